Source: an optimization exercise on an open RTL-to-GDS flow (aim: small area, a short achievable clock period and few clock cycles per item). Production flows keep margins and buffers that such runs may drop.
Function was checked by simulation only, so behaviour that the tests miss may differ from the original.
Order is by start time. A run may have started before the one above it ended, and the first run may already hold edits.
Some runs may be left out. An edit can pass the tests and still lose a function that they never use.
No activity file was given, so power comes from the tool's default toggle rates. The clock port is modelled as an ideal driver; clocking choices that lean on that would not hold on a real chip.

==> design/flow/design.v <==
`default_nettype none
package rsdf_pkg;
    localparam int BOUND_ENTRIES  = 16;
    localparam int REMOTE_ENTRIES = 16;
    localparam int MAX_ENTRIES    = (BOUND_ENTRIES > REMOTE_ENTRIES) ?
                                    BOUND_ENTRIES : REMOTE_ENTRIES;
    localparam int B_IDX_W = (BOUND_ENTRIES > 1)  ? $clog2(BOUND_ENTRIES)  : 1;
    localparam int R_IDX_W = (REMOTE_ENTRIES > 1) ? $clog2(REMOTE_ENTRIES) : 1;
    localparam int IDX_W   = (MAX_ENTRIES > 1)    ? $clog2(MAX_ENTRIES)    : 1;
    localparam int CNT_W   = $clog2(MAX_ENTRIES + 1);
    localparam int SSRC_W     = 32;
    localparam int PT_W       = 7;
    localparam int MID_W      = 64;
    localparam int MASK_W     = 64;
    localparam int IN_W       = 168;   
    localparam int OUT_W      = 8;     
    localparam int CFG_IDX_W  = 3;
    localparam int CFG_DATA_W = 64;
    typedef enum logic [CFG_IDX_W-1:0] {
        CFG_MID_VALID   = 3'd0,
        CFG_MID_HI      = 3'd1,
        CFG_MID_LO      = 3'd2,
        CFG_PT_MASK_HI  = 3'd3,
        CFG_PT_MASK_LO  = 3'd4
    } t_cfg_reg;
    typedef enum logic [1:0] {
        REASON_NONE   = 2'd0,
        REASON_MID    = 2'd1,
        REASON_REMOTE = 2'd2,
        REASON_PT     = 2'd3
    } t_reason;
    typedef enum logic [2:0] {
        S_IDLE,
        S_BSCAN,
        S_BUPD,
        S_RSCAN,
        S_RUPD,
        S_DONE
    } t_state;
    typedef struct packed {
        logic             found;
        logic [IDX_W-1:0] found_idx;
        logic             free;
        logic [IDX_W-1:0] free_idx;
        logic             other;      
    } t_scan_res;
endpackage
`default_nettype wire
`default_nettype none
module rsdf_match_unit (
    input  wire logic                        i_clk,
    input  wire logic                        i_rst_n,
    input  wire logic                        i_clr,
    input  wire logic                        i_step,
    input  wire logic [rsdf_pkg::IDX_W-1:0]  i_idx,
    input  wire logic                        i_ent_valid,
    input  wire logic [rsdf_pkg::SSRC_W-1:0] i_ent_ssrc,
    input  wire logic [rsdf_pkg::SSRC_W-1:0] i_key,
    output rsdf_pkg::t_scan_res              o_res
);
    rsdf_pkg::t_scan_res r_res;
    logic                hit;
    assign hit = i_ent_valid && (i_ent_ssrc == i_key);
    always_ff @(posedge i_clk) begin
        if (!i_rst_n || i_clr) begin
            r_res <= '0;
        end else if (i_step) begin
            if (hit && !r_res.found) begin
                r_res.found     <= 1'b1;
                r_res.found_idx <= i_idx;
            end
            if (!i_ent_valid && !r_res.free) begin
                r_res.free     <= 1'b1;
                r_res.free_idx <= i_idx;
            end
            if (i_ent_valid && !hit) begin
                r_res.other <= 1'b1;
            end
        end
    end
    assign o_res = r_res;
endmodule
`default_nettype wire
`default_nettype none
module rtp_stream_demux_filter_core (
    input  wire logic                            i_clk,
    input  wire logic                            i_rst_n,
    input  wire logic                            s_axis_tvalid,
    output logic                                 s_axis_tready,
    input  wire logic [rsdf_pkg::IN_W-1:0]       s_axis_tdata,
    input  wire logic [0:0]                      s_axis_tuser,
    output logic                                 m_axis_tvalid,
    input  wire logic                            m_axis_tready,
    output logic [rsdf_pkg::OUT_W-1:0]           m_axis_tdata,
    input  wire logic                            i_cfg_valid,
    output logic                                 o_cfg_ready,
    input  wire logic [rsdf_pkg::CFG_IDX_W-1:0]  i_cfg_index,
    input  wire logic [rsdf_pkg::CFG_DATA_W-1:0] i_cfg_data
);
    localparam int B_N = rsdf_pkg::BOUND_ENTRIES;
    localparam int R_N = rsdf_pkg::REMOTE_ENTRIES;
    logic                          r_mid_valid;
    logic [rsdf_pkg::MID_W-1:0]    r_mid_hi;
    logic [rsdf_pkg::MID_W-1:0]    r_mid_lo;
    logic [rsdf_pkg::MASK_W-1:0]   r_pt_hi;
    logic [rsdf_pkg::MASK_W-1:0]   r_pt_lo;
    logic [B_N-1:0]                r_bnd_valid;
    logic [rsdf_pkg::SSRC_W-1:0]   r_bnd_ssrc [B_N];
    logic [R_N-1:0]                r_rem_valid;
    logic [rsdf_pkg::SSRC_W-1:0]   r_rem_ssrc [R_N];
    rsdf_pkg::t_state              r_state, n_state;
    logic [rsdf_pkg::CNT_W-1:0]    r_cnt, n_cnt;
    logic                          r_func;
    logic [rsdf_pkg::SSRC_W-1:0]   r_ssrc;
    logic                          r_mid_present;
    logic                          r_mid_match;
    logic                          r_pt_ok;
    logic                          r_pass, n_pass;
    rsdf_pkg::t_reason             r_reason, n_reason;
    logic                          r_ovf, n_ovf;
    logic                          r_out_valid, n_out_valid;
    logic [rsdf_pkg::OUT_W-1:0]    r_out_data, n_out_data;
    logic                          in_acc;
    logic                          cfg_acc;
    logic                          mid_wr;
    logic                          scan_clr;
    logic                          scan_step;
    logic                          ent_valid;
    logic [rsdf_pkg::SSRC_W-1:0]   ent_ssrc;
    rsdf_pkg::t_scan_res           scan_res;
    logic                          bnd_wr;
    logic                          bnd_wr_val;
    logic [rsdf_pkg::B_IDX_W-1:0]  bnd_wr_idx;
    logic                          rem_wr;
    logic [rsdf_pkg::R_IDX_W-1:0]  rem_wr_idx;
    logic [rsdf_pkg::SSRC_W-1:0]   in_ssrc;
    logic [rsdf_pkg::PT_W-1:0]     in_pt;
    logic                          in_mid_present;
    logic [rsdf_pkg::MID_W-1:0]    in_mid_hi;
    logic [rsdf_pkg::MID_W-1:0]    in_mid_lo;
    logic                          in_pt_ok;
    assign in_ssrc        = s_axis_tdata[31:0];
    assign in_pt          = s_axis_tdata[38:32];
    assign in_mid_present = s_axis_tdata[39];
    assign in_mid_hi      = s_axis_tdata[103:40];
    assign in_mid_lo      = s_axis_tdata[167:104];
    assign in_pt_ok       = in_pt[6] ? r_pt_hi[in_pt[5:0]] : r_pt_lo[in_pt[5:0]];
    assign s_axis_tready = (r_state == rsdf_pkg::S_IDLE);
    assign in_acc        = s_axis_tvalid && s_axis_tready;
    assign o_cfg_ready   = 1'b1;
    assign cfg_acc       = i_cfg_valid && o_cfg_ready;
    assign mid_wr        = cfg_acc && ((i_cfg_index == rsdf_pkg::CFG_MID_VALID) ||
                                       (i_cfg_index == rsdf_pkg::CFG_MID_HI) ||
                                       (i_cfg_index == rsdf_pkg::CFG_MID_LO));
    assign m_axis_tvalid = r_out_valid;
    assign m_axis_tdata  = r_out_data;
    always_comb begin
        if (r_state == rsdf_pkg::S_BSCAN) begin
            ent_valid = r_bnd_valid[r_cnt[rsdf_pkg::B_IDX_W-1:0]];
            ent_ssrc  = r_bnd_ssrc[r_cnt[rsdf_pkg::B_IDX_W-1:0]];
        end else begin
            ent_valid = r_rem_valid[r_cnt[rsdf_pkg::R_IDX_W-1:0]];
            ent_ssrc  = r_rem_ssrc[r_cnt[rsdf_pkg::R_IDX_W-1:0]];
        end
    end
    rsdf_match_unit u_match (
        .i_clk       (i_clk),
        .i_rst_n     (i_rst_n),
        .i_clr       (scan_clr),
        .i_step      (scan_step),
        .i_idx       (r_cnt[rsdf_pkg::IDX_W-1:0]),
        .i_ent_valid (ent_valid),
        .i_ent_ssrc  (ent_ssrc),
        .i_key       (r_ssrc),
        .o_res       (scan_res)
    );
    always_ff @(posedge i_clk) begin
        if (!i_rst_n) begin
            r_mid_valid <= 1'b0;
            r_mid_hi    <= '0;
            r_mid_lo    <= '0;
            r_pt_hi     <= '0;
            r_pt_lo     <= '0;
        end else if (cfg_acc) begin
            case (i_cfg_index)
                rsdf_pkg::CFG_MID_VALID:  r_mid_valid <= i_cfg_data[0];
                rsdf_pkg::CFG_MID_HI:     r_mid_hi    <= i_cfg_data;
                rsdf_pkg::CFG_MID_LO:     r_mid_lo    <= i_cfg_data;
                rsdf_pkg::CFG_PT_MASK_HI: r_pt_hi     <= i_cfg_data;
                rsdf_pkg::CFG_PT_MASK_LO: r_pt_lo     <= i_cfg_data;
                default: ;
            endcase
        end
    end
    always_ff @(posedge i_clk) begin
        if (!i_rst_n) begin
            r_bnd_valid <= '0;
            r_rem_valid <= '0;
        end else begin
            if (mid_wr) begin
                r_bnd_valid <= '0;
            end else if (bnd_wr) begin
                r_bnd_valid[bnd_wr_idx] <= bnd_wr_val;
            end
            if (rem_wr) begin
                r_rem_valid[rem_wr_idx] <= 1'b1;
            end
        end
    end
    always_ff @(posedge i_clk) begin
        if (bnd_wr && bnd_wr_val) begin
            r_bnd_ssrc[bnd_wr_idx] <= r_ssrc;
        end
        if (rem_wr) begin
            r_rem_ssrc[rem_wr_idx] <= r_ssrc;
        end
    end
    always_ff @(posedge i_clk) begin
        if (in_acc) begin
            r_func        <= s_axis_tuser[0];
            r_ssrc        <= in_ssrc;
            r_mid_present <= in_mid_present;
            r_mid_match   <= in_mid_present && r_mid_valid &&
                             (in_mid_hi == r_mid_hi) && (in_mid_lo == r_mid_lo);
            r_pt_ok       <= in_pt_ok;
        end
        r_out_data <= n_out_data;
    end
    always_ff @(posedge i_clk) begin
        if (!i_rst_n) begin
            r_state     <= rsdf_pkg::S_IDLE;
            r_cnt       <= '0;
            r_pass      <= 1'b0;
            r_reason    <= rsdf_pkg::REASON_NONE;
            r_ovf       <= 1'b0;
            r_out_valid <= 1'b0;
        end else begin
            r_state     <= n_state;
            r_cnt       <= n_cnt;
            r_pass      <= n_pass;
            r_reason    <= n_reason;
            r_ovf       <= n_ovf;
            r_out_valid <= n_out_valid;
        end
    end
    always_comb begin
        n_state     = r_state;
        n_cnt       = r_cnt;
        n_pass      = r_pass;
        n_reason    = r_reason;
        n_ovf       = r_ovf;
        n_out_valid = r_out_valid && !m_axis_tready;
        n_out_data  = r_out_data;
        scan_clr    = 1'b0;
        scan_step   = 1'b0;
        bnd_wr      = 1'b0;
        bnd_wr_val  = 1'b0;
        bnd_wr_idx  = scan_res.found_idx[rsdf_pkg::B_IDX_W-1:0];
        rem_wr      = 1'b0;
        rem_wr_idx  = scan_res.free_idx[rsdf_pkg::R_IDX_W-1:0];
        case (r_state)
            rsdf_pkg::S_IDLE: begin
                if (in_acc) begin
                    scan_clr = 1'b1;
                    n_cnt    = '0;
                    n_pass   = 1'b0;
                    n_reason = rsdf_pkg::REASON_NONE;
                    n_ovf    = 1'b0;
                    n_state  = s_axis_tuser[0] ? rsdf_pkg::S_RSCAN : rsdf_pkg::S_BSCAN;
                end
            end
            rsdf_pkg::S_BSCAN: begin
                scan_step = 1'b1;
                if (r_cnt == rsdf_pkg::CNT_W'(B_N - 1)) begin
                    n_state = rsdf_pkg::S_BUPD;
                end else begin
                    n_cnt = r_cnt + 1'b1;
                end
            end
            rsdf_pkg::S_BUPD: begin
                if (scan_res.found && r_mid_present && !r_mid_match) begin
                    bnd_wr     = 1'b1;
                    bnd_wr_val = 1'b0;
                    n_state    = scan_res.other ? rsdf_pkg::S_DONE : rsdf_pkg::S_RSCAN;
                end else if (r_mid_match) begin
                    n_state = rsdf_pkg::S_DONE;
                    if (scan_res.found) begin
                        n_pass   = 1'b1;
                        n_reason = rsdf_pkg::REASON_MID;
                    end else if (scan_res.free) begin
                        bnd_wr     = 1'b1;
                        bnd_wr_val = 1'b1;
                        bnd_wr_idx = scan_res.free_idx[rsdf_pkg::B_IDX_W-1:0];
                        n_pass     = 1'b1;
                        n_reason   = rsdf_pkg::REASON_MID;
                    end else begin
                        n_ovf = 1'b1;
                    end
                end else if (scan_res.found || scan_res.other) begin
                    n_state = rsdf_pkg::S_DONE;
                    if (scan_res.found) begin
                        n_pass   = 1'b1;
                        n_reason = rsdf_pkg::REASON_MID;
                    end
                end else begin
                    n_state = rsdf_pkg::S_RSCAN;
                end
                if (n_state == rsdf_pkg::S_RSCAN) begin
                    scan_clr = 1'b1;
                    n_cnt    = '0;
                end
            end
            rsdf_pkg::S_RSCAN: begin
                scan_step = 1'b1;
                if (r_cnt == rsdf_pkg::CNT_W'(R_N - 1)) begin
                    n_state = rsdf_pkg::S_RUPD;
                end else begin
                    n_cnt = r_cnt + 1'b1;
                end
            end
            rsdf_pkg::S_RUPD: begin
                n_state = rsdf_pkg::S_DONE;
                if (r_func) begin
                    if (!scan_res.found) begin
                        rem_wr = scan_res.free;
                        n_ovf  = !scan_res.free;
                    end
                end else if (scan_res.found) begin
                    n_pass   = 1'b1;
                    n_reason = rsdf_pkg::REASON_REMOTE;
                end else if (r_pt_ok) begin
                    rem_wr   = scan_res.free;
                    n_ovf    = !scan_res.free;
                    n_pass   = 1'b1;
                    n_reason = rsdf_pkg::REASON_PT;
                end
            end
            rsdf_pkg::S_DONE: begin
                if (!r_out_valid || m_axis_tready) begin
                    n_out_valid = 1'b1;
                    n_out_data  = {4'b0000, r_ovf, r_reason, r_pass};
                    n_state     = rsdf_pkg::S_IDLE;
                end
            end
            default: begin
                n_state = rsdf_pkg::S_IDLE;
            end
        endcase
    end
endmodule
`default_nettype wire
==> design/flow/run.sh <==
#!/bin/bash
# synth_recipe.tcl (not shown) runs the flow's synth.tcl, then flattens the netlist and writes it again
# the make line also repeats each setting of config.mk as NAME=value (left out here)
make -C /OpenROAD-flow-scripts/flow DESIGN_CONFIG=/design/flow/config.mk WORK_HOME=/design/flow/orfs CLKGATE_MAP_FILE= SYNTH_SCRIPT=/design/flow/synth_recipe.tcl finish
==> design/flow/config.mk <==
export PLATFORM = sky130hd
export DESIGN_NAME = rtp_stream_demux_filter_core
export DESIGN_NICKNAME = rtp_stream_demux_filter_core
export VERILOG_FILES = /design/flow/design.v
export SDC_FILE = /design/flow/constraint.sdc
export NUM_CORES = 4
export LEC_CHECK = 0
export CAP_MARGIN = 20
export CORE_MARGIN = 2
export CORE_UTILIZATION = 40
export SLEW_MARGIN = 20
==> design/flow/constraint.sdc <==
create_clock -name core_clock -period 5.0 [get_ports {i_clk}]
set_input_delay 1.0000 -clock core_clock [delete_from_list [all_inputs] [get_ports {i_clk}]]
set_output_delay 1.0000 -clock core_clock [all_outputs]
set_load 0.01 [all_outputs]
==> run summary, run 1 <==
status = no timing/DRC/antenna violations
worst path cell trace = buf_4 -> buf_4 -> mux4_2 -> a22oi_1 -> o22ai_1 -> o31ai_1 -> o2111ai_1 -> nor4_2 -> nand4_2 -> mux2i_1
CTS sink count = 1381
Critical Path RT = 5.68 ns
post-layout total power = 0.02499 W
fin crit share = 91.13%
GR Overflow Total = 0
post-route ant nets = 0
critical path class = reg -> reg
Net Sw Power = 0.005929 W
Startpoint Class = register
ys async rst share = 0%
sequential-to-total area share from yosys stat = 68.30%
Pint = 0.01906 W
Hold Crit Start = r_reason[0]
hpwl dp = 113600 um
Netlist Area Pre-Place = 0.05607 mm2
Die ar. = 0.1432 mm2
area delta synth->final = 17.87%
Cells after Synth = 3821
Final Hold Vio Count = 0
core area = 0.1394 mm2
Final Core Density = 47.42%
Pre-Repair DR Iteration Count = 6
Root Buffer = clkbuf_16
slew margin rel. = 31.69%
Die Y-Extent = 378.4 um
slowest CP cell = dfxtp_4
Main synth FF type = edfxtp_1
max frequency = 219.5 MHz
Switching Share = 23.72%
Clock Tree Buf Depth = 3
Worst Tran Pin Value = 1.025 ns
most frequent CP cell = buf_4
initial DRC count = 4514
maximum VDD drop = 0.0002636 V
final WL = 179900 um
Ys Warns = 2
Synth area leader = edfxtp_1
global placement routability congestion = 0.9541
post-synthesis adder-cell area fraction = 0.2455%
largest family of logic cells by synthesized area = multiplexers
GR Util met1 = 33.04%
commonest non-fill, non-tap cell in the layout = edfxtp_1
number of synthesized flops with an enable pin = 1064
CP max stage delay = 0.87 ns
Hold Crit Class = reg -> reg
vias per cell = 5.792
Compound-Gate Fraction of Synth Area = 7.208%
Synth area leaders = edfxtp_1 57%, dfxtp_1 11%, mux4_2 9.1%
RSZ-0062 raised after global routing = false
TNS Setup = 0 ns
Sequential Power Share = 50.6%
largest net degree at the start of global routing = 150
Gate power share = 8.1%
hold path endpoint = r_out_data[1]
GR Layer Usage met3 = 5.141%
hold-critical path depth = 0
worst r2r path cells = 10
CTS Hold Bufs = 0
power density over the cells = 378.1 mW/mm2
residual DRC count = 0
number of global-route vias before repair = 34340
CP endpoint kind = register
Clock Skew = 0.02961 ns
portion of netlist area occupied by mux cells = 13.05%
Worst-path clk slew = 0.06 ns
num rows = 137
final net count = 4403
total track usage = 24.91%
post-synthesis register bit count = 1381
grt met2 use = 40.86%
first-pass GRT wire length = 253000 um
Slew Limit Fails = 0
Wirelength per Cell = 29.26 um
post-synthesis simple-gate area fraction = 7.308%
grt peak-use layer = met2
initial antenna violation count = 10
Starting Density = 40.23%
reg2reg end = u_match.r_res[6]
number of I/O pins = 252
cts repair resizes = 0
proportion of power drawn by the clock network = 41.4%
H-tree depth = 4
Avg Cell Area, Syn = 14.67 um2
Final min period = 4.557 ns
WP data arrival = 5.24 ns
CP Buf/Inv Count = 2
worst skew pair latency = 0.79 ns
Via Count = 35620
TritonCTS clock tree = done
Lkg Pwr = 20.75 nW
xor-xnor portion of the synthesized cell area = 1.187%
Netlist cell types = 84
delay-heaviest family, CP = compound AO/OA/AOI/OAI gates
most frequent cells in the layout = 1064 x edfxtp_1, 611 x nand2_1, 315 x a21oi_1
Crit Path Max Fanout = 36
Num CTS Buffers = 146
port bufs = 246
share of cells above drive strength 1 = 15.58%
Setup-failing EPs final = 0
die extent in x = 378.4 um
FF-to-FF setup slack = 0.44 ns
number of max-cap violations = 0
top-area cell type share of the netlist area = 56.98%
postcts setup bufs = 0
[worst max-delay path by stage]
stage	start	end	slack, ns	cells after the start
floorplan	r_state[0]	r_bnd_ssrc[0][0]	0.80	8
global placement	s_axis_tdata[95]	r_mid_match	0.67	8
detailed placement	register	u_match.r_res[9]	0.61	11
CTS	register	u_match.r_res[6]	0.55	11
global route	register	u_match.r_res[6]	0.42	10
finish	register	u_match.r_res[6]	0.44	10
[metal layers]
layer	routed length [um]	vias to the layer above	share of wire [%]
met2	86580	1774	48
met4	6087	10	3.4
met3	15590	323	8.7
met1	71550	18230	40
li1	-	15280	-
met5	84	-	0.047
[worst reg2reg max path: cells and delay by family, from the launching register on]
| family | cells | cell delay [ns] |
|---|---|---|
| buffers and inverters | 2 | 0.72 |
| muxes | 2 | 0.78 |
| AOI/OAI and AO/OA | 4 | 1.27 |
| DFF | 1 | 0.87 |
| and+or+nand+nor | 2 | 0.83 |
[power groups by stage]
stage	Combinational [W]	Clock (W)	Sequential [W]
floorplan	0.00110	0	0.0128
global placement	0.00198	0	0.0129
detailed placement	0.00199	0	0.0129
CTS	0.00200	0.0105	0.0126
global route	0.00212	0.0109	0.0126
finish	0.00201	0.0103	0.0126
[metrics by stage]
step | instance area, um2 | setup WS (ns) | hold WS (ns) | cells
after CTS | 66050 | 0.5544 | 0.4408 | 6144
final | 66090 | 0.4433 | 0.4415 | 6149
after detailed placement | 61520 | 0.6142 | 0.4262 | 5878
after global placement | 61460 | 0.6697 | 0.4266 | 5876
after floorplan | 56090 | 0.7985 | 0.4025 | 3824
after global routing | 66080 | 0.4178 | 0.4546 | 6145
[cells in the mapped netlist, types with 7 or more instances]
cell type,instances
nor2_1,121
buf_6,16
a21oi_1,315
nand3_1,36
ha_1,11
a22o_1,18
and3_1,10
mux2i_1,198
o22ai_1,37
edfxtp_1,1064
o211ai_1,9
buf_1,17
a2bb2oi_1,7
xnor2_1,46
mux4_2,227
o221ai_1,9
nand2_1,611
mux2_2,19
a221oi_1,41
o2111ai_1,9
nor2b_1,19
nor4_1,31
a211oi_1,7
nand2b_1,11
dfxtp_1,317
o2bb2ai_1,12
a22oi_1,67
nand4_1,31
o21ai_0,43
clkbuf_1,123
buf_4,32
nor3_1,21
buf_2,37
and2_1,11
inv_1,87
a31oi_1,18
xor2_1,30
[kinds of logic after synthesis]
kind of cell / after synthesis
AOI/OAI and AO/OA: 643
xor gates and xnor gates: 76
adders and majority gates: 11
buffers and inverters: 318
DFF: 1381
muxes: 445
other: 2
and+or+nand+nor: 945
[cell type report]
class	instances	area (um2)
timing repair buffer	407	3976
clock buffer	201	3941
sequential	1381	38310
antenna	4	10.01
multi-input combinational	2125	16570
tap	1876	2347
fill	12040	73270
inverter	90	345.3
clock inverter	65	593.1
[sequential cells by signal, indices dropped and copies added (netlist names), named ones only]
register / cells
r_bnd_ssrc: 512
r_rem_ssrc: 512
r_mid_hi: 64
r_mid_lo: 64
r_pt_hi: 64
r_pt_lo: 64
r_ssrc: 32
r_bnd_valid: 16
r_rem_valid: 16
u_match.r_res: 11
r_cnt: 5
r_out_data: 4
r_state: 3
r_reason: 2
r_func: 1
r_mid_match: 1
r_mid_present: 1
r_mid_valid: 1
r_out_valid: 1
r_ovf: 1
r_pass: 1
r_pt_ok: 1
Testbench counts, summed over its fixed seeds: cycles 95,373, items 4,800.
==> run 2, diff against run 1 <==
==> design/flow/design.v (replaced) <==
`default_nettype none
package rsdf_pkg;
    localparam int BOUND_ENTRIES  = 16;
    localparam int REMOTE_ENTRIES = 16;
    localparam int SSRC_W     = 32;
    localparam int PT_W       = 7;
    localparam int MID_W      = 64;
    localparam int MASK_W     = 64;
    localparam int IN_W       = 168;   
    localparam int OUT_W      = 8;     
    localparam int CFG_IDX_W  = 3;
    localparam int CFG_DATA_W = 64;
    localparam logic [CFG_IDX_W-1:0] CFG_MID_VALID  = 3'd0;
    localparam logic [CFG_IDX_W-1:0] CFG_MID_HI     = 3'd1;
    localparam logic [CFG_IDX_W-1:0] CFG_MID_LO     = 3'd2;
    localparam logic [CFG_IDX_W-1:0] CFG_PT_MASK_HI = 3'd3;
    localparam logic [CFG_IDX_W-1:0] CFG_PT_MASK_LO = 3'd4;
    localparam logic [1:0] REASON_NONE   = 2'd0;
    localparam logic [1:0] REASON_MID    = 2'd1;
    localparam logic [1:0] REASON_REMOTE = 2'd2;
    localparam logic [1:0] REASON_PT     = 2'd3;
endpackage
`default_nettype wire
`default_nettype none
module rtp_stream_demux_filter_core (
    input  wire logic                            i_clk,
    input  wire logic                            i_rst_n,
    input  wire logic                            s_axis_tvalid,
    output logic                                 s_axis_tready,
    input  wire logic [rsdf_pkg::IN_W-1:0]       s_axis_tdata,
    input  wire logic [0:0]                      s_axis_tuser,
    output logic                                 m_axis_tvalid,
    input  wire logic                            m_axis_tready,
    output logic [rsdf_pkg::OUT_W-1:0]           m_axis_tdata,
    input  wire logic                            i_cfg_valid,
    output logic                                 o_cfg_ready,
    input  wire logic [rsdf_pkg::CFG_IDX_W-1:0]  i_cfg_index,
    input  wire logic [rsdf_pkg::CFG_DATA_W-1:0] i_cfg_data
);
    localparam int B_N  = rsdf_pkg::BOUND_ENTRIES;
    localparam int R_N  = rsdf_pkg::REMOTE_ENTRIES;
    localparam int SW   = rsdf_pkg::SSRC_W;
    localparam int MG   = 16;                      
    localparam int FD   = 4;                       
    logic                          r_mid_valid;
    logic [rsdf_pkg::MID_W-1:0]    r_mid_hi;
    logic [rsdf_pkg::MID_W-1:0]    r_mid_lo;
    logic [rsdf_pkg::MASK_W-1:0]   r_pt_hi;
    logic [rsdf_pkg::MASK_W-1:0]   r_pt_lo;
    logic cfg_acc, mid_wr;
    assign o_cfg_ready = 1'b1;
    assign cfg_acc     = i_cfg_valid;
    assign mid_wr      = cfg_acc && (i_cfg_index <= rsdf_pkg::CFG_MID_LO);
    always_ff @(posedge i_clk) begin
        if (!i_rst_n) begin
            r_mid_valid <= 1'b0;
            r_mid_hi    <= '0;
            r_mid_lo    <= '0;
            r_pt_hi     <= '0;
            r_pt_lo     <= '0;
        end else if (cfg_acc) begin
            case (i_cfg_index)
                rsdf_pkg::CFG_MID_VALID:  r_mid_valid <= i_cfg_data[0];
                rsdf_pkg::CFG_MID_HI:     r_mid_hi    <= i_cfg_data;
                rsdf_pkg::CFG_MID_LO:     r_mid_lo    <= i_cfg_data;
                rsdf_pkg::CFG_PT_MASK_HI: r_pt_hi     <= i_cfg_data;
                rsdf_pkg::CFG_PT_MASK_LO: r_pt_lo     <= i_cfg_data;
                default: ;
            endcase
        end
    end
    logic [B_N-1:0] r_bnd_valid;
    logic [SW-1:0]  r_bnd_ssrc [B_N];
    logic [R_N-1:0] r_rem_valid;
    logic [SW-1:0]  r_rem_ssrc [R_N];
    logic          r_tready;
    logic [2:0]    r_inflight;         
    logic          in_acc;
    logic          out_pop;
    assign s_axis_tready = r_tready;
    assign in_acc        = s_axis_tvalid && r_tready;
    logic              r_a_v;
    logic              r_a_func;
    logic [SW-1:0]     r_a_ssrc;
    logic [6:0]        r_a_pt;
    logic              r_a_mp;
    logic [MG-1:0]     r_a_mideq;
    logic [2*rsdf_pkg::MID_W-1:0] in_mid, cfg_mid;
    assign in_mid  = s_axis_tdata[167:40];
    assign cfg_mid = {r_mid_lo, r_mid_hi};
    always_ff @(posedge i_clk) begin
        r_a_func <= s_axis_tuser[0];
        r_a_ssrc <= s_axis_tdata[31:0];
        r_a_pt   <= s_axis_tdata[38:32];
        r_a_mp   <= s_axis_tdata[39];
        for (int g = 0; g < MG; g++) begin
            r_a_mideq[g] <= (in_mid[8*g +: 8] == cfg_mid[8*g +: 8]);
        end
    end
    logic              r_b_v;
    logic              r_b_func;
    logic [SW-1:0]     r_b_ssrc;
    logic              r_b_mp;
    logic              r_b_mm;         
    logic              r_b_ptok;
    logic [B_N-1:0]    r_b_hitb;       
    logic              r_b_hitr;       
    logic [B_N-1:0]    b_hitb_after;
    logic              b_inr_after;
    logic [B_N-1:0]    a_cmpb;
    logic [R_N-1:0]    a_cmpr;
    logic              a_eqab;
    logic              a_ptok;
    always_comb begin
        for (int k = 0; k < B_N; k++) a_cmpb[k] = r_bnd_valid[k] && (r_bnd_ssrc[k] == r_a_ssrc);
        for (int k = 0; k < R_N; k++) a_cmpr[k] = r_rem_valid[k] && (r_rem_ssrc[k] == r_a_ssrc);
    end
    assign a_eqab = r_b_v && (r_a_ssrc == r_b_ssrc);
    assign a_ptok = r_a_pt[6] ? r_pt_hi[r_a_pt[5:0]] : r_pt_lo[r_a_pt[5:0]];
    always_ff @(posedge i_clk) begin
        r_b_func <= r_a_func;
        r_b_ssrc <= r_a_ssrc;
        r_b_mp   <= r_a_mp;
        r_b_mm   <= r_a_mp && r_mid_valid && (&r_a_mideq);
        r_b_ptok <= a_ptok;
        r_b_hitb <= a_eqab ? b_hitb_after : a_cmpb;
        r_b_hitr <= a_eqab ? b_inr_after  : (|a_cmpr);
    end
    logic           b_filt, fb, rem, addb, addb_ok, ovfb, other, anyb_after, inb_after;
    logic           bfull, rfull, addr, addr_ok;
    logic [B_N-1:0] bfree;
    logic [R_N-1:0] rfree;
    logic           res_pass, res_ovf;
    logic [1:0]     res_reason;
    always_comb begin
        bfree = ~r_bnd_valid & (r_bnd_valid + 1'b1);
        rfree = ~r_rem_valid & (r_rem_valid + 1'b1);
        bfull = &r_bnd_valid;
        rfull = &r_rem_valid;
        b_filt     = r_b_v && !r_b_func;
        fb         = |r_b_hitb;
        rem        = b_filt && fb && r_b_mp && !r_b_mm;
        addb       = b_filt && r_b_mm && !fb;
        addb_ok    = addb && !bfull;
        ovfb       = addb && bfull;
        other      = |(r_bnd_valid & ~r_b_hitb);
        inb_after  = (fb && !rem) || addb_ok;
        anyb_after = other || inb_after;
        res_pass   = 1'b0;
        res_reason = rsdf_pkg::REASON_NONE;
        addr       = 1'b0;
        if (r_b_func) begin
            addr = !r_b_hitr;
        end else if (anyb_after) begin
            res_pass   = inb_after;
            res_reason = inb_after ? rsdf_pkg::REASON_MID : rsdf_pkg::REASON_NONE;
        end else if (r_b_hitr) begin
            res_pass   = 1'b1;
            res_reason = rsdf_pkg::REASON_REMOTE;
        end else if (r_b_ptok) begin
            res_pass   = 1'b1;
            res_reason = rsdf_pkg::REASON_PT;
            addr       = 1'b1;
        end
        addr    = addr && r_b_v;
        addr_ok = addr && !rfull;
        res_ovf = ovfb || (addr && rfull);
        b_hitb_after = rem ? '0 : (addb_ok ? bfree : r_b_hitb);
        b_inr_after  = r_b_hitr || addr_ok;
    end
    always_ff @(posedge i_clk) begin
        if (!i_rst_n) begin
            r_bnd_valid <= '0;
            r_rem_valid <= '0;
        end else begin
            if (mid_wr) begin
                r_bnd_valid <= '0;
            end else if (rem) begin
                r_bnd_valid <= r_bnd_valid & ~r_b_hitb;
            end else if (addb_ok) begin
                r_bnd_valid <= r_bnd_valid | bfree;
            end
            if (addr_ok) begin
                r_rem_valid <= r_rem_valid | rfree;
            end
        end
    end
    always_ff @(posedge i_clk) begin
        for (int k = 0; k < B_N; k++) begin
            if (addb_ok && bfree[k]) r_bnd_ssrc[k] <= r_b_ssrc;
        end
        for (int k = 0; k < R_N; k++) begin
            if (addr_ok && rfree[k]) r_rem_ssrc[k] <= r_b_ssrc;
        end
    end
    logic [3:0]   r_q [FD];
    logic [2:0]   r_cnt;
    logic         r_out_v;
    logic [3:0]   res;
    logic [2:0]   wpos;
    assign res     = {res_ovf, res_reason, res_pass};
    assign out_pop = r_out_v && m_axis_tready;
    assign wpos    = r_cnt - {2'b00, out_pop};
    assign m_axis_tvalid = r_out_v;
    assign m_axis_tdata  = {4'b0000, r_q[0]};
    always_ff @(posedge i_clk) begin
        for (int i = 0; i < FD; i++) begin
            if (r_b_v && wpos == 3'(i)) begin
                r_q[i] <= res;
            end else if (out_pop) begin
                if (i < FD - 1) r_q[i] <= r_q[i + 1];
            end
        end
    end
    logic [2:0] cnt_n, infl_n;
    assign cnt_n  = wpos + {2'b00, r_b_v};
    assign infl_n = r_inflight + {2'b00, in_acc} - {2'b00, out_pop};
    always_ff @(posedge i_clk) begin
        if (!i_rst_n) begin
            r_a_v      <= 1'b0;
            r_b_v      <= 1'b0;
            r_cnt      <= '0;
            r_out_v    <= 1'b0;
            r_inflight <= '0;
            r_tready   <= 1'b1;
        end else begin
            r_a_v      <= in_acc;
            r_b_v      <= r_a_v;
            r_cnt      <= cnt_n;
            r_out_v    <= (cnt_n != 3'd0);
            r_inflight <= infl_n;
            r_tready   <= (infl_n < 3'(FD));
        end
    end
endmodule
`default_nettype wire
==> run summary, run 2 <==
status = no timing/DRC/antenna violations
r2r startpoint = r_bnd_valid[0]
number of I/O pins = 252 (unchanged)
sequential-to-total area share from yosys stat = 65.64% (-2.7 points)
first-pass GRT wire length = 265700 um (+5.0%)
number of synthesized flops with an enable pin = 1056 (-0.75%)
Root Buffer = clkbuf_16
Critical Path RT = 5.44 ns (-0.24 ns)
Final Non-Filler Cells = 6903 (+12%)
core area = 0.1498 mm2 (+7.5%)
Netlist Area Pre-Place = 0.06030 mm2 (+7.5%)
CP endpoint kind = register
FILL cells = 13100 (+8.8%)
Top Registers = r_bnd_ssrc: 512 flops, r_rem_ssrc: 512 flops
Wirelength per Cell = 27.95 um (-4.5%)
slew margin rel. = 28.59% (-3.1 points)
ys async rst share = 0% (unchanged)
post-synthesis register bit count = 1449 (+4.9%)
Synth area leader = edfxtp_1
Sequential Area = 0.03974 mm2 (+3.7%)
Ys Warns = 4 (+2)
Worst Setup Slack post-DPL = 1.281 ns (+0.6672 ns)
Die Y-Extent = 392.3 um (+3.7%)
Main synth FF type = edfxtp_1
Clock Tree Buf Depth = 3 (unchanged)
Netlist cell types = 54 (-36%)
top-area cell type share of the netlist area = 52.59% (-4.4 points)
Startpoint Class = register
Final Hold Vio Count = 0 (unchanged)
Final min period = 3.793 ns (-0.7632 ns)
worst r2r path cells = 9 (-1)
reg2reg end = r_rem_ssrc[4][0]
critical path class = reg -> reg
synth cell count leaders = 1056 x edfxtp_1, 940 x xnor2_1, 588 x nand2_1
die extent in x = 392.3 um (+3.7%)
Cells after Synth = 4461 (+17%)
Pre-Repair DR Iteration Count = 5 (-1)
Slew Limit Fails = 0 (unchanged)
commonest non-fill, non-tap cell in the layout = edfxtp_1
share of cells above drive strength 1 = 11.30% (-4.3 points)
port bufs = 246 (unchanged)
FF-to-FF setup slack = 1.21 ns (+0.76 ns)
Multi-input gate area = 0.01977 mm2 (+19%)
max frequency = 263.6 MHz (+20%)
largest net degree at the start of global routing = 153 (+2.0%)
num rows = 142 (+3.6%)
final net count = 5008 (+14%)
worst skew pair latency = 0.80 ns (about the same)
crit path from = r_bnd_valid[0]
residual DRC count = 0 (unchanged)
Num CTS Buffers = 146 (unchanged)
Cell Count Post-Placement = 6628 (+13%)
RSZ-0062 raised after global routing = false
CTS Hold Bufs = 0 (unchanged)
global placement routability congestion = 0.8274 (-13%)
TritonCTS clock tree = done
worst setup margin = 1.207 ns (+0.7632 ns)
Avg Cell Area, Syn = 13.52 um2 (-7.9%)
vias per cell = 5.456 (-5.8%)
CTS sink count = 1449 (+4.9%)
fin crit share = 75.87% (-15 points)
GR Overflow Total = 0 (unchanged)
cts repair resizes = 0 (unchanged)
final WL = 193000 um (+7.3%)
Via Count = 37660 (+5.7%)
count leader, synth = edfxtp_1
TNS Setup = 0 ns (unchanged)
post-layout total power = 0.02616 W (+4.7%)
Worst-path clk slew = 0.06 ns (about the same)
power density over the cells = 370.1 mW/mm2 (-2.1%)
initial DRC count = 4934 (+9.3%)
Setup-failing EPs final = 0 (unchanged)
post-route ant nets = 0 (unchanged)
area delta synth->final = 17.24%
worst hold margin = 0.3262 ns (-0.1153 ns)
WP data arrival = 4.23 ns (-1.01 ns)
total track usage = 24.75% (-0.16 points)
Crit Path Max Fanout = 32 (-11%)
Lkg Pwr = 21.72 nW (+4.7%)
H-tree depth = 4 (unchanged)
most frequent cells in the layout = 1056 x edfxtp_1, 940 x xnor2_1, 587 x nand2_1
Worst setup endpoint = r_rem_ssrc[4][0]
Clock Skew = 0.03379 ns (+0.004184 ns)
Worst Tran Pin Value = 1.071 ns (+0.04646 ns)
Synth area leaders = edfxtp_1 53%, xnor2_1 14%, dfxtp_1 13%
Hold Crit Class = reg -> reg
postcts setup bufs = 0 (unchanged)
Starting Density = 40.26% (about the same)
number of max-cap violations = 0 (unchanged)
maximum VDD drop = 0.0002787 V (+5.7%)
Die ar. = 0.1539 mm2 (+7.5%)
hpwl dp = 106800 um (-6.0%)
initial antenna violation count = 21 (+11)
number of global-route vias before repair = 35540 (+3.5%)
==> run 2: changes by cell type after synthesis, moves of 185 or more <==
cell / previous run / this run
xnor2_1: 46 / 940
a21oi_1: 315 / 19
a21boi_0: 2 / 259
nand4_1: 31 / 262
xor2_1: 30 / 242
mux2i_1: 198 / 0
mux4_2: 227 / 42
==> run 2: cell type report <==
cell class | count | share of cell area (%)
Sequential cell | 1449 | 56.21
Multi-Input combinational cell | 2740 | 27.96
Clock buffer | 198 | 5.832
Timing Repair Buffer | 400 | 5.279
Tap cell | 2016 | 3.568
Clock inverter | 73 | 1.016
Inverter | 23 | 0.1221
Antenna cell | 4 | 0.01416
==> run 2: metrics by stage <==
step / util (%) / cell area [um2]
floorplan: - / 60320
global placement: 43.96 / 65850
detailed placement: 43.96 / 65850
CTS: 47.19 / 70690
global route: 47.20 / 70690
finish: 47.20 / 70700
==> run 2: kinds of logic (layout without fill, tap and decap cells) <==
group           count (synthesis)  after routing  synth area share, %
simple gates                 1159           1159                9.298
buf+inv                       275            694                1.880
compound gates                335            335                4.092
fa+ha+maj                       7              7               0.1577
flops                        1449           1449                65.64
other cells                     2              9              0.01245
xor+xnor                     1182           1182                17.17
mux                            52             52                1.755
==> run 2: critical path, cell delays in order (launching register included) <==
cell     delay, ns
dfxtp_1       0.55
and4_4        0.31
nand4_1       0.19
nor4_2        0.79
o21ai_0       0.41
o21ai_1       0.22
buf_4         0.24
nand3_1       0.20
nor2_2        0.14
buf_4         0.38
==> run 2: power by group <==
group	internal (W)	total (W)	switching, W
sequential	0.0130	0.0133	0.000268
clock	0.00638	0.0111	0.00471
combinational	0.000724	0.00180	0.00107
total	0.0201	0.0262	0.00606
==> run 2: worst min path at each step <==
| stage | from | to | slack (ns) | cells past startpoint |
|---|---|---|---|---|
| global route | r_a_func | r_b_func | 0.34 | 0 |
| global placement | r_a_func | r_b_func | 0.32 | 0 |
| floorplan | r_a_func | r_b_func | 0.31 | 0 |
| CTS | r_a_func | r_b_func | 0.33 | 0 |
| detailed placement | r_a_func | r_b_func | 0.31 | 0 |
| finish | r_a_func | r_b_func | 0.33 | 0 |
==> run 2: per-layer routing <==
layer  part of all wire (%)  track usage, %  vias to the layer above
met5                  0.020               0                        -
met4                    2.7           7.762                        6
met3                    9.7           4.838                      323
met2                     47           38.96                     1867
met1                     41           34.44                    19070
li1                       -               -                    16400
Testbench counts for the RTL of run 2, summed over its fixed seeds: cycles 4,824, items 4,800.
==> run 3, diff against run 2 <==
--- a/design/flow/design.v
+++ b/design/flow/design.v
@@ -187,10 +187,10 @@
     end
     always_ff @(posedge i_clk) begin
         for (int k = 0; k < B_N; k++) begin
-            if (addb_ok && bfree[k]) r_bnd_ssrc[k] <= r_b_ssrc;
+            if (bfree[k]) r_bnd_ssrc[k] <= r_b_ssrc;
         end
         for (int k = 0; k < R_N; k++) begin
-            if (addr_ok && rfree[k]) r_rem_ssrc[k] <= r_b_ssrc;
+            if (rfree[k]) r_rem_ssrc[k] <= r_b_ssrc;
         end
     end
     logic [3:0]   r_q [FD];
--- a/design/flow/config.mk
+++ b/design/flow/config.mk
@@ -5,7 +5,9 @@
 export SDC_FILE = /design/flow/constraint.sdc
 export NUM_CORES = 4
 export LEC_CHECK = 0
+export ABC_AREA = 1
 export CAP_MARGIN = 20
 export CORE_MARGIN = 2
 export CORE_UTILIZATION = 40
+export SETUP_SLACK_MARGIN = 2.3
 export SLEW_MARGIN = 20
==> run summary, run 3 <==
status = no timing/DRC/antenna violations
Pre-Repair DR Iteration Count = 8 (+3)
RSZ-0062 raised after global routing = true
Die Y-Extent = 399.3 um (+1.8%)
CTS sink count = 1449 (unchanged)
Placed Area = 0.06757 mm2 (+2.6%)
Final Hold Vio Count = 0 (unchanged)
commonest non-fill, non-tap cell in the layout = nand2_1
post-route cell area = 0.07332 mm2 (+3.7%)
count leader, synth = nand2_1
Cells after Synth = 6085 (+36%)
num rows = 145 (+2.1%)
FILL cells = 14340 (+9.5%)
initial antenna violation count = 17 (-19%)
GR Overflow Total = 0 (unchanged)
WP data arrival = 3.23 ns (-1.00 ns)
first-pass GRT wire length = 321000 um (+21%)
total track usage = 28.25% (+3.5 points)
ys async rst share = 0% (unchanged)
Synth area leader = edfxtp_1
die extent in x = 399.3 um (+1.8%)
CP endpoint kind = register
final net count = 6612 (+32%)
H-tree depth = 4 (unchanged)
worst hold margin = 0.3880 ns (+0.06178 ns)
area delta synth->final = 17.29% (about the same)
Wirelength per Cell = 26.83 um (-4.0%)
maximum VDD drop = 0.0003286 V (+18%)
Clock Skew = 0.04383 ns (+0.01004 ns)
Critical Path RT = 5.52 ns (+0.08 ns)
TritonCTS clock tree = done
Netlist Area Pre-Place = 0.06251 mm2 (+3.7%)
hpwl dp = 132100 um (+24%)
most frequent cells in the layout = 1144 x nand2_1, 1056 x edfxtp_1, 935 x nor2_1
Worst Tran Pin Value = 1.216 ns (+0.1443 ns)
Switching Share = 24.35% (+1.2 points)
Sequential Power Share = 48.8% (-1.9 points)
Netlist cell types = 55 (+1.9%)
Setup-failing EPs final = 0 (unchanged)
Final min period = 2.702 ns (-1.092 ns)
Worst-path clk slew = 0.06 ns (about the same)
sequential-to-total area share from yosys stat = 63.31% (-2.3 points)
Lkg Pwr = 26.75 nW (+23%)
Slew Limit Fails = 0 (unchanged)
final WL = 229800 um (+19%)
TNS Setup = 0 ns (unchanged)
number of global-route vias before repair = 44920 (+26%)
Top Registers = r_bnd_ssrc: 512 flops, r_rem_ssrc: 512 flops
Starting Density = 40.16% (-0.10 points)
share of cells above drive strength 1 = 9.943% (-1.4 points)
Avg Cell Area, Syn = 10.27 um2 (-24%)
Clock Tree Buf Depth = 3 (unchanged)
Root Buffer = clkbuf_16
Synth area leaders = edfxtp_1 51%, dfxtp_1 13%, nand2_1 6.9%
proportion of power drawn by the clock network = 43.1% (+0.7 points)
max frequency = 370.1 MHz (+40%)
number of max-cap violations = 0 (unchanged)
number of synthesized flops with an enable pin = 1056 (unchanged)
Pint = 0.02060 W (+2.5%)
post-synthesis register bit count = 1449 (unchanged)
top-area cell type share of the netlist area = 50.73% (-1.9 points)
Via Count = 48790 (+30%)
Gate power share = 8.1% (+1.2 points)
Num CTS Buffers = 157 (+7.5%)
port bufs = 246 (unchanged)
Net Sw Power = 0.006631 W (+9.5%)
worst setup margin = 2.298 ns (+1.092 ns)
Final Core Density = 47.10% (-0.097 points)
core area = 0.1557 mm2 (+3.9%)
Multi-input gate area = 0.02037 mm2 (+3.1%)
largest net degree at the start of global routing = 103 (-33%)
Crit Path Max Fanout = 17 (-47%)
power density over the cells = 371.4 mW/mm2 (+0.36%)
slew margin rel. = 18.88% (-9.7 points)
fin crit share = 54.03% (-22 points)
residual DRC count = 0 (unchanged)
Worst Setup Slack post-DPL = 1.636 ns (+0.3550 ns)
initial DRC count = 7112 (+44%)
post-route ant nets = 0 (unchanged)
worst skew pair latency = 0.81 ns (about the same)
Startpoint Class = register
Ys Warns = 4 (unchanged)
vias per cell = 5.695 (+4.4%)
critical path class = reg -> reg
Hold Crit Class = reg -> reg
global placement routability congestion = 0.9109 (+10%)
synth cell count leaders = 1147 x nand2_1, 1056 x edfxtp_1, 953 x nor2_1
number of I/O pins = 252 (unchanged)
Sequential Area = 0.03969 mm2 (-0.14%)
Main synth FF type = edfxtp_1
Die ar. = 0.1595 mm2 (+3.6%)
-- run 3: cell count changes after synthesis, moves of 85 or more --
cell,delta
a21boi_0,-258
inv_1,+347
nand2_1,+559
nand4_1,-163
nor2_1,+905
o21ai_0,+550
o22ai_1,+155
or2_2,+85
xnor2_1,-621
xor2_1,-129
-- run 3: metal layers --
metal | global-route usage (%) | share of wire (%)
met4 | 12.36 | 4.5
met3 | 5.950 | 13
met2 | 43.72 | 44
met5 | 0 | 0.013
met1 | 38.32 | 39
-- run 3: logic make-up (layout without fill, tap and decap cells) --
family	Yosys count	in the layout	synth area share (%)
AND/OR/NAND/NOR	2531	2535	16.79
flip-flops	1449	1449	63.31
AO/OA/AOI/OAI	969	969	9.039
buffers and inverters	695	1100	4.645
XOR/XNOR	432	432	6.052
adder cells (fa/ha/maj)	7	7	0.1521
other	2	17	0.01201
-- run 3: power groups by stage --
| stage | clock network (W) | logic [W] | registers (W) |
|---|---|---|---|
| floorplan | 0 | 0.00106 | 0.0135 |
| global placement | 0 | 0.00210 | 0.0135 |
| detailed placement | 0 | 0.00211 | 0.0135 |
| CTS | 0.0119 | 0.00214 | 0.0133 |
| global route | 0.0123 | 0.00231 | 0.0133 |
| finish | 0.0117 | 0.00220 | 0.0133 |
-- run 3: final cells by class --
cell class                      count  share of cell area [%]
Antenna cell                       12                 0.04095
Clock buffer                      227                   6.162
Clock inverter                     65                  0.9078
Inverter                          392                   2.065
Multi-Input combinational cell   3948                   27.78
Sequential cell                  1449                   54.12
Tap cell                         2058                   3.512
Timing Repair Buffer              416                   5.411
-- run 3: worst max-delay path: stages (launching register included) --
cell      delay, ns
edfxtp_1       0.37
inv_1          0.13
nand4_1        0.15
nor2_1         0.11
nand2_1        0.17
nor2_1         0.39
nand2_4        0.20
nand4_4        0.12
nand2_4        0.21
nand3b_4       0.21
nand2_2        0.17
nand2_1        0.10
nand2_1        0.06
-- run 3: final timing paths --
path                 from         to  slack [ns]  depth (start not counted)
min              r_a_func   r_b_func        0.39                          0
min reg2reg      r_a_func   r_b_func        0.39                          0
max reg2reg  r_b_hitb[10]  r_q[0][3]        2.30                         12
max          r_b_hitb[10]  r_q[0][3]        2.30                         12
-- run 3: stage by stage --
step                      power [W]  cells
after global routing        0.02790   8556
after floorplan             0.01454   6088
after global placement      0.01564   8238
after detailed placement    0.01565   8238
after CTS                   0.02727   8541
final                       0.02723   8567
-- run 3: what timing repair did --
item                       in CTS  in global routing
gates cloned                    2                  2
setup endpoints to repair     228                200
resized for setup              51                 43
pin swaps                       4                  4
setup buffers                   9                 11
hold buffers                    0                  0
Testbench counts for the RTL of run 3, summed over its fixed seeds: cycles 4,824, items 4,800.
==> run 4, diff against run 3 <==
--- a/design/flow/config.mk
+++ b/design/flow/config.mk
@@ -5,7 +5,6 @@
 export SDC_FILE = /design/flow/constraint.sdc
 export NUM_CORES = 4
 export LEC_CHECK = 0
-export ABC_AREA = 1
 export CAP_MARGIN = 20
 export CORE_MARGIN = 2
 export CORE_UTILIZATION = 40
==> run summary, run 4 <==
status = no timing/DRC/antenna violations
Pre-Repair DR Iteration Count = 5 (-3)
post-synthesis register bit count = 1449 (unchanged)
area delta synth->final = 20.49%
Hold Crit Class = reg -> reg
Starting Density = 40.20% (about the same)
Netlist Area Pre-Place = 0.06014 mm2 (-3.8%)
post-route ant nets = 0 (unchanged)
maximum VDD drop = 0.0003349 V (+1.9%)
Worst Tran Pin Value = 0.9539 ns (-0.2616 ns)
core area = 0.1496 mm2 (-3.9%)
most frequent cells in the layout = 1056 x edfxtp_1, 1017 x xnor2_1, 577 x nand2_1
Crit Path Max Fanout = 22 (+5)
vias per cell = 5.442 (-4.4%)
CTS Hold Bufs = 0 (unchanged)
Top Registers = r_bnd_ssrc: 512 flops, r_rem_ssrc: 512 flops
fin crit share = 56.48% (+2.4 points)
initial DRC count = 3943 (-45%)
ys async rst share = 0% (unchanged)
max frequency = 354.1 MHz (-4.3%)
share of cells above drive strength 1 = 14.33% (+4.4 points)
hold-critical path depth = 0 (unchanged)
final WL = 194300 um (-15%)
total track usage = 24.87% (-3.4 points)
Net Sw Power = 0.006192 W (-6.6%)
Cell Count Post-Placement = 6606 (-20%)
Lkg Pwr = 22.67 nW (-15%)
Startpoint Class = register
worst r2r path cells = 8 (-4)
number of I/O pins = 252 (unchanged)
Sequential Power Share = 50.1% (+1.3 points)
Placed Area = 0.06566 mm2 (-2.8%)
number of global-route vias before repair = 36410 (-19%)
hold path endpoint = r_b_func
Switching Share = 23.52% (-0.83 points)
initial antenna violation count = 14 (-3)
r2r startpoint = r_a_ssrc[18]
Final Hold Vio Count = 0 (unchanged)
CTS sink count = 1449 (unchanged)
proportion of power drawn by the clock network = 41.9% (-1.2 points)
Die Y-Extent = 391.7 um (-1.9%)
residual DRC count = 0 (unchanged)
Cells after Synth = 4426 (-27%)
post-route cell area = 0.07246 mm2 (-1.2%)
Final min period = 2.824 ns (+0.1225 ns)
Clock Skew = 0.04294 ns (-0.0008933 ns)
first-pass GRT wire length = 269700 um (-16%)
GR Overflow Total = 0 (unchanged)
RSZ-0062 raised after global routing = true
hpwl dp = 106400 um (-19%)
Worst-path clk slew = 0.06 ns (about the same)
Worst Setup Slack post-DPL = 1.410 ns (-0.2260 ns)
Slew Limit Fails = 0 (unchanged)
commonest non-fill, non-tap cell in the layout = edfxtp_1
CP endpoint kind = register
Hold Crit Start = r_a_func
number of max-cap violations = 0 (unchanged)
Synth area leaders = edfxtp_1 53%, xnor2_1 15%, dfxtp_1 13%
Final Non-Filler Cells = 7006 (-18%)
TritonCTS clock tree = done
global placement routability congestion = 0.8026 (-12%)
sequential-to-total area share from yosys stat = 65.81% (+2.5 points)
Root Buffer = clkbuf_16
final net count = 5112 (-23%)
synth cell count leaders = 1056 x edfxtp_1, 1018 x xnor2_1, 577 x nand2_1
largest net degree at the start of global routing = 205 (+99%)
number of synthesized flops with an enable pin = 1056 (unchanged)
power density over the cells = 363.4 mW/mm2 (-2.2%)
Ys Warns = 4 (unchanged)
Setup-failing EPs final = 0 (unchanged)
worst setup margin = 2.176 ns (-0.1225 ns)
reg2reg end = r_b_hitr
FILL cells = 13150 (-8.3%)
TNS Setup = 0 ns (unchanged)
Clock Tree Buf Depth = 3 (unchanged)
Die ar. = 0.1535 mm2 (-3.8%)
num rows = 142 (-2.1%)
Pint = 0.02014 W (-2.3%)
Via Count = 38130 (-22%)
Netlist cell types = 50 (-9.1%)
WP data arrival = 3.54 ns (+0.31 ns)
Avg Cell Area, Syn = 13.59 um2 (+32%)
FF-to-FF setup slack = 2.18 ns (-0.12 ns)
port bufs = 246 (unchanged)
Gate power share = 8.1% (about the same)
worst skew pair latency = 0.79 ns (-0.02 ns)
H-tree depth = 4 (unchanged)
Final Core Density = 48.44% (+1.3 points)
Num CTS Buffers = 153 (-2.5%)
count leader, synth = edfxtp_1
Critical Path RT = 5.71 ns (+0.19 ns)
Wirelength per Cell = 27.73 um (+3.4%)
slew margin rel. = 36.41% (+18 points)
Synth area leader = edfxtp_1
die extent in x = 391.7 um (-1.9%)
top-area cell type share of the netlist area = 52.73% (+2.0 points)
critical path class = reg -> reg
Main synth FF type = edfxtp_1
-- run 4: cell types whose count changed after synthesis, sizes merged, moves of 167 or more --
cell / before / now
nand2: 1156 / 577
nor2: 964 / 64
o21ai: 564 / 16
inv: 389 / 28
nand4: 100 / 267
xnor2: 319 / 1018
a21boi: 1 / 262
-- run 4: per-stage QoR --
stage / hold slack (ns) / total power, W
finish: 0.3371 / 0.02633
global route: 0.3485 / 0.02704
CTS: 0.3368 / 0.02642
detailed placement: 0.3296 / 0.01536
global placement: 0.3220 / 0.01534
floorplan: 0.3096 / 0.01440
-- run 4: cell type report --
type,count,area (um2),area share [%]
antenna,7,17.52,0.02417
sequential,1449,39740,54.85
multi-input combinational,2711,20010,27.62
clock inverter,67,556.8,0.7684
timing repair buffer,521,5221,7.206
tap,2016,2522,3.481
clock buffer,207,4278,5.904
inverter,28,108.9,0.1502
-- run 4: worst max path at each step --
stage	from	endpoint	slack, ns
6_report	r_a_ssrc[18]	r_b_hitr	2.18
5_1_grt	r_a_ssrc[18]	r_b_hitr	2.22
4_1_cts	r_a_ssrc[30]	r_b_hitr	2.27
3_5_place_dp	r_a_ssrc[13]	r_b_hitr	1.41
3_3_place_gp	r_a_ssrc[12]	r_b_hitr	1.12
2_1_floorplan	r_rem_valid[1]	r_rem_ssrc[13][0]	1.85
-- run 4: timing repair --
item                       CTS  global route
gates cloned                 2             3
resized for setup           81            39
setup endpoints to repair  162           223
pin swaps                    4             4
setup buffers               87            27
-- run 4: critical path, stage by stage (launching register included) --
cell	delay, ns
dfxtp_2	0.42
buf_6	0.41
xnor2_1	0.17
nand4_1	0.11
nor4_1	0.50
nand4_1	0.26
o41ai_4	0.50
nor4_2	0.17
a41oi_1	0.18
-- run 4: power groups by stage --
stage / logic, W / registers [W] / clock network [W]
after floorplan: 0.000968 / 0.0134 / 0
after global placement: 0.00180 / 0.0135 / 0
after detailed placement: 0.00181 / 0.0135 / 0
after CTS: 0.00206 / 0.0132 / 0.0112
after global routing: 0.00221 / 0.0132 / 0.0116
final: 0.00212 / 0.0132 / 0.0110
-- run 4: per-layer routing --
metal  wire, um  GRT usage [%]
met2      92820          40.97
met3      15410          4.106
met5         73              0
met1      79310          33.28
met4       6693          8.587
-- run 4: cell families (layout without fill, tap and decap cells) --
kind of cell / count (synthesis) / after routing / share of synthesized area, %
flops: 1449 / 1449 / 65.81
xor+xnor: 1185 / 1185 / 17.26
simple gates: 1122 / 1123 / 8.934
compound gates: 336 / 336 / 4.132
buf+inv: 270 / 823 / 1.873
mux: 55 / 55 / 1.816
fa+ha+maj: 7 / 7 / 0.1581
other cells: 2 / 12 / 0.01249
==> run 5, diff against run 4 <==
--- a/design/flow/config.mk
+++ b/design/flow/config.mk
@@ -8,5 +8,5 @@
 export CAP_MARGIN = 20
 export CORE_MARGIN = 2
 export CORE_UTILIZATION = 40
-export SETUP_SLACK_MARGIN = 2.3
+export SETUP_SLACK_MARGIN = 2.7
 export SLEW_MARGIN = 20
==> run summary, run 5 <==
status = no timing/DRC/antenna violations
Final Non-Filler Cells = 7217 (+3.0%)
GR Util met1 = 35.86% (+2.6 points)
port bufs = 246 (unchanged)
ys async rst share = 0% (unchanged)
synth cell count leaders = 1056 x edfxtp_1, 1018 x xnor2_1, 577 x nand2_1
die extent in x = 391.7 um (unchanged)
Die ar. = 0.1535 mm2 (unchanged)
Final Hold Vio Count = 0 (unchanged)
commonest non-fill, non-tap cell in the layout = edfxtp_1
Slew Limit Fails = 0 (unchanged)
Crit Path Max Fanout = 6 (-73%)
Root Buffer = clkbuf_16
CP max stage delay = 0.53 ns (+0.03 ns)
Netlist Area Pre-Place = 0.06014 mm2 (unchanged)
hpwl dp = 106400 um (about the same)
Cells after Synth = 4426 (unchanged)
largest net degree at the start of global routing = 240 (+17%)
Worst-path clk slew = 0.06 ns (about the same)
Cell Count Post-Placement = 6592 (-0.21%)
Clock Tree Buf Depth = 3 (unchanged)
most frequent CP cell = mux4_2
Critical Path RT = 5.64 ns (-0.07 ns)
maximum VDD drop = 0.0003911 V (+17%)
H-tree depth = 4 (unchanged)
Top Registers = r_bnd_ssrc: 512 flops, r_rem_ssrc: 512 flops
post-synthesis register bit count = 1449 (unchanged)
share of cells above drive strength 1 = 20.23% (+5.9 points)
Wirelength per Cell = 28.92 um (+4.3%)
most frequent cells in the layout = 1056 x edfxtp_1, 982 x xnor2_1, 571 x nand2_1
Netlist cell types = 50 (unchanged)
Via Count = 39890 (+4.6%)
max frequency = 382.9 MHz (+8.1%)
TritonCTS clock tree = done
final WL = 208700 um (+7.4%)
fin crit share = 52.23% (-4.3 points)
Num CTS Buffers = 154 (+0.65%)
slew margin rel. = 32.96% (-3.4 points)
Main synth FF type = edfxtp_1
Pre-Repair DR Iteration Count = 5 (unchanged)
Startpoint Class = register
core area = 0.1496 mm2 (unchanged)
Synth area leader = edfxtp_1
global placement routability congestion = 0.8781 (+9.4%)
Hold Crit Class = reg -> reg
num rows = 142 (unchanged)
final net count = 5323 (+4.1%)
number of synthesized flops with an enable pin = 1056 (unchanged)
residual DRC count = 0 (unchanged)
Ys Warns = 4 (unchanged)
CTS Hold Bufs = 0 (unchanged)
worst skew pair latency = 0.79 ns (about the same)
grt peak-use layer = met2
initial DRC count = 4543 (+15%)
Starting Density = 40.20% (unchanged)
initial antenna violation count = 19 (+5)
worst path cell trace = buf_12 -> mux4_2 -> mux4_2 -> mux4_2 -> mux2_2
WP data arrival = 3.25 ns (-0.29 ns)
number of I/O pins = 252 (unchanged)
CP Buf/Inv Count = 1 (unchanged)
number of global-route vias before repair = 37740 (+3.7%)
total track usage = 26.61% (+1.7 points)
count leader, synth = edfxtp_1
Setup-failing EPs final = 0 (unchanged)
number of max-cap violations = 0 (unchanged)
delay-heaviest family, CP = multiplexers
Synth area leaders = edfxtp_1 53%, xnor2_1 15%, dfxtp_1 13%
CTS sink count = 1449 (unchanged)
Final min period = 2.612 ns (-0.2125 ns)
post-route ant nets = 0 (unchanged)
critical path class = reg -> reg
slowest CP cell = mux4_2
Worst Tran Pin Value = 1.006 ns (+0.05167 ns)
GR Overflow Total = 0 (unchanged)
TNS Setup = 0 ns (unchanged)
power density over the cells = 352.9 mW/mm2 (-2.9%)
first-pass GRT wire length = 286500 um (+6.2%)
sequential-to-total area share from yosys stat = 65.81% (unchanged)
Avg Cell Area, Syn = 13.59 um2 (unchanged)
top-area cell type share of the netlist area = 52.73% (unchanged)
area delta synth->final = 27.45%
Die Y-Extent = 391.7 um (unchanged)
grt met2 use = 43.18% (+2.2 points)
Clock Skew = 0.05240 ns (+0.009463 ns)
vias per cell = 5.528 (+1.6%)
Lkg Pwr = 24.77 nW (+9.3%)
RSZ-0062 raised after global routing = true
CP endpoint kind = register
GR Layer Usage met3 = 4.330% (+0.22 points)
==> run 5: per-stage QoR <==
step / area [um2] / setup slack, ns / power [W] / hold slack (ns) / util [%]
3_5_place_dp: 65800 / 1.457 / 0.01545 / 0.3192 / 43.99
4_1_cts: 74710 / 2.372 / 0.02700 / 0.3402 / 49.94
3_3_place_gp: 65800 / 1.564 / 0.01543 / 0.3171 / 43.99
5_1_grt: 76630 / 2.345 / 0.02774 / 0.3379 / 51.22
6_report: 76640 / 2.388 / 0.02705 / 0.3307 / 51.23
2_1_floorplan: 60570 / 2.505 / 0.01447 / 0.3096 / -
==> run 5: worst paths after layout <==
kind,from,slack [ns],endpoint,cells after the start
worst min register to register,r_a_func,0.33,r_b_func,0
worst min-delay path,r_a_func,0.33,r_b_func,0
worst max-delay path,r_a_pt[0],2.39,r_b_ptok,5
worst max register to register,r_a_pt[0],2.39,r_b_ptok,5
==> run 5: final cells by class <==
| class | instances | area [um2] |
|---|---|---|
| well taps | 2016 | 2522 |
| flip-flops and latches | 1449 | 39810 |
| repair buffers | 718 | 7918 |
| clock buffers | 222 | 4343 |
| diodes | 5 | 12.51 |
| inverters | 28 | 113.9 |
| fillers | 12600 | 72960 |
| clock inverters | 55 | 629.4 |
| multi-input cells | 2724 | 21290 |
==> run 5: routing by layer <==
| layer | part of all wire, % | wire [um] |
|---|---|---|
| met5 | 0.025 | 52 |
| met1 | 39 | 82040 |
| met4 | 4.7 | 9832 |
| met2 | 47 | 97210 |
| met3 | 9.4 | 19570 |
==> run 5: repair_timing <==
action | in CTS | in global routing
setup endpoints to repair | 636 | 562
setup buffers | 220 | 100
gates resized for setup | 271 | 154
hold endpoints to repair | 0 | 0
gates cloned | 13 | 10
pin swaps | 78 | 81
==> run 5: logic make-up (layout without fill, tap and decap cells) <==
| kind of cell | after synthesis | count (layout) | share of synthesized area, % |
|---|---|---|---|
| DFF | 1449 | 1449 | 65.81 |
| AOI/OAI and AO/OA | 336 | 336 | 4.132 |
| adders and majority gates | 7 | 7 | 0.1581 |
| muxes | 55 | 55 | 1.816 |
| other | 2 | 10 | 0.01249 |
| and+or+nand+nor | 1122 | 1136 | 8.934 |
| buffers and inverters | 270 | 1023 | 1.873 |
| xor gates and xnor gates | 1185 | 1185 | 17.26 |
==> run 5: where the power goes <==
part	switching (W)	internal [W]	leakage [nW]
Clock	0.00484	0.00652	2.43
Combinational	0.00142	0.00109	9.47
Sequential	0.000132	0.0130	12.9
Total	0.00640	0.0207	24.8
==> run 6, diff against run 5 <==
==> design/flow/flow/run.sh (new file) <==
#!/bin/bash
# Standard ORFS layout (standard.sh) with two changes:
#  - port buffers are buf_2 cells instead of the default delay buffer
#  - CTS without dummy loads
set -euo pipefail
export BUFFER_PORTS_ARGS="-buffer_cell sky130_fd_sc_hd__buf_2"
export CTS_ARGS="-sink_clustering_enable -repair_clock_nets -dont_use_dummy_load -buf_list sky130_fd_sc_hd__clkbuf_8"
bash standard.sh finish > flow_make.log 2>&1
==> design/flow/standard.sh (new file) <==
#!/bin/bash
# synth_recipe.tcl (not shown) runs the flow's synth.tcl, then flattens the netlist and writes it again
# the make line also repeats each setting of config.mk as NAME=value (left out here)
make -C /OpenROAD-flow-scripts/flow DESIGN_CONFIG=/design/flow/config.mk WORK_HOME=/design/flow/orfs CLKGATE_MAP_FILE= SYNTH_SCRIPT=/design/flow/synth_recipe.tcl "${@:-finish}"
==> design/flow/config.mk (replaced) <==
export PLATFORM = sky130hd
export DESIGN_NAME = rtp_stream_demux_filter_core
export DESIGN_NICKNAME = rtp_stream_demux_filter_core
export VERILOG_FILES = /design/flow/design.v
export SDC_FILE = /design/flow/constraint.sdc
export NUM_CORES = 4
export LEC_CHECK = 0
export CAP_MARGIN = 0
export CORE_MARGIN = 2
export CORE_UTILIZATION = 60
export CTS_BUF_LIST = sky130_fd_sc_hd__clkbuf_8
export SETUP_SLACK_MARGIN = 2.3
export SLEW_MARGIN = 0
removed: design/flow/run.sh
==> run summary, run 6 <==
slew margin rel. = 27.90% (-5.1 points)
ys async rst share = 0% (unchanged)
Netlist Area Pre-Place = 0.06014 mm2 (unchanged)
Lkg Pwr = 21.96 nW (-11%)
Pre-Repair DR Iteration Count = 6 (+1)
Synth area leaders = edfxtp_1 53%, xnor2_1 15%, dfxtp_1 13%
Via Count = 38910 (-2.5%)
Net Sw Power = 0.005572 W (-13%)
Avg Cell Area, Syn = 13.59 um2 (unchanged)
GR Util met1 = 50.62% (+15 points)
TNS Setup = 0 ns (unchanged)
CP endpoint kind = register
grt peak-use layer = met2
Wirelength per Cell = 31.23 um (+8.0%)
Num CTS Buffers = 228 (+48%)
commonest non-fill, non-tap cell in the layout = edfxtp_1
global placement routability congestion = 0.8730 (-0.58%)
max frequency = 372.8 MHz (-2.6%)
total track usage = 38.16% (+12 points)
CTS sink count = 1449 (unchanged)
critical path class = reg -> reg
Sequential Power Share = 56.5% (+7.8 points)
Final min period = 2.683 ns (+0.07093 ns)
Switching Share = 23.82% (+0.18 points)
Synth area leader = edfxtp_1
number of I/O pins = 252 (unchanged)
Pint = 0.01782 W (-14%)
Slew Limit Fails = 0 (unchanged)
Startpoint Class = register
share of cells above drive strength 1 = 19.69% (-0.54 points)
most frequent cells in the layout = 1056 x edfxtp_1, 1017 x xnor2_1, 577 x nand2_1
Ys Warns = 4 (unchanged)
Clock Skew = 0.05769 ns (+0.005281 ns)
worst skew pair latency = 0.90 ns (+0.11 ns)
power density over the cells = 340.2 mW/mm2 (-3.6%)
Starting Density = 60.31% (+20 points)
final WL = 195600 um (-6.3%)
count leader, synth = edfxtp_1
die extent in x = 320.6 um (-18%)
Clock Tree Buf Depth = 3 (unchanged)
Setup-failing EPs final = 0 (unchanged)
number of synthesized flops with an enable pin = 1056 (unchanged)
Root Buffer = clkbuf_8
Critical Path RT = 5.78 ns (+0.14 ns)
Worst-path clk slew = 0.06 ns (about the same)
worst hold margin = 0.2146 ns (-0.1161 ns)
number of max-cap violations = 0 (unchanged)
synth cell count leaders = 1056 x edfxtp_1, 1018 x xnor2_1, 577 x nand2_1
grt met2 use = 61.17% (+18 points)
largest net degree at the start of global routing = 133 (-45%)
Hold Crit Class = in -> reg
TritonCTS clock tree = done
residual DRC count = 0 (unchanged)
WP data arrival = 3.47 ns (+0.22 ns)
Die ar. = 0.1028 mm2 (-33%)
H-tree depth = 4 (unchanged)
Crit Path Max Fanout = 13 (+7)
final net count = 5207 (-2.2%)
port bufs = 246 (unchanged)
worst setup margin = 2.317 ns (-0.07093 ns)
first-pass GRT wire length = 273800 um (-4.4%)
hpwl dp = 106000 um (-0.38%)
status = no timing/DRC/antenna violations
Final Hold Vio Count = 0 (unchanged)
post-route cell area = 0.06875 mm2 (-10%)
Die Y-Extent = 320.6 um (-18%)
FF-to-FF setup slack = 2.32 ns (-0.07 ns)
area delta synth->final = 14.33%
Netlist cell types = 50 (unchanged)
num rows = 116 (-18%)
initial antenna violation count = 18 (-1)
maximum VDD drop = 0.0002482 V (-37%)
Top Registers = r_bnd_ssrc: 512 flops, r_rem_ssrc: 512 flops
Placed Area = 0.06349 mm2 (-3.5%)
post-synthesis register bit count = 1449 (unchanged)
fin crit share = 53.65% (+1.4 points)
Worst Tran Pin Value = 1.081 ns (+0.07595 ns)
Gate power share = 8.8% (-0.5 points)
number of global-route vias before repair = 36930 (-2.2%)
GR Overflow Total = 0 (unchanged)
Cells after Synth = 4426 (unchanged)
vias per cell = 6.211 (+12%)
post-route ant nets = 0 (unchanged)
core area = 0.09971 mm2 (-33%)
Main synth FF type = edfxtp_1
top-area cell type share of the netlist area = 52.73% (unchanged)
initial DRC count = 4995 (+9.9%)
proportion of power drawn by the clock network = 34.7% (-7.3 points)
Worst Setup Slack post-DPL = 1.786 ns (+0.3297 ns)
GR Layer Usage met3 = 7.710% (+3.4 points)
sequential-to-total area share from yosys stat = 65.81% (unchanged)
RSZ-0062 raised after global routing = false
[run 6: cell counts after synthesis]
Identical to the previous run, type by type.
[run 6: cell type report]
class,count,area (um2)
Tap cell,1298,1624
Multi-Input combinational cell,2710,19830
Timing Repair inverter,1,5.005
Fill cell,7111,30960
Sequential cell,1449,39760
Clock buffer,228,3138
Antenna cell,9,22.52
Inverter,28,108.9
Timing Repair Buffer,541,4268
[run 6: metrics by stage]
stage	instances	power, W	util (%)
3_5_place_dp	5883	0.01524	63.68
4_1_cts	6225	0.02337	68.48
3_3_place_gp	5883	0.01523	63.68
2_1_floorplan	4429	0.01440	-
5_1_grt	6259	0.02402	68.94
6_report	6264	0.02339	68.95
[run 6: what timing repair did]
action | CTS | global route
resized for setup | 35 | 24
setup endpoints to repair | 128 | 128
gates cloned | 2 | 0
setup buffers | 112 | 30
pin swaps | 1 | 1
hold buffers | 0 | 0
[run 6: worst max-delay path, cell delays in order (launching register included)]
cell and delay [ns]:
dfxtp_4 0.66, buf_4 0.28, xnor2_1 0.14, nand4_1 0.15, nor4_1 0.36, nand4_1 0.17, nor4_2 0.52, nor4_1 0.12
a41oi_1 0.18
[run 6: cell families (layout without fill, tap and decap cells)]
| group | Yosys count | after routing | share of synthesized area [%] |
|---|---|---|---|
| buf+inv | 270 | 798 | 1.873 |
| flops | 1449 | 1449 | 65.81 |
| xor+xnor | 1185 | 1185 | 17.26 |
| mux | 55 | 55 | 1.816 |
| other cells | 2 | 14 | 0.01249 |
| simple gates | 1122 | 1122 | 8.934 |
| fa+ha+maj | 7 | 7 | 0.1581 |
| compound gates | 336 | 336 | 4.132 |
[run 6: final timing paths]
kind / startpoint / end / cells past startpoint
min: s_axis_tdata[25] / r_a_ssrc[25] / 1
min reg2reg: r_a_func / r_b_func / 0
max reg2reg: r_a_ssrc[19] / r_b_hitr / 8
max: r_a_ssrc[19] / r_b_hitr / 8
[run 6: metal layers]
metal | vias up | part of all wire (%)
li1 | 16600 | -
met1 | 19490 | 37
met2 | 2343 | 47
met3 | 461 | 10
met4 | 10 | 5.0
met5 | - | 0.035
[run 6: power groups by stage]
stage	Combinational (W)	Clock, W	Sequential (W)
3_3_place_gp	0.00159	0	0.0136
3_5_place_dp	0.00161	0	0.0136
5_1_grt	0.00213	0.00867	0.0132
4_1_cts	0.00197	0.00817	0.0132
6_report	0.00205	0.00811	0.0132
2_1_floorplan	0.000968	0	0.0134
==> run 7, diff against run 6 <==
==> design/flow/run.sh (new file) <==
#!/bin/bash
# synth_recipe.tcl (not shown) runs the flow's synth.tcl, then flattens the netlist and writes it again
# the make line also repeats each setting of config.mk as NAME=value (left out here)
make -C /OpenROAD-flow-scripts/flow DESIGN_CONFIG=/design/flow/config.mk WORK_HOME=/design/flow/orfs CLKGATE_MAP_FILE= SYNTH_SCRIPT=/design/flow/synth_recipe.tcl finish
removed: design/flow/flow/run.sh
removed: design/flow/standard.sh
==> run summary, run 7 <==
Synth area leaders = edfxtp_1 53%, xnor2_1 15%, dfxtp_1 13%
CP endpoint kind = register
first-pass GRT wire length = 270900 um (-1.1%)
commonest non-fill, non-tap cell in the layout = edfxtp_1
Pre-Repair DR Iteration Count = 8 (+2)
Net Sw Power = 0.005996 W (+7.6%)
Worst-path clk slew = 0.07 ns (about the same)
critical path class = reg -> reg
max frequency = 366.9 MHz (-1.6%)
port bufs = 246 (unchanged)
Final min period = 2.726 ns (+0.04319 ns)
number of global-route vias before repair = 37470 (+1.5%)
vias per cell = 6.077 (-2.2%)
maximum VDD drop = 0.0002890 V (+16%)
die extent in x = 320.6 um (unchanged)
Via Count = 39180 (+0.69%)
post-synthesis register bit count = 1449 (unchanged)
WP data arrival = 3.53 ns (+0.06 ns)
hold-critical path depth = 0 (-1)
Setup-failing EPs final = 0 (unchanged)
fin crit share = 54.52% (+0.86 points)
TNS Setup = 0 ns (unchanged)
worst r2r path cells = 8 (unchanged)
Top Registers = r_bnd_ssrc: 512 flops, r_rem_ssrc: 512 flops
Gate power share = 8.5% (-0.3 points)
Final Core Density = 71.15% (+2.2 points)
Main synth FF type = edfxtp_1
FILL cells = 6999 (-1.6%)
Synth area leader = edfxtp_1
residual DRC count = 0 (unchanged)
post-route cell area = 0.07095 mm2 (+3.2%)
Placed Area = 0.06466 mm2 (+1.8%)
Hold Crit Class = reg -> reg
Cells after Synth = 4426 (unchanged)
Sequential Area = 0.03976 mm2 (about the same)
ys async rst share = 0% (unchanged)
num rows = 116 (unchanged)
Netlist Area Pre-Place = 0.06014 mm2 (unchanged)
r2r startpoint = r_a_ssrc[24]
reg2reg end = r_b_hitr
Starting Density = 60.31% (unchanged)
Lkg Pwr = 22.83 nW (+4.0%)
post-layout total power = 0.02485 W (+6.2%)
Clock Tree Buf Depth = 3 (unchanged)
Crit Path Max Fanout = 8 (-5)
H-tree depth = 4 (unchanged)
Num CTS Buffers = 223 (-2.2%)
Worst Setup Slack post-DPL = 1.515 ns (-0.2708 ns)
synth cell count leaders = 1056 x edfxtp_1, 1018 x xnor2_1, 577 x nand2_1
Ys Warns = 4 (unchanged)
core area = 0.09971 mm2 (unchanged)
Pint = 0.01885 W (+5.8%)
largest net degree at the start of global routing = 184 (+38%)
count leader, synth = edfxtp_1
Final Hold Vio Count = 0 (unchanged)
Clock Skew = 0.03046 ns (-0.02722 ns)
Critical Path RT = 5.81 ns (+0.03 ns)
TritonCTS clock tree = done
post-route ant nets = 0 (unchanged)
global placement routability congestion = 0.8587 (-1.6%)
top-area cell type share of the netlist area = 52.73% (unchanged)
Switching Share = 24.13% (+0.31 points)
Slew Limit Fails = 0 (unchanged)
Startpoint Class = register
Avg Cell Area, Syn = 13.59 um2 (unchanged)
proportion of power drawn by the clock network = 38.4% (+3.7 points)
Die ar. = 0.1028 mm2 (unchanged)
worst setup margin = 2.274 ns (-0.04319 ns)
final net count = 5196 (-0.21%)
Multi-input gate area = 0.01981 mm2 (about the same)
initial antenna violation count = 18 (unchanged)
CTS sink count = 1449 (unchanged)
Sequential Power Share = 53.1% (-3.4 points)
share of cells above drive strength 1 = 15.13% (-4.6 points)
hold path endpoint = r_b_func
sequential-to-total area share from yosys stat = 65.81% (unchanged)
Netlist cell types = 50 (unchanged)
hpwl dp = 105300 um (-0.72%)
Root Buffer = clkbuf_8
Worst Tran Pin Value = 0.9458 ns (-0.1357 ns)
GR Overflow Total = 0 (unchanged)
RSZ-0062 raised after global routing = true
Wirelength per Cell = 29.79 um (-4.6%)
Die Y-Extent = 320.6 um (unchanged)
total track usage = 37.40% (-0.77 points)
most frequent cells in the layout = 1056 x edfxtp_1, 1018 x xnor2_1, 577 x nand2_1
FF-to-FF setup slack = 2.27 ns (-0.04 ns)
initial DRC count = 4532 (-9.3%)
status = no timing/DRC/antenna violations
number of I/O pins = 252 (unchanged)
Hold Crit Start = r_a_func
worst skew pair latency = 0.89 ns (about the same)
slew margin rel. = 36.37% (+8.5 points)
power density over the cells = 350.3 mW/mm2 (+3.0%)
area delta synth->final = 17.98%
number of synthesized flops with an enable pin = 1056 (unchanged)
final WL = 192000 um (-1.9%)
number of max-cap violations = 0 (unchanged)
==> run 7: cell counts after synthesis <==
Identical to the previous run, type by type.
==> run 7: logic make-up after synthesis <==
logic type                 share of synthesized area, %
muxes                                             1.816
AOI/OAI and AO/OA                                 4.132
and+or+nand+nor                                   8.934
other                                           0.01249
DFF                                               65.81
xor gates and xnor gates                          17.26
adders and majority gates                        0.1581
buffers and inverters                             1.873
==> run 7: worst max path at each step <==
stage                   start                 to  depth (start not counted)  slack, ns
4_1_cts          r_a_ssrc[14]           r_b_hitr                          8       2.21
3_3_place_gp     r_a_ssrc[27]           r_b_hitr                          8       1.57
2_1_floorplan  r_rem_valid[1]  r_rem_ssrc[13][0]                          3       1.85
5_1_grt          r_a_ssrc[14]           r_b_hitr                          9       2.18
3_5_place_dp     r_a_ssrc[27]           r_b_hitr                          8       1.52
6_report         r_a_ssrc[24]           r_b_hitr                          8       2.27
==> run 7: power by group through the flow <==
stage	combinational, W	sequential, W	clock [W]
after floorplan	0.000968	0.0134	0
after global placement	0.00171	0.0136	0
after detailed placement	0.00172	0.0136	0
after CTS	0.00207	0.0132	0.00961
after global routing	0.00219	0.0132	0.0101
final	0.00212	0.0132	0.00954
==> run 7: routing by layer <==
| metal | routed length [um] | GRT usage [%] | vias up |
|---|---|---|---|
| met5 | 83 | 0 | - |
| met4 | 9151 | 16.52 | 14 |
| met3 | 19610 | 7.722 | 480 |
| met2 | 91400 | 61.06 | 2312 |
| met1 | 71750 | 48.58 | 19610 |
| li1 | - | - | 16760 |
==> run 7: area by class of cell <==
| cell class | instances | area share, % |
|---|---|---|
| timing repair buffer | 535 | 7.451 |
| tap | 1298 | 2.289 |
| timing repair inverter | 1 | 0.007054 |
| sequential | 1449 | 56.03 |
| antenna | 6 | 0.02116 |
| clock inverter | 156 | 1.016 |
| clock buffer | 263 | 5.102 |
| multi-input combinational | 2710 | 27.93 |
| inverter | 28 | 0.1534 |
==> run 7: through the flow <==
stage | cells | hold WS, ns
after global routing | 6445 | 0.3465
after global placement | 5879 | 0.3108
after detailed placement | 5879 | 0.3210
after CTS | 6429 | 0.3344
final | 6446 | 0.3313
after floorplan | 4429 | 0.3096
==> run 7: critical path: stages, from the launching register on <==
cell and delay (ns):
dfxtp_4 0.55, buf_4 0.31, xnor2_1 0.14, nand4_1 0.13, nor4_2 0.45, nand4_1 0.17, nor4_1 0.52, nor4_1 0.14
a41oi_1 0.22
==> run 7: timing repair <==
action / CTS / global route
setup buffers: 130 / 11
cloned: 1 / 0
setup endpoints to repair: 168 / 128
pin swaps: 0 / 2
endpoints found under the hold margin: 0 / 0
resized for setup: 41 / 28
hold buffers: 0 / 0
==> run 8, diff against run 7 <==
--- a/design/flow/design.v
+++ b/design/flow/design.v
@@ -40,8 +40,7 @@
     localparam int B_N  = rsdf_pkg::BOUND_ENTRIES;
     localparam int R_N  = rsdf_pkg::REMOTE_ENTRIES;
     localparam int SW   = rsdf_pkg::SSRC_W;
-    localparam int MG   = 16;                      
-    localparam int FD   = 4;                       
+    localparam int FD   = 3;                       
     logic                          r_mid_valid;
     logic [rsdf_pkg::MID_W-1:0]    r_mid_hi;
     logic [rsdf_pkg::MID_W-1:0]    r_mid_lo;
@@ -74,29 +73,11 @@
     logic [R_N-1:0] r_rem_valid;
     logic [SW-1:0]  r_rem_ssrc [R_N];
     logic          r_tready;
-    logic [2:0]    r_inflight;         
+    logic [1:0]    r_inflight;         
     logic          in_acc;
     logic          out_pop;
     assign s_axis_tready = r_tready;
     assign in_acc        = s_axis_tvalid && r_tready;
-    logic              r_a_v;
-    logic              r_a_func;
-    logic [SW-1:0]     r_a_ssrc;
-    logic [6:0]        r_a_pt;
-    logic              r_a_mp;
-    logic [MG-1:0]     r_a_mideq;
-    logic [2*rsdf_pkg::MID_W-1:0] in_mid, cfg_mid;
-    assign in_mid  = s_axis_tdata[167:40];
-    assign cfg_mid = {r_mid_lo, r_mid_hi};
-    always_ff @(posedge i_clk) begin
-        r_a_func <= s_axis_tuser[0];
-        r_a_ssrc <= s_axis_tdata[31:0];
-        r_a_pt   <= s_axis_tdata[38:32];
-        r_a_mp   <= s_axis_tdata[39];
-        for (int g = 0; g < MG; g++) begin
-            r_a_mideq[g] <= (in_mid[8*g +: 8] == cfg_mid[8*g +: 8]);
-        end
-    end
     logic              r_b_v;
     logic              r_b_func;
     logic [SW-1:0]     r_b_ssrc;
@@ -107,24 +88,33 @@
     logic              r_b_hitr;       
     logic [B_N-1:0]    b_hitb_after;
     logic              b_inr_after;
-    logic [B_N-1:0]    a_cmpb;
-    logic [R_N-1:0]    a_cmpr;
-    logic              a_eqab;
-    logic              a_ptok;
+    logic [SW-1:0]     in_ssrc;
+    logic [6:0]        in_pt;
+    logic              in_mp;
+    logic [B_N-1:0]    in_cmpb;
+    logic [R_N-1:0]    in_cmpr;
+    logic              in_eqb;
+    logic              in_ptok;
+    logic              in_mm;
+    assign in_ssrc = s_axis_tdata[31:0];
+    assign in_pt   = s_axis_tdata[38:32];
+    assign in_mp   = s_axis_tdata[39];
     always_comb begin
-        for (int k = 0; k < B_N; k++) a_cmpb[k] = r_bnd_valid[k] && (r_bnd_ssrc[k] == r_a_ssrc);
-        for (int k = 0; k < R_N; k++) a_cmpr[k] = r_rem_valid[k] && (r_rem_ssrc[k] == r_a_ssrc);
-    end
-    assign a_eqab = r_b_v && (r_a_ssrc == r_b_ssrc);
-    assign a_ptok = r_a_pt[6] ? r_pt_hi[r_a_pt[5:0]] : r_pt_lo[r_a_pt[5:0]];
-    always_ff @(posedge i_clk) begin
-        r_b_func <= r_a_func;
-        r_b_ssrc <= r_a_ssrc;
-        r_b_mp   <= r_a_mp;
-        r_b_mm   <= r_a_mp && r_mid_valid && (&r_a_mideq);
-        r_b_ptok <= a_ptok;
-        r_b_hitb <= a_eqab ? b_hitb_after : a_cmpb;
-        r_b_hitr <= a_eqab ? b_inr_after  : (|a_cmpr);
+        for (int k = 0; k < B_N; k++) in_cmpb[k] = r_bnd_valid[k] && (r_bnd_ssrc[k] == in_ssrc);
+        for (int k = 0; k < R_N; k++) in_cmpr[k] = r_rem_valid[k] && (r_rem_ssrc[k] == in_ssrc);
+    end
+    assign in_eqb  = r_b_v && (in_ssrc == r_b_ssrc);
+    assign in_ptok = in_pt[6] ? r_pt_hi[in_pt[5:0]] : r_pt_lo[in_pt[5:0]];
+    assign in_mm   = in_mp && r_mid_valid &&
+                     (s_axis_tdata[103:40] == r_mid_hi) && (s_axis_tdata[167:104] == r_mid_lo);
+    always_ff @(posedge i_clk) begin
+        r_b_func <= s_axis_tuser[0];
+        r_b_ssrc <= in_ssrc;
+        r_b_mp   <= in_mp;
+        r_b_mm   <= in_mm;
+        r_b_ptok <= in_ptok;
+        r_b_hitb <= in_eqb ? b_hitb_after : in_cmpb;
+        r_b_hitr <= in_eqb ? b_inr_after  : (|in_cmpr);
     end
     logic           b_filt, fb, rem, addb, addb_ok, ovfb, other, anyb_after, inb_after;
     logic           bfull, rfull, addr, addr_ok;
@@ -194,42 +184,40 @@
         end
     end
     logic [3:0]   r_q [FD];
-    logic [2:0]   r_cnt;
+    logic [1:0]   r_cnt;
     logic         r_out_v;
     logic [3:0]   res;
-    logic [2:0]   wpos;
+    logic [1:0]   wpos;
     assign res     = {res_ovf, res_reason, res_pass};
     assign out_pop = r_out_v && m_axis_tready;
-    assign wpos    = r_cnt - {2'b00, out_pop};
+    assign wpos    = r_cnt - {1'b0, out_pop};
     assign m_axis_tvalid = r_out_v;
     assign m_axis_tdata  = {4'b0000, r_q[0]};
     always_ff @(posedge i_clk) begin
         for (int i = 0; i < FD; i++) begin
-            if (r_b_v && wpos == 3'(i)) begin
+            if (r_b_v && wpos == 2'(i)) begin
                 r_q[i] <= res;
             end else if (out_pop) begin
                 if (i < FD - 1) r_q[i] <= r_q[i + 1];
             end
         end
     end
-    logic [2:0] cnt_n, infl_n;
-    assign cnt_n  = wpos + {2'b00, r_b_v};
-    assign infl_n = r_inflight + {2'b00, in_acc} - {2'b00, out_pop};
+    logic [1:0] cnt_n, infl_n;
+    assign cnt_n  = wpos + {1'b0, r_b_v};
+    assign infl_n = r_inflight + {1'b0, in_acc} - {1'b0, out_pop};
     always_ff @(posedge i_clk) begin
         if (!i_rst_n) begin
-            r_a_v      <= 1'b0;
             r_b_v      <= 1'b0;
             r_cnt      <= '0;
             r_out_v    <= 1'b0;
             r_inflight <= '0;
             r_tready   <= 1'b1;
         end else begin
-            r_a_v      <= in_acc;
-            r_b_v      <= r_a_v;
+            r_b_v      <= in_acc;
             r_cnt      <= cnt_n;
-            r_out_v    <= (cnt_n != 3'd0);
+            r_out_v    <= (cnt_n != 2'd0);
             r_inflight <= infl_n;
-            r_tready   <= (infl_n < 3'(FD));
+            r_tready   <= (infl_n < 2'(FD));
         end
     end
 endmodule
==> run summary, run 8 <==
initial antenna violation count = 12 (-6)
Synth area leaders = edfxtp_1 54%, xnor2_1 12%, dfxtp_1 11%
TritonCTS clock tree = done
vias per cell = 6.208 (+2.1%)
top-area cell type share of the netlist area = 53.65% (+0.92 points)
DR WL met2 = 89440 um (-2.1%)
Worst setup endpoint = r_b_hitb[7]
Lkg Pwr = 21.99 nW (-3.7%)
RSZ-0062 raised after global routing = true
global placement routability congestion = 0.9459 (+10%)
H-tree depth = 4 (unchanged)
CTS sink count = 1385 (-4.4%)
Crit Path Max Fanout = 8 (unchanged)
Starting Density = 60.71% (+0.40 points)
number of max-cap violations = 0 (unchanged)
Slew Limit Fails = 0 (unchanged)
Setup-failing EPs final = 0 (unchanged)
Clock Tree Buf Depth = 3 (unchanged)
first-pass GRT wire length = 265700 um (-1.9%)
hpwl dp = 109500 um (+4.1%)
TNS Setup = 0 ns (unchanged)
Worst Tran Pin Value = 1.299 ns (+0.3534 ns)
critical path class = reg -> reg
count leader, synth = edfxtp_1
number of global-route vias before repair = 36730 (-2.0%)
hold-critical path depth = 1 (+1)
CP endpoint kind = register
synth cell count leaders = 1052 x edfxtp_1, 834 x xnor2_1, 582 x nand2_1
met1 WL = 72150 um (+0.56%)
port bufs = 246 (unchanged)
Main synth FF type = edfxtp_1
final WL = 190800 um (-0.65%)
Synth area leader = edfxtp_1
Wirelength per Cell = 30.53 um (+2.5%)
Worst-path clk slew = 0.06 ns (about the same)
WL met3 = 20880 um (+6.5%)
Final Hold Vio Count = 0 (unchanged)
delay-heaviest family, CP = simple AND/OR/NAND/NOR gates
most frequent cells in the layout = 1052 x edfxtp_1, 826 x xnor2_1, 581 x nand2_1
largest net degree at the start of global routing = 118 (-36%)
commonest non-fill, non-tap cell in the layout = edfxtp_1
post-synthesis register bit count = 1385 (-4.4%)
sequential-to-total area share from yosys stat = 64.97% (-0.84 points)
maximum VDD drop = 0.0003276 V (+13%)
Top Registers = r_bnd_ssrc: 512 flops, r_rem_ssrc: 512 flops
Final min period = 2.742 ns (+0.01621 ns)
total track usage = 37.85% (+0.46 points)
Die Y-Extent = 317.3 um (-1.0%)
ys async rst share = 0% (unchanged)
die extent in x = 317.3 um (-1.0%)
slew margin rel. = 13.29% (-23 points)
Avg Cell Area, Syn = 13.34 um2 (-1.8%)
final net count = 5039 (-3.0%)
Cells after Synth = 4413 (-0.29%)
worst path cell trace = xnor2_4 -> nand4_1 -> nor4_4 -> buf_4 -> nand4_1 -> or4_4 -> or3_4
initial DRC count = 5398 (+19%)
area delta synth->final = 15.38%
Ys Warns = 4 (unchanged)
r2r startpoint = r_b_ssrc[30]
WP data arrival = 3.36 ns (-0.17 ns)
GR Overflow Total = 0 (unchanged)
Clock Skew = 0.02668 ns (-0.003783 ns)
Root Buffer = clkbuf_8
crit path from = r_b_ssrc[30]
uppermost layer routed = met5
worst r2r path cells = 7 (-1)
Die ar. = 0.1007 mm2 (-2.1%)
number of I/O pins = 252 (unchanged)
CP max stage delay = 0.54 ns (about the same)
CTS Hold Bufs = 0 (unchanged)
Netlist cell types = 53 (+6.0%)
CP Buf/Inv Count = 1 (unchanged)
residual DRC count = 0 (unchanged)
Netlist Area Pre-Place = 0.05888 mm2 (-2.1%)
reg2reg end = r_b_hitb[7]
status = no timing/DRC/antenna violations
post-layout total power = 0.02372 W (-4.5%)
Startpoint Class = register
Via Count = 38790 (-0.98%)
logic depth of the worst path, buffers included = 7 (-1)
max frequency = 364.7 MHz (-0.59%)
post-route ant nets = 0 (unchanged)
num rows = 114 (-1.7%)
slowest CP cell = or4_4
fin crit share = 54.84% (+0.32 points)
Hold Crit Class = in -> reg
worst skew pair latency = 0.91 ns (+0.02 ns)
FF-to-FF setup slack = 2.26 ns (-0.02 ns)
power density over the cells = 349.2 mW/mm2 (-0.31%)
share of cells above drive strength 1 = 12.50% (-2.6 points)
core area = 0.09699 mm2 (-2.7%)
Critical Path RT = 5.62 ns (-0.19 ns)
most frequent CP cell = nand4_1
number of synthesized flops with an enable pin = 1052 (-0.38%)
Pre-Repair DR Iteration Count = 6 (-2)
Num CTS Buffers = 215 (-3.6%)
run 8: changes by cell type after synthesis, moves of 18 or more:
cell,previous run,this run
dfxtp_1,393,333
inv_1,28,76
nand4_1,266,230
nor4_1,112,140
o22ai_1,6,24
xnor2_1,1018,834
xor2_1,167,295
run 8: timing repair:
action                                  4_1_cts  5_1_grt
setup buffers                                 2        5
pin swaps                                     7        5
endpoints found under the setup margin      216      266
cloned                                        2        0
resized for setup                            44       48
run 8: worst min path at each step:
stage                                start           end  slack, ns
final                     s_axis_tdata[13]  r_b_ssrc[13]       0.35
after global routing      s_axis_tdata[13]  r_b_ssrc[13]       0.32
after CTS                  s_axis_tdata[1]   r_b_ssrc[1]       0.32
after detailed placement       r_pt_hi[17]   r_pt_hi[17]       0.46
after global placement         r_pt_hi[17]   r_pt_hi[17]       0.45
after floorplan                 r_pt_hi[0]    r_pt_hi[0]       0.44
run 8: power by group:
group / internal, W / switching (W)
registers: 0.0125 / 0.0000792
clock network: 0.00464 / 0.00442
logic: 0.000736 / 0.00131
total: 0.0179 / 0.00581
run 8: layout make-up:
type / instances / area (um2)
Antenna cell: 5 / 12.51
Clock buffer: 238 / 3276
Clock inverter: 153 / 785.8
Fill cell: 6967 / 29060
Inverter: 76 / 289.0
Multi-Input combinational cell: 2711 / 19810
Sequential cell: 1385 / 38300
Tap cell: 1276 / 1597
Timing Repair Buffer: 405 / 3869
run 8: layer usage:
layer | GRT usage, % | vias up
li1 | - | 16480
met1 | 51.52 | 19370
met2 | 60.65 | 2480
met3 | 7.082 | 462
met4 | 15.00 | 4
met5 | 0 | -
run 8: kinds of logic (layout without fill, tap and decap cells):
family	Yosys count	count (layout)	share of synthesized area, %
other cells	2	10	0.01275
mux	48	48	1.719
buf+inv	322	872	2.229
xor+xnor	1129	1129	16.79
compound gates	389	389	4.943
flops	1385	1385	64.97
simple gates	1134	1136	9.244
fa+ha+maj	4	4	0.08500
run 8: per-stage QoR:
| stage | worst slack, ns | hold slack, ns | instance area (um2) | utilization [%] | std cells |
|---|---|---|---|---|---|
| 5_1_grt | 2.194 | 0.3211 | 67930 | 70.04 | 6248 |
| 2_1_floorplan | 1.994 | 0.4402 | 59410 | - | 4416 |
| 3_3_place_gp | 0.8905 | 0.4494 | 63400 | 65.36 | 5844 |
| 4_1_cts | 2.257 | 0.3157 | 67660 | 69.76 | 6239 |
| 6_report | 2.258 | 0.3460 | 67940 | 70.04 | 6249 |
| 3_5_place_dp | 0.8917 | 0.4556 | 63400 | 65.36 | 5844 |
Testbench counts for the RTL of run 8, summed over its fixed seeds: cycles 4,816, items 4,800.
==> run 9, diff against run 8 <==
==> design/flow/flow/run.sh (new file) <==
#!/bin/bash
# Standard ORFS layout (standard.sh) with two changes:
#  - port buffers are buf_2 cells instead of the default delay buffer
#  - CTS without dummy loads, larger sink clusters
set -euo pipefail
export BUFFER_PORTS_ARGS="-buffer_cell sky130_fd_sc_hd__buf_2"
export CTS_ARGS="-sink_clustering_enable -repair_clock_nets -dont_use_dummy_load -buf_list sky130_fd_sc_hd__clkbuf_16 -sink_clustering_size 30 -sink_clustering_max_diameter 100"
bash standard.sh finish > flow_make.log 2>&1
==> design/flow/standard.sh (new file) <==
#!/bin/bash
# synth_recipe.tcl (not shown) runs the flow's synth.tcl, then flattens the netlist and writes it again
# the make line also repeats each setting of config.mk as NAME=value (left out here)
make -C /OpenROAD-flow-scripts/flow DESIGN_CONFIG=/design/flow/config.mk WORK_HOME=/design/flow/orfs CLKGATE_MAP_FILE= SYNTH_SCRIPT=/design/flow/synth_recipe.tcl "${@:-finish}"
--- a/design/flow/config.mk
+++ b/design/flow/config.mk
@@ -8,6 +8,5 @@
 export CAP_MARGIN = 0
 export CORE_MARGIN = 2
 export CORE_UTILIZATION = 60
-export CTS_BUF_LIST = sky130_fd_sc_hd__clkbuf_8
-export SETUP_SLACK_MARGIN = 2.3
+export SETUP_SLACK_MARGIN = 2.6
 export SLEW_MARGIN = 0
removed: design/flow/run.sh
==> run summary, run 9 <==
CTS Hold Bufs = 0 (unchanged)
Worst Tran Pin Value = 0.9669 ns (-0.3323 ns)
r2r startpoint = r_b_ssrc[4]
H-tree depth = 2 (-2)
Critical Path RT = 5.57 ns (-0.05 ns)
Synth area leaders = edfxtp_1 54%, xnor2_1 12%, dfxtp_1 11%
sequential-to-total area share from yosys stat = 64.97% (unchanged)
Worst-path clk slew = 0.11 ns (+0.05 ns)
Die ar. = 0.1007 mm2 (unchanged)
largest family of logic cells by synthesized area = XOR/XNOR gates
Compound-Gate Fraction of Synth Area = 4.943% (unchanged)
Via Count = 38010 (-2.0%)
total track usage = 37.76% (-0.087 points)
Die Y-Extent = 317.3 um (unchanged)
synth cell count leaders = 1052 x edfxtp_1, 834 x xnor2_1, 582 x nand2_1
Num CTS Buffers = 52 (-76%)
count leader, synth = edfxtp_1
CP max stage delay = 0.59 ns (+0.05 ns)
RSZ-0062 raised after global routing = true
Hold Crit Class = in -> reg
worst r2r path cells = 10 (+3)
area delta synth->final = 10.70%
Root Buffer = clkbuf_16
maximum VDD drop = 0.0003564 V (+8.8%)
Final Hold Vio Count = 0 (unchanged)
hold-critical path depth = 1 (unchanged)
largest net degree at the start of global routing = 181 (+53%)
Slew Limit Fails = 0 (unchanged)
post-synthesis register bit count = 1385 (unchanged)
num rows = 114 (unchanged)
initial DRC count = 5339 (-1.1%)
worst skew pair latency = 0.71 ns (-0.20 ns)
Starting Density = 60.71% (unchanged)
CTS sink count = 1385 (unchanged)
portion of netlist area occupied by mux cells = 1.719% (unchanged)
FILL cells = 7185 (+3.1%)
commonest non-fill, non-tap cell in the layout = edfxtp_1
number of I/O pins = 252 (unchanged)
critical path class = reg -> reg
CP endpoint kind = register
first-pass GRT wire length = 265500 um (about the same)
power density over the cells = 304.3 mW/mm2 (-13%)
TritonCTS clock tree = done
Ys Warns = 4 (unchanged)
Synth area leader = edfxtp_1
vias per cell = 6.392 (+3.0%)
Avg Cell Area, Syn = 13.34 um2 (unchanged)
Setup-failing EPs final = 0 (unchanged)
slew margin rel. = 35.41% (+22 points)
Pre-Repair DR Iteration Count = 7 (+1)
most frequent cells in the layout = 1052 x edfxtp_1, 827 x xnor2_1, 569 x nand2_1
post-route ant nets = 0 (unchanged)
post-synthesis simple-gate area fraction = 9.244% (unchanged)
hpwl dp = 111000 um (+1.4%)
ys async rst share = 0% (unchanged)
final WL = 190700 um (about the same)
fin crit share = 57.83% (+3.0 points)
Clock Tree Buf Depth = 3 (unchanged)
final net count = 4914 (-2.5%)
Netlist Area Pre-Place = 0.05888 mm2 (unchanged)
number of global-route vias before repair = 35880 (-2.3%)
xor-xnor portion of the synthesized cell area = 16.79% (unchanged)
post-layout total power = 0.01983 W (-16%)
slowest CP cell = or4_4
WP data arrival = 3.46 ns (+0.10 ns)
Clock Skew = 0.03766 ns (+0.01099 ns)
port bufs = 246 (unchanged)
top-area cell type share of the netlist area = 53.65% (unchanged)
Main synth FF type = edfxtp_1
most frequent CP cell = nand4_1
die extent in x = 317.3 um (unchanged)
max frequency = 345.8 MHz (-5.2%)
Crit Path Max Fanout = 8 (unchanged)
Lkg Pwr = 20.58 nW (-6.4%)
post-synthesis adder-cell area fraction = 0.08500% (unchanged)
share of cells above drive strength 1 = 15.26% (+2.8 points)
number of synthesized flops with an enable pin = 1052 (unchanged)
Hold Crit Start = s_axis_tuser[0]
initial antenna violation count = 13 (+1)
residual DRC count = 0 (unchanged)
core area = 0.09699 mm2 (unchanged)
Top Registers = r_bnd_ssrc: 512 flops, r_rem_ssrc: 512 flops
TNS Setup = 0 ns (unchanged)
Startpoint Class = register
crit path from = r_b_ssrc[4]
Final min period = 2.892 ns (+0.1496 ns)
worst path cell trace = xnor2_4 -> nand4_1 -> nor4_2 -> buf_4 -> nand4_1 -> or4_4 -> buf_6 -> buf_16 -> a311oi_1 -> a41oi_1
status = no timing/DRC/antenna violations
global placement routability congestion = 0.9654 (+2.1%)
number of max-cap violations = 0 (unchanged)
Wirelength per Cell = 32.07 um (+5.1%)
Netlist cell types = 53 (unchanged)
Sequential Area = 0.03833 mm2 (about the same)
Multi-input gate area = 0.02019 mm2 (+2.0%)
Cells after Synth = 4413 (unchanged)
GR Overflow Total = 0 (unchanged)
[run 9: critical path, delay by kind of cell, from the launching register on]
| kind | cells | cell delay [ns] |
|---|---|---|
| buffers and inverters | 3 | 0.50 |
| and+or+nand+nor | 4 | 1.39 |
| DFF | 1 | 0.39 |
| AOI/OAI and AO/OA | 2 | 0.29 |
| xor gates and xnor gates | 1 | 0.18 |
[run 9: cell families after synthesis]
logic type / after synthesis
flops: 1385
simple gates: 1134
xor+xnor: 1129
compound gates: 389
buf+inv: 322
mux: 48
fa+ha+maj: 4
other cells: 2
[run 9: final timing paths]
check	endpoint	slack, ns
worst max-delay path	r_b_hitr	2.11
worst min-delay path	r_b_func	0.41
worst max register to register	r_b_hitr	2.11
worst min register to register	r_pt_hi[58]	0.46
[run 9: cell type report]
cell class | instances | area share (%)
Antenna cell | 4 | 0.01536
Inverter | 76 | 0.4434
Sequential cell | 1385 | 58.81
Tap cell | 1276 | 2.449
Clock buffer | 52 | 1.996
Timing Repair Buffer | 437 | 5.308
Multi-Input combinational cell | 2717 | 30.98
[run 9: what timing repair did]
item	in CTS	in global routing
endpoints found under the setup margin	476	393
setup buffers	29	17
resized for setup	135	64
pin swaps	20	13
cloned	15	0
[run 9: layer usage]
layer  GRT usage, %  vias to the layer above  part of all wire [%]
li1               -                    16080                     -
met1          51.99                    19300                    38
met2          62.22                     2252                    48
met3          5.269                      375                    10
met4          12.78                        6                   3.8
met5              0                        -                 0.017
[run 9: power breakdown]
part           switching, W  total (W)  internal [W]
logic               0.00131    0.00198      0.000668
registers         0.0000897     0.0126        0.0125
clock network       0.00337    0.00525       0.00188
total               0.00477     0.0198        0.0151
[run 9: metrics by stage]
stage               worst slack, ns  cells  hold slack [ns]  utilization (%)  area [um2]
floorplan                     1.994   4416           0.4402                -       59520
global placement              1.098   5830           0.4494            64.22       62290
detailed placement            1.076   5830           0.4544            64.22       62290
CTS                           2.174   5926           0.3793            66.68       64680
global route                  2.104   5943           0.3933            67.19       65170
finish                        2.108   5947           0.4081            67.20       65180
==> run 10, diff against run 9 <==
--- a/design/flow/design.v
+++ b/design/flow/design.v
@@ -50,23 +50,20 @@
     assign o_cfg_ready = 1'b1;
     assign cfg_acc     = i_cfg_valid;
     assign mid_wr      = cfg_acc && (i_cfg_index <= rsdf_pkg::CFG_MID_LO);
-    always_ff @(posedge i_clk) begin
-        if (!i_rst_n) begin
-            r_mid_valid <= 1'b0;
-            r_mid_hi    <= '0;
-            r_mid_lo    <= '0;
-            r_pt_hi     <= '0;
-            r_pt_lo     <= '0;
-        end else if (cfg_acc) begin
-            case (i_cfg_index)
-                rsdf_pkg::CFG_MID_VALID:  r_mid_valid <= i_cfg_data[0];
-                rsdf_pkg::CFG_MID_HI:     r_mid_hi    <= i_cfg_data;
-                rsdf_pkg::CFG_MID_LO:     r_mid_lo    <= i_cfg_data;
-                rsdf_pkg::CFG_PT_MASK_HI: r_pt_hi     <= i_cfg_data;
-                rsdf_pkg::CFG_PT_MASK_LO: r_pt_lo     <= i_cfg_data;
-                default: ;
-            endcase
-        end
+    logic [rsdf_pkg::CFG_DATA_W-1:0] cfg_d;
+    logic [4:0]                      cfg_en;
+    assign cfg_d = i_cfg_data & {rsdf_pkg::CFG_DATA_W{i_rst_n}};
+    always_comb begin
+        for (int i = 0; i < 5; i++) begin
+            cfg_en[i] = !i_rst_n || (cfg_acc && i_cfg_index == 3'(i));
+        end
+    end
+    always_ff @(posedge i_clk) begin
+        if (cfg_en[rsdf_pkg::CFG_MID_VALID])  r_mid_valid <= cfg_d[0];
+        if (cfg_en[rsdf_pkg::CFG_MID_HI])     r_mid_hi    <= cfg_d;
+        if (cfg_en[rsdf_pkg::CFG_MID_LO])     r_mid_lo    <= cfg_d;
+        if (cfg_en[rsdf_pkg::CFG_PT_MASK_HI]) r_pt_hi     <= cfg_d;
+        if (cfg_en[rsdf_pkg::CFG_PT_MASK_LO]) r_pt_lo     <= cfg_d;
     end
     logic [B_N-1:0] r_bnd_valid;
     logic [SW-1:0]  r_bnd_ssrc [B_N];
@@ -86,8 +83,9 @@
     logic              r_b_ptok;
     logic [B_N-1:0]    r_b_hitb;       
     logic              r_b_hitr;       
-    logic [B_N-1:0]    b_hitb_after;
-    logic              b_inr_after;
+    logic [B_N-1:0]    b_brm;
+    logic [B_N-1:0]    b_bwr;
+    logic              b_rwr;
     logic [SW-1:0]     in_ssrc;
     logic [6:0]        in_pt;
     logic              in_mp;
@@ -113,8 +111,8 @@
         r_b_mp   <= in_mp;
         r_b_mm   <= in_mm;
         r_b_ptok <= in_ptok;
-        r_b_hitb <= in_eqb ? b_hitb_after : in_cmpb;
-        r_b_hitr <= in_eqb ? b_inr_after  : (|in_cmpr);
+        r_b_hitb <= (in_cmpb & ~b_brm) | (b_bwr & {B_N{in_eqb}});
+        r_b_hitr <= (|in_cmpr) | (b_rwr && in_eqb);
     end
     logic           b_filt, fb, rem, addb, addb_ok, ovfb, other, anyb_after, inb_after;
     logic           bfull, rfull, addr, addr_ok;
@@ -155,8 +153,9 @@
         addr    = addr && r_b_v;
         addr_ok = addr && !rfull;
         res_ovf = ovfb || (addr && rfull);
-        b_hitb_after = rem ? '0 : (addb_ok ? bfree : r_b_hitb);
-        b_inr_after  = r_b_hitr || addr_ok;
+        b_brm = r_b_hitb & {B_N{rem}};
+        b_bwr = bfree & {B_N{addb_ok}};
+        b_rwr = addr_ok;
     end
     always_ff @(posedge i_clk) begin
         if (!i_rst_n) begin
==> design/flow/flow/run.sh (replaced) <==
#!/bin/bash
# Standard ORFS layout (standard.sh) with two changes:
#  - port buffers are buf_2 cells instead of the default delay buffer
#  - CTS without dummy loads, clkbuf_8 clock buffers
set -euo pipefail
export BUFFER_PORTS_ARGS="-buffer_cell sky130_fd_sc_hd__buf_2"
export CTS_ARGS="-sink_clustering_enable -repair_clock_nets -dont_use_dummy_load -buf_list sky130_fd_sc_hd__clkbuf_8"
bash standard.sh finish > flow_make.log 2>&1
==> run summary, run 10 <==
core area = 0.09501 mm2 (-2.0%)
top-area cell type share of the netlist area = 67.58% (+14 points)
hpwl dp = 102700 um (-7.5%)
area delta synth->final = 13.51%
final WL = 183900 um (-3.6%)
slew margin rel. = 25.97% (-9.4 points)
Wirelength per Cell = 34.36 um (+7.1%)
port bufs = 246 (unchanged)
Cells after Synth = 3603 (-18%)
CP endpoint kind = register
count leader, synth = edfxtp_1
Root Buffer = clkbuf_8
Hold Crit Class = in -> reg
number of I/O pins = 252 (unchanged)
GR Overflow Total = 0 (unchanged)
commonest non-fill, non-tap cell in the layout = edfxtp_1
initial DRC count = 5265 (-1.4%)
Num CTS Buffers = 215 (+310%)
largest net degree at the start of global routing = 101 (-44%)
Ys Warns = 4 (unchanged)
Final Hold Vio Count = 0 (unchanged)
first-pass GRT wire length = 255000 um (-4.0%)
max frequency = 365.3 MHz (+5.6%)
post-route cell area = 0.06521 mm2 (about the same)
ys async rst share = 0% (unchanged)
CP max stage delay = 0.59 ns (about the same)
Slew Limit Fails = 0 (unchanged)
Starting Density = 60.47% (-0.24 points)
worst path cell trace = xnor2_4 -> nand4_1 -> nor4_4 -> nand4_1 -> or4_4 -> or3_4 -> o31ai_4
TritonCTS clock tree = done
most frequent cells in the layout = 1293 x edfxtp_1, 853 x xnor2_1, 268 x xor2_1
critical path class = reg -> reg
status = no timing/DRC/antenna violations
Worst Tran Pin Value = 1.110 ns (+0.1436 ns)
Synth area leader = edfxtp_1
Sequential Area = 0.04077 mm2 (+6.4%)
Placed Area = 0.06095 mm2 (-2.2%)
Main synth FF type = edfxtp_1
number of global-route vias before repair = 34500 (-3.8%)
post-synthesis register bit count = 1385 (unchanged)
Worst-path clk slew = 0.06 ns (-0.05 ns)
number of synthesized flops with an enable pin = 1293 (+23%)
Multi-input gate area = 0.01654 mm2 (-18%)
worst skew pair latency = 0.89 ns (+0.18 ns)
Setup-failing EPs final = 0 (unchanged)
die extent in x = 313.4 um (-1.2%)
CP Buf/Inv Count = 0 (-3)
H-tree depth = 4 (+2)
Netlist Area Pre-Place = 0.05745 mm2 (-2.4%)
TNS Setup = 0 ns (unchanged)
Final min period = 2.738 ns (-0.1538 ns)
Synth area leaders = edfxtp_1 68%, xnor2_1 13%, xor2_1 4.1%
CTS sink count = 1385 (unchanged)
slowest CP cell = or4_4
vias per cell = 6.504 (+1.8%)
Crit Path Max Fanout = 8 (unchanged)
num rows = 113 (-0.88%)
most frequent CP cell = nand4_1
worst setup margin = 2.262 ns (+0.1538 ns)
Pre-Repair DR Iteration Count = 6 (-1)
Startpoint Class = register
FILL cells = 6475 (-9.9%)
Clock Skew = 0.05189 ns (+0.01422 ns)
Die Y-Extent = 313.4 um (-1.2%)
WP data arrival = 3.52 ns (+0.06 ns)
number of max-cap violations = 0 (unchanged)
Worst Setup Slack post-DPL = 0.6137 ns (-0.4618 ns)
Lkg Pwr = 20.94 nW (+1.7%)
Avg Cell Area, Syn = 15.95 um2 (+20%)
fin crit share = 54.76% (-3.1 points)
initial antenna violation count = 18 (+5)
RSZ-0062 raised after global routing = true
post-route ant nets = 0 (unchanged)
residual DRC count = 0 (unchanged)
Critical Path RT = 5.79 ns (+0.22 ns)
maximum VDD drop = 0.0002932 V (-18%)
total track usage = 37.65% (-0.11 points)
Die ar. = 0.09824 mm2 (-2.4%)
synth cell count leaders = 1293 x edfxtp_1, 862 x xnor2_1, 268 x xor2_1
CTS Hold Bufs = 0 (unchanged)
share of cells above drive strength 1 = 20.85% (+5.6 points)
global placement routability congestion = 0.9677 (+0.24%)
Clock Tree Buf Depth = 3 (unchanged)
Via Count = 34820 (-8.4%)
power density over the cells = 352.6 mW/mm2 (+16%)
Top Registers = r_bnd_ssrc: 512 flops, r_rem_ssrc: 512 flops
sequential-to-total area share from yosys stat = 70.79% (+5.8 points)
final net count = 4328 (-12%)
Netlist cell types = 64 (+21%)
delay-heaviest family, CP = simple AND/OR/NAND/NOR gates
[run 10: timing repair]
item,in CTS,in global routing
setup buffers,21,21
resized for setup,125,66
endpoints found under the setup margin,289,234
cloned,8,1
pin swaps,22,25
[run 10: path summary, 6_finish.rpt]
check	slack [ns]	cells after the start	startpoint	endpoint
worst max register to register	2.26	7	r_b_ssrc[8]	r_b_hitb[7]
worst min register to register	0.49	1	r_bnd_valid[7]	r_b_hitb[7]
worst min-delay path	0.25	1	s_axis_tuser[0]	r_b_func
worst max-delay path	2.26	7	r_b_ssrc[8]	r_b_hitb[7]
[run 10: final cells by class]
type | instances | area share [%]
repair inverters | 1 | 0.01343
well taps | 1265 | 2.427
multi-input cells | 1985 | 25.37
clock buffers | 215 | 4.538
inverters | 78 | 0.4739
flip-flops and latches | 1385 | 62.52
diodes | 7 | 0.02686
repair buffers | 417 | 4.636
[run 10: power by group]
group	total (W)	internal (W)	switching [W]	leakage [nW]
Clock	0.00769	0.00376	0.00393	1.55
Sequential	0.0132	0.0131	0.000146	12.7
Combinational	0.00211	0.000735	0.00137	6.70
Total	0.0230	0.0175	0.00545	20.9
[run 10: kinds of logic after synthesis]
family	count (synthesis)	share of synthesized area, %
buffers and inverters	243	1.747
adder cells (fa/ha/maj)	4	0.08712
flip-flops	1385	70.79
AO/OA/AOI/OAI	148	1.927
XOR/XNOR	1130	17.23
multiplexers	51	1.803
other	2	0.01307
AND/OR/NAND/NOR	640	6.405
[run 10: metal layers]
layer | vias to the layer above | GRT usage, % | part of all wire, % | routed length, um
met2 | 2467 | 58.91 | 47 | 85690
met1 | 17760 | 52.36 | 38 | 69480
met4 | 2 | 15.29 | 4.2 | 7776
met5 | - | 0 | 0.0071 | 13
li1 | 14110 | - | - | -
met3 | 479 | 7.640 | 11 | 20960
[run 10: through the flow]
stage,util (%),hold WS (ns),total power (W),cells
2_1_floorplan,-,0.4480,0.01453,3606
3_3_place_gp,64.15,0.4920,0.01539,5080
3_5_place_dp,64.15,0.4991,0.01545,5080
4_1_cts,68.14,0.1965,0.02299,5324
5_1_grt,68.63,0.2278,0.02359,5351
6_report,68.63,0.2532,0.02300,5353
Testbench counts for the RTL of run 10, summed over its fixed seeds: cycles 4,816, items 4,800.
==> run 11, diff against run 10 <==
==> design/flow/flow/run.sh (replaced) <==
#!/bin/bash
# Standard ORFS layout (standard.sh) with two changes:
#  - port buffers are buf_2 cells instead of the default delay buffer
#  - CTS without dummy loads, sink clusters of up to 20 within 60 um
set -euo pipefail
export BUFFER_PORTS_ARGS="-buffer_cell sky130_fd_sc_hd__buf_2"
export CTS_ARGS="-sink_clustering_enable -repair_clock_nets -dont_use_dummy_load -buf_list sky130_fd_sc_hd__clkbuf_16 -sink_clustering_size 20 -sink_clustering_max_diameter 60"
bash standard.sh finish > flow_make.log 2>&1
==> run summary, run 11 <==
largest family of logic cells by synthesized area = XOR/XNOR gates
Avg Cell Area, Syn = 15.95 um2 (unchanged)
number of max-cap violations = 0 (unchanged)
final net count = 4211 (-2.7%)
Via Count = 34310 (-1.4%)
Netlist cell types = 64 (unchanged)
TritonCTS clock tree = done
hpwl dp = 102700 um (unchanged)
Pre-Repair DR Iteration Count = 6 (unchanged)
Clock Skew = 0.07272 ns (+0.02083 ns)
Starting Density = 60.47% (unchanged)
area delta synth->final = 13.05%
Wirelength per Cell = 35.02 um (+1.9%)
Final Hold Vio Count = 0 (unchanged)
sequential-to-total area share from yosys stat = 70.79% (unchanged)
Compound-Gate Fraction of Synth Area = 1.927% (unchanged)
Die ar. = 0.09824 mm2 (unchanged)
port bufs = 246 (unchanged)
Final Core Density = 68.36% (-0.28 points)
post-synthesis adder-cell area fraction = 0.08712% (unchanged)
TNS Setup = 0 ns (unchanged)
total track usage = 37.43% (-0.22 points)
Netlist Area Pre-Place = 0.05745 mm2 (unchanged)
slew margin rel. = 34.50% (+8.5 points)
post-synthesis register bit count = 1385 (unchanged)
status = no timing/DRC/antenna violations
Cells after Synth = 3603 (unchanged)
num rows = 113 (unchanged)
Ys Warns = 4 (unchanged)
ys async rst share = 0% (unchanged)
Die Y-Extent = 313.4 um (unchanged)
most frequent CP cell = nand4_1
Critical Path RT = 5.58 ns (-0.21 ns)
global placement routability congestion = 0.9677 (unchanged)
Slew Limit Fails = 0 (unchanged)
CP endpoint kind = register
Synth area leaders = edfxtp_1 68%, xnor2_1 13%, xor2_1 4.1%
worst path cell trace = buf_2 -> xnor2_4 -> nand4_1 -> nor4_4 -> nand4_1 -> or4_4 -> or3_4 -> o31ai_4
power density over the cells = 349.8 mW/mm2 (-0.81%)
Clock Tree Buf Depth = 3 (unchanged)
GR Overflow Total = 0 (unchanged)
Num CTS Buffers = 106 (-51%)
count leader, synth = edfxtp_1
share of cells above drive strength 1 = 18.79% (-2.1 points)
xor-xnor portion of the synthesized cell area = 17.23% (unchanged)
post-synthesis simple-gate area fraction = 6.405% (unchanged)
Root Buffer = clkbuf_16
number of synthesized flops with an enable pin = 1293 (unchanged)
commonest non-fill, non-tap cell in the layout = edfxtp_1
final WL = 183300 um (-0.35%)
slowest CP cell = or4_4
Hold Crit Class = in -> reg
Lkg Pwr = 20.70 nW (-1.1%)
worst skew pair latency = 0.72 ns (-0.17 ns)
critical path class = in -> reg
most frequent cells in the layout = 1293 x edfxtp_1, 853 x xnor2_1, 268 x xor2_1
Final min period = 2.760 ns (+0.02170 ns)
Setup-failing EPs final = 0 (unchanged)
H-tree depth = 3 (-1)
core area = 0.09501 mm2 (unchanged)
top-area cell type share of the netlist area = 67.58% (unchanged)
synth cell count leaders = 1293 x edfxtp_1, 862 x xnor2_1, 268 x xor2_1
Top Registers = r_bnd_ssrc: 512 flops, r_rem_ssrc: 512 flops
maximum VDD drop = 0.0003404 V (+16%)
post-route ant nets = 0 (unchanged)
residual DRC count = 0 (unchanged)
CP max stage delay = 0.59 ns (about the same)
Worst Tran Pin Value = 0.9826 ns (-0.1279 ns)
initial antenna violation count = 13 (-5)
first-pass GRT wire length = 253600 um (-0.55%)
Crit Path Max Fanout = 8 (unchanged)
number of global-route vias before repair = 33620 (-2.5%)
initial DRC count = 5555 (+5.5%)
Startpoint Class = input port
number of I/O pins = 252 (unchanged)
largest net degree at the start of global routing = 102 (+0.99%)
RSZ-0062 raised after global routing = true
die extent in x = 313.4 um (unchanged)
post-layout total power = 0.02272 W (-1.2%)
Worst-path clk slew = 0.07 ns (about the same)
fin crit share = 55.19% (+0.43 points)
WP data arrival = 3.34 ns (-0.18 ns)
Main synth FF type = edfxtp_1
Synth area leader = edfxtp_1
max frequency = 362.4 MHz (-0.79%)
portion of netlist area occupied by mux cells = 1.803% (unchanged)
CTS sink count = 1385 (unchanged)
vias per cell = 6.557 (+0.82%)
run 11: cell types whose count changed in the layout (fill, tap and decap cells not counted), moves of 7 or more:
cell       before  now
buf_6          21   29
dfxtp_2        42   49
clkbuf_8      216    3
clkbuf_16       1  106
buf_4         119  107
run 11: logic make-up after synthesis:
| kind of cell | Yosys count |
|---|---|
| AOI/OAI and AO/OA | 148 |
| other | 2 |
| xor gates and xnor gates | 1130 |
| and+or+nand+nor | 640 |
| adders and majority gates | 4 |
| buffers and inverters | 243 |
| DFF | 1385 |
| muxes | 51 |
run 11: path summary, 6_finish.rpt:
kind              startpoint             end  slack (ns)  cells past startpoint
min reg2reg   r_rem_valid[2]  r_rem_valid[2]        0.51                      2
max reg2reg     r_b_ssrc[26]     r_b_hitb[7]        2.27                      7
min          s_axis_tuser[0]        r_b_func        0.44                      1
max          s_axis_tdata[8]     r_b_hitb[7]        2.24                      8
run 11: worst max-delay path: cells and delay by family:
kind            cells  cell delay, ns
compound gates      1            0.23
xor+xnor            1            0.22
buf+inv             1            0.16
simple gates        5            1.70
run 11: repair_timing:
item / in CTS / in global routing
setup buffers: 23 / 9
setup endpoints to repair: 282 / 214
pin swaps: 28 / 23
hold buffers: 0 / 0
cloned: 11 / 0
gates resized for setup: 115 / 102
run 11: power by group:
| group | internal, W | switching [W] |
|---|---|---|
| Sequential | 0.0130 | 0.000147 |
| Combinational | 0.000748 | 0.00138 |
| Clock | 0.00371 | 0.00369 |
| Total | 0.0175 | 0.00523 |
run 11: layout make-up:
type / instances / area (um2)
diodes: 4 / 10.01
clock buffers: 106 / 2653
fillers: 6438 / 30060
inverters: 78 / 309.0
multi-input cells: 1986 / 16620
flip-flops and latches: 1385 / 40760
well taps: 1265 / 1583
repair buffers: 408 / 3003
repair inverters: 1 / 8.758
run 11: through the flow:
stage               cell area (um2)  hold WS (ns)  setup WS [ns]  instances
global placement              60950        0.4920         0.5878       5080
global route                  64940        0.4163          2.283       5232
CTS                           64520        0.4062          2.258       5220
finish                        64950        0.4439          2.240       5233
floorplan                     58080        0.4480          1.841       3606
detailed placement            60950        0.4991         0.6137       5080
run 11: per-layer routing:
metal | GRT usage, % | up-vias | share of wire, %
li1 | - | 13900 | -
met1 | 52.45 | 17600 | 37
met2 | 59.60 | 2375 | 47
met3 | 6.854 | 434 | 12
met4 | 13.29 | 2 | 4.2
met5 | 0 | - | 0.0076
==> run 12, diff against run 11 <==
--- a/design/flow/design.v
+++ b/design/flow/design.v
@@ -81,11 +81,14 @@
     logic              r_b_mp;
     logic              r_b_mm;         
     logic              r_b_ptok;
-    logic [B_N-1:0]    r_b_hitb;       
-    logic              r_b_hitr;       
-    logic [B_N-1:0]    b_brm;
-    logic [B_N-1:0]    b_bwr;
-    logic              b_rwr;
+    logic [B_N-1:0]    r_b_cmpb;       
+    logic              r_b_fcmpb;      
+    logic              r_b_cmpr;       
+    logic              r_b_eqp;        
+    logic [B_N-1:0]    r_p_bwr;
+    logic              r_p_addb;
+    logic              r_p_rem;
+    logic              r_p_rwr;
     logic [SW-1:0]     in_ssrc;
     logic [6:0]        in_pt;
     logic              in_mp;
@@ -111,9 +114,14 @@
         r_b_mp   <= in_mp;
         r_b_mm   <= in_mm;
         r_b_ptok <= in_ptok;
-        r_b_hitb <= (in_cmpb & ~b_brm) | (b_bwr & {B_N{in_eqb}});
-        r_b_hitr <= (|in_cmpr) | (b_rwr && in_eqb);
-    end
+        r_b_cmpb  <= in_cmpb;
+        r_b_fcmpb <= |in_cmpb;
+        r_b_cmpr  <= |in_cmpr;
+        r_b_eqp   <= in_eqb;
+    end
+    logic [B_N-1:0] hitb;              
+    logic           hitr;              
+    logic [B_N-1:0] bwr;
     logic           b_filt, fb, rem, addb, addb_ok, ovfb, other, anyb_after, inb_after;
     logic           bfull, rfull, addr, addr_ok;
     logic [B_N-1:0] bfree;
@@ -125,24 +133,26 @@
         rfree = ~r_rem_valid & (r_rem_valid + 1'b1);
         bfull = &r_bnd_valid;
         rfull = &r_rem_valid;
+        hitb       = (r_b_cmpb & ~{B_N{r_b_eqp && r_p_rem}}) | (r_p_bwr & {B_N{r_b_eqp}});
+        fb         = (r_b_fcmpb && !(r_b_eqp && r_p_rem)) || (r_b_eqp && r_p_addb);
+        hitr       = r_b_cmpr || (r_b_eqp && r_p_rwr);
         b_filt     = r_b_v && !r_b_func;
-        fb         = |r_b_hitb;
         rem        = b_filt && fb && r_b_mp && !r_b_mm;
         addb       = b_filt && r_b_mm && !fb;
         addb_ok    = addb && !bfull;
         ovfb       = addb && bfull;
-        other      = |(r_bnd_valid & ~r_b_hitb);
+        other      = |(r_bnd_valid & ~hitb);
         inb_after  = (fb && !rem) || addb_ok;
         anyb_after = other || inb_after;
         res_pass   = 1'b0;
         res_reason = rsdf_pkg::REASON_NONE;
         addr       = 1'b0;
         if (r_b_func) begin
-            addr = !r_b_hitr;
+            addr = !hitr;
         end else if (anyb_after) begin
             res_pass   = inb_after;
             res_reason = inb_after ? rsdf_pkg::REASON_MID : rsdf_pkg::REASON_NONE;
-        end else if (r_b_hitr) begin
+        end else if (hitr) begin
             res_pass   = 1'b1;
             res_reason = rsdf_pkg::REASON_REMOTE;
         end else if (r_b_ptok) begin
@@ -153,9 +163,13 @@
         addr    = addr && r_b_v;
         addr_ok = addr && !rfull;
         res_ovf = ovfb || (addr && rfull);
-        b_brm = r_b_hitb & {B_N{rem}};
-        b_bwr = bfree & {B_N{addb_ok}};
-        b_rwr = addr_ok;
+        bwr = bfree & {B_N{addb_ok}};
+    end
+    always_ff @(posedge i_clk) begin
+        r_p_bwr  <= bwr;
+        r_p_addb <= addb_ok;
+        r_p_rem  <= rem;
+        r_p_rwr  <= addr_ok;
     end
     always_ff @(posedge i_clk) begin
         if (!i_rst_n) begin
@@ -165,9 +179,9 @@
             if (mid_wr) begin
                 r_bnd_valid <= '0;
             end else if (rem) begin
-                r_bnd_valid <= r_bnd_valid & ~r_b_hitb;
+                r_bnd_valid <= r_bnd_valid & ~hitb;
             end else if (addb_ok) begin
-                r_bnd_valid <= r_bnd_valid | bfree;
+                r_bnd_valid <= r_bnd_valid | bwr;
             end
             if (addr_ok) begin
                 r_rem_valid <= r_rem_valid | rfree;
==> run summary, run 12 <==
status = no timing/DRC/antenna violations
final WL = 185100 um (+0.97%)
synth cell count leaders = 1293 x edfxtp_1, 992 x xor2_1, 248 x nor4_1
Die ar. = 0.09972 mm2 (+1.5%)
Net Sw Power = 0.005306 W (+1.5%)
final net count = 4309 (+2.3%)
Die Y-Extent = 315.8 um (+0.75%)
Top Registers = r_bnd_ssrc: 512 flops, r_rem_ssrc: 512 flops
initial antenna violation count = 12 (-1)
Final min period = 2.536 ns (-0.2239 ns)
Startpoint Class = input port
Final Hold Vio Count = 0 (unchanged)
top-area cell type share of the netlist area = 66.57% (-1.0 points)
GR Layer Usage met3 = 6.664% (-0.19 points)
num rows = 114 (+0.88%)
Clock Skew = 0.06621 ns (-0.006506 ns)
core area = 0.09657 mm2 (+1.6%)
proportion of power drawn by the clock network = 33.1% (+0.5 points)
GR Util met1 = 52.54% (+0.095 points)
post-route ant nets = 0 (unchanged)
GR Overflow Total = 0 (unchanged)
number of max-cap violations = 0 (unchanged)
Synth area leaders = edfxtp_1 67%, xor2_1 15%, dfxtp_1 3.9%
global placement routability congestion = 0.9404 (-2.8%)
total track usage = 36.99% (-0.44 points)
worst r2r path cells = 7 (unchanged)
area delta synth->final = 12.52%
grt peak-use layer = met2
Slew Limit Fails = 0 (unchanged)
Netlist cell types = 63 (-1.6%)
Synth area leader = edfxtp_1
Sequential Power Share = 58.3% (+0.3 points)
Avg Cell Area, Syn = 15.72 um2 (-1.4%)
power density over the cells = 349.9 mW/mm2 (about the same)
first-pass GRT wire length = 253600 um (about the same)
share of cells above drive strength 1 = 17.82% (-0.97 points)
hold path endpoint = r_b_func
TritonCTS clock tree = done
r2r startpoint = r_rem_valid[1]
TNS Setup = 0 ns (unchanged)
Cells after Synth = 3710 (+3.0%)
number of I/O pins = 252 (unchanged)
hold-critical path depth = 1 (unchanged)
CTS Hold Bufs = 0 (unchanged)
Root Buffer = clkbuf_16
Worst Tran Pin Value = 1.394 ns (+0.4112 ns)
Worst-path clk slew = 0.08 ns (about the same)
critical path class = in -> reg
Critical Path RT = 5.62 ns (+0.04 ns)
H-tree depth = 3 (unchanged)
Hold Crit Start = s_axis_tuser[0]
vias per cell = 6.478 (-1.2%)
Starting Density = 60.40% (-0.066 points)
Clock Tree Buf Depth = 3 (unchanged)
Crit Path Max Fanout = 14 (+6)
port bufs = 246 (unchanged)
CTS sink count = 1406 (+1.5%)
WP data arrival = 3.16 ns (-0.18 ns)
hpwl dp = 112300 um (+9.3%)
Num CTS Buffers = 109 (+2.8%)
Wirelength per Cell = 34.64 um (-1.1%)
max frequency = 394.4 MHz (+8.8%)
Setup-failing EPs final = 0 (unchanged)
Switching Share = 23.11% (+0.10 points)
Netlist Area Pre-Place = 0.05833 mm2 (+1.5%)
Pint = 0.01766 W (+0.94%)
FF-to-FF setup slack = 2.59 ns (+0.32 ns)
residual DRC count = 0 (unchanged)
count leader, synth = edfxtp_1
slew margin rel. = 7.086% (-27 points)
ys async rst share = 0% (unchanged)
Hold Crit Class = in -> reg
largest net degree at the start of global routing = 65 (-36%)
Pre-Repair DR Iteration Count = 6 (unchanged)
Gate power share = 8.6% (-0.8 points)
most frequent cells in the layout = 1293 x edfxtp_1, 992 x xor2_1, 226 x nor4_1
Via Count = 34610 (+0.86%)
RSZ-0062 raised after global routing = true
Cell Count Post-Placement = 5194 (+2.2%)
CP endpoint kind = register
commonest non-fill, non-tap cell in the layout = edfxtp_1
sequential-to-total area share from yosys stat = 70.45% (-0.34 points)
number of global-route vias before repair = 33590 (-0.077%)
worst skew pair latency = 0.72 ns (about the same)
post-synthesis register bit count = 1406 (+1.5%)
maximum VDD drop = 0.0003587 V (+5.4%)
die extent in x = 315.8 um (+0.75%)
grt met2 use = 57.90% (-1.7 points)
initial DRC count = 5340 (-3.9%)
number of synthesized flops with an enable pin = 1293 (unchanged)
Main synth FF type = edfxtp_1
fin crit share = 50.71% (-4.5 points)
reg2reg end = r_rem_ssrc[15][27]
Final Non-Filler Cells = 5342 (+2.1%)
Ys Warns = 4 (unchanged)
Lkg Pwr = 22.80 nW (+10%)
## run 12: changes by cell type after synthesis, moves of 16 or more
cell / change
a21bo_2: +16
buf_1: -50
buf_2: +90
clkbuf_1: -35
dfxtp_1: +21
mux4_2: -18
nand3_1: +34
nand4_1: -165
nor3_1: +58
nor4_1: +127
xnor2_1: -732
xor2_1: +724
## run 12: cells by family (layout without fill, tap and decap cells)
group	count (synthesis)	after routing	share of synthesized area, %
and+or+nand+nor	705	713	6.830
AOI/OAI and AO/OA	170	170	2.250
xor gates and xnor gates	1122	1122	16.85
other	2	9	0.01288
muxes	50	50	1.560
buffers and inverters	251	592	1.965
adders and majority gates	4	4	0.08581
DFF	1406	1406	70.45
## run 12: final cells by class
cell class / instances / area (um2)
Timing Repair Buffer: 402 / 2998
Inverter: 81 / 307.8
Tap cell: 1276 / 1597
Antenna cell: 4 / 10.01
Multi-Input combinational cell: 2064 / 16830
Fill cell: 6584 / 30940
Sequential cell: 1406 / 41160
Clock buffer: 109 / 2728
## run 12: critical path, cell delays in order
cell and delay [ns]:
buf_4 0.35, buf_6 0.34, xor2_1 0.13, nor4_2 0.47, nand4_1 0.29, nor3_4 0.37
nor4_1 0.09, nand4_1 0.10
## run 12: worst max-delay path by stage
stage                      from           endpoint  slack [ns]  cells after the start
5_1_grt        s_axis_tdata[30]          r_b_fcmpb        2.51                      8
3_5_place_dp   s_axis_tdata[23]           r_b_cmpr        1.04                      8
4_1_cts          r_rem_valid[2]  r_rem_ssrc[15][2]        2.56                      6
2_1_floorplan       i_cfg_valid        r_mid_hi[0]        1.84                      2
6_report       s_axis_tdata[29]          r_b_fcmpb        2.46                      8
3_3_place_gp   s_axis_tdata[27]           r_b_cmpr        1.12                      9
## run 12: routing by layer
layer | up-vias | part of all wire [%]
met5 | - | 0
met4 | 0 | 4.0
met3 | 390 | 11
met2 | 2323 | 46
met1 | 17620 | 38
li1 | 14280 | -
## run 12: metrics by stage
| stage | power (W) | area (um2) | hold slack, ns | util [%] | setup WS [ns] |
|---|---|---|---|---|---|
| final | 0.02296 | 65630 | 0.4069 | 67.96 | 2.464 |
| after global routing | 0.02350 | 65620 | 0.3931 | 67.96 | 2.513 |
| after CTS | 0.02295 | 65320 | 0.3790 | 67.64 | 2.557 |
| after detailed placement | 0.01553 | 61740 | 0.4595 | 63.94 | 1.037 |
| after global placement | 0.01549 | 61740 | 0.4652 | 63.94 | 1.116 |
| after floorplan | 0.01461 | 58660 | 0.4743 | - | 1.842 |
## run 12: timing repair
item	in CTS	in global routing
resized for setup	133	48
setup endpoints to repair	490	306
setup buffers	21	5
cloned	8	1
endpoints found under the hold margin	0	0
pin swaps	15	6
## run 12: power by group through the flow
stage          combinational, W  sequential [W]  clock (W)
3_3_place_gp            0.00186          0.0136          0
3_5_place_dp            0.00189          0.0136          0
2_1_floorplan          0.000993          0.0136          0
4_1_cts                 0.00192          0.0134    0.00763
5_1_grt                 0.00206          0.0134    0.00803
6_report                0.00198          0.0134    0.00759
Testbench counts for the RTL of run 12, summed over its fixed seeds: cycles 4,816, items 4,800.
==> run 13, diff against run 12 <==
==> design/flow/flow/run.sh (replaced) <==
#!/bin/bash
# Standard ORFS layout (standard.sh) with two changes:
#  - port buffers are buf_2 cells instead of the default delay buffer
#  - CTS without dummy loads, clkbuf_8 clock buffers
set -euo pipefail
export BUFFER_PORTS_ARGS="-buffer_cell sky130_fd_sc_hd__buf_2"
export CTS_ARGS="-sink_clustering_enable -repair_clock_nets -dont_use_dummy_load -buf_list sky130_fd_sc_hd__clkbuf_8"
bash standard.sh finish > flow_make.log 2>&1
==> run summary, run 13 <==
core area = 0.09657 mm2 (unchanged)
hpwl dp = 112300 um (unchanged)
number of max-cap violations = 0 (unchanged)
critical path class = in -> reg
grt met2 use = 58.28% (+0.38 points)
Wirelength per Cell = 34.10 um (-1.6%)
Worst-path clk slew = 0.06 ns (-0.02 ns)
Synth area leaders = edfxtp_1 67%, xor2_1 15%, dfxtp_1 3.9%
maximum VDD drop = 0.0002979 V (-17%)
Final min period = 2.453 ns (-0.08222 ns)
Clock Skew = 0.08978 ns (+0.02357 ns)
Final Hold Vio Count = 0 (unchanged)
xor-xnor portion of the synthesized cell area = 16.85% (unchanged)
Starting Density = 60.40% (unchanged)
Ys Warns = 4 (unchanged)
H-tree depth = 4 (+1)
final net count = 4422 (+2.6%)
Die ar. = 0.09972 mm2 (unchanged)
commonest non-fill, non-tap cell in the layout = edfxtp_1
Net Sw Power = 0.005516 W (+4.0%)
max frequency = 407.6 MHz (+3.4%)
residual DRC count = 0 (unchanged)
Root Buffer = clkbuf_8
Critical Path RT = 5.85 ns (+0.23 ns)
post-route cell area = 0.06569 mm2 (about the same)
GR Layer Usage met3 = 7.674% (+1.0 points)
Lkg Pwr = 22.91 nW (+0.48%)
proportion of power drawn by the clock network = 33.8% (+0.7 points)
Pint = 0.01769 W (+0.20%)
worst skew pair latency = 0.92 ns (+0.20 ns)
Worst Tran Pin Value = 1.424 ns (+0.03042 ns)
Netlist cell types = 63 (unchanged)
Avg Cell Area, Syn = 15.72 um2 (unchanged)
Sequential Power Share = 57.8% (-0.5 points)
post-synthesis register bit count = 1406 (unchanged)
Gate power share = 8.4% (-0.2 points)
GR Util met1 = 52.56% (about the same)
global placement routability congestion = 0.9404 (unchanged)
Synth area leader = edfxtp_1
Cell Count Post-Placement = 5194 (unchanged)
count leader, synth = edfxtp_1
Clock Tree Buf Depth = 3 (unchanged)
Switching Share = 23.77% (+0.66 points)
CTS sink count = 1406 (unchanged)
Via Count = 35100 (+1.4%)
initial DRC count = 5234 (-2.0%)
Top Registers = r_bnd_ssrc: 512 flops, r_rem_ssrc: 512 flops
vias per cell = 6.434 (-0.69%)
Hold Crit Start = s_axis_tuser[0]
FILL cells = 6621 (+0.56%)
number of synthesized flops with an enable pin = 1293 (unchanged)
TNS Setup = 0 ns (unchanged)
power density over the cells = 353.3 mW/mm2 (+0.97%)
Final Core Density = 68.03% (about the same)
post-synthesis adder-cell area fraction = 0.08581% (unchanged)
WP data arrival = 3.30 ns (+0.14 ns)
port bufs = 246 (unchanged)
Main synth FF type = edfxtp_1
Startpoint Class = input port
Num CTS Buffers = 220 (+100%)
post-route ant nets = 0 (unchanged)
ys async rst share = 0% (unchanged)
worst r2r path cells = 7 (unchanged)
r2r startpoint = r_rem_valid[1]
final WL = 186000 um (+0.53%)
hold path endpoint = r_b_func
share of cells above drive strength 1 = 19.86% (+2.0 points)
largest net degree at the start of global routing = 65 (unchanged)
die extent in x = 315.8 um (unchanged)
TritonCTS clock tree = done
slowest CP cell = nor4_1
CP max stage delay = 0.40 ns (-0.07 ns)
first-pass GRT wire length = 255700 um (+0.84%)
post-synthesis simple-gate area fraction = 6.830% (unchanged)
status = no timing/DRC/antenna violations
Placed Area = 0.06174 mm2 (unchanged)
most frequent cells in the layout = 1293 x edfxtp_1, 992 x xor2_1, 231 x nor4_1
worst path cell trace = buf_4 -> buf_4 -> buf_4 -> xor2_1 -> nor4_1 -> nand4_1 -> nor3_4 -> nor4_1 -> nand4_1
Slew Limit Fails = 0 (unchanged)
Die Y-Extent = 315.8 um (unchanged)
Worst Setup Slack post-DPL = 1.037 ns (unchanged)
grt peak-use layer = met2
largest family of logic cells by synthesized area = XOR/XNOR gates
hold-critical path depth = 1 (unchanged)
initial antenna violation count = 16 (+4)
Cells after Synth = 3710 (unchanged)
worst setup margin = 2.547 ns (+0.08222 ns)
GR Overflow Total = 0 (unchanged)
sequential-to-total area share from yosys stat = 70.45% (unchanged)
total track usage = 37.39% (+0.40 points)
fin crit share = 49.07% (-1.6 points)
Setup-failing EPs final = 0 (unchanged)
portion of netlist area occupied by mux cells = 1.560% (unchanged)
number of global-route vias before repair = 34340 (+2.2%)
reg2reg end = r_rem_ssrc[9][19]
slew margin rel. = 5.058% (-2.0 points)
Netlist Area Pre-Place = 0.05833 mm2 (unchanged)
Compound-Gate Fraction of Synth Area = 2.250% (unchanged)
top-area cell type share of the netlist area = 66.57% (unchanged)
synth cell count leaders = 1293 x edfxtp_1, 992 x xor2_1, 248 x nor4_1
Hold Crit Class = in -> reg
FF-to-FF setup slack = 2.60 ns (about the same)
area delta synth->final = 12.63% (about the same)
Pre-Repair DR Iteration Count = 6 (unchanged)
num rows = 114 (unchanged)
Crit Path Max Fanout = 11 (-3)
most frequent CP cell = buf_4
CP endpoint kind = register
number of I/O pins = 252 (unchanged)
RSZ-0062 raised after global routing = false
Final Non-Filler Cells = 5455 (+2.1%)
run 13: cells by family (layout without fill, tap and decap cells):
family,after synthesis,after routing
xor gates and xnor gates,1122,1122
and+or+nand+nor,705,713
AOI/OAI and AO/OA,170,170
adders and majority gates,4,4
muxes,50,50
buffers and inverters,251,705
other,2,9
DFF,1406,1406
run 13: worst max-delay path, delay by kind of cell:
kind / cells / cell delay [ns]
XOR/XNOR: 1 / 0.08
buffers and inverters: 3 / 0.89
AND/OR/NAND/NOR: 5 / 1.29
run 13: worst max-delay path by stage:
stage	from	to	slack, ns
after floorplan	i_cfg_valid	r_mid_hi[0]	1.84
after global placement	s_axis_tdata[27]	r_b_cmpr	1.12
after detailed placement	s_axis_tdata[23]	r_b_cmpr	1.04
after CTS	r_rem_valid[1]	r_rem_ssrc[11][27]	2.57
after global routing	r_rem_valid[1]	r_rem_ssrc[9][7]	2.58
final	s_axis_tdata[3]	r_b_fcmpb	2.55
run 13: timing repair:
item	in CTS	in global routing
setup buffers	29	0
pin swaps	18	3
cloned	8	0
resized for setup	85	53
hold buffers	0	0
endpoints found under the setup margin	437	212
run 13: layout make-up:
cell class	instances	area, um2	area share, %
Antenna cell	4	10.01	0.01524
Clock buffer	220	3028	4.609
Inverter	81	304.0	0.4628
Multi-Input combinational cell	2064	16740	25.49
Sequential cell	1406	41160	62.66
Tap cell	1276	1597	2.430
Timing Repair Buffer	404	2848	4.335
run 13: power groups by stage:
| stage | combinational (W) | clock [W] | sequential [W] |
|---|---|---|---|
| 2_1_floorplan | 0.000993 | 0 | 0.0136 |
| 3_3_place_gp | 0.00186 | 0 | 0.0136 |
| 3_5_place_dp | 0.00189 | 0 | 0.0136 |
| 4_1_cts | 0.00191 | 0.00790 | 0.0134 |
| 5_1_grt | 0.00203 | 0.00836 | 0.0134 |
| 6_report | 0.00195 | 0.00784 | 0.0134 |
run 13: layer usage:
metal | share of wire [%] | wire length (um)
met3 | 11 | 21000
met2 | 47 | 86540
met1 | 38 | 71260
met5 | 0.027 | 51
met4 | 3.9 | 7184
run 13: metrics by stage:
stage                     hold slack (ns)  total power, W
after detailed placement           0.4595         0.01553
after global placement             0.4652         0.01549
final                              0.2646         0.02321
after CTS                          0.2031         0.02322
after floorplan                    0.4743         0.01461
after global routing               0.2303         0.02382
==> run 14, diff against run 13 <==
--- a/design/flow/config.mk
+++ b/design/flow/config.mk
@@ -8,5 +8,5 @@
 export CAP_MARGIN = 0
 export CORE_MARGIN = 2
 export CORE_UTILIZATION = 60
-export SETUP_SLACK_MARGIN = 2.6
+export SETUP_SLACK_MARGIN = 3.0
 export SLEW_MARGIN = 0
==> run summary, run 14 <==
hold path endpoint = r_b_func
Placed Area = 0.06188 mm2 (+0.23%)
post-layout total power = 0.02332 W (+0.49%)
maximum VDD drop = 0.0002895 V (-2.8%)
CP max stage delay = 0.55 ns (+0.15 ns)
delay-heaviest family, CP = compound AO/OA/AOI/OAI gates
Clock Tree Buf Depth = 3 (unchanged)
H-tree depth = 4 (unchanged)
Clock Skew = 0.06745 ns (-0.02233 ns)
Startpoint Class = register
TritonCTS clock tree = done
CP endpoint kind = register
post-route ant nets = 0 (unchanged)
Starting Density = 60.40% (unchanged)
Top Registers = r_bnd_ssrc: 512 flops, r_rem_ssrc: 512 flops
worst skew pair latency = 0.89 ns (-0.03 ns)
r2r startpoint = r_b_eqp
number of I/O pins = 252 (unchanged)
final net count = 4569 (+3.3%)
fin crit share = 49.32% (+0.25 points)
residual DRC count = 0 (unchanged)
CTS sink count = 1406 (unchanged)
GR Overflow Total = 0 (unchanged)
core area = 0.09657 mm2 (unchanged)
number of global-route vias before repair = 35850 (+4.4%)
FF-to-FF setup slack = 2.53 ns (-0.07 ns)
Cells after Synth = 3710 (unchanged)
Netlist cell types = 63 (unchanged)
final WL = 197500 um (+6.2%)
WP data arrival = 3.26 ns (-0.04 ns)
FILL cells = 6185 (-6.6%)
commonest non-fill, non-tap cell in the layout = edfxtp_1
largest net degree at the start of global routing = 65 (unchanged)
slew margin rel. = 9.129% (+4.1 points)
num rows = 114 (unchanged)
Worst-path clk slew = 0.06 ns (about the same)
reg2reg end = r_rem_valid[2]
count leader, synth = edfxtp_1
Lkg Pwr = 24.44 nW (+6.7%)
CTS Hold Bufs = 0 (unchanged)
Synth area leaders = edfxtp_1 67%, xor2_1 15%, dfxtp_1 3.9%
Sequential Area = 0.04121 mm2 (+0.12%)
synth cell count leaders = 1293 x edfxtp_1, 992 x xor2_1, 248 x nor4_1
sequential-to-total area share from yosys stat = 70.45% (unchanged)
Synth area leader = edfxtp_1
critical path class = reg -> reg
max frequency = 405.5 MHz (-0.52%)
hold-critical path depth = 1 (unchanged)
Pre-Repair DR Iteration Count = 9 (+3)
Slew Limit Fails = 0 (unchanged)
global placement routability congestion = 0.9646 (+2.6%)
most frequent cells in the layout = 1293 x edfxtp_1, 991 x xor2_1, 217 x clkbuf_8
Crit Path Max Fanout = 7 (-4)
Final Hold Vio Count = 0 (unchanged)
post-synthesis register bit count = 1406 (unchanged)
port bufs = 246 (unchanged)
initial DRC count = 5815 (+11%)
status = no timing/DRC/antenna violations
total track usage = 39.05% (+1.7 points)
power density over the cells = 336.9 mW/mm2 (-4.6%)
Die ar. = 0.09972 mm2 (unchanged)
CP Buf/Inv Count = 3 (unchanged)
Worst Setup Slack post-DPL = 1.190 ns (+0.1526 ns)
Via Count = 36670 (+4.5%)
Setup-failing EPs final = 0 (unchanged)
worst path cell trace = buf_6 -> buf_16 -> nand2_4 -> a32oi_2 -> and4_4 -> a41o_4 -> buf_12 -> nand4_4 -> o21ai_2
Multi-input gate area = 0.01787 mm2 (+6.7%)
hpwl dp = 112500 um (+0.19%)
slowest CP cell = dfxtp_4
Num CTS Buffers = 217 (-1.4%)
Netlist Area Pre-Place = 0.05833 mm2 (unchanged)
area delta synth->final = 18.68%
Hold Crit Start = s_axis_tuser[0]
Avg Cell Area, Syn = 15.72 um2 (unchanged)
Final min period = 2.466 ns (+0.01271 ns)
Wirelength per Cell = 35.25 um (+3.4%)
share of cells above drive strength 1 = 25.34% (+5.5 points)
worst setup margin = 2.534 ns (-0.01271 ns)
Main synth FF type = edfxtp_1
Root Buffer = clkbuf_8
RSZ-0062 raised after global routing = true
die extent in x = 315.8 um (unchanged)
first-pass GRT wire length = 266900 um (+4.4%)
Die Y-Extent = 315.8 um (unchanged)
Hold Crit Class = in -> reg
number of max-cap violations = 0 (unchanged)
Worst Tran Pin Value = 1.363 ns (-0.06107 ns)
TNS Setup = 0 ns (unchanged)
post-route cell area = 0.06922 mm2 (+5.4%)
initial antenna violation count = 15 (-1)
worst r2r path cells = 9 (+2)
Ys Warns = 4 (unchanged)
worst hold margin = 0.2318 ns (-0.03288 ns)
Critical Path RT = 5.80 ns (-0.05 ns)
number of synthesized flops with an enable pin = 1293 (unchanged)
vias per cell = 6.544 (+1.7%)
ys async rst share = 0% (unchanged)
top-area cell type share of the netlist area = 66.57% (unchanged)
-- run 14: cell counts after synthesis --
No cell type changed its count.
-- run 14: worst register-to-register path, stage by stage (launching register included) --
cell and delay, ns:
dfxtp_4 0.55, buf_6 0.20, buf_16 0.13, nand2_4 0.06, a32oi_2 0.24, and4_4 0.28
a41o_4 0.34, buf_12 0.15, nand4_4 0.22, o21ai_2 0.22
-- run 14: how the worst max path moves through the flow --
stage                                 from             end  slack (ns)  cells after the start
after floorplan                i_cfg_valid     r_mid_hi[0]        1.84                      2
after global placement    s_axis_tdata[28]        r_b_cmpr        1.11                      9
after detailed placement  s_axis_tdata[28]        r_b_cmpr        1.19                      9
after CTS                      r_mid_hi[7]          r_b_mm        2.55                      7
after global routing           r_mid_hi[7]          r_b_mm        2.51                      7
final                              r_b_eqp  r_rem_valid[2]        2.53                      9
-- run 14: cell type report --
class	instances	area share, %
diodes	5	0.01808
clock buffers	217	4.315
inverters	81	0.4410
multi-input cells	2077	25.82
flip-flops and latches	1406	59.53
well taps	1276	2.306
repair buffers	541	7.568
-- run 14: metrics by stage --
step	util [%]	cells
after floorplan	-	3713
after global placement	64.08	5200
after detailed placement	64.08	5200
after CTS	70.32	5557
after global routing	71.68	5601
final	71.68	5603
-- run 14: cell families after synthesis --
| group | after synthesis | share of synthesized area (%) |
|---|---|---|
| DFF | 1406 | 70.45 |
| xor gates and xnor gates | 1122 | 16.85 |
| and+or+nand+nor | 705 | 6.830 |
| buffers and inverters | 251 | 1.965 |
| AOI/OAI and AO/OA | 170 | 2.250 |
| muxes | 50 | 1.560 |
| adders and majority gates | 4 | 0.08581 |
| other | 2 | 0.01288 |
-- run 14: what timing repair did --
action / in CTS / in global routing
endpoints found under the setup margin: 837 / 567
setup buffers: 105 / 32
resized for setup: 331 / 167
gates cloned: 35 / 9
pin swaps: 60 / 52
-- run 14: routing by layer --
layer / wire (um) / GRT usage, % / vias up
li1: - / - / 14820
met1: 71850 / 53.10 / 18530
met2: 92580 / 62.12 / 2765
met3: 23810 / 8.271 / 557
met4: 9271 / 15.76 / 2
met5: 13 / 0 / -
-- run 14: where the power goes --
group | internal [W] | total, W | switching (W)
combinational | 0.000733 | 0.00212 | 0.00139
clock | 0.00379 | 0.00778 | 0.00399
sequential | 0.0132 | 0.0134 | 0.000202
total | 0.0177 | 0.0233 | 0.00558
==> run 15, diff against run 14 <==
--- a/design/flow/config.mk
+++ b/design/flow/config.mk
@@ -7,6 +7,7 @@
 export LEC_CHECK = 0
 export CAP_MARGIN = 0
 export CORE_MARGIN = 2
-export CORE_UTILIZATION = 60
-export SETUP_SLACK_MARGIN = 3.0
+export CORE_UTILIZATION = 75
+export PLACE_DENSITY = 0.8
+export SETUP_SLACK_MARGIN = 2.6
 export SLEW_MARGIN = 0
==> run summary, run 15 <==
port bufs = 246 (unchanged)
share of cells above drive strength 1 = 19.22% (-6.1 points)
Worst Tran Pin Value = 1.072 ns (-0.2907 ns)
Top Registers = r_bnd_ssrc: 512 flops, r_rem_ssrc: 512 flops
proportion of power drawn by the clock network = 33.0% (-0.4 points)
num rows = 102 (-11%)
Final min period = 2.522 ns (+0.05531 ns)
Crit Path Max Fanout = 6 (-1)
Via Count = 37690 (+2.8%)
uppermost layer routed = met5
synth cell count leaders = 1293 x edfxtp_1, 992 x xor2_1, 248 x nor4_1
CTS sink count = 1406 (unchanged)
number of synthesized flops with an enable pin = 1293 (unchanged)
first-pass GRT wire length = 256600 um (-3.9%)
CTS Hold Bufs = 0 (unchanged)
GR Overflow Total = 0 (unchanged)
critical path class = reg -> reg
Clock Skew = 0.1080 ns (+0.04058 ns)
power density over the cells = 352.9 mW/mm2 (+4.8%)
Slew Limit Fails = 0 (unchanged)
most frequent cells in the layout = 1293 x edfxtp_1, 991 x xor2_1, 237 x nor4_1
post-route cell area = 0.06515 mm2 (-5.9%)
Synth area leaders = edfxtp_1 67%, xor2_1 15%, dfxtp_1 3.9%
die extent in x = 282.9 um (-10%)
number of max-cap violations = 0 (unchanged)
Setup-failing EPs final = 0 (unchanged)
initial DRC count = 7117 (+22%)
RSZ-0062 raised after global routing = true
Die ar. = 0.08002 mm2 (-20%)
FF-to-FF setup slack = 2.48 ns (-0.06 ns)
maximum VDD drop = 0.0004520 V (+56%)
Wirelength per Cell = 36.09 um (+2.4%)
Avg Cell Area, Syn = 15.72 um2 (unchanged)
Die Y-Extent = 282.9 um (-10%)
Hold Crit Class = in -> reg
Gate power share = 8.5% (-0.6 points)
Lkg Pwr = 22.74 nW (-7.0%)
Worst Setup Slack post-DPL = 1.190 ns (+0.0002300 ns)
Critical Path RT = 5.52 ns (-0.28 ns)
max frequency = 396.6 MHz (-2.2%)
Root Buffer = clkbuf_8
area delta synth->final = 11.69%
sequential-to-total area share from yosys stat = 70.45% (unchanged)
ys async rst share = 0% (unchanged)
total track usage = 46.80% (+7.7 points)
Netlist cell types = 63 (unchanged)
Clock Tree Buf Depth = 3 (unchanged)
Switching Share = 24.01% (+0.091 points)
hpwl dp = 109500 um (-2.7%)
Main synth FF type = edfxtp_1
top-area cell type share of the netlist area = 66.57% (unchanged)
final net count = 4399 (-3.7%)
DR WL met2 = 84370 um (-8.9%)
Synth area leader = edfxtp_1
Sequential Power Share = 58.5% (+1.0 points)
WL met3 = 31410 um (+32%)
Ys Warns = 4 (unchanged)
Net Sw Power = 0.005520 W (-1.0%)
core area = 0.07721 mm2 (-20%)
Pint = 0.01747 W (-1.5%)
Netlist Area Pre-Place = 0.05833 mm2 (unchanged)
largest net degree at the start of global routing = 65 (unchanged)
post-synthesis register bit count = 1406 (unchanged)
post-route ant nets = 0 (unchanged)
WP data arrival = 3.04 ns (-0.22 ns)
TritonCTS clock tree = done
fin crit share = 50.43% (+1.1 points)
global placement routability congestion = 0.9669 (+0.24%)
CP endpoint kind = register
residual DRC count = 0 (unchanged)
Final Non-Filler Cells = 5208 (-7.0%)
slew margin rel. = 27.85% (+19 points)
TNS Setup = 0 ns (unchanged)
H-tree depth = 4 (unchanged)
Final Hold Vio Count = 0 (unchanged)
initial antenna violation count = 20 (+5)
Num CTS Buffers = 207 (-4.6%)
Starting Density = 75.54% (+15 points)
Startpoint Class = register
worst skew pair latency = 0.90 ns (about the same)
Pre-Repair DR Iteration Count = 6 (-3)
final WL = 188000 um (-4.8%)
Worst-path clk slew = 0.06 ns (about the same)
worst setup margin = 2.479 ns (-0.05531 ns)
number of I/O pins = 252 (unchanged)
Cell Count Post-Placement = 4950 (-4.8%)
status = no timing/DRC/antenna violations
commonest non-fill, non-tap cell in the layout = edfxtp_1
count leader, synth = edfxtp_1
number of global-route vias before repair = 37450 (+4.5%)
FILL cells = 3525 (-43%)
Placed Area = 0.06140 mm2 (-0.77%)
vias per cell = 7.237 (+11%)
Cells after Synth = 3710 (unchanged)
met1 WL = 58060 um (-19%)
## run 15: worst paths after layout
| check | startpoint | endpoint | cells past startpoint |
|---|---|---|---|
| worst min register to register | r_b_ssrc[1] | r_rem_ssrc[11][1] | 0 |
| worst max register to register | r_rem_valid[11] | r_rem_ssrc[14][0] | 5 |
| worst min-delay path | s_axis_tuser[0] | r_b_func | 1 |
| worst max-delay path | r_rem_valid[11] | r_rem_ssrc[14][0] | 5 |
## run 15: per-layer routing
layer  vias up  global-route usage, %
met5         -                      0
met4        10                  30.65
met3      1052                  14.93
met2      4061                  70.66
met1     18120                  59.05
li1      14450                      -
## run 15: area by class of cell
type | instances | area (um2) | share of cell area (%)
inverters | 81 | 304.0 | 0.4667
well taps | 1040 | 1301 | 1.997
diodes | 16 | 40.04 | 0.06146
repair buffers | 395 | 2819 | 4.327
flip-flops and latches | 1406 | 41200 | 63.24
clock buffers | 207 | 2849 | 4.373
multi-input cells | 2063 | 16640 | 25.54
## run 15: power groups by stage
| stage | clock (W) | combinational, W | sequential (W) |
|---|---|---|---|
| floorplan | 0 | 0.000993 | 0.0136 |
| global placement | 0 | 0.00175 | 0.0137 |
| detailed placement | 0 | 0.00181 | 0.0137 |
| CTS | 0.00749 | 0.00185 | 0.0134 |
| global route | 0.00796 | 0.00198 | 0.0135 |
| finish | 0.00758 | 0.00195 | 0.0135 |
## run 15: stage by stage
stage	hold slack, ns	power, W	utilization (%)
after floorplan	0.4743	0.01461	-
after global placement	0.4072	0.01542	79.53
after detailed placement	0.4217	0.01550	79.53
after CTS	0.2329	0.02279	83.99
after global routing	0.2679	0.02341	84.34
final	0.2635	0.02299	84.37
## run 15: critical path: stages (launching register included)
cell and delay (ns):
dfxtp_1 0.68, nand4_1 0.36, nor3_1 0.49, nand2_1 0.29
nor2_4 0.22, buf_4 0.16
## run 15: repair_timing
action,4_1_cts,5_1_grt
endpoints found under the hold margin,0,0
setup buffers,22,5
cloned,7,1
setup endpoints to repair,511,323
pin swaps,15,2
resized for setup,82,54
## run 15: kinds of logic after synthesis
kind of cell	count (synthesis)	share of synthesized area, %
compound gates	170	2.250
xor+xnor	1122	16.85
fa+ha+maj	4	0.08581
buf+inv	251	1.965
flops	1406	70.45
mux	50	1.560
other cells	2	0.01288
simple gates	705	6.830
==> run 16, diff against run 15 <==
==> design/flow/flow/run.sh (replaced) <==
#!/bin/bash
# Standard ORFS layout (standard.sh) with two changes:
#  - port buffers are buf_2 cells instead of the default delay buffer
#  - CTS without dummy loads, clkbuf_16 clock buffers, sink clusters of up to 25 within 90 um
set -euo pipefail
export BUFFER_PORTS_ARGS="-buffer_cell sky130_fd_sc_hd__buf_2"
export CTS_ARGS="-sink_clustering_enable -repair_clock_nets -dont_use_dummy_load -buf_list sky130_fd_sc_hd__clkbuf_16 -sink_clustering_size 25 -sink_clustering_max_diameter 90"
bash standard.sh finish > flow_make.log 2>&1
--- a/design/flow/config.mk
+++ b/design/flow/config.mk
@@ -7,7 +7,6 @@
 export LEC_CHECK = 0
 export CAP_MARGIN = 0
 export CORE_MARGIN = 2
-export CORE_UTILIZATION = 75
-export PLACE_DENSITY = 0.8
+export CORE_UTILIZATION = 60
 export SETUP_SLACK_MARGIN = 2.6
 export SLEW_MARGIN = 0
==> run summary, run 16 <==
post-route ant nets = 0 (unchanged)
final net count = 4282 (-2.7%)
Clock Tree Buf Depth = 3 (unchanged)
Cells after Synth = 3710 (unchanged)
Die ar. = 0.09972 mm2 (+25%)
most frequent cells in the layout = 1293 x edfxtp_1, 992 x xor2_1, 220 x nor4_1
port bufs = 246 (unchanged)
Pre-Repair DR Iteration Count = 5 (-1)
Sequential Power Share = 63.0% (+4.5 points)
fin crit share = 50.70% (+0.27 points)
Pint = 0.01622 W (-7.2%)
Top Registers = r_bnd_ssrc: 512 flops, r_rem_ssrc: 512 flops
post-synthesis register bit count = 1406 (unchanged)
Final min period = 2.535 ns (+0.01338 ns)
slew margin rel. = 7.707% (-20 points)
final WL = 185400 um (-1.4%)
core area = 0.09657 mm2 (+25%)
Starting Density = 60.40% (-15 points)
Ys Warns = 4 (unchanged)
Startpoint Class = input port
Critical Path RT = 5.61 ns (+0.09 ns)
global placement routability congestion = 0.9404 (-2.7%)
area delta synth->final = 11.08%
post-synthesis adder-cell area fraction = 0.08581% (unchanged)
maximum VDD drop = 0.0003906 V (-14%)
total track usage = 36.71% (-10 points)
Num CTS Buffers = 66 (-68%)
share of cells above drive strength 1 = 17.52% (-1.7 points)
Synth area leader = edfxtp_1
max frequency = 394.5 MHz (-0.53%)
Switching Share = 23.68% (-0.33 points)
largest family of logic cells by synthesized area = XOR/XNOR gates
Final Hold Vio Count = 0 (unchanged)
Worst Tran Pin Value = 1.384 ns (+0.3121 ns)
crit path from = s_axis_tdata[1]
WP data arrival = 3.14 ns (+0.10 ns)
power density over the cells = 328.0 mW/mm2 (-7.1%)
ys async rst share = 0% (unchanged)
number of global-route vias before repair = 33060 (-12%)
Setup-failing EPs final = 0 (unchanged)
count leader, synth = edfxtp_1
worst skew pair latency = 0.68 ns (-0.22 ns)
Net Sw Power = 0.005031 W (-8.9%)
Avg Cell Area, Syn = 15.72 um2 (unchanged)
Die Y-Extent = 315.8 um (+12%)
number of I/O pins = 252 (unchanged)
slowest CP cell = nor3_4
commonest non-fill, non-tap cell in the layout = edfxtp_1
number of max-cap violations = 0 (unchanged)
Root Buffer = clkbuf_16
Via Count = 34700 (-7.9%)
Hold Crit Start = s_axis_tuser[0]
Final Non-Filler Cells = 5313 (+2.0%)
most frequent CP cell = buf_4
num rows = 114 (+12%)
proportion of power drawn by the clock network = 27.7% (-5.3 points)
Netlist cell types = 63 (unchanged)
Compound-Gate Fraction of Synth Area = 2.250% (unchanged)
top-area cell type share of the netlist area = 66.57% (unchanged)
Synth area leaders = edfxtp_1 67%, xor2_1 15%, dfxtp_1 3.9%
synth cell count leaders = 1293 x edfxtp_1, 992 x xor2_1, 248 x nor4_1
Wirelength per Cell = 34.90 um (-3.3%)
initial antenna violation count = 14 (-30%)
CTS sink count = 1406 (unchanged)
critical path class = in -> reg
worst hold margin = 0.4308 ns (+0.1674 ns)
r2r startpoint = r_b_v
Hold Crit Class = in -> reg
hold-critical path depth = 1 (unchanged)
initial DRC count = 5253 (-26%)
Crit Path Max Fanout = 11 (+5)
post-synthesis simple-gate area fraction = 6.830% (unchanged)
die extent in x = 315.8 um (+12%)
vias per cell = 6.530 (-9.8%)
Lkg Pwr = 22.42 nW (-1.4%)
Slew Limit Fails = 0 (unchanged)
Main synth FF type = edfxtp_1
first-pass GRT wire length = 251500 um (-2.0%)
Cell Count Post-Placement = 5194 (+4.9%)
TNS Setup = 0 ns (unchanged)
TritonCTS clock tree = done
portion of netlist area occupied by mux cells = 1.560% (unchanged)
residual DRC count = 0 (unchanged)
Gate power share = 9.4% (+0.9 points)
Clock Skew = 0.04580 ns (-0.06224 ns)
xor-xnor portion of the synthesized cell area = 16.85% (unchanged)
status = no timing/DRC/antenna violations
number of synthesized flops with an enable pin = 1293 (unchanged)
worst r2r path cells = 5 (unchanged)
largest net degree at the start of global routing = 65 (unchanged)
CP max stage delay = 0.33 ns (-0.35 ns)
worst path cell trace = buf_4 -> buf_6 -> buf_4 -> xor2_1 -> nor4_2 -> nand3_1 -> nor3_4 -> nor4_1 -> nand4_1
Worst-path clk slew = 0.10 ns (+0.04 ns)
CP endpoint kind = register
GR Overflow Total = 0 (unchanged)
hpwl dp = 112300 um (+2.6%)
RSZ-0062 raised after global routing = true
sequential-to-total area share from yosys stat = 70.45% (unchanged)
H-tree depth = 3 (-1)
Netlist Area Pre-Place = 0.05833 mm2 (unchanged)
[run 16: cell counts after synthesis]
Identical to the previous run, type by type.
[run 16: per-layer routing]
| layer | track usage, % | routed length, um | vias up |
|---|---|---|---|
| met3 | 6.264 | 20730 | 360 |
| met4 | 12.39 | 7126 | 2 |
| met5 | 0 | 13 | - |
| met1 | 52.49 | 70520 | 17740 |
| met2 | 57.88 | 87020 | 2404 |
| li1 | - | - | 14190 |
[run 16: final cells by class]
class	instances	area [um2]
timing repair buffer	418	3169
clock buffer	66	1652
fill	6636	31780
tap	1276	1597
inverter	81	307.8
sequential	1406	41170
multi-input combinational	2064	16890
antenna	2	5.005
[run 16: path summary, 6_finish.rpt]
kind	to	slack, ns
setup / recovery	r_b_cmpr	2.47
hold / removal	r_b_func	0.43
setup reg to reg	r_q[0][3]	2.61
hold reg to reg	r_b_v	0.47
[run 16: what timing repair did]
item,in CTS,in global routing
setup buffers,23,16
cloned,8,4
endpoints found under the hold margin,0,0
endpoints found under the setup margin,502,246
pin swaps,15,12
hold buffers,0,0
gates resized for setup,120,77
[run 16: power by group through the flow]
stage                     logic (W)  clock network [W]  registers (W)
after global placement      0.00186                  0         0.0136
final                       0.00199            0.00588         0.0134
after CTS                   0.00192            0.00589         0.0134
after detailed placement    0.00189                  0         0.0136
after floorplan            0.000993                  0         0.0136
after global routing        0.00207            0.00625         0.0134
[run 16: cell families after synthesis]
logic type	Yosys count
xor+xnor	1122
other cells	2
fa+ha+maj	4
simple gates	705
mux	50
buf+inv	251
compound gates	170
flops	1406
[run 16: critical path: cells and delay by family]
family                    cells  cell delay [ns]
xor gates and xnor gates      1             0.12
and+or+nand+nor               5             1.10
buffers and inverters         3             0.89
[run 16: stage by stage]
step / util [%] / instance area (um2) / setup WS (ns) / power, W
after CTS: 66.46 / 64180 / 2.408 / 0.02119
after detailed placement: 63.94 / 61740 / 1.037 / 0.01553
after global placement: 63.94 / 61740 / 1.116 / 0.01549
after global routing: 67.09 / 64780 / 2.485 / 0.02172
final: 67.09 / 64790 / 2.465 / 0.02125
after floorplan: - / 58660 / 1.842 / 0.01461
==> run 17, diff against run 16 <==
--- a/design/flow/design.v
+++ b/design/flow/design.v
@@ -124,13 +124,17 @@
     logic [B_N-1:0] bwr;
     logic           b_filt, fb, rem, addb, addb_ok, ovfb, other, anyb_after, inb_after;
     logic           bfull, rfull, addr, addr_ok;
-    logic [B_N-1:0] bfree;
-    logic [R_N-1:0] rfree;
+    logic [B_N-1:0] r_bfree, bfree2;   
+    logic [R_N-1:0] r_rfree, rfree2;
+    logic [B_N-1:0] bfree_x;
+    logic [R_N-1:0] rfree_x;
     logic           res_pass, res_ovf;
     logic [1:0]     res_reason;
     always_comb begin
-        bfree = ~r_bnd_valid & (r_bnd_valid + 1'b1);
-        rfree = ~r_rem_valid & (r_rem_valid + 1'b1);
+        bfree_x = ~r_bnd_valid & ~r_bfree;
+        rfree_x = ~r_rem_valid & ~r_rfree;
+        bfree2  = bfree_x & (~bfree_x + 1'b1);
+        rfree2  = rfree_x & (~rfree_x + 1'b1);
         bfull = &r_bnd_valid;
         rfull = &r_rem_valid;
         hitb       = (r_b_cmpb & ~{B_N{r_b_eqp && r_p_rem}}) | (r_p_bwr & {B_N{r_b_eqp}});
@@ -163,7 +167,21 @@
         addr    = addr && r_b_v;
         addr_ok = addr && !rfull;
         res_ovf = ovfb || (addr && rfull);
-        bwr = bfree & {B_N{addb_ok}};
+        bwr = r_bfree & {B_N{addb_ok}};
+    end
+    always_ff @(posedge i_clk) begin
+        if (!i_rst_n || mid_wr) begin
+            r_bfree <= B_N'(1);
+        end else if (addb_ok) begin
+            r_bfree <= bfree2;
+        end else if (rem && bfull) begin
+            r_bfree <= hitb;
+        end
+        if (!i_rst_n) begin
+            r_rfree <= R_N'(1);
+        end else if (addr_ok) begin
+            r_rfree <= rfree2;
+        end
     end
     always_ff @(posedge i_clk) begin
         r_p_bwr  <= bwr;
@@ -184,16 +202,16 @@
                 r_bnd_valid <= r_bnd_valid | bwr;
             end
             if (addr_ok) begin
-                r_rem_valid <= r_rem_valid | rfree;
+                r_rem_valid <= r_rem_valid | r_rfree;
             end
         end
     end
     always_ff @(posedge i_clk) begin
         for (int k = 0; k < B_N; k++) begin
-            if (bfree[k]) r_bnd_ssrc[k] <= r_b_ssrc;
+            if (r_bfree[k]) r_bnd_ssrc[k] <= r_b_ssrc;
         end
         for (int k = 0; k < R_N; k++) begin
-            if (rfree[k]) r_rem_ssrc[k] <= r_b_ssrc;
+            if (r_rfree[k]) r_rem_ssrc[k] <= r_b_ssrc;
         end
     end
     logic [3:0]   r_q [FD];
==> design/flow/flow/run.sh (replaced) <==
#!/bin/bash
# Standard ORFS layout (standard.sh) with two changes:
#  - port buffers are buf_2 cells instead of the default delay buffer
#  - CTS without dummy loads, clkbuf_8 clock buffers
set -euo pipefail
export BUFFER_PORTS_ARGS="-buffer_cell sky130_fd_sc_hd__buf_2"
export CTS_ARGS="-sink_clustering_enable -repair_clock_nets -dont_use_dummy_load -buf_list sky130_fd_sc_hd__clkbuf_8"
bash standard.sh finish > flow_make.log 2>&1
==> run summary, run 17 <==
worst r2r path cells = 10 (+5)
hold-critical path depth = 1 (unchanged)
fin crit share = 51.32% (+0.62 points)
initial antenna violation count = 16 (+2)
TNS Setup = 0 ns (unchanged)
Lkg Pwr = 21.70 nW (-3.2%)
Die Y-Extent = 318.5 um (+0.84%)
Main synth FF type = edfxtp_1
critical path class = reg -> reg
reg2reg end = r_rfree[0]
CTS sink count = 1438 (+2.3%)
residual DRC count = 0 (unchanged)
Worst-path clk slew = 0.05 ns (-0.05 ns)
Netlist Area Pre-Place = 0.05933 mm2 (+1.7%)
hold path endpoint = r_b_func
number of max-cap violations = 0 (unchanged)
Root Buffer = clkbuf_8
number of I/O pins = 252 (unchanged)
Avg Cell Area, Syn = 15.73 um2 (about the same)
Cells after Synth = 3771 (+1.6%)
TritonCTS clock tree = done
worst skew pair latency = 0.91 ns (+0.23 ns)
maximum VDD drop = 0.0002817 V (-28%)
GR Overflow Total = 0 (unchanged)
Final min period = 2.566 ns (+0.03092 ns)
proportion of power drawn by the clock network = 33.1% (+5.4 points)
ys async rst share = 0% (unchanged)
Top Registers = r_bnd_ssrc: 512 flops, r_rem_ssrc: 512 flops
max frequency = 389.7 MHz (-1.2%)
total track usage = 37.82% (+1.1 points)
Final Core Density = 68.68% (+1.6 points)
Via Count = 36000 (+3.8%)
commonest non-fill, non-tap cell in the layout = edfxtp_1
slew margin rel. = 32.30% (+25 points)
Startpoint Class = register
number of synthesized flops with an enable pin = 1293 (unchanged)
Final Hold Vio Count = 0 (unchanged)
Slew Limit Fails = 0 (unchanged)
Hold Crit Class = in -> reg
final WL = 192300 um (+3.7%)
status = no timing/DRC/antenna violations
Synth area leaders = edfxtp_1 65%, xnor2_1 14%, dfxtp_1 4.9%
Netlist cell types = 69 (+9.5%)
post-route ant nets = 0 (unchanged)
top-area cell type share of the netlist area = 65.45% (-1.1 points)
number of global-route vias before repair = 35610 (+7.7%)
first-pass GRT wire length = 266100 um (+5.8%)
port bufs = 246 (unchanged)
FILL cells = 6675 (+0.59%)
most frequent cells in the layout = 1293 x edfxtp_1, 967 x xnor2_1, 259 x nand4_1
Crit Path Max Fanout = 7 (-4)
Critical Path RT = 5.67 ns (+0.06 ns)
Setup-failing EPs final = 0 (unchanged)
Cell Count Post-Placement = 5280 (+1.7%)
Starting Density = 60.46% (about the same)
Synth area leader = edfxtp_1
H-tree depth = 4 (+1)
Die ar. = 0.1014 mm2 (+1.7%)
Gate power share = 9.2% (-0.2 points)
RSZ-0062 raised after global routing = true
Final Non-Filler Cells = 5554 (+4.5%)
largest net degree at the start of global routing = 65 (unchanged)
Wirelength per Cell = 34.63 um (-0.77%)
Clock Tree Buf Depth = 3 (unchanged)
WP data arrival = 3.23 ns (+0.09 ns)
Clock Skew = 0.1055 ns (+0.05968 ns)
Net Sw Power = 0.005642 W (+12%)
Sequential Power Share = 57.8% (-5.2 points)
CP endpoint kind = register
initial DRC count = 5283 (+0.57%)
final net count = 4505 (+5.2%)
FF-to-FF setup slack = 2.43 ns (-0.18 ns)
Worst Tran Pin Value = 1.016 ns (-0.3689 ns)
global placement routability congestion = 0.9388 (-0.17%)
num rows = 115 (+0.88%)
r2r startpoint = r_b_eqp
Switching Share = 23.67% (about the same)
Ys Warns = 4 (unchanged)
count leader, synth = edfxtp_1
Pre-Repair DR Iteration Count = 6 (+1)
share of cells above drive strength 1 = 20.57% (+3.1 points)
Pint = 0.01819 W (+12%)
post-synthesis register bit count = 1438 (+2.3%)
die extent in x = 318.5 um (+0.84%)
crit path from = r_b_eqp
area delta synth->final = 13.61%
Num CTS Buffers = 221 (+230%)
hpwl dp = 116000 um (+3.3%)
sequential-to-total area share from yosys stat = 70.34% (-0.11 points)
Hold Crit Start = s_axis_tuser[0]
core area = 0.09813 mm2 (+1.6%)
power density over the cells = 353.6 mW/mm2 (+7.8%)
synth cell count leaders = 1293 x edfxtp_1, 968 x xnor2_1, 259 x nand4_1
vias per cell = 6.482 (-0.75%)
==> run 17: kinds of logic after synthesis <==
family / share of synthesized area [%]
XOR/XNOR: 16.74
other: 0.01266
adder cells (fa/ha/maj): 0.08436
AND/OR/NAND/NOR: 6.681
buffers and inverters: 1.921
flip-flops: 70.34
AO/OA/AOI/OAI: 2.455
multiplexers: 1.765
==> run 17: what timing repair did <==
action	in CTS	in global routing
setup endpoints to repair	115	64
gates cloned	7	4
pin swaps	21	18
resized for setup	139	79
setup buffers	18	15
hold buffers	0	0
==> run 17: critical path, cell delays in order (launching register included) <==
cell      delay (ns)
dfxtp_4         0.46
buf_12          0.17
buf_8           0.13
a21boi_0        0.10
a32oi_2         0.21
nand4_1         0.18
nor4_4          0.25
buf_6           0.19
a31o_4          0.29
mux2i_1         0.26
nand2_1         0.07
==> run 17: routing by layer <==
layer  track usage [%]  wire, um  up-vias
met2             61.42     92580     2646
li1                  -         -    14760
met5                 0        25        -
met3             7.326     22070      452
met1             49.73     68670    18130
met4             17.51      8981        4
==> run 17: stage by stage <==
| step | worst slack, ns | instance area, um2 | total power [W] | hold WS, ns |
|---|---|---|---|---|
| 3_5_place_dp | 1.114 | 62870 | 0.01603 | 0.4876 |
| 3_3_place_gp | 1.113 | 62870 | 0.01599 | 0.4841 |
| 4_1_cts | 2.458 | 66810 | 0.02382 | 0.1845 |
| 2_1_floorplan | 1.842 | 60230 | 0.01513 | 0.4812 |
| 6_report | 2.434 | 67400 | 0.02383 | 0.2423 |
| 5_1_grt | 2.376 | 67390 | 0.02448 | 0.2106 |
==> run 17: worst max-delay path by stage <==
stage / slack (ns) / endpoint / cells after the start
2_1_floorplan: 1.84 / r_mid_hi[0] / 2
3_3_place_gp: 1.11 / r_b_fcmpb / 8
3_5_place_dp: 1.11 / r_b_fcmpb / 8
4_1_cts: 2.46 / m_axis_tdata[0] / 1
5_1_grt: 2.38 / r_rfree[8] / 10
6_report: 2.43 / r_rfree[0] / 10
==> run 17: power by group through the flow <==
stage                     Combinational, W  Sequential (W)  Clock (W)
after floorplan                    0.00118          0.0139          0
after global placement             0.00198          0.0140          0
after detailed placement           0.00201          0.0140          0
after CTS                          0.00212          0.0138    0.00794
after global routing               0.00227          0.0138    0.00842
final                              0.00219          0.0138    0.00788
==> run 17: cell type report <==
class	instances	area [um2]	area share (%)
Timing Repair Buffer	427	3226	4.786
Sequential cell	1438	41810	62.04
Tap cell	1287	1610	2.389
Antenna cell	9	22.52	0.03342
Inverter	84	327.8	0.4864
Multi-Input combinational cell	2087	17350	25.74
Clock buffer	221	3042	4.513
Timing Repair inverter	1	8.758	0.01299
Testbench counts for the RTL of run 17, summed over its fixed seeds: cycles 4,816, items 4,800.
==> run 18, diff against run 17 <==
--- a/design/flow/design.v
+++ b/design/flow/design.v
@@ -84,11 +84,19 @@
     logic [B_N-1:0]    r_b_cmpb;       
     logic              r_b_fcmpb;      
     logic              r_b_cmpr;       
-    logic              r_b_eqp;        
-    logic [B_N-1:0]    r_p_bwr;
-    logic              r_p_addb;
-    logic              r_p_rem;
-    logic              r_p_rwr;
+    logic [B_N-1:0]    r_p_bwr;        
+    logic              r_b_kill;       
+    logic              r_b_fwdb;       
+    logic              r_b_fwdr;       
+    logic [B_N-1:0] hitb;              
+    logic           hitr;              
+    logic [B_N-1:0] bwr;
+    logic           b_filt, fb, rem, addb, addb_ok, ovfb, other, anyb_after, inb_after;
+    logic           bfull, rfull, addr, addr_ok;
+    logic [B_N-1:0] bfree;
+    logic [R_N-1:0] rfree;
+    logic           res_pass, res_ovf;
+    logic [1:0]     res_reason;
     logic [SW-1:0]     in_ssrc;
     logic [6:0]        in_pt;
     logic              in_mp;
@@ -117,29 +125,18 @@
         r_b_cmpb  <= in_cmpb;
         r_b_fcmpb <= |in_cmpb;
         r_b_cmpr  <= |in_cmpr;
-        r_b_eqp   <= in_eqb;
-    end
-    logic [B_N-1:0] hitb;              
-    logic           hitr;              
-    logic [B_N-1:0] bwr;
-    logic           b_filt, fb, rem, addb, addb_ok, ovfb, other, anyb_after, inb_after;
-    logic           bfull, rfull, addr, addr_ok;
-    logic [B_N-1:0] r_bfree, bfree2;   
-    logic [R_N-1:0] r_rfree, rfree2;
-    logic [B_N-1:0] bfree_x;
-    logic [R_N-1:0] rfree_x;
-    logic           res_pass, res_ovf;
-    logic [1:0]     res_reason;
+        r_b_kill  <= in_eqb && rem;
+        r_b_fwdb  <= in_eqb && addb_ok;
+        r_b_fwdr  <= in_eqb && addr_ok;
+    end
     always_comb begin
-        bfree_x = ~r_bnd_valid & ~r_bfree;
-        rfree_x = ~r_rem_valid & ~r_rfree;
-        bfree2  = bfree_x & (~bfree_x + 1'b1);
-        rfree2  = rfree_x & (~rfree_x + 1'b1);
+        bfree = ~r_bnd_valid & (r_bnd_valid + 1'b1);
+        rfree = ~r_rem_valid & (r_rem_valid + 1'b1);
         bfull = &r_bnd_valid;
         rfull = &r_rem_valid;
-        hitb       = (r_b_cmpb & ~{B_N{r_b_eqp && r_p_rem}}) | (r_p_bwr & {B_N{r_b_eqp}});
-        fb         = (r_b_fcmpb && !(r_b_eqp && r_p_rem)) || (r_b_eqp && r_p_addb);
-        hitr       = r_b_cmpr || (r_b_eqp && r_p_rwr);
+        hitb       = (r_b_cmpb & ~{B_N{r_b_kill}}) | (r_p_bwr & {B_N{r_b_fwdb}});
+        fb         = (r_b_fcmpb && !r_b_kill) || r_b_fwdb;
+        hitr       = r_b_cmpr || r_b_fwdr;
         b_filt     = r_b_v && !r_b_func;
         rem        = b_filt && fb && r_b_mp && !r_b_mm;
         addb       = b_filt && r_b_mm && !fb;
@@ -167,27 +164,10 @@
         addr    = addr && r_b_v;
         addr_ok = addr && !rfull;
         res_ovf = ovfb || (addr && rfull);
-        bwr = r_bfree & {B_N{addb_ok}};
-    end
-    always_ff @(posedge i_clk) begin
-        if (!i_rst_n || mid_wr) begin
-            r_bfree <= B_N'(1);
-        end else if (addb_ok) begin
-            r_bfree <= bfree2;
-        end else if (rem && bfull) begin
-            r_bfree <= hitb;
-        end
-        if (!i_rst_n) begin
-            r_rfree <= R_N'(1);
-        end else if (addr_ok) begin
-            r_rfree <= rfree2;
-        end
+        bwr = bfree & {B_N{addb_ok}};
     end
     always_ff @(posedge i_clk) begin
         r_p_bwr  <= bwr;
-        r_p_addb <= addb_ok;
-        r_p_rem  <= rem;
-        r_p_rwr  <= addr_ok;
     end
     always_ff @(posedge i_clk) begin
         if (!i_rst_n) begin
@@ -202,16 +182,16 @@
                 r_bnd_valid <= r_bnd_valid | bwr;
             end
             if (addr_ok) begin
-                r_rem_valid <= r_rem_valid | r_rfree;
+                r_rem_valid <= r_rem_valid | rfree;
             end
         end
     end
     always_ff @(posedge i_clk) begin
         for (int k = 0; k < B_N; k++) begin
-            if (r_bfree[k]) r_bnd_ssrc[k] <= r_b_ssrc;
+            if (bfree[k]) r_bnd_ssrc[k] <= r_b_ssrc;
         end
         for (int k = 0; k < R_N; k++) begin
-            if (r_rfree[k]) r_rem_ssrc[k] <= r_b_ssrc;
+            if (rfree[k]) r_rem_ssrc[k] <= r_b_ssrc;
         end
     end
     logic [3:0]   r_q [FD];
==> design/flow/flow/run.sh (replaced) <==
#!/bin/bash
# Standard ORFS layout (standard.sh) with two changes:
#  - port buffers are buf_2 cells instead of the default delay buffer
#  - CTS without dummy loads, clkbuf_16 clock buffers, sink clusters of up to 25 within 90 um
set -euo pipefail
export BUFFER_PORTS_ARGS="-buffer_cell sky130_fd_sc_hd__buf_2"
export CTS_ARGS="-sink_clustering_enable -repair_clock_nets -dont_use_dummy_load -buf_list sky130_fd_sc_hd__clkbuf_16 -sink_clustering_size 25 -sink_clustering_max_diameter 90"
bash standard.sh finish > flow_make.log 2>&1
==> run summary, run 18 <==
area delta synth->final = 10.32%
number of global-route vias before repair = 32970 (-7.4%)
Setup-failing EPs final = 0 (unchanged)
Lkg Pwr = 22.08 nW (+1.8%)
Netlist cell types = 70 (+1.4%)
total track usage = 36.89% (-0.93 points)
worst skew pair latency = 0.69 ns (-0.22 ns)
r2r startpoint = r_rem_valid[8]
num rows = 114 (-0.87%)
ys async rst share = 0% (unchanged)
port bufs = 246 (unchanged)
maximum VDD drop = 0.0003598 V (+28%)
count leader, synth = edfxtp_1
portion of netlist area occupied by mux cells = 1.518% (-0.25 points)
Pint = 0.01624 W (-11%)
WP data arrival = 3.14 ns (-0.09 ns)
Clock Tree Buf Depth = 3 (unchanged)
Crit Path Max Fanout = 11 (+4)
max frequency = 398.8 MHz (+2.3%)
residual DRC count = 0 (unchanged)
core area = 0.09657 mm2 (-1.6%)
GR Overflow Total = 0 (unchanged)
status = no timing/DRC/antenna violations
CTS sink count = 1405 (-2.3%)
final net count = 4278 (-5.0%)
RSZ-0062 raised after global routing = true
proportion of power drawn by the clock network = 27.8% (-5.3 points)
Worst-path clk slew = 0.10 ns (+0.05 ns)
TritonCTS clock tree = done
Slew Limit Fails = 0 (unchanged)
power density over the cells = 329.5 mW/mm2 (-6.8%)
Die ar. = 0.09991 mm2 (-1.5%)
Final min period = 2.508 ns (-0.05823 ns)
reg2reg end = r_rem_valid[0]
hold-critical path depth = 1 (unchanged)
Hold Crit Class = in -> reg
Avg Cell Area, Syn = 15.70 um2 (-0.22%)
number of synthesized flops with an enable pin = 1293 (unchanged)
post-layout total power = 0.02124 W (-11%)
Starting Density = 60.52% (+0.063 points)
Pre-Repair DR Iteration Count = 5 (-1)
initial antenna violation count = 12 (-4)
die extent in x = 316.1 um (-0.74%)
Die Y-Extent = 316.1 um (-0.74%)
CP endpoint kind = register
number of I/O pins = 252 (unchanged)
share of cells above drive strength 1 = 16.03% (-4.5 points)
largest net degree at the start of global routing = 65 (unchanged)
Sequential Power Share = 62.7% (+4.9 points)
Main synth FF type = edfxtp_1
post-synthesis register bit count = 1405 (-2.3%)
first-pass GRT wire length = 252900 um (-5.0%)
Hold Crit Start = s_axis_tuser[0]
Num CTS Buffers = 67 (-70%)
CP Buf/Inv Count = 2 (-1)
Root Buffer = clkbuf_16
CP max stage delay = 0.44 ns (-0.02 ns)
global placement routability congestion = 0.9545 (+1.7%)
number of max-cap violations = 0 (unchanged)
FF-to-FF setup slack = 2.64 ns (+0.21 ns)
Via Count = 34590 (-3.9%)
most frequent CP cell = nand4_1
Compound-Gate Fraction of Synth Area = 2.115% (-0.34 points)
Cells after Synth = 3723 (-1.3%)
most frequent cells in the layout = 1293 x edfxtp_1, 993 x xor2_1, 225 x nor4_1
delay-heaviest family, CP = simple AND/OR/NAND/NOR gates
slew margin rel. = 34.75% (+2.5 points)
fin crit share = 50.15% (-1.2 points)
H-tree depth = 3 (-1)
largest family of logic cells by synthesized area = XOR/XNOR gates
Wirelength per Cell = 34.88 um (+0.73%)
Clock Skew = 0.06003 ns (-0.04545 ns)
Ys Warns = 4 (unchanged)
Gate power share = 9.6% (+0.4 points)
Critical Path RT = 5.63 ns (-0.04 ns)
xor-xnor portion of the synthesized cell area = 16.91% (+0.16 points)
hpwl dp = 111100 um (-4.3%)
critical path class = in -> reg
post-synthesis simple-gate area fraction = 7.164% (+0.48 points)
TNS Setup = 0 ns (unchanged)
commonest non-fill, non-tap cell in the layout = edfxtp_1
Top Registers = r_bnd_ssrc: 512 flops, r_rem_ssrc: 512 flops
post-synthesis adder-cell area fraction = 0.08564% (+0.0013 points)
Synth area leader = edfxtp_1
Startpoint Class = input port
CTS Hold Bufs = 0 (unchanged)
synth cell count leaders = 1293 x edfxtp_1, 993 x xor2_1, 241 x nor4_1
Netlist Area Pre-Place = 0.05844 mm2 (-1.5%)
post-route ant nets = 0 (unchanged)
Final Hold Vio Count = 0 (unchanged)
initial DRC count = 5439 (+3.0%)
Worst Tran Pin Value = 0.9787 ns (-0.03680 ns)
Synth area leaders = edfxtp_1 66%, xor2_1 15%, dfxtp_1 3.8%
worst r2r path cells = 7 (-3)
Net Sw Power = 0.005005 W (-11%)
vias per cell = 6.514 (+0.50%)
sequential-to-total area share from yosys stat = 70.27% (about the same)
top-area cell type share of the netlist area = 66.44% (+0.99 points)
slowest CP cell = nor4_1
hold path endpoint = r_b_func
final WL = 185200 um (-3.7%)
Switching Share = 23.56% (-0.11 points)
worst path cell trace = buf_4 -> buf_6 -> xor2_1 -> nor4_1 -> nand4_1 -> nor3_1 -> nor4_2 -> nand4_1
==> run 18: routing by layer <==
| metal | global-route usage [%] | share of wire [%] |
|---|---|---|
| met5 | 0 | 0.015 |
| met4 | 11.54 | 3.8 |
| met3 | 6.298 | 11 |
| met2 | 58.53 | 47 |
| met1 | 52.79 | 38 |
==> run 18: stage by stage <==
step / worst slack, ns / hold slack (ns) / instances / util (%) / instance area (um2)
floorplan: 1.842 / 0.4547 / 3726 / - / 58780
global placement: 1.280 / 0.4929 / 5223 / 64.20 / 62000
detailed placement: 1.200 / 0.4947 / 5223 / 64.20 / 62000
CTS: 2.461 / 0.4059 / 5300 / 66.41 / 64130
global route: 2.504 / 0.4104 / 5309 / 66.76 / 64470
finish: 2.492 / 0.4333 / 5310 / 66.77 / 64470
==> run 18: worst max path at each step <==
| stage | startpoint | end | cells after the start |
|---|---|---|---|
| floorplan | i_cfg_valid | r_mid_hi[0] | 2 |
| global placement | s_axis_tdata[14] | r_b_fcmpb | 8 |
| detailed placement | s_axis_tdata[24] | r_b_cmpr | 8 |
| CTS | s_axis_tdata[16] | r_b_cmpr | 8 |
| global route | s_axis_tdata[21] | r_b_cmpr | 9 |
| finish | s_axis_tdata[18] | r_b_cmpr | 8 |
==> run 18: layout make-up <==
cell class	count	area, um2
antenna	3	7.507
clock buffer	67	1677
fill	6755	32090
inverter	72	270.3
multi-input combinational	2081	16790
sequential	1405	41140
tap	1276	1597
timing repair buffer	406	2995
==> run 18: repair_timing <==
item / CTS / global route
endpoints found under the hold margin: 0 / 0
pin swaps: 7 / 6
setup buffers: 7 / 6
resized for setup: 89 / 50
gates cloned: 3 / 1
setup endpoints to repair: 211 / 219
==> run 18: logic make-up (layout without fill, tap and decap cells) <==
| group | count (synthesis) | after routing |
|---|---|---|
| AOI/OAI and AO/OA | 164 | 164 |
| xor gates and xnor gates | 1128 | 1128 |
| adders and majority gates | 4 | 4 |
| buffers and inverters | 243 | 545 |
| DFF | 1405 | 1405 |
| muxes | 46 | 46 |
| other | 2 | 8 |
| and+or+nand+nor | 731 | 734 |
==> run 18: power by group through the flow <==
| stage | Clock (W) | Sequential, W | Combinational (W) |
|---|---|---|---|
| floorplan | 0 | 0.0136 | 0.00100 |
| global placement | 0 | 0.0136 | 0.00192 |
| detailed placement | 0 | 0.0136 | 0.00195 |
| CTS | 0.00592 | 0.0133 | 0.00198 |
| global route | 0.00629 | 0.0133 | 0.00211 |
| finish | 0.00590 | 0.0133 | 0.00203 |
Testbench counts for the RTL of run 18, summed over its fixed seeds: cycles 4,816, items 4,800.
==> run 19, diff against run 18 <==
--- a/design/flow/config.mk
+++ b/design/flow/config.mk
@@ -8,5 +8,5 @@
 export CAP_MARGIN = 0
 export CORE_MARGIN = 2
 export CORE_UTILIZATION = 60
-export SETUP_SLACK_MARGIN = 2.6
+export SETUP_SLACK_MARGIN = 2.4
 export SLEW_MARGIN = 0
==> run summary, run 19 <==
status = no timing/DRC/antenna violations
worst setup margin = 2.355 ns (-0.1375 ns)
residual DRC count = 0 (unchanged)
Lkg Pwr = 21.91 nW (-0.79%)
port bufs = 246 (unchanged)
Startpoint Class = input port
total track usage = 37.50% (+0.61 points)
FILL cells = 6779 (+0.36%)
core area = 0.09657 mm2 (unchanged)
Num CTS Buffers = 66 (-1.5%)
Clock Tree Buf Depth = 3 (unchanged)
Netlist Area Pre-Place = 0.05844 mm2 (unchanged)
Die Y-Extent = 316.1 um (unchanged)
final net count = 4265 (-0.30%)
CP endpoint kind = register
worst skew pair latency = 0.68 ns (about the same)
FF-to-FF setup slack = 2.48 ns (-0.16 ns)
Hold Crit Class = in -> reg
number of synthesized flops with an enable pin = 1293 (unchanged)
crit path from = s_axis_tdata[18]
worst path cell trace = buf_4 -> buf_4 -> xor2_1 -> nor4_2 -> nand4_1 -> nor3_1 -> nor4_1 -> nand4_1
Worst Setup Slack post-DPL = 1.057 ns (-0.1430 ns)
number of max-cap violations = 0 (unchanged)
WP data arrival = 3.26 ns (+0.12 ns)
Root Buffer = clkbuf_16
met1 WL = 70280 um (-0.32%)
largest net degree at the start of global routing = 65 (unchanged)
Final min period = 2.645 ns (+0.1375 ns)
slowest CP cell = nor3_1
Wirelength per Cell = 35.31 um (+1.2%)
Via Count = 34530 (-0.18%)
reg2reg end = r_rem_valid[6]
global placement routability congestion = 0.9144 (-4.2%)
TritonCTS clock tree = done
post-synthesis register bit count = 1405 (unchanged)
worst r2r path cells = 6 (-1)
maximum VDD drop = 0.0003110 V (-14%)
post-route ant nets = 0 (unchanged)
hpwl dp = 115300 um (+3.8%)
TNS Setup = 0 ns (unchanged)
Main synth FF type = edfxtp_1
Starting Density = 60.52% (unchanged)
die extent in x = 316.1 um (unchanged)
Crit Path Max Fanout = 9 (-2)
commonest non-fill, non-tap cell in the layout = edfxtp_1
Critical Path RT = 5.61 ns (-0.02 ns)
sequential-to-total area share from yosys stat = 70.27% (unchanged)
Ys Warns = 4 (unchanged)
final WL = 187100 um (+1.0%)
Die ar. = 0.09991 mm2 (unchanged)
synth cell count leaders = 1293 x edfxtp_1, 993 x xor2_1, 241 x nor4_1
RSZ-0062 raised after global routing = false
Worst setup endpoint = r_b_fcmpb
Avg Cell Area, Syn = 15.70 um2 (unchanged)
CTS sink count = 1405 (unchanged)
uppermost layer routed = met4
Final Core Density = 66.42% (-0.35 points)
Setup-failing EPs final = 0 (unchanged)
H-tree depth = 3 (unchanged)
CP max stage delay = 0.52 ns (+0.08 ns)
Netlist cell types = 70 (unchanged)
most frequent cells in the layout = 1293 x edfxtp_1, 993 x xor2_1, 224 x nor4_1
Pre-Repair DR Iteration Count = 5 (unchanged)
initial DRC count = 5057 (-7.0%)
vias per cell = 6.516 (about the same)
max frequency = 378.1 MHz (-5.2%)
initial antenna violation count = 10 (-2)
Synth area leaders = edfxtp_1 66%, xor2_1 15%, dfxtp_1 3.8%
first-pass GRT wire length = 255000 um (+0.85%)
fin crit share = 52.90% (+2.7 points)
Final Hold Vio Count = 0 (unchanged)
number of I/O pins = 252 (unchanged)
count leader, synth = edfxtp_1
Worst-path clk slew = 0.09 ns (about the same)
top-area cell type share of the netlist area = 66.44% (unchanged)
Worst Tran Pin Value = 0.9953 ns (+0.01661 ns)
slew margin rel. = 33.65% (-1.1 points)
GR Overflow Total = 0 (unchanged)
number of global-route vias before repair = 33210 (+0.71%)
num rows = 114 (unchanged)
ys async rst share = 0% (unchanged)
Synth area leader = edfxtp_1
WL met3 = 21110 um (-0.48%)
Slew Limit Fails = 0 (unchanged)
Cells after Synth = 3723 (unchanged)
r2r startpoint = r_rem_valid[1]
area delta synth->final = 9.741%
Clock Skew = 0.05554 ns (-0.004491 ns)
DR WL met2 = 88080 um (+1.8%)
Top Registers = r_bnd_ssrc: 512 flops, r_rem_ssrc: 512 flops
critical path class = in -> reg
share of cells above drive strength 1 = 15.23% (-0.79 points)
power density over the cells = 330.8 mW/mm2 (+0.40%)
[run 19: cell counts after synthesis]
No cell type changed its count.
[run 19: report_power, final]
group | switching [W] | internal [W]
Combinational | 0.00140 | 0.000644
Sequential | 0.000155 | 0.0132
Clock | 0.00346 | 0.00238
[run 19: layout make-up]
type | instances | area (um2) | share of cell area [%]
diodes | 5 | 12.51 | 0.01951
flip-flops and latches | 1405 | 41110 | 64.11
inverters | 72 | 270.3 | 0.4214
well taps | 1276 | 1597 | 2.489
clock buffers | 66 | 1652 | 2.575
repair buffers | 397 | 2800 | 4.366
multi-input cells | 2078 | 16690 | 26.02
[run 19: critical path: cells and delay by family]
kind          cells  cell delay [ns]
xor+xnor          1             0.14
buf+inv           2             0.66
simple gates      5             1.44
[run 19: timing repair]
action / 4_1_cts / 5_1_grt
setup endpoints to repair: 181 / 148
hold buffers: 0 / 0
resized for setup: 51 / 32
pin swaps: 2 / 1
setup buffers: 1 / 1
cloned: 1 / 0
[run 19: cells by family (layout without fill, tap and decap cells)]
kind of cell    after synthesis  after routing  share of synthesized area (%)
flops                      1405           1405                          70.27
xor+xnor                   1128           1128                          16.91
simple gates                731            731                          7.164
buf+inv                     243            535                          1.925
compound gates              164            164                          2.115
mux                          46             46                          1.518
fa+ha+maj                     4              4                        0.08564
other cells                   2             10                        0.01285
[run 19: metrics by stage]
step / hold slack (ns) / instance area [um2] / std cells / total power, W
after floorplan: 0.4547 / 58680 / 3726 / 0.01459
after global placement: 0.4758 / 62070 / 5225 / 0.01553
after detailed placement: 0.4982 / 62070 / 5225 / 0.01557
after CTS: 0.4566 / 63960 / 5293 / 0.02121
after global routing: 0.4619 / 64120 / 5294 / 0.02170
final: 0.4934 / 64130 / 5299 / 0.02121
[run 19: how the worst min path moves through the flow]
stage,startpoint,to,slack [ns],cells after the start
after floorplan,r_b_mm,r_b_kill,0.45,1
after global placement,r_tready,r_b_v,0.48,2
after detailed placement,r_tready,r_b_v,0.50,2
after CTS,s_axis_tuser[0],r_b_func,0.46,1
after global routing,s_axis_tuser[0],r_b_func,0.46,1
final,s_axis_tuser[0],r_b_func,0.49,1
[run 19: layer usage]
| metal | vias up | GRT usage (%) |
|---|---|---|
| li1 | 14170 | - |
| met1 | 17650 | 51.96 |
| met4 | 0 | 13.87 |
| met3 | 375 | 7.233 |
| met2 | 2338 | 59.74 |
| met5 | - | 0 |
==> run 20, diff against run 19 <==
--- a/design/flow/config.mk
+++ b/design/flow/config.mk
@@ -8,5 +8,5 @@
 export CAP_MARGIN = 0
 export CORE_MARGIN = 2
 export CORE_UTILIZATION = 60
-export SETUP_SLACK_MARGIN = 2.4
+export SETUP_SLACK_MARGIN = 2.7
 export SLEW_MARGIN = 0
==> run summary, run 20 <==
largest family of logic cells by synthesized area = XOR/XNOR gates
Final min period = 2.444 ns (-0.2009 ns)
Wirelength per Cell = 35.21 um (-0.28%)
final WL = 188300 um (+0.64%)
area delta synth->final = 11.65%
TritonCTS clock tree = done
power density over the cells = 327.4 mW/mm2 (-1.0%)
first-pass GRT wire length = 258200 um (+1.2%)
share of cells above drive strength 1 = 18.07% (+2.8 points)
Final Hold Vio Count = 0 (unchanged)
synth cell count leaders = 1293 x edfxtp_1, 993 x xor2_1, 241 x nor4_1
residual DRC count = 0 (unchanged)
Lkg Pwr = 22.39 nW (+2.2%)
proportion of power drawn by the clock network = 27.8% (+0.3 points)
RSZ-0062 raised after global routing = true
Ys Warns = 4 (unchanged)
worst path cell trace = buf_8 -> buf_12 -> xor2_1 -> nor4_1 -> nand4_1 -> nor3_2 -> nor4_1 -> nand4_1
CP Buf/Inv Count = 2 (unchanged)
Setup-failing EPs final = 0 (unchanged)
Clock Tree Buf Depth = 3 (unchanged)
TNS Setup = 0 ns (unchanged)
count leader, synth = edfxtp_1
FILL cells = 6718 (-0.90%)
number of max-cap violations = 0 (unchanged)
max frequency = 409.1 MHz (+8.2%)
critical path class = in -> reg
commonest non-fill, non-tap cell in the layout = edfxtp_1
Synth area leaders = edfxtp_1 66%, xor2_1 15%, dfxtp_1 3.8%
CP endpoint kind = register
Via Count = 34790 (+0.76%)
WP data arrival = 3.06 ns (-0.20 ns)
post-synthesis adder-cell area fraction = 0.08564% (unchanged)
largest net degree at the start of global routing = 65 (unchanged)
H-tree depth = 3 (unchanged)
Main synth FF type = edfxtp_1
post-synthesis register bit count = 1405 (unchanged)
CP max stage delay = 0.41 ns (-0.11 ns)
Net Sw Power = 0.005081 W (+1.3%)
Die Y-Extent = 316.1 um (unchanged)
vias per cell = 6.505 (-0.16%)
delay-heaviest family, CP = simple AND/OR/NAND/NOR gates
slowest CP cell = nor4_1
CTS Hold Bufs = 0 (unchanged)
number of global-route vias before repair = 33730 (+1.6%)
number of I/O pins = 252 (unchanged)
hpwl dp = 115500 um (+0.15%)
number of synthesized flops with an enable pin = 1293 (unchanged)
Synth area leader = edfxtp_1
Pint = 0.01628 W (+0.52%)
maximum VDD drop = 0.0003171 V (+2.0%)
Clock Skew = 0.07216 ns (+0.01663 ns)
Critical Path RT = 5.61 ns (about the same)
portion of netlist area occupied by mux cells = 1.518% (unchanged)
most frequent cells in the layout = 1293 x edfxtp_1, 993 x xor2_1, 213 x buf_2
final net count = 4315 (+1.2%)
xor-xnor portion of the synthesized cell area = 16.91% (unchanged)
Worst-path clk slew = 0.10 ns (about the same)
die extent in x = 316.1 um (unchanged)
Top Registers = r_bnd_ssrc: 512 flops, r_rem_ssrc: 512 flops
worst setup margin = 2.556 ns (+0.2009 ns)
sequential-to-total area share from yosys stat = 70.27% (unchanged)
Worst Tran Pin Value = 1.005 ns (+0.01014 ns)
Root Buffer = clkbuf_16
Pre-Repair DR Iteration Count = 6 (+1)
Avg Cell Area, Syn = 15.70 um2 (unchanged)
Hold Crit Class = in -> reg
ys async rst share = 0% (unchanged)
Starting Density = 60.52% (unchanged)
post-route ant nets = 0 (unchanged)
GR Overflow Total = 0 (unchanged)
worst skew pair latency = 0.66 ns (-0.02 ns)
Final Core Density = 67.57% (+1.2 points)
fin crit share = 48.88% (-4.0 points)
Crit Path Max Fanout = 21 (+12)
Sequential Power Share = 62.4% (-0.4 points)
Die ar. = 0.09991 mm2 (unchanged)
slew margin rel. = 32.97% (-0.68 points)
Cells after Synth = 3723 (unchanged)
num rows = 114 (unchanged)
initial antenna violation count = 12 (+2)
Slew Limit Fails = 0 (unchanged)
top-area cell type share of the netlist area = 66.44% (unchanged)
post-synthesis simple-gate area fraction = 7.164% (unchanged)
CTS sink count = 1405 (unchanged)
status = no timing/DRC/antenna violations
Gate power share = 9.8% (+0.2 points)
port bufs = 246 (unchanged)
Compound-Gate Fraction of Synth Area = 2.115% (unchanged)
global placement routability congestion = 0.9656 (+5.6%)
Netlist cell types = 70 (unchanged)
Num CTS Buffers = 67 (+1.5%)
Switching Share = 23.78% (+0.14 points)
Startpoint Class = input port
initial DRC count = 5404 (+6.9%)
Netlist Area Pre-Place = 0.05844 mm2 (unchanged)
total track usage = 37.67% (+0.17 points)
Worst Setup Slack post-DPL = 0.9099 ns (-0.1474 ns)
core area = 0.09657 mm2 (unchanged)
## run 20: routing by layer
metal  up-vias  GRT usage [%]  wire length (um)
met5         -              0                29
met1     17910          52.48             71040
li1      14280              -                 -
met3       367          7.090             21620
met2      2222          59.89             88380
met4         4          13.79              7224
## run 20: what timing repair did
action                     4_1_cts  5_1_grt
setup endpoints to repair      402      104
resized for setup              171       68
pin swaps                       12       11
gates cloned                     4        1
setup buffers                   19       23
## run 20: area by class of cell
type                       count  area [um2]  share of cell area, %
antenna                        4       10.01                0.01534
clock buffer                  67        1677                  2.570
inverter                      72       270.3                 0.4142
multi-input combinational   2082       17050                  26.13
sequential                  1405       41150                  63.07
tap                         1276        1597                  2.447
timing repair buffer         442        3492                  5.352
## run 20: final timing paths
| kind | start | endpoint | slack (ns) | cells after the start |
|---|---|---|---|---|
| hold reg to reg | r_bnd_valid[12] | r_p_bwr[12] | 0.46 | 1 |
| hold / removal | s_axis_tuser[0] | r_b_func | 0.44 | 1 |
| setup reg to reg | r_b_ssrc[31] | r_b_kill | 2.75 | 7 |
| setup / recovery | s_axis_tdata[7] | r_b_fcmpb | 2.56 | 8 |
## run 20: power groups by stage
stage               registers [W]  clock network (W)  logic (W)
floorplan                  0.0136                  0    0.00101
global placement           0.0136                  0    0.00192
detailed placement         0.0136                  0    0.00193
CTS                        0.0133            0.00596    0.00200
global route               0.0134            0.00634    0.00216
finish                     0.0133            0.00594    0.00209
## run 20: cells by family after synthesis
kind of cell	count (synthesis)
compound gates	164
xor+xnor	1128
fa+ha+maj	4
buf+inv	243
flops	1405
mux	46
other cells	2
simple gates	731
## run 20: through the flow
step / instance area, um2 / instances / total power, W / hold WS [ns]
final: 65250 / 5348 / 0.02136 / 0.4446
after global routing: 65250 / 5346 / 0.02187 / 0.4351
after CTS: 64720 / 5320 / 0.02130 / 0.4124
after detailed placement: 62080 / 5230 / 0.01554 / 0.4993
after global placement: 62080 / 5230 / 0.01551 / 0.4879
after floorplan: 58880 / 3726 / 0.01461 / 0.4547
==> run 21, diff against run 20 <==
==> design/flow/flow/run.sh (replaced) <==
#!/bin/bash
# Standard ORFS layout (standard.sh) with two changes:
#  - port buffers are buf_2 cells instead of the default delay buffer
#  - CTS without dummy loads, clkbuf_16 clock buffers, sink clusters of up to 30 within 90 um
set -euo pipefail
export BUFFER_PORTS_ARGS="-buffer_cell sky130_fd_sc_hd__buf_2"
export CTS_ARGS="-sink_clustering_enable -repair_clock_nets -dont_use_dummy_load -buf_list sky130_fd_sc_hd__clkbuf_16 -sink_clustering_size 30 -sink_clustering_max_diameter 90"
bash standard.sh finish > flow_make.log 2>&1
--- a/design/flow/config.mk
+++ b/design/flow/config.mk
@@ -8,5 +8,5 @@
 export CAP_MARGIN = 0
 export CORE_MARGIN = 2
 export CORE_UTILIZATION = 60
-export SETUP_SLACK_MARGIN = 2.7
+export SETUP_SLACK_MARGIN = 2.6
 export SLEW_MARGIN = 0
==> run summary, run 21 <==
status = no timing/DRC/antenna violations
number of global-route vias before repair = 32850 (-2.6%)
RSZ-0062 raised after global routing = true
Startpoint Class = input port
reg2reg end = r_bnd_ssrc[12][26]
number of max-cap violations = 0 (unchanged)
Final min period = 2.538 ns (+0.09400 ns)
power density over the cells = 323.1 mW/mm2 (-1.3%)
count leader, synth = edfxtp_1
Die ar. = 0.09991 mm2 (unchanged)
crit path from = s_axis_tdata[15]
initial antenna violation count = 11 (-1)
num rows = 114 (unchanged)
maximum VDD drop = 0.0004244 V (+34%)
Netlist cell types = 70 (unchanged)
GR Util met1 = 52.20% (-0.28 points)
Cells after Synth = 3723 (unchanged)
TritonCTS clock tree = done
residual DRC count = 0 (unchanged)
Die Y-Extent = 316.1 um (unchanged)
Lkg Pwr = 21.87 nW (-2.3%)
Slew Limit Fails = 0 (unchanged)
Worst setup endpoint = r_b_cmpr
first-pass GRT wire length = 251700 um (-2.5%)
Ys Warns = 4 (unchanged)
share of cells above drive strength 1 = 15.59% (-2.5 points)
Netlist Area Pre-Place = 0.05844 mm2 (unchanged)
r2r startpoint = r_bnd_valid[2]
grt met2 use = 58.27% (-1.6 points)
Synth area leaders = edfxtp_1 66%, xor2_1 15%, dfxtp_1 3.8%
most frequent cells in the layout = 1293 x edfxtp_1, 993 x xor2_1, 227 x nor4_1
TNS Setup = 0 ns (unchanged)
number of synthesized flops with an enable pin = 1293 (unchanged)
ys async rst share = 0% (unchanged)
post-synthesis register bit count = 1405 (unchanged)
Worst-path clk slew = 0.11 ns (about the same)
initial DRC count = 4950 (-8.4%)
FF-to-FF setup slack = 2.66 ns (-0.09 ns)
final WL = 184400 um (-2.1%)
area delta synth->final = 9.591%
Synth area leader = edfxtp_1
H-tree depth = 2 (-1)
Worst Tran Pin Value = 0.9690 ns (-0.03642 ns)
top-area cell type share of the netlist area = 66.44% (unchanged)
sequential-to-total area share from yosys stat = 70.27% (unchanged)
core area = 0.09657 mm2 (unchanged)
FILL cells = 6793 (+1.1%)
Critical Path RT = 5.67 ns (+0.06 ns)
post-route ant nets = 0 (unchanged)
Pre-Repair DR Iteration Count = 5 (-1)
Root Buffer = clkbuf_16
Clock Tree Buf Depth = 3 (unchanged)
worst hold margin = 0.4058 ns (-0.03884 ns)
Num CTS Buffers = 54 (-19%)
Clock Skew = 0.04785 ns (-0.02431 ns)
max frequency = 394.0 MHz (-3.7%)
GR Layer Usage met3 = 6.743% (-0.35 points)
slew margin rel. = 35.40% (+2.4 points)
largest net degree at the start of global routing = 65 (unchanged)
WP data arrival = 3.21 ns (+0.15 ns)
Avg Cell Area, Syn = 15.70 um2 (unchanged)
CTS sink count = 1405 (unchanged)
Main synth FF type = edfxtp_1
die extent in x = 316.1 um (unchanged)
Starting Density = 60.52% (unchanged)
GR Overflow Total = 0 (unchanged)
CP endpoint kind = register
total track usage = 36.72% (-0.95 points)
Wirelength per Cell = 34.78 um (-1.2%)
worst r2r path cells = 4 (-3)
number of I/O pins = 252 (unchanged)
post-layout total power = 0.02069 W (-3.1%)
global placement routability congestion = 0.9545 (-1.1%)
critical path class = in -> reg
final net count = 4263 (-1.2%)
Final Hold Vio Count = 0 (unchanged)
vias per cell = 6.471 (-0.52%)
Hold Crit Class = in -> reg
grt peak-use layer = met2
hpwl dp = 111100 um (-3.8%)
worst skew pair latency = 0.73 ns (+0.07 ns)
Crit Path Max Fanout = 13 (-38%)
Top Registers = r_bnd_ssrc: 512 flops, r_rem_ssrc: 512 flops
Setup-failing EPs final = 0 (unchanged)
fin crit share = 50.76% (+1.9 points)
CTS Hold Bufs = 0 (unchanged)
synth cell count leaders = 1293 x edfxtp_1, 993 x xor2_1, 241 x nor4_1
Sequential Area = 0.04114 mm2 (about the same)
Final Core Density = 66.32% (-1.2 points)
Multi-input gate area = 0.01675 mm2 (-1.7%)
port bufs = 246 (unchanged)
commonest non-fill, non-tap cell in the layout = edfxtp_1
Via Count = 34300 (-1.4%)
[run 21: cell counts after synthesis]
No cell type changed its count.
[run 21: final cells by class]
class / instances / area share (%)
Antenna cell: 9 / 0.03516
Clock buffer: 54 / 2.110
Inverter: 72 / 0.4220
Multi-Input combinational cell: 2081 / 26.16
Sequential cell: 1405 / 64.23
Tap cell: 1276 / 2.493
Timing Repair Buffer: 404 / 4.554
[run 21: critical path: stages]
cell	delay (ns)
buf_2	0.23
buf_4	0.42
xor2_1	0.12
nor4_1	0.55
nand4_1	0.24
nor3_1	0.37
nor4_1	0.15
nand4_1	0.12
[run 21: metal layers]
| metal | up-vias | wire [um] |
|---|---|---|
| li1 | 14160 | - |
| met1 | 17580 | 70290 |
| met2 | 2239 | 86800 |
| met3 | 311 | 21450 |
| met4 | 6 | 5778 |
| met5 | - | 41 |
[run 21: cell families after synthesis]
family | after synthesis | share of synthesized area [%]
and+or+nand+nor | 731 | 7.164
DFF | 1405 | 70.27
adders and majority gates | 4 | 0.08564
buffers and inverters | 243 | 1.925
xor gates and xnor gates | 1128 | 16.91
AOI/OAI and AO/OA | 164 | 2.115
other | 2 | 0.01285
muxes | 46 | 1.518
[run 21: worst min-delay path by stage]
| stage | endpoint | cells after the start | startpoint | slack [ns] |
|---|---|---|---|---|
| after detailed placement | r_b_v | 2 | r_tready | 0.49 |
| after global routing | r_b_func | 1 | s_axis_tuser[0] | 0.40 |
| final | r_b_func | 1 | s_axis_tuser[0] | 0.41 |
| after floorplan | r_b_kill | 1 | r_b_mm | 0.45 |
| after global placement | r_b_v | 2 | r_tready | 0.49 |
| after CTS | r_b_func | 1 | s_axis_tuser[0] | 0.37 |
[run 21: report_power, final]
part	internal [W]	total (W)	switching, W	leakage [nW]
clock	0.00194	0.00535	0.00340	0.666
sequential	0.0132	0.0133	0.000141	12.8
combinational	0.000647	0.00203	0.00138	8.36
[run 21: per-stage QoR]
stage               instances  instance area [um2]  setup WS (ns)
floorplan                3726                58780          1.842
global placement         5223                62000          1.280
detailed placement       5223                62000          1.200
CTS                      5286                63750          2.485
global route             5295                64030          2.497
finish                   5301                64050          2.462
[run 21: repair_timing]
| item | 4_1_cts | 5_1_grt |
|---|---|---|
| endpoints found under the setup margin | 208 | 163 |
| setup buffers | 6 | 5 |
| cloned | 3 | 1 |
| gates resized for setup | 80 | 45 |
| pin swaps | 7 | 2 |
==> run 22, diff against run 21 <==
--- a/design/flow/design.v
+++ b/design/flow/design.v
@@ -82,8 +82,8 @@
     logic              r_b_mm;         
     logic              r_b_ptok;
     logic [B_N-1:0]    r_b_cmpb;       
-    logic              r_b_fcmpb;      
-    logic              r_b_cmpr;       
+    logic [1:0]        r_b_fcmpb;      
+    logic [1:0]        r_b_cmpr;       
     logic [B_N-1:0]    r_p_bwr;        
     logic              r_b_kill;       
     logic              r_b_fwdb;       
@@ -93,6 +93,8 @@
     logic [B_N-1:0] bwr;
     logic           b_filt, fb, rem, addb, addb_ok, ovfb, other, anyb_after, inb_after;
     logic           bfull, rfull, addr, addr_ok;
+    logic           r_bfull, r_rfull;   
+    logic           b_last, r_last;     
     logic [B_N-1:0] bfree;
     logic [R_N-1:0] rfree;
     logic           res_pass, res_ovf;
@@ -123,8 +125,8 @@
         r_b_mm   <= in_mm;
         r_b_ptok <= in_ptok;
         r_b_cmpb  <= in_cmpb;
-        r_b_fcmpb <= |in_cmpb;
-        r_b_cmpr  <= |in_cmpr;
+        r_b_fcmpb <= {|in_cmpb[B_N-1:B_N/2], |in_cmpb[B_N/2-1:0]};
+        r_b_cmpr  <= {|in_cmpr[R_N-1:R_N/2], |in_cmpr[R_N/2-1:0]};
         r_b_kill  <= in_eqb && rem;
         r_b_fwdb  <= in_eqb && addb_ok;
         r_b_fwdr  <= in_eqb && addr_ok;
@@ -132,11 +134,11 @@
     always_comb begin
         bfree = ~r_bnd_valid & (r_bnd_valid + 1'b1);
         rfree = ~r_rem_valid & (r_rem_valid + 1'b1);
-        bfull = &r_bnd_valid;
-        rfull = &r_rem_valid;
+        bfull = r_bfull;
+        rfull = r_rfull;
         hitb       = (r_b_cmpb & ~{B_N{r_b_kill}}) | (r_p_bwr & {B_N{r_b_fwdb}});
-        fb         = (r_b_fcmpb && !r_b_kill) || r_b_fwdb;
-        hitr       = r_b_cmpr || r_b_fwdr;
+        fb         = ((|r_b_fcmpb) && !r_b_kill) || r_b_fwdb;
+        hitr       = (|r_b_cmpr) || r_b_fwdr;
         b_filt     = r_b_v && !r_b_func;
         rem        = b_filt && fb && r_b_mp && !r_b_mm;
         addb       = b_filt && r_b_mm && !fb;
@@ -166,6 +168,25 @@
         res_ovf = ovfb || (addr && rfull);
         bwr = bfree & {B_N{addb_ok}};
     end
+    always_comb begin
+        b_last = &(r_bnd_valid | bfree);
+        r_last = &(r_rem_valid | rfree);
+    end
+    always_ff @(posedge i_clk) begin
+        if (!i_rst_n) begin
+            r_bfull <= 1'b0;
+            r_rfull <= 1'b0;
+        end else begin
+            if (mid_wr || rem) begin
+                r_bfull <= 1'b0;
+            end else if (addb_ok) begin
+                r_bfull <= b_last;
+            end
+            if (addr_ok) begin
+                r_rfull <= r_last;
+            end
+        end
+    end
     always_ff @(posedge i_clk) begin
         r_p_bwr  <= bwr;
     end
==> design/flow/flow/run.sh (replaced) <==
#!/bin/bash
# Standard ORFS layout (standard.sh) with two changes:
#  - port buffers are buf_2 cells instead of the default delay buffer
#  - CTS without dummy loads, clkbuf_16 clock buffers, sink clusters of up to 25 within 90 um
set -euo pipefail
export BUFFER_PORTS_ARGS="-buffer_cell sky130_fd_sc_hd__buf_2"
export CTS_ARGS="-sink_clustering_enable -repair_clock_nets -dont_use_dummy_load -buf_list sky130_fd_sc_hd__clkbuf_16 -sink_clustering_size 25 -sink_clustering_max_diameter 90"
bash standard.sh finish > flow_make.log 2>&1
==> run summary, run 22 <==
ys async rst share = 0% (unchanged)
power density over the cells = 326.9 mW/mm2 (+1.2%)
Top Registers = r_bnd_ssrc: 512 flops, r_rem_ssrc: 512 flops
global placement routability congestion = 0.9562 (+0.18%)
Worst Setup Slack post-DPL = 0.5539 ns (-0.6465 ns)
worst setup margin = 2.431 ns (-0.03131 ns)
CP endpoint kind = register
post-synthesis register bit count = 1409 (+0.28%)
largest net degree at the start of global routing = 65 (unchanged)
Hold Crit Class = in -> reg
vias per cell = 6.533 (+0.96%)
Clock Skew = 0.06601 ns (+0.01816 ns)
Lkg Pwr = 21.95 nW (+0.36%)
initial antenna violation count = 12 (+1)
hpwl dp = 120400 um (+8.4%)
Root Buffer = clkbuf_16
Critical Path RT = 5.62 ns (-0.05 ns)
Main synth FF type = edfxtp_1
Switching Share = 23.77% (-0.032 points)
Starting Density = 60.61% (+0.090 points)
number of I/O pins = 252 (unchanged)
final net count = 4363 (+2.3%)
port bufs = 246 (unchanged)
maximum VDD drop = 0.0003414 V (-20%)
post-route ant nets = 0 (unchanged)
commonest non-fill, non-tap cell in the layout = edfxtp_1
Synth area leaders = edfxtp_1 66%, xor2_1 11%, xnor2_1 5.6%
TNS Setup = 0 ns (unchanged)
max frequency = 389.2 MHz (-1.2%)
total track usage = 38.26% (+1.5 points)
TritonCTS clock tree = done
Netlist cell types = 65 (-7.1%)
Final min period = 2.569 ns (+0.03131 ns)
Final Core Density = 67.57% (+1.2 points)
status = no timing/DRC/antenna violations
Die ar. = 0.1004 mm2 (+0.44%)
residual DRC count = 0 (unchanged)
hold-critical path depth = 1 (unchanged)
proportion of power drawn by the clock network = 27.6% (+1.8 points)
Worst-path clk slew = 0.10 ns (about the same)
Via Count = 35270 (+2.8%)
first-pass GRT wire length = 261500 um (+3.9%)
Final Hold Vio Count = 0 (unchanged)
hold path endpoint = r_b_func
Hold Crit Start = s_axis_tuser[0]
die extent in x = 316.8 um (+0.22%)
Pint = 0.01631 W (+3.4%)
Setup-failing EPs final = 0 (unchanged)
initial DRC count = 5225 (+5.6%)
Num CTS Buffers = 66 (+22%)
top-area cell type share of the netlist area = 66.14% (-0.29 points)
WP data arrival = 3.19 ns (-0.02 ns)
Sequential Power Share = 62.5% (-1.9 points)
fin crit share = 51.39% (+0.63 points)
worst skew pair latency = 0.69 ns (-0.04 ns)
Wirelength per Cell = 35.85 um (+3.1%)
Netlist Area Pre-Place = 0.05870 mm2 (+0.45%)
synth cell count leaders = 1293 x edfxtp_1, 759 x xor2_1, 375 x xnor2_1
sequential-to-total area share from yosys stat = 70.10% (-0.18 points)
Ys Warns = 4 (unchanged)
core area = 0.09685 mm2 (+0.30%)
share of cells above drive strength 1 = 18.20% (+2.6 points)
Crit Path Max Fanout = 15 (+2)
number of max-cap violations = 0 (unchanged)
num rows = 114 (unchanged)
final WL = 193500 um (+5.0%)
CTS sink count = 1409 (+0.28%)
Gate power share = 9.9% (about the same)
Clock Tree Buf Depth = 3 (unchanged)
Net Sw Power = 0.005085 W (+3.2%)
Startpoint Class = input port
number of synthesized flops with an enable pin = 1293 (unchanged)
slew margin rel. = 29.21% (-6.2 points)
Pre-Repair DR Iteration Count = 5 (unchanged)
number of global-route vias before repair = 33850 (+3.1%)
most frequent cells in the layout = 1293 x edfxtp_1, 759 x xor2_1, 373 x xnor2_1
Worst Tran Pin Value = 1.062 ns (+0.09278 ns)
Die Y-Extent = 316.8 um (+0.22%)
FF-to-FF setup slack = 2.50 ns (-0.16 ns)
worst r2r path cells = 6 (+2)
area delta synth->final = 11.49%
r2r startpoint = r_mid_hi[63]
CTS Hold Bufs = 0 (unchanged)
RSZ-0062 raised after global routing = true
GR Overflow Total = 0 (unchanged)
Cells after Synth = 3756 (+0.89%)
count leader, synth = edfxtp_1
H-tree depth = 3 (+1)
Synth area leader = edfxtp_1
reg2reg end = r_b_mm
critical path class = in -> reg
Avg Cell Area, Syn = 15.63 um2 (-0.44%)
Slew Limit Fails = 0 (unchanged)
==> run 22: changes by cell type after synthesis, moves of 14 or more <==
cell and delta:
clkbuf_1 -14, xor2_1 -234, xnor2_1 +240, nor3_1 -19
nand4_1 +62, nor4_1 -46
==> run 22: critical path: stages <==
cell,delay (ns)
buf_6,0.31
buf_4,0.23
xor2_1,0.10
nor4_4,0.62
nand3_4,0.33
nor3_4,0.22
buf_6,0.19
nor4_1,0.08
nand2_1,0.07
==> run 22: worst max-delay path by stage <==
stage	start	to	slack, ns
after detailed placement	s_axis_tdata[27]	r_b_fcmpb[0]	0.55
after global routing	s_axis_tdata[29]	r_b_fcmpb[0]	2.42
final	s_axis_tdata[29]	r_b_fcmpb[0]	2.43
after CTS	r_mid_hi[63]	r_b_mm	2.44
after floorplan	i_cfg_valid	r_mid_hi[0]	1.84
after global placement	s_axis_tdata[29]	r_b_fcmpb[0]	0.009
==> run 22: final cells by class <==
class	instances	area, um2
Antenna cell	6	15.01
Clock buffer	66	1652
Fill cell	6661	31410
Inverter	66	247.7
Multi-Input combinational cell	2108	17140
Sequential cell	1409	41220
Tap cell	1276	1597
Timing Repair Buffer	467	3572
==> run 22: logic make-up (layout without fill, tap and decap cells) <==
family	Yosys count	after routing	share of synthesized area [%]
simple gates	728	734	7.047
mux	50	50	1.509
other cells	2	11	0.01279
flops	1409	1409	70.10
compound gates	177	177	2.221
buf+inv	248	599	2.038
fa+ha+maj	8	8	0.1535
xor+xnor	1134	1134	16.92
==> run 22: what timing repair did <==
item / CTS / global route
setup endpoints to repair: 548 / 276
setup buffers: 32 / 19
pin swaps: 24 / 16
gates cloned: 7 / 1
resized for setup: 102 / 63
==> run 22: routing by layer <==
metal  global-route usage, %  part of all wire [%]  vias to the layer above
met4                   15.80                   4.8                        2
met5                       0                0.0062                        -
met2                   61.40                    48                     2365
li1                        -                     -                    14410
met3                   7.526                    11                      440
met1                   51.74                    36                    18050
==> run 22: power by group through the flow <==
stage / Combinational [W] / Sequential [W] / Clock [W]
2_1_floorplan: 0.00105 / 0.0136 / 0
3_3_place_gp: 0.00199 / 0.0136 / 0
3_5_place_dp: 0.00201 / 0.0136 / 0
4_1_cts: 0.00206 / 0.0134 / 0.00594
5_1_grt: 0.00219 / 0.0134 / 0.00627
6_report: 0.00212 / 0.0134 / 0.00591
==> run 22: through the flow <==
stage | cells | area (um2) | power [W] | hold slack (ns)
2_1_floorplan | 3759 | 59130 | 0.01468 | 0.4510
3_3_place_gp | 5267 | 62470 | 0.01560 | 0.4898
3_5_place_dp | 5267 | 62470 | 0.01565 | 0.4881
4_1_cts | 5372 | 64940 | 0.02136 | 0.4357
5_1_grt | 5397 | 65440 | 0.02186 | 0.4421
6_report | 5398 | 65450 | 0.02139 | 0.4692
Testbench counts for the RTL of run 22, summed over its fixed seeds: cycles 4,816, items 4,800.
==> run 23, diff against run 22 <==
--- a/design/flow/config.mk
+++ b/design/flow/config.mk
@@ -8,5 +8,5 @@
 export CAP_MARGIN = 0
 export CORE_MARGIN = 2
 export CORE_UTILIZATION = 60
-export SETUP_SLACK_MARGIN = 2.6
+export SETUP_SLACK_MARGIN = 2.7
 export SLEW_MARGIN = 0
==> run summary, run 23 <==
Starting Density = 60.61% (unchanged)
Ys Warns = 4 (unchanged)
power density over the cells = 325.2 mW/mm2 (-0.52%)
vias per cell = 6.492 (-0.63%)
GR Layer Usage met3 = 5.237% (-2.3 points)
Wirelength per Cell = 35.01 um (-2.3%)
number of I/O pins = 252 (unchanged)
Switching Share = 23.59% (-0.18 points)
Gate power share = 9.9% (about the same)
Cells after Synth = 3756 (unchanged)
FILL cells = 6736 (+1.1%)
most frequent cells in the layout = 1293 x edfxtp_1, 759 x xor2_1, 369 x xnor2_1
post-route ant nets = 0 (unchanged)
first-pass GRT wire length = 256400 um (-1.9%)
Pre-Repair DR Iteration Count = 8 (+3)
H-tree depth = 3 (unchanged)
die extent in x = 316.8 um (unchanged)
CTS sink count = 1409 (unchanged)
area delta synth->final = 11.83%
final net count = 4352 (-0.25%)
number of synthesized flops with an enable pin = 1293 (unchanged)
Final min period = 2.382 ns (-0.1878 ns)
fin crit share = 47.63% (-3.8 points)
Clock Tree Buf Depth = 3 (unchanged)
port bufs = 246 (unchanged)
Die Y-Extent = 316.8 um (unchanged)
max frequency = 419.9 MHz (+7.9%)
Avg Cell Area, Syn = 15.63 um2 (unchanged)
Critical Path RT = 5.52 ns (-0.10 ns)
Startpoint Class = input port
GR Util met1 = 50.36% (-1.4 points)
Clock Skew = 0.05157 ns (-0.01444 ns)
Top Registers = r_bnd_ssrc: 512 flops, r_rem_ssrc: 512 flops
Setup-failing EPs final = 0 (unchanged)
Synth area leaders = edfxtp_1 66%, xor2_1 11%, xnor2_1 5.6%
Final Core Density = 67.78% (+0.21 points)
Crit Path Max Fanout = 1 (-14)
number of global-route vias before repair = 33670 (-0.53%)
maximum VDD drop = 0.0004038 V (+18%)
CP max stage delay = 0.45 ns (-0.17 ns)
Worst Tran Pin Value = 1.132 ns (+0.07069 ns)
grt peak-use layer = met2
Net Sw Power = 0.005037 W (-0.96%)
proportion of power drawn by the clock network = 27.5% (about the same)
Netlist Area Pre-Place = 0.05870 mm2 (unchanged)
Worst-path clk slew = 0.10 ns (about the same)
Netlist cell types = 65 (unchanged)
Die ar. = 0.1004 mm2 (unchanged)
residual DRC count = 0 (unchanged)
TritonCTS clock tree = done
top-area cell type share of the netlist area = 66.14% (unchanged)
worst setup margin = 2.618 ns (+0.1878 ns)
Pint = 0.01631 W (about the same)
worst skew pair latency = 0.67 ns (-0.02 ns)
GR Overflow Total = 0 (unchanged)
Final Hold Vio Count = 0 (unchanged)
global placement routability congestion = 0.9431 (-1.4%)
sequential-to-total area share from yosys stat = 70.10% (unchanged)
Slew Limit Fails = 0 (unchanged)
TNS Setup = 0 ns (unchanged)
core area = 0.09685 mm2 (unchanged)
synth cell count leaders = 1293 x edfxtp_1, 759 x xor2_1, 375 x xnor2_1
commonest non-fill, non-tap cell in the layout = edfxtp_1
slowest CP cell = or4_4
Sequential Power Share = 62.6% (about the same)
share of cells above drive strength 1 = 18.95% (+0.76 points)
critical path class = in -> reg
number of max-cap violations = 0 (unchanged)
count leader, synth = edfxtp_1
Worst Setup Slack post-DPL = 0.9414 ns (+0.3875 ns)
final WL = 188600 um (-2.6%)
worst hold margin = 0.4473 ns (-0.02185 ns)
initial DRC count = 5037 (-3.6%)
grt met2 use = 61.49% (+0.084 points)
largest net degree at the start of global routing = 65 (unchanged)
num rows = 114 (unchanged)
total track usage = 37.21% (-1.0 points)
initial antenna violation count = 10 (-2)
Hold Crit Class = in -> reg
worst path cell trace = buf_6 -> xnor2_2 -> nand4_1 -> nor4_4 -> nand4_1 -> or4_4 -> nor4_4
hpwl dp = 116200 um (-3.5%)
post-synthesis register bit count = 1409 (unchanged)
delay-heaviest family, CP = simple AND/OR/NAND/NOR gates
Via Count = 34960 (-0.85%)
Lkg Pwr = 22.01 nW (+0.26%)
Synth area leader = edfxtp_1
WP data arrival = 2.91 ns (-0.28 ns)
Root Buffer = clkbuf_16
ys async rst share = 0% (unchanged)
status = no timing/DRC/antenna violations
CP endpoint kind = register
slew margin rel. = 24.26% (-5.0 points)
CP Buf/Inv Count = 1 (-2)
Main synth FF type = edfxtp_1
RSZ-0062 raised after global routing = true
Num CTS Buffers = 66 (unchanged)
[run 23: final cells by class]
type	instances	area, um2	share of cell area [%]
repair buffers	456	3498	5.329
flip-flops and latches	1409	41250	62.84
diodes	5	12.51	0.01906
well taps	1276	1597	2.432
inverters	66	251.5	0.3831
multi-input cells	2108	17380	26.48
clock buffers	66	1652	2.516
[run 23: worst register-to-register path: stages (launching register included)]
cell and delay (ns):
edfxtp_1 0.44, xnor2_2 0.28, nand4_1 0.20, nor4_4 0.38, nand4_1 0.16, or4_4 0.45
nor4_4 0.36
[run 23: logic make-up after synthesis]
kind of cell / Yosys count / share of synthesized area, %
compound gates: 177 / 2.221
xor+xnor: 1134 / 16.92
fa+ha+maj: 8 / 0.1535
buf+inv: 248 / 2.038
flops: 1409 / 70.10
mux: 50 / 1.509
other cells: 2 / 0.01279
simple gates: 728 / 7.047
[run 23: metrics by stage]
step | cell area [um2] | total power (W) | cells
CTS | 65110 | 0.02129 | 5363
detailed placement | 62330 | 0.01562 | 5255
global placement | 62330 | 0.01557 | 5255
floorplan | 59140 | 0.01467 | 3759
global route | 65640 | 0.02181 | 5382
finish | 65650 | 0.02135 | 5386
[run 23: timing repair]
action | 4_1_cts | 5_1_grt
setup buffers | 36 | 18
hold buffers | 0 | 0
pin swaps | 34 | 28
cloned | 6 | 0
resized for setup | 165 | 103
endpoints found under the setup margin | 648 | 406
endpoints found under the hold margin | 0 | 0
[run 23: layer usage]
metal,up-vias,routed length [um]
met5,-,13
met4,2,8627
met3,418,17950
met2,2125,91530
met1,18040,70460
li1,14380,-
[run 23: final timing paths]
| kind | slack [ns] | end | startpoint | cells past startpoint |
|---|---|---|---|---|
| setup reg to reg | 2.63 | r_b_mm | r_mid_lo[56] | 6 |
| hold / removal | 0.45 | r_b_func | s_axis_tuser[0] | 1 |
| hold reg to reg | 0.49 | r_rfull | r_rfull | 2 |
| setup / recovery | 2.62 | r_b_mm | s_axis_tdata[92] | 7 |
[run 23: power by group through the flow]
stage	Combinational, W	Clock, W	Sequential, W
after floorplan	0.00104	0	0.0136
after detailed placement	0.00199	0	0.0136
after CTS	0.00206	0.00588	0.0134
after global placement	0.00196	0	0.0136
final	0.00212	0.00587	0.0134
after global routing	0.00219	0.00624	0.0134
==> run 24, diff against run 23 <==
--- a/design/flow/config.mk
+++ b/design/flow/config.mk
@@ -8,5 +8,5 @@
 export CAP_MARGIN = 0
 export CORE_MARGIN = 2
 export CORE_UTILIZATION = 60
-export SETUP_SLACK_MARGIN = 2.7
+export SETUP_SLACK_MARGIN = 2.8
 export SLEW_MARGIN = 0
==> run summary, run 24 <==
status = no timing/DRC/antenna violations
TritonCTS clock tree = done
Final Non-Filler Cells = 5406 (+0.37%)
Top Registers = r_bnd_ssrc: 512 flops, r_rem_ssrc: 512 flops
power density over the cells = 322.4 mW/mm2 (-0.87%)
Critical Path RT = 5.58 ns (+0.06 ns)
Final Hold Vio Count = 0 (unchanged)
slew margin rel. = 32.06% (+7.8 points)
Clock Tree Buf Depth = 3 (unchanged)
number of I/O pins = 252 (unchanged)
post-synthesis register bit count = 1409 (unchanged)
worst r2r path cells = 6 (unchanged)
Lkg Pwr = 22.37 nW (+1.6%)
crit path from = s_axis_tdata[26]
GR Overflow Total = 0 (unchanged)
grt met2 use = 61.98% (+0.49 points)
residual DRC count = 0 (unchanged)
Cell Count Post-Placement = 5226 (-0.55%)
Crit Path Max Fanout = 3 (+2)
Cells after Synth = 3756 (unchanged)
Main synth FF type = edfxtp_1
fin crit share = 48.40% (+0.77 points)
max frequency = 413.2 MHz (-1.6%)
Pre-Repair DR Iteration Count = 6 (-2)
CTS Hold Bufs = 0 (unchanged)
reg2reg end = r_b_kill
die extent in x = 316.8 um (unchanged)
number of synthesized flops with an enable pin = 1293 (unchanged)
Synth area leaders = edfxtp_1 66%, xor2_1 11%, xnor2_1 5.6%
global placement routability congestion = 0.9687 (+2.7%)
Worst setup endpoint = r_b_kill
GR Layer Usage met3 = 5.615% (+0.38 points)
Root Buffer = clkbuf_16
hpwl dp = 110200 um (-5.2%)
worst setup margin = 2.580 ns (-0.03851 ns)
TNS Setup = 0 ns (unchanged)
GR Util met1 = 51.95% (+1.6 points)
Final min period = 2.420 ns (+0.03851 ns)
initial antenna violation count = 7 (-3)
Wirelength per Cell = 35.89 um (+2.5%)
worst skew pair latency = 0.67 ns (about the same)
Ys Warns = 4 (unchanged)
Slew Limit Fails = 0 (unchanged)
vias per cell = 6.542 (+0.77%)
Worst Tran Pin Value = 1.017 ns (-0.1157 ns)
ys async rst share = 0% (unchanged)
Worst-path clk slew = 0.10 ns (about the same)
area delta synth->final = 13.49%
WP data arrival = 3.00 ns (+0.09 ns)
sequential-to-total area share from yosys stat = 70.10% (unchanged)
Die ar. = 0.1004 mm2 (unchanged)
commonest non-fill, non-tap cell in the layout = edfxtp_1
number of global-route vias before repair = 33940 (+0.78%)
Die Y-Extent = 316.8 um (unchanged)
Clock Skew = 0.03361 ns (-0.01796 ns)
port bufs = 246 (unchanged)
CTS sink count = 1409 (unchanged)
post-layout total power = 0.02148 W (+0.61%)
r2r startpoint = r_b_ssrc[26]
grt peak-use layer = met2
final net count = 4370 (+0.41%)
most frequent cells in the layout = 1293 x edfxtp_1, 759 x xor2_1, 362 x xnor2_1
Final Core Density = 68.79% (+1.0 points)
share of cells above drive strength 1 = 20.20% (+1.3 points)
Via Count = 35370 (+1.1%)
num rows = 114 (unchanged)
Avg Cell Area, Syn = 15.63 um2 (unchanged)
final WL = 194000 um (+2.9%)
H-tree depth = 3 (unchanged)
Num CTS Buffers = 66 (unchanged)
number of max-cap violations = 0 (unchanged)
count leader, synth = edfxtp_1
post-route ant nets = 0 (unchanged)
largest net degree at the start of global routing = 65 (unchanged)
Netlist cell types = 65 (unchanged)
FF-to-FF setup slack = 2.59 ns (-0.04 ns)
Synth area leader = edfxtp_1
initial DRC count = 5184 (+2.9%)
Startpoint Class = input port
Starting Density = 60.61% (unchanged)
Netlist Area Pre-Place = 0.05870 mm2 (unchanged)
first-pass GRT wire length = 260800 um (+1.7%)
total track usage = 38.05% (+0.83 points)
CP endpoint kind = register
core area = 0.09685 mm2 (unchanged)
Worst Setup Slack post-DPL = 0.9459 ns (+0.004571 ns)
RSZ-0062 raised after global routing = true
Setup-failing EPs final = 0 (unchanged)
synth cell count leaders = 1293 x edfxtp_1, 759 x xor2_1, 375 x xnor2_1
critical path class = in -> reg
top-area cell type share of the netlist area = 66.14% (unchanged)
Hold Crit Class = in -> reg
maximum VDD drop = 0.0003222 V (-20%)
run 24: cell types whose count changed in the layout (fill, tap and decap cells not counted), sizes merged:
cell	change
diode	+2
clkbuf	+6
and2	+1
clkinvlp	-1
buf	-2
inv	+1
bufbuf	+7
nor2	+4
o21ai	+2
run 24: kinds of logic after synthesis:
family | share of synthesized area [%]
adder cells (fa/ha/maj) | 0.1535
AND/OR/NAND/NOR | 7.047
buffers and inverters | 2.038
XOR/XNOR | 16.92
AO/OA/AOI/OAI | 2.221
multiplexers | 1.509
flip-flops | 70.10
other | 0.01279
run 24: metrics by stage:
step / hold WS [ns] / instance area (um2)
2_1_floorplan: 0.4510 / 59210
5_1_grt: 0.4279 / 66610
4_1_cts: 0.4151 / 65630
6_report: 0.4473 / 66620
3_5_place_dp: 0.4839 / 62240
3_3_place_gp: 0.4889 / 62240
run 24: metal layers:
metal | wire length [um] | vias to the layer above
met5 | 0 | -
met4 | 9127 | 0
met3 | 21340 | 466
met2 | 92610 | 2400
met1 | 70950 | 18060
li1 | - | 14440
run 24: report_power, final:
group / switching (W) / internal, W
Sequential: 0.000148 / 0.0132
Combinational: 0.00144 / 0.000777
Clock: 0.00354 / 0.00238
run 24: worst min path at each step:
stage               endpoint  cells past startpoint            start
floorplan            r_rfull                      2          r_rfull
global placement     r_rfull                      2          r_rfull
detailed placement   r_rfull                      2          r_rfull
CTS                 r_b_func                      1  s_axis_tuser[0]
global route        r_b_func                      1  s_axis_tuser[0]
finish              r_b_func                      1  s_axis_tuser[0]
run 24: worst max-delay path, cell delays in order:
cell     delay, ns
buf_12        0.11
xnor2_4       0.17
nand4_1       0.32
nor4_4        0.44
nand4_1       0.15
or4_4         0.63
nor4_2        0.16
run 24: what timing repair did:
action	4_1_cts	5_1_grt
setup buffers	50	32
pin swaps	59	58
setup endpoints to repair	685	463
resized for setup	203	109
endpoints found under the hold margin	0	0
gates cloned	17	8
run 24: final cells by class:
type | count | area (um2)
multi-input combinational | 2115 | 17750
inverter | 66 | 247.7
sequential | 1409 | 41270
timing repair buffer | 467 | 4090
clock buffer | 66 | 1652
tap | 1276 | 1597
antenna | 7 | 17.52
fill | 6509 | 30230
==> run 25, diff against run 24 <==
--- a/design/flow/config.mk
+++ b/design/flow/config.mk
@@ -8,5 +8,5 @@
 export CAP_MARGIN = 0
 export CORE_MARGIN = 2
 export CORE_UTILIZATION = 60
-export SETUP_SLACK_MARGIN = 2.8
+export SETUP_SLACK_MARGIN = 2.9
 export SLEW_MARGIN = 0
==> run summary, run 25 <==
status = no timing/DRC/antenna violations
H-tree depth = 3 (unchanged)
Pre-Repair DR Iteration Count = 6 (unchanged)
port bufs = 246 (unchanged)
largest net degree at the start of global routing = 65 (unchanged)
Main synth FF type = edfxtp_1
core area = 0.09685 mm2 (unchanged)
fin crit share = 47.02% (-1.4 points)
post-route ant nets = 0 (unchanged)
Netlist Area Pre-Place = 0.05870 mm2 (unchanged)
share of cells above drive strength 1 = 24.99% (+4.8 points)
commonest non-fill, non-tap cell in the layout = edfxtp_1
Synth area leaders = edfxtp_1 66%, xor2_1 11%, xnor2_1 5.6%
Ys Warns = 4 (unchanged)
GR Overflow Total = 0 (unchanged)
Net Sw Power = 0.005239 W (+2.4%)
most frequent cells in the layout = 1293 x edfxtp_1, 742 x xor2_1, 349 x xnor2_1
Final Non-Filler Cells = 5561 (+2.9%)
Hold Crit Class = in -> reg
die extent in x = 316.8 um (unchanged)
CTS sink count = 1409 (unchanged)
Die Y-Extent = 316.8 um (unchanged)
Synth area leader = edfxtp_1
number of global-route vias before repair = 34940 (+3.0%)
worst path cell trace = buf_8 -> xnor2_4 -> nand4_1 -> nor4_4 -> nand4_1 -> or4_4 -> nor4_2
Crit Path Max Fanout = 4 (+1)
first-pass GRT wire length = 273400 um (+4.8%)
Cell Count Post-Placement = 5242 (+0.31%)
proportion of power drawn by the clock network = 27.3% (-0.3 points)
critical path class = in -> reg
Startpoint Class = input port
num rows = 114 (unchanged)
Top Registers = r_bnd_ssrc: 512 flops, r_rem_ssrc: 512 flops
sequential-to-total area share from yosys stat = 70.10% (unchanged)
Netlist cell types = 65 (unchanged)
residual DRC count = 0 (unchanged)
most frequent CP cell = nand4_1
final WL = 207100 um (+6.7%)
number of synthesized flops with an enable pin = 1293 (unchanged)
number of max-cap violations = 0 (unchanged)
Final Hold Vio Count = 0 (unchanged)
slowest CP cell = or4_4
Lkg Pwr = 23.77 nW (+6.3%)
CP endpoint kind = register
max frequency = 425.3 MHz (+2.9%)
hpwl dp = 121300 um (+10%)
Avg Cell Area, Syn = 15.63 um2 (unchanged)
power density over the cells = 313.0 mW/mm2 (-2.9%)
number of I/O pins = 252 (unchanged)
met1 WL = 71520 um (+0.81%)
RSZ-0062 raised after global routing = true
worst skew pair latency = 0.68 ns (about the same)
FILL cells = 6122 (-5.9%)
count leader, synth = edfxtp_1
DR WL met2 = 96560 um (+4.3%)
Num CTS Buffers = 66 (unchanged)
maximum VDD drop = 0.0002655 V (-18%)
post-synthesis register bit count = 1409 (unchanged)
Gate power share = 11.2% (+0.9 points)
total track usage = 40.07% (+2.0 points)
slew margin rel. = 26.87% (-5.2 points)
Switching Share = 24.10% (+0.27 points)
WP data arrival = 2.91 ns (-0.09 ns)
Starting Density = 60.61% (unchanged)
TNS Setup = 0 ns (unchanged)
Final min period = 2.351 ns (-0.06911 ns)
Setup-failing EPs final = 0 (unchanged)
Multi-input gate area = 0.01846 mm2 (+4.0%)
initial antenna violation count = 19 (+12)
ys async rst share = 0% (unchanged)
final net count = 4520 (+3.4%)
Clock Skew = 0.05761 ns (+0.02401 ns)
CP max stage delay = 0.54 ns (-0.09 ns)
worst hold margin = 0.4641 ns (+0.01683 ns)
synth cell count leaders = 1293 x edfxtp_1, 759 x xor2_1, 375 x xnor2_1
Die ar. = 0.1004 mm2 (unchanged)
Via Count = 36960 (+4.5%)
Cells after Synth = 3756 (unchanged)
top-area cell type share of the netlist area = 66.14% (unchanged)
Worst-path clk slew = 0.09 ns (about the same)
Pint = 0.01650 W (+0.87%)
Root Buffer = clkbuf_16
area delta synth->final = 18.33%
WL met3 = 26260 um (+23%)
Clock Tree Buf Depth = 3 (unchanged)
Sequential Power Share = 61.5% (-0.6 points)
Wirelength per Cell = 37.23 um (+3.7%)
Worst Tran Pin Value = 1.094 ns (+0.07758 ns)
Slew Limit Fails = 0 (unchanged)
Sequential Area = 0.04131 mm2 (+0.10%)
uppermost layer routed = met5
initial DRC count = 6033 (+16%)
TritonCTS clock tree = done
vias per cell = 6.646 (+1.6%)
global placement routability congestion = 0.9314 (-3.9%)
Critical Path RT = 5.56 ns (-0.02 ns)
[run 25: cell counts after synthesis]
No cell type changed its count.
[run 25: logic make-up (layout without fill, tap and decap cells)]
group | after synthesis | after routing | share of synthesized area (%)
multiplexers | 50 | 50 | 1.509
buffers and inverters | 248 | 748 | 2.038
AND/OR/NAND/NOR | 728 | 742 | 7.047
other | 2 | 17 | 0.01279
XOR/XNOR | 1134 | 1134 | 16.92
flip-flops | 1409 | 1409 | 70.10
AO/OA/AOI/OAI | 177 | 177 | 2.221
adder cells (fa/ha/maj) | 8 | 8 | 0.1535
[run 25: layer usage]
layer | vias to the layer above | global-route usage (%)
li1 | 14750 | -
met4 | 4 | 18.89
met1 | 18670 | 54.05
met3 | 567 | 7.298
met2 | 2964 | 63.83
met5 | - | 0
[run 25: power by group through the flow]
stage / Sequential, W / Combinational [W] / Clock, W
after global routing: 0.0134 / 0.00249 / 0.00626
after global placement: 0.0136 / 0.00197 / 0
after CTS: 0.0134 / 0.00224 / 0.00589
final: 0.0134 / 0.00243 / 0.00593
after detailed placement: 0.0136 / 0.00199 / 0
after floorplan: 0.0136 / 0.00104 / 0
[run 25: stage by stage]
| step | util [%] | cell area, um2 | setup slack (ns) | power, W |
|---|---|---|---|---|
| 2_1_floorplan | - | 59300 | 1.842 | 0.01467 |
| 3_3_place_gp | 64.43 | 62400 | 1.132 | 0.01560 |
| 4_1_cts | 69.60 | 67410 | 2.775 | 0.02149 |
| 6_report | 71.72 | 69460 | 2.649 | 0.02174 |
| 5_1_grt | 71.70 | 69450 | 2.665 | 0.02214 |
| 3_5_place_dp | 64.43 | 62400 | 1.112 | 0.01564 |
[run 25: area by class of cell]
cell class	count	area share (%)
inverters	66	0.3621
multi-input cells	2116	26.57
clock buffers	66	2.378
well taps	1276	2.298
flip-flops and latches	1409	59.48
diodes	12	0.04323
repair buffers	616	8.870
[run 25: path summary, 6_finish.rpt]
check | startpoint | end | slack [ns] | cells past startpoint
min | s_axis_tuser[0] | r_b_func | 0.46 | 1
max | s_axis_tdata[19] | r_b_kill | 2.65 | 7
min reg2reg | r_rfull | r_rfull | 0.50 | 2
max reg2reg | r_b_ssrc[3] | r_b_kill | 2.68 | 6
[run 25: what timing repair did]
action,CTS,global route
pin swaps,88,96
setup buffers,119,89
hold buffers,0,0
endpoints found under the setup margin,802,319
cloned,23,10
gates resized for setup,385,190
[run 25: critical path, delay by kind of cell]
kind,cells,cell delay (ns)
and+or+nand+nor,5,1.56
buffers and inverters,1,0.14
xor gates and xnor gates,1,0.20
==> run 26, diff against run 25 <==
--- a/design/flow/design.v
+++ b/design/flow/design.v
@@ -79,11 +79,11 @@
     logic              r_b_func;
     logic [SW-1:0]     r_b_ssrc;
     logic              r_b_mp;
-    logic              r_b_mm;         
+    logic [1:0]        r_b_mm;         
     logic              r_b_ptok;
     logic [B_N-1:0]    r_b_cmpb;       
-    logic [1:0]        r_b_fcmpb;      
-    logic [1:0]        r_b_cmpr;       
+    logic [3:0]        r_b_fcmpb;      
+    logic [3:0]        r_b_cmpr;       
     logic [B_N-1:0]    r_p_bwr;        
     logic              r_b_kill;       
     logic              r_b_fwdb;       
@@ -106,7 +106,6 @@
     logic [R_N-1:0]    in_cmpr;
     logic              in_eqb;
     logic              in_ptok;
-    logic              in_mm;
     assign in_ssrc = s_axis_tdata[31:0];
     assign in_pt   = s_axis_tdata[38:32];
     assign in_mp   = s_axis_tdata[39];
@@ -116,17 +115,18 @@
     end
     assign in_eqb  = r_b_v && (in_ssrc == r_b_ssrc);
     assign in_ptok = in_pt[6] ? r_pt_hi[in_pt[5:0]] : r_pt_lo[in_pt[5:0]];
-    assign in_mm   = in_mp && r_mid_valid &&
-                     (s_axis_tdata[103:40] == r_mid_hi) && (s_axis_tdata[167:104] == r_mid_lo);
     always_ff @(posedge i_clk) begin
         r_b_func <= s_axis_tuser[0];
         r_b_ssrc <= in_ssrc;
         r_b_mp   <= in_mp;
-        r_b_mm   <= in_mm;
+        r_b_mm   <= {in_mp && r_mid_valid && (s_axis_tdata[167:104] == r_mid_lo),
+                     in_mp && r_mid_valid && (s_axis_tdata[103:40]  == r_mid_hi)};
         r_b_ptok <= in_ptok;
         r_b_cmpb  <= in_cmpb;
-        r_b_fcmpb <= {|in_cmpb[B_N-1:B_N/2], |in_cmpb[B_N/2-1:0]};
-        r_b_cmpr  <= {|in_cmpr[R_N-1:R_N/2], |in_cmpr[R_N/2-1:0]};
+        for (int q = 0; q < 4; q++) begin
+            r_b_fcmpb[q] <= |in_cmpb[q*(B_N/4) +: B_N/4];
+            r_b_cmpr[q]  <= |in_cmpr[q*(R_N/4) +: R_N/4];
+        end
         r_b_kill  <= in_eqb && rem;
         r_b_fwdb  <= in_eqb && addb_ok;
         r_b_fwdr  <= in_eqb && addr_ok;
@@ -140,8 +140,8 @@
         fb         = ((|r_b_fcmpb) && !r_b_kill) || r_b_fwdb;
         hitr       = (|r_b_cmpr) || r_b_fwdr;
         b_filt     = r_b_v && !r_b_func;
-        rem        = b_filt && fb && r_b_mp && !r_b_mm;
-        addb       = b_filt && r_b_mm && !fb;
+        rem        = b_filt && fb && r_b_mp && !(&r_b_mm);
+        addb       = b_filt && (&r_b_mm) && !fb;
         addb_ok    = addb && !bfull;
         ovfb       = addb && bfull;
         other      = |(r_bnd_valid & ~hitb);
--- a/design/flow/config.mk
+++ b/design/flow/config.mk
@@ -8,5 +8,5 @@
 export CAP_MARGIN = 0
 export CORE_MARGIN = 2
 export CORE_UTILIZATION = 60
-export SETUP_SLACK_MARGIN = 2.9
+export SETUP_SLACK_MARGIN = 2.75
 export SLEW_MARGIN = 0
==> run summary, run 26 <==
Worst Setup Slack post-DPL = 0.8187 ns (-0.2928 ns)
Cells after Synth = 3744 (-0.32%)
largest net degree at the start of global routing = 66 (+1.5%)
number of max-cap violations = 0 (unchanged)
total track usage = 39.27% (-0.80 points)
first-pass GRT wire length = 269400 um (-1.4%)
sequential-to-total area share from yosys stat = 70.29% (+0.19 points)
Netlist Area Pre-Place = 0.05869 mm2 (about the same)
max frequency = 385.3 MHz (-9.4%)
largest family of logic cells by synthesized area = XOR/XNOR gates
number of synthesized flops with an enable pin = 1293 (unchanged)
residual DRC count = 0 (unchanged)
Sequential Area = 0.04135 mm2 (about the same)
Num CTS Buffers = 67 (+1.5%)
final net count = 4497 (-0.51%)
xor-xnor portion of the synthesized cell area = 17.03% (+0.11 points)
core area = 0.09685 mm2 (unchanged)
worst path cell trace = or4_4 -> a21o_4 -> or3_4 -> buf_12 -> a2111oi_4 -> nand4_1 -> o31ai_2
fin crit share = 51.91% (+4.9 points)
Netlist cell types = 66 (+1.5%)
port bufs = 246 (unchanged)
commonest non-fill, non-tap cell in the layout = edfxtp_1
post-synthesis adder-cell area fraction = 0.1364% (-0.017 points)
slowest CP cell = or4_4
post-synthesis simple-gate area fraction = 7.076% (+0.029 points)
CP max stage delay = 0.55 ns (about the same)
maximum VDD drop = 0.0003080 V (+16%)
post-synthesis register bit count = 1414 (+0.35%)
synth cell count leaders = 1293 x edfxtp_1, 947 x xnor2_1, 247 x nand4_1
Multi-input gate area = 0.01810 mm2 (-1.9%)
TritonCTS clock tree = done
RSZ-0062 raised after global routing = true
Final Hold Vio Count = 0 (unchanged)
Synth area leader = edfxtp_1
worst setup margin = 2.404 ns (-0.2445 ns)
Top Registers = r_bnd_ssrc: 512 flops, r_rem_ssrc: 512 flops
post-route ant nets = 0 (unchanged)
most frequent cells in the layout = 1293 x edfxtp_1, 912 x xnor2_1, 247 x nand4_1
Setup-failing EPs final = 0 (unchanged)
number of global-route vias before repair = 34800 (-0.39%)
Ys Warns = 4 (unchanged)
Clock Skew = 0.03910 ns (-0.01852 ns)
Clock Tree Buf Depth = 3 (unchanged)
count leader, synth = edfxtp_1
area delta synth->final = 16.80%
vias per cell = 6.616 (-0.44%)
Startpoint Class = register
Wirelength per Cell = 36.11 um (-3.0%)
Final Non-Filler Cells = 5531 (-0.54%)
Worst Tran Pin Value = 1.019 ns (-0.07561 ns)
GR Overflow Total = 0 (unchanged)
Synth area leaders = edfxtp_1 66%, xnor2_1 14%, dfxtp_1 4.1%
top-area cell type share of the netlist area = 66.16% (about the same)
hpwl dp = 119700 um (-1.3%)
CTS Hold Bufs = 0 (unchanged)
die extent in x = 316.8 um (about the same)
CTS sink count = 1414 (+0.35%)
status = no timing/DRC/antenna violations
Hold Crit Class = in -> reg
Compound-Gate Fraction of Synth Area = 2.226% (+0.0047 points)
global placement routability congestion = 0.9167 (-1.6%)
Lkg Pwr = 22.16 nW (-6.8%)
num rows = 114 (unchanged)
Final min period = 2.596 ns (+0.2445 ns)
initial DRC count = 6334 (+5.0%)
H-tree depth = 3 (unchanged)
Cell Count Post-Placement = 5261 (+0.36%)
CP endpoint kind = register
WP data arrival = 3.18 ns (+0.27 ns)
Main synth FF type = edfxtp_1
portion of netlist area occupied by mux cells = 1.305% (-0.20 points)
Die ar. = 0.1003 mm2 (about the same)
slew margin rel. = 31.99% (+5.1 points)
final WL = 199700 um (-3.6%)
worst skew pair latency = 0.66 ns (-0.02 ns)
number of I/O pins = 252 (unchanged)
Starting Density = 60.60% (about the same)
Root Buffer = clkbuf_16
Critical Path RT = 5.59 ns (+0.03 ns)
Avg Cell Area, Syn = 15.68 um2 (+0.30%)
power density over the cells = 318.0 mW/mm2 (+1.6%)
Via Count = 36600 (-0.98%)
FILL cells = 6357 (+3.8%)
Slew Limit Fails = 0 (unchanged)
initial antenna violation count = 9 (-10)
critical path class = reg -> reg
Die Y-Extent = 316.8 um (about the same)
TNS Setup = 0 ns (unchanged)
Pre-Repair DR Iteration Count = 6 (unchanged)
Crit Path Max Fanout = 2 (-2)
Worst-path clk slew = 0.10 ns (about the same)
post-layout total power = 0.02180 W (+0.27%)
ys async rst share = 0% (unchanged)
share of cells above drive strength 1 = 23.51% (-1.5 points)
run 26: cell types whose count changed after synthesis, sizes merged, moves of 11 or more:
cell   before  now
o21a       12    1
nand4     133  247
xnor2     375  947
or4         5   17
nand2      74   59
xor2      759  194
nor3       65   34
nand3      76   50
nor4      197  125
mux2i      12    0
run 26: cell type report:
type | count | share of cell area (%)
flip-flops and latches | 1414 | 60.32
multi-input cells | 2098 | 26.41
repair buffers | 605 | 8.119
clock buffers | 67 | 2.446
well taps | 1276 | 2.329
inverters | 66 | 0.3669
diodes | 5 | 0.01825
run 26: power breakdown:
part	switching [W]	internal [W]	leakage (nW)
Clock	0.00358	0.00242	0.826
Sequential	0.000152	0.0133	12.9
Combinational	0.00149	0.000912	8.41
run 26: kinds of logic (layout without fill, tap and decap cells):
family / count (synthesis) / after routing
multiplexers: 36 / 36
adder cells (fa/ha/maj): 7 / 7
AND/OR/NAND/NOR: 716 / 726
flip-flops: 1414 / 1414
XOR/XNOR: 1141 / 1141
AO/OA/AOI/OAI: 181 / 183
buffers and inverters: 247 / 738
other: 2 / 10
run 26: what timing repair did:
action                     in CTS  in global routing
gates resized for setup       294                234
setup buffers                  72                108
setup endpoints to repair     611                381
pin swaps                      63                 73
cloned                         13                  5
run 26: routing by layer:
layer,global-route usage [%],vias up,part of all wire (%)
li1,-,14740,-
met1,54.73,18730,37
met2,61.06,2675,46
met3,8.647,448,13
met4,15.33,2,4.6
met5,0,-,0.0060
run 26: critical path: cells and delay by family (launching register included):
family / cells / cell delay [ns]
AOI/OAI and AO/OA: 3 / 0.59
buffers and inverters: 1 / 0.15
DFF: 1 / 0.35
and+or+nand+nor: 3 / 1.40
run 26: through the flow:
step           hold WS [ns]  util (%)  area [um2]
6_report             0.4547     70.78       68550
5_1_grt              0.4360     70.77       68540
4_1_cts              0.4296     68.46       66300
3_5_place_dp         0.4699     64.52       62480
3_3_place_gp         0.4654     64.52       62480
2_1_floorplan        0.4824         -       59590
run 26: final timing paths:
check	startpoint	end	slack (ns)	depth (start not counted)
max	r_b_fcmpb[0]	r_bfull	2.40	7
min	s_axis_tuser[0]	r_b_func	0.45	1
max reg2reg	r_b_fcmpb[0]	r_bfull	2.40	7
min reg2reg	r_tready	r_b_v	0.47	2
Testbench counts for the RTL of run 26, summed over its fixed seeds: cycles 4,816, items 4,800.
==> run 27, diff against run 26 <==
--- a/design/flow/config.mk
+++ b/design/flow/config.mk
@@ -8,5 +8,5 @@
 export CAP_MARGIN = 0
 export CORE_MARGIN = 2
 export CORE_UTILIZATION = 60
-export SETUP_SLACK_MARGIN = 2.75
+export SETUP_SLACK_MARGIN = 2.7
 export SLEW_MARGIN = 0
==> run summary, run 27 <==
status = no timing/DRC/antenna violations
hold-critical path depth = 1 (unchanged)
slowest CP cell = or3_4
delay-heaviest family, CP = simple AND/OR/NAND/NOR gates
commonest non-fill, non-tap cell in the layout = edfxtp_1
Num CTS Buffers = 67 (unchanged)
TNS Setup = 0 ns (unchanged)
logic depth of the worst path, buffers included = 5 (-2)
worst skew pair latency = 0.69 ns (+0.03 ns)
share of cells above drive strength 1 = 21.21% (-2.3 points)
Avg Cell Area, Syn = 15.68 um2 (unchanged)
Via Count = 36420 (-0.49%)
top-area cell type share of the netlist area = 66.16% (unchanged)
vias per cell = 6.667 (+0.77%)
proportion of power drawn by the clock network = 27.4% (about the same)
Sequential Power Share = 61.8% (+0.3 points)
global placement routability congestion = 0.9186 (+0.21%)
Setup-failing EPs final = 0 (unchanged)
Crit Path Max Fanout = 10 (+8)
Worst Setup Slack post-DPL = 0.9814 ns (+0.1627 ns)
worst path cell trace = nand4b_1 -> or3_4 -> a2111oi_4 -> nand4_1 -> o31ai_1
Hold Crit Class = in -> reg
Slew Limit Fails = 0 (unchanged)
GR Overflow Total = 0 (unchanged)
residual DRC count = 0 (unchanged)
CP endpoint kind = register
final WL = 200600 um (+0.43%)
Synth area leaders = edfxtp_1 66%, xnor2_1 14%, dfxtp_1 4.1%
first-pass GRT wire length = 270100 um (+0.26%)
largest net degree at the start of global routing = 65 (-1.5%)
Synth area leader = edfxtp_1
total track usage = 39.59% (+0.31 points)
CTS Hold Bufs = 0 (unchanged)
Clock Skew = 0.05029 ns (+0.01119 ns)
number of global-route vias before repair = 34820 (+0.040%)
Pre-Repair DR Iteration Count = 5 (-1)
RSZ-0062 raised after global routing = true
worst setup margin = 2.445 ns (+0.04055 ns)
port bufs = 246 (unchanged)
Net Sw Power = 0.005185 W (-0.58%)
final net count = 4424 (-1.6%)
num rows = 114 (unchanged)
CTS sink count = 1414 (unchanged)
Root Buffer = clkbuf_16
count leader, synth = edfxtp_1
Gate power share = 10.7% (-0.3 points)
Ys Warns = 4 (unchanged)
maximum VDD drop = 0.0003243 V (+5.3%)
Wirelength per Cell = 36.72 um (+1.7%)
Clock Tree Buf Depth = 3 (unchanged)
core area = 0.09685 mm2 (unchanged)
Starting Density = 60.60% (unchanged)
Startpoint Class = register
TritonCTS clock tree = done
Critical Path RT = 5.56 ns (-0.03 ns)
CP Buf/Inv Count = 0 (-1)
Netlist Area Pre-Place = 0.05869 mm2 (unchanged)
max frequency = 391.4 MHz (+1.6%)
worst r2r path cells = 5 (-2)
Cells after Synth = 3744 (unchanged)
Final min period = 2.555 ns (-0.04055 ns)
critical path class = reg -> reg
Die Y-Extent = 316.8 um (unchanged)
ys async rst share = 0% (unchanged)
Top Registers = r_bnd_ssrc: 512 flops, r_rem_ssrc: 512 flops
H-tree depth = 3 (unchanged)
Main synth FF type = edfxtp_1
initial DRC count = 5920 (-6.5%)
synth cell count leaders = 1293 x edfxtp_1, 947 x xnor2_1, 247 x nand4_1
hpwl dp = 117000 um (-2.2%)
area delta synth->final = 14.80%
post-synthesis register bit count = 1414 (unchanged)
number of max-cap violations = 0 (unchanged)
WP data arrival = 3.12 ns (-0.06 ns)
post-route ant nets = 0 (unchanged)
Die ar. = 0.1003 mm2 (unchanged)
Final Hold Vio Count = 0 (unchanged)
fin crit share = 51.10% (-0.81 points)
sequential-to-total area share from yosys stat = 70.29% (unchanged)
number of I/O pins = 252 (unchanged)
Lkg Pwr = 21.49 nW (-3.0%)
number of synthesized flops with an enable pin = 1293 (unchanged)
die extent in x = 316.8 um (unchanged)
Netlist cell types = 66 (unchanged)
initial antenna violation count = 20 (+11)
most frequent cells in the layout = 1293 x edfxtp_1, 934 x xnor2_1, 247 x nand4_1
power density over the cells = 322.2 mW/mm2 (+1.3%)
Worst-path clk slew = 0.10 ns (about the same)
slew margin rel. = 26.39% (-5.6 points)
Pint = 0.01652 W (-0.37%)
CP max stage delay = 0.58 ns (+0.03 ns)
Worst Tran Pin Value = 1.103 ns (+0.08393 ns)
Switching Share = 23.89% (-0.039 points)
==> run 27: cell counts after synthesis <==
Identical to the previous run, type by type.
==> run 27: cells by family after synthesis <==
| kind of cell | after synthesis | synth area share [%] |
|---|---|---|
| AO/OA/AOI/OAI | 181 | 2.226 |
| XOR/XNOR | 1141 | 17.03 |
| adder cells (fa/ha/maj) | 7 | 0.1364 |
| buffers and inverters | 247 | 1.932 |
| flip-flops | 1414 | 70.29 |
| multiplexers | 36 | 1.305 |
| other | 2 | 0.01280 |
| AND/OR/NAND/NOR | 716 | 7.076 |
==> run 27: power by group through the flow <==
stage / combinational, W / clock [W] / sequential (W)
after floorplan: 0.00108 / 0 / 0.0137
after global placement: 0.00202 / 0 / 0.0137
after detailed placement: 0.00204 / 0 / 0.0137
after CTS: 0.00220 / 0.00598 / 0.0134
after global routing: 0.00239 / 0.00632 / 0.0134
final: 0.00233 / 0.00596 / 0.0134
==> run 27: timing repair <==
item / CTS / global route
pin swaps: 57 / 58
setup buffers: 84 / 48
gates resized for setup: 262 / 140
endpoints found under the setup margin: 503 / 382
gates cloned: 14 / 3
==> run 27: path summary, 6_finish.rpt <==
| path | from | end | slack [ns] |
|---|---|---|---|
| worst max-delay path | r_b_v | r_bfull | 2.45 |
| worst min-delay path | s_axis_tuser[0] | r_b_func | 0.45 |
| worst max register to register | r_b_v | r_bfull | 2.45 |
| worst min register to register | r_tready | r_b_v | 0.47 |
==> run 27: routing by layer <==
metal | vias up | wire (um) | track usage, %
li1 | 14580 | - | -
met1 | 18540 | 71070 | 54.05
met2 | 2731 | 92380 | 62.28
met3 | 550 | 25440 | 7.526
met4 | 8 | 11630 | 18.42
met5 | - | 46 | 0
==> run 27: layout make-up <==
cell class                      count  area [um2]
Inverter                           66       251.5
Tap cell                         1276        1597
Timing Repair Buffer              535        4787
Fill cell                        6550       29470
Multi-Input combinational cell   2095       17690
Antenna cell                        9       22.52
Sequential cell                  1414       41350
Clock buffer                       67        1677
==> run 27: through the flow <==
stage	power, W	util (%)	hold slack (ns)	cell area (um2)	cells
after floorplan	0.01477	-	0.4824	59120	3747
after global placement	0.01570	64.31	0.4595	62280	5237
after detailed placement	0.01574	64.31	0.4682	62280	5237
after CTS	0.02160	68.36	0.4229	66210	5402
after global routing	0.02216	69.55	0.4279	67360	5455
final	0.02171	69.57	0.4512	67380	5462
==> run 28, diff against run 27 <==
==> design/flow/design.v: back to that of run 22 <==
--- a/design/flow/config.mk
+++ b/design/flow/config.mk
@@ -7,6 +7,6 @@
 export LEC_CHECK = 0
 export CAP_MARGIN = 0
 export CORE_MARGIN = 2
-export CORE_UTILIZATION = 60
+export CORE_UTILIZATION = 70
 export SETUP_SLACK_MARGIN = 2.7
 export SLEW_MARGIN = 0
==> run summary, run 28 <==
CP max stage delay = 0.52 ns (-0.06 ns)
commonest non-fill, non-tap cell in the layout = edfxtp_1
post-route ant nets = 0 (unchanged)
number of synthesized flops with an enable pin = 1293 (unchanged)
Crit Path Max Fanout = 8 (-2)
Cell Count Post-Placement = 5044 (-3.7%)
hold-critical path depth = 1 (unchanged)
Main synth FF type = edfxtp_1
area delta synth->final = 11.99%
Pre-Repair DR Iteration Count = 5 (unchanged)
Final Hold Vio Count = 0 (unchanged)
Worst Tran Pin Value = 1.020 ns (-0.08272 ns)
Cells after Synth = 3756 (+0.32%)
count leader, synth = edfxtp_1
Clock Tree Buf Depth = 3 (unchanged)
TNS Setup = 0 ns (unchanged)
Netlist cell types = 65 (-1.5%)
status = no timing/DRC/antenna violations
number of global-route vias before repair = 34900 (+0.25%)
worst r2r path cells = 6 (+1)
Hold Crit Class = in -> reg
Avg Cell Area, Syn = 15.63 um2 (-0.30%)
worst setup margin = 2.603 ns (+0.1584 ns)
Synth area leaders = edfxtp_1 66%, xor2_1 11%, xnor2_1 5.6%
Via Count = 36210 (-0.55%)
TritonCTS clock tree = done
number of max-cap violations = 0 (unchanged)
xor-xnor portion of the synthesized cell area = 16.92% (-0.11 points)
H-tree depth = 3 (unchanged)
Setup-failing EPs final = 0 (unchanged)
GR Overflow Total = 0 (unchanged)
worst path cell trace = nand3_2 -> nor3_1 -> o211ai_1 -> o21ai_0 -> nand4_1 -> o21ai_1
Starting Density = 70.48% (+9.9 points)
delay-heaviest family, CP = simple AND/OR/NAND/NOR gates
RSZ-0062 raised after global routing = true
slew margin rel. = 31.84% (+5.5 points)
Die ar. = 0.08619 mm2 (-14%)
die extent in x = 293.6 um (-7.3%)
Placed Area = 0.06201 mm2 (-0.44%)
largest net degree at the start of global routing = 74 (+14%)
port bufs = 246 (unchanged)
ys async rst share = 0% (unchanged)
Ys Warns = 4 (unchanged)
logic depth of the worst path, buffers included = 6 (+1)
Root Buffer = clkbuf_16
Final Non-Filler Cells = 5201 (-4.8%)
sequential-to-total area share from yosys stat = 70.10% (-0.19 points)
post-route cell area = 0.06574 mm2 (-2.4%)
max frequency = 417.3 MHz (+6.6%)
critical path class = reg -> reg
Hold Crit Start = s_axis_tuser[0]
global placement routability congestion = 0.9755 (+6.2%)
initial DRC count = 5977 (+0.96%)
Clock Skew = 0.06244 ns (+0.01215 ns)
Compound-Gate Fraction of Synth Area = 2.221% (-0.0047 points)
fin crit share = 47.93% (-3.2 points)
Synth area leader = edfxtp_1
Slew Limit Fails = 0 (unchanged)
reg2reg end = r_rfull
Worst-path clk slew = 0.10 ns (about the same)
number of I/O pins = 252 (unchanged)
maximum VDD drop = 0.0003689 V (+14%)
Startpoint Class = register
Netlist Area Pre-Place = 0.05870 mm2 (about the same)
post-synthesis simple-gate area fraction = 7.047% (-0.029 points)
first-pass GRT wire length = 254700 um (-5.7%)
total track usage = 42.89% (+3.3 points)
core area = 0.08329 mm2 (-14%)
post-synthesis adder-cell area fraction = 0.1535% (+0.017 points)
CTS sink count = 1409 (-0.35%)
final net count = 4365 (-1.3%)
power density over the cells = 325.7 mW/mm2 (+1.1%)
final WL = 185900 um (-7.3%)
r2r startpoint = r_rem_valid[1]
Lkg Pwr = 22.12 nW (+2.9%)
Worst Setup Slack post-DPL = 1.232 ns (+0.2506 ns)
synth cell count leaders = 1293 x edfxtp_1, 759 x xor2_1, 375 x xnor2_1
FF-to-FF setup slack = 2.60 ns (+0.16 ns)
Final min period = 2.397 ns (-0.1584 ns)
top-area cell type share of the netlist area = 66.14% (about the same)
FILL cells = 4508 (-31%)
Top Registers = r_bnd_ssrc: 512 flops, r_rem_ssrc: 512 flops
CTS Hold Bufs = 0 (unchanged)
vias per cell = 6.963 (+4.4%)
initial antenna violation count = 9 (-55%)
CP endpoint kind = register
portion of netlist area occupied by mux cells = 1.509% (+0.20 points)
Critical Path RT = 5.56 ns (about the same)
Wirelength per Cell = 35.75 um (-2.6%)
CP Buf/Inv Count = 0 (unchanged)
residual DRC count = 0 (unchanged)
num rows = 106 (-7.0%)
WP data arrival = 2.96 ns (-0.16 ns)
slowest CP cell = nor3_1
Die Y-Extent = 293.6 um (-7.3%)
worst skew pair latency = 0.68 ns (about the same)
most frequent cells in the layout = 1293 x edfxtp_1, 758 x xor2_1, 375 x xnor2_1
hold path endpoint = r_b_func
Num CTS Buffers = 67 (unchanged)
post-synthesis register bit count = 1409 (-0.35%)
share of cells above drive strength 1 = 19.01% (-2.2 points)
hpwl dp = 111000 um (-5.1%)
largest family of logic cells by synthesized area = XOR/XNOR gates
==> run 28: routing by layer <==
metal	GRT usage (%)	vias to the layer above	part of all wire [%]
li1	-	14400	-
met1	57.90	18140	34
met2	67.10	3065	46
met3	9.109	605	14
met4	21.63	0	5.9
met5	0	-	0
==> run 28: cells by family (layout without fill, tap and decap cells) <==
kind of cell / after synthesis / count (layout)
xor gates and xnor gates: 1134 / 1134
adders and majority gates: 8 / 8
other: 2 / 8
and+or+nand+nor: 728 / 734
AOI/OAI and AO/OA: 177 / 177
DFF: 1409 / 1409
buffers and inverters: 248 / 601
muxes: 50 / 50
==> run 28: what timing repair did <==
action | in CTS | in global routing
resized for setup | 180 | 91
cloned | 10 | 1
setup buffers | 50 | 26
pin swaps | 23 | 33
setup endpoints to repair | 603 | 298
==> run 28: final cells by class <==
type	instances	area [um2]	share of cell area (%)
Inverter	66	247.7	0.3768
Timing Repair Buffer	468	3926	5.972
Tap cell	1080	1351	2.056
Antenna cell	3	7.507	0.01142
Sequential cell	1409	41250	62.74
Clock buffer	67	1677	2.550
Multi-Input combinational cell	2108	17280	26.29
==> run 28: how the worst max path moves through the flow <==
stage,startpoint,to,slack [ns]
floorplan,i_cfg_valid,r_mid_hi[0],1.84
global placement,s_axis_tdata[7],r_b_fcmpb[0],1.24
detailed placement,s_axis_tdata[7],r_b_fcmpb[0],1.23
CTS,r_rem_valid[3],r_rfull,2.70
global route,r_rem_valid[7],r_rfull,2.57
finish,r_rem_valid[1],r_rfull,2.60
==> run 28: where the power goes <==
group	total (W)	switching, W	internal (W)
Clock	0.00588	0.00346	0.00241
Sequential	0.0134	0.000180	0.0132
Combinational	0.00215	0.00139	0.000757
==> run 28: worst reg2reg max path, delay by kind of cell, from the launching register on <==
family | cells | cell delay (ns)
flip-flops | 1 | 0.46
AO/OA/AOI/OAI | 3 | 0.57
AND/OR/NAND/NOR | 3 | 1.28
==> run 28: metrics by stage <==
stage	total power (W)	hold WS [ns]	utilization, %
after global placement	0.01551	0.4854	74.45
final	0.02141	0.4657	78.93
after floorplan	0.01467	0.4510	-
after detailed placement	0.01558	0.4905	74.45
after CTS	0.02124	0.4426	78.16
after global routing	0.02180	0.4553	78.93
Testbench counts for the RTL of run 28, summed over its fixed seeds: cycles 4,816, items 4,800.
==> run 29, diff against run 28 <==
==> design/flow/flow/run.sh (replaced) <==
#!/bin/bash
# Standard ORFS layout (standard.sh) with two changes:
#  - port buffers are buf_2 cells instead of the default delay buffer
#  - CTS without dummy loads, clkbuf_8 clock buffers
set -euo pipefail
export BUFFER_PORTS_ARGS="-buffer_cell sky130_fd_sc_hd__buf_2"
export CTS_ARGS="-sink_clustering_enable -repair_clock_nets -dont_use_dummy_load -buf_list sky130_fd_sc_hd__clkbuf_8"
bash standard.sh finish > flow_make.log 2>&1
--- a/design/flow/config.mk
+++ b/design/flow/config.mk
@@ -7,6 +7,6 @@
 export LEC_CHECK = 0
 export CAP_MARGIN = 0
 export CORE_MARGIN = 2
-export CORE_UTILIZATION = 70
+export CORE_UTILIZATION = 60
 export SETUP_SLACK_MARGIN = 2.7
 export SLEW_MARGIN = 0
==> run summary, run 29 <==
ys async rst share = 0% (unchanged)
port bufs = 246 (unchanged)
Clock Skew = 0.07677 ns (+0.01433 ns)
worst hold margin = 0.2468 ns (-0.2189 ns)
post-synthesis register bit count = 1409 (unchanged)
maximum VDD drop = 0.0002887 V (-22%)
critical path class = reg -> reg
Ys Warns = 4 (unchanged)
slew margin rel. = 23.82% (-8.0 points)
vias per cell = 6.443 (-7.5%)
Via Count = 35660 (-1.5%)
FILL cells = 6662 (+48%)
total track usage = 37.76% (-5.1 points)
largest net degree at the start of global routing = 65 (-12%)
Hold Crit Class = in -> reg
final WL = 190000 um (+2.2%)
synth cell count leaders = 1293 x edfxtp_1, 759 x xor2_1, 375 x xnor2_1
Sequential Area = 0.04125 mm2 (about the same)
fin crit share = 49.14% (+1.2 points)
Worst Tran Pin Value = 1.139 ns (+0.1191 ns)
Startpoint Class = register
Setup-failing EPs final = 0 (unchanged)
Final min period = 2.457 ns (+0.06024 ns)
delay-heaviest family, CP = simple AND/OR/NAND/NOR gates
Die ar. = 0.1004 mm2 (+16%)
hpwl dp = 116200 um (+4.7%)
number of global-route vias before repair = 34940 (+0.097%)
count leader, synth = edfxtp_1
CP endpoint kind = register
CP Buf/Inv Count = 0 (unchanged)
Crit Path Max Fanout = 1 (-7)
final net count = 4498 (+3.0%)
initial antenna violation count = 11 (+2)
Synth area leader = edfxtp_1
Clock Tree Buf Depth = 3 (unchanged)
Critical Path RT = 5.71 ns (+0.15 ns)
share of cells above drive strength 1 = 21.22% (+2.2 points)
CP max stage delay = 0.48 ns (-0.04 ns)
power density over the cells = 350.2 mW/mm2 (+7.5%)
initial DRC count = 5039 (-16%)
core area = 0.09685 mm2 (+16%)
global placement routability congestion = 0.9431 (-3.3%)
top-area cell type share of the netlist area = 66.14% (unchanged)
num rows = 114 (+7.5%)
post-route ant nets = 0 (unchanged)
GR Overflow Total = 0 (unchanged)
most frequent cells in the layout = 1293 x edfxtp_1, 759 x xor2_1, 374 x xnor2_1
Netlist cell types = 65 (unchanged)
commonest non-fill, non-tap cell in the layout = edfxtp_1
Worst-path clk slew = 0.05 ns (-0.05 ns)
H-tree depth = 4 (+1)
post-layout total power = 0.02329 W (+8.8%)
Main synth FF type = edfxtp_1
worst skew pair latency = 0.92 ns (+0.24 ns)
number of I/O pins = 252 (unchanged)
Top Registers = r_bnd_ssrc: 512 flops, r_rem_ssrc: 512 flops
sequential-to-total area share from yosys stat = 70.10% (unchanged)
first-pass GRT wire length = 259800 um (+2.0%)
Final Core Density = 68.66% (-10 points)
Final Hold Vio Count = 0 (unchanged)
Netlist Area Pre-Place = 0.05870 mm2 (unchanged)
Wirelength per Cell = 34.33 um (-4.0%)
Lkg Pwr = 22.54 nW (+1.9%)
worst path cell trace = xnor2_1 -> nand4_1 -> nor4_4 -> nand4_1 -> or4_4 -> nor4_4
max frequency = 407.0 MHz (-2.5%)
Multi-input gate area = 0.01715 mm2 (-0.78%)
RSZ-0062 raised after global routing = true
CTS Hold Bufs = 0 (unchanged)
TNS Setup = 0 ns (unchanged)
TritonCTS clock tree = done
Cells after Synth = 3756 (unchanged)
area delta synth->final = 13.28%
Num CTS Buffers = 219 (+230%)
number of synthesized flops with an enable pin = 1293 (unchanged)
slowest CP cell = edfxtp_1
Starting Density = 60.61% (-9.9 points)
Pre-Repair DR Iteration Count = 6 (+1)
residual DRC count = 0 (unchanged)
status = no timing/DRC/antenna violations
Synth area leaders = edfxtp_1 66%, xor2_1 11%, xnor2_1 5.6%
CTS sink count = 1409 (unchanged)
Root Buffer = clkbuf_8
die extent in x = 316.8 um (+7.9%)
Slew Limit Fails = 0 (unchanged)
Die Y-Extent = 316.8 um (+7.9%)
WP data arrival = 3.17 ns (+0.21 ns)
number of max-cap violations = 0 (unchanged)
Avg Cell Area, Syn = 15.63 um2 (unchanged)
[run 29: layout make-up]
class | instances | share of cell area (%)
well taps | 1276 | 2.401
inverters | 66 | 0.3782
flip-flops and latches | 1409 | 62.04
clock buffers | 219 | 4.533
repair buffers | 449 | 4.830
diodes | 8 | 0.03011
multi-input cells | 2108 | 25.79
[run 29: worst reg2reg max path, stage by stage, from the launching register on]
cell and delay, ns:
edfxtp_1 0.48, xnor2_1 0.21, nand4_1 0.30, nor4_4 0.32
nand4_1 0.16, or4_4 0.45, nor4_4 0.38
[run 29: logic make-up after synthesis]
group / Yosys count / synth area share, %
xor gates and xnor gates: 1134 / 16.92
muxes: 50 / 1.509
and+or+nand+nor: 728 / 7.047
other: 2 / 0.01279
AOI/OAI and AO/OA: 177 / 2.221
buffers and inverters: 248 / 2.038
DFF: 1409 / 70.10
adders and majority gates: 8 / 0.1535
[run 29: power breakdown]
| group | internal (W) | switching, W | total, W | leakage [nW] |
|---|---|---|---|---|
| registers | 0.0132 | 0.000152 | 0.0134 | 12.9 |
| logic | 0.000711 | 0.00138 | 0.00210 | 8.07 |
| clock network | 0.00383 | 0.00398 | 0.00780 | 1.57 |
[run 29: metrics by stage]
stage / cells / instance area, um2 / worst slack (ns)
after floorplan: 3759 / 59140 / 1.842
final: 5535 / 66500 / 2.543
after global placement: 5255 / 62330 / 0.9456
after detailed placement: 5255 / 62330 / 0.9414
after global routing: 5532 / 66490 / 2.538
after CTS: 5514 / 66130 / 2.417
[run 29: repair_timing]
| action | 4_1_cts | 5_1_grt |
|---|---|---|
| setup buffers | 34 | 13 |
| resized for setup | 105 | 64 |
| endpoints found under the setup margin | 653 | 293 |
| pin swaps | 26 | 12 |
| gates cloned | 6 | 0 |
[run 29: metal layers]
layer  up-vias  track usage (%)  part of all wire, %
met5         -                0               0.0053
met2      2267            61.10                   48
met1     18230            49.93                   37
met4         2            17.26                  5.1
met3       502            7.350                  9.9
li1      14660                -                    -
[run 29: final timing paths]
path | startpoint | to | slack, ns | depth (start not counted)
max | r_mid_hi[63] | r_b_mm | 2.54 | 6
min | s_axis_tuser[0] | r_b_func | 0.25 | 1
max reg2reg | r_mid_hi[63] | r_b_mm | 2.54 | 6
min reg2reg | r_b_ssrc[13] | r_bnd_ssrc[5][13] | 0.48 | 0
==> run 30, diff against run 29 <==
--- a/design/flow/design.v
+++ b/design/flow/design.v
@@ -95,6 +95,7 @@
     logic           bfull, rfull, addr, addr_ok;
     logic           r_bfull, r_rfull;   
     logic           b_last, r_last;     
+    logic           bmulti;             
     logic [B_N-1:0] bfree;
     logic [R_N-1:0] rfree;
     logic           res_pass, res_ovf;
@@ -135,6 +136,7 @@
         bfree = ~r_bnd_valid & (r_bnd_valid + 1'b1);
         rfree = ~r_rem_valid & (r_rem_valid + 1'b1);
         bfull = r_bfull;
+        bmulti = |(r_bnd_valid & (r_bnd_valid - 1'b1));
         rfull = r_rfull;
         hitb       = (r_b_cmpb & ~{B_N{r_b_kill}}) | (r_p_bwr & {B_N{r_b_fwdb}});
         fb         = ((|r_b_fcmpb) && !r_b_kill) || r_b_fwdb;
@@ -144,7 +146,7 @@
         addb       = b_filt && r_b_mm && !fb;
         addb_ok    = addb && !bfull;
         ovfb       = addb && bfull;
-        other      = |(r_bnd_valid & ~hitb);
+        other      = fb ? bmulti : (|r_bnd_valid);
         inb_after  = (fb && !rem) || addb_ok;
         anyb_after = other || inb_after;
         res_pass   = 1'b0;
==> design/flow/flow/run.sh (replaced) <==
#!/bin/bash
# Standard ORFS layout (standard.sh) with two changes:
#  - port buffers are buf_2 cells instead of the default delay buffer
#  - CTS without dummy loads, clkbuf_16 clock buffers, sink clusters of up to 25 within 90 um
set -euo pipefail
export BUFFER_PORTS_ARGS="-buffer_cell sky130_fd_sc_hd__buf_2"
export CTS_ARGS="-sink_clustering_enable -repair_clock_nets -dont_use_dummy_load -buf_list sky130_fd_sc_hd__clkbuf_16 -sink_clustering_size 25 -sink_clustering_max_diameter 90"
bash standard.sh finish > flow_make.log 2>&1
==> run summary, run 30 <==
CP endpoint kind = register
hold path endpoint = r_b_func
share of cells above drive strength 1 = 20.16% (-1.1 points)
Clock Tree Buf Depth = 3 (unchanged)
power density over the cells = 322.6 mW/mm2 (-7.9%)
area delta synth->final = 14.56%
Final Hold Vio Count = 0 (unchanged)
Final min period = 2.688 ns (+0.2311 ns)
Final Non-Filler Cells = 5461 (-1.3%)
worst r2r path cells = 7 (+1)
ys async rst share = 0% (unchanged)
core area = 0.09671 mm2 (-0.15%)
Synth area leader = edfxtp_1
Ys Warns = 4 (unchanged)
post-route cell area = 0.06717 mm2 (+1.0%)
WP data arrival = 3.25 ns (+0.08 ns)
Synth area leaders = edfxtp_1 66%, xor2_1 11%, xnor2_1 5.5%
CTS Hold Bufs = 0 (unchanged)
number of synthesized flops with an enable pin = 1293 (unchanged)
maximum VDD drop = 0.0003008 V (+4.2%)
Netlist cell types = 70 (+7.7%)
TritonCTS clock tree = done
post-synthesis register bit count = 1409 (unchanged)
Die ar. = 0.1002 mm2 (-0.11%)
critical path class = reg -> reg
post-route ant nets = 0 (unchanged)
most frequent cells in the layout = 1293 x edfxtp_1, 749 x xor2_1, 357 x xnor2_1
count leader, synth = edfxtp_1
initial DRC count = 5665 (+12%)
number of max-cap violations = 0 (unchanged)
Worst Setup Slack post-DPL = 1.307 ns (+0.3660 ns)
reg2reg end = r_rem_valid[5]
worst skew pair latency = 0.68 ns (-0.24 ns)
total track usage = 38.10% (+0.34 points)
GR Overflow Total = 0 (unchanged)
vias per cell = 6.543 (+1.6%)
Setup-failing EPs final = 0 (unchanged)
commonest non-fill, non-tap cell in the layout = edfxtp_1
Top Registers = r_bnd_ssrc: 512 flops, r_rem_ssrc: 512 flops
final WL = 193000 um (+1.6%)
Placed Area = 0.06250 mm2 (+0.27%)
Clock Skew = 0.03835 ns (-0.03843 ns)
synth cell count leaders = 1293 x edfxtp_1, 758 x xor2_1, 365 x xnor2_1
worst setup margin = 2.312 ns (-0.2311 ns)
Wirelength per Cell = 35.34 um (+2.9%)
Worst Tran Pin Value = 0.9822 ns (-0.1569 ns)
sequential-to-total area share from yosys stat = 70.18% (+0.079 points)
RSZ-0062 raised after global routing = true
hpwl dp = 114000 um (-1.9%)
CTS sink count = 1409 (unchanged)
first-pass GRT wire length = 262200 um (+0.92%)
hold-critical path depth = 1 (unchanged)
Netlist Area Pre-Place = 0.05863 mm2 (-0.11%)
die extent in x = 316.6 um (about the same)
FF-to-FF setup slack = 2.31 ns (-0.23 ns)
Starting Density = 60.63% (about the same)
Cell Count Post-Placement = 5256 (+0.019%)
Root Buffer = clkbuf_16
Avg Cell Area, Syn = 15.59 um2 (-0.27%)
Cells after Synth = 3762 (+0.16%)
slew margin rel. = 34.52% (+11 points)
Lkg Pwr = 22.81 nW (+1.2%)
max frequency = 372.0 MHz (-8.6%)
global placement routability congestion = 0.9111 (-3.4%)
Critical Path RT = 5.56 ns (-0.15 ns)
residual DRC count = 0 (unchanged)
Worst-path clk slew = 0.10 ns (+0.05 ns)
Hold Crit Class = in -> reg
top-area cell type share of the netlist area = 66.22% (+0.075 points)
Num CTS Buffers = 66 (-70%)
H-tree depth = 3 (-1)
Startpoint Class = register
largest net degree at the start of global routing = 85 (+31%)
Die Y-Extent = 316.6 um (about the same)
r2r startpoint = r_bnd_valid[7]
final net count = 4424 (-1.6%)
fin crit share = 53.76% (+4.6 points)
Main synth FF type = edfxtp_1
Hold Crit Start = s_axis_tuser[0]
Via Count = 35730 (+0.19%)
number of global-route vias before repair = 34450 (-1.4%)
number of I/O pins = 252 (unchanged)
port bufs = 246 (unchanged)
num rows = 114 (unchanged)
Crit Path Max Fanout = 19 (+18)
Slew Limit Fails = 0 (unchanged)
initial antenna violation count = 12 (+1)
status = no timing/DRC/antenna violations
FILL cells = 6509 (-2.3%)
TNS Setup = 0 ns (unchanged)
Pre-Repair DR Iteration Count = 6 (unchanged)
run 30: changes by cell type after synthesis, sizes merged, moves of 8 or more:
cell,delta
inv,+12
xnor2,-10
clkbuf,+59
a21boi,-8
nand3,-9
a22oi,+12
nand2,-8
buf,-53
o21a,-10
o31ai,+14
nand2b,-14
run 30: critical path, stage by stage, from the launching register on:
cell,delay [ns]
dfxtp_4,0.36
or4_4,0.56
or3_4,0.36
o41a_1,0.50
o31ai_4,0.25
a41oi_4,0.06
buf_12,0.19
o31ai_1,0.27
run 30: timing repair:
item | 4_1_cts | 5_1_grt
pin swaps | 29 | 31
setup buffers | 82 | 30
resized for setup | 215 | 110
setup endpoints to repair | 523 | 292
cloned | 14 | 5
run 30: routing by layer:
metal,vias up,GRT usage (%),share of wire (%)
li1,14580,-,-
met5,-,0,0.010
met2,2475,59.49,46
met4,2,15.67,4.6
met1,18260,53.59,37
met3,420,6.743,12
run 30: area by class of cell:
cell class | count | area [um2] | area share [%]
clock buffer | 66 | 1652 | 2.459
tap | 1276 | 1597 | 2.377
timing repair buffer | 526 | 4964 | 7.389
inverter | 79 | 300.3 | 0.4470
antenna | 8 | 20.02 | 0.02980
multi-input combinational | 2097 | 17400 | 25.91
sequential | 1409 | 41240 | 61.39
run 30: metrics by stage:
stage	power, W	util, %	hold WS, ns
final	0.02167	69.46	0.4421
after global routing	0.02213	69.45	0.4202
after CTS	0.02157	68.39	0.4044
after detailed placement	0.01575	64.63	0.4846
after global placement	0.01571	64.63	0.4656
after floorplan	0.01485	-	0.4541
run 30: kinds of logic after synthesis:
family | count (synthesis) | share of synthesized area (%)
flops | 1409 | 70.18
xor+xnor | 1123 | 16.77
simple gates | 717 | 6.929
buf+inv | 267 | 1.886
compound gates | 187 | 2.437
mux | 47 | 1.594
fa+ha+maj | 10 | 0.1878
other cells | 2 | 0.01281
run 30: where the power goes:
group          internal, W  total, W  switching, W  leakage, nW
logic             0.000845   0.00233       0.00148         9.12
clock network      0.00238   0.00591       0.00353        0.813
registers           0.0133    0.0134      0.000179         12.9
total               0.0165    0.0217       0.00519         22.8
run 30: worst max-delay path by stage:
stage | start | end | slack, ns | cells after the start
after floorplan | i_cfg_valid | r_mid_hi[0] | 1.84 | 2
after global placement | s_axis_tdata[7] | r_b_fcmpb[1] | 1.30 | 8
after detailed placement | s_axis_tdata[7] | r_b_fcmpb[1] | 1.31 | 8
after CTS | r_bnd_valid[0] | r_rem_valid[5] | 2.37 | 7
after global routing | r_bnd_valid[1] | r_rem_valid[14] | 2.26 | 7
final | r_bnd_valid[7] | r_rem_valid[5] | 2.31 | 7
Testbench counts for the RTL of run 30, summed over its fixed seeds: cycles 4,816, items 4,800.
==> run 31, diff against run 30 <==
--- a/design/flow/config.mk
+++ b/design/flow/config.mk
@@ -7,6 +7,6 @@
 export LEC_CHECK = 0
 export CAP_MARGIN = 0
 export CORE_MARGIN = 2
-export CORE_UTILIZATION = 60
+export CORE_UTILIZATION = 70
 export SETUP_SLACK_MARGIN = 2.7
 export SLEW_MARGIN = 0
==> run summary, run 31 <==
Root Buffer = clkbuf_16
Wirelength per Cell = 35.51 um (+0.49%)
Synth area leaders = edfxtp_1 66%, xor2_1 11%, xnor2_1 5.5%
Hold Crit Class = reg -> reg
FF-to-FF setup slack = 2.17 ns (-0.14 ns)
sequential-to-total area share from yosys stat = 70.18% (unchanged)
commonest non-fill, non-tap cell in the layout = edfxtp_1
total track usage = 42.77% (+4.7 points)
initial antenna violation count = 12 (unchanged)
final WL = 186600 um (-3.3%)
Starting Density = 70.40% (+9.8 points)
largest net degree at the start of global routing = 76 (-11%)
post-route ant nets = 0 (unchanged)
reg2reg end = r_rem_valid[15]
number of global-route vias before repair = 35480 (+3.0%)
number of synthesized flops with an enable pin = 1293 (unchanged)
Main synth FF type = edfxtp_1
Worst-path clk slew = 0.09 ns (about the same)
Pre-Repair DR Iteration Count = 6 (unchanged)
num rows = 106 (-7.0%)
post-layout total power = 0.02157 W (-0.49%)
core area = 0.08329 mm2 (-14%)
RSZ-0062 raised after global routing = true
Synth area leader = edfxtp_1
ys async rst share = 0% (unchanged)
worst r2r path cells = 7 (unchanged)
Crit Path Max Fanout = 19 (unchanged)
Netlist cell types = 70 (unchanged)
share of cells above drive strength 1 = 20.04% (-0.12 points)
hpwl dp = 107800 um (-5.5%)
area delta synth->final = 13.79%
CP endpoint kind = register
fin crit share = 56.57% (+2.8 points)
global placement routability congestion = 0.9322 (+2.3%)
top-area cell type share of the netlist area = 66.22% (unchanged)
Placed Area = 0.06212 mm2 (-0.62%)
Avg Cell Area, Syn = 15.59 um2 (unchanged)
Clock Skew = 0.05076 ns (+0.01241 ns)
synth cell count leaders = 1293 x edfxtp_1, 758 x xor2_1, 365 x xnor2_1
first-pass GRT wire length = 254800 um (-2.8%)
Die ar. = 0.08610 mm2 (-14%)
Final Hold Vio Count = 0 (unchanged)
most frequent cells in the layout = 1293 x edfxtp_1, 753 x xor2_1, 356 x xnor2_1
r2r startpoint = r_bnd_valid[0]
Final Non-Filler Cells = 5254 (-3.8%)
critical path class = reg -> reg
Cell Count Post-Placement = 5045 (-4.0%)
Worst Tran Pin Value = 1.157 ns (+0.1752 ns)
maximum VDD drop = 0.0004274 V (+42%)
hold-critical path depth = 2 (+1)
Ys Warns = 4 (unchanged)
post-route cell area = 0.06672 mm2 (-0.67%)
GR Overflow Total = 0 (unchanged)
die extent in x = 293.4 um (-7.3%)
port bufs = 246 (unchanged)
Multi-input gate area = 0.01743 mm2 (+0.19%)
worst path cell trace = or4_4 -> a2111oi_1 -> nor3_1 -> nor3_4 -> a41oi_4 -> buf_12 -> o31ai_1
Final Core Density = 80.11% (+11 points)
Netlist Area Pre-Place = 0.05863 mm2 (unchanged)
Lkg Pwr = 22.71 nW (-0.43%)
Slew Limit Fails = 0 (unchanged)
Critical Path RT = 5.51 ns (-0.05 ns)
FILL cells = 4317 (-34%)
CP max stage delay = 0.60 ns (+0.04 ns)
H-tree depth = 3 (unchanged)
vias per cell = 6.952 (+6.2%)
hold path endpoint = r_b_v
slew margin rel. = 22.84% (-12 points)
Hold Crit Start = r_tready
Startpoint Class = register
final net count = 4414 (-0.23%)
worst skew pair latency = 0.66 ns (-0.02 ns)
status = no timing/DRC/antenna violations
post-synthesis register bit count = 1409 (unchanged)
TNS Setup = 0 ns (unchanged)
Via Count = 36530 (+2.2%)
number of max-cap violations = 0 (unchanged)
Cells after Synth = 3762 (unchanged)
Top Registers = r_bnd_ssrc: 512 flops, r_rem_ssrc: 512 flops
residual DRC count = 0 (unchanged)
initial DRC count = 5977 (+5.5%)
slowest CP cell = or4_4
Num CTS Buffers = 66 (unchanged)
CTS sink count = 1409 (unchanged)
TritonCTS clock tree = done
Die Y-Extent = 293.4 um (-7.3%)
Setup-failing EPs final = 0 (unchanged)
number of I/O pins = 252 (unchanged)
Clock Tree Buf Depth = 3 (unchanged)
max frequency = 353.6 MHz (-5.0%)
WP data arrival = 3.34 ns (+0.09 ns)
power density over the cells = 323.2 mW/mm2 (+0.18%)
Sequential Area = 0.04124 mm2 (about the same)
Final min period = 2.828 ns (+0.1404 ns)
count leader, synth = edfxtp_1
-- run 31: worst max-delay path, delay by kind of cell, from the launching register on --
kind | cells | cell delay, ns
and+or+nand+nor | 3 | 1.12
buffers and inverters | 1 | 0.20
AOI/OAI and AO/OA | 3 | 0.96
DFF | 1 | 0.36
-- run 31: logic make-up after synthesis --
kind of cell	Yosys count	share of synthesized area (%)
AOI/OAI and AO/OA	187	2.437
xor gates and xnor gates	1123	16.77
adders and majority gates	10	0.1878
buffers and inverters	267	1.886
DFF	1409	70.18
muxes	47	1.594
other	2	0.01281
and+or+nand+nor	717	6.929
-- run 31: power by group --
group / internal, W / switching (W)
combinational: 0.000828 / 0.00148
sequential: 0.0133 / 0.000170
clock: 0.00238 / 0.00346
-- run 31: layout make-up --
cell class              count  share of cell area, %
repair inverters            1               0.007501
repair buffers            513                  7.073
clock buffers              66                  2.475
diodes                      7                0.02625
flip-flops and latches   1409                  61.81
well taps                1080                  2.025
multi-input cells        2099                  26.13
inverters                  79                 0.4557
-- run 31: routing by layer --
layer | vias up | track usage [%] | part of all wire, %
li1 | 14590 | - | -
met1 | 18100 | 57.08 | 34
met2 | 3212 | 66.45 | 46
met3 | 622 | 10.33 | 15
met4 | 2 | 21.89 | 5.8
met5 | - | 0 | 0.0070
-- run 31: worst max-delay path by stage --
stage	startpoint	to	slack, ns	cells after the start
after floorplan	i_cfg_valid	r_mid_hi[0]	1.84	2
after global placement	s_axis_tdata[6]	r_b_fcmpb[0]	1.26	9
after detailed placement	s_axis_tdata[6]	r_b_fcmpb[0]	1.25	9
after CTS	r_bnd_valid[7]	r_rem_valid[15]	2.30	7
after global routing	r_bnd_valid[0]	r_rem_valid[15]	2.07	7
final	r_bnd_valid[0]	r_rem_valid[15]	2.17	7
-- run 31: what timing repair did --
item,4_1_cts,5_1_grt
resized for setup,251,97
setup endpoints to repair,632,485
setup buffers,82,36
hold buffers,0,0
pin swaps,27,29
cloned,12,6
hold endpoints to repair,0,0
-- run 31: stage by stage --
step,hold slack [ns],worst slack (ns)
2_1_floorplan,0.4541,1.842
3_3_place_gp,0.4569,1.260
5_1_grt,0.4797,2.074
3_5_place_dp,0.4702,1.252
6_report,0.4709,2.172
4_1_cts,0.4680,2.297

separate check: timing with driven ports:
No port has a modelled driver above. Below, the same layouts with a new extraction and two added sets of constraints.
Step 1, drivers: a clkbuf_16 drives i_clk and a buf_2 each remaining input, both assumed.
Step 2 adds t to the input delays and takes it off the output delays; t is the mean of the earliest and latest rising clock arrival at the registers after step 1. Input paths then give back, and output paths get back, about the clock's delay inside the block.
Slacks: ideal ports / drivers / drivers and shift; pairs: ideal ports / drivers.
run | shift t [ns] | setup slack, ns | worst setup path after step 2 | slew at the worst register clock pin (ns) | pins driven straight from the clock port
run 1 | 0.833 | 0.443 / 0.443 / 0.443 | register to register | 0.06 / 0.06 | 1
run 2 | 0.853 | 1.207 / 1.207 / 1.207 | register to register | 0.07 / 0.07 | 1
run 3 | 0.887 | 2.298 / 2.281 / 1.595 | input to register | 0.07 / 0.07 | 1
run 4 | 0.849 | 2.176 / 2.176 / 1.602 | input to register | 0.07 / 0.07 | 1
run 5 | 0.847 | 2.388 / 2.388 / 1.996 | input to register | 0.07 / 0.07 | 1
run 6 | 0.948 | 2.317 / 2.317 / 1.756 | input to register | 0.07 / 0.07 | 1
run 7 | 0.954 | 2.274 / 2.274 / 1.540 | input to register | 0.07 / 0.07 | 1
run 8 | 0.968 | 2.258 / 2.258 / 1.316 | input to register | 0.07 / 0.07 | 1
run 9 | 0.766 | 2.108 / 2.108 / 1.395 | input to register | 0.12 / 0.12 | 1
run 10 | 0.938 | 2.262 / 2.262 / 1.417 | input to register | 0.06 / 0.06 | 1
run 11 | 0.748 | 2.240 / 2.271 / 1.543 | input to register | 0.08 / 0.08 | 1
run 12 | 0.754 | 2.464 / 2.507 / 1.753 | input to register | 0.08 / 0.08 | 1
run 13 | 0.945 | 2.547 / 2.591 / 1.646 | input to register | 0.07 / 0.07 | 1
run 14 | 0.931 | 2.534 / 2.534 / 1.954 | input to register | 0.07 / 0.07 | 1
run 15 | 0.916 | 2.479 / 2.479 / 1.618 | input to register | 0.08 / 0.08 | 1
run 16 | 0.727 | 2.465 / 2.512 / 1.785 | input to register | 0.10 / 0.10 | 1
run 17 | 0.934 | 2.434 / 2.424 / 1.676 | input to register | 0.06 / 0.06 | 1
run 18 | 0.726 | 2.492 / 2.496 / 1.771 | input to register | 0.10 / 0.10 | 1
run 19 | 0.725 | 2.355 / 2.391 / 1.666 | input to register | 0.11 / 0.11 | 1
run 20 | 0.703 | 2.556 / 2.556 / 1.854 | input to register | 0.10 / 0.10 | 1
run 21 | 0.762 | 2.462 / 2.507 / 1.745 | input to register | 0.12 / 0.12 | 1
run 22 | 0.730 | 2.431 / 2.462 / 1.733 | input to register | 0.10 / 0.10 | 1
run 23 | 0.722 | 2.618 / 2.633 / 1.933 | input to register | 0.11 / 0.11 | 1
run 24 | 0.729 | 2.580 / 2.595 / 1.878 | input to register | 0.11 / 0.11 | 1
run 25 | 0.728 | 2.649 / 2.685 / 1.957 | input to register | 0.10 / 0.10 | 1
run 26 | 0.722 | 2.404 / 2.404 / 1.888 | input to register | 0.10 / 0.10 | 1
run 27 | 0.724 | 2.445 / 2.445 / 1.886 | input to register | 0.11 / 0.11 | 1
run 28 | 0.700 | 2.603 / 2.603 / 1.974 | input to register | 0.11 / 0.11 | 1
run 29 | 0.950 | 2.543 / 2.539 / 1.729 | input to register | 0.06 / 0.06 | 1
run 30 | 0.728 | 2.312 / 2.312 / 1.804 | input to register | 0.10 / 0.10 | 1
run 31 | 0.703 | 2.172 / 2.172 / 1.558 | input to register | 0.10 / 0.10 | 1
After both steps setup and hold are still met in every run listed. The setup slack of run 8, which loses most, moves by 0.000 ns with the drivers and by -0.942 ns with both steps.
